Background: an optimization exercise with open tools, aiming at small area, a short achievable clock period and few clock cycles per item. Do not read the settings as production practice.
RTL that was checked went through simulation tests only; none was proved equivalent to the original.
Order is by start time. A run may have started before the one above it ended, and the first run may already hold edits.
Some runs may be left out. An edit can pass the tests and still lose a function that they never use.
Function not checked in runs 2 to 7, 10, 11, 15 to 20, 23, 24 and 30 to 39: the RTL went through the layout flow alone. No driver is modelled on the clock port, so clocking that relies on it looks cheaper here than on a real chip.

==> design/flow/design.v <==
`default_nettype none
package fp_div_pkg;
    typedef enum logic [1:0]
    {
        CLASS_NORMAL,
        CLASS_ZERO,
        CLASS_EXCEPTION
    } op_class_t;
    typedef logic [23:0] sig_t;
    typedef logic [23+1:0] rem_t;
    typedef logic [25-1:0] quot_t;
    typedef logic signed [8+1:0] exp_t;
endpackage
`default_nettype wire
`default_nettype none
module fp_div_classify
(
    input  wire logic                        clk,
    input  wire logic                        reset,
    input  wire logic                        in_valid,
    input  wire logic [8+23:0] a,
    input  wire logic [8+23:0] b,
    output logic                             out_valid,
    output logic                             sign,
    output logic signed [8+1:0] exp_diff,
    output logic [1:0] op_class,
    output logic [23:0] divisor,
    output logic [23+1:0] rem,
    output logic [25-1:0] quot
);
    localparam int SIGN_BIT = 8 + 23;
    logic [8-1:0] a_exp;
    logic [8-1:0] b_exp;
    logic [23-1:0] a_frac;
    logic [23-1:0] b_frac;
    logic                 a_exp_max;
    logic                 b_exp_max;
    logic                 a_zero;
    logic                 b_zero;
    fp_div_pkg::op_class_t            class_next;
    assign a_exp  = a[SIGN_BIT-1:23];
    assign b_exp  = b[SIGN_BIT-1:23];
    assign a_frac = a[23-1:0];
    assign b_frac = b[23-1:0];
    assign a_exp_max = (a_exp == 8'(255));
    assign b_exp_max = (b_exp == 8'(255));
    assign a_zero = (a_exp == '0);
    assign b_zero = (b_exp == '0);
    always_comb
    begin
        if (a_exp_max || b_exp_max || b_zero)
            class_next = fp_div_pkg::CLASS_EXCEPTION;
        else if (a_zero)
            class_next = fp_div_pkg::CLASS_ZERO;
        else
            class_next = fp_div_pkg::CLASS_NORMAL;
    end
    always_ff @(posedge clk)
    begin
        if (reset)
            out_valid <= 1'b0;
        else
            out_valid <= in_valid;
    end
    always_ff @(posedge clk)
    begin
        sign     <= a[SIGN_BIT] ^ b[SIGN_BIT];
        exp_diff <= fp_div_pkg::exp_t'({2'b00, a_exp}) - fp_div_pkg::exp_t'({2'b00, b_exp});
        op_class <= class_next;
        divisor  <= {1'b1, b_frac};
        rem      <= {2'b01, a_frac};
        quot     <= '0;
    end
endmodule
`default_nettype wire
`default_nettype none
module fp_div_mant_stage
#(
    parameter int BITS = 5
)
(
    input  wire logic      clk,
    input  wire logic      reset,
    input  wire logic      in_valid,
    input  wire logic      in_sign,
    input  wire logic signed [8+1:0] in_exp_diff,
    input  wire logic [1:0] in_op_class,
    input  wire logic [23:0] in_divisor,
    input  wire logic [23+1:0] in_rem,
    input  wire logic [25-1:0] in_quot,
    output logic           out_valid,
    output logic           out_sign,
    output logic signed [8+1:0] out_exp_diff,
    output logic [1:0] out_op_class,
    output logic [23:0] out_divisor,
    output logic [23+1:0] out_rem,
    output logic [25-1:0] out_quot
);
    localparam int REM_W = 23 + 2;
    logic [REM_W:0] diff;
    logic           q_bit;
    fp_div_pkg::rem_t           rem_next;
    fp_div_pkg::quot_t          quot_next;
    always_comb
    begin
        rem_next  = in_rem;
        quot_next = in_quot;
        diff      = '0;
        q_bit     = 1'b0;
        for (int i = 0; i < BITS; i++)
        begin
            diff  = {1'b0, rem_next} - {2'b00, in_divisor};
            q_bit = ~diff[REM_W];
            if (q_bit)
                rem_next = diff[REM_W-1:0];
            rem_next  = {rem_next[REM_W-2:0], 1'b0};
            quot_next = {quot_next[25-2:0], q_bit};
        end
    end
    always_ff @(posedge clk)
    begin
        if (reset)
            out_valid <= 1'b0;
        else
            out_valid <= in_valid;
    end
    always_ff @(posedge clk)
    begin
        out_sign     <= in_sign;
        out_exp_diff <= in_exp_diff;
        out_op_class <= in_op_class;
        out_divisor  <= in_divisor;
        out_rem      <= rem_next;
        out_quot     <= quot_next;
    end
endmodule
`default_nettype wire
`default_nettype none
module fp_div_pack
(
    input  wire logic                   clk,
    input  wire logic                   reset,
    input  wire logic                   in_valid,
    input  wire logic                   in_sign,
    input  wire logic signed [8+1:0] in_exp_diff,
    input  wire logic [1:0] in_op_class,
    input  wire logic [25-1:0] in_quot,
    output logic                        out_valid,
    output logic [8+23:0] result,
    output logic                        exception,
    output logic                        overflow,
    output logic                        underflow
);
    logic                          norm_hi;
    logic [23-1:0]          frac;
    fp_div_pkg::exp_t                          exp_res;
    logic                          ovf;
    logic                          unf;
    logic [8+23:0]  result_next;
    assign norm_hi = in_quot[25-1];
    assign frac    = norm_hi ? in_quot[25-2:1] : in_quot[25-3:0];
    assign exp_res = in_exp_diff + (norm_hi ? fp_div_pkg::exp_t'(127) : fp_div_pkg::exp_t'(127 - 1));
    assign ovf = (in_op_class == fp_div_pkg::CLASS_NORMAL) && (exp_res >= fp_div_pkg::exp_t'(255));
    assign unf = (in_op_class == fp_div_pkg::CLASS_NORMAL) && (exp_res <= fp_div_pkg::exp_t'(0));
    always_comb
    begin
        case (in_op_class)
            fp_div_pkg::CLASS_EXCEPTION:
                result_next = '1;
            fp_div_pkg::CLASS_ZERO:
                result_next = {in_sign, {(8 + 23){1'b0}}};
            default:
            begin
                if (ovf)
                    result_next = {in_sign, {8{1'b1}}, {23{1'b0}}};
                else if (unf)
                    result_next = {in_sign, {(8 + 23){1'b0}}};
                else
                    result_next = {in_sign, exp_res[8-1:0], frac};
            end
        endcase
    end
    always_ff @(posedge clk)
    begin
        if (reset)
        begin
            out_valid <= 1'b0;
            exception <= 1'b0;
            overflow  <= 1'b0;
            underflow <= 1'b0;
        end
        else
        begin
            out_valid <= in_valid;
            exception <= in_valid && (in_op_class == fp_div_pkg::CLASS_EXCEPTION);
            overflow  <= in_valid && ovf;
            underflow <= in_valid && unf;
        end
    end
    always_ff @(posedge clk)
    begin
        result <= result_next;
    end
endmodule
`default_nettype wire
`default_nettype none
module fp_div_top
(
    input  wire logic                        clk,
    input  wire logic                        reset,
    input  wire logic                        in_valid,
    input  wire logic [8+23:0] a,
    input  wire logic [8+23:0] b,
    output logic                             out_valid,
    output logic [8+23:0]     result,
    output logic                             exception,
    output logic                             overflow,
    output logic                             underflow
);
    logic      st_valid    [0:5];
    logic      st_sign     [0:5];
    fp_div_pkg::exp_t      st_exp_diff [0:5];
    fp_div_pkg::op_class_t st_op_class [0:5];
    fp_div_pkg::sig_t      st_divisor  [0:5];
    fp_div_pkg::rem_t      st_rem      [0:5];
    fp_div_pkg::quot_t     st_quot     [0:5];
    fp_div_classify u_classify
    (
        .clk       (clk),
        .reset     (reset),
        .in_valid  (in_valid),
        .a         (a),
        .b         (b),
        .out_valid (st_valid[0]),
        .sign      (st_sign[0]),
        .exp_diff  (st_exp_diff[0]),
        .op_class  (st_op_class[0]),
        .divisor   (st_divisor[0]),
        .rem       (st_rem[0]),
        .quot      (st_quot[0])
    );
    for (genvar i = 0; i < 5; i++)
    begin : g_div
        fp_div_mant_stage
        #(
            .BITS (5)
        )
        u_stage
        (
            .clk          (clk),
            .reset        (reset),
            .in_valid     (st_valid[i]),
            .in_sign      (st_sign[i]),
            .in_exp_diff  (st_exp_diff[i]),
            .in_op_class  (st_op_class[i]),
            .in_divisor   (st_divisor[i]),
            .in_rem       (st_rem[i]),
            .in_quot      (st_quot[i]),
            .out_valid    (st_valid[i+1]),
            .out_sign     (st_sign[i+1]),
            .out_exp_diff (st_exp_diff[i+1]),
            .out_op_class (st_op_class[i+1]),
            .out_divisor  (st_divisor[i+1]),
            .out_rem      (st_rem[i+1]),
            .out_quot     (st_quot[i+1])
        );
    end
    fp_div_pack u_pack
    (
        .clk         (clk),
        .reset       (reset),
        .in_valid    (st_valid[5]),
        .in_sign     (st_sign[5]),
        .in_exp_diff (st_exp_diff[5]),
        .in_op_class (st_op_class[5]),
        .in_quot     (st_quot[5]),
        .out_valid   (out_valid),
        .result      (result),
        .exception   (exception),
        .overflow    (overflow),
        .underflow   (underflow)
    );
endmodule
`default_nettype wire
==> design/flow/run.sh <==
#!/bin/bash
# synth_recipe.tcl (not shown) runs the flow's synth.tcl, then flattens the netlist and writes it again
# the make line also repeats each setting of config.mk as NAME=value (left out here)
make -C /OpenROAD-flow-scripts/flow DESIGN_CONFIG=/design/flow/config.mk WORK_HOME=/design/flow/orfs CLKGATE_MAP_FILE= SYNTH_SCRIPT=/design/flow/synth_recipe.tcl finish
==> design/flow/config.mk <==
export PLATFORM = sky130hd
export DESIGN_NAME = fp_div_top
export DESIGN_NICKNAME = fp_div_top
export VERILOG_FILES = /design/flow/design.v
export SDC_FILE = /design/flow/constraint.sdc
export NUM_CORES = 4
export LEC_CHECK = 0
export CAP_MARGIN = 20
export CORE_MARGIN = 2
export CORE_UTILIZATION = 40
export SLEW_MARGIN = 20
==> design/flow/constraint.sdc <==
create_clock -name core_clock -period 15.0 [get_ports {clk}]
set_input_delay 3.0000 -clock core_clock [delete_from_list [all_inputs] [get_ports {clk}]]
set_output_delay 3.0000 -clock core_clock [all_outputs]
set_load 0.01 [all_outputs]
==> results.cfg, run 1 <==
[worst_setup_path]
start_kind = flip-flop
arrival_ns = 14.84
crit_required_ns = 15.52
cpLargestDelayFamily = compound AO/OA/AOI/OAI gates
critPathKind = reg -> reg
timing.rr.start = g_div[3].u_stage.out_divisor[7]
end_kind = flip-flop
reg2reg_to = g_div[4].u_stage.out_quot[0]
cp_slowest_stage_delay_ns = 0.45
slowest_stage = a2111oi_2
reg2reg_slack_ns = 0.69
crit_fanout = 11
ff2ff_path_depth = 66
path_buf_inv = 4

[synthesis]
synth_enable_flop_cells = 0
syn-num-nets = 5685
ys_types = 92
yosysTopAreaCellShare = 0.207
synth_area_leader_cell = dfxtp_1
yosys_warnings = 11
ys_seq_area_frac = 0.207
syn-cell-area_um2 = 40900
syn_area_per_cell_um2 = 8.11
netlist_instances = 5048
yosys-top-cells-area = dfxtp_1 (21%), ha_1 (17%), mux2_2 (6.4%), xnor2_1 (5.9%), a21oi_1 (5.6%)
ys_ff_latch = 423
synth_async_sr_flop_share = 0
synth-main-ff-cell = dfxtp_1

[clock_tree]
cts.sinks = 423
htree_levels = 2
hold_buffers = 0
clk_latency_ns = 0.65
clock_path_buffers = 3
path_clk_slew_ns = 0.07
cts_buffers = 49
root_buffer = clkbuf_16
cts_tree = done

[cells_and_area]
final_common_cell = buf_4
syn_to_final_growth_pct = 23.8
drive_gt1_frac = 0.200
fin_area_um2 = 50700
final_cell_mix = buf_4 (610), ha_1 (561), a21oi_1 (442)
fin_nets = 6373
stdcell_count = 7146

[status]
outcome = timing/DRC/antenna clean

[global_route]
antenna_found_initial = 6
grt_pass1_wl_mm = 191
grt_max_degree = 36
grt-ovfl-total = 0
track_usage = 0.224
grt_pass1_vias = 36900

[flow_run]
cap_viol_max_count = 0

[hold_path]
hold_path_class = reg -> reg
hold_path_depth = 0
min_from = g_div[2].u_stage.out_quot[7]
hold_path_end = g_div[3].u_stage.out_quot[12]

[sta]
worstMarginPinSlew_ns = 0.777
post-route-min-period_ns = 14.31
max_freq_mhz = 69.9
min_period_over_period = 0.954
hold_viol = 0
slew_headroom = 0.479
setup_viol = 0
setup_ws_ns = 0.686
drv_slew = 0
fin_skew_ns = 0.0366

[placed_design]
hpwl_mm = 100
post_dp_cell_area_um2 = 48000
pre_cts_ws_ns = -1.03
dp_cells = 7024
place_congestion = 0.917
port_buffers = 102

[floorplanning]
die_h_um = 324
row_count = 117
dieArea_um2 = 105000
core_um2 = 102000
start_util = 0.403
die_x_um = 324
pin_count = 103

[drt]
drc = 0
drt.antenna.violating_nets = 0
wire_per_inst_um = 17.0
vias_per_cell = 5.41
totalWireLength_mm = 121
drtPass1Iterations = 7
dr.first_iter.drc_count = 2032
vias = 38600
==> per-stage QoR <==
step / TNS [ns] / util / hold WS, ns
after global placement: -33.73 / 0.472 / 0.310
after floorplan: 0 / - / 0.310
after global routing: -2.26 / 0.499 / 0.305
final: 0 / 0.499 / 0.316
after CTS: 0 / 0.491 / 0.300
after detailed placement: -35.25 / 0.472 / 0.312
==> how the worst max path moves through the flow <==
stage,start,endpoint,slack (ns),cells after the start
global placement,u_classify.rem[0],g_div[0].u_stage.out_rem[23],-0.97,64
detailed placement,u_classify.rem[0],g_div[0].u_stage.out_rem[23],-1.03,64
global route,g_div[3].u_stage.out_divisor[7],g_div[4].u_stage.out_quot[0],-0.15,66
CTS,g_div[3].u_stage.out_divisor[1],g_div[4].u_stage.out_quot[0],0.02,66
finish,g_div[3].u_stage.out_divisor[7],g_div[4].u_stage.out_quot[0],0.69,66
floorplan,g_div[1].u_stage.out_divisor[6],g_div[2].u_stage.out_rem[10],0.1,68
==> per-layer routing <==
metal,GRT usage,part of all wire
met1,0.291,0.46
met2,0.393,0.48
met3,0.0220,0.035
met4,0.0578,0.025
met5,0,0
==> area by class of cell <==
type / count / area, um2
well taps: 1368 / 1710
repair buffers: 730 / 5940
clock inverters: 36 / 455
multi-input cells: 4229 / 31700
clock buffers: 55 / 1260
fillers: 9967 / 50900
flip-flops and latches: 423 / 8470
diodes: 2 / 5.00
inverters: 303 / 1150
==> state kept, by name, summed over array words and instances (netlist names), 5 cells and up <==
signal and count:
u_pack.result 32, g_div.u_stage.out_valid 5, g_div.u_stage.out_exp_diff 45, u_classify.rem 23, g_div.u_stage.out_quot 75, g_div.u_stage.out_sign 5, g_div.u_stage.out_rem 96, u_classify.divisor 23
g_div.u_stage.out_op_class 10, g_div.u_stage.out_divisor 92, u_classify.exp_diff 9
==> cell usage after synthesis, types with 69 or more instances <==
cell type / count
ha_1: 563
a21oi_1: 461
dfxtp_1: 423
nor2_1: 379
nand2_1: 361
o21ai_0: 355
inv_1: 294
xnor2_1: 277
mux2_2: 232
a21o_1: 203
xor2_1: 167
o21a_1: 103
nor2b_1: 97
nor3_1: 89
nand2b_1: 85
nand3_1: 79
o21bai_1: 73
clkbuf_1: 69
==> cell families after synthesis <==
logic type      Yosys count  synth area share
fa+ha+maj               570             0.176
simple gates           1323             0.154
xor+xnor                444            0.0950
flops                   423             0.207
mux                     297            0.0809
buf+inv                 398            0.0374
compound gates         1593             0.250
==> what timing repair did <==
| item | CTS | global route |
|---|---|---|
| endpoints found under the setup margin | 76 | 101 |
| setup buffers | 3 | 22 |
| gates cloned | 0 | 4 |
| pin swaps | 7 | 43 |
| resized for setup | 47 | 154 |
| hold endpoints to repair | 0 | 0 |
Testbench counts, summed over its fixed seeds: cycles 16,048, items 16,000.
Power of run 1 is left out: the tool's default activity adds up to more than one toggle a clock period on the data nets, which glitch-free logic cannot reach.
==> inputs of run 2 (changes only) <==
==> design/flow/design.v (replaced) <==
`default_nettype none
package fp_div_pkg;
    typedef logic [25-1:0] rem_t;
    typedef logic [13-1:0] dig_t;
    typedef logic signed [8+1:0] exp_t;
    function automatic logic [2:0] sel4(input logic signed [6:0] y, input logic [2:0] dh);
        logic signed [6:0] mn1;
        logic signed [6:0] m0;
        logic signed [6:0] m1;
        logic signed [6:0] m2;
        logic ge_n1;
        logic ge_0;
        logic ge_1;
        logic ge_2;
        case (dh)
            3'd0:    begin mn1 = -7'sd13; m0 = -7'sd4; m1 = 7'sd4; m2 = 7'sd12; end
            3'd1:    begin mn1 = -7'sd15; m0 = -7'sd6; m1 = 7'sd4; m2 = 7'sd14; end
            3'd2:    begin mn1 = -7'sd16; m0 = -7'sd6; m1 = 7'sd4; m2 = 7'sd15; end
            3'd3:    begin mn1 = -7'sd18; m0 = -7'sd6; m1 = 7'sd4; m2 = 7'sd16; end
            3'd4:    begin mn1 = -7'sd20; m0 = -7'sd6; m1 = 7'sd6; m2 = 7'sd18; end
            3'd5:    begin mn1 = -7'sd21; m0 = -7'sd8; m1 = 7'sd6; m2 = 7'sd20; end
            3'd6:    begin mn1 = -7'sd23; m0 = -7'sd8; m1 = 7'sd6; m2 = 7'sd22; end
            default: begin mn1 = -7'sd25; m0 = -7'sd8; m1 = 7'sd8; m2 = 7'sd24; end
        endcase
        ge_n1 = (y >= mn1);
        ge_0  = (y >= m0);
        ge_1  = (y >= m1);
        ge_2  = (y >= m2);
        sel4 = {ge_1, (ge_1 & ~ge_2) | (ge_n1 & ~ge_0), ge_2 | ~ge_n1};
    endfunction
endpackage
`default_nettype wire
`default_nettype none
module fp_div_classify
(
    input  wire logic                        clk,
    input  wire logic                        reset,
    input  wire logic                        in_valid,
    input  wire logic [8+23:0] a,
    input  wire logic [8+23:0] b,
    output logic                             out_valid,
    output logic                             sign,
    output logic                             exc,
    output logic                             zero,
    output logic signed [8+1:0]      exp_lo,
    output logic [23-1:0]             a_frac,
    output logic [23-1:0]             b_frac,
    output logic                             q1_two
);
    localparam int SIGN_BIT = 8 + 23;
    logic [8-1:0] a_exp;
    logic [8-1:0] b_exp;
    logic [2:0]           q1_sel;
    assign a_exp = a[SIGN_BIT-1:23];
    assign b_exp = b[SIGN_BIT-1:23];
    assign q1_sel = fp_div_pkg::sel4({4'b0001, a[23-1:23-3]},
                                     b[23-1:23-3]);
    always_ff @(posedge clk)
    begin
        if (reset)
            out_valid <= 1'b0;
        else
            out_valid <= in_valid;
    end
    always_ff @(posedge clk)
    begin
        sign   <= a[SIGN_BIT] ^ b[SIGN_BIT];
        exc    <= (&a_exp) || (&b_exp) || (b_exp == '0);
        zero   <= (a_exp == '0);
        exp_lo <= fp_div_pkg::exp_t'({2'b00, a_exp}) - fp_div_pkg::exp_t'({2'b00, b_exp})
                  + fp_div_pkg::exp_t'(127 - 1);
        a_frac <= a[23-1:0];
        b_frac <= b[23-1:0];
        q1_two <= q1_sel[0];
    end
endmodule
`default_nettype wire
`default_nettype none
module fp_div_mant_stage
#(
    parameter int FIRST = 2,    
    parameter int NROWS = 2
)
(
    input  wire logic                   clk,
    input  wire logic                   reset,
    input  wire logic                   in_valid,
    input  wire logic                   in_sign,
    input  wire logic                   in_exc,
    input  wire logic                   in_zero,
    input  wire logic signed [8+1:0] in_exp_lo,
    input  wire logic [23-1:0]   in_b_frac,
    input  wire logic [25-1:0]   in_s,
    input  wire logic [25-1:0]   in_c,
    input  wire logic [13-1:0] in_qs,
    input  wire logic [13-1:0] in_q1,
    input  wire logic [13-1:0] in_q2,
    output logic                        out_valid,
    output logic                        out_sign,
    output logic                        out_exc,
    output logic                        out_zero,
    output logic signed [8+1:0] out_exp_lo,
    output logic [23-1:0]        out_b_frac,
    output logic [25-1:0]        out_s,
    output logic [25-1:0]        out_c,
    output logic [13-1:0]   out_qs,
    output logic [13-1:0]   out_q1,
    output logic [13-1:0]   out_q2
);
    localparam int W = 25;
    fp_div_pkg::rem_t d1;
    fp_div_pkg::rem_t d2;
    fp_div_pkg::rem_t s_n;
    fp_div_pkg::rem_t c_n;
    fp_div_pkg::rem_t s4;
    fp_div_pkg::rem_t c4;
    fp_div_pkg::rem_t x;
    fp_div_pkg::rem_t cy;
    fp_div_pkg::dig_t qs_n;
    fp_div_pkg::dig_t q1_n;
    fp_div_pkg::dig_t q2_n;
    logic [6:0] y;
    logic [2:0] q;
    assign d1 = {2'b01, in_b_frac};
    assign d2 = {1'b1, in_b_frac, 1'b0};
    always_comb
    begin
        s_n  = in_s;
        c_n  = in_c;
        qs_n = in_qs;
        q1_n = in_q1;
        q2_n = in_q2;
        for (int r = 0; r < NROWS; r++)
        begin
            y  = s_n[W-1:W-7] + c_n[W-1:W-7];
            q  = fp_div_pkg::sel4(y, in_b_frac[23-1:23-3]);
            s4 = {s_n[W-3:0], 2'b00};
            c4 = {c_n[W-3:0], 2'b00};
            for (int i = 0; i < W; i++)
                x[i] = q[2] ^ ((q[1] & d1[i]) | (q[0] & d2[i]));
            s_n = s4 ^ c4 ^ x;
            cy  = (s4 & c4) | (s4 & x) | (c4 & x);
            c_n = {cy[W-2:0], q[2]};
            if (FIRST + r == 2)
                c_n[2] = 1'b1;
            qs_n[13 - FIRST - r] = q[2];
            q1_n[13 - FIRST - r] = q[1];
            q2_n[13 - FIRST - r] = q[0];
        end
    end
    always_ff @(posedge clk)
    begin
        if (reset)
            out_valid <= 1'b0;
        else
            out_valid <= in_valid;
    end
    always_ff @(posedge clk)
    begin
        out_sign   <= in_sign;
        out_exc    <= in_exc;
        out_zero   <= in_zero;
        out_exp_lo <= in_exp_lo;
        out_b_frac <= in_b_frac;
        out_s      <= s_n;
        out_c      <= c_n;
        out_qs     <= qs_n;
        out_q1     <= q1_n;
        out_q2     <= q2_n;
    end
endmodule
`default_nettype wire
`default_nettype none
module fp_div_pack
(
    input  wire logic                   clk,
    input  wire logic                   reset,
    input  wire logic                   in_valid,
    input  wire logic                   in_sign,
    input  wire logic                   in_exc,
    input  wire logic                   in_zero,
    input  wire logic signed [8+1:0] in_exp_lo,
    input  wire logic [25-1:0]   in_s,
    input  wire logic [25-1:0]   in_c,
    input  wire logic [13-1:0] in_qs,
    input  wire logic [13-1:0] in_q1,
    input  wire logic [13-1:0] in_q2,
    output logic                        out_valid,
    output logic [8+23:0] result,
    output logic                        exception,
    output logic                        overflow,
    output logic                        underflow
);
    localparam int W = 25;
    localparam int QW = 2 * 13;
    logic [W-1:0]                 wsum;
    logic                         neg;
    logic [QW-1:0]                qpos;
    logic [QW-1:0]                qneg;
    logic [QW-1:0]                qsum;
    logic [25-1:0]        quot;
    logic                         norm_hi;
    logic [23-1:0]         frac;
    fp_div_pkg::exp_t             exp_hi;
    fp_div_pkg::exp_t             exp_res;
    logic                         ovf;
    logic                         unf;
    logic [8+23:0] result_next;
    assign wsum = in_s + in_c;
    assign neg  = wsum[W-1];
    always_comb
    begin
        for (int i = 0; i < 13; i++)
        begin
            qpos[2*i +: 2] = in_qs[i] ? {in_q2[i], in_q1[i]} : 2'b00;
            qneg[2*i +: 2] = in_qs[i] ? 2'b00 : {in_q2[i], in_q1[i]};
        end
    end
    assign qsum = qpos + ~qneg + {{(QW-1){1'b0}}, ~neg};
    assign quot = qsum[25-1:0];
    assign norm_hi = quot[25-1];
    assign frac    = norm_hi ? quot[25-2:1] : quot[25-3:0];
    assign exp_hi  = in_exp_lo + fp_div_pkg::exp_t'(1);
    assign exp_res = norm_hi ? exp_hi : in_exp_lo;
    assign ovf = ~in_exc && ~in_zero && (exp_res >= fp_div_pkg::exp_t'(255));
    assign unf = ~in_exc && ~in_zero && (exp_res <= fp_div_pkg::exp_t'(0));
    always_comb
    begin
        if (in_exc)
            result_next = '1;
        else if (in_zero || unf)
            result_next = {in_sign, {(8 + 23){1'b0}}};
        else if (ovf)
            result_next = {in_sign, {8{1'b1}}, {23{1'b0}}};
        else
            result_next = {in_sign, exp_res[8-1:0], frac};
    end
    always_ff @(posedge clk)
    begin
        if (reset)
        begin
            out_valid <= 1'b0;
            exception <= 1'b0;
            overflow  <= 1'b0;
            underflow <= 1'b0;
        end
        else
        begin
            out_valid <= in_valid;
            exception <= in_valid && in_exc;
            overflow  <= in_valid && ovf;
            underflow <= in_valid && unf;
        end
    end
    always_ff @(posedge clk)
    begin
        result <= result_next;
    end
endmodule
`default_nettype wire
`default_nettype none
module fp_div_top
(
    input  wire logic                        clk,
    input  wire logic                        reset,
    input  wire logic                        in_valid,
    input  wire logic [8+23:0] a,
    input  wire logic [8+23:0] b,
    output logic                             out_valid,
    output logic [8+23:0]     result,
    output logic                             exception,
    output logic                             overflow,
    output logic                             underflow
);
    localparam int NST = 6;
    localparam int R   = 2;
    logic                  st_valid  [0:NST];
    logic                  st_sign   [0:NST];
    logic                  st_exc    [0:NST];
    logic                  st_zero   [0:NST];
    fp_div_pkg::exp_t      st_exp_lo [0:NST];
    logic [23-1:0]  st_b_frac [0:NST];
    fp_div_pkg::rem_t      st_s      [0:NST];
    fp_div_pkg::rem_t      st_c      [0:NST];
    fp_div_pkg::dig_t      st_qs     [0:NST];
    fp_div_pkg::dig_t      st_q1     [0:NST];
    fp_div_pkg::dig_t      st_q2     [0:NST];
    logic [23-1:0]  a_frac;
    logic                  q1_two;
    fp_div_classify u_classify
    (
        .clk       (clk),
        .reset     (reset),
        .in_valid  (in_valid),
        .a         (a),
        .b         (b),
        .out_valid (st_valid[0]),
        .sign      (st_sign[0]),
        .exc       (st_exc[0]),
        .zero      (st_zero[0]),
        .exp_lo    (st_exp_lo[0]),
        .a_frac    (a_frac),
        .b_frac    (st_b_frac[0]),
        .q1_two    (q1_two)
    );
    assign st_s[0]  = {2'b01, a_frac};
    assign st_c[0]  = q1_two ? ~{1'b1, st_b_frac[0], 1'b0} : ~{2'b01, st_b_frac[0]};
    assign st_qs[0] = {1'b1, {(13-1){1'b0}}};
    assign st_q1[0] = {~q1_two, {(13-1){1'b0}}};
    assign st_q2[0] = {q1_two, {(13-1){1'b0}}};
    for (genvar i = 0; i < NST; i++)
    begin : g_div
        localparam int FIRST = 2 + i * R;
        localparam int NROWS = (13 + 1 - FIRST < R) ? 13 + 1 - FIRST : R;
        fp_div_mant_stage
        #(
            .FIRST (FIRST),
            .NROWS (NROWS)
        )
        u_stage
        (
            .clk        (clk),
            .reset      (reset),
            .in_valid   (st_valid[i]),
            .in_sign    (st_sign[i]),
            .in_exc     (st_exc[i]),
            .in_zero    (st_zero[i]),
            .in_exp_lo  (st_exp_lo[i]),
            .in_b_frac  (st_b_frac[i]),
            .in_s       (st_s[i]),
            .in_c       (st_c[i]),
            .in_qs      (st_qs[i]),
            .in_q1      (st_q1[i]),
            .in_q2      (st_q2[i]),
            .out_valid  (st_valid[i+1]),
            .out_sign   (st_sign[i+1]),
            .out_exc    (st_exc[i+1]),
            .out_zero   (st_zero[i+1]),
            .out_exp_lo (st_exp_lo[i+1]),
            .out_b_frac (st_b_frac[i+1]),
            .out_s      (st_s[i+1]),
            .out_c      (st_c[i+1]),
            .out_qs     (st_qs[i+1]),
            .out_q1     (st_q1[i+1]),
            .out_q2     (st_q2[i+1])
        );
    end
    fp_div_pack u_pack
    (
        .clk       (clk),
        .reset     (reset),
        .in_valid  (st_valid[NST]),
        .in_sign   (st_sign[NST]),
        .in_exc    (st_exc[NST]),
        .in_zero   (st_zero[NST]),
        .in_exp_lo (st_exp_lo[NST]),
        .in_s      (st_s[NST]),
        .in_c      (st_c[NST]),
        .in_qs     (st_qs[NST]),
        .in_q1     (st_q1[NST]),
        .in_q2     (st_q2[NST]),
        .out_valid (out_valid),
        .result    (result),
        .exception (exception),
        .overflow  (overflow),
        .underflow (underflow)
    );
endmodule
`default_nettype wire
==> run 2 against run 1 <==
  * Via count fell by 35%
  * Clock-buffer cell count is 42 higher
  * Register-to-register slack better by 5.7 ns
  * Global-route usage is 4.7 points lower
  * Final area decreased by 17%
  * Routed wire length fell by 31%
  * Hold slack got worse by 0.0019 ns
  * Largest cell class unchanged
==> results.cfg, run 2 <==
[cells_and_area]
fin_nets = 4292
syn_to_final_growth_pct = 12.8
regMostFlops = g_div.u_stage.out_s
largest_register_ffs = 150
drive_gt1_frac = 0.0642
n_antenna_cell = 0
final_common_cell = dfxtp_1
reg_top3 = g_div.u_stage.out_s (150), g_div.u_stage.out_c (132), g_div.u_stage.out_b_frac (115)
final_cell_mix = dfxtp_1 (710), inv_1 (334), xnor2_1 (301)

[sta]
post-route-min-period_ns = 8.57
max_freq_mhz = 117
worstMarginPinSlew_ns = 1.02
slew_headroom = 0.319
setup_viol = 0
drv_slew = 0
hold_viol = 0
min_period_over_period = 0.571
fin_skew_ns = 0.0249
finalSetupTns_ns = 0
rsz0062_at_grt = false

[worst_setup_path]
cpLargestDelayFamily = adder cells
reg2reg_slack_ns = 6.43
cp-startpoint = g_div[2].u_stage.out_s[18]
timing.rr.start = g_div[2].u_stage.out_s[18]
path_buf_inv = 4
crit_fanout = 25
ff2ff_path_depth = 27
slowest_stage = or4b_2
crit_required_ns = 15.47
start_kind = flip-flop
critPathKind = reg -> reg
arrival_ns = 9.04
end_kind = flip-flop
cp_slowest_stage_delay_ns = 0.65
crit_cells = 27

[synthesis]
synth-main-ff-cell = dfxtp_1
synth_area_leader_cell = dfxtp_1
yosysTopAreaCellShare = 0.381
netlist_instances = 3621
yosys-top-cells-area = dfxtp_1 (38%), fa_1 (13%), ha_1 (9.9%), xnor2_1 (7.1%), a22oi_1 (3.4%)
synth_enable_flop_cells = 0
synth_async_sr_flop_share = 0
yosysMostFrequentCell = dfxtp_1
synth_commonest_cells = dfxtp_1 (710), inv_1 (334), xnor2_1 (301)
ys_ff_latch = 710
yosys_warnings = 25
syn-num-nets = 4232
syn-cell-area_um2 = 37300
syn_area_per_cell_um2 = 10.3
ys_types = 85
ys_seq_area_frac = 0.381

[floorplanning]
core_um2 = 92900
row_count = 112
die_x_um = 309
pin_count = 103
die_h_um = 309
start_util = 0.402
dieArea_um2 = 95800

[drt]
drt.antenna.violating_nets = 0
totalWireLength_mm = 84.1
vias_per_cell = 5.04
drc = 0
dr.first_iter.drc_count = 1756
drtPass1Iterations = 10
vias = 25200
wire_per_inst_um = 16.9

[status]
outcome = timing/DRC/antenna clean

[global_route]
antenna_found_initial = 0
grt_max_degree = 36
grt_pass1_vias = 25000
track_usage = 0.177
grt-ovfl-total = 0
grt_pass1_wl_mm = 137

[clock_tree]
clock_path_buffers = 3
root_buffer = clkbuf_16
clk_latency_ns = 0.61
cts_resized = 0
htree_levels = 3
path_clk_slew_ns = 0.06
cts.sinks = 710
cts_buffers = 70
postCtsSetupBuffers = 0
cts_tree = done
hold_buffers = 0

[flow_run]
cap_viol_max_count = 0

[placed_design]
port_buffers = 102
hpwl_mm = 64.8
place_congestion = 0.840

[hold_path]
min_from = g_div[2].u_stage.out_q1[7]
hold_path_depth = 0
hold_path_class = reg -> reg
[run 2: changes by cell type after synthesis, moves of 242 or more]
cell,change
a21oi_1,-299
dfxtp_1,+287
nor2_1,-279
ha_1,-268
o21ai_0,-256
fa_1,+242
[run 2: per-layer routing]
| layer | global-route usage | vias to the layer above | wire, um |
|---|---|---|---|
| met5 | 0 | - | 0 |
| met4 | 0.0466 | 0 | 2040 |
| met3 | 0.0266 | 125 | 3460 |
| met2 | 0.294 | 560 | 39900 |
| met1 | 0.240 | 12000 | 38700 |
| li1 | - | 12500 | - |
[run 2: cell type report]
type / instances / area, um2
flip-flops and latches: 710 / 14200
repair buffers: 142 / 1320
multi-input cells: 2417 / 21400
clock inverters: 30 / 309
fillers: 8716 / 50800
inverters: 340 / 1280
clock buffers: 97 / 2050
well taps: 1254 / 1570
[run 2: path summary, 6_finish.rpt]
check / endpoint
min reg2reg: g_div[3].u_stage.out_q1[7]
min: g_div[3].u_stage.out_q1[7]
max: g_div[3].u_stage.out_s[20]
max reg2reg: g_div[3].u_stage.out_s[20]
[run 2: worst reg2reg max path: cells and delay by family, from the launching register on]
kind | cells | cell delay, ns
xor+xnor | 3 | 0.94
simple gates | 3 | 1.06
compound gates | 9 | 2.03
flops | 1 | 0.36
buf+inv | 4 | 1.25
fa+ha+maj | 8 | 2.77
[run 2: cell families after synthesis]
logic type	after synthesis	share of synthesized area
buf+inv	494	0.0503
xor+xnor	342	0.0806
fa+ha+maj	551	0.234
flops	710	0.381
simple gates	680	0.0889
compound gates	778	0.147
mux	66	0.0185
[run 2: per-stage QoR]
stage               instances  hold WS, ns   util  setup WS, ns  area [um2]
global placement         4863        0.310  0.428          6.57       39700
floorplan                3621        0.310      -          6.79       37300
detailed placement       4863        0.312  0.428          6.40       39700
global route             4990        0.325  0.453          5.78       42100
finish                   4990        0.314  0.453          6.43       42100
CTS                      4990        0.315  0.453          6.39       42100
Power of run 2 is left out for the same reason.
==> inputs of run 3 (changes only) <==
--- a/design/flow/design.v
+++ b/design/flow/design.v
@@ -274,4 +274,4 @@
 );
-    localparam int NST = 6;
-    localparam int R   = 2;
+    localparam int NST = 12;
+    localparam int R   = 1;
     logic                  st_valid  [0:NST];
==> design/flow/flow/run.sh (new file) <==
#!/bin/bash
# Standard synthesis without the full-adder extraction step (ADDER_MAP_FILE
# empty, so abc maps the adders), then the standard layout.
set -euo pipefail
bash standard.sh ADDER_MAP_FILE= synth > synth.log 2>&1
bash standard.sh ADDER_MAP_FILE= finish > layout.log 2>&1
==> design/flow/standard.sh (new file) <==
#!/bin/bash
# synth_recipe.tcl (not shown) runs the flow's synth.tcl, then flattens the netlist and writes it again
# the make line also repeats each setting of config.mk as NAME=value (left out here)
make -C /OpenROAD-flow-scripts/flow DESIGN_CONFIG=/design/flow/config.mk WORK_HOME=/design/flow/orfs CLKGATE_MAP_FILE= SYNTH_SCRIPT=/design/flow/synth_recipe.tcl "${@:-finish}"
removed: design/flow/run.sh
==> run 3 against run 2 <==
  * Still clean on timing, DRC and antenna
  * Utilization is 0.68 points higher
  * Non-clock buffer count is 28 lower
  * Final area is 31% higher
  * Clock-buffer cell count is 79 higher
  * Routed wire length is 2.8% higher
  * Via count is 17% higher
  * First-iteration DRC count is 12% lower
  * Hold slack worse by 0.018 ns
  * Critical path depth is 14 lower
  * Setup slack better by 2.9 ns
  * Critical path type is now in -> reg
  * Highest routed layer unchanged
==> results.cfg, run 3 <==
[cells_and_area]
n_fill_cell = 11000
final_common_cell = dfxtp_1
final_cell_mix = dfxtp_1 (1328), xnor2_1 (814), maj3_1 (287)
stdcell_count = 6080
n_antenna_cell = 0
fin_nets = 4443
largest_register_ffs = 300
regMostFlops = g_div.u_stage.out_s
drive_gt1_frac = 0.0696
syn_to_final_growth_pct = 14.2
reg_top3 = g_div.u_stage.out_s (300), g_div.u_stage.out_c (265), g_div.u_stage.out_b_frac (253)

[sta]
rsz0062_at_grt = false
post-route-min-period_ns = 5.65
min_period_over_period = 0.377
drv_slew = 0
fin_skew_ns = 0.0309
slew_headroom = 0.247
setup_ws_ns = 9.35
max_freq_mhz = 177
setup_viol = 0
worstMarginPinSlew_ns = 1.13
hold_viol = 0
finalSetupTns_ns = 0

[drt]
drt.antenna.violating_nets = 0
totalWireLength_mm = 86.4
drc = 0
wire_per_inst_um = 14.2
vias = 29400
vias_per_cell = 4.84
drtPass1Iterations = 8
dr.first_iter.drc_count = 1538

[global_route]
antenna_found_initial = 0
track_usage = 0.138
grt_max_degree = 38
grt_pass1_vias = 28300
grt-ovfl-total = 0
grt_pass1_wl_mm = 141

[floorplanning]
row_count = 127
die_x_um = 352
die_h_um = 352
dieArea_um2 = 124000
core_um2 = 120000
start_util = 0.403
pin_count = 103

[synthesis]
syn-cell-area_um2 = 48300
synth_area_leader_cell = dfxtp_1
netlist_instances = 4293
synth_commonest_cells = dfxtp_1 (1328), xnor2_1 (814), maj3_1 (287)
ys_types = 87
yosysMostFrequentCell = dfxtp_1
ys_ff_latch = 1328
yosys-top-cells-area = dfxtp_1 (55%), xnor2_1 (15%), maj3_1 (5.9%), a22oi_1 (4.3%), xor2_1 (2.9%)
synth_enable_flop_cells = 0
syn-num-nets = 4360
syn_area_per_cell_um2 = 11.3
synth_async_sr_flop_share = 0
ys_seq_area_frac = 0.550
yosys_warnings = 31
yosysTopAreaCellShare = 0.550
synth-main-ff-cell = dfxtp_1

[status]
outcome = timing/DRC/antenna clean

[clock_tree]
postCtsSetupBuffers = 0
cts_resized = 0
cts_tree = done
cts.sinks = 1328
htree_levels = 4
cts_buffers = 130
path_clk_slew_ns = 0.06
clock_path_buffers = 3
hold_buffers = 0
clk_latency_ns = 0.72
root_buffer = clkbuf_16

[worst_setup_path]
reg2reg_slack_ns = 9.81
critPathKind = in -> reg
cp_slowest_stage_delay_ns = 0.55
path_cells = clkdlybuf4s50_1, nand2b_1, maj3_1, a21oi_1, o21ai_1, maj3_1, o21ai_0, a21boi_1, nand2_1, a21oi_1, a22oi_1, o32ai_1, a31o_2
slowest_stage = clkdlybuf4s50_1
crit_required_ns = 15.66
start_kind = input port
arrival_ns = 6.31
crit_fanout = 6
end_kind = flip-flop

[placed_design]
pre_cts_ws_ns = 8.61
dp_cells = 5856
port_buffers = 102
place_congestion = 0.838
hpwl_mm = 62.3

[hold_path]
hold_path_class = reg -> reg

[flow_run]
cap_viol_max_count = 0
## run 3: cell types whose count changed after synthesis, moves of 37 or more
cell | previous run | this run
maj3_1 | 7 | 287
xor2_1 | 39 | 162
buf_2 | 13 | 50
a21o_1 | 61 | 23
dfxtp_1 | 710 | 1328
a22oi_1 | 169 | 274
xnor2_1 | 301 | 814
inv_1 | 334 | 46
nor2_1 | 100 | 165
nand2_1 | 292 | 160
ha_1 | 295 | 0
fa_1 | 249 | 0
nand2b_1 | 58 | 18
## run 3: worst paths after layout
| check | startpoint | end | cells past startpoint |
|---|---|---|---|
| max | b[23] | u_classify.exp_lo[8] | 13 |
| min | g_div[5].u_stage.out_qs[8] | g_div[6].u_stage.out_qs[8] | 0 |
| max reg2reg | g_div[11].u_stage.out_q1[5] | u_pack.result[14] | 12 |
| min reg2reg | g_div[5].u_stage.out_qs[8] | g_div[6].u_stage.out_qs[8] | 0 |
## run 3: routing by layer
layer | GRT usage | up-vias | share of wire
met4 | 0.0480 | 0 | 0.026
met5 | 0 | - | 0
met1 | 0.179 | 13700 | 0.48
li1 | - | 15000 | -
met2 | 0.226 | 496 | 0.46
met3 | 0.0271 | 154 | 0.038
## run 3: per-stage QoR
step	area, um2	utilization	hold WS, ns
finish	55200	0.460	0.296
global placement	50800	0.424	0.310
detailed placement	50800	0.424	0.312
CTS	55200	0.460	0.287
global route	55200	0.460	0.290
floorplan	48300	-	0.310
## run 3: cell families (layout without fill, tap and decap cells)
| family | count (synthesis) | after routing | synth area share |
|---|---|---|---|
| compound gates | 836 | 836 | 0.120 |
| mux | 52 | 52 | 0.0111 |
| xor+xnor | 989 | 989 | 0.181 |
| fa+ha+maj | 298 | 298 | 0.0620 |
| buf+inv | 219 | 394 | 0.0185 |
| simple gates | 571 | 571 | 0.0569 |
| flops | 1328 | 1328 | 0.550 |
## run 3: final cells by class
cell class / instances / area, um2 / area share
clock buffers: 176 / 3660 / 0.0663
clock inverters: 48 / 684 / 0.0124
inverters: 56 / 210 / 0.00381
multi-input cells: 2746 / 20900 / 0.379
flip-flops and latches: 1328 / 26600 / 0.482
well taps: 1612 / 2020 / 0.0365
repair buffers: 114 / 1110 / 0.0201
## run 3: worst max-delay path, delay by kind of cell
family,cells,cell delay [ns]
compound gates,8,1.61
simple gates,2,0.29
fa+ha+maj,2,0.86
buf+inv,1,0.55
Power of run 3 is left out for the same reason.
==> inputs of run 4 (changes only) <==
==> design/flow/run.sh (new file) <==
#!/bin/bash
# synth_recipe.tcl (not shown) runs the flow's synth.tcl, then flattens the netlist and writes it again
# the make line also repeats each setting of config.mk as NAME=value (left out here)
make -C /OpenROAD-flow-scripts/flow DESIGN_CONFIG=/design/flow/config.mk WORK_HOME=/design/flow/orfs CLKGATE_MAP_FILE= SYNTH_SCRIPT=/design/flow/synth_recipe.tcl finish
removed: design/flow/flow/run.sh
removed: design/flow/standard.sh
==> run 4 against run 3 <==
  * Still clean
  * Sequential share of layout area down 3.5 points
  * First-iteration DRC count down 25%
  * Utilization up 0.072 points
  * Critical path type is now reg -> reg
  * Highest routed layer unchanged
==> results.cfg, run 4 <==
[status]
outcome = timing/DRC/antenna clean

[placed_design]
dp_cells = 6528
post_dp_cell_area_um2 = 55100
hpwl_mm = 63.8
place_congestion = 0.775
port_buffers = 102

[worst_setup_path]
crit_path_end = g_div[0].u_stage.out_s[12]
crit_required_ns = 15.61
crit_fanout = 26
reg2reg_slack_ns = 9.92
end_kind = flip-flop
ff2ff_path_depth = 15
timing.rr.start = u_classify.q1_two
reg2reg_to = g_div[0].u_stage.out_s[12]
start_kind = flip-flop
cp-startpoint = u_classify.q1_two
critPathKind = reg -> reg
arrival_ns = 5.69

[floorplanning]
row_count = 132
die_x_um = 364
pin_count = 103
die_h_um = 364
dieArea_um2 = 133000
core_um2 = 129000
start_util = 0.402

[cells_and_area]
final_cell_mix = dfxtp_1 (1328), inv_1 (1042), xnor2_1 (412)
fin_nets = 5549
regMostFlops = g_div.u_stage.out_s
final_common_cell = dfxtp_1
largest_register_ffs = 300
n_antenna_cell = 0
fin_area_um2 = 59500
drive_gt1_frac = 0.0639
fin_util = 0.461
stdcell_count = 6763
reg_top3 = g_div.u_stage.out_s (300), g_div.u_stage.out_c (265), g_div.u_stage.out_b_frac (253)
syn_to_final_growth_pct = 14.5

[clock_tree]
root_buffer = clkbuf_16
cts_buffers = 131
cts_tree = done
cts_resized = 0
clock_path_buffers = 3
clk_latency_ns = 0.74
hold_buffers = 0
htree_levels = 4
cts.sinks = 1328
postCtsSetupBuffers = 0
path_clk_slew_ns = 0.06

[synthesis]
syn-num-nets = 5422
syn-cell-area_um2 = 52000
yosys_warnings = 31
yosysTopAreaCellShare = 0.511
synth_async_sr_flop_share = 0
yosysMostFrequentCell = dfxtp_1
synth_commonest_cells = dfxtp_1 (1328), inv_1 (1042), xnor2_1 (412)
synth-main-ff-cell = dfxtp_1
ys_seq_area_frac = 0.511
ys_ff_latch = 1328
yosys-top-cells-area = dfxtp_1 (51%), fa_1 (9.8%), inv_1 (7.5%), ha_1 (7.4%), xnor2_1 (6.9%)
synth_area_leader_cell = dfxtp_1
synth_enable_flop_cells = 0
syn_area_per_cell_um2 = 10.8
ys_types = 89
netlist_instances = 4793

[sta]
max_freq_mhz = 197
post-route-min-period_ns = 5.08
drv_slew = 0
rsz0062_at_grt = false
setup_viol = 0
min_period_over_period = 0.338
slew_headroom = 0.324
finalSetupTns_ns = 0
hold_viol = 0
worstMarginPinSlew_ns = 1.01
fin_skew_ns = 0.0310

[hold_path]
hold_path_class = reg -> reg

[drt]
drt.antenna.violating_nets = 0
vias_per_cell = 4.41
drc = 0
totalWireLength_mm = 84.0
vias = 29800
dr.first_iter.drc_count = 1155
drtPass1Iterations = 4
wire_per_inst_um = 12.4

[global_route]
grt_pass1_wl_mm = 144
grt_max_degree = 44
antenna_found_initial = 1
grt-ovfl-total = 0
grt_pass1_vias = 30400
track_usage = 0.129

[flow_run]
cap_viol_max_count = 0
[run 4: cell count changes after synthesis, moves of 19 or more]
cell,before,now
xor2_1,162,28
inv_1,46,1042
clkbuf_1,95,118
o21bai_1,11,33
fa_1,0,255
nor2_1,165,108
and2_1,40,20
ha_1,0,307
maj3_1,287,0
xnor2_1,814,412
o22ai_1,27,8
buf_2,50,8
nand2b_1,18,51
o21ai_0,116,94
[run 4: layout make-up]
| cell class | count | area (um2) |
|---|---|---|
| timing repair buffer | 129 | 1230 |
| sequential | 1328 | 26600 |
| multi-input combinational | 2277 | 21200 |
| inverter | 1053 | 3950 |
| clock buffer | 176 | 3770 |
| tap | 1742 | 2180 |
| fill | 11900 | 69600 |
| clock inverter | 58 | 631 |
[run 4: per-stage QoR]
| stage | worst slack [ns] | hold slack [ns] |
|---|---|---|
| 2_1_floorplan | 10.15 | 0.310 |
| 3_3_place_gp | 9.43 | 0.310 |
| 6_report | 9.92 | 0.306 |
| 5_1_grt | 9.43 | 0.310 |
| 4_1_cts | 9.83 | 0.307 |
| 3_5_place_dp | 9.44 | 0.312 |
[run 4: worst min-delay path by stage]
stage / startpoint / end / slack, ns / cells after the start
2_1_floorplan: u_classify.exc / g_div[0].u_stage.out_exc / 0.31 / 0
3_3_place_gp: g_div[5].u_stage.out_exc / g_div[6].u_stage.out_exc / 0.31 / 0
3_5_place_dp: g_div[9].u_stage.out_exp_lo[4] / g_div[10].u_stage.out_exp_lo[4] / 0.31 / 0
4_1_cts: g_div[3].u_stage.out_q2[10] / g_div[4].u_stage.out_q2[10] / 0.31 / 0
5_1_grt: g_div[0].u_stage.out_q1[12] / g_div[1].u_stage.out_q1[12] / 0.31 / 0
6_report: g_div[3].u_stage.out_q2[10] / g_div[4].u_stage.out_q2[10] / 0.31 / 0
[run 4: logic make-up (layout without fill, tap and decap cells)]
kind of cell / after synthesis / after routing / share of synthesized area
AOI/OAI and AO/OA: 707 / 707 / 0.0940
and+or+nand+nor: 509 / 509 / 0.0496
xor gates and xnor gates: 442 / 442 / 0.0748
muxes: 57 / 57 / 0.0115
DFF: 1328 / 1328 / 0.511
adders and majority gates: 562 / 562 / 0.172
buffers and inverters: 1188 / 1416 / 0.0865
[run 4: critical path, stage by stage (launching register included)]
cell and delay, ns:
dfxtp_1 0.30, buf_4 0.40, mux2i_1 0.36, ha_1 0.22, inv_1 0.06, fa_1 0.42
xnor2_1 0.40, ha_1 0.32, a21oi_1 0.16, nor2b_1 0.06, o41ai_1 0.77, o32ai_4 0.36
buf_8 0.26, a22oi_1 0.22, xnor2_1 0.17, fa_1 0.45
[run 4: per-layer routing]
layer  vias up  GRT usage  wire length, um
met5         -          0                0
met4         0     0.0478             2050
met3       146     0.0243             2890
met2       339      0.221            40100
met1     14000      0.162            39000
li1      15300          -                -
Power of run 4 is left out for the same reason.
==> inputs of run 5 (changes only) <==
--- a/design/flow/design.v
+++ b/design/flow/design.v
@@ -45,3 +45,4 @@
     output logic signed [8+1:0]      exp_lo,
-    output logic [23-1:0]             a_frac,
+    output logic [25-1:0]             rem_s,
+    output logic [25-1:0]             rem_c,
     output logic [23-1:0]             b_frac,
@@ -71,3 +72,4 @@
                   + fp_div_pkg::exp_t'(127 - 1);
-        a_frac <= a[23-1:0];
+        rem_s  <= {2'b01, a[23-1:0]};
+        rem_c  <= q1_sel[0] ? {1'b1, b[23-1:0], 1'b0} : {2'b01, b[23-1:0]};
         b_frac <= b[23-1:0];
@@ -127,4 +129,6 @@
     begin
-        s_n  = in_s;
-        c_n  = in_c;
+        s_n  = ~in_s;
+        c_n  = ~in_c;
+        if (FIRST == 2)
+            s_n = in_s;
         qs_n = in_qs;
@@ -164,4 +168,4 @@
         out_b_frac <= in_b_frac;
-        out_s      <= s_n;
-        out_c      <= c_n;
+        out_s      <= ~s_n;
+        out_c      <= ~c_n;
         out_qs     <= qs_n;
@@ -182,4 +186,4 @@
     input  wire logic signed [8+1:0] in_exp_lo,
-    input  wire logic [25-1:0]   in_s,
-    input  wire logic [25-1:0]   in_c,
+    input  wire logic [25-1:0]   in_s,    
+    input  wire logic [25-1:0]   in_c,    
     input  wire logic [13-1:0] in_qs,
@@ -208,3 +212,3 @@
     logic [8+23:0] result_next;
-    assign wsum = in_s + in_c;
+    assign wsum = ~in_s + ~in_c;
     assign neg  = wsum[W-1];
@@ -287,3 +291,2 @@
     fp_div_pkg::dig_t      st_q2     [0:NST];
-    logic [23-1:0]  a_frac;
     logic                  q1_two;
@@ -301,3 +304,4 @@
         .exp_lo    (st_exp_lo[0]),
-        .a_frac    (a_frac),
+        .rem_s     (st_s[0]),
+        .rem_c     (st_c[0]),
         .b_frac    (st_b_frac[0]),
@@ -305,4 +309,2 @@
     );
-    assign st_s[0]  = {2'b01, a_frac};
-    assign st_c[0]  = q1_two ? ~{1'b1, st_b_frac[0], 1'b0} : ~{2'b01, st_b_frac[0]};
     assign st_qs[0] = {1'b1, {(13-1){1'b0}}};
==> run 5 against run 4 <==
  * Final area down 2.7%
  * Die area fell by 2.7%
  * Register-to-register slack improved by 0.77 ns
==> results.cfg, run 5 <==
[worst_setup_path]
cp_slowest_stage_delay_ns = 0.51
arrival_ns = 5.58
start_kind = input port
crit_cells = 13
reg2reg_slack_ns = 10.69
slowest_stage = clkdlybuf4s50_1
path_cells = clkdlybuf4s50_1, inv_1, ha_1, nor2b_1, o21ai_0, a21oi_1, o21a_1, nor2_1, xnor2_1, nor3_1, nand2_1, o21ai_0, xnor2_1
crit_required_ns = 15.64
path_buf_inv = 2
cpLargestDelayFamily = compound AO/OA/AOI/OAI gates
cp-startpoint = b[24]
timing.rr.start = g_div[1].u_stage.out_s[18]
crit_path_end = u_classify.exp_lo[8]
critPathKind = in -> reg
reg2reg_to = g_div[2].u_stage.out_s[7]
crit_fanout = 3
ff2ff_path_depth = 16
end_kind = flip-flop

[floorplanning]
dieArea_um2 = 129000
start_util = 0.403
row_count = 130
die_x_um = 359
core_um2 = 126000
die_h_um = 359
pin_count = 103

[synthesis]
synth_area_leader_cell = dfxtp_1
ys_types = 86
ys_seq_area_frac = 0.540
syn-cell-area_um2 = 50600
syn-num-nets = 4885
yosys-top-cells-area = dfxtp_1 (54%), fa_1 (10%), ha_1 (7.6%), xnor2_1 (7.2%), a22oi_1 (3.9%)
synth_async_sr_flop_share = 0
synth_commonest_cells = dfxtp_1 (1364), inv_1 (482), xnor2_1 (413)
yosysMostFrequentCell = dfxtp_1
synth_enable_flop_cells = 0
netlist_instances = 4256
syn_area_per_cell_um2 = 11.9
synth-main-ff-cell = dfxtp_1
yosys_warnings = 29
yosysTopAreaCellShare = 0.540
ys_ff_latch = 1364

[global_route]
use_met2 = 0.223
grt_max_degree = 34
antenna_found_initial = 2
grt_pass1_vias = 28800
grt-ovfl-total = 0
busiest_layer = met2
track_usage = 0.132
use_met3 = 0.0218
use_met1 = 0.169
grt_pass1_wl_mm = 143

[drt]
dr.first_iter.drc_count = 1046
wire_per_inst_um = 13.7
drc = 0
totalWireLength_mm = 83.9
vias_per_cell = 4.57
drt.antenna.violating_nets = 0
vias = 28000
drtPass1Iterations = 5

[clock_tree]
hold_buffers = 0
root_buffer = clkbuf_16
clk_latency_ns = 0.72
clock_path_buffers = 3
cts_buffers = 134
path_clk_slew_ns = 0.07
cts_tree = done
htree_levels = 4
cts_resized = 0
postCtsSetupBuffers = 0
cts.sinks = 1364

[flow_run]
cap_viol_max_count = 0

[sta]
min_period_over_period = 0.330
post-route-min-period_ns = 4.94
worstMarginPinSlew_ns = 0.805
rsz0062_at_grt = false
fin_skew_ns = 0.0282
finalSetupTns_ns = 0
max_freq_mhz = 202
slew_headroom = 0.463
setup_viol = 0
hold_viol = 0
drv_slew = 0

[cells_and_area]
fin_nets = 5016
final_cell_mix = dfxtp_1 (1364), inv_1 (482), xnor2_1 (413)
n_fill_cell = 11400
drive_gt1_frac = 0.0725
final_common_cell = dfxtp_1
syn_to_final_growth_pct = 14.6
largest_register_ffs = 300
regMostFlops = g_div.u_stage.out_s
reg_top3 = g_div.u_stage.out_s (300), g_div.u_stage.out_c (276), g_div.u_stage.out_b_frac (253)

[hold_path]
hold_path_class = reg -> reg
hold_path_depth = 0

[status]
outcome = timing/DRC/antenna clean

[placed_design]
hpwl_mm = 62.8
place_congestion = 0.791
port_buffers = 102
## run 5: cell count changes in the layout (fill, tap and decap cells not counted), moves of 11 or more
cell     change
mux2_2      +20
a21oi_1     -11
dfxtp_1     +36
inv_1      -560
o21ai_1     +11
mux2i_1     -23
## run 5: cell families (layout without fill, tap and decap cells)
kind of cell,Yosys count,after routing,share of synthesized area
AOI/OAI and AO/OA,714,714,0.0976
xor gates and xnor gates,440,440,0.0764
adders and majority gates,562,562,0.177
buffers and inverters,619,846,0.0471
DFF,1364,1364,0.540
muxes,53,53,0.0113
other,0,2,0
and+or+nand+nor,504,504,0.0505
## run 5: through the flow
stage	area (um2)	setup WS, ns	util	instances	hold WS, ns
CTS	57900	10.12	0.461	6133	0.318
global placement	53500	9.44	0.426	5901	0.310
global route	57900	9.87	0.461	6135	0.315
finish	57900	10.06	0.461	6135	0.315
floorplan	50600	10.09	-	4256	0.310
detailed placement	53500	9.34	0.426	5901	0.312
## run 5: worst min path at each step
| stage | start | end |
|---|---|---|
| global route | g_div[9].u_stage.out_q1[7] | g_div[10].u_stage.out_q1[7] |
| finish | g_div[2].u_stage.out_q2[11] | g_div[3].u_stage.out_q2[11] |
| global placement | g_div[10].u_stage.out_exp_lo[0] | g_div[11].u_stage.out_exp_lo[0] |
| floorplan | u_classify.exc | g_div[0].u_stage.out_exc |
| detailed placement | u_classify.exp_lo[7] | g_div[0].u_stage.out_exp_lo[7] |
| CTS | g_div[2].u_stage.out_q2[11] | g_div[3].u_stage.out_q2[11] |
## run 5: area by class of cell
type,instances,area [um2],area share
diodes,2,5.00,0.0000864
clock buffers,182,3850,0.0664
clock inverters,50,581,0.0100
inverters,484,1820,0.0314
multi-input cells,2273,21100,0.364
flip-flops and latches,1364,27300,0.472
well taps,1650,2060,0.0357
repair buffers,130,1230,0.0213
## run 5: layer usage
| metal | part of all wire | wire [um] | up-vias |
|---|---|---|---|
| met4 | 0.026 | 2160 | 0 |
| met3 | 0.031 | 2600 | 145 |
| met5 | 0 | 0 | - |
| met1 | 0.47 | 39700 | 13300 |
| met2 | 0.47 | 39500 | 335 |
| li1 | - | - | 14300 |
Power of run 5 is left out for the same reason.
==> inputs of run 6 (changes only) <==
==> design/flow/flow/run.sh (new file) <==
#!/bin/bash
# Standard synthesis, then the standard layout with repair_timing aiming for
# extra setup slack (the SDC and the clock period are unchanged).
set -euo pipefail
bash standard.sh synth > synth.log 2>&1
bash standard.sh SETUP_SLACK_MARGIN=11 finish > layout.log 2>&1
==> design/flow/standard.sh (new file) <==
#!/bin/bash
# synth_recipe.tcl (not shown) runs the flow's synth.tcl, then flattens the netlist and writes it again
# the make line also repeats each setting of config.mk as NAME=value (left out here)
make -C /OpenROAD-flow-scripts/flow DESIGN_CONFIG=/design/flow/config.mk WORK_HOME=/design/flow/orfs CLKGATE_MAP_FILE= SYNTH_SCRIPT=/design/flow/synth_recipe.tcl "${@:-finish}"
removed: design/flow/run.sh
==> run 6 against run 5 <==
  * Synthesized cell count stayed put
  * Hold slack got worse by 0.013 ns
  * Sequential cell count unchanged
  * Via count grew 3.9%
  * Global-route usage is 0.34 points higher
  * Routed wire length increased by 20%
  * First-iteration DRC count up 32%
  * Non-clock buffer count rose by 109
  * Critical endpoint is now result[8]
  * Utilization up 2.7 points
==> results.cfg, run 6 <==
[status]
outcome = timing/DRC/antenna clean

[placed_design]
hpwl_mm = 63.2
place_congestion = 0.776
dp_cells = 5901
port_buffers = 102

[drt]
vias_per_cell = 4.64
vias = 29100
wire_per_inst_um = 16.0
dr.first_iter.drc_count = 1376
totalWireLength_mm = 101
drt.antenna.violating_nets = 0
drtPass1Iterations = 5
drc = 0

[worst_setup_path]
crit_fanout = 1
start_kind = flip-flop
arrival_ns = 1.17
crit_required_ns = 12.00
critPathKind = reg -> out
slowest_stage = dfxtp_2
path_buf_inv = 1
path_cells = buf_6
cp_slowest_stage_delay_ns = 0.35
cpLargestDelayFamily = flip-flops
end_kind = output pin

[clock_tree]
root_buffer = clkbuf_16
path_clk_slew_ns = 0.06
htree_levels = 4
cts_buffers = 136
clock_path_buffers = 3
clk_latency_ns = 0.74
cts.sinks = 1364
hold_buffers = 0
cts_tree = done

[synthesis]
netlist_instances = 4256
ys_seq_area_frac = 0.540
yosysTopAreaCellShare = 0.540
synth-main-ff-cell = dfxtp_1
synth_enable_flop_cells = 0
yosys_warnings = 29
syn-num-nets = 4885
synth_area_leader_cell = dfxtp_1
yosysMostFrequentCell = dfxtp_1
syn-cell-area_um2 = 50600
syn_area_per_cell_um2 = 11.9
ys_ff_latch = 1364
yosys-top-cells-area = dfxtp_1 (54%), fa_1 (10%), ha_1 (7.6%), xnor2_1 (7.2%), a22oi_1 (3.9%)
synth_async_sr_flop_share = 0
synth_commonest_cells = dfxtp_1 (1364), inv_1 (482), xnor2_1 (413)
ys_types = 86

[cells_and_area]
final_cell_mix = dfxtp_1 (1333), inv_1 (471), xnor2_1 (382)
reg_top3 = g_div.u_stage.out_s (300), g_div.u_stage.out_c (276), g_div.u_stage.out_b_frac (253)
final_common_cell = dfxtp_1
regMostFlops = g_div.u_stage.out_s
drive_gt1_frac = 0.158
largest_register_ffs = 300
stdcell_count = 6277
n_fill_cell = 11000
fin_nets = 5143
syn_to_final_growth_pct = 21.3

[global_route]
grt_max_degree = 34
grt_pass1_wl_mm = 146
antenna_found_initial = 2
track_usage = 0.135
grt-ovfl-total = 0
grt_pass1_vias = 29300

[sta]
post-route-min-period_ns = 4.17
worstMarginPinSlew_ns = 0.934
min_period_over_period = 0.278
fin_skew_ns = 0.0231
max_freq_mhz = 240
finalSetupTns_ns = 0
hold_viol = 0
rsz0062_at_grt = true
slew_headroom = 0.373
drv_slew = 0
setup_viol = 0

[floorplanning]
core_um2 = 126000
row_count = 130
start_util = 0.403
die_h_um = 359
die_x_um = 359
dieArea_um2 = 129000
pin_count = 103

[flow_run]
cap_viol_max_count = 0

[hold_path]
hold_path_class = reg -> reg
## run 6: cell count changes in the layout (fill, tap and decap cells not counted), sizes merged
cell,previous run,this run
dlygate4sd2,0,6
clkdlybuf4s50,102,51
a21oi,132,133
bufinv,11,17
clkbuf,182,205
buf,28,163
clkdlybuf4s15,0,2
o21a,7,8
clkinv,28,34
inv,489,488
mux2,32,46
## run 6: stage by stage
step | hold slack, ns | instance area [um2] | setup WS (ns) | util
after floorplan | 0.310 | 50700 | 10.34 | -
after global placement | 0.310 | 53600 | 9.12 | 0.427
after detailed placement | 0.312 | 53600 | 8.99 | 0.427
after CTS | 0.303 | 59000 | 10.76 | 0.470
after global routing | 0.310 | 61300 | 10.76 | 0.488
final | 0.303 | 61300 | 10.83 | 0.488
## run 6: cells by family after synthesis
logic type                 after synthesis  share of synthesized area
AOI/OAI and AO/OA                      714                     0.0976
DFF                                   1364                      0.540
xor gates and xnor gates               440                     0.0764
muxes                                   53                     0.0113
adders and majority gates              562                      0.177
buffers and inverters                  619                     0.0471
and+or+nand+nor                        504                     0.0505
## run 6: worst paths after layout
path / slack [ns] / depth (start not counted) / end / startpoint
worst max-delay path: 10.83 / 1 / result[8] / u_pack.result[8]
worst min-delay path: 0.30 / 0 / g_div[11].u_stage.out_q1[10] / g_div[10].u_stage.out_q1[10]
worst max register to register: 11.11 / 18 / g_div[4].u_stage.out_s[5] / g_div[3].u_stage.out_s[18]
worst min register to register: 0.30 / 0 / g_div[11].u_stage.out_q1[10] / g_div[10].u_stage.out_q1[10]
## run 6: per-layer routing
layer  share of wire  up-vias  track usage
met5               0        -            0
met2            0.51      401        0.232
met4           0.027        0       0.0515
met1            0.43    13900        0.170
met3           0.028      179       0.0239
li1                -    14600            -
## run 6: area by class of cell
class | instances | area [um2] | share of cell area
antenna | 2 | 5.00 | 0.0000816
clock buffer | 188 | 4000 | 0.0652
clock inverter | 61 | 907 | 0.0148
inverter | 484 | 1840 | 0.0300
multi-input combinational | 2289 | 22600 | 0.369
sequential | 1364 | 27300 | 0.446
tap | 1650 | 2060 | 0.0337
timing repair buffer | 239 | 2540 | 0.0414
## run 6: worst register-to-register path, cell delays in order, from the launching register on
cell     delay, ns
dfxtp_2       0.34
inv_1         0.07
ha_4          0.17
fa_2          0.41
a21oi_2       0.14
nor2_1        0.06
nor2_2        0.17
xnor2_2       0.17
inv_1         0.10
ha_1          0.29
nor2b_4       0.15
o21ai_4       0.09
o32ai_4       0.40
buf_4         0.19
buf_6         0.13
buf_12        0.14
a22oi_2       0.11
xnor2_2       0.16
fa_1          0.48
## run 6: repair_timing
action / in CTS / in global routing
pin swaps: 28 / 96
cloned: 3 / 37
gates resized for setup: 285 / 298
setup buffers: 23 / 62
endpoints found under the setup margin: 499 / 558
Power of run 6 is left out for the same reason.
==> inputs of run 7 (changes only) <==
--- a/design/flow/design.v
+++ b/design/flow/design.v
@@ -90,5 +90,3 @@
     input  wire logic                   in_sign,
-    input  wire logic                   in_exc,
-    input  wire logic                   in_zero,
-    input  wire logic signed [8+1:0] in_exp_lo,
+    input  wire logic [8:0]     in_ecode,
     input  wire logic [23-1:0]   in_b_frac,
@@ -101,5 +99,3 @@
     output logic                        out_sign,
-    output logic                        out_exc,
-    output logic                        out_zero,
-    output logic signed [8+1:0] out_exp_lo,
+    output logic [8:0]          out_ecode,
     output logic [23-1:0]        out_b_frac,
@@ -164,5 +160,3 @@
         out_sign   <= in_sign;
-        out_exc    <= in_exc;
-        out_zero   <= in_zero;
-        out_exp_lo <= in_exp_lo;
+        out_ecode  <= in_ecode;
         out_b_frac <= in_b_frac;
@@ -183,5 +177,3 @@
     input  wire logic                   in_sign,
-    input  wire logic                   in_exc,
-    input  wire logic                   in_zero,
-    input  wire logic signed [8+1:0] in_exp_lo,
+    input  wire logic [8:0]     in_ecode,
     input  wire logic [25-1:0]   in_s,    
@@ -207,4 +199,7 @@
     logic [23-1:0]         frac;
-    fp_div_pkg::exp_t             exp_hi;
-    fp_div_pkg::exp_t             exp_res;
+    logic                         special;
+    logic [8-1:0]         ev;
+    logic [8-1:0]         exp_res;
+    logic                         exc;
+    logic                         zero;
     logic                         ovf;
@@ -221,2 +216,4 @@
         end
+        qpos[QW-1 -: 2] = {in_q2[13-1], ~in_q2[13-1]};
+        qneg[QW-1 -: 2] = 2'b00;
     end
@@ -226,11 +223,14 @@
     assign frac    = norm_hi ? quot[25-2:1] : quot[25-3:0];
-    assign exp_hi  = in_exp_lo + fp_div_pkg::exp_t'(1);
-    assign exp_res = norm_hi ? exp_hi : in_exp_lo;
-    assign ovf = ~in_exc && ~in_zero && (exp_res >= fp_div_pkg::exp_t'(255));
-    assign unf = ~in_exc && ~in_zero && (exp_res <= fp_div_pkg::exp_t'(0));
+    assign special = in_ecode[8];
+    assign ev      = in_ecode[8-1:0];
+    assign exp_res = ev + {{(8-1){1'b0}}, norm_hi};
+    assign exc  = special & ev[1] & ev[0];
+    assign zero = special & ev[1] & ~ev[0];
+    assign ovf  = special ? (~ev[1] & ev[0])  : (norm_hi & (ev == 8'(255 - 1)));
+    assign unf  = special ? (~ev[1] & ~ev[0]) : (~norm_hi & (ev == '0));
     always_comb
     begin
-        if (in_exc)
+        if (exc)
             result_next = '1;
-        else if (in_zero || unf)
+        else if (zero || unf)
             result_next = {in_sign, {(8 + 23){1'b0}}};
@@ -239,3 +239,3 @@
         else
-            result_next = {in_sign, exp_res[8-1:0], frac};
+            result_next = {in_sign, exp_res, frac};
     end
@@ -253,3 +253,3 @@
             out_valid <= in_valid;
-            exception <= in_valid && in_exc;
+            exception <= in_valid && exc;
             overflow  <= in_valid && ovf;
@@ -282,5 +282,6 @@
     logic                  st_sign   [0:NST];
-    logic                  st_exc    [0:NST];
-    logic                  st_zero   [0:NST];
-    fp_div_pkg::exp_t      st_exp_lo [0:NST];
+    logic                  st_exc;
+    logic                  st_zero;
+    fp_div_pkg::exp_t      st_exp_lo;
+    logic [8:0]    st_ecode  [0:NST];
     logic [23-1:0]  st_b_frac [0:NST];
@@ -301,5 +302,5 @@
         .sign      (st_sign[0]),
-        .exc       (st_exc[0]),
-        .zero      (st_zero[0]),
-        .exp_lo    (st_exp_lo[0]),
+        .exc       (st_exc),
+        .zero      (st_zero),
+        .exp_lo    (st_exp_lo),
         .rem_s     (st_s[0]),
@@ -309,5 +310,18 @@
     );
-    assign st_qs[0] = {1'b1, {(13-1){1'b0}}};
-    assign st_q1[0] = {~q1_two, {(13-1){1'b0}}};
+    assign st_qs[0] = '0;
+    assign st_q1[0] = '0;
     assign st_q2[0] = {q1_two, {(13-1){1'b0}}};
+    always_comb
+    begin
+        if (st_exc)
+            st_ecode[0] = {1'b1, 8'(3)};
+        else if (st_zero)
+            st_ecode[0] = {1'b1, 8'(2)};
+        else if (st_exp_lo >= fp_div_pkg::exp_t'(255))
+            st_ecode[0] = {1'b1, 8'(1)};
+        else if (st_exp_lo < fp_div_pkg::exp_t'(0))
+            st_ecode[0] = {1'b1, 8'(0)};
+        else
+            st_ecode[0] = {1'b0, st_exp_lo[8-1:0]};
+    end
     for (genvar i = 0; i < NST; i++)
@@ -327,5 +341,3 @@
             .in_sign    (st_sign[i]),
-            .in_exc     (st_exc[i]),
-            .in_zero    (st_zero[i]),
-            .in_exp_lo  (st_exp_lo[i]),
+            .in_ecode   (st_ecode[i]),
             .in_b_frac  (st_b_frac[i]),
@@ -338,5 +350,3 @@
             .out_sign   (st_sign[i+1]),
-            .out_exc    (st_exc[i+1]),
-            .out_zero   (st_zero[i+1]),
-            .out_exp_lo (st_exp_lo[i+1]),
+            .out_ecode  (st_ecode[i+1]),
             .out_b_frac (st_b_frac[i+1]),
@@ -355,5 +365,3 @@
         .in_sign   (st_sign[NST]),
-        .in_exc    (st_exc[NST]),
-        .in_zero   (st_zero[NST]),
-        .in_exp_lo (st_exp_lo[NST]),
+        .in_ecode  (st_ecode[NST]),
         .in_s      (st_s[NST]),
==> design/flow/run.sh (new file) <==
#!/bin/bash
# synth_recipe.tcl (not shown) runs the flow's synth.tcl, then flattens the netlist and writes it again
# the make line also repeats each setting of config.mk as NAME=value (left out here)
make -C /OpenROAD-flow-scripts/flow DESIGN_CONFIG=/design/flow/config.mk WORK_HOME=/design/flow/orfs CLKGATE_MAP_FILE= SYNTH_SCRIPT=/design/flow/synth_recipe.tcl finish
--- a/design/flow/config.mk
+++ b/design/flow/config.mk
@@ -10,2 +10,4 @@
 export CORE_UTILIZATION = 40
+export CTS_BUF_LIST = sky130_fd_sc_hd__clkbuf_8
+export CTS_CLUSTER_SIZE = 32
 export SLEW_MARGIN = 20
removed: design/flow/flow/run.sh
removed: design/flow/standard.sh
==> run 7 against run 6 <==
  * Still clean on timing, DRC and antenna
  * Via count grew 0.44%
  * Synthesized area fell by 0.61%
  * Fmax decreased by 13%
  * Final cell count up 0.40%
  * Final area down 6.6%
  * Routed wire length shrank 12%
  * Synthesized cell count up 1.2%
  * Clock-buffer cell count up 72
  * Highest routed layer unchanged
==> results.cfg, run 7 <==
[worst_setup_path]
crit_required_ns = 15.70
critPathKind = in -> reg
end_kind = flip-flop
arrival_ns = 5.53
start_kind = input port
crit_fanout = 23
ff2ff_path_depth = 16

[sta]
rsz0062_at_grt = false
hold_viol = 0
fin_skew_ns = 0.0430
setup_viol = 0
worstMarginPinSlew_ns = 1.05
min_period_over_period = 0.322
finalSetupTns_ns = 0
post-route-min-period_ns = 4.83
max_freq_mhz = 207
slew_headroom = 0.298
drv_slew = 0

[synthesis]
synth-compound-area-share = 0.104
ys_ff_latch = 1328
yosys-top-cells-area = dfxtp_1 (53%), fa_1 (10%), ha_1 (7.7%), xnor2_1 (6.7%), a22oi_1 (3.9%)
synthSimpleGateAreaFrac = 0.0589
yosysMostFrequentCell = dfxtp_1
yosys_warnings = 40
syn_area_per_cell_um2 = 11.7
synth_comb_area_leader = adder cells
netlist_instances = 4307
syn-cell-area_um2 = 50200
ys_seq_area_frac = 0.529
synthMuxAreaShare = 0.0124
synth_enable_flop_cells = 0
syn-num-nets = 4937
synth_commonest_cells = dfxtp_1 (1328), inv_1 (480), xnor2_1 (385)
synth-main-ff-cell = dfxtp_1
synthAdderAreaFrac = 0.178
synth_async_sr_flop_share = 0
ys_types = 80
synth_area_leader_cell = dfxtp_1
yosysTopAreaCellShare = 0.529
synth_xor_area_frac = 0.0697

[placed_design]
post_dp_cell_area_um2 = 53000
dp_cells = 5938
place_congestion = 0.820
port_buffers = 102
hpwl_mm = 66.2

[drt]
drc = 0
drt.antenna.violating_nets = 0
totalWireLength_mm = 88.5
vias = 29200
vias_per_cell = 4.64
wire_per_inst_um = 14.0
dr.first_iter.drc_count = 1247
drtPass1Iterations = 5

[cells_and_area]
largest_register_ffs = 300
syn_to_final_growth_pct = 14.0
n_fill_cell = 11500
regMostFlops = g_div.u_stage.out_s
fin_area_um2 = 57300
final_cell_mix = dfxtp_1 (1328), inv_1 (546), xnor2_1 (385)
drive_gt1_frac = 0.0845
final_common_cell = dfxtp_1
stdcell_count = 6302
fin_nets = 5118
reg_top3 = g_div.u_stage.out_s (300), g_div.u_stage.out_c (276), g_div.u_stage.out_b_frac (253)

[floorplanning]
start_util = 0.402
die_x_um = 358
pin_count = 103
row_count = 130
core_um2 = 125000
die_h_um = 358
dieArea_um2 = 128000

[clock_tree]
cts.sinks = 1328
root_buffer = clkbuf_8
htree_levels = 4
hold_buffers = 0
postCtsSetupBuffers = 0
path_clk_slew_ns = 0.08
clk_latency_ns = 0.83
cts_buffers = 197
cts_tree = done
clock_path_buffers = 3
cts_resized = 0

[global_route]
grt-ovfl-total = 0
grt_pass1_wl_mm = 147
antenna_found_initial = 1
use_met1 = 0.180
grt_max_degree = 48
use_met2 = 0.232
use_met3 = 0.0253
track_usage = 0.139
busiest_layer = met2
grt_pass1_vias = 29800

[status]
outcome = timing/DRC/antenna clean

[flow_run]
cap_viol_max_count = 0

[hold_path]
hold_path_class = reg -> reg
hold_path_depth = 0
[run 7: changes by cell type after synthesis, sizes merged, moves of 20 or more]
cell	before	now
o21ai	103	163
dfxtp	1364	1328
xnor2	414	385
and2	15	39
nor2	110	86
o21bai	25	4
a221o	1	21
[run 7: layout make-up]
type	instances	area (um2)	share of cell area
timing repair buffer	119	1170	0.0204
tap	1650	2060	0.0361
antenna	1	2.50	0.0000437
sequential	1328	26600	0.464
clock buffer	260	3580	0.0625
clock inverter	102	601	0.0105
inverter	490	1840	0.0321
multi-input combinational	2352	21400	0.374
[run 7: cell families (layout without fill, tap and decap cells)]
logic type / Yosys count / after routing
adder cells (fa/ha/maj): 563 / 563
AO/OA/AOI/OAI: 771 / 771
other: 0 / 1
buffers and inverters: 627 / 971
multiplexers: 58 / 58
XOR/XNOR: 400 / 400
flip-flops: 1328 / 1328
AND/OR/NAND/NOR: 560 / 560
[run 7: critical path, stage by stage]
cell and delay [ns]:
clkdlybuf4s50_1 0.67, nor2_1 0.11, xnor2_1 0.14, ha_1 0.27, a21o_1 0.11, a21o_1 0.13
nand2b_1 0.13, a21oi_4 0.56, mux2_2 0.40
[run 7: worst paths after layout]
| kind | startpoint | slack [ns] | end |
|---|---|---|---|
| setup / recovery | b[21] | 10.17 | u_classify.rem_c[1] |
| hold / removal | g_div[6].u_stage.out_ecode[1] | 0.29 | g_div[7].u_stage.out_ecode[1] |
| setup reg to reg | g_div[11].u_stage.out_s[22] | 10.19 | u_pack.result[30] |
| hold reg to reg | g_div[6].u_stage.out_ecode[1] | 0.29 | g_div[7].u_stage.out_ecode[1] |
[run 7: per-layer routing]
metal	vias to the layer above	routed length, um
met5	-	0
met2	461	41100
met3	161	3080
met1	13900	42300
met4	0	1980
li1	14700	-
[run 7: stage by stage]
stage	setup WS (ns)	utilization	hold slack [ns]
final	10.17	0.458	0.292
after global routing	9.86	0.458	0.304
after CTS	10.14	0.457	0.293
after detailed placement	9.32	0.424	0.312
after global placement	9.07	0.424	0.310
after floorplan	10.09	-	0.310
Power of run 7 is left out for the same reason.
==> inputs of run 8 (changes only) <==
--- a/design/flow/design.v
+++ b/design/flow/design.v
@@ -196,2 +196,3 @@
     logic [QW-1:0]                qsum;
+    logic [25-1:0]        qall;
     logic [25-1:0]        quot;
@@ -219,4 +220,10 @@
     end
-    assign qsum = qpos + ~qneg + {{(QW-1){1'b0}}, ~neg};
-    assign quot = qsum[25-1:0];
+    assign qsum = qpos + ~qneg;
+    always_comb
+    begin
+        qall[0] = 1'b1;
+        for (int i = 1; i < 25; i++)
+            qall[i] = qall[i-1] & qsum[i-1];
+    end
+    assign quot = qsum[25-1:0] ^ (qall & {25{~neg}});
     assign norm_hi = quot[25-1];
@@ -225,3 +232,3 @@
     assign ev      = in_ecode[8-1:0];
-    assign exp_res = ev + {{(8-1){1'b0}}, norm_hi};
+    assign exp_res = norm_hi ? ev + 8'(1) : ev;
     assign exc  = special & ev[1] & ev[0];
--- a/design/flow/config.mk
+++ b/design/flow/config.mk
@@ -10,4 +10,2 @@
 export CORE_UTILIZATION = 40
-export CTS_BUF_LIST = sky130_fd_sc_hd__clkbuf_8
-export CTS_CLUSTER_SIZE = 32
 export SLEW_MARGIN = 20
==> run 8 against run 7 <==
  * Utilization grew 0.55 points
  * Hold slack better by 0.027 ns
  * Non-clock buffer count increased by 8
  * Synthesized area fell by 0.82%
  * Clock-buffer cell count fell by 71
  * Global-route usage fell by 0.57 points
  * Critical path type is now reg -> reg
  * Largest cell class unchanged
==> results.cfg, run 8 <==
[worst_setup_path]
start_kind = flip-flop
arrival_ns = 5.84
crit_fanout = 12
end_kind = flip-flop
crit_required_ns = 15.62
critPathKind = reg -> reg

[clock_tree]
clock_path_buffers = 3
clk_latency_ns = 0.72
hold_buffers = 0
cts_buffers = 131
cts_resized = 0
cts.sinks = 1328
path_clk_slew_ns = 0.06
cts_tree = done
htree_levels = 4
postCtsSetupBuffers = 0
root_buffer = clkbuf_16

[global_route]
antenna_found_initial = 0
grt-ovfl-total = 0
grt_pass1_wl_mm = 141
track_usage = 0.133
grt_pass1_vias = 28600
grt_max_degree = 27

[floorplanning]
die_h_um = 357
row_count = 129
dieArea_um2 = 127000
die_x_um = 357
core_um2 = 124000
pin_count = 103
start_util = 0.403

[cells_and_area]
fin_nets = 4980
syn_to_final_growth_pct = 14.9
regMostFlops = g_div.u_stage.out_s
n_antenna_cell = 0
final_cell_mix = dfxtp_1 (1328), inv_1 (482), xnor2_1 (419)
final_common_cell = dfxtp_1
drive_gt1_frac = 0.0716
final-seq-area_um2 = 26600
reg_top3 = g_div.u_stage.out_s (300), g_div.u_stage.out_c (276), g_div.u_stage.out_b_frac (253)
multi_input_area_um2 = 21200
largest_register_ffs = 300
n_fill_cell = 11200

[sta]
hold_viol = 0
max_freq_mhz = 191
fin_skew_ns = 0.0199
min_period_over_period = 0.348
finalSetupTns_ns = 0
drv_slew = 0
setup_viol = 0
slew_headroom = 0.278
post-route-min-period_ns = 5.22
rsz0062_at_grt = false
worstMarginPinSlew_ns = 1.07

[placed_design]
hpwl_mm = 62.3
port_buffers = 102
place_congestion = 0.777

[drt]
totalWireLength_mm = 83.3
drt.antenna.violating_nets = 0
drc = 0
drtPass1Iterations = 6
wire_per_inst_um = 13.7
dr.first_iter.drc_count = 1059
vias = 27800
vias_per_cell = 4.56

[synthesis]
synth_async_sr_flop_share = 0
netlist_instances = 4212
ys_seq_area_frac = 0.534
synth_area_leader_cell = dfxtp_1
synth_enable_flop_cells = 0
ys_types = 72
ys_ff_latch = 1328
yosysTopAreaCellShare = 0.534
syn-num-nets = 4845
synth-main-ff-cell = dfxtp_1
yosys-top-cells-area = dfxtp_1 (53%), fa_1 (10%), ha_1 (7.8%), xnor2_1 (7.4%), a22oi_1 (4.0%)
yosys_warnings = 40
syn_area_per_cell_um2 = 11.8
syn-cell-area_um2 = 49800
yosysMostFrequentCell = dfxtp_1
synth_commonest_cells = dfxtp_1 (1328), inv_1 (482), xnor2_1 (419)

[hold_path]
hold_path_class = reg -> reg

[status]
outcome = timing/DRC/antenna clean

[flow_run]
cap_viol_max_count = 0
==> run 8: cell types whose count changed after synthesis, sizes merged, moves of 11 or more <==
cell	change
a21oi	+15
and2	-14
nand3	-13
nand2	-24
xnor2	+34
nor2	+38
a221o	-21
buf	-11
o21bai	+25
o21ai	-60
xor2	+19
o31ai	+19
==> run 8: cells by family (layout without fill, tap and decap cells) <==
logic type,after synthesis,count (layout),share of synthesized area
buf+inv,608,849,0.0464
simple gates,503,503,0.0519
mux,60,60,0.0130
compound gates,694,694,0.0950
flops,1328,1328,0.534
xor+xnor,453,453,0.0796
fa+ha+maj,566,566,0.181
==> run 8: worst paths after layout <==
check                                            startpoint                         end  slack [ns]  depth (start not counted)
worst max-delay path            g_div[11].u_stage.out_s[18]            u_pack.result[4]        9.78                         13
worst min-delay path             g_div[5].u_stage.out_qs[7]  g_div[6].u_stage.out_qs[7]        0.32                          0
worst max register to register  g_div[11].u_stage.out_s[18]            u_pack.result[4]        9.78                         13
worst min register to register   g_div[5].u_stage.out_qs[7]  g_div[6].u_stage.out_qs[7]        0.32                          0
==> run 8: layer usage <==
layer | GRT usage | part of all wire | up-vias
met2 | 0.224 | 0.47 | 300
met1 | 0.173 | 0.48 | 13200
met4 | 0.0439 | 0.022 | 0
met3 | 0.0235 | 0.030 | 138
li1 | - | - | 14100
met5 | 0 | 0 | -
==> run 8: critical path, cell delays in order, from the launching register on <==
cell	delay [ns]
dfxtp_1	0.30
inv_1	0.04
ha_1	0.29
a21o_1	0.18
a22o_1	0.21
o21ai_0	0.15
o211ai_1	0.27
nor4_1	0.89
o2111ai_1	0.36
nor4_4	0.74
a31oi_2	0.35
nor2_1	0.89
a211oi_1	0.17
o31ai_1	0.29
==> run 8: cell type report <==
class | instances | share of cell area
clock buffers | 189 | 0.0666
repair buffers | 127 | 0.0211
well taps | 1637 | 0.0358
flip-flops and latches | 1328 | 0.464
clock inverters | 50 | 0.0111
inverters | 483 | 0.0317
multi-input cells | 2276 | 0.370
==> run 8: per-stage QoR <==
step           std cells  cell area, um2  worst slack [ns]  hold slack (ns)   util
2_1_floorplan       4212           49800             10.01            0.310      -
3_3_place_gp        5851           52800              9.11            0.310  0.427
3_5_place_dp        5851           52800              9.06            0.312  0.427
4_1_cts             6090           57300              9.83            0.315  0.463
5_1_grt             6090           57300              9.44            0.318  0.463
6_report            6090           57300              9.78            0.318  0.463
Testbench counts for the RTL of run 8, summed over its fixed seeds: cycles 16,104, items 16,000.
Power of run 8 is left out for the same reason.
==> inputs of run 9 (changes only) <==
==> design/flow/flow/run.sh (new file) <==
#!/bin/bash
# Standard synthesis, then the standard layout with repair_timing aiming for
# extra setup slack (the SDC and the clock period are unchanged).
set -euo pipefail
bash standard.sh synth > synth.log 2>&1
bash standard.sh SETUP_SLACK_MARGIN=10.8 finish > layout.log 2>&1
==> design/flow/standard.sh (new file) <==
#!/bin/bash
# synth_recipe.tcl (not shown) runs the flow's synth.tcl, then flattens the netlist and writes it again
# the make line also repeats each setting of config.mk as NAME=value (left out here)
make -C /OpenROAD-flow-scripts/flow DESIGN_CONFIG=/design/flow/config.mk WORK_HOME=/design/flow/orfs CLKGATE_MAP_FILE= SYNTH_SCRIPT=/design/flow/synth_recipe.tcl "${@:-finish}"
removed: design/flow/run.sh
==> run 9 against run 8 <==
  * Setup slack gained 0.96 ns
  * Critical path depth decreased by 1
  * Non-clock buffer count rose by 43
  * Register-to-register slack better by 1.2 ns
  * Sequential cell count unchanged
==> results.cfg, run 9 <==
[drt]
dr.first_iter.drc_count = 1247
vias = 28000
drtPass1Iterations = 5
drt.antenna.violating_nets = 0
totalWireLength_mm = 86.4
wire_per_inst_um = 14.1
drc = 0
vias_per_cell = 4.57

[floorplanning]
row_count = 129
start_util = 0.403
dieArea_um2 = 127000
die_x_um = 357
pin_count = 103
die_h_um = 357
core_um2 = 124000

[clock_tree]
cts.sinks = 1328
path_clk_slew_ns = 0.07
root_buffer = clkbuf_16
clk_latency_ns = 0.73
cts_buffers = 132
cts_tree = done
clock_path_buffers = 3
hold_buffers = 0
htree_levels = 4

[placed_design]
hpwl_mm = 62.1
port_buffers = 102
place_congestion = 0.775

[worst_setup_path]
start_kind = input port
path_cells = buf_12, inv_12, ha_4, inv_4, fa_2, a21o_1, a21oi_4, o21bai_1, a21oi_2, xnor2_2, or3_4, xor2_1
critPathKind = in -> reg
slowest_stage = or3_4
ff2ff_path_depth = 14
timing.rr.start = g_div[11].u_stage.out_q1[0]
reg2reg_slack_ns = 10.98
reg2reg_to = u_pack.result[7]
crit_required_ns = 15.62
arrival_ns = 4.88
cp_slowest_stage_delay_ns = 0.35
end_kind = flip-flop
crit_fanout = 3

[global_route]
track_usage = 0.134
grt_pass1_wl_mm = 143
antenna_found_initial = 0
grt-ovfl-total = 0
grt_pass1_vias = 28900
grt_max_degree = 27

[cells_and_area]
drive_gt1_frac = 0.110
fin_nets = 5031
final_cell_mix = dfxtp_1 (1299), inv_1 (478), xnor2_1 (410)
n_antenna_cell = 0
fin_util = 0.472
final_common_cell = dfxtp_1
regMostFlops = g_div.u_stage.out_s
syn_to_final_growth_pct = 17.0
reg_top3 = g_div.u_stage.out_s (300), g_div.u_stage.out_c (276), g_div.u_stage.out_b_frac (253)
largest_register_ffs = 300

[hold_path]
hold_path_class = reg -> reg
hold_path_end = g_div[8].u_stage.out_q2[7]
min_from = g_div[7].u_stage.out_q2[7]
hold_path_depth = 0

[sta]
finalSetupTns_ns = 0
rsz0062_at_grt = true
drv_slew = 0
slew_headroom = 0.285
min_period_over_period = 0.284
post-route-min-period_ns = 4.26
hold_slack_ns = 0.304
hold_viol = 0
fin_skew_ns = 0.0280
max_freq_mhz = 235
worstMarginPinSlew_ns = 1.06
setup_viol = 0

[synthesis]
ys_seq_area_frac = 0.534
synth_commonest_cells = dfxtp_1 (1328), inv_1 (482), xnor2_1 (419)
synth_enable_flop_cells = 0
yosysMostFrequentCell = dfxtp_1
syn-cell-area_um2 = 49800
syn_area_per_cell_um2 = 11.8
ys_types = 72
synth_area_leader_cell = dfxtp_1
yosysTopAreaCellShare = 0.534
syn-num-nets = 4845
synth_async_sr_flop_share = 0
netlist_instances = 4212
yosys-top-cells-area = dfxtp_1 (53%), fa_1 (10%), ha_1 (7.8%), xnor2_1 (7.4%), a22oi_1 (4.0%)
ys_ff_latch = 1328
synth-main-ff-cell = dfxtp_1
yosys_warnings = 40

[status]
outcome = timing/DRC/antenna clean

[flow_run]
cap_viol_max_count = 0
## run 9: logic make-up (layout without fill, tap and decap cells)
| logic type | Yosys count | after routing | share of synthesized area |
|---|---|---|---|
| xor gates and xnor gates | 453 | 453 | 0.0796 |
| buffers and inverters | 608 | 885 | 0.0464 |
| muxes | 60 | 62 | 0.0130 |
| and+or+nand+nor | 503 | 507 | 0.0519 |
| DFF | 1328 | 1328 | 0.534 |
| adders and majority gates | 566 | 566 | 0.181 |
| AOI/OAI and AO/OA | 694 | 695 | 0.0950 |
## run 9: layout make-up
type                       instances  area (um2)
multi-input combinational       2283       21800
timing repair buffer             170        1610
clock inverter                    42         611
sequential                      1328       26600
tap                             1637        2050
fill                           11100       65300
inverter                         483        1830
clock buffer                     190        3810
## run 9: worst max path at each step
stage                      from                    to  slack (ns)
after floorplan           a[23]  u_classify.exp_lo[7]       10.23
after global placement    b[20]   u_classify.rem_c[9]        9.06
after detailed placement  b[20]  u_classify.rem_c[10]        9.00
after CTS                 a[23]  u_classify.exp_lo[7]       10.74
after global routing      a[23]  u_classify.exp_lo[7]       10.68
final                     a[23]  u_classify.exp_lo[7]       10.74
## run 9: repair_timing
item                       in CTS  in global routing
cloned                          3                  8
setup buffers                  15                 24
resized for setup             257                111
pin swaps                      19                 26
setup endpoints to repair     210                544
## run 9: worst max-delay path, delay by kind of cell
kind	cells	cell delay, ns
compound gates	4	0.62
buf+inv	3	0.18
xor+xnor	2	0.25
fa+ha+maj	2	0.47
simple gates	1	0.35
## run 9: per-layer routing
layer | GRT usage | part of all wire | wire [um]
met1 | 0.175 | 0.47 | 41000
met2 | 0.223 | 0.47 | 40800
met3 | 0.0239 | 0.030 | 2560
met4 | 0.0487 | 0.023 | 2030
met5 | 0 | 0 | 0
## run 9: stage by stage
stage	std cells	cell area [um2]	setup WS, ns
global route	6133	58300	10.68
CTS	6101	57600	10.74
floorplan	4212	49900	10.23
finish	6133	58300	10.74
global placement	5851	52900	9.06
detailed placement	5851	52900	9.00
Power of run 9 is left out for the same reason.
==> inputs of run 10 (changes only) <==
--- a/design/flow/design.v
+++ b/design/flow/design.v
@@ -42,5 +42,4 @@
     output logic                             sign,
-    output logic                             exc,
-    output logic                             zero,
-    output logic signed [8+1:0]      exp_lo,
+    output logic [8-1:0]             a_exp,
+    output logic [8-1:0]             b_exp,
     output logic [25-1:0]             rem_s,
@@ -51,7 +50,3 @@
     localparam int SIGN_BIT = 8 + 23;
-    logic [8-1:0] a_exp;
-    logic [8-1:0] b_exp;
     logic [2:0]           q1_sel;
-    assign a_exp = a[SIGN_BIT-1:23];
-    assign b_exp = b[SIGN_BIT-1:23];
     assign q1_sel = fp_div_pkg::sel4({4'b0001, a[23-1:23-3]},
@@ -68,6 +63,4 @@
         sign   <= a[SIGN_BIT] ^ b[SIGN_BIT];
-        exc    <= (&a_exp) || (&b_exp) || (b_exp == '0);
-        zero   <= (a_exp == '0);
-        exp_lo <= fp_div_pkg::exp_t'({2'b00, a_exp}) - fp_div_pkg::exp_t'({2'b00, b_exp})
-                  + fp_div_pkg::exp_t'(127 - 1);
+        a_exp  <= a[SIGN_BIT-1:23];
+        b_exp  <= b[SIGN_BIT-1:23];
         rem_s  <= {2'b01, a[23-1:0]};
@@ -289,2 +282,4 @@
     logic                  st_sign   [0:NST];
+    logic [8-1:0]  st_a_exp;
+    logic [8-1:0]  st_b_exp;
     logic                  st_exc;
@@ -309,5 +304,4 @@
         .sign      (st_sign[0]),
-        .exc       (st_exc),
-        .zero      (st_zero),
-        .exp_lo    (st_exp_lo),
+        .a_exp     (st_a_exp),
+        .b_exp     (st_b_exp),
         .rem_s     (st_s[0]),
@@ -320,2 +314,6 @@
     assign st_q2[0] = {q1_two, {(13-1){1'b0}}};
+    assign st_exc    = (&st_a_exp) || (&st_b_exp) || (st_b_exp == '0);
+    assign st_zero   = (st_a_exp == '0);
+    assign st_exp_lo = fp_div_pkg::exp_t'({2'b00, st_a_exp}) - fp_div_pkg::exp_t'({2'b00, st_b_exp})
+                       + fp_div_pkg::exp_t'(127 - 1);
     always_comb
--- a/design/flow/flow/run.sh
+++ b/design/flow/flow/run.sh
@@ -5,2 +5,2 @@
 bash standard.sh synth > synth.log 2>&1
-bash standard.sh SETUP_SLACK_MARGIN=10.8 finish > layout.log 2>&1
+bash standard.sh SETUP_SLACK_MARGIN=10.9 finish > layout.log 2>&1
==> run 10 against run 9 <==
  * Still clean
  * Clock skew decreased by 0.0067 ns
  * Hold slack improved by 0.0084 ns
  * Final area increased by 2.5%
  * Die area increased by 1.0%
  * Routed wire length increased by 11%
  * Synthesized cell count increased by 1.2%
  * Utilization increased by 0.55 points
  * Sequential share of layout area decreased by 0.96 points
  * Non-clock buffer count increased by 31
  * Via count increased by 3.2%
  * Critical path depth decreased by 11
  * Clock-buffer cell count increased by 1
  * Highest routed layer unchanged
==> results.cfg, run 10 <==
[status]
outcome = timing/DRC/antenna clean

[flow_run]
cap_viol_max_count = 0

[global_route]
grt_max_degree = 27
use_met1 = 0.173
track_usage = 0.134
use_met2 = 0.228
grt_pass1_wl_mm = 146
busiest_layer = met2
use_met3 = 0.0260
grt-ovfl-total = 0
grt_pass1_vias = 29300
antenna_found_initial = 0

[worst_setup_path]
reg2reg_slack_ns = 11.05
timing.rr.start = g_div[11].u_stage.out_c[15]
crit_cells = 1
cpLargestDelayFamily = flip-flops
cp_slowest_stage_delay_ns = 0.37
arrival_ns = 1.20
path_cells = buf_6
end_kind = output pin
crit_required_ns = 12.00
path_buf_inv = 1
ff2ff_path_depth = 14
crit_fanout = 1
start_kind = flip-flop
critPathKind = reg -> out
reg2reg_to = u_pack.result[11]
slowest_stage = dfxtp_4

[sta]
slew_headroom = 0.364
max_freq_mhz = 238
post-route-min-period_ns = 4.20
finalSetupTns_ns = 0
hold_viol = 0
min_period_over_period = 0.280
setup_viol = 0
fin_skew_ns = 0.0214
drv_slew = 0
worstMarginPinSlew_ns = 0.946
rsz0062_at_grt = true

[synthesis]
synth_area_leader_cell = dfxtp_1
ys_types = 84
synthSimpleGateAreaFrac = 0.0541
synth_async_sr_flop_share = 0
synth_enable_flop_cells = 0
yosys-top-cells-area = dfxtp_1 (53%), fa_1 (10%), ha_1 (7.7%), xnor2_1 (7.3%), a22oi_1 (4.0%)
ys_seq_area_frac = 0.530
synth_xor_area_frac = 0.0777
yosysTopAreaCellShare = 0.530
ys_ff_latch = 1332
synthAdderAreaFrac = 0.179
netlist_instances = 4261
syn-cell-area_um2 = 50400
syn-num-nets = 4894
synth_comb_area_leader = adder cells
synth_commonest_cells = dfxtp_1 (1332), inv_1 (481), xnor2_1 (418)
yosysMostFrequentCell = dfxtp_1
synth-main-ff-cell = dfxtp_1
synth-compound-area-share = 0.100
yosys_warnings = 40
syn_area_per_cell_um2 = 11.8
synthMuxAreaShare = 0.0130

[drt]
vias = 28900
totalWireLength_mm = 95.7
drtPass1Iterations = 6
vias_per_cell = 4.64
drc = 0
drt.antenna.violating_nets = 0
dr.first_iter.drc_count = 1236
wire_per_inst_um = 15.4

[placed_design]
hpwl_mm = 62.7
place_congestion = 0.778
port_buffers = 102

[clock_tree]
htree_levels = 4
root_buffer = clkbuf_16
clock_path_buffers = 3
path_clk_slew_ns = 0.07
clk_latency_ns = 0.72
cts_buffers = 131
hold_buffers = 0
cts.sinks = 1332
cts_tree = done

[cells_and_area]
final_common_cell = dfxtp_1
n_antenna_cell = 0
final_cell_mix = dfxtp_1 (1303), inv_1 (479), xnor2_1 (405)
syn_to_final_growth_pct = 18.7
fin_nets = 5109
largest_register_ffs = 300
regMostFlops = g_div.u_stage.out_s
reg_top3 = g_div.u_stage.out_s (300), g_div.u_stage.out_c (276), g_div.u_stage.out_b_frac (253)
drive_gt1_frac = 0.130

[floorplanning]
row_count = 130
die_h_um = 359
core_um2 = 125000
dieArea_um2 = 129000
start_util = 0.402
die_x_um = 359
pin_count = 103

[hold_path]
min_from = g_div[10].u_stage.out_q1[7]
hold_path_class = reg -> reg
hold_path_depth = 0
hold_path_end = g_div[11].u_stage.out_q1[7]
==> run 10: cell types whose count changed in the layout (fill, tap and decap cells not counted), moves of 8 or more <==
| cell | before | now |
|---|---|---|
| nand2_1 | 113 | 129 |
| buf_12 | 4 | 16 |
| clkdlybuf4s50_1 | 53 | 61 |
| o21ai_1 | 4 | 13 |
| a22oi_1 | 261 | 235 |
| a22oi_2 | 3 | 31 |
| nor3_1 | 13 | 23 |
| o31ai_2 | 4 | 13 |
| o21ai_0 | 96 | 72 |
| buf_6 | 33 | 43 |
==> run 10: worst max-delay path by stage <==
stage,startpoint,to,slack [ns]
final,u_pack.result[0],result[0],10.80
after global routing,u_pack.result[0],result[0],10.75
after CTS,u_pack.result[0],result[0],10.74
after detailed placement,b[20],u_classify.rem_c[8],9.32
after global placement,b[20],u_classify.rem_c[5],8.94
after floorplan,b[20],u_classify.rem_c[10],10.28
==> run 10: timing repair <==
| item | in CTS | in global routing |
|---|---|---|
| setup endpoints to repair | 357 | 572 |
| pin swaps | 13 | 48 |
| resized for setup | 244 | 208 |
| setup buffers | 13 | 43 |
| gates cloned | 3 | 24 |
==> run 10: area by class of cell <==
| type | instances | area, um2 |
|---|---|---|
| clock buffer | 191 | 3840 |
| clock inverter | 47 | 706 |
| fill | 11100 | 65500 |
| inverter | 482 | 1810 |
| multi-input combinational | 2328 | 22500 |
| sequential | 1332 | 26700 |
| tap | 1650 | 2060 |
| timing repair buffer | 201 | 2150 |
==> run 10: cells by family after synthesis <==
family | count (synthesis)
compound gates | 713
xor+xnor | 446
fa+ha+maj | 566
buf+inv | 611
flops | 1332
mux | 61
simple gates | 532
==> run 10: through the flow <==
step	cells	hold WS, ns	worst slack [ns]	area (um2)	util
after detailed placement	5910	0.312	9.32	53400	0.426
after global placement	5910	0.309	8.94	53400	0.426
after floorplan	4261	0.310	10.28	50500	-
final	6231	0.312	10.80	59800	0.477
after CTS	6164	0.314	10.74	58200	0.465
after global routing	6231	0.321	10.75	59800	0.477
==> run 10: per-layer routing <==
metal	share of wire	wire length, um	vias up
met4	0.020	1910	0
met5	0	0	-
met2	0.50	47500	405
met1	0.45	43100	13900
met3	0.033	3180	136
li1	-	-	14500
Power of run 10 is left out for the same reason.
==> inputs of run 11 (changes only) <==
--- a/design/flow/design.v
+++ b/design/flow/design.v
@@ -15,11 +15,13 @@
         case (dh)
-            3'd0:    begin mn1 = -7'sd13; m0 = -7'sd4; m1 = 7'sd4; m2 = 7'sd12; end
-            3'd1:    begin mn1 = -7'sd15; m0 = -7'sd6; m1 = 7'sd4; m2 = 7'sd14; end
-            3'd2:    begin mn1 = -7'sd16; m0 = -7'sd6; m1 = 7'sd4; m2 = 7'sd15; end
-            3'd3:    begin mn1 = -7'sd18; m0 = -7'sd6; m1 = 7'sd4; m2 = 7'sd16; end
-            3'd4:    begin mn1 = -7'sd20; m0 = -7'sd6; m1 = 7'sd6; m2 = 7'sd18; end
-            3'd5:    begin mn1 = -7'sd21; m0 = -7'sd8; m1 = 7'sd6; m2 = 7'sd20; end
-            3'd6:    begin mn1 = -7'sd23; m0 = -7'sd8; m1 = 7'sd6; m2 = 7'sd22; end
-            default: begin mn1 = -7'sd25; m0 = -7'sd8; m1 = 7'sd8; m2 = 7'sd24; end
+            3'd0:    begin mn1 = -7'sd13; m2 = 7'sd12; end
+            3'd1:    begin mn1 = -7'sd15; m2 = 7'sd14; end
+            3'd2:    begin mn1 = -7'sd16; m2 = 7'sd15; end
+            3'd3:    begin mn1 = -7'sd18; m2 = 7'sd16; end
+            3'd4:    begin mn1 = -7'sd20; m2 = 7'sd18; end
+            3'd5:    begin mn1 = -7'sd21; m2 = 7'sd20; end
+            3'd6:    begin mn1 = -7'sd23; m2 = 7'sd22; end
+            default: begin mn1 = -7'sd25; m2 = 7'sd24; end
         endcase
+        m0 = dh[2] ? -7'sd7 : -7'sd5;
+        m1 = dh[2] ? 7'sd6 : 7'sd4;
         ge_n1 = (y >= mn1);
--- a/design/flow/flow/run.sh
+++ b/design/flow/flow/run.sh
@@ -5,2 +5,2 @@
 bash standard.sh synth > synth.log 2>&1
-bash standard.sh SETUP_SLACK_MARGIN=10.9 finish > layout.log 2>&1
+bash standard.sh SETUP_SLACK_MARGIN=10.8 finish > layout.log 2>&1
==> run 11 against run 10 <==
  * Still clean on timing, DRC and antenna
  * Synthesized cell count fell by 4.5%
  * First-iteration DRC count down 5.7%
  * Via count decreased by 3.4%
  * Setup slack gained 0.022 ns
  * Clock skew increased by 0.0073 ns
  * Sequential cell count stayed put
  * Register-to-register slack got worse by 0.11 ns
  * Utilization decreased by 0.37 points
  * Routed wire length decreased by 0.73%
  * Final cell count down 3.6%
  * Sequential share of layout area increased by 1.8 points
  * Synthesized area shrank 3.1%
  * Highest routed layer unchanged
==> results.cfg, run 11 <==
[clock_tree]
cts_tree = done
htree_levels = 4
clk_latency_ns = 0.74
cts.sinks = 1332
path_clk_slew_ns = 0.06
cts_buffers = 140
clock_path_buffers = 3
root_buffer = clkbuf_16
hold_buffers = 0

[synthesis]
synth_xor_area_frac = 0.0813
syn-num-nets = 4666
synth_commonest_cells = dfxtp_1 (1332), inv_1 (476), xnor2_1 (409)
synthAdderAreaFrac = 0.175
yosys-top-cells-area = dfxtp_1 (55%), fa_1 (10%), xnor2_1 (7.3%), ha_1 (7.0%), a22oi_1 (4.1%)
ys_seq_area_frac = 0.546
synth-compound-area-share = 0.0953
synthMuxAreaShare = 0.00938
syn_area_per_cell_um2 = 12.0
synth_enable_flop_cells = 0
ys_ff_latch = 1332
ys_types = 77
synthSimpleGateAreaFrac = 0.0460
yosys_warnings = 40
synth_comb_area_leader = adder cells
yosysTopAreaCellShare = 0.546
yosysMostFrequentCell = dfxtp_1
syn-cell-area_um2 = 48800
synth_area_leader_cell = dfxtp_1
synth_async_sr_flop_share = 0
netlist_instances = 4069
synth-main-ff-cell = dfxtp_1

[drt]
drc = 0
vias_per_cell = 4.65
drtPass1Iterations = 7
drt.antenna.violating_nets = 0
totalWireLength_mm = 95.0
dr.first_iter.drc_count = 1165
wire_per_inst_um = 15.8
vias = 27900

[worst_setup_path]
start_kind = flip-flop
cpLargestDelayFamily = flip-flops
crit_fanout = 1
arrival_ns = 1.18
slowest_stage = dfxtp_2
cp_slowest_stage_delay_ns = 0.35
crit_cells = 1
path_buf_inv = 1
critPathKind = reg -> out
end_kind = output pin
ff2ff_path_depth = 14
crit_required_ns = 12.00
path_cells = buf_6

[cells_and_area]
n_fill_cell = 11000
fin_util = 0.474
multi_input_area_um2 = 20700
regMostFlops = g_div.u_stage.out_s
stdcell_count = 6007
fin_nets = 4872
n_antenna_cell = 0
final_cell_mix = dfxtp_1 (1310), inv_1 (474), xnor2_1 (401)
final-seq-area_um2 = 26700
fin_area_um2 = 57500
syn_to_final_growth_pct = 17.8
drive_gt1_frac = 0.114
largest_register_ffs = 300
reg_top3 = g_div.u_stage.out_s (300), g_div.u_stage.out_c (276), g_div.u_stage.out_b_frac (253)
final_common_cell = dfxtp_1

[sta]
slew_headroom = 0.230
drv_slew = 0
min_period_over_period = 0.279
max_freq_mhz = 239
post-route-min-period_ns = 4.18
finalSetupTns_ns = 0
rsz0062_at_grt = true
fin_skew_ns = 0.0287
hold_viol = 0
setup_viol = 0
worstMarginPinSlew_ns = 1.15

[floorplanning]
row_count = 128
pin_count = 103
dieArea_um2 = 125000
start_util = 0.402
core_um2 = 121000
die_x_um = 353
die_h_um = 353

[global_route]
antenna_found_initial = 0
grt-ovfl-total = 0
grt_pass1_wl_mm = 150
grt_max_degree = 26
grt_pass1_vias = 29000
track_usage = 0.148

[flow_run]
cap_viol_max_count = 0

[placed_design]
port_buffers = 102
post_dp_cell_area_um2 = 51700
hpwl_mm = 65.6
place_congestion = 0.813
dp_cells = 5708

[status]
outcome = timing/DRC/antenna clean

[hold_path]
hold_path_depth = 0
hold_path_class = reg -> reg
==> run 11: changes by cell type after synthesis, sizes merged, moves of 12 or more <==
cell and change:
mux2 -14, ha -36, a21oi +18, a2111oi +13, clkbuf -29, nor2 -29
o31ai -21, a21boi -12, xor2 +16, nand2 -28, nor2b +14, a21o -13
==> run 11: kinds of logic (layout without fill, tap and decap cells) <==
group | after synthesis | after routing
buffers and inverters | 598 | 900
XOR/XNOR | 453 | 453
flip-flops | 1332 | 1332
AND/OR/NAND/NOR | 436 | 436
adder cells (fa/ha/maj) | 530 | 530
AO/OA/AOI/OAI | 677 | 681
multiplexers | 43 | 50
==> run 11: layer usage <==
metal,vias to the layer above,GRT usage,share of wire
met4,0,0.0538,0.030
met3,161,0.0286,0.037
met1,13600,0.174,0.42
met2,414,0.268,0.51
met5,-,0,0
li1,13800,-,-
==> run 11: metrics by stage <==
step	hold slack, ns	worst slack [ns]
after floorplan	0.310	10.38
after global placement	0.311	9.21
after detailed placement	0.312	9.18
after CTS	0.311	10.75
after global routing	0.322	10.71
final	0.311	10.82
==> run 11: final cells by class <==
| class | count | share of cell area |
|---|---|---|
| clock inverters | 58 | 0.0127 |
| repair buffers | 164 | 0.0284 |
| well taps | 1625 | 0.0354 |
| flip-flops and latches | 1332 | 0.464 |
| clock buffers | 191 | 0.0680 |
| multi-input cells | 2150 | 0.359 |
| inverters | 487 | 0.0318 |
==> run 11: worst paths after layout <==
path,from,end,slack (ns)
worst max-delay path,u_pack.result[3],result[3],10.82
worst min-delay path,g_div[1].u_stage.out_sign,g_div[2].u_stage.out_sign,0.31
worst max register to register,g_div[10].u_stage.out_s[18],g_div[11].u_stage.out_s[13],10.94
worst min register to register,g_div[1].u_stage.out_sign,g_div[2].u_stage.out_sign,0.31
==> run 11: what timing repair did <==
item / in CTS / in global routing
pin swaps: 4 / 14
setup buffers: 10 / 28
resized for setup: 220 / 111
gates cloned: 3 / 9
endpoints found under the setup margin: 252 / 472
Power of run 11 is left out for the same reason.
==> inputs of run 12 (changes only) <==
--- a/design/flow/design.v
+++ b/design/flow/design.v
@@ -103,2 +103,3 @@
     localparam int W = 25;
+    localparam int PREV = (FIRST > 2) ? 13 + 1 - FIRST : 0;
     fp_div_pkg::rem_t d1;
@@ -124,2 +125,8 @@
             s_n = in_s;
+        if (FIRST > 2)
+        begin
+            s_n[0] = in_qs[PREV] ^ (in_q1[PREV] & in_b_frac[0]);
+            s_n[1] = in_qs[PREV] ^ ((in_q1[PREV] & in_b_frac[1]) | (in_q2[PREV] & in_b_frac[0]));
+            c_n[0] = in_qs[PREV];
+        end
         qs_n = in_qs;
--- a/design/flow/config.mk
+++ b/design/flow/config.mk
@@ -10,2 +10,4 @@
 export CORE_UTILIZATION = 40
+export CTS_CLUSTER_DIAMETER = 200
+export CTS_CLUSTER_SIZE = 30
 export SLEW_MARGIN = 20
==> run 12 against run 11 <==
  * Still clean on timing, DRC and antenna
  * Final cell count decreased by 4.2%
  * Synthesized cell count decreased by 0.52%
  * Via count down 4.9%
  * Setup slack improved by 0.015 ns
  * Clock skew decreased by 0.0034 ns
  * Critical path type is now in -> reg
  * Highest routed layer unchanged
==> results.cfg, run 12 <==
[status]
outcome = timing/DRC/antenna clean

[flow_run]
cap_viol_max_count = 0

[placed_design]
hpwl_mm = 60.3
port_buffers = 102
place_congestion = 0.806
dp_cells = 5670

[synthesis]
syn_area_per_cell_um2 = 11.9
netlist_instances = 4048
yosys-top-cells-area = dfxtp_1 (54%), fa_1 (10%), ha_1 (7.1%), xor2_1 (4.5%), a22oi_1 (4.1%)
yosys_warnings = 40
synth-main-ff-cell = dfxtp_1
synth_commonest_cells = dfxtp_1 (1299), inv_1 (458), ha_1 (275)
ys_ff_latch = 1299
synth_enable_flop_cells = 0
syn-cell-area_um2 = 48200
synth_area_leader_cell = dfxtp_1
ys_seq_area_frac = 0.540
ys_types = 78
syn-num-nets = 4634
synth_async_sr_flop_share = 0
yosysTopAreaCellShare = 0.540
yosysMostFrequentCell = dfxtp_1

[sta]
hold_viol = 0
worstMarginPinSlew_ns = 1.20
drv_slew = 0
rsz0062_at_grt = true
setup_viol = 0
fin_skew_ns = 0.0253
finalSetupTns_ns = 0
post-route-min-period_ns = 4.16
max_freq_mhz = 240
slew_headroom = 0.192
min_period_over_period = 0.278

[drt]
wl_met3_mm = 2.17
wl_met1_mm = 39.5
vias_per_cell = 4.62
wl_met2_mm = 40.1
wire_per_inst_um = 14.5
drtPass1Iterations = 5
vias = 26600
dr.first_iter.drc_count = 1235
drc = 0
highest_layer = met4
totalWireLength_mm = 83.3
drt.antenna.violating_nets = 0

[floorplanning]
pin_count = 103
start_util = 0.403
core_um2 = 120000
die_h_um = 351
die_x_um = 351
dieArea_um2 = 123000
row_count = 127

[clock_tree]
cts.sinks = 1299
hold_buffers = 0
htree_levels = 2
root_buffer = clkbuf_16
clock_path_buffers = 3
path_clk_slew_ns = 0.11
cts_buffers = 49
cts_tree = done
clk_latency_ns = 0.66

[cells_and_area]
regMostFlops = g_div.u_stage.out_s
stdcell_count = 5752
fin_util = 0.443
final_common_cell = dfxtp_1
drive_gt1_frac = 0.0718
largest_register_ffs = 278
final_cell_mix = dfxtp_1 (1275), inv_1 (457), ha_1 (274)
fin_nets = 4723
reg_top3 = g_div.u_stage.out_s (278), g_div.u_stage.out_c (265), g_div.u_stage.out_b_frac (253)
syn_to_final_growth_pct = 9.95

[worst_setup_path]
start_kind = input port
path_cells = buf_6, nand2b_4, nor2_4, ha_4, nand2b_4, a21o_1, a21oi_2, nor2_2, buf_4, buf_4, buf_4, mux2_2
crit_path_frequent_cell = buf_4
cp_slowest_stage_delay_ns = 0.26
crit_required_ns = 15.55
arrival_ns = 4.71
end_kind = flip-flop
crit_fanout = 7
slowest_stage = mux2_2
critPathKind = in -> reg

[global_route]
grt_pass1_wl_mm = 133
grt-ovfl-total = 0
grt_pass1_vias = 26700
antenna_found_initial = 1
grt_max_degree = 31
track_usage = 0.129

[hold_path]
hold_path_class = reg -> reg
## run 12: cell count changes after synthesis, moves of 10 or more
cell / delta
xor2_1: +206
xnor2_1: -203
dfxtp_1: -33
a21oi_1: +19
inv_1: -18
nor2_1: +16
clkbuf_1: +12
fa_1: -11
inv_2: -11
mux2i_1: +11
nand2_1: -10
## run 12: cell type report
cell class | instances | area [um2]
fillers | 11000 | 66700
flip-flops and latches | 1299 | 26000
well taps | 1612 | 2020
inverters | 459 | 1730
repair buffers | 148 | 1310
diodes | 1 | 2.50
multi-input cells | 2180 | 20600
clock inverters | 2 | 38.8
clock buffers | 51 | 1280
## run 12: final timing paths
check,depth (start not counted),slack [ns],to,startpoint
worst max-delay path,12,10.84,u_classify.rem_c[21],b[20]
worst min-delay path,0,0.32,g_div[9].u_stage.out_ecode[1],g_div[8].u_stage.out_ecode[1]
worst max register to register,16,10.99,g_div[1].u_stage.out_s[15],g_div[0].u_stage.out_s[18]
worst min register to register,0,0.32,g_div[9].u_stage.out_ecode[1],g_div[8].u_stage.out_ecode[1]
## run 12: through the flow
step / hold slack [ns] / cell area (um2) / setup slack, ns
floorplan: 0.310 / 48200 / 10.28
global placement: 0.310 / 51000 / 9.01
detailed placement: 0.312 / 51100 / 9.18
CTS: 0.326 / 52400 / 10.80
global route: 0.328 / 53000 / 10.75
finish: 0.321 / 53000 / 10.84
## run 12: worst max-delay path: cells and delay by family
kind | cells | cell delay [ns]
buf+inv | 4 | 0.48
simple gates | 4 | 0.45
compound gates | 2 | 0.32
mux | 1 | 0.26
fa+ha+maj | 1 | 0.20
## run 12: kinds of logic (layout without fill, tap and decap cells)
logic type | Yosys count | after routing | synth area share
compound gates | 676 | 683 | 0.0966
fa+ha+maj | 519 | 519 | 0.173
flops | 1299 | 1299 | 0.540
other cells | 0 | 1 | 0
xor+xnor | 456 | 456 | 0.0829
buf+inv | 578 | 660 | 0.0457
simple gates | 464 | 464 | 0.0501
mux | 56 | 58 | 0.0123
## run 12: timing repair
item                                    CTS  global route
hold endpoints to repair                  0             0
cloned                                    3             7
gates resized for setup                 209            73
setup buffers                             8            10
pin swaps                                11            20
endpoints found under the setup margin  427           444
## run 12: metal layers
layer | global-route usage | up-vias
li1 | - | 13400
met1 | 0.175 | 12800
met2 | 0.221 | 231
met3 | 0.0166 | 82
met4 | 0.0268 | 0
met5 | 0 | -
Testbench counts for the RTL of run 12, summed over its fixed seeds: cycles 16,104, items 16,000.
Power of run 12 is left out for the same reason.
==> inputs of run 13 (changes only) <==
--- a/design/flow/config.mk
+++ b/design/flow/config.mk
@@ -10,4 +10,4 @@
 export CORE_UTILIZATION = 40
-export CTS_CLUSTER_DIAMETER = 200
-export CTS_CLUSTER_SIZE = 30
+export CTS_CLUSTER_DIAMETER = 150
+export CTS_CLUSTER_SIZE = 26
 export SLEW_MARGIN = 20
==> run 13 against run 12 <==
  * Critical path type unchanged
  * Critical endpoint unchanged
  * Hold slack got worse by 0.013 ns
  * Sequential share of layout area fell by 0.14 points
  * Sequential cell count did not move
  * First-iteration DRC count fell by 9.7%
  * Final cell count barely moved
==> results.cfg, run 13 <==
[synthesis]
ys_ff_latch = 1299
synth_commonest_cells = dfxtp_1 (1299), inv_1 (458), ha_1 (275)
synth_area_leader_cell = dfxtp_1
syn-cell-area_um2 = 48200
netlist_instances = 4048
yosys_warnings = 40
yosysTopAreaCellShare = 0.540
ys_types = 78
synth-main-ff-cell = dfxtp_1
yosysMostFrequentCell = dfxtp_1
ys_seq_area_frac = 0.540
synth_async_sr_flop_share = 0
yosys-top-cells-area = dfxtp_1 (54%), fa_1 (10%), ha_1 (7.1%), xor2_1 (4.5%), a22oi_1 (4.1%)
syn-num-nets = 4634
synth_enable_flop_cells = 0
syn_area_per_cell_um2 = 11.9

[clock_tree]
hold_buffers = 0
clk_latency_ns = 0.68
htree_levels = 2
cts_tree = done
cts.sinks = 1299
path_clk_slew_ns = 0.10
root_buffer = clkbuf_16
cts_buffers = 55
clock_path_buffers = 3

[hold_path]
min_from = g_div[9].u_stage.out_q2[9]
hold_path_class = reg -> reg

[status]
outcome = timing/DRC/antenna clean

[drt]
totalWireLength_mm = 83.1
wire_per_inst_um = 14.4
drt.antenna.violating_nets = 0
dr.first_iter.drc_count = 1115
drc = 0
vias_per_cell = 4.61
vias = 26600
drtPass1Iterations = 4

[cells_and_area]
fin_nets = 4728
largest_register_ffs = 278
syn_to_final_growth_pct = 10.3
drive_gt1_frac = 0.0748
reg_top3 = g_div.u_stage.out_s (278), g_div.u_stage.out_c (265), g_div.u_stage.out_b_frac (253)
final_cell_mix = dfxtp_1 (1267), inv_1 (457), ha_1 (274)
regMostFlops = g_div.u_stage.out_s
fin_util = 0.444
final_common_cell = dfxtp_1

[floorplanning]
die_h_um = 351
pin_count = 103
core_um2 = 120000
start_util = 0.403
row_count = 127
dieArea_um2 = 123000
die_x_um = 351

[sta]
min_period_over_period = 0.278
drv_slew = 0
max_freq_mhz = 240
post-route-min-period_ns = 4.17
setup_viol = 0
fin_skew_ns = 0.0456
hold_viol = 0
rsz0062_at_grt = true
slew_headroom = 0.365
finalSetupTns_ns = 0
worstMarginPinSlew_ns = 0.946

[placed_design]
port_buffers = 102
place_congestion = 0.806
hpwl_mm = 60.3

[worst_setup_path]
crit_fanout = 7
slowest_stage = mux2_2
start_kind = input port
cp_slowest_stage_delay_ns = 0.26
crit_required_ns = 15.56
crit_path_frequent_cell = buf_4
path_buf_inv = 4
path_cells = buf_6, nand2b_4, nor2_4, ha_4, nand2b_4, a21o_1, a21oi_2, nor2_2, buf_4, buf_4, buf_4, mux2_2
arrival_ns = 4.73
end_kind = flip-flop
cpLargestDelayFamily = buffers and inverters
cp-startpoint = b[20]
timing.rr.start = g_div[11].u_stage.out_s[22]
critPathKind = in -> reg

[global_route]
grt_pass1_vias = 26800
grt_pass1_wl_mm = 133
antenna_found_initial = 1
grt-ovfl-total = 0
track_usage = 0.129
grt_max_degree = 28

[flow_run]
cap_viol_max_count = 0
## run 13: cells by family after synthesis
logic type / share of synthesized area
flip-flops: 0.540
AO/OA/AOI/OAI: 0.0966
buffers and inverters: 0.0457
adder cells (fa/ha/maj): 0.173
AND/OR/NAND/NOR: 0.0501
XOR/XNOR: 0.0829
multiplexers: 0.0123
## run 13: final timing paths
path / slack (ns) / endpoint / depth (start not counted)
hold / removal: 0.31 / g_div[10].u_stage.out_q2[9] / 0
setup / recovery: 10.83 / u_classify.rem_c[21] / 12
setup reg to reg: 11.00 / u_pack.result[18] / 16
hold reg to reg: 0.31 / g_div[10].u_stage.out_q2[9] / 0
## run 13: what timing repair did
action                                  in CTS  in global routing
resized for setup                          222                 82
cloned                                       3                  6
endpoints found under the setup margin     423                438
pin swaps                                   12                 19
setup buffers                                8                 10
## run 13: layout make-up
class                      count  area [um2]
clock inverter                 2        32.5
inverter                     459        1730
clock buffer                  56        1380
tap                         1612        2020
antenna                        1        2.50
sequential                  1299       26000
fill                       11000       66500
multi-input combinational   2179       20600
timing repair buffer         148        1400
## run 13: stage by stage
step / hold WS, ns / instances / setup WS (ns) / area (um2)
floorplan: 0.310 / 4048 / 10.28 / 48200
global placement: 0.310 / 5669 / 9.01 / 51000
detailed placement: 0.312 / 5670 / 9.18 / 51100
CTS: 0.304 / 5739 / 10.79 / 52600
global route: 0.309 / 5756 / 10.76 / 53200
finish: 0.308 / 5756 / 10.83 / 53200
## run 13: per-layer routing
metal	vias up	global-route usage	routed length (um)
li1	13400	-	-
met1	12800	0.175	39200
met2	239	0.221	40100
met3	90	0.0159	2100
met4	0	0.0291	1680
met5	-	0	0
## run 13: worst reg2reg max path, cell delays in order (launching register included)
cell and delay [ns]:
dfxtp_1 0.32, inv_1 0.04, ha_1 0.30, nand4_1 0.18, or4_4 0.58, o211ai_1 0.28, xnor2_2 0.15, buf_6 0.16
nand4_1 0.09, buf_4 0.17, nor4b_4 0.28, nand4_1 0.12, buf_4 0.26, and2_1 0.22, buf_12 0.16, o211ai_4 0.45
o31ai_2 0.14
Power of run 13 is left out for the same reason.
==> inputs of run 14 (changes only) <==
--- a/design/flow/config.mk
+++ b/design/flow/config.mk
@@ -9,5 +9,6 @@
 export CORE_MARGIN = 2
-export CORE_UTILIZATION = 40
+export CORE_UTILIZATION = 55
 export CTS_CLUSTER_DIAMETER = 150
 export CTS_CLUSTER_SIZE = 26
+export PLACE_DENSITY = 0.7
 export SLEW_MARGIN = 20
==> run 14 against run 13 <==
  * Synthesized area stayed put
  * Largest cell class unchanged
  * Hold slack better by 0.0080 ns
  * Routed wire length is 4.0% lower
  * Final area is 1.3% lower
  * Non-clock buffer count is 7 higher
  * Fmax is 0.44% lower
  * Setup slack worse by 0.018 ns
  * Synthesized cell count stayed put
  * Die area is 27% lower
==> results.cfg, run 14 <==
[worst_setup_path]
ff2ff_path_depth = 14
path_cells = buf_4, nor2_4, xor2_1, ha_1, a21o_1, a21oi_2, nor2_2, and2_4, buf_16, mux2_4
crit_fanout = 6
crit_cells = 10
arrival_ns = 4.73
path_buf_inv = 2
crit_required_ns = 15.54
cp_slowest_stage_delay_ns = 0.29
end_kind = flip-flop
cpLargestDelayFamily = compound AO/OA/AOI/OAI gates
critPathKind = in -> reg
slowest_stage = mux2_4
start_kind = input port

[synthesis]
synth_async_sr_flop_share = 0
synth_enable_flop_cells = 0
ys_seq_area_frac = 0.540
ys_ff_latch = 1299
synth_xor_area_frac = 0.0829
netlist_instances = 4048
yosys_warnings = 40
synth-main-ff-cell = dfxtp_1
yosys-top-cells-area = dfxtp_1 (54%), fa_1 (10%), ha_1 (7.1%), xor2_1 (4.5%), a22oi_1 (4.1%)
synthMuxAreaShare = 0.0123
synthAdderAreaFrac = 0.173
syn-num-nets = 4634
synth_area_leader_cell = dfxtp_1
ys_types = 78
synth_commonest_cells = dfxtp_1 (1299), inv_1 (458), ha_1 (275)
yosysTopAreaCellShare = 0.540
yosysMostFrequentCell = dfxtp_1
synth-compound-area-share = 0.0966
synth_comb_area_leader = adder cells
syn-cell-area_um2 = 48200
syn_area_per_cell_um2 = 11.9
synthSimpleGateAreaFrac = 0.0501

[drt]
vias_per_cell = 5.05
wire_per_inst_um = 15.0
drc = 0
dr.first_iter.drc_count = 1249
totalWireLength_mm = 79.8
drt.antenna.violating_nets = 0
drtPass1Iterations = 5
vias = 26800

[sta]
min_period_over_period = 0.279
drv_slew = 0
rsz0062_at_grt = true
setup_viol = 0
worstMarginPinSlew_ns = 0.993
hold_viol = 0
fin_skew_ns = 0.0330
post-route-min-period_ns = 4.19
finalSetupTns_ns = 0
setup_ws_ns = 10.81
slew_headroom = 0.333
max_freq_mhz = 239

[floorplanning]
die_x_um = 300
row_count = 108
pin_count = 103
core_um2 = 86800
die_h_um = 300
dieArea_um2 = 90000
start_util = 0.555

[cells_and_area]
drive_gt1_frac = 0.0716
regMostFlops = g_div.u_stage.out_s
syn_to_final_growth_pct = 8.90
n_fill_cell = 7040
fin_nets = 4735
largest_register_ffs = 278
final_cell_mix = dfxtp_1 (1286), inv_1 (456), ha_1 (274)
fin_area_um2 = 52500
final_common_cell = dfxtp_1
reg_top3 = g_div.u_stage.out_s (278), g_div.u_stage.out_c (265), g_div.u_stage.out_b_frac (253)

[placed_design]
pre_cts_ws_ns = 9.49
hpwl_mm = 57.8
post_dp_cell_area_um2 = 50500
place_congestion = 0.830
port_buffers = 102

[global_route]
grt_max_degree = 28
track_usage = 0.171
grt_pass1_wl_mm = 129
grt-ovfl-total = 0
antenna_found_initial = 1
grt_pass1_vias = 27000

[status]
outcome = timing/DRC/antenna clean

[clock_tree]
path_clk_slew_ns = 0.10
clk_latency_ns = 0.64
htree_levels = 2
cts_tree = done
root_buffer = clkbuf_16
clock_path_buffers = 3
cts_buffers = 55
cts.sinks = 1299

[hold_path]
hold_path_class = reg -> reg
hold_path_depth = 0

[flow_run]
cap_viol_max_count = 0
[run 14: cell families (layout without fill, tap and decap cells)]
family,Yosys count,in the layout
xor+xnor,456,456
flops,1299,1299
other cells,0,1
mux,56,57
simple gates,464,464
fa+ha+maj,519,519
buf+inv,578,671
compound gates,676,683
[run 14: layout make-up]
type,count,area (um2),area share
Clock inverter,1,8.76,0.000167
Timing Repair Buffer,155,1360,0.0258
Sequential cell,1299,26000,0.496
Antenna cell,1,2.50,0.0000477
Clock buffer,56,1380,0.0263
Multi-Input combinational cell,2179,20500,0.391
Inverter,459,1730,0.0329
Tap cell,1155,1450,0.0275
[run 14: layer usage]
layer  vias to the layer above  global-route usage  part of all wire
li1                      13500                   -                 -
met1                     12900               0.220              0.45
met2                       302               0.309              0.51
met3                       115              0.0176             0.026
met4                         0              0.0424             0.021
met5                         -                   0                 0
[run 14: timing repair]
action                     4_1_cts  5_1_grt
cloned                           4        7
resized for setup              197       72
hold buffers                     0        0
setup endpoints to repair      370      377
pin swaps                       10       18
setup buffers                   11       13
[run 14: stage by stage]
stage	hold slack, ns	instances	utilization
CTS	0.323	5284	0.599
global route	0.334	5305	0.605
detailed placement	0.312	5212	0.582
finish	0.316	5305	0.605
floorplan	0.310	4048	-
global placement	0.310	5212	0.582
[run 14: worst paths after layout]
| kind | startpoint | to | slack [ns] |
|---|---|---|---|
| max | b[22] | u_classify.rem_c[13] | 10.81 |
| min | g_div[10].u_stage.out_ecode[0] | g_div[11].u_stage.out_ecode[0] | 0.32 |
| max reg2reg | g_div[5].u_stage.out_s[18] | g_div[6].u_stage.out_s[21] | 10.98 |
| min reg2reg | g_div[10].u_stage.out_ecode[0] | g_div[11].u_stage.out_ecode[0] | 0.32 |
[run 14: worst reg2reg max path, delay by kind of cell, from the launching register on]
| kind | cells | cell delay (ns) |
|---|---|---|
| fa+ha+maj | 4 | 1.38 |
| compound gates | 4 | 1.30 |
| xor+xnor | 2 | 0.44 |
| flops | 1 | 0.37 |
| simple gates | 2 | 0.22 |
| buf+inv | 2 | 0.20 |
Power of run 14 is left out for the same reason.
==> inputs of run 15 (changes only) <==
--- a/design/flow/design.v
+++ b/design/flow/design.v
@@ -47,3 +47,3 @@
     output logic [25-1:0]             rem_s,
-    output logic [25-1:0]             rem_c,
+    output logic [6:0]                       rem_c_hi,
     output logic [23-1:0]             b_frac,
@@ -68,3 +68,3 @@
         rem_s  <= {2'b01, a[23-1:0]};
-        rem_c  <= q1_sel[0] ? {1'b1, b[23-1:0], 1'b0} : {2'b01, b[23-1:0]};
+        rem_c_hi <= q1_sel[0] ? {1'b1, b[23-1:23-6]} : {2'b01, b[23-1:23-5]};
         b_frac <= b[23-1:0];
@@ -304,2 +304,3 @@
     logic                  q1_two;
+    logic [6:0]            rem_c_hi;
     fp_div_classify u_classify
@@ -316,3 +317,3 @@
         .rem_s     (st_s[0]),
-        .rem_c     (st_c[0]),
+        .rem_c_hi  (rem_c_hi),
         .b_frac    (st_b_frac[0]),
@@ -320,2 +321,3 @@
     );
+    assign st_c[0]  = {rem_c_hi, q1_two ? {st_b_frac[0][23-7:0], 1'b0} : st_b_frac[0][23-6:0]};
     assign st_qs[0] = '0;
--- a/design/flow/flow/run.sh
+++ b/design/flow/flow/run.sh
@@ -5,2 +5,2 @@
 bash standard.sh synth > synth.log 2>&1
-bash standard.sh SETUP_SLACK_MARGIN=10.8 finish > layout.log 2>&1
+bash standard.sh SETUP_SLACK_MARGIN=10.6 finish > layout.log 2>&1
--- a/design/flow/config.mk
+++ b/design/flow/config.mk
@@ -9,6 +9,5 @@
 export CORE_MARGIN = 2
-export CORE_UTILIZATION = 55
+export CORE_UTILIZATION = 40
 export CTS_CLUSTER_DIAMETER = 150
 export CTS_CLUSTER_SIZE = 26
-export PLACE_DENSITY = 0.7
 export SLEW_MARGIN = 20
==> run 15 against run 14 <==
  * Still clean on timing, DRC and antenna
  * Routed wire length decreased by 2.8%
  * Clock-buffer cell count unchanged
  * Die area increased by 36%
  * Highest routed layer unchanged
==> results.cfg, run 15 <==
[status]
outcome = timing/DRC/antenna clean

[floorplanning]
core_um2 = 118000
die_x_um = 350
die_h_um = 350
pin_count = 103
dieArea_um2 = 123000
row_count = 126
start_util = 0.404

[drt]
wire_per_inst_um = 13.6
drt.antenna.violating_nets = 0
drc = 0
vias_per_cell = 4.58
drtPass1Iterations = 5
vias = 26100
dr.first_iter.drc_count = 1144
totalWireLength_mm = 77.6

[worst_setup_path]
end_kind = output pin
critPathKind = reg -> out
timing.rr.start = u_classify.rem_c_hi[0]
arrival_ns = 1.31
cpLargestDelayFamily = flip-flops
path_buf_inv = 1
crit_required_ns = 12.00
reg2reg_to = g_div[0].u_stage.out_s[20]
crit_cells = 1
crit_fanout = 1
slowest_stage = dfxtp_1
path_cells = dlygate4sd2_1
ff2ff_path_depth = 17
cp_slowest_stage_delay_ns = 0.38
reg2reg_slack_ns = 10.78
start_kind = flip-flop

[synthesis]
yosysMostFrequentCell = dfxtp_1
synth_async_sr_flop_share = 0
synth_area_leader_cell = dfxtp_1
netlist_instances = 4025
ys_types = 85
synth_xor_area_frac = 0.0841
syn-cell-area_um2 = 47900
synth_comb_area_leader = adder cells
ys_seq_area_frac = 0.535
syn_area_per_cell_um2 = 11.9
ys_ff_latch = 1281
synthSimpleGateAreaFrac = 0.0512
synth-compound-area-share = 0.101
synth_commonest_cells = dfxtp_1 (1281), inv_1 (425), ha_1 (275)
syn-num-nets = 4611
synthAdderAreaFrac = 0.174
yosys_warnings = 41
synth_enable_flop_cells = 0
synthMuxAreaShare = 0.0112
synth-main-ff-cell = dfxtp_1
yosys-top-cells-area = dfxtp_1 (54%), fa_1 (10%), ha_1 (7.2%), xor2_1 (4.6%), a22oi_1 (4.1%)
yosysTopAreaCellShare = 0.535

[sta]
post-route-min-period_ns = 4.31
fin_skew_ns = 0.0315
hold_viol = 0
hold_slack_ns = 0.318
drv_slew = 0
finalSetupTns_ns = 0
setup_ws_ns = 10.69
setup_viol = 0
max_freq_mhz = 232
worstMarginPinSlew_ns = 0.915
rsz0062_at_grt = true
min_period_over_period = 0.287
slew_headroom = 0.377

[cells_and_area]
syn_to_final_growth_pct = 9.21
n_antenna_cell = 0
regMostFlops = g_div.u_stage.out_s
n_fill_cell = 10900
drive_gt1_frac = 0.0456
final_cell_mix = dfxtp_1 (1281), inv_1 (425), ha_1 (275)
reg_top3 = g_div.u_stage.out_s (278), g_div.u_stage.out_c (265), g_div.u_stage.out_b_frac (253)
final-seq-area_um2 = 25600
final_common_cell = dfxtp_1
fin_nets = 4685
multi_input_area_um2 = 20400
largest_register_ffs = 278

[global_route]
grt_pass1_wl_mm = 130
grt_max_degree = 27
antenna_found_initial = 0
track_usage = 0.127
grt-ovfl-total = 0
grt_pass1_vias = 26500

[clock_tree]
cts_buffers = 55
cts.sinks = 1281
htree_levels = 2
clock_path_buffers = 3
hold_buffers = 0
clk_latency_ns = 0.66
root_buffer = clkbuf_16
path_clk_slew_ns = 0.11
cts_tree = done

[placed_design]
port_buffers = 102
hpwl_mm = 59.6
place_congestion = 0.789
pre_cts_ws_ns = 9.75

[hold_path]
hold_path_end = g_div[11].u_stage.out_q1[4]
min_from = g_div[10].u_stage.out_q1[4]
hold_path_depth = 0
hold_path_class = reg -> reg

[flow_run]
cap_viol_max_count = 0
## run 15: routing by layer
layer  share of wire  vias to the layer above  global-route usage
met2            0.47                      196               0.217
met3           0.024                       67              0.0152
met5               0                        -                   0
met1            0.49                    12500               0.172
li1                -                    13400                   -
met4           0.014                        0              0.0256
## run 15: how the worst max path moves through the flow
stage / startpoint / endpoint / slack (ns)
6_report: u_pack.result[2] / result[2] / 10.69
5_1_grt: u_classify.rem_c_hi[0] / g_div[0].u_stage.out_s[9] / 10.43
4_1_cts: g_div[11].u_stage.out_q1[2] / u_pack.result[11] / 10.57
3_5_place_dp: b[21] / u_classify.rem_c_hi[0] / 9.75
3_3_place_gp: b[21] / u_classify.rem_c_hi[0] / 9.82
2_1_floorplan: b[21] / u_classify.rem_c_hi[0] / 10.58
## run 15: what timing repair did
item	in CTS	in global routing
gates resized for setup	46	25
cloned	1	0
hold endpoints to repair	0	0
endpoints found under the setup margin	112	414
pin swaps	1	4
setup buffers	1	2
## run 15: cell families after synthesis
family / count (synthesis)
buffers and inverters: 543
xor gates and xnor gates: 457
muxes: 51
adders and majority gates: 519
DFF: 1281
and+or+nand+nor: 473
AOI/OAI and AO/OA: 701
## run 15: final cells by class
type,instances,share of cell area
Sequential cell,1281,0.490
Multi-Input combinational cell,2202,0.390
Tap cell,1600,0.0383
Inverter,427,0.0307
Clock buffer,56,0.0268
Timing Repair Buffer,132,0.0234
Clock inverter,3,0.000861
## run 15: per-stage QoR
stage,cell area [um2],util,std cells
floorplan,47900,-,4025
global placement,50700,0.428,5637
detailed placement,50700,0.428,5637
CTS,52200,0.441,5698
global route,52300,0.442,5701
finish,52300,0.442,5701
Power of run 15 is left out for the same reason.
==> inputs of run 16 (changes only) <==
--- a/design/flow/flow/run.sh
+++ b/design/flow/flow/run.sh
@@ -5,2 +5,2 @@
 bash standard.sh synth > synth.log 2>&1
-bash standard.sh SETUP_SLACK_MARGIN=10.6 finish > layout.log 2>&1
+bash standard.sh SETUP_SLACK_MARGIN=10.8 finish > layout.log 2>&1
==> run 16 against run 15 <==
  * Still clean
  * Synthesized cell count unchanged
  * First-iteration DRC count is 12% higher
  * Critical endpoint is now result[4]
  * Via count rose by 0.95%
  * Hold slack worse by 0.019 ns
  * Die area did not move
  * Routed wire length rose by 4.5%
  * Register-to-register slack improved by 0.25 ns
==> results.cfg, run 16 <==
[drt]
wire_per_inst_um = 14.2
drtPass1Iterations = 7
vias = 26300
totalWireLength_mm = 81.1
vias_per_cell = 4.60
dr.first_iter.drc_count = 1277
drc = 0
drt.antenna.violating_nets = 0

[cells_and_area]
fin_nets = 4709
final_cell_mix = dfxtp_1 (1263), inv_1 (425), ha_1 (275)
syn_to_final_growth_pct = 10.1
largest_register_ffs = 278
fin_util = 0.445
regMostFlops = g_div.u_stage.out_s
reg_top3 = g_div.u_stage.out_s (278), g_div.u_stage.out_c (265), g_div.u_stage.out_b_frac (253)
n_fill_cell = 10900
final_common_cell = dfxtp_1
drive_gt1_frac = 0.0708

[sta]
slew_headroom = 0.369
post-route-min-period_ns = 4.13
finalSetupTns_ns = 0
setup_ws_ns = 10.87
drv_slew = 0
fin_skew_ns = 0.0416
min_period_over_period = 0.275
rsz0062_at_grt = false
hold_viol = 0
hold_slack_ns = 0.298
setup_viol = 0
worstMarginPinSlew_ns = 0.940
max_freq_mhz = 242

[synthesis]
netlist_instances = 4025
syn-num-nets = 4611
syn-cell-area_um2 = 47900
syn_area_per_cell_um2 = 11.9
yosysTopAreaCellShare = 0.535
ys_seq_area_frac = 0.535
yosysMostFrequentCell = dfxtp_1
ys_ff_latch = 1281
yosys-top-cells-area = dfxtp_1 (54%), fa_1 (10%), ha_1 (7.2%), xor2_1 (4.6%), a22oi_1 (4.1%)
synth_commonest_cells = dfxtp_1 (1281), inv_1 (425), ha_1 (275)
synth-main-ff-cell = dfxtp_1
synth_enable_flop_cells = 0
ys_types = 85
yosys_warnings = 41
synth_area_leader_cell = dfxtp_1
synth_async_sr_flop_share = 0

[worst_setup_path]
cpLargestDelayFamily = flip-flops
path_cells = buf_4
critPathKind = reg -> out
start_kind = flip-flop
cp_slowest_stage_delay_ns = 0.34
path_buf_inv = 1
crit_required_ns = 12.00
crit_fanout = 1
end_kind = output pin
arrival_ns = 1.13
slowest_stage = dfxtp_2

[clock_tree]
path_clk_slew_ns = 0.11
clock_path_buffers = 3
htree_levels = 2
cts_buffers = 55
cts_tree = done
cts.sinks = 1281
root_buffer = clkbuf_16
clk_latency_ns = 0.65

[floorplanning]
die_h_um = 350
row_count = 126
pin_count = 103
die_x_um = 350
dieArea_um2 = 123000
core_um2 = 118000
start_util = 0.404

[global_route]
antenna_found_initial = 1
grt_max_degree = 27
track_usage = 0.128
grt_pass1_wl_mm = 132
grt_pass1_vias = 26400
grt-ovfl-total = 0

[placed_design]
hpwl_mm = 59.8
pre_cts_ws_ns = 9.77
place_congestion = 0.790
port_buffers = 102

[flow_run]
cap_viol_max_count = 0

[hold_path]
hold_path_class = reg -> reg

[status]
outcome = timing/DRC/antenna clean
run 16: stage by stage:
step	instance area (um2)	std cells
final	52700	5724
after global routing	52700	5724
after CTS	52100	5699
after detailed placement	50700	5636
after global placement	50700	5636
after floorplan	47900	4025
run 16: cell families (layout without fill, tap and decap cells):
kind of cell / count (synthesis) / in the layout / synth area share
multiplexers: 51 / 52 / 0.0112
buffers and inverters: 543 / 634 / 0.0434
AO/OA/AOI/OAI: 701 / 707 / 0.101
XOR/XNOR: 457 / 457 / 0.0841
AND/OR/NAND/NOR: 473 / 473 / 0.0512
other: 0 / 1 / 0
flip-flops: 1281 / 1281 / 0.535
adder cells (fa/ha/maj): 519 / 519 / 0.174
run 16: layer usage:
| layer | vias to the layer above | global-route usage | wire length (um) |
|---|---|---|---|
| met5 | - | 0 | 0 |
| met4 | 0 | 0.0249 | 1490 |
| met3 | 81 | 0.0160 | 1910 |
| met2 | 204 | 0.217 | 38400 |
| met1 | 12600 | 0.175 | 39200 |
| li1 | 13400 | - | - |
run 16: repair_timing:
| action | in CTS | in global routing |
|---|---|---|
| resized for setup | 187 | 76 |
| hold buffers | 0 | 0 |
| setup endpoints to repair | 486 | 420 |
| pin swaps | 3 | 16 |
| setup buffers | 5 | 18 |
| cloned | 1 | 6 |
run 16: path summary, 6_finish.rpt:
check	to	start	cells past startpoint	slack, ns
setup / recovery	result[4]	u_pack.result[4]	1	10.87
hold / removal	g_div[11].u_stage.out_q2[9]	g_div[10].u_stage.out_q2[9]	0	0.30
setup reg to reg	g_div[2].u_stage.out_s[19]	g_div[1].u_stage.out_c[18]	15	11.03
hold reg to reg	g_div[11].u_stage.out_q2[9]	g_div[10].u_stage.out_q2[9]	0	0.30
run 16: cell type report:
class | count | area, um2 | area share
Inverter | 427 | 1610 | 0.0305
Clock buffer | 55 | 1380 | 0.0261
Timing Repair Buffer | 150 | 1270 | 0.0240
Clock inverter | 2 | 28.8 | 0.000546
Multi-Input combinational cell | 2208 | 20800 | 0.394
Tap cell | 1600 | 2000 | 0.0380
Antenna cell | 1 | 2.50 | 0.0000475
Sequential cell | 1281 | 25700 | 0.487
run 16: worst reg2reg max path, delay by kind of cell (launching register included):
kind	cells	cell delay, ns
simple gates	3	0.67
compound gates	4	0.85
flops	1	0.40
fa+ha+maj	4	1.34
xor+xnor	2	0.41
buf+inv	2	0.16
Power of run 16 is left out for the same reason.
==> inputs of run 17 (changes only) <==
--- a/design/flow/design.v
+++ b/design/flow/design.v
@@ -2,2 +2,13 @@
 package fp_div_pkg;
+    function automatic logic ge7(input logic [6:0] a, input logic [6:0] b);
+        logic [6:0] ua;
+        logic [6:0] ub;
+        logic       c;
+        ua = a ^ 7'h40;
+        ub = b ^ 7'h40;
+        c  = 1'b1;
+        for (int i = 0; i < 7; i++)
+            c = (ua[i] & ~ub[i]) | ((ua[i] | ~ub[i]) & c);
+        ge7 = c;
+    endfunction
     typedef logic [25-1:0] rem_t;
@@ -26,6 +37,6 @@
         m1 = dh[2] ? 7'sd6 : 7'sd4;
-        ge_n1 = (y >= mn1);
-        ge_0  = (y >= m0);
-        ge_1  = (y >= m1);
-        ge_2  = (y >= m2);
+        ge_n1 = ge7(y, mn1);
+        ge_0  = ge7(y, m0);
+        ge_1  = ge7(y, m1);
+        ge_2  = ge7(y, m2);
         sel4 = {ge_1, (ge_1 & ~ge_2) | (ge_n1 & ~ge_0), ge_2 | ~ge_n1};
==> run 17 against run 16 <==
  * Synthesized cell count decreased by 2.3%
  * Final cell count fell by 2.8%
  * Critical path depth unchanged
  * Largest cell class unchanged
  * Non-clock buffer count rose by 22
  * Sequential cell count unchanged
  * Setup slack worse by 0.032 ns
  * Still clean
  * Clock skew decreased by 0.017 ns
==> results.cfg, run 17 <==
[global_route]
busiest_layer = met2
antenna_found_initial = 0
grt_pass1_vias = 26700
grt-ovfl-total = 0
use_met3 = 0.0178
grt_max_degree = 27
use_met1 = 0.185
grt_pass1_wl_mm = 136
track_usage = 0.138
use_met2 = 0.237

[cells_and_area]
final_common_cell = dfxtp_1
drive_gt1_frac = 0.0782
stdcell_count = 5565
fin_area_um2 = 51500
n_antenna_cell = 0
fin_nets = 4488
reg_top3 = g_div.u_stage.out_s (278), g_div.u_stage.out_c (265), g_div.u_stage.out_b_frac (253)
final_cell_mix = dfxtp_1 (1257), xnor2_1 (394), inv_1 (376)
regMostFlops = g_div.u_stage.out_s
largest_register_ffs = 278
syn_to_final_growth_pct = 11.2

[hold_path]
hold_path_depth = 0
min_from = g_div[6].u_stage.out_q1[10]
hold_path_end = g_div[7].u_stage.out_q1[10]
hold_path_class = reg -> reg

[floorplanning]
dieArea_um2 = 119000
row_count = 124
die_h_um = 344
pin_count = 103
core_um2 = 115000
start_util = 0.404
die_x_um = 344

[drt]
drtPass1Iterations = 5
vias = 26600
vias_per_cell = 4.78
dr.first_iter.drc_count = 1378
drt.antenna.violating_nets = 0
totalWireLength_mm = 82.9
drc = 0
wire_per_inst_um = 14.9

[synthesis]
synth-main-ff-cell = dfxtp_1
synth_area_leader_cell = dfxtp_1
syn-num-nets = 4372
yosysTopAreaCellShare = 0.554
netlist_instances = 3933
synth_enable_flop_cells = 0
yosysMostFrequentCell = dfxtp_1
ys_types = 86
ys_seq_area_frac = 0.554
synth_commonest_cells = dfxtp_1 (1281), xnor2_1 (401), inv_1 (377)
yosys_warnings = 41
yosys-top-cells-area = dfxtp_1 (55%), fa_1 (11%), xnor2_1 (7.6%), a22oi_1 (4.3%), ha_1 (3.5%)
ys_ff_latch = 1281
synth_async_sr_flop_share = 0
syn_area_per_cell_um2 = 11.8
syn-cell-area_um2 = 46300

[worst_setup_path]
crit_required_ns = 12.00
path_buf_inv = 1
slowest_stage = dfxtp_4
critPathKind = reg -> out
timing.rr.start = g_div[11].u_stage.out_q2[1]
ff2ff_path_depth = 12
end_kind = output pin
path_cells = buf_6
cp_slowest_stage_delay_ns = 0.37
start_kind = flip-flop
reg2reg_to = u_pack.result[3]
reg2reg_slack_ns = 10.86
cpLargestDelayFamily = flip-flops
crit_fanout = 1
arrival_ns = 1.16

[sta]
slew_headroom = 0.381
setup_ws_ns = 10.84
min_period_over_period = 0.277
worstMarginPinSlew_ns = 0.926
drv_slew = 0
max_freq_mhz = 240
fin_skew_ns = 0.0250
rsz0062_at_grt = true
post-route-min-period_ns = 4.16
setup_viol = 0
hold_viol = 0
finalSetupTns_ns = 0

[clock_tree]
htree_levels = 2
cts_buffers = 55
root_buffer = clkbuf_16
path_clk_slew_ns = 0.10
cts_tree = done
cts.sinks = 1281
hold_buffers = 0
clock_path_buffers = 3
clk_latency_ns = 0.67

[placed_design]
port_buffers = 102
post_dp_cell_area_um2 = 49000
place_congestion = 0.784
dp_cells = 5452
pre_cts_ws_ns = 9.96
hpwl_mm = 59.3

[status]
outcome = timing/DRC/antenna clean

[flow_run]
cap_viol_max_count = 0
-- run 17: per-stage QoR --
stage	utilization	hold slack (ns)
6_report	0.449	0.324
5_1_grt	0.449	0.320
4_1_cts	0.442	0.312
3_5_place_dp	0.428	0.312
3_3_place_gp	0.427	0.310
2_1_floorplan	-	0.310
-- run 17: how the worst max path moves through the flow --
stage,cells after the start,slack (ns),end,startpoint
finish,1,10.84,result[19],u_pack.result[19]
global route,12,10.71,u_pack.result[3],g_div[11].u_stage.out_q1[2]
floorplan,15,10.82,u_pack.result[7],g_div[11].u_stage.out_q1[1]
global placement,11,10.17,u_pack.result[0],g_div[11].u_stage.out_q1[1]
CTS,14,10.76,g_div[11].u_stage.out_s[11],g_div[10].u_stage.out_c[18]
detailed placement,11,9.96,u_pack.result[17],g_div[11].u_stage.out_q1[1]
-- run 17: kinds of logic (layout without fill, tap and decap cells) --
kind of cell,Yosys count,count (layout),synth area share
compound gates,831,839,0.122
xor+xnor,441,441,0.0834
fa+ha+maj,383,383,0.142
buf+inv,499,611,0.0410
flops,1281,1281,0.554
mux,34,34,0.00748
simple gates,464,464,0.0498
-- run 17: layout make-up --
| class | instances | area, um2 |
|---|---|---|
| multi-input combinational | 2161 | 19500 |
| sequential | 1281 | 25700 |
| clock buffer | 56 | 1390 |
| clock inverter | 5 | 68.8 |
| tap | 1512 | 1890 |
| timing repair buffer | 172 | 1560 |
| inverter | 378 | 1420 |
| fill | 10500 | 63200 |
-- run 17: repair_timing --
action                     in CTS  in global routing
pin swaps                       5                 41
setup endpoints to repair     292                370
setup buffers                  12                 29
cloned                          3                  8
resized for setup             201                106
-- run 17: metal layers --
metal	share of wire	wire, um
met5	0	0
met2	0.47	39300
met3	0.034	2800
met4	0.019	1610
met1	0.47	39200
Power of run 17 is left out for the same reason.
==> inputs of run 18 (changes only) <==
--- a/design/flow/flow/run.sh
+++ b/design/flow/flow/run.sh
@@ -5,2 +5,2 @@
 bash standard.sh synth > synth.log 2>&1
-bash standard.sh SETUP_SLACK_MARGIN=10.8 finish > layout.log 2>&1
+bash standard.sh SETUP_SLACK_MARGIN=11.0 finish > layout.log 2>&1
==> run 18 against run 17 <==
  * Register-to-register slack barely moved
  * Still clean
  * Setup slack got worse by 0.022 ns
  * Die area is the same
  * Fmax shrank 0.52%
  * Final area up 3.4%
  * Clock-buffer cell count is 1 lower
==> results.cfg, run 18 <==
[cells_and_area]
n_fill_cell = 10300
reg_top3 = g_div.u_stage.out_s (278), g_div.u_stage.out_c (265), g_div.u_stage.out_b_frac (253)
syn_to_final_growth_pct = 15.0
regMostFlops = g_div.u_stage.out_s
largest_register_ffs = 278
final_cell_mix = dfxtp_1 (1241), xnor2_1 (374), inv_1 (372)
fin_util = 0.464
final_common_cell = dfxtp_1
fin_nets = 4554
drive_gt1_frac = 0.128
stdcell_count = 5629
n_antenna_cell = 0

[hold_path]
hold_path_class = reg -> reg

[floorplanning]
pin_count = 103
die_x_um = 344
die_h_um = 344
start_util = 0.404
core_um2 = 115000
row_count = 124
dieArea_um2 = 119000

[worst_setup_path]
critPathKind = reg -> out
path_buf_inv = 1
path_cells = buf_6
cp_slowest_stage_delay_ns = 0.38
crit_fanout = 1
cpLargestDelayFamily = flip-flops
crit_required_ns = 12.00
slowest_stage = dfxtp_4
reg2reg_slack_ns = 10.86
end_kind = output pin
start_kind = flip-flop
arrival_ns = 1.18

[global_route]
grt_pass1_wl_mm = 137
grt_max_degree = 27
antenna_found_initial = 0
track_usage = 0.140
grt_pass1_vias = 26800
grt-ovfl-total = 0

[drt]
dr.first_iter.drc_count = 1399
totalWireLength_mm = 89.8
drc = 0
drt.antenna.violating_nets = 0
wire_per_inst_um = 16.0
vias = 27200
vias_per_cell = 4.84
drtPass1Iterations = 5

[synthesis]
netlist_instances = 3933
yosysMostFrequentCell = dfxtp_1
synth-main-ff-cell = dfxtp_1
synth_async_sr_flop_share = 0
syn-num-nets = 4372
synth_commonest_cells = dfxtp_1 (1281), xnor2_1 (401), inv_1 (377)
yosys_warnings = 41
ys_ff_latch = 1281
syn-cell-area_um2 = 46300
ys_seq_area_frac = 0.554
synth_area_leader_cell = dfxtp_1
syn_area_per_cell_um2 = 11.8
ys_types = 86
yosys-top-cells-area = dfxtp_1 (55%), fa_1 (11%), xnor2_1 (7.6%), a22oi_1 (4.3%), ha_1 (3.5%)
yosysTopAreaCellShare = 0.554
synth_enable_flop_cells = 0

[sta]
finalSetupTns_ns = 0
worstMarginPinSlew_ns = 1.39
slew_headroom = 0.0718
max_freq_mhz = 239
setup_viol = 0
rsz0062_at_grt = true
post-route-min-period_ns = 4.18
fin_skew_ns = 0.0321
drv_slew = 0
min_period_over_period = 0.279
setup_ws_ns = 10.82
hold_viol = 0

[placed_design]
port_buffers = 102
place_congestion = 0.805
dp_cells = 5450
hpwl_mm = 59.3
pre_cts_ws_ns = 10.04

[status]
outcome = timing/DRC/antenna clean

[clock_tree]
cts_tree = done
clock_path_buffers = 3
cts.sinks = 1281
clk_latency_ns = 0.68
path_clk_slew_ns = 0.10
htree_levels = 2
hold_buffers = 0
root_buffer = clkbuf_16
cts_buffers = 55

[flow_run]
cap_viol_max_count = 0
## run 18: cells by family (layout without fill, tap and decap cells)
family                   after synthesis  count (layout)  synth area share
XOR/XNOR                             441             441            0.0834
AND/OR/NAND/NOR                      464             466            0.0498
buffers and inverters                499             668            0.0410
AO/OA/AOI/OAI                        831             844             0.122
flip-flops                          1281            1281             0.554
adder cells (fa/ha/maj)              383             383             0.142
multiplexers                          34              34           0.00748
## run 18: timing repair
item	CTS	global route
hold endpoints to repair	0	0
endpoints found under the setup margin	447	520
pin swaps	21	133
setup buffers	27	64
gates resized for setup	255	289
gates cloned	6	23
## run 18: through the flow
step / instance area, um2 / hold slack [ns]
2_1_floorplan: 46300 / 0.310
3_3_place_gp: 49000 / 0.310
3_5_place_dp: 49000 / 0.312
4_1_cts: 51100 / 0.298
5_1_grt: 53200 / 0.302
6_report: 53200 / 0.321
## run 18: cell type report
class,instances,area (um2),area share
clock inverters,4,96.3,0.00181
flip-flops and latches,1281,25700,0.483
multi-input cells,2168,20400,0.383
inverters,378,1420,0.0267
well taps,1512,1890,0.0355
clock buffers,55,1380,0.0258
repair buffers,231,2380,0.0446
## run 18: routing by layer
metal,up-vias,GRT usage,wire length (um)
li1,13500,-,-
met1,13200,0.188,41400
met2,421,0.240,43800
met3,96,0.0169,3050
met4,0,0.0359,1580
met5,-,0,0
## run 18: path summary, 6_finish.rpt
check | from | depth (start not counted) | endpoint
worst max-delay path | u_pack.result[19] | 1 | result[19]
worst min-delay path | g_div[5].u_stage.out_q1[9] | 0 | g_div[6].u_stage.out_q1[9]
worst max register to register | g_div[3].u_stage.out_s[18] | 17 | g_div[4].u_stage.out_s[22]
worst min register to register | g_div[5].u_stage.out_q1[9] | 0 | g_div[6].u_stage.out_q1[9]
Power of run 18 is left out for the same reason.
==> inputs of run 19 (changes only) <==
--- a/design/flow/design.v
+++ b/design/flow/design.v
@@ -2,2 +2,25 @@
 package fp_div_pkg;
+    function automatic logic carry_out(input logic [23:0] g, input logic [23:0] p);
+        logic [23:0] gt;
+        logic [23:0] pt;
+        gt = g;
+        pt = p;
+        for (int lvl = 0; lvl < 5; lvl++)
+        begin
+            for (int k = 0; k < 12; k++)
+            begin
+                if (2 * k + 1 < ((24 + (1 << lvl) - 1) >> lvl))
+                begin
+                    gt[k] = gt[2*k+1] | (pt[2*k+1] & gt[2*k]);
+                    pt[k] = pt[2*k+1] & pt[2*k];
+                end
+                else if (2 * k < ((24 + (1 << lvl) - 1) >> lvl))
+                begin
+                    gt[k] = gt[2*k];
+                    pt[k] = pt[2*k];
+                end
+            end
+        end
+        carry_out = gt[0];
+    endfunction
     function automatic logic ge7(input logic [6:0] a, input logic [6:0] b);
@@ -204,3 +227,5 @@
     localparam int QW = 2 * 13;
-    logic [W-1:0]                 wsum;
+    logic [W-2:0]                 gg;
+    logic [W-2:0]                 pp;
+    logic                         cin_top;
     logic                         neg;
@@ -221,4 +246,10 @@
     logic [8+23:0] result_next;
-    assign wsum = ~in_s + ~in_c;
-    assign neg  = wsum[W-1];
+    always_comb
+    begin
+        gg = in_s[W-2:0] & in_c[W-2:0];
+        pp = in_s[W-2:0] | in_c[W-2:0];
+        gg[0] = pp[0];
+        cin_top = fp_div_pkg::carry_out(gg, pp);
+    end
+    assign neg = ~(in_s[W-1] ^ in_c[W-1] ^ cin_top);
     always_comb
==> design/flow/flow/run.sh (replaced) <==
#!/bin/bash
# Standard synthesis without the full-adder extraction step (ADDER_MAP_FILE
# empty, so abc maps the adders too), then the standard layout with
# repair_timing aiming for extra setup slack (the SDC and the clock period
# are unchanged).
set -euo pipefail
bash standard.sh ADDER_MAP_FILE= synth > synth.log 2>&1
bash standard.sh ADDER_MAP_FILE= SETUP_SLACK_MARGIN=10.8 finish > layout.log 2>&1
==> run 19 against run 18 <==
  * Final area fell by 2.9%
  * Sequential cell count did not move
  * Sequential share of layout area rose by 1.4 points
  * Synthesized cell count rose by 7.8%
  * Synthesized area rose by 1.9%
  * Via count rose by 4.3%
  * Clock skew rose by 0.021 ns
  * First-iteration DRC count rose by 10%
  * Critical path depth did not move
  * Hold slack got worse by 0.019 ns
  * Still clean on timing, DRC and antenna
  * Setup slack improved by 0.047 ns
  * Routed wire length fell by 7.2%
==> results.cfg, run 19 <==
[synthesis]
synth-main-ff-cell = dfxtp_1
synth_commonest_cells = dfxtp_1 (1281), xnor2_1 (699), a22oi_1 (271)
ys_types = 96
yosys_warnings = 41
netlist_instances = 4241
synth_async_sr_flop_share = 0
syn_area_per_cell_um2 = 11.1
yosysTopAreaCellShare = 0.543
ys_ff_latch = 1281
ys_seq_area_frac = 0.543
syn-num-nets = 4308
synth_enable_flop_cells = 0
yosysMostFrequentCell = dfxtp_1
syn-cell-area_um2 = 47200
yosys-top-cells-area = dfxtp_1 (54%), xnor2_1 (13%), maj3_1 (5.4%), a22oi_1 (4.3%), xor2_1 (3.7%)
synth_area_leader_cell = dfxtp_1

[worst_setup_path]
crit_fanout = 1
reg2reg_slack_ns = 10.95
start_kind = flip-flop
crit_required_ns = 12.00
cpLargestDelayFamily = flip-flops
end_kind = output pin
path_cells = buf_6
arrival_ns = 1.14
slowest_stage = dfxtp_2
path_buf_inv = 1
cp_slowest_stage_delay_ns = 0.37
critPathKind = reg -> out

[placed_design]
hpwl_mm = 61.5
port_buffers = 102
pre_cts_ws_ns = 10.08
place_congestion = 0.811

[floorplanning]
pin_count = 103
die_h_um = 348
core_um2 = 118000
start_util = 0.401
dieArea_um2 = 121000
row_count = 126
die_x_um = 348

[sta]
finalSetupTns_ns = 0
setup_viol = 0
post-route-min-period_ns = 4.14
rsz0062_at_grt = true
max_freq_mhz = 242
slew_headroom = 0.299
min_period_over_period = 0.276
setup_ws_ns = 10.86
hold_slack_ns = 0.302
fin_skew_ns = 0.0526
worstMarginPinSlew_ns = 1.05
hold_viol = 0
drv_slew = 0

[clock_tree]
hold_buffers = 0
clk_latency_ns = 0.68
path_clk_slew_ns = 0.10
clock_path_buffers = 3
htree_levels = 2
cts_buffers = 55
cts.sinks = 1281
root_buffer = clkbuf_16
cts_tree = done

[drt]
vias_per_cell = 4.88
totalWireLength_mm = 83.3
vias = 28400
dr.first_iter.drc_count = 1543
drc = 0
drt.antenna.violating_nets = 0
drtPass1Iterations = 5
wire_per_inst_um = 14.3

[flow_run]
cap_viol_max_count = 0

[global_route]
track_usage = 0.134
grt-ovfl-total = 0
grt_pass1_wl_mm = 138
antenna_found_initial = 0
grt_pass1_vias = 27400
grt_max_degree = 27

[cells_and_area]
fin_nets = 4353
multi_input_area_um2 = 21100
n_fill_cell = 11100
final_cell_mix = dfxtp_1 (1259), xnor2_1 (688), a22oi_1 (271)
reg_top3 = g_div.u_stage.out_s (278), g_div.u_stage.out_c (265), g_div.u_stage.out_b_frac (253)
n_antenna_cell = 0
final-seq-area_um2 = 25700
largest_register_ffs = 278
regMostFlops = g_div.u_stage.out_s
syn_to_final_growth_pct = 9.46
drive_gt1_frac = 0.0758
final_common_cell = dfxtp_1

[status]
outcome = timing/DRC/antenna clean

[hold_path]
hold_path_class = reg -> reg
==> run 19: path summary, 6_finish.rpt <==
path / startpoint / to / depth (start not counted)
setup reg to reg: g_div[3].u_stage.out_c[19] / g_div[4].u_stage.out_c[6] / 12
hold / removal: g_div[7].u_stage.out_ecode[8] / g_div[8].u_stage.out_ecode[8] / 0
setup / recovery: u_pack.result[1] / result[1] / 1
hold reg to reg: g_div[7].u_stage.out_ecode[8] / g_div[8].u_stage.out_ecode[8] / 0
==> run 19: per-layer routing <==
layer	part of all wire	routed length, um	track usage
met4	0.019	1570	0.0340
met2	0.47	38900	0.231
met1	0.49	40500	0.179
met3	0.028	2330	0.0143
met5	0	0	0
==> run 19: area by class of cell <==
type | instances | share of cell area
Clock inverter | 3 | 0.000872
Multi-Input combinational cell | 2728 | 0.409
Inverter | 78 | 0.00588
Timing Repair Buffer | 142 | 0.0230
Clock buffer | 56 | 0.0271
Tap cell | 1536 | 0.0372
Sequential cell | 1281 | 0.497
==> run 19: timing repair <==
item | in CTS | in global routing
gates resized for setup | 188 | 59
setup buffers | 2 | 11
pin swaps | 3 | 9
cloned | 2 | 2
endpoints found under the setup margin | 288 | 306
==> run 19: kinds of logic after synthesis <==
kind of cell,count (synthesis),share of synthesized area
AO/OA/AOI/OAI,827,0.123
XOR/XNOR,923,0.177
adder cells (fa/ha/maj),271,0.0579
buffers and inverters,236,0.0211
flip-flops,1281,0.543
multiplexers,42,0.00949
AND/OR/NAND/NOR,661,0.0683
==> run 19: per-stage QoR <==
step	util	cells	cell area, um2
2_1_floorplan	-	4241	47200
5_1_grt	0.439	5824	51700
4_1_cts	0.436	5811	51300
3_5_place_dp	0.423	5748	49800
6_report	0.439	5824	51700
3_3_place_gp	0.423	5748	49800
Power of run 19 is left out for the same reason.
==> inputs of run 20 (changes only) <==
==> design/flow/flow/run.sh (replaced) <==
#!/bin/bash
# Standard synthesis, then the standard layout with repair_timing aiming for
# extra setup slack (the SDC and the clock period are unchanged).
set -euo pipefail
bash standard.sh synth > synth.log 2>&1
bash standard.sh SETUP_SLACK_MARGIN=10.8 finish > layout.log 2>&1
==> run 20 against run 19 <==
  * Still clean on timing, DRC and antenna
  * Non-clock buffer count increased by 30
  * Sequential cell count unchanged
  * Clock-buffer cell count decreased by 1
  * Clock skew increased by 0.0078 ns
  * Via count decreased by 7.1%
  * Utilization increased by 1.0 points
  * Global-route usage increased by 0.40 points
  * Synthesized area decreased by 2.6%
  * Fmax decreased by 1.0%
  * Final cell count decreased by 5.4%
==> results.cfg, run 20 <==
[synthesis]
yosysMostFrequentCell = dfxtp_1
syn-cell-area_um2 = 46000
yosys_warnings = 41
yosys-top-cells-area = dfxtp_1 (56%), fa_1 (11%), xnor2_1 (7.4%), a22oi_1 (4.4%), ha_1 (2.9%)
netlist_instances = 3891
ys_types = 89
yosysTopAreaCellShare = 0.558
synth_async_sr_flop_share = 0
synth_commonest_cells = dfxtp_1 (1281), xnor2_1 (387), inv_1 (330)
ys_seq_area_frac = 0.558
synth_area_leader_cell = dfxtp_1
ys_ff_latch = 1281
syn-num-nets = 4309
synth_enable_flop_cells = 0
synth-main-ff-cell = dfxtp_1
syn_area_per_cell_um2 = 11.8

[sta]
post-route-min-period_ns = 4.18
setup_ws_ns = 10.82
slew_headroom = 0.264
rsz0062_at_grt = true
worstMarginPinSlew_ns = 1.09
max_freq_mhz = 239
drv_slew = 0
setup_viol = 0
hold_viol = 0
finalSetupTns_ns = 0
min_period_over_period = 0.279
fin_skew_ns = 0.0603

[cells_and_area]
syn_to_final_growth_pct = 11.6
final-seq-area_um2 = 25700
final_common_cell = dfxtp_1
n_antenna_cell = 0
final_cell_mix = dfxtp_1 (1249), xnor2_1 (376), inv_1 (330)
drive_gt1_frac = 0.0845
regMostFlops = g_div.u_stage.out_s
multi_input_area_um2 = 19400
n_fill_cell = 10500
reg_top3 = g_div.u_stage.out_s (278), g_div.u_stage.out_c (265), g_div.u_stage.out_b_frac (253)
fin_nets = 4413
largest_register_ffs = 278

[drt]
vias_per_cell = 4.79
dr.first_iter.drc_count = 1435
drt.antenna.violating_nets = 0
drtPass1Iterations = 5
drc = 0
vias = 26400
totalWireLength_mm = 85.7
wire_per_inst_um = 15.6

[placed_design]
place_congestion = 0.813
hpwl_mm = 60.4
pre_cts_ws_ns = 10.09
port_buffers = 102

[floorplanning]
die_x_um = 343
row_count = 124
dieArea_um2 = 118000
start_util = 0.403
pin_count = 103
core_um2 = 114000
die_h_um = 343

[worst_setup_path]
path_buf_inv = 1
slowest_stage = dfxtp_4
start_kind = flip-flop
crit_required_ns = 12.00
cpLargestDelayFamily = flip-flops
cp_slowest_stage_delay_ns = 0.37
end_kind = output pin
crit_fanout = 1
critPathKind = reg -> out
path_cells = buf_6
reg2reg_slack_ns = 10.93
arrival_ns = 1.18

[global_route]
grt_pass1_vias = 26300
grt-ovfl-total = 0
antenna_found_initial = 0
grt_max_degree = 28
track_usage = 0.138
grt_pass1_wl_mm = 135

[clock_tree]
clock_path_buffers = 3
path_clk_slew_ns = 0.10
hold_buffers = 0
cts.sinks = 1281
htree_levels = 2
clk_latency_ns = 0.70
cts_tree = done
cts_buffers = 55
root_buffer = clkbuf_16

[status]
outcome = timing/DRC/antenna clean

[flow_run]
cap_viol_max_count = 0

[hold_path]
hold_path_class = reg -> reg
-- run 20: path summary, 6_finish.rpt --
| check | start | endpoint | depth (start not counted) |
|---|---|---|---|
| min | g_div[10].u_stage.out_q2[4] | g_div[11].u_stage.out_q2[4] | 0 |
| min reg2reg | g_div[10].u_stage.out_q2[4] | g_div[11].u_stage.out_q2[4] | 0 |
| max | u_pack.result[2] | result[2] | 1 |
| max reg2reg | g_div[11].u_stage.out_q1[1] | u_pack.result[6] | 12 |
-- run 20: repair_timing --
action,in CTS,in global routing
setup buffers,10,35
pin swaps,4,42
gates cloned,4,9
setup endpoints to repair,489,542
gates resized for setup,202,141
-- run 20: per-layer routing --
layer  routed length [um]  share of wire  track usage
met4                 1940          0.023       0.0308
met2                41300           0.48        0.234
met3                 2970          0.035       0.0203
met5                    0              0            0
met1                39600           0.46        0.186
-- run 20: final cells by class --
cell class / count / area share
flip-flops and latches: 1281 / 0.501
inverters: 331 / 0.0242
multi-input cells: 2154 / 0.378
clock inverters: 5 / 0.00156
clock buffers: 55 / 0.0268
repair buffers: 172 / 0.0315
well taps: 1512 / 0.0369
-- run 20: cells by family (layout without fill, tap and decap cells) --
| kind of cell | after synthesis | after routing | synth area share |
|---|---|---|---|
| DFF | 1281 | 1281 | 0.558 |
| AOI/OAI and AO/OA | 828 | 834 | 0.123 |
| and+or+nand+nor | 489 | 492 | 0.0535 |
| buffers and inverters | 465 | 563 | 0.0385 |
| xor gates and xnor gates | 439 | 439 | 0.0836 |
| adders and majority gates | 360 | 360 | 0.137 |
| muxes | 29 | 29 | 0.00645 |
-- run 20: stage by stage --
step | hold slack [ns] | area [um2] | std cells | util
after floorplan | 0.310 | 46000 | 3891 | -
after global placement | 0.311 | 48600 | 5392 | 0.425
after detailed placement | 0.312 | 48600 | 5392 | 0.426
after CTS | 0.322 | 50300 | 5466 | 0.440
after global routing | 0.332 | 51300 | 5510 | 0.449
final | 0.324 | 51300 | 5510 | 0.449
Power of run 20 is left out for the same reason.
==> inputs of run 21 (changes only) <==
--- a/design/flow/design.v
+++ b/design/flow/design.v
@@ -145,3 +145,4 @@
     fp_div_pkg::rem_t x;
-    fp_div_pkg::rem_t cy;
+    fp_div_pkg::rem_t w1;
+    logic             ce;
     fp_div_pkg::dig_t qs_n;
@@ -172,11 +173,28 @@
             q  = fp_div_pkg::sel4(y, in_b_frac[23-1:23-3]);
-            s4 = {s_n[W-3:0], 2'b00};
-            c4 = {c_n[W-3:0], 2'b00};
+            if (FIRST + r == 2)
+            begin
+                w1 = s_n + c_n + fp_div_pkg::rem_t'(1);
+                s4 = {w1[W-3:0], 2'b00};
+                c4 = '0;
+            end
+            else
+            begin
+                s4 = {s_n[W-3:0], 2'b00};
+                c4 = {c_n[W-3:0], 2'b00};
+            end
             for (int i = 0; i < W; i++)
                 x[i] = q[2] ^ ((q[1] & d1[i]) | (q[0] & d2[i]));
-            s_n = s4 ^ c4 ^ x;
-            cy  = (s4 & c4) | (s4 & x) | (c4 & x);
-            c_n = {cy[W-2:0], q[2]};
-            if (FIRST + r == 2)
-                c_n[2] = 1'b1;
+            c_n = '0;
+            for (int i = 0; i < W; i += 2)
+            begin
+                s_n[i] = s4[i] ^ c4[i] ^ x[i];
+                ce     = (s4[i] & c4[i]) | (s4[i] & x[i]) | (c4[i] & x[i]);
+                if (i + 1 < W)
+                begin
+                    s_n[i+1] = s4[i+1] ^ x[i+1] ^ ce;
+                    if (i + 2 < W)
+                        c_n[i+2] = (s4[i+1] & x[i+1]) | (s4[i+1] & ce) | (x[i+1] & ce);
+                end
+            end
+            c_n[0] = q[2];
             qs_n[13 - FIRST - r] = q[2];
==> design/flow/flow/run.sh (replaced) <==
#!/bin/bash
# Standard synthesis without the full-adder extraction step (ADDER_MAP_FILE
# empty, so abc maps the adders too), then the standard layout with
# repair_timing aiming for extra setup slack (the SDC and the clock period
# are unchanged).
set -euo pipefail
bash standard.sh ADDER_MAP_FILE= synth > synth.log 2>&1
bash standard.sh ADDER_MAP_FILE= SETUP_SLACK_MARGIN=10.8 finish > layout.log 2>&1
==> run 21 against run 20 <==
  * Still clean on timing, DRC and antenna
  * Via count grew 33%
  * Sequential cell count shrank 132
  * Global-route usage grew 1.4 points
  * Clock skew grew 0.0059 ns
  * First-iteration DRC count grew 30%
  * Final cell count grew 21%
  * Register-to-register slack is essentially flat
  * Utilization shrank 0.76 points
  * Die area grew 7.4%
  * Critical path depth is the same
  * Fmax grew 0.25%
  * Critical path type unchanged
==> results.cfg, run 21 <==
[status]
outcome = timing/DRC/antenna clean

[worst_setup_path]
start_kind = flip-flop
slowest_stage = dfxtp_2
critPathKind = reg -> out
reg2reg_slack_ns = 10.93
cpLargestDelayFamily = flip-flops
ff2ff_path_depth = 13
crit_fanout = 1
reg2reg_to = g_div[6].u_stage.out_c[24]
end_kind = output pin
path_cells = buf_6
cp_slowest_stage_delay_ns = 0.37
crit_cells = 1
crit_required_ns = 12.00
path_buf_inv = 1
timing.rr.start = g_div[5].u_stage.out_c[18]
arrival_ns = 1.17

[clock_tree]
root_buffer = clkbuf_16
cts_tree = done
hold_buffers = 0
path_clk_slew_ns = 0.10
clk_latency_ns = 0.69
cts.sinks = 1149
htree_levels = 2
cts_buffers = 50
clock_path_buffers = 3

[synthesis]
synth-main-ff-cell = dfxtp_1
yosys-top-cells-area = dfxtp_1 (47%), xnor2_1 (13%), xor2_1 (4.7%), a21oi_1 (2.5%), nor2_1 (2.3%)
ys_seq_area_frac = 0.465
ys_types = 106
yosysTopAreaCellShare = 0.465
yosysMostFrequentCell = dfxtp_1
syn_area_per_cell_um2 = 9.74
netlist_instances = 5074
yosys_warnings = 41
synth_async_sr_flop_share = 0
syn-cell-area_um2 = 49400
synth_area_leader_cell = dfxtp_1
synth_enable_flop_cells = 0
syn-num-nets = 5141
ys_ff_latch = 1149
synth_commonest_cells = dfxtp_1 (1149), xnor2_1 (725), nor2_1 (301)

[floorplanning]
dieArea_um2 = 126000
die_x_um = 356
die_h_um = 356
pin_count = 103
start_util = 0.405
core_um2 = 122000
row_count = 128

[sta]
post-route-min-period_ns = 4.17
fin_skew_ns = 0.0662
finalSetupTns_ns = 0
max_freq_mhz = 240
setup_ws_ns = 10.83
rsz0062_at_grt = true
setup_viol = 0
hold_viol = 0
min_period_over_period = 0.278
drv_slew = 0
slew_headroom = 0.499
worstMarginPinSlew_ns = 0.730

[global_route]
grt-ovfl-total = 0
grt_pass1_wl_mm = 165
track_usage = 0.152
grt_max_degree = 42
grt_pass1_vias = 33700
antenna_found_initial = 0

[placed_design]
port_buffers = 102
post_dp_cell_area_um2 = 51800
hpwl_mm = 73.3
pre_cts_ws_ns = 10.11
place_congestion = 0.854

[cells_and_area]
reg_top3 = g_div.u_stage.out_s (278), g_div.u_stage.out_b_frac (253), g_div.u_stage.out_c (133)
fin_util = 0.442
final_cell_mix = dfxtp_1 (1114), xnor2_1 (710), nor2_1 (298)
fin_area_um2 = 54000
syn_to_final_growth_pct = 9.24
regMostFlops = g_div.u_stage.out_s
final_common_cell = dfxtp_1
n_fill_cell = 11600
fin_nets = 5101
drive_gt1_frac = 0.0794
n_antenna_cell = 0
largest_register_ffs = 278

[drt]
totalWireLength_mm = 101
drt.antenna.violating_nets = 0
drc = 0
wire_per_inst_um = 15.1
dr.first_iter.drc_count = 1869
vias_per_cell = 5.27
vias = 35100
drtPass1Iterations = 5

[hold_path]
min_from = g_div[10].u_stage.out_ecode[8]
hold_path_end = g_div[11].u_stage.out_ecode[8]
hold_path_class = reg -> reg
hold_path_depth = 0

[flow_run]
cap_viol_max_count = 0
-- run 21: changes by cell type after synthesis, sizes merged, moves of 111 or more --
cell | before | now
xnor2 | 387 | 726
fa | 244 | 0
inv | 331 | 88
xor2 | 52 | 264
nor2 | 130 | 303
nand2 | 126 | 263
dfxtp | 1281 | 1149
a22o | 4 | 119
nand3 | 25 | 136
-- run 21: per-stage QoR --
step / hold slack, ns / std cells
after floorplan: 0.310 / 5074
after detailed placement: 0.312 / 6584
after global placement: 0.310 / 6584
after global routing: 0.328 / 6662
after CTS: 0.324 / 6642
final: 0.326 / 6662
-- run 21: kinds of logic (layout without fill, tap and decap cells) --
family,after synthesis,after routing,synth area share
compound gates,1270,1272,0.184
simple gates,1166,1168,0.115
flops,1149,1149,0.465
xor+xnor,991,991,0.176
buf+inv,344,303,0.0281
fa+ha+maj,99,99,0.0205
mux,55,55,0.0113
-- run 21: what timing repair did --
| item | 4_1_cts | 5_1_grt |
|---|---|---|
| setup endpoints to repair | 194 | 230 |
| gates resized for setup | 241 | 96 |
| gates cloned | 0 | 7 |
| setup buffers | 3 | 13 |
| pin swaps | 4 | 17 |
-- run 21: layer usage --
| metal | vias to the layer above | track usage | share of wire |
|---|---|---|---|
| met5 | - | 0 | 0 |
| met4 | 0 | 0.0353 | 0.018 |
| met3 | 121 | 0.0174 | 0.028 |
| met2 | 481 | 0.285 | 0.51 |
| met1 | 16700 | 0.185 | 0.44 |
| li1 | 17900 | - | - |
-- run 21: worst max path at each step --
stage	startpoint	end
finish	u_pack.result[9]	result[9]
global route	u_classify.rem_s[18]	g_div[0].u_stage.out_s[15]
CTS	u_pack.result[9]	result[9]
detailed placement	g_div[7].u_stage.out_s[18]	g_div[8].u_stage.out_c[18]
global placement	g_div[7].u_stage.out_s[18]	g_div[8].u_stage.out_c[4]
floorplan	g_div[5].u_stage.out_c[18]	g_div[6].u_stage.out_c[24]
-- run 21: layout make-up --
| cell class | count | area (um2) | area share |
|---|---|---|---|
| inverter | 92 | 362 | 0.00670 |
| sequential | 1149 | 23100 | 0.427 |
| multi-input combinational | 3585 | 25700 | 0.475 |
| tap | 1625 | 2030 | 0.0377 |
| timing repair buffer | 156 | 1520 | 0.0282 |
| clock inverter | 5 | 105 | 0.00195 |
| clock buffer | 50 | 1250 | 0.0232 |
Testbench counts for the RTL of run 21, summed over its fixed seeds: cycles 16,104, items 16,000.
Power of run 21 is left out for the same reason.
==> inputs of run 22 (changes only) <==
==> design/flow/flow/run.sh (replaced) <==
#!/bin/bash
# Standard synthesis, then the standard layout with repair_timing aiming for
# extra setup slack (the SDC and the clock period are unchanged).
set -euo pipefail
bash standard.sh synth > synth.log 2>&1
bash standard.sh SETUP_SLACK_MARGIN=10.8 finish > layout.log 2>&1
==> run 22 against run 21 <==
  * Largest cell class is now sequential cells
  * Synthesized cell count shrank 27%
  * Still clean on timing, DRC and antenna
  * Clock-buffer cell count up 1
  * Register-to-register slack improved by 0.04 ns
  * Critical path depth unchanged
  * Final cell count is 22% lower
  * Sequential cell count unchanged
  * Sequential share of layout area up 5.5 points
  * Routed wire length decreased by 24%
  * Synthesized area decreased by 13%
  * Critical path type unchanged
  * Non-clock buffer count grew 4
  * Die area shrank 13%
==> results.cfg, run 22 <==
[worst_setup_path]
ff2ff_path_depth = 19
slowest_stage = dfxtp_2
start_kind = flip-flop
cp_slowest_stage_delay_ns = 0.35
critPathKind = reg -> out
crit_required_ns = 12.00
arrival_ns = 1.13
timing.rr.start = u_classify.rem_c_hi[6]
end_kind = output pin
path_buf_inv = 1
path_cells = buf_2
cpLargestDelayFamily = flip-flops
reg2reg_slack_ns = 10.97
reg2reg_to = g_div[0].u_stage.out_s[23]
crit_fanout = 1

[cells_and_area]
n_antenna_cell = 0
regMostFlops = g_div.u_stage.out_s
n_fill_cell = 9850
largest_register_ffs = 278
final_cell_mix = dfxtp_1 (1113), xnor2_1 (392), a22oi_1 (261)
final_common_cell = dfxtp_1
syn_to_final_growth_pct = 11.1
reg_top3 = g_div.u_stage.out_s (278), g_div.u_stage.out_b_frac (253), g_div.u_stage.out_c (133)
fin_nets = 4194
drive_gt1_frac = 0.0817

[global_route]
grt-ovfl-total = 0
grt_pass1_vias = 24900
grt_pass1_wl_mm = 124
track_usage = 0.132
grt_max_degree = 28
antenna_found_initial = 0

[synthesis]
syn-num-nets = 4104
syn_area_per_cell_um2 = 11.6
synth_area_leader_cell = dfxtp_1
ys_types = 85
synth_enable_flop_cells = 0
yosys-top-cells-area = dfxtp_1 (53%), fa_1 (11%), xnor2_1 (8.1%), a22oi_1 (4.7%), ha_1 (3.0%)
yosysTopAreaCellShare = 0.534
netlist_instances = 3700
yosys_warnings = 41
ys_ff_latch = 1149
yosysMostFrequentCell = dfxtp_1
synth_async_sr_flop_share = 0
syn-cell-area_um2 = 43100
synth-main-ff-cell = dfxtp_1
ys_seq_area_frac = 0.534
synth_commonest_cells = dfxtp_1 (1149), xnor2_1 (400), a22oi_1 (270)

[drt]
vias = 25200
dr.first_iter.drc_count = 1192
drt.antenna.violating_nets = 0
wire_per_inst_um = 14.8
vias_per_cell = 4.84
totalWireLength_mm = 76.7
drc = 0
drtPass1Iterations = 5

[sta]
slew_headroom = 0.138
worstMarginPinSlew_ns = 1.28
hold_viol = 0
post-route-min-period_ns = 4.13
fin_skew_ns = 0.0343
finalSetupTns_ns = 0
drv_slew = 0
max_freq_mhz = 242
setup_viol = 0
min_period_over_period = 0.275
rsz0062_at_grt = true

[clock_tree]
path_clk_slew_ns = 0.10
hold_buffers = 0
cts_tree = done
cts_buffers = 50
cts.sinks = 1149
clock_path_buffers = 3
clk_latency_ns = 0.65
root_buffer = clkbuf_16
htree_levels = 2

[placed_design]
port_buffers = 102
hpwl_mm = 54.3
place_congestion = 0.807

[floorplanning]
row_count = 120
die_h_um = 332
pin_count = 103
dieArea_um2 = 110000
start_util = 0.403
core_um2 = 107000
die_x_um = 332

[hold_path]
hold_path_depth = 0
min_from = g_div[3].u_stage.out_ecode[2]
hold_path_class = reg -> reg
hold_path_end = g_div[4].u_stage.out_ecode[2]

[status]
outcome = timing/DRC/antenna clean

[flow_run]
cap_viol_max_count = 0
==> run 22: cell count changes in the layout (fill, tap and decap cells not counted), sizes merged, moves of 129 or more <==
cell / previous run / this run
inv: 91 / 250
xor2: 264 / 74
nand2: 263 / 134
nor2: 303 / 167
xnor2: 726 / 401
fa: 0 / 234
==> run 22: logic make-up after synthesis <==
group / after synthesis / share of synthesized area
flip-flops: 1149 / 0.534
buffers and inverters: 378 / 0.0333
multiplexers: 45 / 0.0107
AND/OR/NAND/NOR: 540 / 0.0617
AO/OA/AOI/OAI: 755 / 0.120
XOR/XNOR: 475 / 0.0970
adder cells (fa/ha/maj): 358 / 0.144
==> run 22: metrics by stage <==
step	util	setup slack [ns]	cells	instance area, um2	hold WS, ns
after floorplan	-	10.90	3700	43100	0.310
after global placement	0.426	10.39	5098	45500	0.310
after detailed placement	0.426	10.23	5098	45500	0.312
after CTS	0.439	10.80	5161	47000	0.302
after global routing	0.448	10.76	5196	47800	0.304
final	0.448	10.87	5196	47800	0.315
==> run 22: cell type report <==
type,instances,area (um2),share of cell area
clock buffers,51,1280,0.0267
clock inverters,4,78.8,0.00165
inverters,247,927,0.0194
multi-input cells,2182,19400,0.405
flip-flops and latches,1149,23000,0.482
well taps,1403,1760,0.0367
repair buffers,160,1380,0.0288
==> run 22: worst max-delay path by stage <==
stage                          startpoint                          end  cells after the start  slack [ns]
6_report                 u_pack.result[4]                    result[4]                      1       10.87
5_1_grt            u_classify.rem_c_hi[6]   g_div[0].u_stage.out_s[23]                     19       10.76
4_1_cts        g_div[4].u_stage.out_c[20]   g_div[5].u_stage.out_s[13]                     14       10.80
3_5_place_dp   g_div[1].u_stage.out_c[18]   g_div[2].u_stage.out_s[13]                     16       10.23
3_3_place_gp   g_div[9].u_stage.out_c[18]  g_div[10].u_stage.out_s[21]                     14       10.39
2_1_floorplan      u_classify.rem_c_hi[6]   g_div[0].u_stage.out_s[23]                     18       10.90
==> run 22: what timing repair did <==
item | CTS | global route
gates cloned | 4 | 12
resized for setup | 208 | 113
pin swaps | 7 | 23
setup buffers | 4 | 22
setup endpoints to repair | 312 | 289
==> run 22: metal layers <==
layer / wire length, um / share of wire / track usage / vias to the layer above
met3: 2060 / 0.027 / 0.0158 / 87
met4: 1460 / 0.019 / 0.0312 / 0
li1: - / - / - / 12600
met5: 0 / 0 / 0 / -
met2: 37700 / 0.49 / 0.233 / 339
met1: 35400 / 0.46 / 0.171 / 12100
Power of run 22 is left out for the same reason.
==> inputs of run 23 (changes only) <==
--- a/design/flow/design.v
+++ b/design/flow/design.v
@@ -25,10 +25,10 @@
     endfunction
-    function automatic logic ge7(input logic [6:0] a, input logic [6:0] b);
-        logic [6:0] ua;
-        logic [6:0] ub;
+    function automatic logic ge7(input logic [7:0] a, input logic [7:0] b);
+        logic [7:0] ua;
+        logic [7:0] ub;
         logic       c;
-        ua = a ^ 7'h40;
-        ub = b ^ 7'h40;
+        ua = a ^ 8'h80;
+        ub = b ^ 8'h80;
         c  = 1'b1;
-        for (int i = 0; i < 7; i++)
+        for (int i = 0; i < 8; i++)
             c = (ua[i] & ~ub[i]) | ((ua[i] | ~ub[i]) & c);
@@ -39,7 +39,7 @@
     typedef logic signed [8+1:0] exp_t;
-    function automatic logic [2:0] sel4(input logic signed [6:0] y, input logic [2:0] dh);
-        logic signed [6:0] mn1;
-        logic signed [6:0] m0;
-        logic signed [6:0] m1;
-        logic signed [6:0] m2;
+    function automatic logic [2:0] sel4(input logic signed [7:0] y, input logic [2:0] dh);
+        logic signed [7:0] mn1;
+        logic signed [7:0] m0;
+        logic signed [7:0] m1;
+        logic signed [7:0] m2;
         logic ge_n1;
@@ -49,13 +49,10 @@
         case (dh)
-            3'd0:    begin mn1 = -7'sd13; m2 = 7'sd12; end
-            3'd1:    begin mn1 = -7'sd15; m2 = 7'sd14; end
-            3'd2:    begin mn1 = -7'sd16; m2 = 7'sd15; end
-            3'd3:    begin mn1 = -7'sd18; m2 = 7'sd16; end
-            3'd4:    begin mn1 = -7'sd20; m2 = 7'sd18; end
-            3'd5:    begin mn1 = -7'sd21; m2 = 7'sd20; end
-            3'd6:    begin mn1 = -7'sd23; m2 = 7'sd22; end
-            default: begin mn1 = -7'sd25; m2 = 7'sd24; end
+            3'd0:         begin mn1 = -8'sd26; m2 = 8'sd25; end
+            3'd1:         begin mn1 = -8'sd29; m2 = 8'sd28; end
+            3'd2, 3'd3:   begin mn1 = -8'sd33; m2 = 8'sd32; end
+            3'd4, 3'd5:   begin mn1 = -8'sd40; m2 = 8'sd38; end
+            default:      begin mn1 = -8'sd45; m2 = 8'sd44; end
         endcase
-        m0 = dh[2] ? -7'sd7 : -7'sd5;
-        m1 = dh[2] ? 7'sd6 : 7'sd4;
+        m0 = dh[2] ? -8'sd12 : -8'sd10;
+        m1 = dh[2] ? 8'sd12 : 8'sd8;
         ge_n1 = ge7(y, mn1);
@@ -87,3 +84,3 @@
     logic [2:0]           q1_sel;
-    assign q1_sel = fp_div_pkg::sel4({4'b0001, a[23-1:23-3]},
+    assign q1_sel = fp_div_pkg::sel4({4'b0001, a[23-1:23-4]},
                                      b[23-1:23-3]);
@@ -150,3 +147,3 @@
     fp_div_pkg::dig_t q2_n;
-    logic [6:0] y;
+    logic [7:0] y;
     logic [2:0] q;
@@ -171,3 +168,3 @@
         begin
-            y  = s_n[W-1:W-7] + c_n[W-1:W-7];
+            y  = s_n[W-1:W-8] + c_n[W-1:W-8];
             q  = fp_div_pkg::sel4(y, in_b_frac[23-1:23-3]);
==> run 23 against run 22 <==
  * Routed wire length down 5.2%
  * Final cell count down 2.4%
  * Critical path depth up 10
  * Critical endpoint is now u_classify.rem_c_hi[0]
  * Die area down 1.3%
  * Largest cell class unchanged
  * Synthesized cell count down 2.9%
==> results.cfg, run 23 <==
[worst_setup_path]
crit_required_ns = 15.56
slowest_stage = maj3_2
reg2reg_slack_ns = 10.85
start_kind = input port
cp_slowest_stage_delay_ns = 0.32
crit_fanout = 7
end_kind = flip-flop
crit_path_frequent_cell = maj3_2
path_cells = clkdlybuf4s15_2, inv_16, ha_4, inv_2, maj3_2, maj3_2, maj3_2, nand2_4, inv_4, nand2_1, nand2_1
critPathKind = in -> reg
arrival_ns = 4.72

[sta]
setup_viol = 0
post-route-min-period_ns = 4.16
slew_headroom = 0.352
drv_slew = 0
rsz0062_at_grt = true
min_period_over_period = 0.277
max_freq_mhz = 241
hold_viol = 0
worstMarginPinSlew_ns = 0.965
fin_skew_ns = 0.0207
finalSetupTns_ns = 0

[clock_tree]
clock_path_buffers = 3
clk_latency_ns = 0.67
htree_levels = 2
hold_buffers = 0
path_clk_slew_ns = 0.11
root_buffer = clkbuf_16
cts_buffers = 50
cts_tree = done
cts.sinks = 1149

[synthesis]
synth-main-ff-cell = dfxtp_1
yosys-top-cells-area = dfxtp_1 (54%), fa_1 (11%), xnor2_1 (7.9%), a22oi_1 (4.7%), ha_1 (3.1%)
synth_async_sr_flop_share = 0
synth_commonest_cells = dfxtp_1 (1149), xnor2_1 (385), a22oi_1 (267)
syn_area_per_cell_um2 = 11.8
syn-cell-area_um2 = 42500
netlist_instances = 3593
yosysMostFrequentCell = dfxtp_1
syn-num-nets = 4000
ys_ff_latch = 1149
ys_seq_area_frac = 0.541
synth_enable_flop_cells = 0
synth_area_leader_cell = dfxtp_1
yosysTopAreaCellShare = 0.541
ys_types = 86
yosys_warnings = 41

[cells_and_area]
n_fill_cell = 9695
final_cell_mix = dfxtp_1 (1135), xnor2_1 (382), a22oi_1 (255)
final-seq-area_um2 = 23000
final_common_cell = dfxtp_1
largest_register_ffs = 278
syn_to_final_growth_pct = 10.2
n_antenna_cell = 0
stdcell_count = 5070
drive_gt1_frac = 0.0767
multi_input_area_um2 = 18500
fin_nets = 4083
regMostFlops = g_div.u_stage.out_s
reg_top3 = g_div.u_stage.out_s (278), g_div.u_stage.out_b_frac (253), g_div.u_stage.out_c (133)

[global_route]
use_met2 = 0.256
use_met3 = 0.0168
grt-ovfl-total = 0
use_met1 = 0.162
busiest_layer = met2
grt_max_degree = 27
track_usage = 0.136
antenna_found_initial = 0
grt_pass1_vias = 25300
grt_pass1_wl_mm = 123

[drt]
drc = 0
totalWireLength_mm = 72.7
drt.antenna.violating_nets = 0
vias_per_cell = 4.79
wire_per_inst_um = 14.3
drtPass1Iterations = 5
vias = 24300
dr.first_iter.drc_count = 1025

[floorplanning]
start_util = 0.404
dieArea_um2 = 109000
pin_count = 103
row_count = 119
core_um2 = 105000
die_x_um = 330
die_h_um = 330

[placed_design]
dp_cells = 4991
place_congestion = 0.800
port_buffers = 102
hpwl_mm = 54.4

[status]
outcome = timing/DRC/antenna clean

[hold_path]
hold_path_class = reg -> reg

[flow_run]
cap_viol_max_count = 0
-- run 23: cell types whose count changed after synthesis, moves of 11 or more --
cell      previous run  this run
clkbuf_1           110        98
nand2b_1            26        15
nand2_1            132       106
nor2_1             166       146
maj3_1              20         8
o21ai_0            116        96
xnor2_1            400       385
-- run 23: logic make-up after synthesis --
logic type	synth area share
multiplexers	0.0114
buffers and inverters	0.0329
XOR/XNOR	0.0952
adder cells (fa/ha/maj)	0.144
flip-flops	0.541
AO/OA/AOI/OAI	0.117
AND/OR/NAND/NOR	0.0584
-- run 23: routing by layer --
| metal | vias to the layer above | share of wire |
|---|---|---|
| met5 | - | 0 |
| met4 | 0 | 0.021 |
| met3 | 99 | 0.024 |
| met2 | 233 | 0.52 |
| met1 | 11700 | 0.44 |
| li1 | 12200 | - |
-- run 23: critical path: cells and delay by family --
family,cells,cell delay (ns)
AND/OR/NAND/NOR,3,0.21
buffers and inverters,4,0.48
adder cells (fa/ha/maj),4,1.02
-- run 23: path summary, 6_finish.rpt --
path / from / endpoint / cells after the start
hold reg to reg: g_div[9].u_stage.out_q1[5] / g_div[10].u_stage.out_q1[5] / 0
hold / removal: g_div[9].u_stage.out_q1[5] / g_div[10].u_stage.out_q1[5] / 0
setup reg to reg: u_classify.rem_c_hi[6] / g_div[0].u_stage.out_s[23] / 17
setup / recovery: b[21] / u_classify.rem_c_hi[0] / 11
-- run 23: layout make-up --
cell class,count,share of cell area
Clock buffer,50,0.0267
Clock inverter,5,0.00179
Inverter,248,0.0203
Multi-Input combinational cell,2079,0.395
Sequential cell,1149,0.492
Tap cell,1391,0.0372
Timing Repair Buffer,148,0.0274
-- run 23: repair_timing --
item,CTS,global route
endpoints found under the setup margin,211,205
gates cloned,5,0
resized for setup,201,70
hold endpoints to repair,0,0
setup buffers,8,11
pin swaps,7,23
-- run 23: stage by stage --
stage | setup WS (ns) | instance area, um2 | util | hold slack (ns)
after global routing | 10.64 | 46800 | 0.445 | 0.335
after detailed placement | 9.75 | 45000 | 0.428 | 0.312
after floorplan | 10.59 | 42600 | - | 0.310
after global placement | 9.76 | 45000 | 0.428 | 0.311
final | 10.84 | 46800 | 0.445 | 0.314
after CTS | 10.78 | 46500 | 0.442 | 0.326
Power of run 23 is left out for the same reason.
==> inputs of run 24 (changes only) <==
==> design/flow/flow/run.sh (replaced) <==
#!/bin/bash
# Standard synthesis, then the standard layout with repair_timing aiming for
# extra setup slack (the SDC and the clock period are unchanged), and the
# smallest buffer on each port.
set -euo pipefail
bash standard.sh synth > synth.log 2>&1
bash standard.sh SETUP_SLACK_MARGIN=10.8 "BUFFER_PORTS_ARGS=-buffer_cell sky130_fd_sc_hd__buf_1" finish > layout.log 2>&1
==> run 24 against run 23 <==
  * Still clean on timing, DRC and antenna
  * Routed wire length up 0.46%
  * Die area is the same
  * Global-route usage is essentially flat
  * Synthesized area stayed put
  * Clock-buffer cell count grew 2
  * Non-clock buffer count is 2 higher
  * Sequential cell count unchanged
==> results.cfg, run 24 <==
[sta]
max_freq_mhz = 242
post-route-min-period_ns = 4.13
fin_skew_ns = 0.0302
drv_slew = 0
worstMarginPinSlew_ns = 0.645
setup_viol = 0
slew_headroom = 0.558
hold_viol = 0
min_period_over_period = 0.276
finalSetupTns_ns = 0
hold_slack_ns = 0.321
rsz0062_at_grt = true

[synthesis]
synth_commonest_cells = dfxtp_1 (1149), xnor2_1 (385), a22oi_1 (267)
yosysTopAreaCellShare = 0.541
synth_area_leader_cell = dfxtp_1
ys_types = 86
netlist_instances = 3593
synth_enable_flop_cells = 0
syn-cell-area_um2 = 42500
syn_area_per_cell_um2 = 11.8
ys_seq_area_frac = 0.541
yosys_warnings = 41
synth_async_sr_flop_share = 0
syn-num-nets = 4000
synth-main-ff-cell = dfxtp_1
ys_ff_latch = 1149
yosys-top-cells-area = dfxtp_1 (54%), fa_1 (11%), xnor2_1 (7.9%), a22oi_1 (4.7%), ha_1 (3.1%)
yosysMostFrequentCell = dfxtp_1

[flow_run]
cap_viol_max_count = 0

[clock_tree]
clk_latency_ns = 0.66
cts.sinks = 1149
cts_tree = done
hold_buffers = 0
clock_path_buffers = 3
path_clk_slew_ns = 0.10
root_buffer = clkbuf_16
htree_levels = 2
cts_buffers = 50

[cells_and_area]
regMostFlops = g_div.u_stage.out_s
reg_top3 = g_div.u_stage.out_s (278), g_div.u_stage.out_b_frac (253), g_div.u_stage.out_c (133)
stdcell_count = 5071
fin_nets = 4084
drive_gt1_frac = 0.0685
fin_area_um2 = 46400
final_common_cell = dfxtp_1
largest_register_ffs = 278
final_cell_mix = dfxtp_1 (1142), xnor2_1 (380), a22oi_1 (258)
n_antenna_cell = 0
syn_to_final_growth_pct = 9.29

[placed_design]
post_dp_cell_area_um2 = 44400
dp_cells = 4992
port_buffers = 102
place_congestion = 0.799
hpwl_mm = 54.7

[global_route]
use_met3 = 0.0166
grt_max_degree = 27
use_met1 = 0.163
use_met2 = 0.252
antenna_found_initial = 0
grt-ovfl-total = 0
track_usage = 0.136
busiest_layer = met2
grt_pass1_wl_mm = 123
grt_pass1_vias = 25100

[worst_setup_path]
start_kind = flip-flop
slowest_stage = dfxtp_2
reg2reg_slack_ns = 10.94
crit_required_ns = 12.00
cp_slowest_stage_delay_ns = 0.34
crit_path_end = result[13]
path_cells = buf_4
end_kind = output pin
cp-startpoint = u_pack.result[13]
cpLargestDelayFamily = flip-flops
path_buf_inv = 1
critPathKind = reg -> out
crit_cells = 1
crit_fanout = 1
arrival_ns = 1.13
ff2ff_path_depth = 18
reg2reg_to = g_div[0].u_stage.out_s[23]
timing.rr.start = u_classify.rem_c_hi[6]

[drt]
wire_per_inst_um = 14.4
drtPass1Iterations = 5
drc = 0
vias_per_cell = 4.83
dr.first_iter.drc_count = 919
drt.antenna.violating_nets = 0
vias = 24500
totalWireLength_mm = 73.0

[floorplanning]
die_h_um = 330
pin_count = 103
die_x_um = 330
start_util = 0.404
row_count = 119
core_um2 = 105000
dieArea_um2 = 109000

[hold_path]
hold_path_class = reg -> reg
hold_path_depth = 0

[status]
outcome = timing/DRC/antenna clean
run 24: changes by cell type in the layout (fill, tap and decap cells not counted), moves of 4 or more:
cell	before	now
ha_1	93	101
buf_2	31	19
fa_2	5	1
fa_1	229	233
buf_6	11	5
clkdlybuf4s50_1	62	0
dfxtp_1	1135	1142
ha_2	12	4
dfxtp_2	13	6
buf_1	0	76
run 24: logic make-up after synthesis:
kind of cell | synth area share
AOI/OAI and AO/OA | 0.117
adders and majority gates | 0.144
xor gates and xnor gates | 0.0952
buffers and inverters | 0.0329
DFF | 0.541
muxes | 0.0114
and+or+nand+nor | 0.0584
run 24: per-layer routing:
metal	vias up	part of all wire
met2	271	0.51
li1	12200	-
met3	99	0.025
met5	-	0
met4	0	0.024
met1	11900	0.44
run 24: layout make-up:
cell class | count | area, um2
fillers | 9670 | 58800
well taps | 1391 | 1740
inverters | 248 | 952
multi-input cells | 2078 | 18500
flip-flops and latches | 1149 | 23000
repair buffers | 150 | 872
clock inverters | 3 | 52.6
clock buffers | 52 | 1290
run 24: timing repair:
action	4_1_cts	5_1_grt
cloned	4	1
setup buffers	7	12
resized for setup	59	61
pin swaps	5	18
setup endpoints to repair	155	205
run 24: worst min-delay path by stage:
stage                                       start                              to  slack (ns)
floorplan                         u_classify.sign       g_div[0].u_stage.out_sign        0.31
global placement    g_div[3].u_stage.out_ecode[2]   g_div[4].u_stage.out_ecode[2]        0.31
detailed placement  g_div[9].u_stage.out_ecode[4]  g_div[10].u_stage.out_ecode[4]        0.31
CTS                  g_div[10].u_stage.out_q1[10]    g_div[11].u_stage.out_q1[10]        0.32
global route          g_div[10].u_stage.out_qs[5]     g_div[11].u_stage.out_qs[5]        0.32
finish                g_div[10].u_stage.out_qs[5]     g_div[11].u_stage.out_qs[5]        0.32
run 24: per-stage QoR:
step / utilization / setup WS, ns
floorplan: - / 10.59
global placement: 0.422 / 10.18
detailed placement: 0.422 / 10.15
CTS: 0.437 / 10.80
global route: 0.441 / 10.74
finish: 0.441 / 10.87
Power of run 24 is left out for the same reason.
==> inputs of run 25 (changes only) <==
==> design/flow/design.v: back to that of run 21 <==
==> run 25 against run 24 <==
  * Still clean on timing, DRC and antenna
  * Final cell count grew 2.3%
  * Clock-buffer cell count shrank 2
  * Non-clock buffer count grew 9
  * Utilization grew 0.093 points
  * Sequential cell count is the same
  * Fmax shrank 0.28%
  * Via count grew 2.7%
  * First-iteration DRC count grew 49%
  * Final area grew 1.8%
  * Die area grew 1.3%
  * Register-to-register slack lost 0.03 ns
  * Sequential share of layout area shrank 0.83 points
  * Critical path type unchanged
==> results.cfg, run 25 <==
[cells_and_area]
fin_util = 0.442
n_fill_cell = 9930
syn_to_final_growth_pct = 9.75
fin_area_um2 = 47300
n_antenna_cell = 0
reg_top3 = g_div.u_stage.out_s (278), g_div.u_stage.out_b_frac (253), g_div.u_stage.out_c (133)
regMostFlops = g_div.u_stage.out_s
final_common_cell = dfxtp_1
drive_gt1_frac = 0.0692
final_cell_mix = dfxtp_1 (1135), xnor2_1 (391), a22oi_1 (265)
largest_register_ffs = 278
fin_nets = 4190

[synthesis]
yosys_warnings = 41
synthSimpleGateAreaFrac = 0.0617
syn_area_per_cell_um2 = 11.6
ys_ff_latch = 1149
yosys-top-cells-area = dfxtp_1 (53%), fa_1 (11%), xnor2_1 (8.1%), a22oi_1 (4.7%), ha_1 (3.0%)
yosysTopAreaCellShare = 0.534
netlist_instances = 3700
yosysMostFrequentCell = dfxtp_1
synth_area_leader_cell = dfxtp_1
ys_seq_area_frac = 0.534
ys_types = 85
synth-main-ff-cell = dfxtp_1
synth_xor_area_frac = 0.0970
synth_enable_flop_cells = 0
syn-num-nets = 4104
synthAdderAreaFrac = 0.144
synth_comb_area_leader = adder cells
synthMuxAreaShare = 0.0107
syn-cell-area_um2 = 43100
synth_async_sr_flop_share = 0
synth_commonest_cells = dfxtp_1 (1149), xnor2_1 (400), a22oi_1 (270)
synth-compound-area-share = 0.120

[worst_setup_path]
start_kind = flip-flop
cp-startpoint = u_pack.result[10]
crit_path_end = result[10]
timing.rr.start = g_div[11].u_stage.out_q1[0]
path_buf_inv = 1
reg2reg_slack_ns = 10.91
arrival_ns = 1.14
crit_cells = 1
cpLargestDelayFamily = flip-flops
ff2ff_path_depth = 12
crit_required_ns = 12.00
cp_slowest_stage_delay_ns = 0.34
critPathKind = reg -> out
end_kind = output pin
crit_fanout = 1
path_cells = buf_1
reg2reg_to = u_pack.result[0]
slowest_stage = dfxtp_1

[sta]
fin_skew_ns = 0.0290
max_freq_mhz = 241
min_period_over_period = 0.276
slew_headroom = 0.0866
rsz0062_at_grt = true
finalSetupTns_ns = 0
post-route-min-period_ns = 4.14
setup_viol = 0
drv_slew = 0
worstMarginPinSlew_ns = 1.36
hold_viol = 0

[global_route]
grt_pass1_wl_mm = 124
track_usage = 0.132
antenna_found_initial = 0
grt_max_degree = 28
grt-ovfl-total = 0
grt_pass1_vias = 24800

[clock_tree]
cts.sinks = 1149
cts_buffers = 50
cts_tree = done
path_clk_slew_ns = 0.09
clock_path_buffers = 3
root_buffer = clkbuf_16
htree_levels = 2
clk_latency_ns = 0.64

[floorplanning]
die_h_um = 332
dieArea_um2 = 110000
pin_count = 103
core_um2 = 107000
die_x_um = 332
row_count = 120
start_util = 0.403

[drt]
dr.first_iter.drc_count = 1366
drtPass1Iterations = 5
totalWireLength_mm = 76.1
drc = 0
vias = 25200
vias_per_cell = 4.85
drt.antenna.violating_nets = 0
wire_per_inst_um = 14.7

[placed_design]
place_congestion = 0.793
hpwl_mm = 54.7
post_dp_cell_area_um2 = 44900
port_buffers = 102

[status]
outcome = timing/DRC/antenna clean

[flow_run]
cap_viol_max_count = 0

[hold_path]
hold_path_class = reg -> reg
run 25: cell types whose count changed after synthesis, sizes merged, moves of 7 or more:
cell,delta
nand2,+25
or2,-9
clkbuf,+12
a211oi,-7
a21o,+7
maj3,+12
mux2i,-9
xnor2,+16
o21ai,+13
nand2b,+11
nor2,+20
o22ai,+7
run 25: area by class of cell:
cell class	instances	area, um2	area share
tap	1403	1760	0.0371
clock buffer	50	1250	0.0265
sequential	1149	23000	0.487
multi-input combinational	2179	19300	0.409
clock inverter	3	66.3	0.00140
inverter	247	927	0.0196
timing repair buffer	159	891	0.0189
run 25: routing by layer:
| layer | GRT usage | part of all wire |
|---|---|---|
| met1 | 0.175 | 0.46 |
| met2 | 0.230 | 0.48 |
| met3 | 0.0157 | 0.028 |
| met4 | 0.0324 | 0.024 |
| met5 | 0 | 0 |
run 25: timing repair:
action | in CTS | in global routing
hold buffers | 0 | 0
endpoints found under the hold margin | 0 | 0
resized for setup | 44 | 120
gates cloned | 3 | 8
setup buffers | 0 | 26
endpoints found under the setup margin | 299 | 280
pin swaps | 3 | 34
run 25: metrics by stage:
stage | worst slack, ns | instances | hold slack [ns]
after floorplan | 10.90 | 3700 | 0.310
after global placement | 10.19 | 5098 | 0.311
after detailed placement | 10.14 | 5098 | 0.312
after CTS | 10.79 | 5154 | 0.300
after global routing | 10.72 | 5190 | 0.312
final | 10.86 | 5190 | 0.315
run 25: worst min-delay path by stage:
stage | startpoint | endpoint | slack (ns) | cells past startpoint
6_report | g_div[6].u_stage.out_qs[7] | g_div[7].u_stage.out_qs[7] | 0.32 | 0
4_1_cts | g_div[6].u_stage.out_qs[7] | g_div[7].u_stage.out_qs[7] | 0.30 | 0
5_1_grt | g_div[6].u_stage.out_qs[7] | g_div[7].u_stage.out_qs[7] | 0.31 | 0
3_3_place_gp | g_div[4].u_stage.out_q2[12] | g_div[5].u_stage.out_q2[12] | 0.31 | 0
3_5_place_dp | g_div[10].u_stage.out_ecode[8] | g_div[11].u_stage.out_ecode[8] | 0.31 | 0
2_1_floorplan | u_classify.sign | g_div[0].u_stage.out_sign | 0.31 | 0
run 25: logic make-up after synthesis:
family | Yosys count
fa+ha+maj | 358
flops | 1149
simple gates | 540
buf+inv | 378
xor+xnor | 475
compound gates | 755
mux | 45
Testbench counts for the RTL of run 25, summed over its fixed seeds: cycles 16,104, items 16,000.
Power of run 25 is left out for the same reason.
==> inputs of run 26 (changes only) <==
--- a/design/flow/design.v
+++ b/design/flow/design.v
@@ -25,10 +25,10 @@
     endfunction
-    function automatic logic ge7(input logic [6:0] a, input logic [6:0] b);
-        logic [6:0] ua;
-        logic [6:0] ub;
+    function automatic logic ge7(input logic [7:0] a, input logic [7:0] b);
+        logic [7:0] ua;
+        logic [7:0] ub;
         logic       c;
-        ua = a ^ 7'h40;
-        ub = b ^ 7'h40;
+        ua = a ^ 8'h80;
+        ub = b ^ 8'h80;
         c  = 1'b1;
-        for (int i = 0; i < 7; i++)
+        for (int i = 0; i < 8; i++)
             c = (ua[i] & ~ub[i]) | ((ua[i] | ~ub[i]) & c);
@@ -39,7 +39,7 @@
     typedef logic signed [8+1:0] exp_t;
-    function automatic logic [2:0] sel4(input logic signed [6:0] y, input logic [2:0] dh);
-        logic signed [6:0] mn1;
-        logic signed [6:0] m0;
-        logic signed [6:0] m1;
-        logic signed [6:0] m2;
+    function automatic logic [2:0] sel4(input logic signed [7:0] y, input logic [2:0] dh);
+        logic signed [7:0] mn1;
+        logic signed [7:0] m0;
+        logic signed [7:0] m1;
+        logic signed [7:0] m2;
         logic ge_n1;
@@ -49,13 +49,10 @@
         case (dh)
-            3'd0:    begin mn1 = -7'sd13; m2 = 7'sd12; end
-            3'd1:    begin mn1 = -7'sd15; m2 = 7'sd14; end
-            3'd2:    begin mn1 = -7'sd16; m2 = 7'sd15; end
-            3'd3:    begin mn1 = -7'sd18; m2 = 7'sd16; end
-            3'd4:    begin mn1 = -7'sd20; m2 = 7'sd18; end
-            3'd5:    begin mn1 = -7'sd21; m2 = 7'sd20; end
-            3'd6:    begin mn1 = -7'sd23; m2 = 7'sd22; end
-            default: begin mn1 = -7'sd25; m2 = 7'sd24; end
+            3'd0:         begin mn1 = -8'sd26; m2 = 8'sd25; end
+            3'd1:         begin mn1 = -8'sd29; m2 = 8'sd28; end
+            3'd2, 3'd3:   begin mn1 = -8'sd33; m2 = 8'sd32; end
+            3'd4, 3'd5:   begin mn1 = -8'sd40; m2 = 8'sd38; end
+            default:      begin mn1 = -8'sd45; m2 = 8'sd44; end
         endcase
-        m0 = dh[2] ? -7'sd7 : -7'sd5;
-        m1 = dh[2] ? 7'sd6 : 7'sd4;
+        m0 = dh[2] ? -8'sd12 : -8'sd10;
+        m1 = dh[2] ? 8'sd12 : 8'sd8;
         ge_n1 = ge7(y, mn1);
@@ -83,8 +80,15 @@
     output logic [23-1:0]             b_frac,
-    output logic                             q1_two
+    output logic                             q1_is_two
 );
     localparam int SIGN_BIT = 8 + 23;
-    logic [2:0]           q1_sel;
-    assign q1_sel = fp_div_pkg::sel4({4'b0001, a[23-1:23-3]},
-                                     b[23-1:23-3]);
+    logic                 q1_two;
+    always_comb
+    begin
+        case (b[23-1:23-3])
+            3'd0:    q1_two = a[23-1];
+            3'd1:    q1_two = a[23-1] & a[23-2];
+            3'd2:    q1_two = &a[23-1:23-3];
+            default: q1_two = 1'b0;
+        endcase
+    end
     always_ff @(posedge clk)
@@ -102,5 +106,5 @@
         rem_s  <= {2'b01, a[23-1:0]};
-        rem_c_hi <= q1_sel[0] ? {1'b1, b[23-1:23-6]} : {2'b01, b[23-1:23-5]};
+        rem_c_hi <= q1_two ? {1'b1, b[23-1:23-6]} : {2'b01, b[23-1:23-5]};
         b_frac <= b[23-1:0];
-        q1_two <= q1_sel[0];
+        q1_is_two <= q1_two;
     end
@@ -150,3 +154,3 @@
     fp_div_pkg::dig_t q2_n;
-    logic [6:0] y;
+    logic [7:0] y;
     logic [2:0] q;
@@ -171,3 +175,3 @@
         begin
-            y  = s_n[W-1:W-7] + c_n[W-1:W-7];
+            y  = s_n[W-1:W-8] + c_n[W-1:W-8];
             q  = fp_div_pkg::sel4(y, in_b_frac[23-1:23-3]);
@@ -379,3 +383,3 @@
         .b_frac    (st_b_frac[0]),
-        .q1_two    (q1_two)
+        .q1_is_two (q1_two)
     );
==> run 26 against run 25 <==
  * Still clean on timing, DRC and antenna
  * First-iteration DRC count fell by 6.9%
  * Register-to-register slack improved by 0.02 ns
  * Fmax rose by 0.47%
  * Routed wire length fell by 3.9%
  * Synthesized area fell by 0.99%
  * Utilization fell by 0.25 points
  * Setup slack improved by 0.020 ns
  * Synthesized cell count fell by 2.2%
  * Clock skew rose by 0.0014 ns
  * Hold slack got worse by 0.0044 ns
  * Final area fell by 1.8%
  * Critical endpoint is now result[5]
==> results.cfg, run 26 <==
[status]
outcome = timing/DRC/antenna clean

[cells_and_area]
syn_to_final_growth_pct = 8.83
fin_nets = 4097
reg_top3 = g_div.u_stage.out_s (278), g_div.u_stage.out_b_frac (253), g_div.u_stage.out_c (133)
regMostFlops = g_div.u_stage.out_s
final_cell_mix = dfxtp_1 (1144), xnor2_1 (387), a22oi_1 (263)
n_antenna_cell = 0
largest_register_ffs = 278
final_common_cell = dfxtp_1
drive_gt1_frac = 0.0593

[sta]
hold_viol = 0
min_period_over_period = 0.275
setup_viol = 0
finalSetupTns_ns = 0
max_freq_mhz = 242
fin_skew_ns = 0.0305
worstMarginPinSlew_ns = 0.906
post-route-min-period_ns = 4.13
drv_slew = 0
rsz0062_at_grt = true
slew_headroom = 0.390

[drt]
totalWireLength_mm = 73.1
vias = 24400
vias_per_cell = 4.80
wire_per_inst_um = 14.4
drtPass1Iterations = 5
drt.antenna.violating_nets = 0
drc = 0
dr.first_iter.drc_count = 1272

[floorplanning]
row_count = 119
dieArea_um2 = 109000
die_h_um = 330
die_x_um = 330
pin_count = 103
start_util = 0.404
core_um2 = 106000

[clock_tree]
htree_levels = 2
hold_buffers = 0
cts_tree = done
cts.sinks = 1149
clk_latency_ns = 0.64
cts_buffers = 50
path_clk_slew_ns = 0.11
clock_path_buffers = 3
root_buffer = clkbuf_16

[placed_design]
place_congestion = 0.830
port_buffers = 102
hpwl_mm = 54.3

[synthesis]
ys_seq_area_frac = 0.539
ys_ff_latch = 1149
synthAdderAreaFrac = 0.141
ys_types = 98
yosys_warnings = 41
synth_commonest_cells = dfxtp_1 (1149), xnor2_1 (389), a22oi_1 (264)
syn-cell-area_um2 = 42600
yosys-top-cells-area = dfxtp_1 (54%), fa_1 (11%), xnor2_1 (8.0%), a22oi_1 (4.6%), ha_1 (3.0%)
synth_xor_area_frac = 0.0965
netlist_instances = 3618
synthSimpleGateAreaFrac = 0.0601
synth-compound-area-share = 0.119
syn-num-nets = 4022
synth_area_leader_cell = dfxtp_1
syn_area_per_cell_um2 = 11.8
synth-main-ff-cell = dfxtp_1
synth_enable_flop_cells = 0
yosysTopAreaCellShare = 0.539
synthMuxAreaShare = 0.0103
synth_async_sr_flop_share = 0
synth_comb_area_leader = adder cells
yosysMostFrequentCell = dfxtp_1

[worst_setup_path]
cp_slowest_stage_delay_ns = 0.36
start_kind = flip-flop
cpLargestDelayFamily = flip-flops
critPathKind = reg -> out
path_cells = buf_2
reg2reg_to = g_div[0].u_stage.out_s[23]
reg2reg_slack_ns = 10.93
arrival_ns = 1.13
timing.rr.start = u_classify.rem_c_hi[6]
ff2ff_path_depth = 17
end_kind = output pin
slowest_stage = dfxtp_2
path_buf_inv = 1
crit_required_ns = 12.00
crit_fanout = 1

[global_route]
antenna_found_initial = 0
grt_max_degree = 27
grt-ovfl-total = 0
grt_pass1_wl_mm = 121
track_usage = 0.132
grt_pass1_vias = 24300

[hold_path]
min_from = g_div[10].u_stage.out_q1[9]
hold_path_depth = 0
hold_path_class = reg -> reg
hold_path_end = g_div[11].u_stage.out_q1[9]

[flow_run]
cap_viol_max_count = 0
-- run 26: changes by cell type in the layout (fill, tap and decap cells not counted), moves of 8 or more --
cell / delta
nand2_1: -27
and2_1: -11
maj3_1: -14
xor2_1: +8
dfxtp_1: +9
and3_1: +9
o31ai_1: +8
o21a_1: +8
nor2_1: -15
-- run 26: routing by layer --
layer	wire length [um]	up-vias	share of wire	GRT usage
li1	-	12300	-	-
met1	34700	11800	0.48	0.176
met2	35100	297	0.48	0.226
met3	2010	81	0.027	0.0171
met4	1280	0	0.018	0.0303
met5	0	-	0	0
-- run 26: area by class of cell --
class | count | area, um2
fill | 9814 | 59200
inverter | 245 | 922
timing repair buffer | 144 | 758
clock buffer | 51 | 1280
sequential | 1149 | 23000
clock inverter | 3 | 62.6
tap | 1391 | 1740
multi-input combinational | 2103 | 18600
-- run 26: metrics by stage --
| step | setup slack [ns] | hold slack [ns] | util | cells | instance area (um2) |
|---|---|---|---|---|---|
| after floorplan | 10.81 | 0.310 | - | 3618 | 42700 |
| after global placement | 10.65 | 0.310 | 0.421 | 5009 | 44500 |
| after detailed placement | 10.58 | 0.312 | 0.421 | 5009 | 44500 |
| after CTS | 10.80 | 0.319 | 0.435 | 5069 | 45900 |
| after global routing | 10.67 | 0.330 | 0.440 | 5086 | 46400 |
| final | 10.88 | 0.311 | 0.440 | 5086 | 46400 |
-- run 26: worst max-delay path by stage --
stage,from,to,slack (ns),depth (start not counted)
final,u_pack.result[5],result[5],10.88,1
after global routing,u_classify.rem_c_hi[6],g_div[0].u_stage.out_s[23],10.67,18
after CTS,u_pack.result[5],result[5],10.80,1
after detailed placement,g_div[11].u_stage.out_q1[3],u_pack.result[18],10.58,11
after global placement,u_classify.rem_c_hi[6],g_div[0].u_stage.out_s[11],10.65,16
after floorplan,u_classify.rem_c_hi[6],g_div[0].u_stage.out_s[23],10.81,18
-- run 26: kinds of logic after synthesis --
| family | count (synthesis) |
|---|---|
| adders and majority gates | 342 |
| and+or+nand+nor | 506 |
| muxes | 43 |
| AOI/OAI and AO/OA | 741 |
| buffers and inverters | 369 |
| DFF | 1149 |
| xor gates and xnor gates | 468 |
-- run 26: timing repair --
item | 4_1_cts | 5_1_grt
setup buffers | 5 | 10
resized for setup | 38 | 71
cloned | 1 | 7
hold endpoints to repair | 0 | 0
endpoints found under the setup margin | 131 | 166
pin swaps | 3 | 23
Testbench counts for the RTL of run 26, summed over its fixed seeds: cycles 16,104, items 16,000.
Power of run 26 is left out for the same reason.
==> inputs of run 27 (changes only) <==
--- a/design/flow/config.mk
+++ b/design/flow/config.mk
@@ -10,4 +10,4 @@
 export CORE_UTILIZATION = 40
-export CTS_CLUSTER_DIAMETER = 150
-export CTS_CLUSTER_SIZE = 26
+export CTS_CLUSTER_DIAMETER = 100
+export CTS_CLUSTER_SIZE = 20
 export SLEW_MARGIN = 20
==> run 27 against run 26 <==
  * First-iteration DRC count increased by 8.1%
  * Setup slack improved by 0.0065 ns
  * Final cell count increased by 0.57%
  * Routed wire length increased by 1.4%
  * Critical path type unchanged
  * Largest cell class unchanged
==> results.cfg, run 27 <==
[status]
outcome = timing/DRC/antenna clean

[synthesis]
synth_enable_flop_cells = 0
yosysTopAreaCellShare = 0.539
netlist_instances = 3618
synth_commonest_cells = dfxtp_1 (1149), xnor2_1 (389), a22oi_1 (264)
syn_area_per_cell_um2 = 11.8
yosys_warnings = 41
ys_ff_latch = 1149
ys_types = 98
yosys-top-cells-area = dfxtp_1 (54%), fa_1 (11%), xnor2_1 (8.0%), a22oi_1 (4.6%), ha_1 (3.0%)
syn-num-nets = 4022
ys_seq_area_frac = 0.539
yosysMostFrequentCell = dfxtp_1
synth-main-ff-cell = dfxtp_1
synth_area_leader_cell = dfxtp_1
syn-cell-area_um2 = 42600
synth_async_sr_flop_share = 0

[clock_tree]
clock_path_buffers = 3
clk_latency_ns = 0.62
cts.sinks = 1149
path_clk_slew_ns = 0.08
cts_tree = done
cts_buffers = 68
root_buffer = clkbuf_16
htree_levels = 3

[sta]
hold_slack_ns = 0.319
slew_headroom = 0.290
finalSetupTns_ns = 0
post-route-min-period_ns = 4.12
rsz0062_at_grt = true
setup_viol = 0
hold_viol = 0
fin_skew_ns = 0.0202
min_period_over_period = 0.275
drv_slew = 0
worstMarginPinSlew_ns = 1.05
max_freq_mhz = 243

[worst_setup_path]
arrival_ns = 1.12
path_cells = buf_1
start_kind = flip-flop
end_kind = output pin
cpLargestDelayFamily = flip-flops
cp_slowest_stage_delay_ns = 0.32
crit_required_ns = 12.00
crit_fanout = 1
slowest_stage = dfxtp_1
path_buf_inv = 1
critPathKind = reg -> out

[drt]
totalWireLength_mm = 74.1
drt.antenna.violating_nets = 0
dr.first_iter.drc_count = 1375
drc = 0
wire_per_inst_um = 14.5
vias_per_cell = 4.83
drtPass1Iterations = 7
vias = 24700

[cells_and_area]
regMostFlops = g_div.u_stage.out_s
largest_register_ffs = 278
fin_nets = 4119
reg_top3 = g_div.u_stage.out_s (278), g_div.u_stage.out_b_frac (253), g_div.u_stage.out_c (133)
final_common_cell = dfxtp_1
n_antenna_cell = 0
final_cell_mix = dfxtp_1 (1146), xnor2_1 (386), a22oi_1 (261)
drive_gt1_frac = 0.0666
multi_input_area_um2 = 18700
fin_area_um2 = 46900
final-seq-area_um2 = 23000
n_fill_cell = 9745
fin_util = 0.445
syn_to_final_growth_pct = 10.1

[floorplanning]
pin_count = 103
row_count = 119
core_um2 = 106000
start_util = 0.404
die_x_um = 330
die_h_um = 330
dieArea_um2 = 109000

[placed_design]
hpwl_mm = 54.3
place_congestion = 0.830
post_dp_cell_area_um2 = 44500
port_buffers = 102

[global_route]
grt_pass1_vias = 24600
antenna_found_initial = 0
track_usage = 0.134
grt_max_degree = 27
grt-ovfl-total = 0
grt_pass1_wl_mm = 122

[flow_run]
cap_viol_max_count = 0

[hold_path]
hold_path_class = reg -> reg
==> run 27: changes by cell type in the layout (fill, tap and decap cells not counted), moves of 5 or more <==
| cell | change |
|---|---|
| buf_4 | +5 |
| clkbuf_16 | +17 |
| buf_2 | -9 |
| buf_1 | +7 |
| inv_6 | +5 |
==> run 27: cell type report <==
| class | instances | share of cell area |
|---|---|---|
| well taps | 1391 | 0.0371 |
| multi-input cells | 2103 | 0.398 |
| inverters | 245 | 0.0196 |
| clock inverters | 9 | 0.00197 |
| clock buffers | 70 | 0.0366 |
| flip-flops and latches | 1149 | 0.490 |
| repair buffers | 148 | 0.0165 |
==> run 27: metrics by stage <==
step / instances / setup WS [ns]
final: 5115 / 10.88
after global routing: 5115 / 10.69
after CTS: 5094 / 10.81
after detailed placement: 5009 / 10.58
after global placement: 5009 / 10.65
after floorplan: 3618 / 10.81
==> run 27: layer usage <==
metal | routed length [um] | track usage | up-vias
li1 | - | - | 12400
met1 | 34700 | 0.176 | 11900
met2 | 35400 | 0.228 | 345
met3 | 2410 | 0.0234 | 103
met4 | 1540 | 0.0333 | 0
met5 | 0 | 0 | -
==> run 27: cell families after synthesis <==
logic type / synth area share
muxes: 0.0103
xor gates and xnor gates: 0.0965
and+or+nand+nor: 0.0601
buffers and inverters: 0.0337
adders and majority gates: 0.141
AOI/OAI and AO/OA: 0.119
DFF: 0.539
==> run 27: path summary, 6_finish.rpt <==
kind                                  to  slack (ns)                        start  cells past startpoint
max                           result[10]       10.88            u_pack.result[10]                      1
min          g_div[11].u_stage.out_qs[9]        0.32  g_div[10].u_stage.out_qs[9]                      0
max reg2reg   g_div[8].u_stage.out_s[17]       10.92   g_div[7].u_stage.out_s[18]                     17
min reg2reg  g_div[11].u_stage.out_qs[9]        0.32  g_div[10].u_stage.out_qs[9]                      0
==> run 27: timing repair <==
item                                    4_1_cts  5_1_grt
endpoints found under the hold margin         0        0
endpoints found under the setup margin      120      156
gates resized for setup                      28       77
pin swaps                                     3       28
setup buffers                                 5       14
hold buffers                                  0        0
cloned                                        1        7
Power of run 27 is left out for the same reason.
==> inputs of run 28 (changes only) <==
--- a/design/flow/config.mk
+++ b/design/flow/config.mk
@@ -10,4 +10,4 @@
 export CORE_UTILIZATION = 40
-export CTS_CLUSTER_DIAMETER = 100
-export CTS_CLUSTER_SIZE = 20
+export CTS_CLUSTER_DIAMETER = 160
+export CTS_CLUSTER_SIZE = 32
 export SLEW_MARGIN = 20
==> run 28 against run 27 <==
  * Sequential cell count is the same
  * Synthesized area is the same
  * Still clean
  * Die area is the same
  * First-iteration DRC count shrank 5.3%
  * Clock-buffer cell count shrank 27
==> results.cfg, run 28 <==
[synthesis]
syn-num-nets = 4022
yosys_warnings = 41
syn-cell-area_um2 = 42600
synth_commonest_cells = dfxtp_1 (1149), xnor2_1 (389), a22oi_1 (264)
synth_enable_flop_cells = 0
yosys-top-cells-area = dfxtp_1 (54%), fa_1 (11%), xnor2_1 (8.0%), a22oi_1 (4.6%), ha_1 (3.0%)
yosysTopAreaCellShare = 0.539
synth_area_leader_cell = dfxtp_1
ys_seq_area_frac = 0.539
yosysMostFrequentCell = dfxtp_1
synth-main-ff-cell = dfxtp_1
syn_area_per_cell_um2 = 11.8
synth_async_sr_flop_share = 0
ys_types = 98
netlist_instances = 3618
ys_ff_latch = 1149

[worst_setup_path]
arrival_ns = 1.13
crit_fanout = 1
path_cells = buf_1
crit_required_ns = 12.00
path_buf_inv = 1
cpLargestDelayFamily = flip-flops
start_kind = flip-flop
end_kind = output pin
cp_slowest_stage_delay_ns = 0.33
critPathKind = reg -> out
slowest_stage = dfxtp_1

[floorplanning]
start_util = 0.404
row_count = 119
core_um2 = 106000
die_x_um = 330
pin_count = 103
die_h_um = 330
dieArea_um2 = 109000

[sta]
drv_slew = 0
rsz0062_at_grt = true
slew_headroom = 0.428
min_period_over_period = 0.275
max_freq_mhz = 242
finalSetupTns_ns = 0
worstMarginPinSlew_ns = 0.849
hold_viol = 0
hold_slack_ns = 0.314
post-route-min-period_ns = 4.13
fin_skew_ns = 0.0288
setup_viol = 0

[drt]
drtPass1Iterations = 5
drc = 0
vias = 24500
drt.antenna.violating_nets = 0
vias_per_cell = 4.82
totalWireLength_mm = 72.9
wire_per_inst_um = 14.3
dr.first_iter.drc_count = 1302

[cells_and_area]
final_cell_mix = dfxtp_1 (1146), xnor2_1 (387), a22oi_1 (262)
n_antenna_cell = 0
final_common_cell = dfxtp_1
largest_register_ffs = 278
reg_top3 = g_div.u_stage.out_s (278), g_div.u_stage.out_b_frac (253), g_div.u_stage.out_c (133)
fin_nets = 4094
drive_gt1_frac = 0.0563
regMostFlops = g_div.u_stage.out_s
syn_to_final_growth_pct = 8.37

[clock_tree]
cts_buffers = 41
clk_latency_ns = 0.62
cts.sinks = 1149
root_buffer = clkbuf_16
htree_levels = 2
clock_path_buffers = 3
hold_buffers = 0
path_clk_slew_ns = 0.12
cts_tree = done

[global_route]
track_usage = 0.131
grt_pass1_vias = 24300
antenna_found_initial = 0
grt_pass1_wl_mm = 121
grt_max_degree = 33
grt-ovfl-total = 0

[placed_design]
place_congestion = 0.830
hpwl_mm = 54.3
port_buffers = 102

[hold_path]
hold_path_class = reg -> reg

[status]
outcome = timing/DRC/antenna clean

[flow_run]
cap_viol_max_count = 0
[run 28: cell counts after synthesis]
No cell type changed its count.
[run 28: worst paths after layout]
path	from	to	slack (ns)	cells past startpoint
worst min register to register	g_div[8].u_stage.out_ecode[2]	g_div[9].u_stage.out_ecode[2]	0.31	0
worst min-delay path	g_div[8].u_stage.out_ecode[2]	g_div[9].u_stage.out_ecode[2]	0.31	0
worst max-delay path	u_pack.result[10]	result[10]	10.87	1
worst max register to register	g_div[7].u_stage.out_s[18]	g_div[8].u_stage.out_s[15]	10.93	16
[run 28: cell families (layout without fill, tap and decap cells)]
family          Yosys count  after routing  synth area share
simple gates            506            508            0.0601
compound gates          741            741             0.119
fa+ha+maj               342            342             0.141
mux                      43             44            0.0103
xor+xnor                468            468            0.0965
flops                  1149           1149             0.539
buf+inv                 369            440            0.0337
[run 28: metrics by stage]
step	utilization	cell area (um2)	worst slack (ns)	cells
after detailed placement	0.421	44500	10.58	5009
final	0.438	46200	10.87	5083
after floorplan	-	42700	10.81	3618
after CTS	0.433	45700	10.80	5060
after global placement	0.421	44500	10.65	5009
after global routing	0.438	46200	10.68	5083
[run 28: final cells by class]
| cell class | instances | area (um2) |
|---|---|---|
| clock buffer | 43 | 1080 |
| tap | 1391 | 1740 |
| fill | 9807 | 59400 |
| inverter | 245 | 920 |
| timing repair buffer | 150 | 807 |
| clock inverter | 2 | 13.8 |
| multi-input combinational | 2103 | 18600 |
| sequential | 1149 | 23000 |
[run 28: routing by layer]
layer | global-route usage | vias to the layer above | part of all wire
met5 | 0 | - | 0
met4 | 0.0316 | 0 | 0.020
met3 | 0.0155 | 83 | 0.027
met1 | 0.176 | 11800 | 0.47
met2 | 0.227 | 320 | 0.48
li1 | - | 12300 | -
[run 28: repair_timing]
action | CTS | global route
endpoints found under the setup margin | 123 | 169
gates resized for setup | 31 | 67
setup buffers | 5 | 16
pin swaps | 3 | 16
cloned | 1 | 7
Power of run 28 is left out for the same reason.
==> inputs of run 29 (changes only) <==
--- a/design/flow/config.mk
+++ b/design/flow/config.mk
@@ -10,4 +10,5 @@
 export CORE_UTILIZATION = 40
-export CTS_CLUSTER_DIAMETER = 160
-export CTS_CLUSTER_SIZE = 32
+export CTS_BUF_LIST = sky130_fd_sc_hd__clkbuf_16 sky130_fd_sc_hd__clkbuf_8 sky130_fd_sc_hd__clkbuf_4
+export CTS_CLUSTER_DIAMETER = 150
+export CTS_CLUSTER_SIZE = 26
 export SLEW_MARGIN = 20
==> run 29 against run 28 <==
  * Critical endpoint is now result[5]
  * Sequential cell count stayed put
  * Routed wire length is 0.31% higher
  * Clock-buffer cell count is 8 higher
  * Sequential share of layout area is 0.20 points lower
  * Synthesized cell count stayed put
  * Final cell count hardly changed
==> results.cfg, run 29 <==
[worst_setup_path]
reg2reg_slack_ns = 10.93
ff2ff_path_depth = 17
cp_slowest_stage_delay_ns = 0.36
crit_fanout = 1
reg2reg_to = g_div[0].u_stage.out_s[23]
path_cells = buf_2
crit_required_ns = 12.00
path_buf_inv = 1
end_kind = output pin
start_kind = flip-flop
arrival_ns = 1.13
timing.rr.start = u_classify.rem_c_hi[6]
slowest_stage = dfxtp_2
cpLargestDelayFamily = flip-flops
critPathKind = reg -> out

[cells_and_area]
fin_nets = 4097
syn_to_final_growth_pct = 8.83
n_fill_cell = 9814
final_cell_mix = dfxtp_1 (1144), xnor2_1 (387), a22oi_1 (263)
regMostFlops = g_div.u_stage.out_s
final-seq-area_um2 = 23000
multi_input_area_um2 = 18600
reg_top3 = g_div.u_stage.out_s (278), g_div.u_stage.out_b_frac (253), g_div.u_stage.out_c (133)
stdcell_count = 5086
fin_util = 0.440
n_antenna_cell = 0
final_common_cell = dfxtp_1
drive_gt1_frac = 0.0593
largest_register_ffs = 278

[global_route]
grt_max_degree = 27
grt_pass1_vias = 24300
track_usage = 0.132
antenna_found_initial = 0
grt-ovfl-total = 0
grt_pass1_wl_mm = 121

[clock_tree]
htree_levels = 2
clock_path_buffers = 3
path_clk_slew_ns = 0.11
clk_latency_ns = 0.64
hold_buffers = 0
root_buffer = clkbuf_16
cts.sinks = 1149
cts_tree = done
cts_buffers = 50

[synthesis]
synth_area_leader_cell = dfxtp_1
yosysTopAreaCellShare = 0.539
synth_enable_flop_cells = 0
synth_commonest_cells = dfxtp_1 (1149), xnor2_1 (389), a22oi_1 (264)
netlist_instances = 3618
synth-main-ff-cell = dfxtp_1
syn-num-nets = 4022
syn_area_per_cell_um2 = 11.8
yosys_warnings = 41
yosysMostFrequentCell = dfxtp_1
yosys-top-cells-area = dfxtp_1 (54%), fa_1 (11%), xnor2_1 (8.0%), a22oi_1 (4.6%), ha_1 (3.0%)
ys_seq_area_frac = 0.539
ys_types = 98
ys_ff_latch = 1149
synth_async_sr_flop_share = 0
syn-cell-area_um2 = 42600

[drt]
drc = 0
drt.antenna.violating_nets = 0
vias_per_cell = 4.80
wire_per_inst_um = 14.4
totalWireLength_mm = 73.1
vias = 24400
drtPass1Iterations = 5
dr.first_iter.drc_count = 1272

[placed_design]
place_congestion = 0.830
pre_cts_ws_ns = 10.58
hpwl_mm = 54.3
dp_cells = 5009
port_buffers = 102

[status]
outcome = timing/DRC/antenna clean

[sta]
min_period_over_period = 0.275
worstMarginPinSlew_ns = 0.906
post-route-min-period_ns = 4.13
drv_slew = 0
rsz0062_at_grt = true
fin_skew_ns = 0.0305
hold_viol = 0
max_freq_mhz = 242
slew_headroom = 0.390
finalSetupTns_ns = 0
setup_viol = 0
setup_ws_ns = 10.88

[hold_path]
hold_path_end = g_div[11].u_stage.out_q1[9]
min_from = g_div[10].u_stage.out_q1[9]
hold_path_depth = 0
hold_path_class = reg -> reg

[floorplanning]
start_util = 0.404
die_h_um = 330
die_x_um = 330
core_um2 = 106000
row_count = 119
dieArea_um2 = 109000
pin_count = 103

[flow_run]
cap_viol_max_count = 0
-- run 29: cell counts after synthesis --
No cell type changed its count.
-- run 29: timing repair --
item | 4_1_cts | 5_1_grt
setup buffers | 5 | 10
setup endpoints to repair | 131 | 166
cloned | 1 | 7
hold endpoints to repair | 0 | 0
pin swaps | 3 | 23
resized for setup | 38 | 71
-- run 29: worst max-delay path by stage --
| stage | endpoint | cells past startpoint | startpoint |
|---|---|---|---|
| final | result[5] | 1 | u_pack.result[5] |
| after floorplan | g_div[0].u_stage.out_s[23] | 18 | u_classify.rem_c_hi[6] |
| after CTS | result[5] | 1 | u_pack.result[5] |
| after detailed placement | u_pack.result[18] | 11 | g_div[11].u_stage.out_q1[3] |
| after global placement | g_div[0].u_stage.out_s[11] | 16 | u_classify.rem_c_hi[6] |
| after global routing | g_div[0].u_stage.out_s[23] | 18 | u_classify.rem_c_hi[6] |
-- run 29: layer usage --
metal  vias up  part of all wire  GRT usage  routed length (um)
li1      12300                 -          -                   -
met1     11800              0.48      0.176               34700
met4         0             0.018     0.0303                1280
met5         -                 0          0                   0
met2       297              0.48      0.226               35100
met3        81             0.027     0.0171                2010
-- run 29: per-stage QoR --
| stage | hold slack, ns | cell area [um2] |
|---|---|---|
| floorplan | 0.310 | 42700 |
| global placement | 0.310 | 44500 |
| detailed placement | 0.312 | 44500 |
| CTS | 0.319 | 45900 |
| global route | 0.330 | 46400 |
| finish | 0.311 | 46400 |
-- run 29: cells by family after synthesis --
group,Yosys count,synth area share
fa+ha+maj,342,0.141
simple gates,506,0.0601
xor+xnor,468,0.0965
buf+inv,369,0.0337
compound gates,741,0.119
flops,1149,0.539
mux,43,0.0103
-- run 29: final cells by class --
| class | count | area share |
|---|---|---|
| sequential | 1149 | 0.496 |
| timing repair buffer | 144 | 0.0163 |
| clock buffer | 51 | 0.0275 |
| inverter | 245 | 0.0199 |
| clock inverter | 3 | 0.00135 |
| tap | 1391 | 0.0375 |
| multi-input combinational | 2103 | 0.401 |
Power of run 29 is left out for the same reason.
==> inputs of run 30 (changes only) <==
--- a/design/flow/design.v
+++ b/design/flow/design.v
@@ -49,10 +49,12 @@
         case (dh)
-            3'd0:         begin mn1 = -8'sd26; m2 = 8'sd25; end
-            3'd1:         begin mn1 = -8'sd29; m2 = 8'sd28; end
-            3'd2, 3'd3:   begin mn1 = -8'sd33; m2 = 8'sd32; end
-            3'd4, 3'd5:   begin mn1 = -8'sd40; m2 = 8'sd38; end
-            default:      begin mn1 = -8'sd45; m2 = 8'sd44; end
+            3'd0:       m2 = 8'sd24;
+            3'd1:       m2 = 8'sd28;
+            3'd2, 3'd3: m2 = 8'sd32;
+            3'd4:       m2 = 8'sd36;
+            3'd7:       m2 = 8'sd44;
+            default:    m2 = 8'sd40;
         endcase
-        m0 = dh[2] ? -8'sd12 : -8'sd10;
-        m1 = dh[2] ? 8'sd12 : 8'sd8;
+        m1  = dh[2] ? 8'sd12 : 8'sd8;
+        m0  = ~m1;
+        mn1 = ~m2;
         ge_n1 = ge7(y, mn1);
--- a/design/flow/config.mk
+++ b/design/flow/config.mk
@@ -10,3 +10,2 @@
 export CORE_UTILIZATION = 40
-export CTS_BUF_LIST = sky130_fd_sc_hd__clkbuf_16 sky130_fd_sc_hd__clkbuf_8 sky130_fd_sc_hd__clkbuf_4
 export CTS_CLUSTER_DIAMETER = 150
==> run 30 against run 29 <==
  * Still clean on timing, DRC and antenna
  * Setup slack got worse by 0.055 ns
  * Clock-buffer cell count unchanged
  * Utilization increased by 0.32 points
  * Final cell count increased by 0.22%
  * Global-route usage increased by 0.059 points
  * Critical path type is now reg -> reg
==> results.cfg, run 30 <==
[global_route]
track_usage = 0.132
antenna_found_initial = 0
grt-ovfl-total = 0
grt_pass1_vias = 24400
grt_max_degree = 28
grt_pass1_wl_mm = 121

[clock_tree]
cts_buffers = 50
clock_path_buffers = 3
clk_latency_ns = 0.64
hold_buffers = 0
htree_levels = 2
root_buffer = clkbuf_16
cts.sinks = 1149
path_clk_slew_ns = 0.10
cts_tree = done

[drt]
drc = 0
vias = 24400
totalWireLength_mm = 72.8
vias_per_cell = 4.79
drt.antenna.violating_nets = 0
dr.first_iter.drc_count = 1190
drtPass1Iterations = 16
wire_per_inst_um = 14.3

[synthesis]
ys_types = 90
synth_xor_area_frac = 0.0943
synth_commonest_cells = dfxtp_1 (1149), xnor2_1 (395), a22oi_1 (266)
synth_enable_flop_cells = 0
syn_area_per_cell_um2 = 11.8
syn-cell-area_um2 = 42500
synthMuxAreaShare = 0.0130
ys_seq_area_frac = 0.541
synth_area_leader_cell = dfxtp_1
synth-main-ff-cell = dfxtp_1
synth-compound-area-share = 0.116
syn-num-nets = 4000
yosys_warnings = 41
synth_async_sr_flop_share = 0
synth_comb_area_leader = adder cells
yosysMostFrequentCell = dfxtp_1
synthAdderAreaFrac = 0.144
yosysTopAreaCellShare = 0.541
synthSimpleGateAreaFrac = 0.0600
ys_ff_latch = 1149
yosys-top-cells-area = dfxtp_1 (54%), fa_1 (11%), xnor2_1 (8.1%), a22oi_1 (4.7%), ha_1 (3.0%)
netlist_instances = 3596

[placed_design]
port_buffers = 102
place_congestion = 0.819
hpwl_mm = 54.4

[sta]
fin_skew_ns = 0.0196
slew_headroom = 0.376
max_freq_mhz = 239
rsz0062_at_grt = true
setup_viol = 0
min_period_over_period = 0.279
worstMarginPinSlew_ns = 0.934
hold_viol = 0
post-route-min-period_ns = 4.18
drv_slew = 0
finalSetupTns_ns = 0

[status]
outcome = timing/DRC/antenna clean

[cells_and_area]
n_antenna_cell = 0
fin_nets = 4109
syn_to_final_growth_pct = 9.72
final_common_cell = dfxtp_1
final_cell_mix = dfxtp_1 (1142), xnor2_1 (387), a22oi_1 (257)
n_fill_cell = 9803
reg_top3 = g_div.u_stage.out_s (278), g_div.u_stage.out_b_frac (253), g_div.u_stage.out_c (133)
drive_gt1_frac = 0.0691
largest_register_ffs = 278
regMostFlops = g_div.u_stage.out_s

[worst_setup_path]
end_kind = flip-flop
arrival_ns = 4.72
crit_fanout = 6
start_kind = flip-flop
crit_required_ns = 15.54
critPathKind = reg -> reg

[floorplanning]
dieArea_um2 = 109000
die_h_um = 330
row_count = 119
pin_count = 103
core_um2 = 105000
die_x_um = 330
start_util = 0.403

[flow_run]
cap_viol_max_count = 0

[hold_path]
hold_path_class = reg -> reg
-- run 30: cell count changes after synthesis, sizes merged, moves of 9 or more --
cell / previous run / this run
nor2: 151 / 160
o21ai: 129 / 117
clkbuf: 94 / 82
xor2: 78 / 63
nor3b: 31 / 22
nor2b: 24 / 43
maj3: 5 / 16
a21oi: 136 / 121
-- run 30: cells by family after synthesis --
logic type | Yosys count
mux | 54
flops | 1149
compound gates | 718
xor+xnor | 458
simple gates | 513
buf+inv | 351
fa+ha+maj | 353
-- run 30: worst max-delay path, cell delays in order (launching register included) --
cell and delay, ns:
dfxtp_4 0.38, buf_12 0.11, mux2i_1 0.19, ha_2 0.21, inv_2 0.04, fa_2 0.42
xor2_4 0.20, a21oi_2 0.20, nor3_2 0.07, o21ai_1 0.15, nand3_1 0.09, maj3_2 0.29
or3_4 0.40, o22ai_4 0.22, buf_6 0.18, a22oi_1 0.08, xnor2_1 0.15, ha_2 0.19
fa_1 0.47, inv_1 0.04
-- run 30: final cells by class --
type / count / area [um2] / area share
multi-input cells: 2099 / 18700 / 0.402
well taps: 1391 / 1740 / 0.0373
clock buffers: 51 / 1280 / 0.0273
clock inverters: 2 / 38.8 / 0.000831
inverters: 245 / 921 / 0.0197
repair buffers: 160 / 932 / 0.0200
flip-flops and latches: 1149 / 23000 / 0.493
-- run 30: what timing repair did --
action | in CTS | in global routing
cloned | 5 | 2
hold endpoints to repair | 0 | 0
resized for setup | 47 | 96
pin swaps | 7 | 31
setup buffers | 13 | 16
endpoints found under the setup margin | 246 | 238
-- run 30: through the flow --
stage	hold slack (ns)	cells	worst slack, ns	util	instance area (um2)
6_report	0.322	5097	10.82	0.443	46700
4_1_cts	0.330	5078	10.80	0.437	46100
2_1_floorplan	0.310	3596	10.78	-	42600
3_3_place_gp	0.310	5007	10.32	0.422	44400
5_1_grt	0.331	5097	10.64	0.443	46700
3_5_place_dp	0.312	5007	10.17	0.422	44400
-- run 30: worst paths after layout --
kind,startpoint,end,slack (ns),cells past startpoint
setup reg to reg,u_classify.rem_c_hi[6],g_div[0].u_stage.out_s[13],10.82,19
hold / removal,g_div[6].u_stage.out_ecode[7],g_div[7].u_stage.out_ecode[7],0.32,0
setup / recovery,u_classify.rem_c_hi[6],g_div[0].u_stage.out_s[13],10.82,19
hold reg to reg,g_div[6].u_stage.out_ecode[7],g_div[7].u_stage.out_ecode[7],0.32,0
-- run 30: per-layer routing --
layer,vias to the layer above,track usage,wire (um)
li1,12300,-,-
met1,11700,0.174,34200
met2,328,0.228,34800
met3,100,0.0175,2110
met4,0,0.0363,1620
met5,-,0,0
Power of run 30 is left out for the same reason.
==> inputs of run 31 (changes only) <==
--- a/design/flow/design.v
+++ b/design/flow/design.v
@@ -80,3 +80,3 @@
     output logic [25-1:0]             rem_s,
-    output logic [6:0]                       rem_c_hi,
+    output logic [7:0]                       est,
     output logic [23-1:0]             b_frac,
@@ -86,2 +86,4 @@
     logic                 q1_two;
+    logic [7:0]           est_one;
+    logic [7:0]           est_two;
     always_comb
@@ -95,2 +97,4 @@
     end
+    assign est_one = {2'b01, a[23-1:23-6]} + ~{2'b01, b[23-1:23-6]};
+    assign est_two = {2'b01, a[23-1:23-6]} + ~{1'b1, b[23-1:23-7]};
     always_ff @(posedge clk)
@@ -108,3 +112,3 @@
         rem_s  <= {2'b01, a[23-1:0]};
-        rem_c_hi <= q1_two ? {1'b1, b[23-1:23-6]} : {2'b01, b[23-1:23-5]};
+        est    <= q1_two ? est_two : est_one;
         b_frac <= b[23-1:0];
@@ -132,2 +136,3 @@
     input  wire logic [13-1:0] in_q2,
+    input  wire logic [7:0]             in_est,    
     output logic                        out_valid,
@@ -177,3 +182,6 @@
         begin
-            y  = s_n[W-1:W-8] + c_n[W-1:W-8];
+            if (FIRST + r == 2)
+                y = in_est;
+            else
+                y = s_n[W-1:W-8] + c_n[W-1:W-8];
             q  = fp_div_pkg::sel4(y, in_b_frac[23-1:23-3]);
@@ -370,3 +378,3 @@
     logic                  q1_two;
-    logic [6:0]            rem_c_hi;
+    logic [7:0]            est;
     fp_div_classify u_classify
@@ -383,3 +391,3 @@
         .rem_s     (st_s[0]),
-        .rem_c_hi  (rem_c_hi),
+        .est       (est),
         .b_frac    (st_b_frac[0]),
@@ -387,3 +395,3 @@
     );
-    assign st_c[0]  = {rem_c_hi, q1_two ? {st_b_frac[0][23-7:0], 1'b0} : st_b_frac[0][23-6:0]};
+    assign st_c[0]  = q1_two ? {1'b1, st_b_frac[0], 1'b0} : {2'b01, st_b_frac[0]};
     assign st_qs[0] = '0;
@@ -430,2 +438,3 @@
             .in_q2      (st_q2[i]),
+            .in_est     (est),
             .out_valid  (st_valid[i+1]),
==> run 31 against run 30 <==
  * Still clean on timing, DRC and antenna
  * Register-to-register slack better by 0.21 ns
  * Largest cell class unchanged
  * Highest routed layer unchanged
  * Hold slack about the same
  * Fmax down 4.0%
  * Sequential share of layout area about the same
  * Synthesized cell count up 0.28%
  * Sequential cell count up 2
  * Non-clock buffer count down 16
  * First-iteration DRC count down 6.4%
  * Routed wire length up 3.4%
  * Final cell count up 0.14%
==> results.cfg, run 31 <==
[clock_tree]
cts_buffers = 50
htree_levels = 2
clock_path_buffers = 3
root_buffer = clkbuf_16
path_clk_slew_ns = 0.10
clk_latency_ns = 0.66
cts_tree = done
cts.sinks = 1151

[sta]
finalSetupTns_ns = 0
fin_skew_ns = 0.0352
setup_viol = 0
rsz0062_at_grt = true
drv_slew = 0
worstMarginPinSlew_ns = 0.969
max_freq_mhz = 230
min_period_over_period = 0.290
slew_headroom = 0.354
hold_viol = 0
post-route-min-period_ns = 4.36

[placed_design]
hpwl_mm = 56.2
place_congestion = 0.818
port_buffers = 102
dp_cells = 5026

[drt]
totalWireLength_mm = 75.2
drt.antenna.violating_nets = 0
dr.first_iter.drc_count = 1114
vias_per_cell = 4.81
wire_per_inst_um = 14.7
drc = 0
drtPass1Iterations = 4
vias = 24600

[worst_setup_path]
crit_required_ns = 15.59
start_kind = input port
arrival_ns = 4.95
critPathKind = in -> reg
end_kind = flip-flop
crit_fanout = 4

[cells_and_area]
stdcell_count = 5104
drive_gt1_frac = 0.0657
syn_to_final_growth_pct = 9.47
regMostFlops = g_div.u_stage.out_s
reg_top3 = g_div.u_stage.out_s (278), g_div.u_stage.out_b_frac (253), g_div.u_stage.out_c (133)
largest_register_ffs = 278
final_common_cell = dfxtp_1
fin_nets = 4117
final_cell_mix = dfxtp_1 (1147), xnor2_1 (368), a22oi_1 (268)

[synthesis]
synth_area_leader_cell = dfxtp_1
synth_commonest_cells = dfxtp_1 (1151), xnor2_1 (383), a22oi_1 (268)
synth-main-ff-cell = dfxtp_1
netlist_instances = 3606
synth-compound-area-share = 0.121
synth_enable_flop_cells = 0
yosys_warnings = 41
ys_types = 89
yosys-top-cells-area = dfxtp_1 (54%), fa_1 (11%), xnor2_1 (7.9%), a22oi_1 (4.7%), ha_1 (3.2%)
synth_comb_area_leader = adder cells
synth_xor_area_frac = 0.0933
syn_area_per_cell_um2 = 11.8
synthSimpleGateAreaFrac = 0.0589
synthMuxAreaShare = 0.0115
yosysMostFrequentCell = dfxtp_1
syn-num-nets = 4015
ys_ff_latch = 1151
syn-cell-area_um2 = 42700
synthAdderAreaFrac = 0.145
synth_async_sr_flop_share = 0
yosysTopAreaCellShare = 0.540
ys_seq_area_frac = 0.540

[global_route]
grt-ovfl-total = 0
grt_pass1_vias = 25300
antenna_found_initial = 2
grt_pass1_wl_mm = 124
busiest_layer = met2
track_usage = 0.137
use_met1 = 0.164
use_met2 = 0.255
use_met3 = 0.0220
grt_max_degree = 27

[floorplanning]
core_um2 = 106000
die_x_um = 331
row_count = 119
start_util = 0.404
die_h_um = 331
pin_count = 103
dieArea_um2 = 109000

[flow_run]
cap_viol_max_count = 0

[hold_path]
hold_path_class = reg -> reg

[status]
outcome = timing/DRC/antenna clean
[run 31: cell families (layout without fill, tap and decap cells)]
| group | after synthesis | count (layout) |
|---|---|---|
| muxes | 49 | 49 |
| AOI/OAI and AO/OA | 755 | 759 |
| buffers and inverters | 341 | 443 |
| DFF | 1151 | 1151 |
| other | 0 | 1 |
| and+or+nand+nor | 499 | 499 |
| xor gates and xnor gates | 454 | 454 |
| adders and majority gates | 357 | 357 |
[run 31: timing repair]
item                                    CTS  global route
hold endpoints to repair                  0             0
endpoints found under the setup margin  229           271
hold buffers                              0             0
setup buffers                             3            13
gates cloned                              0             5
gates resized for setup                  38            97
pin swaps                                 1            26
[run 31: critical path: stages]
cell and delay [ns]:
buf_8 0.10, a21boi_2 0.14, o22ai_1 0.11, nand3b_1 0.21
mux2i_1 0.17, ha_2 0.20, fa_2 0.36, a21oi_2 0.13
nor2_1 0.05, nor2_2 0.11, o21bai_1 0.07, a21oi_1 0.18
xnor2_1 0.13
[run 31: per-layer routing]
metal | vias up | wire [um]
met1 | 11900 | 32500
met2 | 256 | 39100
met3 | 83 | 2220
met5 | - | 0
li1 | 12400 | -
met4 | 0 | 1350
[run 31: path summary, 6_finish.rpt]
| check | from | end | slack, ns | cells past startpoint |
|---|---|---|---|---|
| setup / recovery | b[21] | u_classify.est[6] | 10.64 | 13 |
| hold / removal | g_div[9].u_stage.out_qs[3] | g_div[10].u_stage.out_qs[3] | 0.32 | 0 |
| setup reg to reg | g_div[8].u_stage.out_c[20] | g_div[9].u_stage.out_s[13] | 11.03 | 14 |
| hold reg to reg | g_div[9].u_stage.out_qs[3] | g_div[10].u_stage.out_qs[3] | 0.32 | 0 |
[run 31: area by class of cell]
cell class              count  area, um2
clock inverters             3       55.1
diodes                      1       2.50
well taps                1391       1740
inverters                 243        918
flip-flops and latches   1151      23000
clock buffers              53       1320
repair buffers            144        823
multi-input cells        2118      18800
fillers                  9755      58800
[run 31: metrics by stage]
step	area [um2]	hold slack (ns)	util	worst slack, ns
finish	46700	0.322	0.443	10.64
global route	46700	0.329	0.443	10.57
CTS	46200	0.321	0.437	10.63
detailed placement	44700	0.312	0.423	9.67
global placement	44700	0.312	0.423	9.68
floorplan	42700	0.310	-	10.06
Power of run 31 is left out for the same reason.
==> inputs of run 32 (changes only) <==
--- a/design/flow/design.v
+++ b/design/flow/design.v
@@ -2,2 +2,17 @@
 package fp_div_pkg;
+    function automatic logic [7:0] add8(input logic [7:0] x, input logic [7:0] y);
+        logic [7:0] g;
+        logic [7:0] p;
+        logic [7:0] h;
+        g = x & y;
+        p = x ^ y;
+        h = p;
+        for (int s = 1; s < 8; s = s * 2)
+            for (int i = 7; i >= s; i--)
+            begin
+                g[i] = g[i] | (h[i] & g[i-s]);
+                h[i] = h[i] & h[i-s];
+            end
+        add8 = p ^ {g[6:0], 1'b0};
+    endfunction
     function automatic logic carry_out(input logic [23:0] g, input logic [23:0] p);
@@ -97,4 +112,4 @@
     end
-    assign est_one = {2'b01, a[23-1:23-6]} + ~{2'b01, b[23-1:23-6]};
-    assign est_two = {2'b01, a[23-1:23-6]} + ~{1'b1, b[23-1:23-7]};
+    assign est_one = fp_div_pkg::add8({2'b01, a[23-1:23-6]}, ~{2'b01, b[23-1:23-6]});
+    assign est_two = fp_div_pkg::add8({2'b01, a[23-1:23-6]}, ~{1'b1, b[23-1:23-7]});
     always_ff @(posedge clk)
==> run 32 against run 31 <==
  * Final area down 0.69%
  * Sequential share of layout area up 0.36 points
  * Synthesized area about the same
  * Setup slack better by 0.22 ns
  * Die area about the same
  * Still clean
  * Critical path depth down 12
  * Routed wire length down 3.6%
  * Global-route usage down 0.51 points
  * First-iteration DRC count up 13%
  * Synthesized cell count up 0.80%
  * Register-to-register slack worse by 0.10 ns
  * Utilization down 0.31 points
==> results.cfg, run 32 <==
[status]
outcome = timing/DRC/antenna clean

[hold_path]
hold_path_depth = 0
hold_path_end = g_div[1].u_stage.out_q2[12]
min_from = g_div[0].u_stage.out_q2[12]
hold_path_class = reg -> reg

[sta]
setup_viol = 0
post-route-min-period_ns = 4.13
fin_skew_ns = 0.0240
drv_slew = 0
rsz0062_at_grt = true
slew_headroom = 0.417
hold_viol = 0
worstMarginPinSlew_ns = 0.874
finalSetupTns_ns = 0
min_period_over_period = 0.275
max_freq_mhz = 242

[placed_design]
post_dp_cell_area_um2 = 44700
place_congestion = 0.826
port_buffers = 102
hpwl_mm = 54.8
dp_cells = 5044

[cells_and_area]
fin_nets = 4127
final_common_cell = dfxtp_1
syn_to_final_growth_pct = 8.68
final-seq-area_um2 = 23100
stdcell_count = 5104
fin_area_um2 = 46400
multi_input_area_um2 = 18600
final_cell_mix = dfxtp_1 (1144), xnor2_1 (389), a22oi_1 (265)
regMostFlops = g_div.u_stage.out_s
largest_register_ffs = 278
reg_top3 = g_div.u_stage.out_s (278), g_div.u_stage.out_b_frac (253), g_div.u_stage.out_c (133)
n_antenna_cell = 0
drive_gt1_frac = 0.0544
n_fill_cell = 9744

[worst_setup_path]
crit_fanout = 1
end_kind = output pin
slowest_stage = dfxtp_1
critPathKind = reg -> out
cpLargestDelayFamily = flip-flops
reg2reg_slack_ns = 10.93
path_cells = buf_1
arrival_ns = 1.13
ff2ff_path_depth = 12
reg2reg_to = u_pack.result[0]
start_kind = flip-flop
cp_slowest_stage_delay_ns = 0.34
path_buf_inv = 1
crit_required_ns = 12.00
timing.rr.start = g_div[11].u_stage.out_q1[1]

[floorplanning]
die_h_um = 331
row_count = 119
die_x_um = 331
dieArea_um2 = 109000
core_um2 = 106000
start_util = 0.405
pin_count = 103

[clock_tree]
clk_latency_ns = 0.63
htree_levels = 2
path_clk_slew_ns = 0.10
hold_buffers = 0
clock_path_buffers = 3
cts.sinks = 1151
cts_tree = done
cts_buffers = 50
root_buffer = clkbuf_16

[global_route]
grt_pass1_vias = 24700
track_usage = 0.132
grt_max_degree = 27
antenna_found_initial = 0
grt-ovfl-total = 0
grt_pass1_wl_mm = 121

[synthesis]
syn-cell-area_um2 = 42700
synth_commonest_cells = dfxtp_1 (1151), xnor2_1 (395), a22oi_1 (265)
ys_seq_area_frac = 0.540
yosysTopAreaCellShare = 0.540
synth-main-ff-cell = dfxtp_1
ys_ff_latch = 1151
synth_area_leader_cell = dfxtp_1
synth_enable_flop_cells = 0
ys_types = 88
yosysMostFrequentCell = dfxtp_1
synth_async_sr_flop_share = 0
yosys-top-cells-area = dfxtp_1 (54%), fa_1 (11%), xnor2_1 (8.1%), a22oi_1 (4.7%), ha_1 (3.3%)
syn_area_per_cell_um2 = 11.7
yosys_warnings = 41
syn-num-nets = 4051
netlist_instances = 3635

[drt]
drc = 0
vias = 24500
wl_met2_mm = 35.3
wl_met3_mm = 2.34
totalWireLength_mm = 72.5
drtPass1Iterations = 5
wire_per_inst_um = 14.2
highest_layer = met4
drt.antenna.violating_nets = 0
dr.first_iter.drc_count = 1262
vias_per_cell = 4.79
wl_met1_mm = 33.5

[flow_run]
cap_viol_max_count = 0
run 32: cell count changes after synthesis, sizes merged, moves of 9 or more:
cell	delta
xnor2	+12
a21oi	+11
nor2	+35
a21boi	-10
a21o	-12
inv	+10
nand4	+9
run 32: cell type report:
type                            instances  share of cell area
Clock buffer                           51              0.0275
Inverter                              254              0.0209
Sequential cell                      1151               0.497
Multi-Input combinational cell       2121               0.401
Clock inverter                          3             0.00105
Timing Repair Buffer                  133              0.0149
Tap cell                             1391              0.0375
run 32: logic make-up (layout without fill, tap and decap cells):
| group | after synthesis | in the layout | synth area share |
|---|---|---|---|
| compound gates | 724 | 725 | 0.115 |
| xor+xnor | 461 | 461 | 0.0947 |
| mux | 42 | 42 | 0.00993 |
| fa+ha+maj | 366 | 366 | 0.148 |
| simple gates | 525 | 527 | 0.0602 |
| flops | 1151 | 1151 | 0.540 |
| buf+inv | 366 | 441 | 0.0330 |
run 32: what timing repair did:
action / 4_1_cts / 5_1_grt
gates cloned: 1 / 2
setup endpoints to repair: 195 / 269
pin swaps: 2 / 8
gates resized for setup: 43 / 56
setup buffers: 2 / 1
run 32: worst reg2reg max path: stages (launching register included):
cell	delay, ns
dfxtp_1	0.36
or2_1	0.27
o211a_1	0.32
o21a_2	0.29
o31ai_4	0.26
mux2_1	0.38
a2111o_1	0.32
or4_4	0.48
o31a_1	0.37
or2_4	0.25
o21a_1	0.23
nand2_4	0.25
o21ai_1	0.14
run 32: worst max-delay path by stage:
stage                                 from  cells past startpoint  slack, ns                 to
3_5_place_dp   g_div[11].u_stage.out_c[20]                     12      10.19  u_pack.result[10]
3_3_place_gp                         b[17]                     11      10.29  u_classify.est[6]
2_1_floorplan                        b[17]                     10      10.73  u_classify.est[6]
4_1_cts                  u_pack.result[17]                      1      10.80         result[17]
6_report                 u_pack.result[20]                      1      10.87         result[20]
5_1_grt        g_div[11].u_stage.out_q1[1]                     12      10.70  u_pack.result[10]
run 32: per-stage QoR:
stage | worst slack, ns | util | hold WS, ns
CTS | 10.80 | 0.437 | 0.312
detailed placement | 10.19 | 0.423 | 0.312
floorplan | 10.73 | - | 0.310
finish | 10.87 | 0.440 | 0.312
global placement | 10.29 | 0.423 | 0.310
global route | 10.70 | 0.440 | 0.309
run 32: metal layers:
layer	up-vias	global-route usage
met4	0	0.0312
li1	12300	-
met5	-	0
met1	11700	0.171
met3	88	0.0153
met2	336	0.234
Power of run 32 is left out for the same reason.
==> inputs of run 33 (changes only) <==
--- a/design/flow/flow/run.sh
+++ b/design/flow/flow/run.sh
@@ -6,2 +6,2 @@
 bash standard.sh synth > synth.log 2>&1
-bash standard.sh SETUP_SLACK_MARGIN=10.8 "BUFFER_PORTS_ARGS=-buffer_cell sky130_fd_sc_hd__buf_1" finish > layout.log 2>&1
+bash standard.sh SETUP_SLACK_MARGIN=10.9 "BUFFER_PORTS_ARGS=-buffer_cell sky130_fd_sc_hd__buf_1" finish > layout.log 2>&1
==> run 33 against run 32 <==
  * Highest routed layer unchanged
  * Register-to-register slack better by 0.09 ns
  * Setup slack worse by 0.0096 ns
  * Sequential share of layout area fell by 0.77 points
  * First-iteration DRC count is 4.3% lower
  * Critical path depth did not move
==> results.cfg, run 33 <==
[worst_setup_path]
end_kind = output pin
start_kind = flip-flop
arrival_ns = 1.14
path_buf_inv = 1
reg2reg_to = u_pack.result[19]
cpLargestDelayFamily = flip-flops
reg2reg_slack_ns = 11.02
critPathKind = reg -> out
slowest_stage = dfxtp_4
cp_slowest_stage_delay_ns = 0.38
ff2ff_path_depth = 12
timing.rr.start = g_div[11].u_stage.out_q1[1]
path_cells = buf_6
crit_required_ns = 12.00
crit_fanout = 1

[floorplanning]
pin_count = 103
die_h_um = 331
dieArea_um2 = 109000
core_um2 = 106000
start_util = 0.405
row_count = 119
die_x_um = 331

[hold_path]
hold_path_depth = 0
hold_path_end = g_div[11].u_stage.out_ecode[4]
hold_path_class = reg -> reg
min_from = g_div[10].u_stage.out_ecode[4]

[synthesis]
netlist_instances = 3635
ys_ff_latch = 1151
yosysTopAreaCellShare = 0.540
synth_commonest_cells = dfxtp_1 (1151), xnor2_1 (395), a22oi_1 (265)
synth_area_leader_cell = dfxtp_1
syn_area_per_cell_um2 = 11.7
ys_types = 88
ys_seq_area_frac = 0.540
synth_async_sr_flop_share = 0
syn-num-nets = 4051
yosys_warnings = 41
syn-cell-area_um2 = 42700
yosysMostFrequentCell = dfxtp_1
yosys-top-cells-area = dfxtp_1 (54%), fa_1 (11%), xnor2_1 (8.1%), a22oi_1 (4.7%), ha_1 (3.3%)
synth_enable_flop_cells = 0
synth-main-ff-cell = dfxtp_1

[clock_tree]
cts_buffers = 50
htree_levels = 2
clk_latency_ns = 0.64
path_clk_slew_ns = 0.10
hold_buffers = 0
root_buffer = clkbuf_16
cts.sinks = 1151
cts_tree = done
clock_path_buffers = 3

[sta]
hold_viol = 0
max_freq_mhz = 241
rsz0062_at_grt = true
setup_viol = 0
finalSetupTns_ns = 0
post-route-min-period_ns = 4.14
hold_slack_ns = 0.313
slew_headroom = 0.388
worstMarginPinSlew_ns = 0.909
min_period_over_period = 0.276
drv_slew = 0
fin_skew_ns = 0.0227

[cells_and_area]
fin_area_um2 = 47200
reg_top3 = g_div.u_stage.out_s (278), g_div.u_stage.out_b_frac (253), g_div.u_stage.out_c (133)
n_antenna_cell = 0
largest_register_ffs = 278
final_cell_mix = dfxtp_1 (1115), xnor2_1 (381), a22oi_1 (259)
syn_to_final_growth_pct = 10.6
regMostFlops = g_div.u_stage.out_s
final_common_cell = dfxtp_1
fin_nets = 4157
drive_gt1_frac = 0.0850

[status]
outcome = timing/DRC/antenna clean

[drt]
totalWireLength_mm = 75.0
drc = 0
drt.antenna.violating_nets = 0
dr.first_iter.drc_count = 1208
drtPass1Iterations = 6
wire_per_inst_um = 14.6
vias_per_cell = 4.84
vias = 24900

[placed_design]
post_dp_cell_area_um2 = 44700
port_buffers = 102
hpwl_mm = 54.8
place_congestion = 0.812

[global_route]
use_met3 = 0.0149
use_met2 = 0.234
grt_pass1_wl_mm = 122
grt-ovfl-total = 0
grt_max_degree = 27
busiest_layer = met2
use_met1 = 0.175
track_usage = 0.133
antenna_found_initial = 0
grt_pass1_vias = 25000

[flow_run]
cap_viol_max_count = 0
[run 33: cell counts after synthesis]
Identical to the previous run, type by type.
[run 33: worst max-delay path by stage]
stage                                           start                 to  slack, ns  depth (start not counted)
after floorplan                                 b[17]  u_classify.est[6]      10.73                         10
after global placement                          b[17]  u_classify.est[6]      10.28                         11
after detailed placement  g_div[11].u_stage.out_q1[1]  u_pack.result[19]      10.10                         12
after CTS                           u_pack.result[15]         result[15]      10.80                          1
after global routing                u_pack.result[15]         result[15]      10.81                          1
final                               u_pack.result[16]         result[16]      10.86                          1
[run 33: through the flow]
stage / setup slack [ns] / cells / utilization
6_report: 10.86 / 5134 / 0.447
5_1_grt: 10.81 / 5134 / 0.447
4_1_cts: 10.80 / 5101 / 0.440
3_5_place_dp: 10.10 / 5044 / 0.423
3_3_place_gp: 10.28 / 5043 / 0.423
2_1_floorplan: 10.73 / 3635 / -
[run 33: routing by layer]
metal	part of all wire	routed length [um]	up-vias
met3	0.029	2200	83
li1	-	-	12400
met4	0.020	1520	0
met5	0	0	-
met2	0.49	36600	329
met1	0.46	34600	12000
[run 33: what timing repair did]
item	in CTS	in global routing
gates cloned	1	6
setup endpoints to repair	283	285
hold endpoints to repair	0	0
resized for setup	129	99
setup buffers	2	27
pin swaps	3	27
[run 33: cells by family after synthesis]
group	share of synthesized area
AO/OA/AOI/OAI	0.115
multiplexers	0.00993
flip-flops	0.540
AND/OR/NAND/NOR	0.0602
adder cells (fa/ha/maj)	0.148
buffers and inverters	0.0330
XOR/XNOR	0.0947
[run 33: layout make-up]
cell class,instances,area [um2]
inverter,254,972
clock inverter,3,48.8
clock buffer,51,1280
sequential,1151,23100
tap,1391,1740
multi-input combinational,2124,19000
timing repair buffer,160,1110
fill,9745,58300
Power of run 33 is left out for the same reason.
==> inputs of run 34 (changes only) <==
--- a/design/flow/flow/run.sh
+++ b/design/flow/flow/run.sh
@@ -6,2 +6,2 @@
 bash standard.sh synth > synth.log 2>&1
-bash standard.sh SETUP_SLACK_MARGIN=10.9 "BUFFER_PORTS_ARGS=-buffer_cell sky130_fd_sc_hd__buf_1" finish > layout.log 2>&1
+bash standard.sh SETUP_SLACK_MARGIN=10.7 "BUFFER_PORTS_ARGS=-buffer_cell sky130_fd_sc_hd__buf_1" finish > layout.log 2>&1
==> run 34 against run 33 <==
  * Still clean on timing, DRC and antenna
  * Hold slack barely moved
  * Final cell count is 0.62% lower
  * Sequential cell count unchanged
  * Non-clock buffer count fell by 28
  * Synthesized area is the same
  * Fmax is 1.5% lower
  * Utilization decreased by 0.94 points
==> results.cfg, run 34 <==
[cells_and_area]
largest_register_ffs = 278
syn_to_final_growth_pct = 8.28
fin_area_um2 = 46200
fin_nets = 4124
regMostFlops = g_div.u_stage.out_s
drive_gt1_frac = 0.0437
reg_top3 = g_div.u_stage.out_s (278), g_div.u_stage.out_b_frac (253), g_div.u_stage.out_c (133)
final_common_cell = dfxtp_1
final_cell_mix = dfxtp_1 (1148), xnor2_1 (389), a22oi_1 (265)

[worst_setup_path]
cp-startpoint = u_pack.result[15]
start_kind = flip-flop
cpLargestDelayFamily = flip-flops
critPathKind = reg -> out
crit_fanout = 1
path_cells = buf_1
path_buf_inv = 1
end_kind = output pin
timing.rr.start = g_div[11].u_stage.out_q1[1]
slowest_stage = dfxtp_2
arrival_ns = 1.20
crit_required_ns = 12.00
cp_slowest_stage_delay_ns = 0.39

[synthesis]
yosys_warnings = 41
yosys-top-cells-area = dfxtp_1 (54%), fa_1 (11%), xnor2_1 (8.1%), a22oi_1 (4.7%), ha_1 (3.3%)
syn_area_per_cell_um2 = 11.7
synth-main-ff-cell = dfxtp_1
synth_commonest_cells = dfxtp_1 (1151), xnor2_1 (395), a22oi_1 (265)
synth_area_leader_cell = dfxtp_1
ys_ff_latch = 1151
ys_types = 88
netlist_instances = 3635
synth_async_sr_flop_share = 0
syn-num-nets = 4051
yosysTopAreaCellShare = 0.540
ys_seq_area_frac = 0.540
syn-cell-area_um2 = 42700
synth_enable_flop_cells = 0
yosysMostFrequentCell = dfxtp_1

[hold_path]
hold_path_class = reg -> reg
min_from = g_div[3].u_stage.out_q2[12]

[sta]
hold_viol = 0
worstMarginPinSlew_ns = 0.935
fin_skew_ns = 0.0226
setup_viol = 0
rsz0062_at_grt = true
min_period_over_period = 0.280
finalSetupTns_ns = 0
slew_headroom = 0.377
drv_slew = 0
max_freq_mhz = 238
post-route-min-period_ns = 4.20

[floorplanning]
core_um2 = 106000
row_count = 119
dieArea_um2 = 109000
die_x_um = 331
die_h_um = 331
start_util = 0.405
pin_count = 103

[clock_tree]
hold_buffers = 0
root_buffer = clkbuf_16
clock_path_buffers = 3
path_clk_slew_ns = 0.10
cts.sinks = 1151
cts_tree = done
htree_levels = 2
clk_latency_ns = 0.65
cts_buffers = 50

[status]
outcome = timing/DRC/antenna clean

[global_route]
grt-ovfl-total = 0
grt_pass1_wl_mm = 120
track_usage = 0.131
antenna_found_initial = 0
grt_max_degree = 27
grt_pass1_vias = 24400

[flow_run]
cap_viol_max_count = 0

[placed_design]
hpwl_mm = 54.3
port_buffers = 102
post_dp_cell_area_um2 = 44600
place_congestion = 0.829

[drt]
dr.first_iter.drc_count = 1183
drt.antenna.violating_nets = 0
vias_per_cell = 4.78
wire_per_inst_um = 14.0
vias = 24400
drtPass1Iterations = 5
totalWireLength_mm = 71.3
drc = 0
==> run 34: cell counts after synthesis <==
No cell type changed its count.
==> run 34: metal layers <==
layer | GRT usage | vias to the layer above | share of wire
met5 | 0 | - | 0
met4 | 0.0338 | 0 | 0.018
met3 | 0.0161 | 78 | 0.027
met2 | 0.230 | 274 | 0.48
met1 | 0.171 | 11700 | 0.47
li1 | - | 12300 | -
==> run 34: final timing paths <==
check | endpoint | slack (ns) | cells after the start
worst min register to register | g_div[4].u_stage.out_q2[12] | 0.31 | 0
worst max-delay path | result[15] | 10.80 | 1
worst max register to register | u_pack.result[10] | 10.84 | 12
worst min-delay path | g_div[4].u_stage.out_q2[12] | 0.31 | 0
==> run 34: kinds of logic after synthesis <==
| family | after synthesis | synth area share |
|---|---|---|
| compound gates | 724 | 0.115 |
| xor+xnor | 461 | 0.0947 |
| fa+ha+maj | 366 | 0.148 |
| buf+inv | 366 | 0.0330 |
| flops | 1151 | 0.540 |
| mux | 42 | 0.00993 |
| simple gates | 525 | 0.0602 |
==> run 34: area by class of cell <==
class | instances | area [um2]
antenna | 1 | 2.50
clock buffer | 50 | 1250
clock inverter | 4 | 53.8
fill | 9742 | 59300
inverter | 254 | 961
multi-input combinational | 2119 | 18600
sequential | 1151 | 23000
tap | 1391 | 1740
timing repair buffer | 132 | 631
==> run 34: per-stage QoR <==
stage	hold WS [ns]	utilization	std cells	setup slack [ns]
3_3_place_gp	0.310	0.423	5043	10.31
3_5_place_dp	0.312	0.423	5043	10.13
6_report	0.313	0.438	5102	10.80
2_1_floorplan	0.310	-	3635	10.70
4_1_cts	0.313	0.436	5098	10.67
5_1_grt	0.311	0.438	5101	10.63
==> run 34: what timing repair did <==
item                                    in CTS  in global routing
resized for setup                           17                 42
setup buffers                                0                  3
endpoints found under the setup margin     160                226
pin swaps                                    1                  3
cloned                                       1                  0
Power of run 34 is left out for the same reason.
==> inputs of run 35 (changes only) <==
--- a/design/flow/flow/run.sh
+++ b/design/flow/flow/run.sh
@@ -6,2 +6,2 @@
 bash standard.sh synth > synth.log 2>&1
-bash standard.sh SETUP_SLACK_MARGIN=10.7 "BUFFER_PORTS_ARGS=-buffer_cell sky130_fd_sc_hd__buf_1" finish > layout.log 2>&1
+bash standard.sh SETUP_SLACK_MARGIN=10.8 "CTS_ARGS=-sink_clustering_enable -repair_clock_nets -sink_clustering_size 26 -sink_clustering_max_diameter 150 -num_static_layers 1" "BUFFER_PORTS_ARGS=-buffer_cell sky130_fd_sc_hd__buf_1" finish > layout.log 2>&1
==> run 35 against run 34 <==
  * Still clean on timing, DRC and antenna
  * Synthesized area did not move
  * Global-route usage increased by 0.060 points
  * Synthesized cell count did not move
  * Routed wire length increased by 1.7%
  * Utilization up 0.24 points
  * Fmax up 1.3%
  * Setup slack improved by 0.055 ns
  * Sequential share of layout area is 0.21 points lower
  * Highest routed layer unchanged
==> results.cfg, run 35 <==
[synthesis]
yosysTopAreaCellShare = 0.540
synth_commonest_cells = dfxtp_1 (1151), xnor2_1 (395), a22oi_1 (265)
synth_enable_flop_cells = 0
ys_ff_latch = 1151
netlist_instances = 3635
yosysMostFrequentCell = dfxtp_1
ys_seq_area_frac = 0.540
yosys-top-cells-area = dfxtp_1 (54%), fa_1 (11%), xnor2_1 (8.1%), a22oi_1 (4.7%), ha_1 (3.3%)
synth_area_leader_cell = dfxtp_1
yosys_warnings = 41
syn-num-nets = 4051
syn-cell-area_um2 = 42700
synth_async_sr_flop_share = 0
synth-main-ff-cell = dfxtp_1
syn_area_per_cell_um2 = 11.7
ys_types = 88

[drt]
vias_per_cell = 4.79
dr.first_iter.drc_count = 1274
drc = 0
wire_per_inst_um = 14.2
drtPass1Iterations = 5
vias = 24500
totalWireLength_mm = 72.5
drt.antenna.violating_nets = 0

[sta]
worstMarginPinSlew_ns = 0.868
fin_skew_ns = 0.0331
max_freq_mhz = 241
finalSetupTns_ns = 0
drv_slew = 0
rsz0062_at_grt = true
slew_headroom = 0.421
setup_viol = 0
post-route-min-period_ns = 4.15
min_period_over_period = 0.277
hold_viol = 0

[worst_setup_path]
ff2ff_path_depth = 12
start_kind = flip-flop
cpLargestDelayFamily = flip-flops
crit_required_ns = 12.00
end_kind = output pin
reg2reg_to = u_pack.result[0]
critPathKind = reg -> out
reg2reg_slack_ns = 10.93
path_buf_inv = 1
path_cells = buf_6
arrival_ns = 1.15
cp_slowest_stage_delay_ns = 0.39
crit_fanout = 1
timing.rr.start = g_div[11].u_stage.out_q1[1]
slowest_stage = dfxtp_4

[status]
outcome = timing/DRC/antenna clean

[clock_tree]
cts.sinks = 1151
clock_path_buffers = 3
cts_buffers = 50
root_buffer = clkbuf_16
hold_buffers = 0
cts_tree = done
htree_levels = 2
clk_latency_ns = 0.65
path_clk_slew_ns = 0.10

[hold_path]
hold_path_depth = 0
hold_path_class = reg -> reg
min_from = g_div[0].u_stage.out_q2[12]
hold_path_end = g_div[1].u_stage.out_q2[12]

[cells_and_area]
drive_gt1_frac = 0.0606
n_antenna_cell = 0
regMostFlops = g_div.u_stage.out_s
largest_register_ffs = 278
final_common_cell = dfxtp_1
final_cell_mix = dfxtp_1 (1130), xnor2_1 (388), a22oi_1 (265)
reg_top3 = g_div.u_stage.out_s (278), g_div.u_stage.out_b_frac (253), g_div.u_stage.out_c (133)
fin_nets = 4127
syn_to_final_growth_pct = 8.87

[floorplanning]
die_h_um = 331
die_x_um = 331
dieArea_um2 = 109000
row_count = 119
pin_count = 103
start_util = 0.405
core_um2 = 106000

[placed_design]
hpwl_mm = 54.8
place_congestion = 0.826
port_buffers = 102

[flow_run]
cap_viol_max_count = 0

[global_route]
grt_max_degree = 27
grt_pass1_vias = 24700
grt_pass1_wl_mm = 121
track_usage = 0.132
antenna_found_initial = 0
grt-ovfl-total = 0
run 35: cell counts after synthesis:
Identical to the previous run, type by type.
run 35: final cells by class:
type | count | area [um2]
tap | 1391 | 1740
clock buffer | 50 | 1250
clock inverter | 4 | 100
fill | 9736 | 59100
timing repair buffer | 133 | 719
sequential | 1151 | 23100
multi-input combinational | 2121 | 18600
inverter | 254 | 971
run 35: worst max path at each step:
stage / from / endpoint / slack, ns / cells past startpoint
4_1_cts: u_pack.result[16] / result[16] / 10.79 / 1
2_1_floorplan: b[17] / u_classify.est[6] / 10.73 / 10
3_3_place_gp: b[17] / u_classify.est[6] / 10.29 / 11
3_5_place_dp: g_div[11].u_stage.out_c[20] / u_pack.result[10] / 10.19 / 12
6_report: u_pack.result[16] / result[16] / 10.85 / 1
5_1_grt: g_div[11].u_stage.out_q1[1] / u_pack.result[10] / 10.70 / 12
run 35: cell families after synthesis:
| group | Yosys count | synth area share |
|---|---|---|
| flip-flops | 1151 | 0.540 |
| AND/OR/NAND/NOR | 525 | 0.0602 |
| XOR/XNOR | 461 | 0.0947 |
| adder cells (fa/ha/maj) | 366 | 0.148 |
| buffers and inverters | 366 | 0.0330 |
| multiplexers | 42 | 0.00993 |
| AO/OA/AOI/OAI | 724 | 0.115 |
run 35: what timing repair did:
action,in CTS,in global routing
resized for setup,67,61
setup buffers,2,1
pin swaps,2,8
setup endpoints to repair,205,274
gates cloned,1,2
run 35: metal layers:
layer / track usage / vias to the layer above / routed length, um
met2: 0.234 / 310 / 35200
met1: 0.171 / 11700 / 34000
met4: 0.0297 / 0 / 1320
li1: - / 12300 / -
met3: 0.0159 / 88 / 1990
met5: 0 / - / 0
run 35: stage by stage:
step | utilization | setup WS (ns) | hold WS (ns) | std cells | instance area, um2
floorplan | - | 10.73 | 0.310 | 3635 | 42800
global placement | 0.423 | 10.29 | 0.310 | 5043 | 44700
detailed placement | 0.423 | 10.19 | 0.312 | 5044 | 44700
CTS | 0.437 | 10.79 | 0.312 | 5101 | 46200
global route | 0.440 | 10.70 | 0.309 | 5104 | 46500
finish | 0.440 | 10.85 | 0.312 | 5104 | 46500
Power of run 35 is left out for the same reason.
==> inputs of run 36 (changes only) <==
==> design/flow/flow/run.sh (replaced) <==
#!/bin/bash
# Standard synthesis, then the standard layout with repair_timing aiming for
# extra setup slack (the SDC and the clock period are unchanged), and the
# smallest buffer on each port.
set -euo pipefail
bash standard.sh synth > synth.log 2>&1
bash standard.sh SETUP_SLACK_MARGIN=10.8 "BUFFER_PORTS_ARGS=-buffer_cell sky130_fd_sc_hd__buf_1" finish > layout.log 2>&1
--- a/design/flow/config.mk
+++ b/design/flow/config.mk
@@ -9,5 +9,6 @@
 export CORE_MARGIN = 2
-export CORE_UTILIZATION = 40
+export CORE_UTILIZATION = 60
 export CTS_CLUSTER_DIAMETER = 150
 export CTS_CLUSTER_SIZE = 26
+export PLACE_DENSITY = 0.72
 export SLEW_MARGIN = 20
==> run 36 against run 35 <==
  * Clock skew is essentially flat
  * Global-route usage rose by 5.5 points
  * Non-clock buffer count rose by 4
  * Sequential cell count unchanged
  * Hold slack better by 0.0063 ns
  * Critical path type unchanged
  * Largest cell class unchanged
==> results.cfg, run 36 <==
[cells_and_area]
final-seq-area_um2 = 23000
reg_top3 = g_div.u_stage.out_s (278), g_div.u_stage.out_b_frac (253), g_div.u_stage.out_c (133)
fin_nets = 4132
final_cell_mix = dfxtp_1 (1149), xnor2_1 (384), a22oi_1 (265)
n_antenna_cell = 0
regMostFlops = g_div.u_stage.out_s
n_fill_cell = 5343
multi_input_area_um2 = 18800
largest_register_ffs = 278
drive_gt1_frac = 0.0530
fin_util = 0.654
syn_to_final_growth_pct = 7.57
final_common_cell = dfxtp_1

[floorplanning]
die_x_um = 271
dieArea_um2 = 73300
row_count = 97
start_util = 0.608
die_h_um = 271
pin_count = 103
core_um2 = 70300

[drt]
drt.antenna.violating_nets = 0
vias = 24700
vias_per_cell = 5.31
drc = 0
wire_per_inst_um = 15.0
drtPass1Iterations = 5
dr.first_iter.drc_count = 1057
totalWireLength_mm = 69.8

[synthesis]
ys_types = 88
synth-main-ff-cell = dfxtp_1
synth_commonest_cells = dfxtp_1 (1151), xnor2_1 (395), a22oi_1 (265)
netlist_instances = 3635
yosys_warnings = 41
yosys-top-cells-area = dfxtp_1 (54%), fa_1 (11%), xnor2_1 (8.1%), a22oi_1 (4.7%), ha_1 (3.3%)
synth_async_sr_flop_share = 0
syn-num-nets = 4051
ys_seq_area_frac = 0.540
ys_ff_latch = 1151
yosysTopAreaCellShare = 0.540
synth_area_leader_cell = dfxtp_1
syn-cell-area_um2 = 42700
synth_enable_flop_cells = 0
syn_area_per_cell_um2 = 11.7
yosysMostFrequentCell = dfxtp_1

[sta]
min_period_over_period = 0.278
hold_slack_ns = 0.318
drv_slew = 0
worstMarginPinSlew_ns = 1.08
setup_viol = 0
rsz0062_at_grt = true
post-route-min-period_ns = 4.17
max_freq_mhz = 240
slew_headroom = 0.280
finalSetupTns_ns = 0
fin_skew_ns = 0.0335
hold_viol = 0

[clock_tree]
path_clk_slew_ns = 0.10
root_buffer = clkbuf_16
cts.sinks = 1151
cts_tree = done
hold_buffers = 0
clk_latency_ns = 0.64
htree_levels = 2
clock_path_buffers = 3
cts_buffers = 50

[worst_setup_path]
cp_slowest_stage_delay_ns = 0.38
path_buf_inv = 1
cpLargestDelayFamily = flip-flops
start_kind = flip-flop
arrival_ns = 1.17
path_cells = buf_2
reg2reg_slack_ns = 10.96
crit_fanout = 1
critPathKind = reg -> out
slowest_stage = dfxtp_1
end_kind = output pin
crit_required_ns = 12.00

[flow_run]
cap_viol_max_count = 0

[global_route]
grt_max_degree = 27
grt_pass1_wl_mm = 117
track_usage = 0.187
grt-ovfl-total = 0
antenna_found_initial = 0
grt_pass1_vias = 24700

[placed_design]
hpwl_mm = 51.5
place_congestion = 0.881
port_buffers = 102

[hold_path]
hold_path_class = reg -> reg

[status]
outcome = timing/DRC/antenna clean
## run 36: cell count changes in the layout (fill, tap and decap cells not counted), moves of 4 or more
cell and delta:
buf_1 +29, dfxtp_1 +19, buf_2 -18, dfxtp_2 -17, buf_6 -6, clkbuf_2 -5
buf_4 +4, xnor2_1 -4
## run 36: cell families (layout without fill, tap and decap cells)
| group | count (synthesis) | after routing | synth area share |
|---|---|---|---|
| multiplexers | 42 | 42 | 0.00993 |
| adder cells (fa/ha/maj) | 366 | 366 | 0.148 |
| AND/OR/NAND/NOR | 525 | 528 | 0.0602 |
| flip-flops | 1151 | 1151 | 0.540 |
| XOR/XNOR | 461 | 461 | 0.0947 |
| buffers and inverters | 366 | 444 | 0.0330 |
| AO/OA/AOI/OAI | 724 | 725 | 0.115 |
## run 36: metrics by stage
step	instance area, um2	setup WS, ns	cells
after floorplan	42800	10.73	3635
after global placement	44100	10.27	4589
after detailed placement	44100	10.16	4589
after CTS	45500	10.76	4643
after global routing	45900	10.77	4657
final	45900	10.83	4657
## run 36: area by class of cell
class / instances / share of cell area
multi-input combinational: 2122 / 0.408
sequential: 1151 / 0.502
tap: 940 / 0.0256
clock inverter: 3 / 0.00123
timing repair buffer: 137 / 0.0147
inverter: 254 / 0.0212
clock buffer: 50 / 0.0272
## run 36: worst register-to-register path, stage by stage (launching register included)
cell      delay [ns]
dfxtp_1         0.37
or2_1           0.27
o211a_1         0.29
o21a_2          0.29
o31ai_4         0.27
mux2_1          0.37
a2111o_1        0.31
or4_4           0.47
o31a_1          0.38
or2_4           0.30
o21a_2          0.28
nand2_4         0.16
o31ai_1         0.12
## run 36: worst paths after layout
check,start,endpoint,cells past startpoint
worst min register to register,g_div[10].u_stage.out_ecode[0],g_div[11].u_stage.out_ecode[0],0
worst max-delay path,u_pack.result[10],result[10],1
worst min-delay path,g_div[10].u_stage.out_ecode[0],g_div[11].u_stage.out_ecode[0],0
worst max register to register,g_div[11].u_stage.out_q1[1],u_pack.result[16],12
## run 36: timing repair
action	4_1_cts	5_1_grt
resized for setup	30	59
gates cloned	1	3
setup endpoints to repair	182	244
setup buffers	0	11
pin swaps	1	12
## run 36: layer usage
layer / GRT usage / up-vias / routed length [um] / share of wire
met5: 0 / - / 0 / 0
met4: 0.0606 / 0 / 1910 / 0.027
met3: 0.0214 / 99 / 2120 / 0.030
met2: 0.340 / 330 / 35300 / 0.51
met1: 0.232 / 11900 / 30400 / 0.44
li1: - / 12400 / - / -
Power of run 36 is left out for the same reason.
==> inputs of run 37 (changes only) <==
--- a/design/flow/config.mk
+++ b/design/flow/config.mk
@@ -9,6 +9,5 @@
 export CORE_MARGIN = 2
-export CORE_UTILIZATION = 60
-export CTS_CLUSTER_DIAMETER = 150
-export CTS_CLUSTER_SIZE = 26
-export PLACE_DENSITY = 0.72
+export CORE_UTILIZATION = 40
+export CTS_CLUSTER_DIAMETER = 160
+export CTS_CLUSTER_SIZE = 30
 export SLEW_MARGIN = 20
==> run 37 against run 36 <==
  * Sequential share of layout area down 0.37 points
  * Global-route usage shrank 5.6 points
  * Die area is 49% higher
  * Critical path depth is the same
  * Critical endpoint is now result[15]
  * Largest cell class unchanged
==> results.cfg, run 37 <==
[clock_tree]
path_clk_slew_ns = 0.11
cts.sinks = 1151
hold_buffers = 0
cts_buffers = 44
clk_latency_ns = 0.66
root_buffer = clkbuf_16
htree_levels = 2
cts_tree = done
clock_path_buffers = 3

[sta]
max_freq_mhz = 241
slew_headroom = 0.418
hold_viol = 0
fin_skew_ns = 0.0360
finalSetupTns_ns = 0
rsz0062_at_grt = true
min_period_over_period = 0.277
worstMarginPinSlew_ns = 0.873
post-route-min-period_ns = 4.15
hold_slack_ns = 0.307
drv_slew = 0
setup_viol = 0
setup_ws_ns = 10.85

[worst_setup_path]
critPathKind = reg -> out
arrival_ns = 1.15
reg2reg_slack_ns = 10.92
cp_slowest_stage_delay_ns = 0.38
start_kind = flip-flop
cpLargestDelayFamily = flip-flops
crit_required_ns = 12.00
end_kind = output pin
slowest_stage = dfxtp_2
path_buf_inv = 1
crit_fanout = 1
path_cells = buf_6

[cells_and_area]
regMostFlops = g_div.u_stage.out_s
drive_gt1_frac = 0.0583
largest_register_ffs = 278
final-seq-area_um2 = 23100
n_antenna_cell = 0
n_fill_cell = 9785
stdcell_count = 5098
final_cell_mix = dfxtp_1 (1131), xnor2_1 (389), a22oi_1 (265)
fin_nets = 4121
final_common_cell = dfxtp_1
multi_input_area_um2 = 18600
reg_top3 = g_div.u_stage.out_s (278), g_div.u_stage.out_b_frac (253), g_div.u_stage.out_c (133)
syn_to_final_growth_pct = 8.49

[synthesis]
syn_area_per_cell_um2 = 11.7
yosysMostFrequentCell = dfxtp_1
ys_types = 88
synth_enable_flop_cells = 0
synth_commonest_cells = dfxtp_1 (1151), xnor2_1 (395), a22oi_1 (265)
yosysTopAreaCellShare = 0.540
yosys-top-cells-area = dfxtp_1 (54%), fa_1 (11%), xnor2_1 (8.1%), a22oi_1 (4.7%), ha_1 (3.3%)
synth_async_sr_flop_share = 0
yosys_warnings = 41
ys_ff_latch = 1151
synth_area_leader_cell = dfxtp_1
netlist_instances = 3635
synth-main-ff-cell = dfxtp_1
syn-cell-area_um2 = 42700
syn-num-nets = 4051
ys_seq_area_frac = 0.540

[status]
outcome = timing/DRC/antenna clean

[drt]
vias = 24500
wire_per_inst_um = 14.2
totalWireLength_mm = 72.5
vias_per_cell = 4.80
drtPass1Iterations = 5
dr.first_iter.drc_count = 1293
drt.antenna.violating_nets = 0
drc = 0

[global_route]
grt_pass1_vias = 24700
grt-ovfl-total = 0
grt_max_degree = 31
track_usage = 0.132
antenna_found_initial = 0
grt_pass1_wl_mm = 121

[placed_design]
hpwl_mm = 54.8
port_buffers = 102
place_congestion = 0.826
pre_cts_ws_ns = 10.19
dp_cells = 5044

[floorplanning]
core_um2 = 106000
dieArea_um2 = 109000
pin_count = 103
die_h_um = 331
row_count = 119
start_util = 0.405
die_x_um = 331

[hold_path]
hold_path_class = reg -> reg

[flow_run]
cap_viol_max_count = 0
-- run 37: cell counts after synthesis --
No cell type changed its count.
-- run 37: final timing paths --
kind                                                   from                         end  depth (start not counted)
worst max-delay path                      u_pack.result[15]                  result[15]                          1
worst min register to register   g_div[5].u_stage.out_q2[7]  g_div[6].u_stage.out_q2[7]                          0
worst min-delay path             g_div[5].u_stage.out_q2[7]  g_div[6].u_stage.out_q2[7]                          0
worst max register to register  g_div[11].u_stage.out_q1[1]           u_pack.result[24]                         11
-- run 37: cells by family (layout without fill, tap and decap cells) --
| group | count (synthesis) | in the layout | synth area share |
|---|---|---|---|
| and+or+nand+nor | 525 | 527 | 0.0602 |
| xor gates and xnor gates | 461 | 461 | 0.0947 |
| DFF | 1151 | 1151 | 0.540 |
| AOI/OAI and AO/OA | 724 | 725 | 0.115 |
| adders and majority gates | 366 | 366 | 0.148 |
| buffers and inverters | 366 | 435 | 0.0330 |
| muxes | 42 | 42 | 0.00993 |
-- run 37: metrics by stage --
| step | instance area, um2 | utilization |
|---|---|---|
| 3_5_place_dp | 44700 | 0.423 |
| 2_1_floorplan | 42800 | - |
| 5_1_grt | 46300 | 0.439 |
| 3_3_place_gp | 44700 | 0.423 |
| 6_report | 46300 | 0.439 |
| 4_1_cts | 46000 | 0.436 |
-- run 37: layout make-up --
cell class	count	area share
sequential	1151	0.498
multi-input combinational	2121	0.402
tap	1391	0.0376
clock buffer	44	0.0238
inverter	254	0.0210
timing repair buffer	133	0.0157
clock inverter	4	0.00194
-- run 37: metal layers --
layer | GRT usage | wire length [um] | part of all wire
met4 | 0.0293 | 1280 | 0.018
met5 | 0 | 0 | 0
met1 | 0.170 | 33900 | 0.47
met2 | 0.236 | 35400 | 0.49
met3 | 0.0156 | 1980 | 0.027
-- run 37: worst reg2reg max path, stage by stage, from the launching register on --
cell and delay, ns:
dfxtp_1 0.37, or2_1 0.28, o211a_1 0.30, o21a_2 0.29, o31ai_1 0.36, xor2_1 0.17, a2111o_1 0.44, or4_4 0.48
o31a_1 0.37, or2_2 0.41, a221o_1 0.29, a31o_2 0.25
-- run 37: timing repair --
action / 4_1_cts / 5_1_grt
setup buffers: 2 / 1
cloned: 1 / 2
endpoints found under the setup margin: 205 / 270
pin swaps: 2 / 7
gates resized for setup: 69 / 57
hold endpoints to repair: 0 / 0
Power of run 37 is left out for the same reason.
==> inputs of run 38 (changes only) <==
--- a/design/flow/config.mk
+++ b/design/flow/config.mk
@@ -10,4 +10,5 @@
 export CORE_UTILIZATION = 40
-export CTS_CLUSTER_DIAMETER = 160
-export CTS_CLUSTER_SIZE = 30
+export CTS_CLUSTER_DIAMETER = 150
+export CTS_CLUSTER_SIZE = 26
 export SLEW_MARGIN = 20
+export TNS_END_PERCENT = 50
==> run 38 against run 37 <==
  * Die area is the same
  * Fmax decreased by 1.3%
  * Clock skew increased by 0.015 ns
  * Register-to-register slack about the same
  * Global-route usage about the same
  * Largest cell class unchanged
==> results.cfg, run 38 <==
[status]
outcome = timing/DRC/antenna clean

[global_route]
antenna_found_initial = 0
track_usage = 0.132
grt-ovfl-total = 0
grt_max_degree = 27
grt_pass1_vias = 24700
grt_pass1_wl_mm = 121

[drt]
drt.antenna.violating_nets = 0
totalWireLength_mm = 72.5
dr.first_iter.drc_count = 1179
drc = 0
vias = 24400
vias_per_cell = 4.78
wire_per_inst_um = 14.2
drtPass1Iterations = 7

[cells_and_area]
n_antenna_cell = 0
drive_gt1_frac = 0.0513
stdcell_count = 5111
reg_top3 = g_div.u_stage.out_s (278), g_div.u_stage.out_b_frac (253), g_div.u_stage.out_c (133)
final_cell_mix = dfxtp_1 (1146), xnor2_1 (388), a22oi_1 (265)
n_fill_cell = 9742
fin_nets = 4134
syn_to_final_growth_pct = 8.92
final_common_cell = dfxtp_1
regMostFlops = g_div.u_stage.out_s
largest_register_ffs = 278

[synthesis]
ys_types = 88
yosysMostFrequentCell = dfxtp_1
syn-num-nets = 4051
yosysTopAreaCellShare = 0.540
synth_enable_flop_cells = 0
yosys-top-cells-area = dfxtp_1 (54%), fa_1 (11%), xnor2_1 (8.1%), a22oi_1 (4.7%), ha_1 (3.3%)
synth_area_leader_cell = dfxtp_1
syn_area_per_cell_um2 = 11.7
syn-cell-area_um2 = 42700
synth_async_sr_flop_share = 0
netlist_instances = 3635
ys_seq_area_frac = 0.540
synth_commonest_cells = dfxtp_1 (1151), xnor2_1 (395), a22oi_1 (265)
yosys_warnings = 41
ys_ff_latch = 1151
synth-main-ff-cell = dfxtp_1

[clock_tree]
path_clk_slew_ns = 0.10
cts.sinks = 1151
root_buffer = clkbuf_16
htree_levels = 2
clk_latency_ns = 0.66
cts_tree = done
clock_path_buffers = 3
cts_buffers = 50
hold_buffers = 0

[worst_setup_path]
path_buf_inv = 1
timing.rr.start = u_classify.q1_is_two
critPathKind = reg -> out
slowest_stage = dfxtp_1
start_kind = flip-flop
crit_cells = 1
cp-startpoint = u_pack.result[8]
cp_slowest_stage_delay_ns = 0.38
path_cells = clkbuf_2
ff2ff_path_depth = 17
end_kind = output pin
reg2reg_slack_ns = 10.92
crit_fanout = 1
reg2reg_to = g_div[0].u_stage.out_s[23]
arrival_ns = 1.21
crit_required_ns = 12.00
cpLargestDelayFamily = flip-flops
crit_path_end = result[8]

[floorplanning]
start_util = 0.405
die_x_um = 331
dieArea_um2 = 109000
core_um2 = 106000
row_count = 119
die_h_um = 331
pin_count = 103

[placed_design]
hpwl_mm = 54.9
place_congestion = 0.820
port_buffers = 102
pre_cts_ws_ns = 10.14
dp_cells = 5045

[sta]
max_freq_mhz = 237
hold_viol = 0
fin_skew_ns = 0.0507
setup_ws_ns = 10.79
finalSetupTns_ns = 0
drv_slew = 0
rsz0062_at_grt = true
slew_headroom = 0.409
setup_viol = 0
worstMarginPinSlew_ns = 0.887
post-route-min-period_ns = 4.21
min_period_over_period = 0.281

[flow_run]
cap_viol_max_count = 0

[hold_path]
hold_path_class = reg -> reg
hold_path_depth = 0
run 38: cell counts after synthesis:
No cell type changed its count.
run 38: worst min path at each step:
stage / endpoint / from / slack [ns]
CTS: g_div[7].u_stage.out_q2[10] / g_div[6].u_stage.out_q2[10] / 0.28
global route: g_div[3].u_stage.out_ecode[3] / g_div[2].u_stage.out_ecode[3] / 0.29
floorplan: g_div[0].u_stage.out_sign / u_classify.sign / 0.31
detailed placement: g_div[11].u_stage.out_ecode[0] / g_div[10].u_stage.out_ecode[0] / 0.31
global placement: g_div[7].u_stage.out_ecode[0] / g_div[6].u_stage.out_ecode[0] / 0.31
finish: g_div[5].u_stage.out_qs[9] / g_div[4].u_stage.out_qs[9] / 0.29
run 38: kinds of logic (layout without fill, tap and decap cells):
family,after synthesis,after routing,share of synthesized area
multiplexers,42,42,0.00993
AO/OA/AOI/OAI,724,725,0.115
AND/OR/NAND/NOR,525,527,0.0602
XOR/XNOR,461,461,0.0947
buffers and inverters,366,448,0.0330
adder cells (fa/ha/maj),366,366,0.148
flip-flops,1151,1151,0.540
run 38: timing repair:
action | CTS | global route
resized for setup | 20 | 62
gates cloned | 1 | 2
pin swaps | 2 | 10
endpoints found under the setup margin | 209 | 291
setup buffers | 1 | 8
run 38: final cells by class:
type | count | area [um2] | share of cell area
clock buffers | 50 | 1250 | 0.0269
repair buffers | 140 | 696 | 0.0150
well taps | 1391 | 1740 | 0.0374
multi-input cells | 2121 | 18700 | 0.402
flip-flops and latches | 1151 | 23100 | 0.496
clock inverters | 4 | 110 | 0.00237
inverters | 254 | 971 | 0.0209
run 38: stage by stage:
step                       util  cell area (um2)  hold WS (ns)
after detailed placement  0.423            44700         0.312
after floorplan               -            42800         0.310
final                     0.441            46500         0.292
after global routing      0.441            46500         0.287
after global placement    0.423            44700         0.310
after CTS                 0.437            46100         0.279
run 38: routing by layer:
layer  part of all wire  wire length [um]  up-vias  track usage
li1                   -                 -    12300            -
met1               0.47             34200    11700        0.173
met2               0.48             34900      305        0.232
met3              0.028              2030       74       0.0160
met4              0.018              1300        0       0.0306
met5                  0                 0        -            0
Power of run 38 is left out for the same reason.
==> inputs of run 39 (changes only) <==
--- a/design/flow/config.mk
+++ b/design/flow/config.mk
@@ -7,2 +7,3 @@
 export LEC_CHECK = 0
+export ABC_AREA = 1
 export CAP_MARGIN = 20
@@ -13,2 +14 @@
 export SLEW_MARGIN = 20
-export TNS_END_PERCENT = 50
==> run 39 against run 38 <==
  * Via count up 9.3%
  * Final cell count is 14% higher
  * Setup slack improved by 0.062 ns
  * Largest cell class unchanged
==> results.cfg, run 39 <==
[sta]
setup_viol = 0
min_period_over_period = 0.277
post-route-min-period_ns = 4.15
slew_headroom = 0.381
max_freq_mhz = 241
rsz0062_at_grt = true
fin_skew_ns = 0.0322
finalSetupTns_ns = 0
worstMarginPinSlew_ns = 0.927
drv_slew = 0
hold_viol = 0

[worst_setup_path]
slowest_stage = dfxtp_2
crit_required_ns = 12.00
cpLargestDelayFamily = flip-flops
start_kind = flip-flop
cp-startpoint = u_pack.result[11]
cp_slowest_stage_delay_ns = 0.38
path_buf_inv = 1
path_cells = buf_6
critPathKind = reg -> out
arrival_ns = 1.15
end_kind = output pin
timing.rr.start = g_div[2].u_stage.out_c[18]
crit_fanout = 1

[cells_and_area]
syn_to_final_growth_pct = 9.95
drive_gt1_frac = 0.0661
multi_input_area_um2 = 18100
final-seq-area_um2 = 23100
n_antenna_cell = 0
final_cell_mix = dfxtp_1 (1138), inv_1 (682), nand2_1 (474)
largest_register_ffs = 278
final_common_cell = dfxtp_1
reg_top3 = g_div.u_stage.out_s (278), g_div.u_stage.out_b_frac (253), g_div.u_stage.out_c (133)
n_fill_cell = 10200
fin_nets = 4800
regMostFlops = g_div.u_stage.out_s

[floorplanning]
start_util = 0.402
core_um2 = 109000
row_count = 121
die_x_um = 334
die_h_um = 334
dieArea_um2 = 112000
pin_count = 103

[synthesis]
synth_enable_flop_cells = 0
syn-cell-area_um2 = 43600
synth-main-ff-cell = dfxtp_1
yosysTopAreaCellShare = 0.528
yosysMostFrequentCell = dfxtp_1
ys_ff_latch = 1151
netlist_instances = 4254
synth_area_leader_cell = dfxtp_1
yosys_warnings = 41
ys_types = 58
synth_async_sr_flop_share = 0
ys_seq_area_frac = 0.528
yosys-top-cells-area = dfxtp_1 (53%), fa_1 (11%), xor2_1 (7.6%), inv_1 (6.0%), nand2_1 (4.2%)
synth_commonest_cells = dfxtp_1 (1151), inv_1 (697), nand2_1 (488)
syn_area_per_cell_um2 = 10.3
syn-num-nets = 4670

[drt]
drt.antenna.violating_nets = 0
drtPass1Iterations = 5
vias = 26700
totalWireLength_mm = 83.4
drc = 0
dr.first_iter.drc_count = 1063
wire_per_inst_um = 14.4
vias_per_cell = 4.60

[flow_run]
cap_viol_max_count = 0

[clock_tree]
htree_levels = 2
clock_path_buffers = 3
hold_buffers = 0
cts_tree = done
clk_latency_ns = 0.67
path_clk_slew_ns = 0.10
cts_buffers = 50
root_buffer = clkbuf_16
cts.sinks = 1151

[global_route]
grt_max_degree = 47
track_usage = 0.144
grt-ovfl-total = 0
antenna_found_initial = 0
grt_pass1_wl_mm = 133
grt_pass1_vias = 26600

[placed_design]
port_buffers = 102
hpwl_mm = 61.6
place_congestion = 0.852

[hold_path]
hold_path_class = reg -> reg
min_from = g_div[6].u_stage.out_q2[12]

[status]
outcome = timing/DRC/antenna clean
==> run 39: area by class of cell <==
cell class	count	area share
Multi-Input combinational cell	2304	0.377
Tap cell	1414	0.0369
Timing Repair Buffer	156	0.0194
Sequential cell	1151	0.481
Clock buffer	50	0.0261
Inverter	709	0.0564
Timing Repair inverter	12	0.00183
Clock inverter	5	0.00167
==> run 39: what timing repair did <==
action	in CTS	in global routing
setup endpoints to repair	317	246
gates resized for setup	70	110
setup buffers	14	25
pin swaps	2	17
gates cloned	9	9
==> run 39: logic make-up (layout without fill, tap and decap cells) <==
| group | count (synthesis) | after routing | share of synthesized area |
|---|---|---|---|
| AO/OA/AOI/OAI | 631 | 631 | 0.0871 |
| XOR/XNOR | 433 | 433 | 0.0871 |
| AND/OR/NAND/NOR | 886 | 891 | 0.0869 |
| adder cells (fa/ha/maj) | 349 | 349 | 0.141 |
| buffers and inverters | 804 | 932 | 0.0702 |
| flip-flops | 1151 | 1151 | 0.528 |
==> run 39: path summary, 6_finish.rpt <==
path,cells after the start,slack (ns),endpoint
worst max-delay path,1,10.85,result[11]
worst min-delay path,0,0.32,g_div[7].u_stage.out_q2[12]
worst max register to register,18,10.97,g_div[3].u_stage.out_s[23]
worst min register to register,0,0.32,g_div[7].u_stage.out_q2[12]
==> run 39: stage by stage <==
| stage | util | setup slack, ns | instance area [um2] | hold slack (ns) | std cells |
|---|---|---|---|---|---|
| global route | 0.442 | 10.72 | 48000 | 0.324 | 5801 |
| detailed placement | 0.419 | 9.96 | 45500 | 0.312 | 5689 |
| CTS | 0.435 | 10.79 | 47200 | 0.320 | 5767 |
| floorplan | - | 10.77 | 43600 | 0.310 | 4254 |
| global placement | 0.419 | 10.01 | 45500 | 0.310 | 5689 |
| finish | 0.442 | 10.85 | 48000 | 0.324 | 5801 |
==> run 39: per-layer routing <==
layer	track usage	vias up	part of all wire
li1	-	13600	-
met1	0.171	12600	0.43
met5	0	-	0
met3	0.0164	142	0.028
met4	0.0532	0	0.036
met2	0.266	378	0.51
Power of run 39 is left out for the same reason.

what the ideal ports hide:
Ports are ideal in the flow. The routed layouts listed here were re-timed in OpenROAD.
Step 1 assumes that a clkbuf_16 drives the clock port and a buf_2 every other input.
Step 2 times the ports against the registers' clock, not the clock port: input delays grow and output delays shrink by t, the midpoint of the rising clock arrivals with the driver on.
a / b / c = ideal ports / drivers / drivers and shift; a / b = the first two.
run	t (ns)	slack for setup (ns)	worst setup path after step 2	worst register clock-pin slew, ns
run 1	0.700	0.686 / 0.686 / 0.686	register to register	0.07 / 0.07
run 2	0.661	6.432 / 6.432 / 6.432	register to register	0.06 / 0.06
run 3	0.770	9.346 / 9.387 / 8.616	input to register	0.07 / 0.07
run 4	0.800	9.923 / 9.923 / 9.422	input to register	0.07 / 0.07
run 5	0.780	10.055 / 10.105 / 9.325	input to register	0.07 / 0.07
run 6	0.793	10.826 / 10.754 / 10.078	input to register	0.06 / 0.06
run 7	0.877	10.175 / 10.189 / 9.339	input to register	0.08 / 0.08
run 8	0.780	9.777 / 9.777 / 9.378	input to register	0.07 / 0.07
run 9	0.792	10.741 / 10.756 / 9.973	input to register	0.07 / 0.07
run 10	0.778	10.799 / 10.727 / 10.163	input to register	0.07 / 0.07
run 11	0.792	10.821 / 10.752 / 10.065	input to register	0.06 / 0.06
run 12	0.708	10.836 / 10.804 / 10.163	input to register	0.12 / 0.12
run 13	0.720	10.828 / 10.786 / 10.142	input to register	0.11 / 0.11
run 14	0.685	10.809 / 10.798 / 10.143	input to register	0.10 / 0.10
run 15	0.719	10.693 / 10.622 / 10.056	input to register	0.11 / 0.11
run 16	0.698	10.870 / 10.800 / 10.247	input to register	0.11 / 0.11
run 17	0.728	10.838 / 10.769 / 10.486	input to register	0.11 / 0.11
run 18	0.733	10.816 / 10.747 / 10.514	input to register	0.11 / 0.11
run 19	0.714	10.863 / 10.799 / 10.499	input to register	0.11 / 0.11
run 20	0.730	10.821 / 10.756 / 10.546	input to register	0.11 / 0.11
run 21	0.730	10.831 / 10.765 / 10.462	input to register	0.11 / 0.11
run 22	0.690	10.875 / 10.813 / 10.519	input to register	0.10 / 0.10
run 23	0.722	10.844 / 10.797 / 10.163	input to register	0.11 / 0.11
run 24	0.716	10.867 / 10.799 / 10.234	input to register	0.10 / 0.10
run 25	0.693	10.855 / 10.792 / 10.838	input to register	0.10 / 0.10
run 26	0.686	10.875 / 10.809 / 10.934	register to register	0.11 / 0.11
run 27	0.678	10.881 / 10.817 / 10.920	register to register	0.08 / 0.08
run 28	0.673	10.874 / 10.807 / 10.930	register to register	0.12 / 0.12
run 29	0.686	10.875 / 10.809 / 10.934	register to register	0.11 / 0.11
run 30	0.691	10.820 / 10.794 / 10.820	register to register	0.10 / 0.10
run 31	0.715	10.644 / 10.673 / 9.958	input to register	0.10 / 0.10
run 32	0.689	10.869 / 10.798 / 10.295	input to register	0.10 / 0.10
run 33	0.694	10.859 / 10.791 / 10.375	input to register	0.10 / 0.10
run 34	0.702	10.798 / 10.728 / 10.347	input to register	0.10 / 0.10
run 35	0.703	10.852 / 10.782 / 10.298	input to register	0.10 / 0.10
run 36	0.683	10.831 / 10.769 / 10.259	input to register	0.10 / 0.10
run 37	0.701	10.845 / 10.777 / 10.383	input to register	0.11 / 0.11
run 38	0.701	10.789 / 10.721 / 10.285	input to register	0.10 / 0.10
run 39	0.719	10.851 / 10.786 / 10.395	input to register	0.10 / 0.10
After both steps every run listed still meets setup and hold. The setup slack of run 7, which loses most, moves by +0.014 ns with the drivers and by -0.836 ns with both steps.
